This is an optimization exercise on Yosys and OpenROAD, whose aim is small area, a short achievable clock period and few clock cycles per item, not a production implementation.
RTL that was checked went through simulation tests only; none was proved equivalent to the original.
Order is by start time. A run may have started before the one above it ended, and the first run may already hold edits.
The series may have gaps, and a smaller design here may also do less where the tests do not look.
No functional check of the RTL was part of runs 3 to 5.
Power and IR drop assume default switching activity.

===== flow/run.sh =====
#!/bin/bash
# synth_recipe.tcl (not shown) runs the flow's synth.tcl, then flattens the netlist and writes it again
# the make line also repeats each setting of config.mk as NAME=value (left out here)
make -C /OpenROAD-flow-scripts/flow DESIGN_CONFIG=/design/flow/config.mk WORK_HOME=/design/flow/orfs CLKGATE_MAP_FILE= SYNTH_SCRIPT=/design/flow/synth_recipe.tcl finish

===== flow/config.mk =====
export PLATFORM = sky130hd
export DESIGN_NAME = cosine_similarity_threshold
export DESIGN_NICKNAME = cosine_similarity_threshold
export VERILOG_FILES = /design/flow/design.v
export SDC_FILE = /design/flow/constraint.sdc
export NUM_CORES = 4
export LEC_CHECK = 0
export CAP_MARGIN = 20
export CORE_MARGIN = 2
export CORE_UTILIZATION = 40
export SLEW_MARGIN = 20

===== flow/constraint.sdc =====
create_clock -name core_clock -period 10.0 [get_ports {clk}]
set_input_delay 2.0000 -clock core_clock [delete_from_list [all_inputs] [get_ports {clk}]]
set_output_delay 2.0000 -clock core_clock [all_outputs]
set_load 0.01 [all_outputs]

===== flow/design.v =====
`timescale 1ns / 1ps
package cosim_pkg;
  localparam int ELEM_W  = 16;
  localparam int MAX_LEN = 1024;
  localparam int PROD_W  = 2 * ELEM_W;
  localparam int NORM_W  = 2 * ELEM_W - 1 + $clog2(MAX_LEN);
  localparam int DOT_W   = NORM_W + 1;
  localparam int SCORE_W = 16;
  localparam int FRAC_W  = SCORE_W - 1;
  localparam int SRCH_W  = 2 * DOT_W + 2 * SCORE_W;
  localparam int MUL_STEPS = DOT_W;
  localparam int CNT_W   = $clog2(MUL_STEPS);
  localparam int BIT_W   = $clog2(SCORE_W);
  localparam int QUEUE_DEPTH_DEF = 2;
  localparam logic signed [SCORE_W-1:0] SCORE_MAX = {1'b0, {(SCORE_W-1){1'b1}}};
  localparam logic signed [SCORE_W-1:0] SCORE_MIN = {1'b1, {(SCORE_W-1){1'b0}}};
  localparam logic signed [DOT_W-1:0]   DOT_MAX   = {1'b0, {(DOT_W-1){1'b1}}};
  localparam logic signed [DOT_W-1:0]   DOT_MIN   = {1'b1, {(DOT_W-1){1'b0}}};
  localparam logic [NORM_W-1:0]         NORM_MAX  = {NORM_W{1'b1}};
  typedef struct packed {
    logic signed [DOT_W-1:0] dot;
    logic [NORM_W-1:0]       norm_a;
    logic [NORM_W-1:0]       norm_b;
  } cosim_sums_t;
endpackage
`timescale 1ns / 1ps
import cosim_pkg::*;
module cosim_front
(
  input  logic        clk,
  input  logic        rst,
  input  logic                     elem_valid,
  output logic                     elem_ready,
  input  logic signed [ELEM_W-1:0] elem_a,
  input  logic signed [ELEM_W-1:0] elem_b,
  input  logic                     elem_last,
  input  logic        q_full,
  output logic        push,
  output cosim_pkg::cosim_sums_t push_sums
);
  logic signed [PROD_W-1:0] prod_ab, prod_aa, prod_bb;
  logic                     s1_valid, s1_last, s1_adv, accept;
  logic signed [PROD_W-1:0] s1_p;
  logic [PROD_W-2:0]        s1_pa, s1_pb;
  logic signed [DOT_W-1:0]  dot;
  logic [NORM_W-1:0]        norm_a, norm_b;
  logic signed [DOT_W:0]    dot_wide;
  logic [NORM_W:0]          na_wide, nb_wide;
  logic signed [DOT_W-1:0]  dot_sat;
  logic [NORM_W-1:0]        na_sat, nb_sat;
  assign prod_ab = elem_a * elem_b;
  assign prod_aa = elem_a * elem_a;
  assign prod_bb = elem_b * elem_b;
  assign s1_adv     = s1_valid && (!s1_last || !q_full);
  assign elem_ready = !s1_valid || s1_adv;
  assign accept     = elem_valid && elem_ready;
  always_ff @(posedge clk) begin
    if (rst) begin
      s1_valid <= 1'b0;
    end else if (accept) begin
      s1_valid <= 1'b1;
    end else if (s1_adv) begin
      s1_valid <= 1'b0;
    end
  end
  always_ff @(posedge clk) begin
    if (accept) begin
      s1_last <= elem_last;
      s1_p    <= prod_ab;
      s1_pa   <= prod_aa[PROD_W-2:0];
      s1_pb   <= prod_bb[PROD_W-2:0];
    end
  end
  always_comb begin
    dot_wide = {dot[DOT_W-1], dot} + (DOT_W+1)'(s1_p);
    na_wide  = {1'b0, norm_a} + (NORM_W+1)'(s1_pa);
    nb_wide  = {1'b0, norm_b} + (NORM_W+1)'(s1_pb);
    if (dot_wide[DOT_W] != dot_wide[DOT_W-1]) begin
      dot_sat = dot_wide[DOT_W] ? DOT_MIN : DOT_MAX;
    end else begin
      dot_sat = dot_wide[DOT_W-1:0];
    end
    na_sat = na_wide[NORM_W] ? NORM_MAX : na_wide[NORM_W-1:0];
    nb_sat = nb_wide[NORM_W] ? NORM_MAX : nb_wide[NORM_W-1:0];
  end
  always_ff @(posedge clk) begin
    if (rst) begin
      dot    <= '0;
      norm_a <= '0;
      norm_b <= '0;
    end else if (s1_adv) begin
      dot    <= s1_last ? '0 : dot_sat;
      norm_a <= s1_last ? '0 : na_sat;
      norm_b <= s1_last ? '0 : nb_sat;
    end
  end
  assign push             = s1_adv && s1_last;
  assign push_sums.dot    = dot_sat;
  assign push_sums.norm_a = na_sat;
  assign push_sums.norm_b = nb_sat;
endmodule
`timescale 1ns / 1ps
import cosim_pkg::*;
module cosim_queue
#(
  parameter int DEPTH = QUEUE_DEPTH_DEF
) (
  input  logic        clk,
  input  logic        rst,
  input  logic        push,
  input  cosim_pkg::cosim_sums_t push_sums,
  output logic        full,
  input  logic        pop,
  output logic        head_valid,
  output cosim_pkg::cosim_sums_t head
);
  localparam int AW = (DEPTH > 1) ? $clog2(DEPTH) : 1;
  localparam int CW = $clog2(DEPTH + 1);
  localparam int SW = DOT_W + 2 * NORM_W;
  logic [SW-1:0] slots [DEPTH];
  logic [AW-1:0] wr_ptr, rd_ptr;
  logic [CW-1:0] count;
  assign full       = (count == CW'(DEPTH));
  assign head_valid = (count != '0);
  assign head       = slots[rd_ptr];
  always_ff @(posedge clk) begin
    if (push) begin
      slots[wr_ptr] <= push_sums;
    end
  end
  always_ff @(posedge clk) begin
    if (rst) begin
      wr_ptr <= '0;
      rd_ptr <= '0;
      count  <= '0;
    end else begin
      if (push) begin
        wr_ptr <= (wr_ptr == AW'(DEPTH - 1)) ? '0 : wr_ptr + 1'b1;
      end
      if (pop) begin
        rd_ptr <= (rd_ptr == AW'(DEPTH - 1)) ? '0 : rd_ptr + 1'b1;
      end
      if (push && !pop) begin
        count <= count + 1'b1;
      end else if (pop && !push) begin
        count <= count - 1'b1;
      end
    end
  end
endmodule
`timescale 1ns / 1ps
import cosim_pkg::*;
module cosim_back
(
  input  logic                      clk,
  input  logic                      rst,
  input  logic signed [SCORE_W-1:0] thr,
  input  logic                      q_valid,
  input  cosim_pkg::cosim_sums_t               q_head,
  output logic                      q_pop,
  output logic                      res_valid,
  input  logic                      res_ready,
  output logic signed [SCORE_W-1:0] res_score,
  output logic                      res_is_match,
  output logic                      res_zero_norm
);
  localparam logic [2:0] ST_IDLE   = 3'd0;
  localparam logic [2:0] ST_MUL    = 3'd1;
  localparam logic [2:0] ST_SRCH_A = 3'd2;
  localparam logic [2:0] ST_SRCH_B = 3'd3;
  localparam logic [2:0] ST_FIN    = 3'd4;
  logic [2:0]            st;
  logic [CNT_W-1:0]      cnt;
  logic [BIT_W-1:0]      k;
  logic                  neg, zero;
  logic [2*NORM_W-1:0]   mc_n, acc_n, acc_n_next;
  logic [NORM_W-1:0]     mp_n;
  logic [2*DOT_W-1:0]    mc_d, acc_d, acc_d_next;
  logic [DOT_W-1:0]      mp_d, dot_abs;
  logic [SRCH_W-1:0]     pk, u_acc, s_acc, x_acc, cand, lim;
  logic                  fit, out_free;
  logic [SCORE_W-1:0]    m;
  logic signed [SCORE_W-1:0] score_c;
  assign q_pop    = (st == ST_IDLE) && q_valid;
  assign out_free = !res_valid || res_ready;
  assign dot_abs  = q_head.dot[DOT_W-1] ? DOT_W'(-q_head.dot) : DOT_W'(q_head.dot);
  always_comb begin
    acc_n_next = acc_n + (mp_n[0] ? mc_n : '0);
    acc_d_next = acc_d + (mp_d[0] ? mc_d : '0);
    lim  = {{(SRCH_W-2*DOT_W-2*FRAC_W){1'b0}}, acc_d, {(2*FRAC_W){1'b0}}};
    cand = s_acc + x_acc;
    fit  = (cand <= lim);
    if (zero) begin
      score_c = '0;
    end else if (neg) begin
      score_c = m[SCORE_W-1] ? SCORE_MIN : -$signed(m);
    end else begin
      score_c = m[SCORE_W-1] ? SCORE_MAX : $signed(m);
    end
  end
  always_ff @(posedge clk) begin
    if (rst) begin
      st        <= ST_IDLE;
      res_valid <= 1'b0;
    end else begin
      if (res_valid && res_ready && st != ST_FIN) begin
        res_valid <= 1'b0;
      end
      unique case (st)
        ST_IDLE: begin
          if (q_valid) begin
            zero  <= (q_head.norm_a == '0) || (q_head.norm_b == '0);
            neg   <= q_head.dot[DOT_W-1];
            mc_n  <= (2*NORM_W)'(q_head.norm_a);
            mp_n  <= q_head.norm_b;
            mc_d  <= (2*DOT_W)'(dot_abs);
            mp_d  <= dot_abs;
            acc_n <= '0;
            acc_d <= '0;
            cnt   <= '0;
            m     <= '0;
            s_acc <= '0;
            u_acc <= '0;
            k     <= BIT_W'(SCORE_W - 1);
            st    <= ((q_head.norm_a == '0) || (q_head.norm_b == '0)) ? ST_FIN : ST_MUL;
          end
        end
        ST_MUL: begin
          acc_n <= acc_n_next;
          acc_d <= acc_d_next;
          mc_n  <= mc_n << 1;
          mc_d  <= mc_d << 1;
          mp_n  <= mp_n >> 1;
          mp_d  <= mp_d >> 1;
          cnt   <= cnt + 1'b1;
          if (cnt == CNT_W'(MUL_STEPS - 1)) begin
            pk <= {{(SRCH_W-2*NORM_W-2*FRAC_W){1'b0}}, acc_n_next, {(2*FRAC_W){1'b0}}};
            st <= ST_SRCH_A;
          end
        end
        ST_SRCH_A: begin
          x_acc <= u_acc + pk;
          st    <= ST_SRCH_B;
        end
        ST_SRCH_B: begin
          if (fit) begin
            s_acc <= cand;
            m[k]  <= 1'b1;
            u_acc <= (u_acc >> 1) + pk;
          end else begin
            u_acc <= u_acc >> 1;
          end
          pk <= pk >> 2;
          if (k == '0) begin
            st <= ST_FIN;
          end else begin
            k  <= k - 1'b1;
            st <= ST_SRCH_A;
          end
        end
        ST_FIN: begin
          if (out_free) begin
            res_valid     <= 1'b1;
            res_score     <= score_c;
            res_is_match  <= (score_c >= thr);
            res_zero_norm <= zero;
            st            <= ST_IDLE;
          end
        end
        default: st <= ST_IDLE;
      endcase
    end
  end
endmodule
`timescale 1ns / 1ps
import cosim_pkg::*;
module cosine_similarity_threshold
#(
  parameter int QUEUE_DEPTH = QUEUE_DEPTH_DEF
) (
  input  logic                      clk,
  input  logic                      rst,
  input  logic                      in_valid,
  output logic                      in_ready,
  input  logic signed [ELEM_W-1:0]  in_a,
  input  logic signed [ELEM_W-1:0]  in_b,
  input  logic                      in_last,
  output logic                      out_valid,
  input  logic                      out_ready,
  output logic signed [SCORE_W-1:0] out_score,
  output logic                      out_is_match,
  output logic                      out_zero_norm,
  input  logic                      cfg_wr_en,
  input  logic signed [SCORE_W-1:0] cfg_wr_data
);
  logic signed [SCORE_W-1:0] match_threshold;
  logic                      push, q_full, q_valid, q_pop;
  cosim_pkg::cosim_sums_t               push_sums, q_head;
  always_ff @(posedge clk) begin
    if (rst) begin
      match_threshold <= '0;
    end else if (cfg_wr_en) begin
      match_threshold <= cfg_wr_data;
    end
  end
  cosim_front u_front (
    .clk       (clk),
    .rst       (rst),
    .elem_valid (in_valid),
    .elem_ready (in_ready),
    .elem_a     (in_a),
    .elem_b     (in_b),
    .elem_last  (in_last),
    .q_full    (q_full),
    .push      (push),
    .push_sums (push_sums)
  );
  cosim_queue #(
    .DEPTH (QUEUE_DEPTH)
  ) u_queue (
    .clk        (clk),
    .rst        (rst),
    .push       (push),
    .push_sums  (push_sums),
    .full       (q_full),
    .pop        (q_pop),
    .head_valid (q_valid),
    .head       (q_head)
  );
  cosim_back u_back (
    .clk     (clk),
    .rst     (rst),
    .thr     (match_threshold),
    .q_valid (q_valid),
    .q_head  (q_head),
    .q_pop   (q_pop),
    .res_valid     (out_valid),
    .res_ready     (out_ready),
    .res_score     (out_score),
    .res_is_match  (out_is_match),
    .res_zero_norm (out_zero_norm)
  );
endmodule

==> flow_metrics.tcl, run 1 <==
set metrics [dict create \
    reg2reg_depth 30 \
    initial_core_util 0.401 \
    preCtsSetupSlack_ns 0.330 \
    final_max_slew_viol_count 0 \
    min_delay_path_depth 1 \
    nFillCells 28800 \
    antenna_found_initial 3 \
    synth_top_cell_area_share 0.318 \
    clock_latency_ns 0.84 \
    hold_end "u_front.dot[40]$_SDFFE_PP0P_" \
    ys_seq_area_frac 0.344 \
    track_usage 0.202 \
    rows 200 \
    syn-num-nets 14100 \
    rsz0062_at_grt "no" \
    synth.avg_cell_area_um2 9.61 \
    clk_path_buf_depth 3 \
    die_w_um 550 \
    synthXorXnorAreaFrac 0.0539 \
    finalCriticalPeriod_ns 9.29 \
    wl_per_cell_um 18.9 \
    die-height_um 550 \
    slowest_stage "or4_1" \
    grt_pass1_wl_um 488000 \
    cts-buffers-inserted 163 \
    drive_above_1_share 0.0393 \
    r2r_slack_ns 0.71 \
    path_buf_inv 1 \
    cpLargestDelayFamily "compound AO/OA/AOI/OAI gates" \
    cts_tree "done" \
    synth_top_cells_by_area "edfxtp_1 32%, fa_1 12%, ha_1 10%" \
    synth_compound_area_frac 0.153 \
    port_buffers 73 \
    postCtsSetupRepairBufs 0 \
    area_growth_pct 8.58 \
    routabilityCongestion 0.932 \
    cts_hold_buf 0 \
    ys_ff_latch 1412 \
    vias 87400 \
    io_pins 74 \
    yosysTopAreaCell "edfxtp_1" \
    wirelength_um 309000 \
    yosys-top-cells-count "1262 x edfxtp_1, 1183 x inv_1, 1023 x nor2_1" \
    skew_ns 0.0413 \
    placed_cells 16000 \
    ir_drop_v 0.000495 \
    final_nets 14000 \
    setup_viol 0 \
    synthMuxAreaShare 0.0194 \
    ys.flop_type "edfxtp_1" \
    syn_area_um2 119000 \
    hpwl_um 242000 \
    holdCritStartpoint "u_front.dot[40]$_SDFFE_PP0P_" \
    tightest_slew_ns 1.29 \
    cp.required_ns 10.65 \
    path_class "reg -> reg" \
    path_clk_slew_ns 0.06 \
    drc_errors 0 \
    placed_cell_area_um2 124000 \
    final_cells 16300 \
    h-tree-depth 4 \
    regToRegStartpoint "u_back.x_acc[0]$_DFFE_PP_" \
    worstSetupStartpoint "u_back.x_acc[0]$_DFFE_PP_" \
    cpPeakStageDelay_ns 0.62 \
    power.leakage_nw 55.3 \
    yosysUniqueCellTypes 90 \
    synth_comb_area_leader "adder cells" \
    grt_max_degree 186 \
    cts_root_buf "clkbuf_16" \
    clock.fmax_mhz 108 \
    synth_warnings 4 \
    synth-edff-count 1262 \
    yosys.area_share.simple 0.150 \
    cpMostUsedCell "nand4_1" \
    cap_violations 0 \
    powerDensity_nw_per_um2 344 \
    final_antenna_net_count 0 \
    synthCells 12400 \
    min_period_over_period 0.929 \
    drt_iter0_markers 6202 \
    fp.coreArea_um2 297000 \
    first_pass_iters 6 \
    dieArea_um2 302000 \
    hold_violations 0 \
    end_kind "flip-flop" \
    grt_overflow 0 \
    yosysMostFrequentCell "edfxtp_1" \
    slew_headroom 0.130 \
    synth-async-reset-ratio 0 \
    crit_path_start_kind "flip-flop" \
    critPathArrivalTime_ns 9.94 \
    r2r_end "u_back.u_acc[74]$_SDFFCE_PN0P_" \
    cts_sinks 1412 \
    fin_hold_ws_ns 0.464 \
    final_area_um2 129000 \
    hold_path.class "reg -> reg" \
    layout_setup_ws_ns 0.711 \
    crit_fanout 97 \
    synthAdderAreaFrac 0.225 \
    status "complete, no violations" \
    drt-vias-per-instance 5.36 \
    post-route-util 0.436 \
    grt_pass1_vias 85800 \
]
worst max-delay path by stage:
stage	to	slack (ns)	cells past startpoint
finish	u_back.u_acc[74]$_SDFFCE_PN0P_	0.71	30
floorplan	u_back.acc_d[0]$_SDFFCE_PN0P_	-2.66	2
CTS	u_back.u_acc[74]$_SDFFCE_PN0P_	0.57	29
global placement	u_front.s1_pb[29]$_DFFE_PP_	0.41	25
global route	u_back.u_acc[74]$_SDFFCE_PN0P_	0.07	31
detailed placement	u_front.s1_pb[29]$_DFFE_PP_	0.33	25
registers in the layout, summed over array words and instances, names as in the netlist, 42 cells and up, named ones only:
signal,count
u_queue.slots,248
u_back.s_acc,116
u_back.u_acc,116
u_back.x_acc,116
u_back.pk,112
u_back.acc_d,84
u_back.mc_d,84
u_back.acc_n,82
u_back.mc_n,82
u_back.mp_d,42
u_front.dot,42
logic make-up (layout without fill, tap and decap cells):
| kind of cell | after synthesis | after routing |
|---|---|---|
| xor gates and xnor gates | 733 | 733 |
| muxes | 230 | 230 |
| AOI/OAI and AO/OA | 2869 | 2869 |
| DFF | 1412 | 1412 |
| buffers and inverters | 1731 | 1687 |
| and+or+nand+nor | 3713 | 3713 |
| adders and majority gates | 1705 | 1705 |
| other | 0 | 2 |
metal layers:
layer	vias up	track usage	share of wire
li1	43000	-	-
met3	402	0.0195	0.038
met4	2	0.0734	0.037
met5	-	0	0.00071
met1	42100	0.279	0.46
met2	1797	0.329	0.46
worst reg2reg max path, delay by kind of cell (launching register included):
kind	cells	cell delay [ns]
buf+inv	1	0.22
xor+xnor	1	0.19
fa+ha+maj	3	0.99
simple gates	11	3.40
flops	1	0.36
compound gates	14	3.95
final cells by class:
type / instances / area (um^2) / area share
inverter: 1184 / 4450 / 0.0344
tap: 3939 / 4930 / 0.0381
multi-input combinational: 9250 / 71700 / 0.555
antenna: 2 / 5.00 / 0.0000387
clock inverter: 89 / 968 / 0.00749
clock buffer: 208 / 4430 / 0.0343
sequential: 1412 / 40900 / 0.316
timing repair buffer: 206 / 1860 / 0.0144
cells in the final DEF (no fill, tap or decap), types with 66 or more instances in the layout:
master / count
edfxtp_1: 1262
clkdlybuf4s50_1: 72
nor4_1: 66
nor2_1: 1018
inv_1: 1182
buf_4: 122
a31oi_1: 100
and3_1: 98
nand2_1: 1005
nor3_1: 201
fa_1: 736
clkbuf_16: 166
nand2b_1: 96
a211oi_1: 66
nand4_1: 199
a21o_1: 527
ha_1: 957
and2_1: 595
a21oi_1: 878
nand3_1: 163
dfxtp_1: 149
o21ai_0: 623
xor2_1: 272
a22o_1: 71
nor2b_1: 96
o21a_1: 84
o21bai_1: 140
xnor2_1: 460
mux2i_1: 221
power by group:
part           total, W  internal (W)  switching, W
clock           0.00606       0.00350       0.00257
combinational    0.0281        0.0111        0.0170
sequential       0.0103       0.00949      0.000822
metrics by stage:
| step | power [W] | TNS, ns |
|---|---|---|
| floorplan | 0.0309 | -1216.46 |
| global placement | 0.0384 | 0 |
| detailed placement | 0.0386 | 0 |
| CTS | 0.0448 | 0 |
| global route | 0.0485 | 0 |
| finish | 0.0445 | 0 |
repair_timing:
item                                   CTS  global route
gates resized for setup                  0             1
setup endpoints to repair                0            29
endpoints found under the hold margin    0             0
Testbench counts, summed over its fixed seeds: cycles 74,583, vectors 1,200.
==> run 2, diff against run 1 <==
==> flow/design.v (replaced) <==
`timescale 1ns / 1ps
package cosim_pkg;
  localparam int ELEM_W  = 16;
  localparam int NORM_W  = 41;
  localparam int DOT_W   = 42;
  localparam int SCORE_W = 16;
endpackage
`timescale 1ns / 1ps
module cosim_front (
  input  logic               clk,
  input  logic               rst,
  input  logic               in_valid,
  output logic               in_ready,
  input  logic        [15:0] in_a,
  input  logic        [15:0] in_b,
  input  logic               in_last,
  input  logic               dn_full,
  input  logic               acc_take,
  output logic               acc_full,
  output logic signed [41:0] acc_dot,
  output logic        [40:0] acc_na,
  output logic        [40:0] acc_nb
);
  logic        g;
  logic [15:0] a0, b0;
  logic        v0, l0, v1, l1, first;
  logic [42:0] td_s, td_c, d_s, d_c;
  logic [41:0] ta_s, ta_c, tb_s, tb_c, a_s, a_c, b_s, b_c;
  logic        lasts, clr;
  logic [42:0] dsum;
  logic [41:0] asum, bsum;
  assign lasts    = l0 | l1 | acc_full;
  assign in_ready = !lasts || (!dn_full && (l0 + l1 + acc_full == 2'd1));
  assign g        = in_valid && in_ready && !rst;
  always_ff @(posedge clk) begin
    a0 <= in_a & {16{g}};
    b0 <= in_b & {16{g}};
    v0 <= g;
    l0 <= g && in_last;
  end
  wire bo0 = b0[0] ^ 1'b0;
  wire bt0 = (b0[1] & ~b0[0] & ~1'b0) | (~b0[1] & b0[0] & 1'b0);
  wire bn0 = b0[1];
  wire br0_0 = ((bo0 & a0[0]) | (bt0 & 1'b0)) ^ bn0;
  wire br0_1 = ((bo0 & a0[1]) | (bt0 & a0[0])) ^ bn0;
  wire br0_2 = ((bo0 & a0[2]) | (bt0 & a0[1])) ^ bn0;
  wire br0_3 = ((bo0 & a0[3]) | (bt0 & a0[2])) ^ bn0;
  wire br0_4 = ((bo0 & a0[4]) | (bt0 & a0[3])) ^ bn0;
  wire br0_5 = ((bo0 & a0[5]) | (bt0 & a0[4])) ^ bn0;
  wire br0_6 = ((bo0 & a0[6]) | (bt0 & a0[5])) ^ bn0;
  wire br0_7 = ((bo0 & a0[7]) | (bt0 & a0[6])) ^ bn0;
  wire br0_8 = ((bo0 & a0[8]) | (bt0 & a0[7])) ^ bn0;
  wire br0_9 = ((bo0 & a0[9]) | (bt0 & a0[8])) ^ bn0;
  wire br0_10 = ((bo0 & a0[10]) | (bt0 & a0[9])) ^ bn0;
  wire br0_11 = ((bo0 & a0[11]) | (bt0 & a0[10])) ^ bn0;
  wire br0_12 = ((bo0 & a0[12]) | (bt0 & a0[11])) ^ bn0;
  wire br0_13 = ((bo0 & a0[13]) | (bt0 & a0[12])) ^ bn0;
  wire br0_14 = ((bo0 & a0[14]) | (bt0 & a0[13])) ^ bn0;
  wire br0_15 = ((bo0 & a0[15]) | (bt0 & a0[14])) ^ bn0;
  wire br0_16 = ((bo0 & a0[15]) | (bt0 & a0[15])) ^ bn0;
  wire bo1 = b0[2] ^ b0[1];
  wire bt1 = (b0[3] & ~b0[2] & ~b0[1]) | (~b0[3] & b0[2] & b0[1]);
  wire bn1 = b0[3];
  wire br1_0 = ((bo1 & a0[0]) | (bt1 & 1'b0)) ^ bn1;
  wire br1_1 = ((bo1 & a0[1]) | (bt1 & a0[0])) ^ bn1;
  wire br1_2 = ((bo1 & a0[2]) | (bt1 & a0[1])) ^ bn1;
  wire br1_3 = ((bo1 & a0[3]) | (bt1 & a0[2])) ^ bn1;
  wire br1_4 = ((bo1 & a0[4]) | (bt1 & a0[3])) ^ bn1;
  wire br1_5 = ((bo1 & a0[5]) | (bt1 & a0[4])) ^ bn1;
  wire br1_6 = ((bo1 & a0[6]) | (bt1 & a0[5])) ^ bn1;
  wire br1_7 = ((bo1 & a0[7]) | (bt1 & a0[6])) ^ bn1;
  wire br1_8 = ((bo1 & a0[8]) | (bt1 & a0[7])) ^ bn1;
  wire br1_9 = ((bo1 & a0[9]) | (bt1 & a0[8])) ^ bn1;
  wire br1_10 = ((bo1 & a0[10]) | (bt1 & a0[9])) ^ bn1;
  wire br1_11 = ((bo1 & a0[11]) | (bt1 & a0[10])) ^ bn1;
  wire br1_12 = ((bo1 & a0[12]) | (bt1 & a0[11])) ^ bn1;
  wire br1_13 = ((bo1 & a0[13]) | (bt1 & a0[12])) ^ bn1;
  wire br1_14 = ((bo1 & a0[14]) | (bt1 & a0[13])) ^ bn1;
  wire br1_15 = ((bo1 & a0[15]) | (bt1 & a0[14])) ^ bn1;
  wire br1_16 = ((bo1 & a0[15]) | (bt1 & a0[15])) ^ bn1;
  wire bo2 = b0[4] ^ b0[3];
  wire bt2 = (b0[5] & ~b0[4] & ~b0[3]) | (~b0[5] & b0[4] & b0[3]);
  wire bn2 = b0[5];
  wire br2_0 = ((bo2 & a0[0]) | (bt2 & 1'b0)) ^ bn2;
  wire br2_1 = ((bo2 & a0[1]) | (bt2 & a0[0])) ^ bn2;
  wire br2_2 = ((bo2 & a0[2]) | (bt2 & a0[1])) ^ bn2;
  wire br2_3 = ((bo2 & a0[3]) | (bt2 & a0[2])) ^ bn2;
  wire br2_4 = ((bo2 & a0[4]) | (bt2 & a0[3])) ^ bn2;
  wire br2_5 = ((bo2 & a0[5]) | (bt2 & a0[4])) ^ bn2;
  wire br2_6 = ((bo2 & a0[6]) | (bt2 & a0[5])) ^ bn2;
  wire br2_7 = ((bo2 & a0[7]) | (bt2 & a0[6])) ^ bn2;
  wire br2_8 = ((bo2 & a0[8]) | (bt2 & a0[7])) ^ bn2;
  wire br2_9 = ((bo2 & a0[9]) | (bt2 & a0[8])) ^ bn2;
  wire br2_10 = ((bo2 & a0[10]) | (bt2 & a0[9])) ^ bn2;
  wire br2_11 = ((bo2 & a0[11]) | (bt2 & a0[10])) ^ bn2;
  wire br2_12 = ((bo2 & a0[12]) | (bt2 & a0[11])) ^ bn2;
  wire br2_13 = ((bo2 & a0[13]) | (bt2 & a0[12])) ^ bn2;
  wire br2_14 = ((bo2 & a0[14]) | (bt2 & a0[13])) ^ bn2;
  wire br2_15 = ((bo2 & a0[15]) | (bt2 & a0[14])) ^ bn2;
  wire br2_16 = ((bo2 & a0[15]) | (bt2 & a0[15])) ^ bn2;
  wire bo3 = b0[6] ^ b0[5];
  wire bt3 = (b0[7] & ~b0[6] & ~b0[5]) | (~b0[7] & b0[6] & b0[5]);
  wire bn3 = b0[7];
  wire br3_0 = ((bo3 & a0[0]) | (bt3 & 1'b0)) ^ bn3;
  wire br3_1 = ((bo3 & a0[1]) | (bt3 & a0[0])) ^ bn3;
  wire br3_2 = ((bo3 & a0[2]) | (bt3 & a0[1])) ^ bn3;
  wire br3_3 = ((bo3 & a0[3]) | (bt3 & a0[2])) ^ bn3;
  wire br3_4 = ((bo3 & a0[4]) | (bt3 & a0[3])) ^ bn3;
  wire br3_5 = ((bo3 & a0[5]) | (bt3 & a0[4])) ^ bn3;
  wire br3_6 = ((bo3 & a0[6]) | (bt3 & a0[5])) ^ bn3;
  wire br3_7 = ((bo3 & a0[7]) | (bt3 & a0[6])) ^ bn3;
  wire br3_8 = ((bo3 & a0[8]) | (bt3 & a0[7])) ^ bn3;
  wire br3_9 = ((bo3 & a0[9]) | (bt3 & a0[8])) ^ bn3;
  wire br3_10 = ((bo3 & a0[10]) | (bt3 & a0[9])) ^ bn3;
  wire br3_11 = ((bo3 & a0[11]) | (bt3 & a0[10])) ^ bn3;
  wire br3_12 = ((bo3 & a0[12]) | (bt3 & a0[11])) ^ bn3;
  wire br3_13 = ((bo3 & a0[13]) | (bt3 & a0[12])) ^ bn3;
  wire br3_14 = ((bo3 & a0[14]) | (bt3 & a0[13])) ^ bn3;
  wire br3_15 = ((bo3 & a0[15]) | (bt3 & a0[14])) ^ bn3;
  wire br3_16 = ((bo3 & a0[15]) | (bt3 & a0[15])) ^ bn3;
  wire bo4 = b0[8] ^ b0[7];
  wire bt4 = (b0[9] & ~b0[8] & ~b0[7]) | (~b0[9] & b0[8] & b0[7]);
  wire bn4 = b0[9];
  wire br4_0 = ((bo4 & a0[0]) | (bt4 & 1'b0)) ^ bn4;
  wire br4_1 = ((bo4 & a0[1]) | (bt4 & a0[0])) ^ bn4;
  wire br4_2 = ((bo4 & a0[2]) | (bt4 & a0[1])) ^ bn4;
  wire br4_3 = ((bo4 & a0[3]) | (bt4 & a0[2])) ^ bn4;
  wire br4_4 = ((bo4 & a0[4]) | (bt4 & a0[3])) ^ bn4;
  wire br4_5 = ((bo4 & a0[5]) | (bt4 & a0[4])) ^ bn4;
  wire br4_6 = ((bo4 & a0[6]) | (bt4 & a0[5])) ^ bn4;
  wire br4_7 = ((bo4 & a0[7]) | (bt4 & a0[6])) ^ bn4;
  wire br4_8 = ((bo4 & a0[8]) | (bt4 & a0[7])) ^ bn4;
  wire br4_9 = ((bo4 & a0[9]) | (bt4 & a0[8])) ^ bn4;
  wire br4_10 = ((bo4 & a0[10]) | (bt4 & a0[9])) ^ bn4;
  wire br4_11 = ((bo4 & a0[11]) | (bt4 & a0[10])) ^ bn4;
  wire br4_12 = ((bo4 & a0[12]) | (bt4 & a0[11])) ^ bn4;
  wire br4_13 = ((bo4 & a0[13]) | (bt4 & a0[12])) ^ bn4;
  wire br4_14 = ((bo4 & a0[14]) | (bt4 & a0[13])) ^ bn4;
  wire br4_15 = ((bo4 & a0[15]) | (bt4 & a0[14])) ^ bn4;
  wire br4_16 = ((bo4 & a0[15]) | (bt4 & a0[15])) ^ bn4;
  wire bo5 = b0[10] ^ b0[9];
  wire bt5 = (b0[11] & ~b0[10] & ~b0[9]) | (~b0[11] & b0[10] & b0[9]);
  wire bn5 = b0[11];
  wire br5_0 = ((bo5 & a0[0]) | (bt5 & 1'b0)) ^ bn5;
  wire br5_1 = ((bo5 & a0[1]) | (bt5 & a0[0])) ^ bn5;
  wire br5_2 = ((bo5 & a0[2]) | (bt5 & a0[1])) ^ bn5;
  wire br5_3 = ((bo5 & a0[3]) | (bt5 & a0[2])) ^ bn5;
  wire br5_4 = ((bo5 & a0[4]) | (bt5 & a0[3])) ^ bn5;
  wire br5_5 = ((bo5 & a0[5]) | (bt5 & a0[4])) ^ bn5;
  wire br5_6 = ((bo5 & a0[6]) | (bt5 & a0[5])) ^ bn5;
  wire br5_7 = ((bo5 & a0[7]) | (bt5 & a0[6])) ^ bn5;
  wire br5_8 = ((bo5 & a0[8]) | (bt5 & a0[7])) ^ bn5;
  wire br5_9 = ((bo5 & a0[9]) | (bt5 & a0[8])) ^ bn5;
  wire br5_10 = ((bo5 & a0[10]) | (bt5 & a0[9])) ^ bn5;
  wire br5_11 = ((bo5 & a0[11]) | (bt5 & a0[10])) ^ bn5;
  wire br5_12 = ((bo5 & a0[12]) | (bt5 & a0[11])) ^ bn5;
  wire br5_13 = ((bo5 & a0[13]) | (bt5 & a0[12])) ^ bn5;
  wire br5_14 = ((bo5 & a0[14]) | (bt5 & a0[13])) ^ bn5;
  wire br5_15 = ((bo5 & a0[15]) | (bt5 & a0[14])) ^ bn5;
  wire br5_16 = ((bo5 & a0[15]) | (bt5 & a0[15])) ^ bn5;
  wire bo6 = b0[12] ^ b0[11];
  wire bt6 = (b0[13] & ~b0[12] & ~b0[11]) | (~b0[13] & b0[12] & b0[11]);
  wire bn6 = b0[13];
  wire br6_0 = ((bo6 & a0[0]) | (bt6 & 1'b0)) ^ bn6;
  wire br6_1 = ((bo6 & a0[1]) | (bt6 & a0[0])) ^ bn6;
  wire br6_2 = ((bo6 & a0[2]) | (bt6 & a0[1])) ^ bn6;
  wire br6_3 = ((bo6 & a0[3]) | (bt6 & a0[2])) ^ bn6;
  wire br6_4 = ((bo6 & a0[4]) | (bt6 & a0[3])) ^ bn6;
  wire br6_5 = ((bo6 & a0[5]) | (bt6 & a0[4])) ^ bn6;
  wire br6_6 = ((bo6 & a0[6]) | (bt6 & a0[5])) ^ bn6;
  wire br6_7 = ((bo6 & a0[7]) | (bt6 & a0[6])) ^ bn6;
  wire br6_8 = ((bo6 & a0[8]) | (bt6 & a0[7])) ^ bn6;
  wire br6_9 = ((bo6 & a0[9]) | (bt6 & a0[8])) ^ bn6;
  wire br6_10 = ((bo6 & a0[10]) | (bt6 & a0[9])) ^ bn6;
  wire br6_11 = ((bo6 & a0[11]) | (bt6 & a0[10])) ^ bn6;
  wire br6_12 = ((bo6 & a0[12]) | (bt6 & a0[11])) ^ bn6;
  wire br6_13 = ((bo6 & a0[13]) | (bt6 & a0[12])) ^ bn6;
  wire br6_14 = ((bo6 & a0[14]) | (bt6 & a0[13])) ^ bn6;
  wire br6_15 = ((bo6 & a0[15]) | (bt6 & a0[14])) ^ bn6;
  wire br6_16 = ((bo6 & a0[15]) | (bt6 & a0[15])) ^ bn6;
  wire bo7 = b0[14] ^ b0[13];
  wire bt7 = (b0[15] & ~b0[14] & ~b0[13]) | (~b0[15] & b0[14] & b0[13]);
  wire bn7 = b0[15];
  wire br7_0 = ((bo7 & a0[0]) | (bt7 & 1'b0)) ^ bn7;
  wire br7_1 = ((bo7 & a0[1]) | (bt7 & a0[0])) ^ bn7;
  wire br7_2 = ((bo7 & a0[2]) | (bt7 & a0[1])) ^ bn7;
  wire br7_3 = ((bo7 & a0[3]) | (bt7 & a0[2])) ^ bn7;
  wire br7_4 = ((bo7 & a0[4]) | (bt7 & a0[3])) ^ bn7;
  wire br7_5 = ((bo7 & a0[5]) | (bt7 & a0[4])) ^ bn7;
  wire br7_6 = ((bo7 & a0[6]) | (bt7 & a0[5])) ^ bn7;
  wire br7_7 = ((bo7 & a0[7]) | (bt7 & a0[6])) ^ bn7;
  wire br7_8 = ((bo7 & a0[8]) | (bt7 & a0[7])) ^ bn7;
  wire br7_9 = ((bo7 & a0[9]) | (bt7 & a0[8])) ^ bn7;
  wire br7_10 = ((bo7 & a0[10]) | (bt7 & a0[9])) ^ bn7;
  wire br7_11 = ((bo7 & a0[11]) | (bt7 & a0[10])) ^ bn7;
  wire br7_12 = ((bo7 & a0[12]) | (bt7 & a0[11])) ^ bn7;
  wire br7_13 = ((bo7 & a0[13]) | (bt7 & a0[12])) ^ bn7;
  wire br7_14 = ((bo7 & a0[14]) | (bt7 & a0[13])) ^ bn7;
  wire br7_15 = ((bo7 & a0[15]) | (bt7 & a0[14])) ^ bn7;
  wire br7_16 = ((bo7 & a0[15]) | (bt7 & a0[15])) ^ bn7;
  wire pd_1 = (br0_10) ^ (br1_8);
  wire pd_2 = (br0_10) & (br1_8);
  wire pd_3 = (br0_11) ^ (br1_9);
  wire pd_4 = (br0_11) & (br1_9);
  wire pd_5 = (br0_12) ^ (br1_10) ^ (br2_8);
  wire pd_6 = ((br0_12) & (br1_10)) | ((br0_12) & (br2_8)) | ((br1_10) & (br2_8));
  wire pd_7 = (br3_6) ^ (br4_4);
  wire pd_8 = (br3_6) & (br4_4);
  wire pd_9 = (br0_13) ^ (br1_11) ^ (br2_9);
  wire pd_10 = ((br0_13) & (br1_11)) | ((br0_13) & (br2_9)) | ((br1_11) & (br2_9));
  wire pd_11 = (br3_7) ^ (br4_5);
  wire pd_12 = (br3_7) & (br4_5);
  wire pd_13 = (br0_14) ^ (br1_12) ^ (br2_10);
  wire pd_14 = ((br0_14) & (br1_12)) | ((br0_14) & (br2_10)) | ((br1_12) & (br2_10));
  wire pd_15 = (br3_8) ^ (br4_6) ^ (br5_4);
  wire pd_16 = ((br3_8) & (br4_6)) | ((br3_8) & (br5_4)) | ((br4_6) & (br5_4));
  wire pd_17 = (br6_2) ^ (br7_0);
  wire pd_18 = (br6_2) & (br7_0);
  wire pd_19 = (br0_15) ^ (br1_13) ^ (br2_11);
  wire pd_20 = ((br0_15) & (br1_13)) | ((br0_15) & (br2_11)) | ((br1_13) & (br2_11));
  wire pd_21 = (br3_9) ^ (br4_7) ^ (br5_5);
  wire pd_22 = ((br3_9) & (br4_7)) | ((br3_9) & (br5_5)) | ((br4_7) & (br5_5));
  wire pd_23 = (br6_3) ^ (br7_1);
  wire pd_24 = (br6_3) & (br7_1);
  wire pd_25 = ~(br0_16) ^ (br1_14) ^ (br2_12);
  wire pd_26 = (~(br0_16) & (br1_14)) | (~(br0_16) & (br2_12)) | ((br1_14) & (br2_12));
  wire pd_27 = (br3_10) ^ (br4_8) ^ (br5_6);
  wire pd_28 = ((br3_10) & (br4_8)) | ((br3_10) & (br5_6)) | ((br4_8) & (br5_6));
  wire pd_29 = (br6_4) ^ (br7_2) ^ 1'b1;
  wire pd_30 = ((br6_4) & (br7_2)) | ((br6_4) & 1'b1) | ((br7_2) & 1'b1);
  wire pd_31 = (br1_15) ^ (br2_13) ^ (br3_11);
  wire pd_32 = ((br1_15) & (br2_13)) | ((br1_15) & (br3_11)) | ((br2_13) & (br3_11));
  wire pd_33 = (br4_9) ^ (br5_7) ^ (br6_5);
  wire pd_34 = ((br4_9) & (br5_7)) | ((br4_9) & (br6_5)) | ((br5_7) & (br6_5));
  wire pd_35 = (br7_3) ^ 1'b1;
  wire pd_36 = (br7_3) & 1'b1;
  wire pd_37 = ~(br1_16) ^ (br2_14) ^ (br3_12);
  wire pd_38 = (~(br1_16) & (br2_14)) | (~(br1_16) & (br3_12)) | ((br2_14) & (br3_12));
  wire pd_39 = (br4_10) ^ (br5_8) ^ (br6_6);
  wire pd_40 = ((br4_10) & (br5_8)) | ((br4_10) & (br6_6)) | ((br5_8) & (br6_6));
  wire pd_41 = (br2_15) ^ (br3_13) ^ (br4_11);
  wire pd_42 = ((br2_15) & (br3_13)) | ((br2_15) & (br4_11)) | ((br3_13) & (br4_11));
  wire pd_43 = (br5_9) ^ (br6_7);
  wire pd_44 = (br5_9) & (br6_7);
  wire pd_45 = ~(br2_16) ^ (br3_14) ^ (br4_12);
  wire pd_46 = (~(br2_16) & (br3_14)) | (~(br2_16) & (br4_12)) | ((br3_14) & (br4_12));
  wire pd_47 = (br3_15) ^ (br4_13);
  wire pd_48 = (br3_15) & (br4_13);
  wire pd_49 = (br0_6) ^ (br1_4);
  wire pd_50 = (br0_6) & (br1_4);
  wire pd_51 = (br0_7) ^ (br1_5);
  wire pd_52 = (br0_7) & (br1_5);
  wire pd_53 = (br0_8) ^ (br1_6) ^ (br2_4);
  wire pd_54 = ((br0_8) & (br1_6)) | ((br0_8) & (br2_4)) | ((br1_6) & (br2_4));
  wire pd_55 = (br3_2) ^ (br4_0);
  wire pd_56 = (br3_2) & (br4_0);
  wire pd_57 = (br0_9) ^ (br1_7) ^ (br2_5);
  wire pd_58 = ((br0_9) & (br1_7)) | ((br0_9) & (br2_5)) | ((br1_7) & (br2_5));
  wire pd_59 = (br3_3) ^ (br4_1);
  wire pd_60 = (br3_3) & (br4_1);
  wire pd_61 = pd_1 ^ (br2_6) ^ (br3_4);
  wire pd_62 = (pd_1 & (br2_6)) | (pd_1 & (br3_4)) | ((br2_6) & (br3_4));
  wire pd_63 = (br4_2) ^ (br5_0) ^ (bn5);
  wire pd_64 = ((br4_2) & (br5_0)) | ((br4_2) & (bn5)) | ((br5_0) & (bn5));
  wire pd_65 = pd_2 ^ pd_3 ^ (br2_7);
  wire pd_66 = (pd_2 & pd_3) | (pd_2 & (br2_7)) | (pd_3 & (br2_7));
  wire pd_67 = (br3_5) ^ (br4_3) ^ (br5_1);
  wire pd_68 = ((br3_5) & (br4_3)) | ((br3_5) & (br5_1)) | ((br4_3) & (br5_1));
  wire pd_69 = pd_4 ^ pd_5 ^ pd_7;
  wire pd_70 = (pd_4 & pd_5) | (pd_4 & pd_7) | (pd_5 & pd_7);
  wire pd_71 = (br5_2) ^ (br6_0) ^ (bn6);
  wire pd_72 = ((br5_2) & (br6_0)) | ((br5_2) & (bn6)) | ((br6_0) & (bn6));
  wire pd_73 = pd_6 ^ pd_8 ^ pd_9;
  wire pd_74 = (pd_6 & pd_8) | (pd_6 & pd_9) | (pd_8 & pd_9);
  wire pd_75 = pd_11 ^ (br5_3) ^ (br6_1);
  wire pd_76 = (pd_11 & (br5_3)) | (pd_11 & (br6_1)) | ((br5_3) & (br6_1));
  wire pd_77 = pd_10 ^ pd_12 ^ pd_13;
  wire pd_78 = (pd_10 & pd_12) | (pd_10 & pd_13) | (pd_12 & pd_13);
  wire pd_79 = pd_15 ^ pd_17 ^ (bn7);
  wire pd_80 = (pd_15 & pd_17) | (pd_15 & (bn7)) | (pd_17 & (bn7));
  wire pd_81 = pd_14 ^ pd_16 ^ pd_18;
  wire pd_82 = (pd_14 & pd_16) | (pd_14 & pd_18) | (pd_16 & pd_18);
  wire pd_83 = pd_19 ^ pd_21 ^ pd_23;
  wire pd_84 = (pd_19 & pd_21) | (pd_19 & pd_23) | (pd_21 & pd_23);
  wire pd_85 = pd_20 ^ pd_22 ^ pd_24;
  wire pd_86 = (pd_20 & pd_22) | (pd_20 & pd_24) | (pd_22 & pd_24);
  wire pd_87 = pd_25 ^ pd_27 ^ pd_29;
  wire pd_88 = (pd_25 & pd_27) | (pd_25 & pd_29) | (pd_27 & pd_29);
  wire pd_89 = pd_26 ^ pd_28 ^ pd_30;
  wire pd_90 = (pd_26 & pd_28) | (pd_26 & pd_30) | (pd_28 & pd_30);
  wire pd_91 = pd_31 ^ pd_33 ^ pd_35;
  wire pd_92 = (pd_31 & pd_33) | (pd_31 & pd_35) | (pd_33 & pd_35);
  wire pd_93 = pd_32 ^ pd_34 ^ pd_36;
  wire pd_94 = (pd_32 & pd_34) | (pd_32 & pd_36) | (pd_34 & pd_36);
  wire pd_95 = pd_37 ^ pd_39 ^ (br7_4);
  wire pd_96 = (pd_37 & pd_39) | (pd_37 & (br7_4)) | (pd_39 & (br7_4));
  wire pd_97 = pd_38 ^ pd_40 ^ pd_41;
  wire pd_98 = (pd_38 & pd_40) | (pd_38 & pd_41) | (pd_40 & pd_41);
  wire pd_99 = pd_43 ^ (br7_5) ^ 1'b1;
  wire pd_100 = (pd_43 & (br7_5)) | (pd_43 & 1'b1) | ((br7_5) & 1'b1);
  wire pd_101 = pd_42 ^ pd_44 ^ pd_45;
  wire pd_102 = (pd_42 & pd_44) | (pd_42 & pd_45) | (pd_44 & pd_45);
  wire pd_103 = (br5_10) ^ (br6_8) ^ (br7_6);
  wire pd_104 = ((br5_10) & (br6_8)) | ((br5_10) & (br7_6)) | ((br6_8) & (br7_6));
  wire pd_105 = pd_46 ^ pd_47 ^ (br5_11);
  wire pd_106 = (pd_46 & pd_47) | (pd_46 & (br5_11)) | (pd_47 & (br5_11));
  wire pd_107 = (br6_9) ^ (br7_7) ^ 1'b1;
  wire pd_108 = ((br6_9) & (br7_7)) | ((br6_9) & 1'b1) | ((br7_7) & 1'b1);
  wire pd_109 = pd_48 ^ ~(br3_16) ^ (br4_14);
  wire pd_110 = (pd_48 & ~(br3_16)) | (pd_48 & (br4_14)) | (~(br3_16) & (br4_14));
  wire pd_111 = (br5_12) ^ (br6_10) ^ (br7_8);
  wire pd_112 = ((br5_12) & (br6_10)) | ((br5_12) & (br7_8)) | ((br6_10) & (br7_8));
  wire pd_113 = (br4_15) ^ (br5_13) ^ (br6_11);
  wire pd_114 = ((br4_15) & (br5_13)) | ((br4_15) & (br6_11)) | ((br5_13) & (br6_11));
  wire pd_115 = (br7_9) ^ 1'b1;
  wire pd_116 = (br7_9) & 1'b1;
  wire pd_117 = ~(br4_16) ^ (br5_14) ^ (br6_12);
  wire pd_118 = (~(br4_16) & (br5_14)) | (~(br4_16) & (br6_12)) | ((br5_14) & (br6_12));
  wire pd_119 = (br5_15) ^ (br6_13);
  wire pd_120 = (br5_15) & (br6_13);
  wire pd_121 = (br0_4) ^ (br1_2);
  wire pd_122 = (br0_4) & (br1_2);
  wire pd_123 = (br0_5) ^ (br1_3);
  wire pd_124 = (br0_5) & (br1_3);
  wire pd_125 = pd_49 ^ (br2_2) ^ (br3_0);
  wire pd_126 = (pd_49 & (br2_2)) | (pd_49 & (br3_0)) | ((br2_2) & (br3_0));
  wire pd_127 = pd_50 ^ pd_51 ^ (br2_3);
  wire pd_128 = (pd_50 & pd_51) | (pd_50 & (br2_3)) | (pd_51 & (br2_3));
  wire pd_129 = pd_52 ^ pd_53 ^ pd_55;
  wire pd_130 = (pd_52 & pd_53) | (pd_52 & pd_55) | (pd_53 & pd_55);
  wire pd_131 = pd_54 ^ pd_56 ^ pd_57;
  wire pd_132 = (pd_54 & pd_56) | (pd_54 & pd_57) | (pd_56 & pd_57);
  wire pd_133 = pd_58 ^ pd_60 ^ pd_61;
  wire pd_134 = (pd_58 & pd_60) | (pd_58 & pd_61) | (pd_60 & pd_61);
  wire pd_135 = pd_62 ^ pd_64 ^ pd_65;
  wire pd_136 = (pd_62 & pd_64) | (pd_62 & pd_65) | (pd_64 & pd_65);
  wire pd_137 = pd_66 ^ pd_68 ^ pd_69;
  wire pd_138 = (pd_66 & pd_68) | (pd_66 & pd_69) | (pd_68 & pd_69);
  wire pd_139 = pd_70 ^ pd_72 ^ pd_73;
  wire pd_140 = (pd_70 & pd_72) | (pd_70 & pd_73) | (pd_72 & pd_73);
  wire pd_141 = pd_74 ^ pd_76 ^ pd_77;
  wire pd_142 = (pd_74 & pd_76) | (pd_74 & pd_77) | (pd_76 & pd_77);
  wire pd_143 = pd_78 ^ pd_80 ^ pd_81;
  wire pd_144 = (pd_78 & pd_80) | (pd_78 & pd_81) | (pd_80 & pd_81);
  wire pd_145 = pd_82 ^ pd_84 ^ pd_85;
  wire pd_146 = (pd_82 & pd_84) | (pd_82 & pd_85) | (pd_84 & pd_85);
  wire pd_147 = pd_86 ^ pd_88 ^ pd_89;
  wire pd_148 = (pd_86 & pd_88) | (pd_86 & pd_89) | (pd_88 & pd_89);
  wire pd_149 = pd_90 ^ pd_92 ^ pd_93;
  wire pd_150 = (pd_90 & pd_92) | (pd_90 & pd_93) | (pd_92 & pd_93);
  wire pd_151 = pd_94 ^ pd_96 ^ pd_97;
  wire pd_152 = (pd_94 & pd_96) | (pd_94 & pd_97) | (pd_96 & pd_97);
  wire pd_153 = pd_98 ^ pd_100 ^ pd_101;
  wire pd_154 = (pd_98 & pd_100) | (pd_98 & pd_101) | (pd_100 & pd_101);
  wire pd_155 = pd_102 ^ pd_104 ^ pd_105;
  wire pd_156 = (pd_102 & pd_104) | (pd_102 & pd_105) | (pd_104 & pd_105);
  wire pd_157 = pd_106 ^ pd_108 ^ pd_109;
  wire pd_158 = (pd_106 & pd_108) | (pd_106 & pd_109) | (pd_108 & pd_109);
  wire pd_159 = pd_110 ^ pd_112 ^ pd_113;
  wire pd_160 = (pd_110 & pd_112) | (pd_110 & pd_113) | (pd_112 & pd_113);
  wire pd_161 = pd_114 ^ pd_116 ^ pd_117;
  wire pd_162 = (pd_114 & pd_116) | (pd_114 & pd_117) | (pd_116 & pd_117);
  wire pd_163 = pd_118 ^ pd_119 ^ (br7_11);
  wire pd_164 = (pd_118 & pd_119) | (pd_118 & (br7_11)) | (pd_119 & (br7_11));
  wire pd_165 = pd_120 ^ ~(br5_16) ^ (br6_14);
  wire pd_166 = (pd_120 & ~(br5_16)) | (pd_120 & (br6_14)) | (~(br5_16) & (br6_14));
  wire pd_167 = (br6_15) ^ (br7_13);
  wire pd_168 = (br6_15) & (br7_13);
  wire pd_169 = (br0_2) ^ (br1_0);
  wire pd_170 = (br0_2) & (br1_0);
  wire pd_171 = (br0_3) ^ (br1_1);
  wire pd_172 = (br0_3) & (br1_1);
  wire pd_173 = pd_121 ^ (br2_0) ^ (bn2);
  wire pd_174 = (pd_121 & (br2_0)) | (pd_121 & (bn2)) | ((br2_0) & (bn2));
  wire pd_175 = pd_122 ^ pd_123 ^ (br2_1);
  wire pd_176 = (pd_122 & pd_123) | (pd_122 & (br2_1)) | (pd_123 & (br2_1));
  wire pd_177 = pd_124 ^ pd_125 ^ (bn3);
  wire pd_178 = (pd_124 & pd_125) | (pd_124 & (bn3)) | (pd_125 & (bn3));
  wire pd_179 = pd_126 ^ pd_127 ^ (br3_1);
  wire pd_180 = (pd_126 & pd_127) | (pd_126 & (br3_1)) | (pd_127 & (br3_1));
  wire pd_181 = pd_128 ^ pd_129 ^ (bn4);
  wire pd_182 = (pd_128 & pd_129) | (pd_128 & (bn4)) | (pd_129 & (bn4));
  wire pd_183 = pd_130 ^ pd_131 ^ pd_59;
  wire pd_184 = (pd_130 & pd_131) | (pd_130 & pd_59) | (pd_131 & pd_59);
  wire pd_185 = pd_132 ^ pd_133 ^ pd_63;
  wire pd_186 = (pd_132 & pd_133) | (pd_132 & pd_63) | (pd_133 & pd_63);
  wire pd_187 = pd_134 ^ pd_135 ^ pd_67;
  wire pd_188 = (pd_134 & pd_135) | (pd_134 & pd_67) | (pd_135 & pd_67);
  wire pd_189 = pd_136 ^ pd_137 ^ pd_71;
  wire pd_190 = (pd_136 & pd_137) | (pd_136 & pd_71) | (pd_137 & pd_71);
  wire pd_191 = pd_138 ^ pd_139 ^ pd_75;
  wire pd_192 = (pd_138 & pd_139) | (pd_138 & pd_75) | (pd_139 & pd_75);
  wire pd_193 = pd_140 ^ pd_141 ^ pd_79;
  wire pd_194 = (pd_140 & pd_141) | (pd_140 & pd_79) | (pd_141 & pd_79);
  wire pd_195 = pd_142 ^ pd_143 ^ pd_83;
  wire pd_196 = (pd_142 & pd_143) | (pd_142 & pd_83) | (pd_143 & pd_83);
  wire pd_197 = pd_144 ^ pd_145 ^ pd_87;
  wire pd_198 = (pd_144 & pd_145) | (pd_144 & pd_87) | (pd_145 & pd_87);
  wire pd_199 = pd_146 ^ pd_147 ^ pd_91;
  wire pd_200 = (pd_146 & pd_147) | (pd_146 & pd_91) | (pd_147 & pd_91);
  wire pd_201 = pd_148 ^ pd_149 ^ pd_95;
  wire pd_202 = (pd_148 & pd_149) | (pd_148 & pd_95) | (pd_149 & pd_95);
  wire pd_203 = pd_150 ^ pd_151 ^ pd_99;
  wire pd_204 = (pd_150 & pd_151) | (pd_150 & pd_99) | (pd_151 & pd_99);
  wire pd_205 = pd_152 ^ pd_153 ^ pd_103;
  wire pd_206 = (pd_152 & pd_153) | (pd_152 & pd_103) | (pd_153 & pd_103);
  wire pd_207 = pd_154 ^ pd_155 ^ pd_107;
  wire pd_208 = (pd_154 & pd_155) | (pd_154 & pd_107) | (pd_155 & pd_107);
  wire pd_209 = pd_156 ^ pd_157 ^ pd_111;
  wire pd_210 = (pd_156 & pd_157) | (pd_156 & pd_111) | (pd_157 & pd_111);
  wire pd_211 = pd_158 ^ pd_159 ^ pd_115;
  wire pd_212 = (pd_158 & pd_159) | (pd_158 & pd_115) | (pd_159 & pd_115);
  wire pd_213 = pd_160 ^ pd_161 ^ (br7_10);
  wire pd_214 = (pd_160 & pd_161) | (pd_160 & (br7_10)) | (pd_161 & (br7_10));
  wire pd_215 = pd_162 ^ pd_163 ^ 1'b1;
  wire pd_216 = (pd_162 & pd_163) | (pd_162 & 1'b1) | (pd_163 & 1'b1);
  wire pd_217 = pd_164 ^ pd_165 ^ (br7_12);
  wire pd_218 = (pd_164 & pd_165) | (pd_164 & (br7_12)) | (pd_165 & (br7_12));
  wire pd_219 = pd_166 ^ pd_167 ^ 1'b1;
  wire pd_220 = (pd_166 & pd_167) | (pd_166 & 1'b1) | (pd_167 & 1'b1);
  wire pd_221 = pd_168 ^ ~(br6_16) ^ (br7_14);
  wire pd_222 = (pd_168 & ~(br6_16)) | (pd_168 & (br7_14)) | (~(br6_16) & (br7_14));
  wire pd_223 = (br7_15) ^ 1'b1;
  wire pd_224 = (br7_15) & 1'b1;
  wire pa_1 = ~(a0[0] & a0[15]) ^ (a0[1] & a0[14]);
  wire pa_2 = ~(a0[0] & a0[15]) & (a0[1] & a0[14]);
  wire pa_3 = (a0[0] & a0[11]) ^ (a0[1] & a0[10]);
  wire pa_4 = (a0[0] & a0[11]) & (a0[1] & a0[10]);
  wire pa_5 = (a0[0] & a0[12]) ^ (a0[1] & a0[11]);
  wire pa_6 = (a0[0] & a0[12]) & (a0[1] & a0[11]);
  wire pa_7 = (a0[0] & a0[13]) ^ (a0[1] & a0[12]) ^ (a0[2] & a0[11]);
  wire pa_8 = ((a0[0] & a0[13]) & (a0[1] & a0[12])) | ((a0[0] & a0[13]) & (a0[2] & a0[11])) | ((a0[1] & a0[12]) & (a0[2] & a0[11]));
  wire pa_9 = (a0[3] & a0[10]) ^ (a0[4] & a0[9]);
  wire pa_10 = (a0[3] & a0[10]) & (a0[4] & a0[9]);
  wire pa_11 = (a0[0] & a0[14]) ^ (a0[1] & a0[13]) ^ (a0[2] & a0[12]);
  wire pa_12 = ((a0[0] & a0[14]) & (a0[1] & a0[13])) | ((a0[0] & a0[14]) & (a0[2] & a0[12])) | ((a0[1] & a0[13]) & (a0[2] & a0[12]));
  wire pa_13 = (a0[3] & a0[11]) ^ (a0[4] & a0[10]);
  wire pa_14 = (a0[3] & a0[11]) & (a0[4] & a0[10]);
  wire pa_15 = pa_1 ^ (a0[2] & a0[13]) ^ (a0[3] & a0[12]);
  wire pa_16 = (pa_1 & (a0[2] & a0[13])) | (pa_1 & (a0[3] & a0[12])) | ((a0[2] & a0[13]) & (a0[3] & a0[12]));
  wire pa_17 = (a0[4] & a0[11]) ^ (a0[5] & a0[10]) ^ (a0[6] & a0[9]);
  wire pa_18 = ((a0[4] & a0[11]) & (a0[5] & a0[10])) | ((a0[4] & a0[11]) & (a0[6] & a0[9])) | ((a0[5] & a0[10]) & (a0[6] & a0[9]));
  wire pa_19 = (a0[7] & a0[8]) ^ (a0[8]);
  wire pa_20 = (a0[7] & a0[8]) & (a0[8]);
  wire pa_21 = pa_2 ^ ~(a0[1] & a0[15]) ^ (a0[2] & a0[14]);
  wire pa_22 = (pa_2 & ~(a0[1] & a0[15])) | (pa_2 & (a0[2] & a0[14])) | (~(a0[1] & a0[15]) & (a0[2] & a0[14]));
  wire pa_23 = (a0[3] & a0[13]) ^ (a0[4] & a0[12]) ^ (a0[5] & a0[11]);
  wire pa_24 = ((a0[3] & a0[13]) & (a0[4] & a0[12])) | ((a0[3] & a0[13]) & (a0[5] & a0[11])) | ((a0[4] & a0[12]) & (a0[5] & a0[11]));
  wire pa_25 = (a0[6] & a0[10]) ^ (a0[7] & a0[9]);
  wire pa_26 = (a0[6] & a0[10]) & (a0[7] & a0[9]);
  wire pa_27 = ~(a0[2] & a0[15]) ^ (a0[3] & a0[14]) ^ (a0[4] & a0[13]);
  wire pa_28 = (~(a0[2] & a0[15]) & (a0[3] & a0[14])) | (~(a0[2] & a0[15]) & (a0[4] & a0[13])) | ((a0[3] & a0[14]) & (a0[4] & a0[13]));
  wire pa_29 = (a0[5] & a0[12]) ^ (a0[6] & a0[11]) ^ (a0[7] & a0[10]);
  wire pa_30 = ((a0[5] & a0[12]) & (a0[6] & a0[11])) | ((a0[5] & a0[12]) & (a0[7] & a0[10])) | ((a0[6] & a0[11]) & (a0[7] & a0[10]));
  wire pa_31 = (a0[8] & a0[9]) ^ (a0[9]);
  wire pa_32 = (a0[8] & a0[9]) & (a0[9]);
  wire pa_33 = ~(a0[3] & a0[15]) ^ (a0[4] & a0[14]) ^ (a0[5] & a0[13]);
  wire pa_34 = (~(a0[3] & a0[15]) & (a0[4] & a0[14])) | (~(a0[3] & a0[15]) & (a0[5] & a0[13])) | ((a0[4] & a0[14]) & (a0[5] & a0[13]));
  wire pa_35 = (a0[6] & a0[12]) ^ (a0[7] & a0[11]);
  wire pa_36 = (a0[6] & a0[12]) & (a0[7] & a0[11]);
  wire pa_37 = ~(a0[4] & a0[15]) ^ (a0[5] & a0[14]) ^ (a0[6] & a0[13]);
  wire pa_38 = (~(a0[4] & a0[15]) & (a0[5] & a0[14])) | (~(a0[4] & a0[15]) & (a0[6] & a0[13])) | ((a0[5] & a0[14]) & (a0[6] & a0[13]));
  wire pa_39 = (a0[7] & a0[12]) ^ (a0[8] & a0[11]);
  wire pa_40 = (a0[7] & a0[12]) & (a0[8] & a0[11]);
  wire pa_41 = ~(a0[5] & a0[15]) ^ (a0[6] & a0[14]);
  wire pa_42 = ~(a0[5] & a0[15]) & (a0[6] & a0[14]);
  wire pa_43 = ~(a0[6] & a0[15]) ^ (a0[7] & a0[14]);
  wire pa_44 = ~(a0[6] & a0[15]) & (a0[7] & a0[14]);
  wire pa_45 = (a0[0] & a0[7]) ^ (a0[1] & a0[6]);
  wire pa_46 = (a0[0] & a0[7]) & (a0[1] & a0[6]);
  wire pa_47 = (a0[0] & a0[8]) ^ (a0[1] & a0[7]);
  wire pa_48 = (a0[0] & a0[8]) & (a0[1] & a0[7]);
  wire pa_49 = (a0[0] & a0[9]) ^ (a0[1] & a0[8]) ^ (a0[2] & a0[7]);
  wire pa_50 = ((a0[0] & a0[9]) & (a0[1] & a0[8])) | ((a0[0] & a0[9]) & (a0[2] & a0[7])) | ((a0[1] & a0[8]) & (a0[2] & a0[7]));
  wire pa_51 = (a0[3] & a0[6]) ^ (a0[4] & a0[5]);
  wire pa_52 = (a0[3] & a0[6]) & (a0[4] & a0[5]);
  wire pa_53 = (a0[0] & a0[10]) ^ (a0[1] & a0[9]) ^ (a0[2] & a0[8]);
  wire pa_54 = ((a0[0] & a0[10]) & (a0[1] & a0[9])) | ((a0[0] & a0[10]) & (a0[2] & a0[8])) | ((a0[1] & a0[9]) & (a0[2] & a0[8]));
  wire pa_55 = (a0[3] & a0[7]) ^ (a0[4] & a0[6]);
  wire pa_56 = (a0[3] & a0[7]) & (a0[4] & a0[6]);
  wire pa_57 = pa_3 ^ (a0[2] & a0[9]) ^ (a0[3] & a0[8]);
  wire pa_58 = (pa_3 & (a0[2] & a0[9])) | (pa_3 & (a0[3] & a0[8])) | ((a0[2] & a0[9]) & (a0[3] & a0[8]));
  wire pa_59 = (a0[4] & a0[7]) ^ (a0[5] & a0[6]) ^ (a0[6]);
  wire pa_60 = ((a0[4] & a0[7]) & (a0[5] & a0[6])) | ((a0[4] & a0[7]) & (a0[6])) | ((a0[5] & a0[6]) & (a0[6]));
  wire pa_61 = pa_4 ^ pa_5 ^ (a0[2] & a0[10]);
  wire pa_62 = (pa_4 & pa_5) | (pa_4 & (a0[2] & a0[10])) | (pa_5 & (a0[2] & a0[10]));
  wire pa_63 = (a0[3] & a0[9]) ^ (a0[4] & a0[8]) ^ (a0[5] & a0[7]);
  wire pa_64 = ((a0[3] & a0[9]) & (a0[4] & a0[8])) | ((a0[3] & a0[9]) & (a0[5] & a0[7])) | ((a0[4] & a0[8]) & (a0[5] & a0[7]));
  wire pa_65 = pa_6 ^ pa_7 ^ pa_9;
  wire pa_66 = (pa_6 & pa_7) | (pa_6 & pa_9) | (pa_7 & pa_9);
  wire pa_67 = (a0[5] & a0[8]) ^ (a0[6] & a0[7]) ^ (a0[7]);
  wire pa_68 = ((a0[5] & a0[8]) & (a0[6] & a0[7])) | ((a0[5] & a0[8]) & (a0[7])) | ((a0[6] & a0[7]) & (a0[7]));
  wire pa_69 = pa_8 ^ pa_10 ^ pa_11;
  wire pa_70 = (pa_8 & pa_10) | (pa_8 & pa_11) | (pa_10 & pa_11);
  wire pa_71 = pa_13 ^ (a0[5] & a0[9]) ^ (a0[6] & a0[8]);
  wire pa_72 = (pa_13 & (a0[5] & a0[9])) | (pa_13 & (a0[6] & a0[8])) | ((a0[5] & a0[9]) & (a0[6] & a0[8]));
  wire pa_73 = pa_12 ^ pa_14 ^ pa_15;
  wire pa_74 = (pa_12 & pa_14) | (pa_12 & pa_15) | (pa_14 & pa_15);
  wire pa_75 = pa_17 ^ pa_19 ^ 1'b1;
  wire pa_76 = (pa_17 & pa_19) | (pa_17 & 1'b1) | (pa_19 & 1'b1);
  wire pa_77 = pa_16 ^ pa_18 ^ pa_20;
  wire pa_78 = (pa_16 & pa_18) | (pa_16 & pa_20) | (pa_18 & pa_20);
  wire pa_79 = pa_21 ^ pa_23 ^ pa_25;
  wire pa_80 = (pa_21 & pa_23) | (pa_21 & pa_25) | (pa_23 & pa_25);
  wire pa_81 = pa_22 ^ pa_24 ^ pa_26;
  wire pa_82 = (pa_22 & pa_24) | (pa_22 & pa_26) | (pa_24 & pa_26);
  wire pa_83 = pa_27 ^ pa_29 ^ pa_31;
  wire pa_84 = (pa_27 & pa_29) | (pa_27 & pa_31) | (pa_29 & pa_31);
  wire pa_85 = pa_28 ^ pa_30 ^ pa_32;
  wire pa_86 = (pa_28 & pa_30) | (pa_28 & pa_32) | (pa_30 & pa_32);
  wire pa_87 = pa_33 ^ pa_35 ^ (a0[8] & a0[10]);
  wire pa_88 = (pa_33 & pa_35) | (pa_33 & (a0[8] & a0[10])) | (pa_35 & (a0[8] & a0[10]));
  wire pa_89 = pa_34 ^ pa_36 ^ pa_37;
  wire pa_90 = (pa_34 & pa_36) | (pa_34 & pa_37) | (pa_36 & pa_37);
  wire pa_91 = pa_39 ^ (a0[9] & a0[10]) ^ (a0[10]);
  wire pa_92 = (pa_39 & (a0[9] & a0[10])) | (pa_39 & (a0[10])) | ((a0[9] & a0[10]) & (a0[10]));
  wire pa_93 = pa_38 ^ pa_40 ^ pa_41;
  wire pa_94 = (pa_38 & pa_40) | (pa_38 & pa_41) | (pa_40 & pa_41);
  wire pa_95 = (a0[7] & a0[13]) ^ (a0[8] & a0[12]) ^ (a0[9] & a0[11]);
  wire pa_96 = ((a0[7] & a0[13]) & (a0[8] & a0[12])) | ((a0[7] & a0[13]) & (a0[9] & a0[11])) | ((a0[8] & a0[12]) & (a0[9] & a0[11]));
  wire pa_97 = pa_42 ^ pa_43 ^ (a0[8] & a0[13]);
  wire pa_98 = (pa_42 & pa_43) | (pa_42 & (a0[8] & a0[13])) | (pa_43 & (a0[8] & a0[13]));
  wire pa_99 = (a0[9] & a0[12]) ^ (a0[10] & a0[11]) ^ (a0[11]);
  wire pa_100 = ((a0[9] & a0[12]) & (a0[10] & a0[11])) | ((a0[9] & a0[12]) & (a0[11])) | ((a0[10] & a0[11]) & (a0[11]));
  wire pa_101 = pa_44 ^ ~(a0[7] & a0[15]) ^ (a0[8] & a0[14]);
  wire pa_102 = (pa_44 & ~(a0[7] & a0[15])) | (pa_44 & (a0[8] & a0[14])) | (~(a0[7] & a0[15]) & (a0[8] & a0[14]));
  wire pa_103 = (a0[9] & a0[13]) ^ (a0[10] & a0[12]);
  wire pa_104 = (a0[9] & a0[13]) & (a0[10] & a0[12]);
  wire pa_105 = ~(a0[8] & a0[15]) ^ (a0[9] & a0[14]) ^ (a0[10] & a0[13]);
  wire pa_106 = (~(a0[8] & a0[15]) & (a0[9] & a0[14])) | (~(a0[8] & a0[15]) & (a0[10] & a0[13])) | ((a0[9] & a0[14]) & (a0[10] & a0[13]));
  wire pa_107 = (a0[11] & a0[12]) ^ (a0[12]);
  wire pa_108 = (a0[11] & a0[12]) & (a0[12]);
  wire pa_109 = ~(a0[9] & a0[15]) ^ (a0[10] & a0[14]);
  wire pa_110 = ~(a0[9] & a0[15]) & (a0[10] & a0[14]);
  wire pa_111 = ~(a0[10] & a0[15]) ^ (a0[11] & a0[14]);
  wire pa_112 = ~(a0[10] & a0[15]) & (a0[11] & a0[14]);
  wire pa_113 = (a0[0] & a0[5]) ^ (a0[1] & a0[4]);
  wire pa_114 = (a0[0] & a0[5]) & (a0[1] & a0[4]);
  wire pa_115 = (a0[0] & a0[6]) ^ (a0[1] & a0[5]);
  wire pa_116 = (a0[0] & a0[6]) & (a0[1] & a0[5]);
  wire pa_117 = pa_45 ^ (a0[2] & a0[5]) ^ (a0[3] & a0[4]);
  wire pa_118 = (pa_45 & (a0[2] & a0[5])) | (pa_45 & (a0[3] & a0[4])) | ((a0[2] & a0[5]) & (a0[3] & a0[4]));
  wire pa_119 = pa_46 ^ pa_47 ^ (a0[2] & a0[6]);
  wire pa_120 = (pa_46 & pa_47) | (pa_46 & (a0[2] & a0[6])) | (pa_47 & (a0[2] & a0[6]));
  wire pa_121 = pa_48 ^ pa_49 ^ pa_51;
  wire pa_122 = (pa_48 & pa_49) | (pa_48 & pa_51) | (pa_49 & pa_51);
  wire pa_123 = pa_50 ^ pa_52 ^ pa_53;
  wire pa_124 = (pa_50 & pa_52) | (pa_50 & pa_53) | (pa_52 & pa_53);
  wire pa_125 = pa_54 ^ pa_56 ^ pa_57;
  wire pa_126 = (pa_54 & pa_56) | (pa_54 & pa_57) | (pa_56 & pa_57);
  wire pa_127 = pa_58 ^ pa_60 ^ pa_61;
  wire pa_128 = (pa_58 & pa_60) | (pa_58 & pa_61) | (pa_60 & pa_61);
  wire pa_129 = pa_62 ^ pa_64 ^ pa_65;
  wire pa_130 = (pa_62 & pa_64) | (pa_62 & pa_65) | (pa_64 & pa_65);
  wire pa_131 = pa_66 ^ pa_68 ^ pa_69;
  wire pa_132 = (pa_66 & pa_68) | (pa_66 & pa_69) | (pa_68 & pa_69);
  wire pa_133 = pa_70 ^ pa_72 ^ pa_73;
  wire pa_134 = (pa_70 & pa_72) | (pa_70 & pa_73) | (pa_72 & pa_73);
  wire pa_135 = pa_74 ^ pa_76 ^ pa_77;
  wire pa_136 = (pa_74 & pa_76) | (pa_74 & pa_77) | (pa_76 & pa_77);
  wire pa_137 = pa_78 ^ pa_80 ^ pa_81;
  wire pa_138 = (pa_78 & pa_80) | (pa_78 & pa_81) | (pa_80 & pa_81);
  wire pa_139 = pa_82 ^ pa_84 ^ pa_85;
  wire pa_140 = (pa_82 & pa_84) | (pa_82 & pa_85) | (pa_84 & pa_85);
  wire pa_141 = pa_86 ^ pa_88 ^ pa_89;
  wire pa_142 = (pa_86 & pa_88) | (pa_86 & pa_89) | (pa_88 & pa_89);
  wire pa_143 = pa_90 ^ pa_92 ^ pa_93;
  wire pa_144 = (pa_90 & pa_92) | (pa_90 & pa_93) | (pa_92 & pa_93);
  wire pa_145 = pa_94 ^ pa_96 ^ pa_97;
  wire pa_146 = (pa_94 & pa_96) | (pa_94 & pa_97) | (pa_96 & pa_97);
  wire pa_147 = pa_98 ^ pa_100 ^ pa_101;
  wire pa_148 = (pa_98 & pa_100) | (pa_98 & pa_101) | (pa_100 & pa_101);
  wire pa_149 = pa_102 ^ pa_104 ^ pa_105;
  wire pa_150 = (pa_102 & pa_104) | (pa_102 & pa_105) | (pa_104 & pa_105);
  wire pa_151 = pa_106 ^ pa_108 ^ pa_109;
  wire pa_152 = (pa_106 & pa_108) | (pa_106 & pa_109) | (pa_108 & pa_109);
  wire pa_153 = pa_110 ^ pa_111 ^ (a0[12] & a0[13]);
  wire pa_154 = (pa_110 & pa_111) | (pa_110 & (a0[12] & a0[13])) | (pa_111 & (a0[12] & a0[13]));
  wire pa_155 = pa_112 ^ ~(a0[11] & a0[15]);
  wire pa_156 = pa_112 & ~(a0[11] & a0[15]);
  wire pa_157 = ~(a0[12] & a0[15]) ^ (a0[13] & a0[14]);
  wire pa_158 = ~(a0[12] & a0[15]) & (a0[13] & a0[14]);
  wire pa_159 = (a0[0] & a0[3]) ^ (a0[1] & a0[2]);
  wire pa_160 = (a0[0] & a0[3]) & (a0[1] & a0[2]);
  wire pa_161 = (a0[0] & a0[4]) ^ (a0[1] & a0[3]);
  wire pa_162 = (a0[0] & a0[4]) & (a0[1] & a0[3]);
  wire pa_163 = pa_113 ^ (a0[2] & a0[3]) ^ (a0[3]);
  wire pa_164 = (pa_113 & (a0[2] & a0[3])) | (pa_113 & (a0[3])) | ((a0[2] & a0[3]) & (a0[3]));
  wire pa_165 = pa_114 ^ pa_115 ^ (a0[2] & a0[4]);
  wire pa_166 = (pa_114 & pa_115) | (pa_114 & (a0[2] & a0[4])) | (pa_115 & (a0[2] & a0[4]));
  wire pa_167 = pa_116 ^ pa_117 ^ (a0[4]);
  wire pa_168 = (pa_116 & pa_117) | (pa_116 & (a0[4])) | (pa_117 & (a0[4]));
  wire pa_169 = pa_118 ^ pa_119 ^ (a0[3] & a0[5]);
  wire pa_170 = (pa_118 & pa_119) | (pa_118 & (a0[3] & a0[5])) | (pa_119 & (a0[3] & a0[5]));
  wire pa_171 = pa_120 ^ pa_121 ^ (a0[5]);
  wire pa_172 = (pa_120 & pa_121) | (pa_120 & (a0[5])) | (pa_121 & (a0[5]));
  wire pa_173 = pa_122 ^ pa_123 ^ pa_55;
  wire pa_174 = (pa_122 & pa_123) | (pa_122 & pa_55) | (pa_123 & pa_55);
  wire pa_175 = pa_124 ^ pa_125 ^ pa_59;
  wire pa_176 = (pa_124 & pa_125) | (pa_124 & pa_59) | (pa_125 & pa_59);
  wire pa_177 = pa_126 ^ pa_127 ^ pa_63;
  wire pa_178 = (pa_126 & pa_127) | (pa_126 & pa_63) | (pa_127 & pa_63);
  wire pa_179 = pa_128 ^ pa_129 ^ pa_67;
  wire pa_180 = (pa_128 & pa_129) | (pa_128 & pa_67) | (pa_129 & pa_67);
  wire pa_181 = pa_130 ^ pa_131 ^ pa_71;
  wire pa_182 = (pa_130 & pa_131) | (pa_130 & pa_71) | (pa_131 & pa_71);
  wire pa_183 = pa_132 ^ pa_133 ^ pa_75;
  wire pa_184 = (pa_132 & pa_133) | (pa_132 & pa_75) | (pa_133 & pa_75);
  wire pa_185 = pa_134 ^ pa_135 ^ pa_79;
  wire pa_186 = (pa_134 & pa_135) | (pa_134 & pa_79) | (pa_135 & pa_79);
  wire pa_187 = pa_136 ^ pa_137 ^ pa_83;
  wire pa_188 = (pa_136 & pa_137) | (pa_136 & pa_83) | (pa_137 & pa_83);
  wire pa_189 = pa_138 ^ pa_139 ^ pa_87;
  wire pa_190 = (pa_138 & pa_139) | (pa_138 & pa_87) | (pa_139 & pa_87);
  wire pa_191 = pa_140 ^ pa_141 ^ pa_91;
  wire pa_192 = (pa_140 & pa_141) | (pa_140 & pa_91) | (pa_141 & pa_91);
  wire pa_193 = pa_142 ^ pa_143 ^ pa_95;
  wire pa_194 = (pa_142 & pa_143) | (pa_142 & pa_95) | (pa_143 & pa_95);
  wire pa_195 = pa_144 ^ pa_145 ^ pa_99;
  wire pa_196 = (pa_144 & pa_145) | (pa_144 & pa_99) | (pa_145 & pa_99);
  wire pa_197 = pa_146 ^ pa_147 ^ pa_103;
  wire pa_198 = (pa_146 & pa_147) | (pa_146 & pa_103) | (pa_147 & pa_103);
  wire pa_199 = pa_148 ^ pa_149 ^ pa_107;
  wire pa_200 = (pa_148 & pa_149) | (pa_148 & pa_107) | (pa_149 & pa_107);
  wire pa_201 = pa_150 ^ pa_151 ^ (a0[11] & a0[13]);
  wire pa_202 = (pa_150 & pa_151) | (pa_150 & (a0[11] & a0[13])) | (pa_151 & (a0[11] & a0[13]));
  wire pa_203 = pa_152 ^ pa_153 ^ (a0[13]);
  wire pa_204 = (pa_152 & pa_153) | (pa_152 & (a0[13])) | (pa_153 & (a0[13]));
  wire pa_205 = pa_154 ^ pa_155 ^ (a0[12] & a0[14]);
  wire pa_206 = (pa_154 & pa_155) | (pa_154 & (a0[12] & a0[14])) | (pa_155 & (a0[12] & a0[14]));
  wire pa_207 = pa_156 ^ pa_157 ^ (a0[14]);
  wire pa_208 = (pa_156 & pa_157) | (pa_156 & (a0[14])) | (pa_157 & (a0[14]));
  wire pa_209 = pa_158 ^ ~(a0[13] & a0[15]);
  wire pa_210 = pa_158 & ~(a0[13] & a0[15]);
  wire pa_211 = ~(a0[14] & a0[15]) ^ (a0[15]);
  wire pa_212 = ~(a0[14] & a0[15]) & (a0[15]);
  wire pb_1 = ~(b0[0] & b0[15]) ^ (b0[1] & b0[14]);
  wire pb_2 = ~(b0[0] & b0[15]) & (b0[1] & b0[14]);
  wire pb_3 = (b0[0] & b0[11]) ^ (b0[1] & b0[10]);
  wire pb_4 = (b0[0] & b0[11]) & (b0[1] & b0[10]);
  wire pb_5 = (b0[0] & b0[12]) ^ (b0[1] & b0[11]);
  wire pb_6 = (b0[0] & b0[12]) & (b0[1] & b0[11]);
  wire pb_7 = (b0[0] & b0[13]) ^ (b0[1] & b0[12]) ^ (b0[2] & b0[11]);
  wire pb_8 = ((b0[0] & b0[13]) & (b0[1] & b0[12])) | ((b0[0] & b0[13]) & (b0[2] & b0[11])) | ((b0[1] & b0[12]) & (b0[2] & b0[11]));
  wire pb_9 = (b0[3] & b0[10]) ^ (b0[4] & b0[9]);
  wire pb_10 = (b0[3] & b0[10]) & (b0[4] & b0[9]);
  wire pb_11 = (b0[0] & b0[14]) ^ (b0[1] & b0[13]) ^ (b0[2] & b0[12]);
  wire pb_12 = ((b0[0] & b0[14]) & (b0[1] & b0[13])) | ((b0[0] & b0[14]) & (b0[2] & b0[12])) | ((b0[1] & b0[13]) & (b0[2] & b0[12]));
  wire pb_13 = (b0[3] & b0[11]) ^ (b0[4] & b0[10]);
  wire pb_14 = (b0[3] & b0[11]) & (b0[4] & b0[10]);
  wire pb_15 = pb_1 ^ (b0[2] & b0[13]) ^ (b0[3] & b0[12]);
  wire pb_16 = (pb_1 & (b0[2] & b0[13])) | (pb_1 & (b0[3] & b0[12])) | ((b0[2] & b0[13]) & (b0[3] & b0[12]));
  wire pb_17 = (b0[4] & b0[11]) ^ (b0[5] & b0[10]) ^ (b0[6] & b0[9]);
  wire pb_18 = ((b0[4] & b0[11]) & (b0[5] & b0[10])) | ((b0[4] & b0[11]) & (b0[6] & b0[9])) | ((b0[5] & b0[10]) & (b0[6] & b0[9]));
  wire pb_19 = (b0[7] & b0[8]) ^ (b0[8]);
  wire pb_20 = (b0[7] & b0[8]) & (b0[8]);
  wire pb_21 = pb_2 ^ ~(b0[1] & b0[15]) ^ (b0[2] & b0[14]);
  wire pb_22 = (pb_2 & ~(b0[1] & b0[15])) | (pb_2 & (b0[2] & b0[14])) | (~(b0[1] & b0[15]) & (b0[2] & b0[14]));
  wire pb_23 = (b0[3] & b0[13]) ^ (b0[4] & b0[12]) ^ (b0[5] & b0[11]);
  wire pb_24 = ((b0[3] & b0[13]) & (b0[4] & b0[12])) | ((b0[3] & b0[13]) & (b0[5] & b0[11])) | ((b0[4] & b0[12]) & (b0[5] & b0[11]));
  wire pb_25 = (b0[6] & b0[10]) ^ (b0[7] & b0[9]);
  wire pb_26 = (b0[6] & b0[10]) & (b0[7] & b0[9]);
  wire pb_27 = ~(b0[2] & b0[15]) ^ (b0[3] & b0[14]) ^ (b0[4] & b0[13]);
  wire pb_28 = (~(b0[2] & b0[15]) & (b0[3] & b0[14])) | (~(b0[2] & b0[15]) & (b0[4] & b0[13])) | ((b0[3] & b0[14]) & (b0[4] & b0[13]));
  wire pb_29 = (b0[5] & b0[12]) ^ (b0[6] & b0[11]) ^ (b0[7] & b0[10]);
  wire pb_30 = ((b0[5] & b0[12]) & (b0[6] & b0[11])) | ((b0[5] & b0[12]) & (b0[7] & b0[10])) | ((b0[6] & b0[11]) & (b0[7] & b0[10]));
  wire pb_31 = (b0[8] & b0[9]) ^ (b0[9]);
  wire pb_32 = (b0[8] & b0[9]) & (b0[9]);
  wire pb_33 = ~(b0[3] & b0[15]) ^ (b0[4] & b0[14]) ^ (b0[5] & b0[13]);
  wire pb_34 = (~(b0[3] & b0[15]) & (b0[4] & b0[14])) | (~(b0[3] & b0[15]) & (b0[5] & b0[13])) | ((b0[4] & b0[14]) & (b0[5] & b0[13]));
  wire pb_35 = (b0[6] & b0[12]) ^ (b0[7] & b0[11]);
  wire pb_36 = (b0[6] & b0[12]) & (b0[7] & b0[11]);
  wire pb_37 = ~(b0[4] & b0[15]) ^ (b0[5] & b0[14]) ^ (b0[6] & b0[13]);
  wire pb_38 = (~(b0[4] & b0[15]) & (b0[5] & b0[14])) | (~(b0[4] & b0[15]) & (b0[6] & b0[13])) | ((b0[5] & b0[14]) & (b0[6] & b0[13]));
  wire pb_39 = (b0[7] & b0[12]) ^ (b0[8] & b0[11]);
  wire pb_40 = (b0[7] & b0[12]) & (b0[8] & b0[11]);
  wire pb_41 = ~(b0[5] & b0[15]) ^ (b0[6] & b0[14]);
  wire pb_42 = ~(b0[5] & b0[15]) & (b0[6] & b0[14]);
  wire pb_43 = ~(b0[6] & b0[15]) ^ (b0[7] & b0[14]);
  wire pb_44 = ~(b0[6] & b0[15]) & (b0[7] & b0[14]);
  wire pb_45 = (b0[0] & b0[7]) ^ (b0[1] & b0[6]);
  wire pb_46 = (b0[0] & b0[7]) & (b0[1] & b0[6]);
  wire pb_47 = (b0[0] & b0[8]) ^ (b0[1] & b0[7]);
  wire pb_48 = (b0[0] & b0[8]) & (b0[1] & b0[7]);
  wire pb_49 = (b0[0] & b0[9]) ^ (b0[1] & b0[8]) ^ (b0[2] & b0[7]);
  wire pb_50 = ((b0[0] & b0[9]) & (b0[1] & b0[8])) | ((b0[0] & b0[9]) & (b0[2] & b0[7])) | ((b0[1] & b0[8]) & (b0[2] & b0[7]));
  wire pb_51 = (b0[3] & b0[6]) ^ (b0[4] & b0[5]);
  wire pb_52 = (b0[3] & b0[6]) & (b0[4] & b0[5]);
  wire pb_53 = (b0[0] & b0[10]) ^ (b0[1] & b0[9]) ^ (b0[2] & b0[8]);
  wire pb_54 = ((b0[0] & b0[10]) & (b0[1] & b0[9])) | ((b0[0] & b0[10]) & (b0[2] & b0[8])) | ((b0[1] & b0[9]) & (b0[2] & b0[8]));
  wire pb_55 = (b0[3] & b0[7]) ^ (b0[4] & b0[6]);
  wire pb_56 = (b0[3] & b0[7]) & (b0[4] & b0[6]);
  wire pb_57 = pb_3 ^ (b0[2] & b0[9]) ^ (b0[3] & b0[8]);
  wire pb_58 = (pb_3 & (b0[2] & b0[9])) | (pb_3 & (b0[3] & b0[8])) | ((b0[2] & b0[9]) & (b0[3] & b0[8]));
  wire pb_59 = (b0[4] & b0[7]) ^ (b0[5] & b0[6]) ^ (b0[6]);
  wire pb_60 = ((b0[4] & b0[7]) & (b0[5] & b0[6])) | ((b0[4] & b0[7]) & (b0[6])) | ((b0[5] & b0[6]) & (b0[6]));
  wire pb_61 = pb_4 ^ pb_5 ^ (b0[2] & b0[10]);
  wire pb_62 = (pb_4 & pb_5) | (pb_4 & (b0[2] & b0[10])) | (pb_5 & (b0[2] & b0[10]));
  wire pb_63 = (b0[3] & b0[9]) ^ (b0[4] & b0[8]) ^ (b0[5] & b0[7]);
  wire pb_64 = ((b0[3] & b0[9]) & (b0[4] & b0[8])) | ((b0[3] & b0[9]) & (b0[5] & b0[7])) | ((b0[4] & b0[8]) & (b0[5] & b0[7]));
  wire pb_65 = pb_6 ^ pb_7 ^ pb_9;
  wire pb_66 = (pb_6 & pb_7) | (pb_6 & pb_9) | (pb_7 & pb_9);
  wire pb_67 = (b0[5] & b0[8]) ^ (b0[6] & b0[7]) ^ (b0[7]);
  wire pb_68 = ((b0[5] & b0[8]) & (b0[6] & b0[7])) | ((b0[5] & b0[8]) & (b0[7])) | ((b0[6] & b0[7]) & (b0[7]));
  wire pb_69 = pb_8 ^ pb_10 ^ pb_11;
  wire pb_70 = (pb_8 & pb_10) | (pb_8 & pb_11) | (pb_10 & pb_11);
  wire pb_71 = pb_13 ^ (b0[5] & b0[9]) ^ (b0[6] & b0[8]);
  wire pb_72 = (pb_13 & (b0[5] & b0[9])) | (pb_13 & (b0[6] & b0[8])) | ((b0[5] & b0[9]) & (b0[6] & b0[8]));
  wire pb_73 = pb_12 ^ pb_14 ^ pb_15;
  wire pb_74 = (pb_12 & pb_14) | (pb_12 & pb_15) | (pb_14 & pb_15);
  wire pb_75 = pb_17 ^ pb_19 ^ 1'b1;
  wire pb_76 = (pb_17 & pb_19) | (pb_17 & 1'b1) | (pb_19 & 1'b1);
  wire pb_77 = pb_16 ^ pb_18 ^ pb_20;
  wire pb_78 = (pb_16 & pb_18) | (pb_16 & pb_20) | (pb_18 & pb_20);
  wire pb_79 = pb_21 ^ pb_23 ^ pb_25;
  wire pb_80 = (pb_21 & pb_23) | (pb_21 & pb_25) | (pb_23 & pb_25);
  wire pb_81 = pb_22 ^ pb_24 ^ pb_26;
  wire pb_82 = (pb_22 & pb_24) | (pb_22 & pb_26) | (pb_24 & pb_26);
  wire pb_83 = pb_27 ^ pb_29 ^ pb_31;
  wire pb_84 = (pb_27 & pb_29) | (pb_27 & pb_31) | (pb_29 & pb_31);
  wire pb_85 = pb_28 ^ pb_30 ^ pb_32;
  wire pb_86 = (pb_28 & pb_30) | (pb_28 & pb_32) | (pb_30 & pb_32);
  wire pb_87 = pb_33 ^ pb_35 ^ (b0[8] & b0[10]);
  wire pb_88 = (pb_33 & pb_35) | (pb_33 & (b0[8] & b0[10])) | (pb_35 & (b0[8] & b0[10]));
  wire pb_89 = pb_34 ^ pb_36 ^ pb_37;
  wire pb_90 = (pb_34 & pb_36) | (pb_34 & pb_37) | (pb_36 & pb_37);
  wire pb_91 = pb_39 ^ (b0[9] & b0[10]) ^ (b0[10]);
  wire pb_92 = (pb_39 & (b0[9] & b0[10])) | (pb_39 & (b0[10])) | ((b0[9] & b0[10]) & (b0[10]));
  wire pb_93 = pb_38 ^ pb_40 ^ pb_41;
  wire pb_94 = (pb_38 & pb_40) | (pb_38 & pb_41) | (pb_40 & pb_41);
  wire pb_95 = (b0[7] & b0[13]) ^ (b0[8] & b0[12]) ^ (b0[9] & b0[11]);
  wire pb_96 = ((b0[7] & b0[13]) & (b0[8] & b0[12])) | ((b0[7] & b0[13]) & (b0[9] & b0[11])) | ((b0[8] & b0[12]) & (b0[9] & b0[11]));
  wire pb_97 = pb_42 ^ pb_43 ^ (b0[8] & b0[13]);
  wire pb_98 = (pb_42 & pb_43) | (pb_42 & (b0[8] & b0[13])) | (pb_43 & (b0[8] & b0[13]));
  wire pb_99 = (b0[9] & b0[12]) ^ (b0[10] & b0[11]) ^ (b0[11]);
  wire pb_100 = ((b0[9] & b0[12]) & (b0[10] & b0[11])) | ((b0[9] & b0[12]) & (b0[11])) | ((b0[10] & b0[11]) & (b0[11]));
  wire pb_101 = pb_44 ^ ~(b0[7] & b0[15]) ^ (b0[8] & b0[14]);
  wire pb_102 = (pb_44 & ~(b0[7] & b0[15])) | (pb_44 & (b0[8] & b0[14])) | (~(b0[7] & b0[15]) & (b0[8] & b0[14]));
  wire pb_103 = (b0[9] & b0[13]) ^ (b0[10] & b0[12]);
  wire pb_104 = (b0[9] & b0[13]) & (b0[10] & b0[12]);
  wire pb_105 = ~(b0[8] & b0[15]) ^ (b0[9] & b0[14]) ^ (b0[10] & b0[13]);
  wire pb_106 = (~(b0[8] & b0[15]) & (b0[9] & b0[14])) | (~(b0[8] & b0[15]) & (b0[10] & b0[13])) | ((b0[9] & b0[14]) & (b0[10] & b0[13]));
  wire pb_107 = (b0[11] & b0[12]) ^ (b0[12]);
  wire pb_108 = (b0[11] & b0[12]) & (b0[12]);
  wire pb_109 = ~(b0[9] & b0[15]) ^ (b0[10] & b0[14]);
  wire pb_110 = ~(b0[9] & b0[15]) & (b0[10] & b0[14]);
  wire pb_111 = ~(b0[10] & b0[15]) ^ (b0[11] & b0[14]);
  wire pb_112 = ~(b0[10] & b0[15]) & (b0[11] & b0[14]);
  wire pb_113 = (b0[0] & b0[5]) ^ (b0[1] & b0[4]);
  wire pb_114 = (b0[0] & b0[5]) & (b0[1] & b0[4]);
  wire pb_115 = (b0[0] & b0[6]) ^ (b0[1] & b0[5]);
  wire pb_116 = (b0[0] & b0[6]) & (b0[1] & b0[5]);
  wire pb_117 = pb_45 ^ (b0[2] & b0[5]) ^ (b0[3] & b0[4]);
  wire pb_118 = (pb_45 & (b0[2] & b0[5])) | (pb_45 & (b0[3] & b0[4])) | ((b0[2] & b0[5]) & (b0[3] & b0[4]));
  wire pb_119 = pb_46 ^ pb_47 ^ (b0[2] & b0[6]);
  wire pb_120 = (pb_46 & pb_47) | (pb_46 & (b0[2] & b0[6])) | (pb_47 & (b0[2] & b0[6]));
  wire pb_121 = pb_48 ^ pb_49 ^ pb_51;
  wire pb_122 = (pb_48 & pb_49) | (pb_48 & pb_51) | (pb_49 & pb_51);
  wire pb_123 = pb_50 ^ pb_52 ^ pb_53;
  wire pb_124 = (pb_50 & pb_52) | (pb_50 & pb_53) | (pb_52 & pb_53);
  wire pb_125 = pb_54 ^ pb_56 ^ pb_57;
  wire pb_126 = (pb_54 & pb_56) | (pb_54 & pb_57) | (pb_56 & pb_57);
  wire pb_127 = pb_58 ^ pb_60 ^ pb_61;
  wire pb_128 = (pb_58 & pb_60) | (pb_58 & pb_61) | (pb_60 & pb_61);
  wire pb_129 = pb_62 ^ pb_64 ^ pb_65;
  wire pb_130 = (pb_62 & pb_64) | (pb_62 & pb_65) | (pb_64 & pb_65);
  wire pb_131 = pb_66 ^ pb_68 ^ pb_69;
  wire pb_132 = (pb_66 & pb_68) | (pb_66 & pb_69) | (pb_68 & pb_69);
  wire pb_133 = pb_70 ^ pb_72 ^ pb_73;
  wire pb_134 = (pb_70 & pb_72) | (pb_70 & pb_73) | (pb_72 & pb_73);
  wire pb_135 = pb_74 ^ pb_76 ^ pb_77;
  wire pb_136 = (pb_74 & pb_76) | (pb_74 & pb_77) | (pb_76 & pb_77);
  wire pb_137 = pb_78 ^ pb_80 ^ pb_81;
  wire pb_138 = (pb_78 & pb_80) | (pb_78 & pb_81) | (pb_80 & pb_81);
  wire pb_139 = pb_82 ^ pb_84 ^ pb_85;
  wire pb_140 = (pb_82 & pb_84) | (pb_82 & pb_85) | (pb_84 & pb_85);
  wire pb_141 = pb_86 ^ pb_88 ^ pb_89;
  wire pb_142 = (pb_86 & pb_88) | (pb_86 & pb_89) | (pb_88 & pb_89);
  wire pb_143 = pb_90 ^ pb_92 ^ pb_93;
  wire pb_144 = (pb_90 & pb_92) | (pb_90 & pb_93) | (pb_92 & pb_93);
  wire pb_145 = pb_94 ^ pb_96 ^ pb_97;
  wire pb_146 = (pb_94 & pb_96) | (pb_94 & pb_97) | (pb_96 & pb_97);
  wire pb_147 = pb_98 ^ pb_100 ^ pb_101;
  wire pb_148 = (pb_98 & pb_100) | (pb_98 & pb_101) | (pb_100 & pb_101);
  wire pb_149 = pb_102 ^ pb_104 ^ pb_105;
  wire pb_150 = (pb_102 & pb_104) | (pb_102 & pb_105) | (pb_104 & pb_105);
  wire pb_151 = pb_106 ^ pb_108 ^ pb_109;
  wire pb_152 = (pb_106 & pb_108) | (pb_106 & pb_109) | (pb_108 & pb_109);
  wire pb_153 = pb_110 ^ pb_111 ^ (b0[12] & b0[13]);
  wire pb_154 = (pb_110 & pb_111) | (pb_110 & (b0[12] & b0[13])) | (pb_111 & (b0[12] & b0[13]));
  wire pb_155 = pb_112 ^ ~(b0[11] & b0[15]);
  wire pb_156 = pb_112 & ~(b0[11] & b0[15]);
  wire pb_157 = ~(b0[12] & b0[15]) ^ (b0[13] & b0[14]);
  wire pb_158 = ~(b0[12] & b0[15]) & (b0[13] & b0[14]);
  wire pb_159 = (b0[0] & b0[3]) ^ (b0[1] & b0[2]);
  wire pb_160 = (b0[0] & b0[3]) & (b0[1] & b0[2]);
  wire pb_161 = (b0[0] & b0[4]) ^ (b0[1] & b0[3]);
  wire pb_162 = (b0[0] & b0[4]) & (b0[1] & b0[3]);
  wire pb_163 = pb_113 ^ (b0[2] & b0[3]) ^ (b0[3]);
  wire pb_164 = (pb_113 & (b0[2] & b0[3])) | (pb_113 & (b0[3])) | ((b0[2] & b0[3]) & (b0[3]));
  wire pb_165 = pb_114 ^ pb_115 ^ (b0[2] & b0[4]);
  wire pb_166 = (pb_114 & pb_115) | (pb_114 & (b0[2] & b0[4])) | (pb_115 & (b0[2] & b0[4]));
  wire pb_167 = pb_116 ^ pb_117 ^ (b0[4]);
  wire pb_168 = (pb_116 & pb_117) | (pb_116 & (b0[4])) | (pb_117 & (b0[4]));
  wire pb_169 = pb_118 ^ pb_119 ^ (b0[3] & b0[5]);
  wire pb_170 = (pb_118 & pb_119) | (pb_118 & (b0[3] & b0[5])) | (pb_119 & (b0[3] & b0[5]));
  wire pb_171 = pb_120 ^ pb_121 ^ (b0[5]);
  wire pb_172 = (pb_120 & pb_121) | (pb_120 & (b0[5])) | (pb_121 & (b0[5]));
  wire pb_173 = pb_122 ^ pb_123 ^ pb_55;
  wire pb_174 = (pb_122 & pb_123) | (pb_122 & pb_55) | (pb_123 & pb_55);
  wire pb_175 = pb_124 ^ pb_125 ^ pb_59;
  wire pb_176 = (pb_124 & pb_125) | (pb_124 & pb_59) | (pb_125 & pb_59);
  wire pb_177 = pb_126 ^ pb_127 ^ pb_63;
  wire pb_178 = (pb_126 & pb_127) | (pb_126 & pb_63) | (pb_127 & pb_63);
  wire pb_179 = pb_128 ^ pb_129 ^ pb_67;
  wire pb_180 = (pb_128 & pb_129) | (pb_128 & pb_67) | (pb_129 & pb_67);
  wire pb_181 = pb_130 ^ pb_131 ^ pb_71;
  wire pb_182 = (pb_130 & pb_131) | (pb_130 & pb_71) | (pb_131 & pb_71);
  wire pb_183 = pb_132 ^ pb_133 ^ pb_75;
  wire pb_184 = (pb_132 & pb_133) | (pb_132 & pb_75) | (pb_133 & pb_75);
  wire pb_185 = pb_134 ^ pb_135 ^ pb_79;
  wire pb_186 = (pb_134 & pb_135) | (pb_134 & pb_79) | (pb_135 & pb_79);
  wire pb_187 = pb_136 ^ pb_137 ^ pb_83;
  wire pb_188 = (pb_136 & pb_137) | (pb_136 & pb_83) | (pb_137 & pb_83);
  wire pb_189 = pb_138 ^ pb_139 ^ pb_87;
  wire pb_190 = (pb_138 & pb_139) | (pb_138 & pb_87) | (pb_139 & pb_87);
  wire pb_191 = pb_140 ^ pb_141 ^ pb_91;
  wire pb_192 = (pb_140 & pb_141) | (pb_140 & pb_91) | (pb_141 & pb_91);
  wire pb_193 = pb_142 ^ pb_143 ^ pb_95;
  wire pb_194 = (pb_142 & pb_143) | (pb_142 & pb_95) | (pb_143 & pb_95);
  wire pb_195 = pb_144 ^ pb_145 ^ pb_99;
  wire pb_196 = (pb_144 & pb_145) | (pb_144 & pb_99) | (pb_145 & pb_99);
  wire pb_197 = pb_146 ^ pb_147 ^ pb_103;
  wire pb_198 = (pb_146 & pb_147) | (pb_146 & pb_103) | (pb_147 & pb_103);
  wire pb_199 = pb_148 ^ pb_149 ^ pb_107;
  wire pb_200 = (pb_148 & pb_149) | (pb_148 & pb_107) | (pb_149 & pb_107);
  wire pb_201 = pb_150 ^ pb_151 ^ (b0[11] & b0[13]);
  wire pb_202 = (pb_150 & pb_151) | (pb_150 & (b0[11] & b0[13])) | (pb_151 & (b0[11] & b0[13]));
  wire pb_203 = pb_152 ^ pb_153 ^ (b0[13]);
  wire pb_204 = (pb_152 & pb_153) | (pb_152 & (b0[13])) | (pb_153 & (b0[13]));
  wire pb_205 = pb_154 ^ pb_155 ^ (b0[12] & b0[14]);
  wire pb_206 = (pb_154 & pb_155) | (pb_154 & (b0[12] & b0[14])) | (pb_155 & (b0[12] & b0[14]));
  wire pb_207 = pb_156 ^ pb_157 ^ (b0[14]);
  wire pb_208 = (pb_156 & pb_157) | (pb_156 & (b0[14])) | (pb_157 & (b0[14]));
  wire pb_209 = pb_158 ^ ~(b0[13] & b0[15]);
  wire pb_210 = pb_158 & ~(b0[13] & b0[15]);
  wire pb_211 = ~(b0[14] & b0[15]) ^ (b0[15]);
  wire pb_212 = ~(b0[14] & b0[15]) & (b0[15]);
  assign td_s = {1'b1, 1'b1, 1'b1, 1'b1, 1'b1, 1'b1, 1'b1, 1'b1, 1'b1, 1'b1, 1'b1, 1'b1, pd_224, pd_222, pd_220, pd_218, pd_216, pd_214, pd_212, pd_210, pd_208, pd_206, pd_204, pd_202, pd_200, pd_198, pd_196, pd_194, pd_192, pd_190, pd_188, pd_186, pd_184, pd_182, pd_180, pd_178, pd_176, pd_174, pd_172, pd_170, pd_169, (br0_1), (br0_0)};
  assign td_c = {1'b0, 1'b0, 1'b0, 1'b0, 1'b0, 1'b0, 1'b0, 1'b0, 1'b0, 1'b0, 1'b0, 1'b0, ~(br7_16), pd_223, pd_221, pd_219, pd_217, pd_215, pd_213, pd_211, pd_209, pd_207, pd_205, pd_203, pd_201, pd_199, pd_197, pd_195, pd_193, pd_191, pd_189, pd_187, pd_185, pd_183, pd_181, pd_179, pd_177, pd_175, pd_173, pd_171, (bn1), 1'b0, (bn0)};
  assign ta_s = {1'b1, 1'b1, 1'b1, 1'b1, 1'b1, 1'b1, 1'b1, 1'b1, 1'b1, 1'b1, pa_212, pa_210, pa_208, pa_206, pa_204, pa_202, pa_200, pa_198, pa_196, pa_194, pa_192, pa_190, pa_188, pa_186, pa_184, pa_182, pa_180, pa_178, pa_176, pa_174, pa_172, pa_170, pa_168, pa_166, pa_164, pa_162, pa_160, pa_159, (a0[0] & a0[2]), (a0[0] & a0[1]), 1'b0, (a0[0])};
  assign ta_c = {1'b0, 1'b0, 1'b0, 1'b0, 1'b0, 1'b0, 1'b0, 1'b0, 1'b0, 1'b0, 1'b1, pa_211, pa_209, pa_207, pa_205, pa_203, pa_201, pa_199, pa_197, pa_195, pa_193, pa_191, pa_189, pa_187, pa_185, pa_183, pa_181, pa_179, pa_177, pa_175, pa_173, pa_171, pa_169, pa_167, pa_165, pa_163, pa_161, (a0[2]), 1'b0, (a0[1]), 1'b0, 1'b0};
  assign tb_s = {1'b1, 1'b1, 1'b1, 1'b1, 1'b1, 1'b1, 1'b1, 1'b1, 1'b1, 1'b1, pb_212, pb_210, pb_208, pb_206, pb_204, pb_202, pb_200, pb_198, pb_196, pb_194, pb_192, pb_190, pb_188, pb_186, pb_184, pb_182, pb_180, pb_178, pb_176, pb_174, pb_172, pb_170, pb_168, pb_166, pb_164, pb_162, pb_160, pb_159, (b0[0] & b0[2]), (b0[0] & b0[1]), 1'b0, (b0[0])};
  assign tb_c = {1'b0, 1'b0, 1'b0, 1'b0, 1'b0, 1'b0, 1'b0, 1'b0, 1'b0, 1'b0, 1'b1, pb_211, pb_209, pb_207, pb_205, pb_203, pb_201, pb_199, pb_197, pb_195, pb_193, pb_191, pb_189, pb_187, pb_185, pb_183, pb_181, pb_179, pb_177, pb_175, pb_173, pb_171, pb_169, pb_167, pb_165, pb_163, pb_161, (b0[2]), 1'b0, (b0[1]), 1'b0, 1'b0};
  always_ff @(posedge clk) begin
    d_s <= td_s; d_c <= td_c;
    a_s <= ta_s; a_c <= ta_c;
    b_s <= tb_s; b_c <= tb_c;
    v1  <= v0 && !rst;
    l1  <= l0 && !rst;
  end
  assign clr  = first && v1;
  assign dsum = {acc_dot[41], acc_dot} & {43{!clr}};
  assign asum = {1'b0, acc_na} & {42{!clr}};
  assign bsum = {1'b0, acc_nb} & {42{!clr}};
  logic [42:0] dn;
  logic [41:0] an, bn;
  assign dn = dsum + d_s + d_c;
  assign an = asum + a_s + a_c;
  assign bn = bsum + b_s + b_c;
  always_ff @(posedge clk) begin
    if (dn[42] != dn[41]) acc_dot <= {dn[42], {41{!dn[42]}}};
    else                  acc_dot <= dn[41:0];
    acc_na <= an[40:0] | {41{an[41]}};
    acc_nb <= bn[40:0] | {41{bn[41]}};
  end
  always_ff @(posedge clk) begin
    if (rst) begin
      first    <= 1'b1;
      acc_full <= 1'b0;
    end else begin
      if (v1) first <= l1;
      acc_full <= l1 || (acc_full && !acc_take);
    end
  end
endmodule
`timescale 1ns / 1ps
module cosim_queue (
  input  logic               clk,
  input  logic               rst,
  input  logic               acc_full,
  output logic               acc_take,
  input  logic signed [41:0] acc_dot,
  input  logic        [40:0] acc_na,
  input  logic        [40:0] acc_nb,
  output logic               full,
  input  logic               take,
  output logic        [41:0] q_d,
  output logic        [40:0] q_na,
  output logic        [40:0] q_nb,
  output logic               q_neg,
  output logic               q_zero
);
  assign acc_take = acc_full && (!full || take);
  always_ff @(posedge clk) begin
    if (rst) begin
      full <= 1'b0;
    end else if (acc_take) begin
      full <= 1'b1;
    end else if (take) begin
      full <= 1'b0;
    end
  end
  always_ff @(posedge clk) begin
    if (acc_take) begin
      q_d    <= acc_dot[41] ? 42'(-acc_dot) : acc_dot;
      q_neg  <= acc_dot[41];
      q_zero <= (acc_na == '0) || (acc_nb == '0);
      q_na   <= acc_na;
      q_nb   <= acc_nb;
    end
  end
endmodule
`timescale 1ns / 1ps
module cosim_back (
  input  logic               clk,
  input  logic               rst,
  input  logic signed [15:0] thr,
  input  logic               q_full,
  output logic               q_take,
  input  logic        [41:0] q_d,
  input  logic        [40:0] q_na,
  input  logic        [40:0] q_nb,
  input  logic               q_neg,
  input  logic               q_zero,
  output logic               res_valid,
  input  logic               res_ready,
  output logic signed [15:0] res_score,
  output logic               res_is_match,
  output logic               res_zero_norm
);
  logic        busy, done, ph, neg, zero;
  logic [3:0]  k;
  logic [99:0] A;
  logic [96:0] B;
  logic [82:0] PR;
  logic [15:0] m;
  logic        free, out_load;
  assign out_load = busy && done && !res_valid;
  assign free     = !busy || out_load;
  assign q_take   = free && q_full;
  logic [44:0] sum_d;
  logic [43:0] sum_p;
  assign sum_d = {3'b0, A[83:42]}
               + ({3'b0, B[41:0]}        & {45{A[0]}})
               + ({2'b0, B[41:0], 1'b0}  & {45{A[1]}})
               + ({1'b0, B[41:0], 2'b0}  & {45{A[2]}});
  assign sum_p = {3'b0, PR[82:42]}
               + ({3'b0, B[82:42]}       & {44{PR[0]}})
               + ({2'b0, B[82:42], 1'b0} & {44{PR[1]}})
               + ({1'b0, B[82:42], 2'b0} & {44{PR[2]}});
  logic [100:0] diff;
  logic         fit;
  logic [96:0]  w_add;
  assign diff  = {1'b0, A} - {2'b0, B[96:0], 2'b0} - {19'b0, PR[81:0]};
  assign fit   = !diff[100];
  assign w_add = {B[95:0], 1'b0} + {15'b0, PR[81:0]};
  always_ff @(posedge clk) begin
    if (rst) begin
      busy <= 1'b0;
      done <= 1'b0;
    end else if (q_take) begin
      busy <= 1'b1;
      done <= q_zero;
    end else begin
      if (out_load) busy <= 1'b0;
      if (busy && !done && ph && (k == 4'd0 || (k == 4'd15 && fit))) done <= 1'b1;
    end
  end
  always_ff @(posedge clk) begin
    if (q_take) begin
      A    <= {58'b0, q_d};
      B    <= {14'b0, q_na, q_d};
      PR   <= {42'b0, q_nb};
      neg  <= q_neg;
      zero <= q_zero;
      m    <= '0;
      ph   <= 1'b0;
      k    <= 4'd13;
    end else if (busy && !done) begin
      if (!ph) begin
        A  <= {16'b0, sum_d, A[41:3]};
        PR <= {sum_p, PR[41:3]};
        k  <= k - 4'd1;
        if (k == 4'd0) begin
          ph <= 1'b1;
          k  <= 4'd15;
          B  <= '0;
        end
      end else begin
        A <= fit ? {diff[97:0], 2'b0} : {A[97:0], 2'b0};
        B <= fit ? w_add : {B[95:0], 1'b0};
        m <= (k == 4'd15 && fit) ? 16'h8000 : {m[14:0], fit};
        k <= k - 4'd1;
      end
    end
  end
  logic signed [15:0] score;
  always_comb begin
    if (zero)       score = '0;
    else if (neg)   score = -$signed(m);
    else if (m[15]) score = 16'sh7fff;
    else            score = $signed(m);
  end
  always_ff @(posedge clk) begin
    if (rst) begin
      res_valid <= 1'b0;
    end else if (res_valid) begin
      res_valid <= !res_ready;
    end else begin
      res_valid <= out_load;
    end
  end
  always_ff @(posedge clk) begin
    if (out_load) begin
      res_score     <= score;
      res_is_match  <= score >= thr;
      res_zero_norm <= zero;
    end
  end
endmodule
`timescale 1ns / 1ps
import cosim_pkg::*;
module cosine_similarity_threshold (
  input  logic                      clk,
  input  logic                      rst,
  input  logic                      in_valid,
  output logic                      in_ready,
  input  logic signed [ELEM_W-1:0]  in_a,
  input  logic signed [ELEM_W-1:0]  in_b,
  input  logic                      in_last,
  output logic                      out_valid,
  input  logic                      out_ready,
  output logic signed [SCORE_W-1:0] out_score,
  output logic                      out_is_match,
  output logic                      out_zero_norm,
  input  logic                      cfg_wr_en,
  input  logic signed [SCORE_W-1:0] cfg_wr_data
);
  logic signed [SCORE_W-1:0] match_threshold;
  logic               acc_full, acc_take, q_full, q_take, q_neg, q_zero;
  logic signed [41:0] acc_dot;
  logic        [40:0] acc_na, acc_nb, q_na, q_nb;
  logic        [41:0] q_d;
  always_ff @(posedge clk) begin
    if (rst) begin
      match_threshold <= '0;
    end else if (cfg_wr_en) begin
      match_threshold <= cfg_wr_data;
    end
  end
  cosim_front u_front (
    .clk      (clk),
    .rst      (rst),
    .in_valid (in_valid),
    .in_ready (in_ready),
    .in_a     (in_a),
    .in_b     (in_b),
    .in_last  (in_last),
    .dn_full  (q_full),
    .acc_take (acc_take),
    .acc_full (acc_full),
    .acc_dot  (acc_dot),
    .acc_na   (acc_na),
    .acc_nb   (acc_nb)
  );
  cosim_queue u_queue (
    .clk      (clk),
    .rst      (rst),
    .acc_full (acc_full),
    .acc_take (acc_take),
    .acc_dot  (acc_dot),
    .acc_na   (acc_na),
    .acc_nb   (acc_nb),
    .full     (q_full),
    .take     (q_take),
    .q_d      (q_d),
    .q_na     (q_na),
    .q_nb     (q_nb),
    .q_neg    (q_neg),
    .q_zero   (q_zero)
  );
  cosim_back u_back (
    .clk           (clk),
    .rst           (rst),
    .thr           (match_threshold),
    .q_full        (q_full),
    .q_take        (q_take),
    .q_d           (q_d),
    .q_na          (q_na),
    .q_nb          (q_nb),
    .q_neg         (q_neg),
    .q_zero        (q_zero),
    .res_valid     (out_valid),
    .res_ready     (out_ready),
    .res_score     (out_score),
    .res_is_match  (out_is_match),
    .res_zero_norm (out_zero_norm)
  );
endmodule
==> run 2 against run 1 <==
Net effect:
- still clean
- global-route usage increased by 3.8 points
- critical path depth is 12 lower
- synthesized cell count decreased by 35%
- clock skew increased by 0.020 ns
- combinational power fell by 54%
- count of clock-buffer cells in the layout is 75 lower
- first-iteration DRC count fell by 25%
- maximum frequency grew 54%
- hold slack got worse by 0.014 ns
- register-to-register slack better by 3.3 ns
- clock power shrank 39%
- wire length is 29% lower
- critical path type unchanged
- critical endpoint is now u_front.acc_nb[13]$_DFF_P_
- largest cell class unchanged
==> flow_metrics.tcl, run 2 <==
set metrics [dict create \
    status "complete, no violations" \
    synthCells 8030 \
    clockPowerShare 0.172 \
    drt-vias-per-instance 5.52 \
    min_period_over_period 0.603 \
    clock.fmax_mhz 166 \
    synth.avg_cell_area_um2 8.77 \
    ir_drop_v 0.000268 \
    power_frac_comb 0.602 \
    switchingPower_w 0.0101 \
    cts-buffers-inserted 97 \
    p_seq_frac 0.226 \
    yosysUniqueCellTypes 91 \
    vias 56900 \
    cts_tree "done" \
    tns_ns 0 \
    fp.coreArea_um2 176000 \
    hold_violations 0 \
    switching_share 0.471 \
    ys_seq_area_frac 0.274 \
    ys.flop_type "dfxtp_1" \
    first_pass_iters 6 \
    synth_top_cells_by_area "fa_1 16%, dfxtp_1 14%, edfxtp_1 13%" \
    clk_path_buf_depth 3 \
    rows 154 \
    drc_errors 0 \
    cts_sinks 807 \
    yosys-top-cells-count "1028 x inv_1, 688 x nand2_1, 559 x fa_1" \
    clock_latency_ns 0.74 \
    hpwl_um 172000 \
    track_usage 0.240 \
    cp.required_ns 10.57 \
    cts_root_buf "clkbuf_16" \
    setup_viol 0 \
    synth-edff-count 312 \
    power.leakage_nw 33.3 \
    rsz0062_at_grt "no" \
    die-height_um 424 \
    routabilityCongestion 0.986 \
    yosysTopAreaCell "fa_1" \
    yosysMostFrequentCell "inv_1" \
    path_class "reg -> reg" \
    synth_top_cell_area_share 0.159 \
    postCtsSetupRepairBufs 0 \
    grt_overflow 0 \
    slew_headroom 0.237 \
    grt_max_degree 190 \
    mostFrequentLayoutCell "inv_1" \
    grt_pass1_wl_um 337000 \
    h-tree-depth 3 \
    hold_path.class "reg -> reg" \
    io_pins 74 \
    cap_violations 0 \
    antenna_found_initial 3 \
    final_cell_mix "1024 x inv_1, 683 x nand2_1, 559 x fa_1" \
    initial_core_util 0.401 \
    die_w_um 424 \
    finalCriticalPeriod_ns 6.03 \
    final_antenna_net_count 0 \
    diodes 0 \
    tightest_slew_ns 1.14 \
    final_max_slew_viol_count 0 \
    ys_ff_latch 807 \
    post_cts_resized 0 \
    grt_pass1_vias 56100 \
    cts_hold_buf 0 \
    syn-num-nets 9176 \
    crit_path_start_kind "flip-flop" \
    skew_ns 0.0613 \
    reg.largest.list "u_back.A (100), u_back.B (97), u_back.PR (83)" \
    powerDensity_nw_per_um2 281 \
    synth-async-reset-ratio 0 \
    power.internal_w 0.0114 \
    area_growth_pct 8.78 \
    final_cells 10300 \
    r2r_slack_ns 3.97 \
    synth_warnings 4 \
    end_kind "flip-flop" \
    placed_cells 10100 \
    drt_iter0_markers 4652 \
    regMostFlops "u_back.A" \
    dieArea_um2 180000 \
    drive_above_1_share 0.0361 \
    port_buffers 73 \
    wirelength_um 219000 \
    crit_fanout 84 \
    final_nets 9044 \
    syn_area_um2 70500 \
    largest_reg_flops 100 \
    path_clk_slew_ns 0.06 \
    wl_per_cell_um 21.3 \
    critPathArrivalTime_ns 6.60 \
]
==> run 2: changes by cell type in the layout (fill, tap and decap cells not counted), moves of 180 or more <==
cell / delta
and2_1: -272
o21ai_0: -193
dfxtp_1: +339
a21o_1: -303
a21oi_1: -345
mux2i_1: -180
nor2_1: -474
ha_1: -424
nand2_1: -322
edfxtp_1: -950
==> run 2: final timing paths <==
path / from / endpoint / depth (start not counted)
max reg2reg: u_front.v1$_DFF_P_ / u_front.acc_nb[13]$_DFF_P_ / 18
max: u_front.v1$_DFF_P_ / u_front.acc_nb[13]$_DFF_P_ / 18
min reg2reg: u_front.v0$_DFF_P_ / u_front.v1$_DFF_P_ / 1
min: u_front.v0$_DFF_P_ / u_front.v1$_DFF_P_ / 1
==> run 2: through the flow <==
step                hold WS, ns  total power (W)  utilization  cell area [um^2]  setup WS, ns
floorplan                 0.329           0.0144            -             70500          2.14
global placement          0.417           0.0176        0.418             73300          4.01
detailed placement        0.442           0.0177        0.418             73300          4.02
CTS                       0.451           0.0215        0.437             76600          3.99
global route              0.458           0.0233        0.437             76600          3.49
finish                    0.451           0.0216        0.437             76600          3.97
==> run 2: area by class of cell <==
class	count	area [um^2]
repair buffers	144	1280
flip-flops and latches	807	19300
clock inverters	49	603
inverters	1034	3890
multi-input cells	5814	45900
clock buffers	133	2740
well taps	2340	2930
fillers	17200	98900
==> run 2: kinds of logic after synthesis <==
logic type,count (synthesis),synth area share
muxes,42,0.00598
AOI/OAI and AO/OA,2031,0.182
DFF,807,0.274
and+or+nand+nor,2110,0.142
buffers and inverters,1409,0.0757
adders and majority gates,1097,0.254
xor gates and xnor gates,534,0.0664
==> run 2: layer usage <==
layer  global-route usage  up-vias  part of all wire
met5                    0        -                 0
li1                     -    27000                 -
met4               0.0759        0             0.032
met3               0.0306      331             0.059
met2                0.377     1787              0.44
met1                0.344    27800              0.47
==> run 2: power by group through the flow <==
| stage | Clock, W | Combinational (W) | Sequential [W] |
|---|---|---|---|
| after floorplan | 0 | 0.00988 | 0.00456 |
| after global placement | 0 | 0.0127 | 0.00492 |
| after detailed placement | 0 | 0.0127 | 0.00493 |
| after CTS | 0.00378 | 0.0128 | 0.00486 |
| after global routing | 0.00391 | 0.0144 | 0.00493 |
| final | 0.00370 | 0.0130 | 0.00488 |
==> run 2: critical path, cell delays in order, from the launching register on <==
cell      delay [ns]
dfxtp_1         0.36
nand2_4         0.32
buf_4           0.68
nand2_1         0.18
fa_1            0.56
inv_1           0.04
ha_1            0.34
o21a_1          0.23
a211oi_2        0.27
o211ai_1        0.16
and3_1          0.26
and3_1          0.23
o2111a_1        0.27
o211ai_2        0.21
o21ai_1         0.11
a221o_1         0.34
or4_1           0.43
nand3_2         0.59
o21ai_0         0.19
Testbench counts for the RTL of run 2, summed over its fixed seeds: cycles 40,268, vectors 1,200.
==> run 3, diff against run 2 <==
--- a/flow/design.v
+++ b/flow/design.v
@@ -859,21 +859,31 @@
     v1  <= v0 && !rst;
     l1  <= l0 && !rst;
   end
-  assign clr  = first && v1;
-  assign dsum = {acc_dot[41], acc_dot} & {43{!clr}};
-  assign asum = {1'b0, acc_na} & {42{!clr}};
-  assign bsum = {1'b0, acc_nb} & {42{!clr}};
+  logic        d_ovf, a_ovf, b_ovf;
+  logic [42:0] d_raw;
+  logic [40:0] a_raw, b_raw;
+  logic signed [41:0] dot_cl;
+  assign clr    = first && v1;
+  assign dot_cl = d_ovf ? {d_raw[42], {41{!d_raw[42]}}} : d_raw[41:0];
+  assign dsum   = {dot_cl[41], dot_cl} & {43{!clr}};
+  assign asum   = {1'b0, a_raw} & {42{!clr}};
+  assign bsum   = {1'b0, b_raw} & {42{!clr}};
   logic [42:0] dn;
   logic [41:0] an, bn;
   assign dn = dsum + d_s + d_c;
   assign an = asum + a_s + a_c;
   assign bn = bsum + b_s + b_c;
   always_ff @(posedge clk) begin
-    if (dn[42] != dn[41]) acc_dot <= {dn[42], {41{!dn[42]}}};
-    else                  acc_dot <= dn[41:0];
-    acc_na <= an[40:0] | {41{an[41]}};
-    acc_nb <= bn[40:0] | {41{bn[41]}};
+    d_raw <= dn;
+    d_ovf <= dn[42] != dn[41];
+    a_raw <= an[40:0];
+    b_raw <= bn[40:0];
+    a_ovf <= an[41] || (a_ovf && !clr);
+    b_ovf <= bn[41] || (b_ovf && !clr);
   end
+  assign acc_dot = dot_cl;
+  assign acc_na  = a_raw | {41{a_ovf}};
+  assign acc_nb  = b_raw | {41{b_ovf}};
   always_ff @(posedge clk) begin
     if (rst) begin
       first    <= 1'b1;
--- a/flow/config.mk
+++ b/flow/config.mk
@@ -8,4 +8,5 @@
 export CAP_MARGIN = 20
 export CORE_MARGIN = 2
 export CORE_UTILIZATION = 40
+export SETUP_SLACK_MARGIN = 5
 export SLEW_MARGIN = 20
==> run 3 against run 2 <==
Net effect:
- via count up 5.7%
- synthesized area is 1.5% higher
- total power is 12% higher
- largest power group unchanged
- count of clock-buffer cells in the layout is 4 lower
- hold slack got worse by 0.012 ns
- core utilization is 1.3 points higher
- critical path depth shrank 2
- maximum frequency increased by 21%
- still clean
- sequential cell count grew 4
- non-clock buffer count is 126 higher
- die area rose by 1.5%
- critical path type unchanged
- sequential share of layout area fell by 0.99 points
- highest routed layer unchanged
==> flow_metrics.tcl, run 3 <==
set metrics [dict create \
    clk_path_buf_depth 3 \
    ys.flop_type "dfxtp_1" \
    path_class "reg -> reg" \
    ir_drop_v 0.000321 \
    ys_seq_area_frac 0.271 \
    ys_ff_latch 811 \
    synth_warnings 4 \
    synthXorXnorAreaFrac 0.0654 \
    regMostFlops "u_back.A" \
    final_cell_mix "980 x inv_1, 654 x nand2_1, 636 x a21oi_1" \
    hold_violations 0 \
    cp_num_cells 16 \
    grt_pass1_wl_um 356000 \
    power.leakage_nw 34.7 \
    final_nets 9269 \
    yosysUniqueCellTypes 82 \
    yosys-top-cells-count "1021 x inv_1, 663 x nand2_1, 654 x a21oi_1" \
    track_usage 0.252 \
    fp.coreArea_um2 178000 \
    synth-async-reset-ratio 0 \
    synthCells 8167 \
    drive_above_1_share 0.0808 \
    synth_top_cell_area_share 0.157 \
    final_antenna_net_count 0 \
    hold_path.class "reg -> reg" \
    reg2reg_depth 16 \
    synthMuxAreaShare 0.0106 \
    synth_compound_area_frac 0.178 \
    wirelength_um 238000 \
    clock.fmax_mhz 201 \
    cpPeakStageDelay_ns 0.65 \
    port_buffers 73 \
    syn-num-nets 9311 \
    cap_violations 0 \
    hpwl_um 177000 \
    mostFrequentLayoutCell "inv_1" \
    synth.avg_cell_area_um2 8.75 \
    critPathArrivalTime_ns 5.68 \
    crit_path_start_kind "flip-flop" \
    syn_area_um2 71500 \
    final_max_slew_viol_count 0 \
    fin_hold_ws_ns 0.438 \
    r2r_slack_ns 5.03 \
    drt-vias-per-instance 5.69 \
    crit_path_cell_trace "inv_1 -> fa_1 -> ha_1 -> inv_1 -> o31ai_1 -> a2111oi_0 -> a21oi_1 -> a211oi_1 -> buf_4 -> a21oi_1 -> a31oi_1 -> o221ai_2 -> a31oi_1 -> o31ai_1 -> mux2_2 -> nand2_1" \
    min_period_over_period 0.497 \
    cts_sinks 811 \
    rsz0062_at_grt "yes" \
    die-height_um 427 \
    regToRegStartpoint "u_back.B[49]$_DFFE_PP_" \
    synthAdderAreaFrac 0.249 \
    multi_input_area_um2 47600 \
    synth_top_cells_by_area "fa_1 16%, dfxtp_1 14%, edfxtp_1 13%" \
    cp.required_ns 10.71 \
    yosysMostFrequentCell "inv_1" \
    grt_max_degree 162 \
    initial_core_util 0.402 \
    seq_area_um2 19400 \
    status "complete, no violations" \
    dieArea_um2 182000 \
    antenna_found_initial 4 \
    h-tree-depth 3 \
    path_clk_slew_ns 0.06 \
    slew_headroom 0.227 \
    reg.largest.list "u_back.A (100), u_back.B (97), u_back.PR (83)" \
    drt_iter0_markers 5869 \
    skew_ns 0.0871 \
    end_kind "flip-flop" \
    setup_viol 0 \
    synth-edff-count 312 \
    r2r_end "u_back.A[99]$_SDFFE_PP0P_" \
    crit_fanout 8 \
    slowest_stage "o31ai_1" \
    yosysTopAreaCell "fa_1" \
    tightest_slew_ns 1.16 \
    largest_reg_flops 100 \
    cts_root_buf "clkbuf_16" \
    wl_per_cell_um 22.5 \
    grt_overflow 0 \
    grt_pass1_vias 59300 \
    crit_end "u_back.A[99]$_SDFFE_PP0P_" \
    cts_tree "done" \
    rows 155 \
    routabilityCongestion 0.984 \
    io_pins 74 \
    tns_ns 0 \
    worstSetupStartpoint "u_back.B[49]$_DFFE_PP_" \
    powerDensity_nw_per_um2 301 \
    clock_latency_ns 0.77 \
    yosys.area_share.simple 0.149 \
    drc_errors 0 \
    cpLargestDelayFamily "compound AO/OA/AOI/OAI gates" \
    area_growth_pct 12.0 \
    finalCriticalPeriod_ns 4.97 \
    synth_comb_area_leader "adder cells" \
    vias 60200 \
    path_buf_inv 3 \
    cts-buffers-inserted 97 \
    die_w_um 427 \
    nFillCells 17300 \
    first_pass_iters 6 \
]
-- run 3: cell types whose count changed after synthesis, sizes merged, moves of 46 or more --
cell,change
a21oi,+122
nor2,-68
nor3,+89
o211ai,-48
o21ai,-98
o221ai,+46
or2,+92
-- run 3: through the flow --
step	utilization	cells	total power [W]	instance area (um^2)	setup WS [ns]
after global routing	0.450	10600	0.0257	80100	4.88
final	0.450	10600	0.0241	80100	5.03
after detailed placement	0.418	10300	0.0189	74400	3.85
after global placement	0.418	10300	0.0188	74400	3.91
after CTS	0.443	10500	0.0234	78800	5.00
after floorplan	-	8167	0.0152	71500	5.09
-- run 3: area by class of cell --
| class | count | area share |
|---|---|---|
| inverter | 1030 | 0.0485 |
| antenna | 2 | 0.0000625 |
| clock inverter | 51 | 0.00773 |
| timing repair buffer | 270 | 0.0365 |
| tap | 2355 | 0.0368 |
| clock buffer | 129 | 0.0342 |
| multi-input combinational | 5915 | 0.594 |
| sequential | 811 | 0.242 |
-- run 3: cells by family (layout without fill, tap and decap cells) --
logic type / Yosys count / in the layout
DFF: 811 / 811
xor gates and xnor gates: 534 / 534
muxes: 75 / 75
adders and majority gates: 1090 / 1090
buffers and inverters: 1442 / 1480
other: 0 / 2
AOI/OAI and AO/OA: 2015 / 2015
and+or+nand+nor: 2200 / 2201
-- run 3: timing repair --
action                                  in CTS  in global routing
hold buffers                                 0                  0
endpoints found under the setup margin     250                210
cloned                                       8                 12
pin swaps                                   11                 49
setup buffers                               36                 54
gates resized for setup                    126                136
-- run 3: where the power goes --
part | internal, W | switching [W] | total, W
Sequential | 0.00425 | 0.000753 | 0.00500
Combinational | 0.00627 | 0.00909 | 0.0154
Clock | 0.00218 | 0.00157 | 0.00375
-- run 3: layer usage --
metal / track usage / vias up / part of all wire
met2: 0.402 / 2417 / 0.45
met1: 0.343 / 29500 / 0.43
li1: - / 27700 / -
met3: 0.0354 / 490 / 0.076
met5: 0 / - / 0
met4: 0.105 / 0 / 0.049
-- run 3: how the worst min path moves through the flow --
stage / from / endpoint / cells after the start
5_1_grt: u_front.v0$_DFF_P_ / u_front.v1$_DFF_P_ / 1
2_1_floorplan: u_front.a0[2]$_DFF_P_ / u_front.a_c[4]$_DFF_P_ / 0
3_3_place_gp: u_front.v0$_DFF_P_ / u_front.v1$_DFF_P_ / 1
4_1_cts: u_front.v0$_DFF_P_ / u_front.v1$_DFF_P_ / 1
3_5_place_dp: u_front.v0$_DFF_P_ / u_front.v1$_DFF_P_ / 1
6_report: u_front.v0$_DFF_P_ / u_front.v1$_DFF_P_ / 1
==> run 4, diff against run 3 <==
--- a/flow/design.v
+++ b/flow/design.v
@@ -5,6 +5,35 @@
   localparam int DOT_W   = 42;
   localparam int SCORE_W = 16;
 endpackage
+module cosim_add #(
+  parameter int N = 8
+) (
+  input  logic [N-1:0] a,
+  input  logic [N-1:0] b,
+  input  logic         ci,
+  output logic [N-1:0] s,
+  output logic         co
+);
+  localparam int M = N + 1;
+  localparam int L = $clog2(M);
+  logic [(L+1)*M-1:0] g, p;
+  assign g[M-1:0] = {a & b, ci};
+  assign p[M-1:0] = {a ^ b, 1'b0};
+  for (genvar l = 0; l < L; l++) begin : g_lvl
+    for (genvar i = 0; i < M; i++) begin : g_bit
+      if ((i >> l) % 2 == 1) begin : g_op
+        localparam int J = ((i >> l) << l) - 1;
+        assign g[(l+1)*M+i] = g[l*M+i] | (p[l*M+i] & g[l*M+J]);
+        assign p[(l+1)*M+i] = p[l*M+i] & p[l*M+J];
+      end else begin : g_pass
+        assign g[(l+1)*M+i] = g[l*M+i];
+        assign p[(l+1)*M+i] = p[l*M+i];
+      end
+    end
+  end
+  assign s  = (a ^ b) ^ g[L*M +: N];
+  assign co = g[L*M+N];
+endmodule
 `timescale 1ns / 1ps
 module cosim_front (
   input  logic               clk,
@@ -38,390 +67,426 @@
     v0 <= g;
     l0 <= g && in_last;
   end
-  wire bo0 = b0[0] ^ 1'b0;
-  wire bt0 = (b0[1] & ~b0[0] & ~1'b0) | (~b0[1] & b0[0] & 1'b0);
-  wire bn0 = b0[1];
-  wire br0_0 = ((bo0 & a0[0]) | (bt0 & 1'b0)) ^ bn0;
-  wire br0_1 = ((bo0 & a0[1]) | (bt0 & a0[0])) ^ bn0;
-  wire br0_2 = ((bo0 & a0[2]) | (bt0 & a0[1])) ^ bn0;
-  wire br0_3 = ((bo0 & a0[3]) | (bt0 & a0[2])) ^ bn0;
-  wire br0_4 = ((bo0 & a0[4]) | (bt0 & a0[3])) ^ bn0;
-  wire br0_5 = ((bo0 & a0[5]) | (bt0 & a0[4])) ^ bn0;
-  wire br0_6 = ((bo0 & a0[6]) | (bt0 & a0[5])) ^ bn0;
-  wire br0_7 = ((bo0 & a0[7]) | (bt0 & a0[6])) ^ bn0;
-  wire br0_8 = ((bo0 & a0[8]) | (bt0 & a0[7])) ^ bn0;
-  wire br0_9 = ((bo0 & a0[9]) | (bt0 & a0[8])) ^ bn0;
-  wire br0_10 = ((bo0 & a0[10]) | (bt0 & a0[9])) ^ bn0;
-  wire br0_11 = ((bo0 & a0[11]) | (bt0 & a0[10])) ^ bn0;
-  wire br0_12 = ((bo0 & a0[12]) | (bt0 & a0[11])) ^ bn0;
-  wire br0_13 = ((bo0 & a0[13]) | (bt0 & a0[12])) ^ bn0;
-  wire br0_14 = ((bo0 & a0[14]) | (bt0 & a0[13])) ^ bn0;
-  wire br0_15 = ((bo0 & a0[15]) | (bt0 & a0[14])) ^ bn0;
-  wire br0_16 = ((bo0 & a0[15]) | (bt0 & a0[15])) ^ bn0;
-  wire bo1 = b0[2] ^ b0[1];
-  wire bt1 = (b0[3] & ~b0[2] & ~b0[1]) | (~b0[3] & b0[2] & b0[1]);
-  wire bn1 = b0[3];
-  wire br1_0 = ((bo1 & a0[0]) | (bt1 & 1'b0)) ^ bn1;
-  wire br1_1 = ((bo1 & a0[1]) | (bt1 & a0[0])) ^ bn1;
-  wire br1_2 = ((bo1 & a0[2]) | (bt1 & a0[1])) ^ bn1;
-  wire br1_3 = ((bo1 & a0[3]) | (bt1 & a0[2])) ^ bn1;
-  wire br1_4 = ((bo1 & a0[4]) | (bt1 & a0[3])) ^ bn1;
-  wire br1_5 = ((bo1 & a0[5]) | (bt1 & a0[4])) ^ bn1;
-  wire br1_6 = ((bo1 & a0[6]) | (bt1 & a0[5])) ^ bn1;
-  wire br1_7 = ((bo1 & a0[7]) | (bt1 & a0[6])) ^ bn1;
-  wire br1_8 = ((bo1 & a0[8]) | (bt1 & a0[7])) ^ bn1;
-  wire br1_9 = ((bo1 & a0[9]) | (bt1 & a0[8])) ^ bn1;
-  wire br1_10 = ((bo1 & a0[10]) | (bt1 & a0[9])) ^ bn1;
-  wire br1_11 = ((bo1 & a0[11]) | (bt1 & a0[10])) ^ bn1;
-  wire br1_12 = ((bo1 & a0[12]) | (bt1 & a0[11])) ^ bn1;
-  wire br1_13 = ((bo1 & a0[13]) | (bt1 & a0[12])) ^ bn1;
-  wire br1_14 = ((bo1 & a0[14]) | (bt1 & a0[13])) ^ bn1;
-  wire br1_15 = ((bo1 & a0[15]) | (bt1 & a0[14])) ^ bn1;
-  wire br1_16 = ((bo1 & a0[15]) | (bt1 & a0[15])) ^ bn1;
-  wire bo2 = b0[4] ^ b0[3];
-  wire bt2 = (b0[5] & ~b0[4] & ~b0[3]) | (~b0[5] & b0[4] & b0[3]);
-  wire bn2 = b0[5];
-  wire br2_0 = ((bo2 & a0[0]) | (bt2 & 1'b0)) ^ bn2;
-  wire br2_1 = ((bo2 & a0[1]) | (bt2 & a0[0])) ^ bn2;
-  wire br2_2 = ((bo2 & a0[2]) | (bt2 & a0[1])) ^ bn2;
-  wire br2_3 = ((bo2 & a0[3]) | (bt2 & a0[2])) ^ bn2;
-  wire br2_4 = ((bo2 & a0[4]) | (bt2 & a0[3])) ^ bn2;
-  wire br2_5 = ((bo2 & a0[5]) | (bt2 & a0[4])) ^ bn2;
-  wire br2_6 = ((bo2 & a0[6]) | (bt2 & a0[5])) ^ bn2;
-  wire br2_7 = ((bo2 & a0[7]) | (bt2 & a0[6])) ^ bn2;
-  wire br2_8 = ((bo2 & a0[8]) | (bt2 & a0[7])) ^ bn2;
-  wire br2_9 = ((bo2 & a0[9]) | (bt2 & a0[8])) ^ bn2;
-  wire br2_10 = ((bo2 & a0[10]) | (bt2 & a0[9])) ^ bn2;
-  wire br2_11 = ((bo2 & a0[11]) | (bt2 & a0[10])) ^ bn2;
-  wire br2_12 = ((bo2 & a0[12]) | (bt2 & a0[11])) ^ bn2;
-  wire br2_13 = ((bo2 & a0[13]) | (bt2 & a0[12])) ^ bn2;
-  wire br2_14 = ((bo2 & a0[14]) | (bt2 & a0[13])) ^ bn2;
-  wire br2_15 = ((bo2 & a0[15]) | (bt2 & a0[14])) ^ bn2;
-  wire br2_16 = ((bo2 & a0[15]) | (bt2 & a0[15])) ^ bn2;
-  wire bo3 = b0[6] ^ b0[5];
-  wire bt3 = (b0[7] & ~b0[6] & ~b0[5]) | (~b0[7] & b0[6] & b0[5]);
-  wire bn3 = b0[7];
-  wire br3_0 = ((bo3 & a0[0]) | (bt3 & 1'b0)) ^ bn3;
-  wire br3_1 = ((bo3 & a0[1]) | (bt3 & a0[0])) ^ bn3;
-  wire br3_2 = ((bo3 & a0[2]) | (bt3 & a0[1])) ^ bn3;
-  wire br3_3 = ((bo3 & a0[3]) | (bt3 & a0[2])) ^ bn3;
-  wire br3_4 = ((bo3 & a0[4]) | (bt3 & a0[3])) ^ bn3;
-  wire br3_5 = ((bo3 & a0[5]) | (bt3 & a0[4])) ^ bn3;
-  wire br3_6 = ((bo3 & a0[6]) | (bt3 & a0[5])) ^ bn3;
-  wire br3_7 = ((bo3 & a0[7]) | (bt3 & a0[6])) ^ bn3;
-  wire br3_8 = ((bo3 & a0[8]) | (bt3 & a0[7])) ^ bn3;
-  wire br3_9 = ((bo3 & a0[9]) | (bt3 & a0[8])) ^ bn3;
-  wire br3_10 = ((bo3 & a0[10]) | (bt3 & a0[9])) ^ bn3;
-  wire br3_11 = ((bo3 & a0[11]) | (bt3 & a0[10])) ^ bn3;
-  wire br3_12 = ((bo3 & a0[12]) | (bt3 & a0[11])) ^ bn3;
-  wire br3_13 = ((bo3 & a0[13]) | (bt3 & a0[12])) ^ bn3;
-  wire br3_14 = ((bo3 & a0[14]) | (bt3 & a0[13])) ^ bn3;
-  wire br3_15 = ((bo3 & a0[15]) | (bt3 & a0[14])) ^ bn3;
-  wire br3_16 = ((bo3 & a0[15]) | (bt3 & a0[15])) ^ bn3;
-  wire bo4 = b0[8] ^ b0[7];
-  wire bt4 = (b0[9] & ~b0[8] & ~b0[7]) | (~b0[9] & b0[8] & b0[7]);
-  wire bn4 = b0[9];
-  wire br4_0 = ((bo4 & a0[0]) | (bt4 & 1'b0)) ^ bn4;
-  wire br4_1 = ((bo4 & a0[1]) | (bt4 & a0[0])) ^ bn4;
-  wire br4_2 = ((bo4 & a0[2]) | (bt4 & a0[1])) ^ bn4;
-  wire br4_3 = ((bo4 & a0[3]) | (bt4 & a0[2])) ^ bn4;
-  wire br4_4 = ((bo4 & a0[4]) | (bt4 & a0[3])) ^ bn4;
-  wire br4_5 = ((bo4 & a0[5]) | (bt4 & a0[4])) ^ bn4;
-  wire br4_6 = ((bo4 & a0[6]) | (bt4 & a0[5])) ^ bn4;
-  wire br4_7 = ((bo4 & a0[7]) | (bt4 & a0[6])) ^ bn4;
-  wire br4_8 = ((bo4 & a0[8]) | (bt4 & a0[7])) ^ bn4;
-  wire br4_9 = ((bo4 & a0[9]) | (bt4 & a0[8])) ^ bn4;
-  wire br4_10 = ((bo4 & a0[10]) | (bt4 & a0[9])) ^ bn4;
-  wire br4_11 = ((bo4 & a0[11]) | (bt4 & a0[10])) ^ bn4;
-  wire br4_12 = ((bo4 & a0[12]) | (bt4 & a0[11])) ^ bn4;
-  wire br4_13 = ((bo4 & a0[13]) | (bt4 & a0[12])) ^ bn4;
-  wire br4_14 = ((bo4 & a0[14]) | (bt4 & a0[13])) ^ bn4;
-  wire br4_15 = ((bo4 & a0[15]) | (bt4 & a0[14])) ^ bn4;
-  wire br4_16 = ((bo4 & a0[15]) | (bt4 & a0[15])) ^ bn4;
-  wire bo5 = b0[10] ^ b0[9];
-  wire bt5 = (b0[11] & ~b0[10] & ~b0[9]) | (~b0[11] & b0[10] & b0[9]);
-  wire bn5 = b0[11];
-  wire br5_0 = ((bo5 & a0[0]) | (bt5 & 1'b0)) ^ bn5;
-  wire br5_1 = ((bo5 & a0[1]) | (bt5 & a0[0])) ^ bn5;
-  wire br5_2 = ((bo5 & a0[2]) | (bt5 & a0[1])) ^ bn5;
-  wire br5_3 = ((bo5 & a0[3]) | (bt5 & a0[2])) ^ bn5;
-  wire br5_4 = ((bo5 & a0[4]) | (bt5 & a0[3])) ^ bn5;
-  wire br5_5 = ((bo5 & a0[5]) | (bt5 & a0[4])) ^ bn5;
-  wire br5_6 = ((bo5 & a0[6]) | (bt5 & a0[5])) ^ bn5;
-  wire br5_7 = ((bo5 & a0[7]) | (bt5 & a0[6])) ^ bn5;
-  wire br5_8 = ((bo5 & a0[8]) | (bt5 & a0[7])) ^ bn5;
-  wire br5_9 = ((bo5 & a0[9]) | (bt5 & a0[8])) ^ bn5;
-  wire br5_10 = ((bo5 & a0[10]) | (bt5 & a0[9])) ^ bn5;
-  wire br5_11 = ((bo5 & a0[11]) | (bt5 & a0[10])) ^ bn5;
-  wire br5_12 = ((bo5 & a0[12]) | (bt5 & a0[11])) ^ bn5;
-  wire br5_13 = ((bo5 & a0[13]) | (bt5 & a0[12])) ^ bn5;
-  wire br5_14 = ((bo5 & a0[14]) | (bt5 & a0[13])) ^ bn5;
-  wire br5_15 = ((bo5 & a0[15]) | (bt5 & a0[14])) ^ bn5;
-  wire br5_16 = ((bo5 & a0[15]) | (bt5 & a0[15])) ^ bn5;
-  wire bo6 = b0[12] ^ b0[11];
-  wire bt6 = (b0[13] & ~b0[12] & ~b0[11]) | (~b0[13] & b0[12] & b0[11]);
-  wire bn6 = b0[13];
-  wire br6_0 = ((bo6 & a0[0]) | (bt6 & 1'b0)) ^ bn6;
-  wire br6_1 = ((bo6 & a0[1]) | (bt6 & a0[0])) ^ bn6;
-  wire br6_2 = ((bo6 & a0[2]) | (bt6 & a0[1])) ^ bn6;
-  wire br6_3 = ((bo6 & a0[3]) | (bt6 & a0[2])) ^ bn6;
-  wire br6_4 = ((bo6 & a0[4]) | (bt6 & a0[3])) ^ bn6;
-  wire br6_5 = ((bo6 & a0[5]) | (bt6 & a0[4])) ^ bn6;
-  wire br6_6 = ((bo6 & a0[6]) | (bt6 & a0[5])) ^ bn6;
-  wire br6_7 = ((bo6 & a0[7]) | (bt6 & a0[6])) ^ bn6;
-  wire br6_8 = ((bo6 & a0[8]) | (bt6 & a0[7])) ^ bn6;
-  wire br6_9 = ((bo6 & a0[9]) | (bt6 & a0[8])) ^ bn6;
-  wire br6_10 = ((bo6 & a0[10]) | (bt6 & a0[9])) ^ bn6;
-  wire br6_11 = ((bo6 & a0[11]) | (bt6 & a0[10])) ^ bn6;
-  wire br6_12 = ((bo6 & a0[12]) | (bt6 & a0[11])) ^ bn6;
-  wire br6_13 = ((bo6 & a0[13]) | (bt6 & a0[12])) ^ bn6;
-  wire br6_14 = ((bo6 & a0[14]) | (bt6 & a0[13])) ^ bn6;
-  wire br6_15 = ((bo6 & a0[15]) | (bt6 & a0[14])) ^ bn6;
-  wire br6_16 = ((bo6 & a0[15]) | (bt6 & a0[15])) ^ bn6;
-  wire bo7 = b0[14] ^ b0[13];
-  wire bt7 = (b0[15] & ~b0[14] & ~b0[13]) | (~b0[15] & b0[14] & b0[13]);
-  wire bn7 = b0[15];
-  wire br7_0 = ((bo7 & a0[0]) | (bt7 & 1'b0)) ^ bn7;
-  wire br7_1 = ((bo7 & a0[1]) | (bt7 & a0[0])) ^ bn7;
-  wire br7_2 = ((bo7 & a0[2]) | (bt7 & a0[1])) ^ bn7;
-  wire br7_3 = ((bo7 & a0[3]) | (bt7 & a0[2])) ^ bn7;
-  wire br7_4 = ((bo7 & a0[4]) | (bt7 & a0[3])) ^ bn7;
-  wire br7_5 = ((bo7 & a0[5]) | (bt7 & a0[4])) ^ bn7;
-  wire br7_6 = ((bo7 & a0[6]) | (bt7 & a0[5])) ^ bn7;
-  wire br7_7 = ((bo7 & a0[7]) | (bt7 & a0[6])) ^ bn7;
-  wire br7_8 = ((bo7 & a0[8]) | (bt7 & a0[7])) ^ bn7;
-  wire br7_9 = ((bo7 & a0[9]) | (bt7 & a0[8])) ^ bn7;
-  wire br7_10 = ((bo7 & a0[10]) | (bt7 & a0[9])) ^ bn7;
-  wire br7_11 = ((bo7 & a0[11]) | (bt7 & a0[10])) ^ bn7;
-  wire br7_12 = ((bo7 & a0[12]) | (bt7 & a0[11])) ^ bn7;
-  wire br7_13 = ((bo7 & a0[13]) | (bt7 & a0[12])) ^ bn7;
-  wire br7_14 = ((bo7 & a0[14]) | (bt7 & a0[13])) ^ bn7;
-  wire br7_15 = ((bo7 & a0[15]) | (bt7 & a0[14])) ^ bn7;
-  wire br7_16 = ((bo7 & a0[15]) | (bt7 & a0[15])) ^ bn7;
-  wire pd_1 = (br0_10) ^ (br1_8);
-  wire pd_2 = (br0_10) & (br1_8);
-  wire pd_3 = (br0_11) ^ (br1_9);
-  wire pd_4 = (br0_11) & (br1_9);
-  wire pd_5 = (br0_12) ^ (br1_10) ^ (br2_8);
-  wire pd_6 = ((br0_12) & (br1_10)) | ((br0_12) & (br2_8)) | ((br1_10) & (br2_8));
-  wire pd_7 = (br3_6) ^ (br4_4);
-  wire pd_8 = (br3_6) & (br4_4);
-  wire pd_9 = (br0_13) ^ (br1_11) ^ (br2_9);
-  wire pd_10 = ((br0_13) & (br1_11)) | ((br0_13) & (br2_9)) | ((br1_11) & (br2_9));
-  wire pd_11 = (br3_7) ^ (br4_5);
-  wire pd_12 = (br3_7) & (br4_5);
-  wire pd_13 = (br0_14) ^ (br1_12) ^ (br2_10);
-  wire pd_14 = ((br0_14) & (br1_12)) | ((br0_14) & (br2_10)) | ((br1_12) & (br2_10));
-  wire pd_15 = (br3_8) ^ (br4_6) ^ (br5_4);
-  wire pd_16 = ((br3_8) & (br4_6)) | ((br3_8) & (br5_4)) | ((br4_6) & (br5_4));
-  wire pd_17 = (br6_2) ^ (br7_0);
-  wire pd_18 = (br6_2) & (br7_0);
-  wire pd_19 = (br0_15) ^ (br1_13) ^ (br2_11);
-  wire pd_20 = ((br0_15) & (br1_13)) | ((br0_15) & (br2_11)) | ((br1_13) & (br2_11));
-  wire pd_21 = (br3_9) ^ (br4_7) ^ (br5_5);
-  wire pd_22 = ((br3_9) & (br4_7)) | ((br3_9) & (br5_5)) | ((br4_7) & (br5_5));
-  wire pd_23 = (br6_3) ^ (br7_1);
-  wire pd_24 = (br6_3) & (br7_1);
-  wire pd_25 = ~(br0_16) ^ (br1_14) ^ (br2_12);
-  wire pd_26 = (~(br0_16) & (br1_14)) | (~(br0_16) & (br2_12)) | ((br1_14) & (br2_12));
-  wire pd_27 = (br3_10) ^ (br4_8) ^ (br5_6);
-  wire pd_28 = ((br3_10) & (br4_8)) | ((br3_10) & (br5_6)) | ((br4_8) & (br5_6));
-  wire pd_29 = (br6_4) ^ (br7_2) ^ 1'b1;
-  wire pd_30 = ((br6_4) & (br7_2)) | ((br6_4) & 1'b1) | ((br7_2) & 1'b1);
-  wire pd_31 = (br1_15) ^ (br2_13) ^ (br3_11);
-  wire pd_32 = ((br1_15) & (br2_13)) | ((br1_15) & (br3_11)) | ((br2_13) & (br3_11));
-  wire pd_33 = (br4_9) ^ (br5_7) ^ (br6_5);
-  wire pd_34 = ((br4_9) & (br5_7)) | ((br4_9) & (br6_5)) | ((br5_7) & (br6_5));
-  wire pd_35 = (br7_3) ^ 1'b1;
-  wire pd_36 = (br7_3) & 1'b1;
-  wire pd_37 = ~(br1_16) ^ (br2_14) ^ (br3_12);
-  wire pd_38 = (~(br1_16) & (br2_14)) | (~(br1_16) & (br3_12)) | ((br2_14) & (br3_12));
-  wire pd_39 = (br4_10) ^ (br5_8) ^ (br6_6);
-  wire pd_40 = ((br4_10) & (br5_8)) | ((br4_10) & (br6_6)) | ((br5_8) & (br6_6));
-  wire pd_41 = (br2_15) ^ (br3_13) ^ (br4_11);
-  wire pd_42 = ((br2_15) & (br3_13)) | ((br2_15) & (br4_11)) | ((br3_13) & (br4_11));
-  wire pd_43 = (br5_9) ^ (br6_7);
-  wire pd_44 = (br5_9) & (br6_7);
-  wire pd_45 = ~(br2_16) ^ (br3_14) ^ (br4_12);
-  wire pd_46 = (~(br2_16) & (br3_14)) | (~(br2_16) & (br4_12)) | ((br3_14) & (br4_12));
-  wire pd_47 = (br3_15) ^ (br4_13);
-  wire pd_48 = (br3_15) & (br4_13);
-  wire pd_49 = (br0_6) ^ (br1_4);
-  wire pd_50 = (br0_6) & (br1_4);
-  wire pd_51 = (br0_7) ^ (br1_5);
-  wire pd_52 = (br0_7) & (br1_5);
-  wire pd_53 = (br0_8) ^ (br1_6) ^ (br2_4);
-  wire pd_54 = ((br0_8) & (br1_6)) | ((br0_8) & (br2_4)) | ((br1_6) & (br2_4));
-  wire pd_55 = (br3_2) ^ (br4_0);
-  wire pd_56 = (br3_2) & (br4_0);
-  wire pd_57 = (br0_9) ^ (br1_7) ^ (br2_5);
-  wire pd_58 = ((br0_9) & (br1_7)) | ((br0_9) & (br2_5)) | ((br1_7) & (br2_5));
-  wire pd_59 = (br3_3) ^ (br4_1);
-  wire pd_60 = (br3_3) & (br4_1);
-  wire pd_61 = pd_1 ^ (br2_6) ^ (br3_4);
-  wire pd_62 = (pd_1 & (br2_6)) | (pd_1 & (br3_4)) | ((br2_6) & (br3_4));
-  wire pd_63 = (br4_2) ^ (br5_0) ^ (bn5);
-  wire pd_64 = ((br4_2) & (br5_0)) | ((br4_2) & (bn5)) | ((br5_0) & (bn5));
-  wire pd_65 = pd_2 ^ pd_3 ^ (br2_7);
-  wire pd_66 = (pd_2 & pd_3) | (pd_2 & (br2_7)) | (pd_3 & (br2_7));
-  wire pd_67 = (br3_5) ^ (br4_3) ^ (br5_1);
-  wire pd_68 = ((br3_5) & (br4_3)) | ((br3_5) & (br5_1)) | ((br4_3) & (br5_1));
-  wire pd_69 = pd_4 ^ pd_5 ^ pd_7;
-  wire pd_70 = (pd_4 & pd_5) | (pd_4 & pd_7) | (pd_5 & pd_7);
-  wire pd_71 = (br5_2) ^ (br6_0) ^ (bn6);
-  wire pd_72 = ((br5_2) & (br6_0)) | ((br5_2) & (bn6)) | ((br6_0) & (bn6));
-  wire pd_73 = pd_6 ^ pd_8 ^ pd_9;
-  wire pd_74 = (pd_6 & pd_8) | (pd_6 & pd_9) | (pd_8 & pd_9);
-  wire pd_75 = pd_11 ^ (br5_3) ^ (br6_1);
-  wire pd_76 = (pd_11 & (br5_3)) | (pd_11 & (br6_1)) | ((br5_3) & (br6_1));
-  wire pd_77 = pd_10 ^ pd_12 ^ pd_13;
-  wire pd_78 = (pd_10 & pd_12) | (pd_10 & pd_13) | (pd_12 & pd_13);
-  wire pd_79 = pd_15 ^ pd_17 ^ (bn7);
-  wire pd_80 = (pd_15 & pd_17) | (pd_15 & (bn7)) | (pd_17 & (bn7));
-  wire pd_81 = pd_14 ^ pd_16 ^ pd_18;
-  wire pd_82 = (pd_14 & pd_16) | (pd_14 & pd_18) | (pd_16 & pd_18);
-  wire pd_83 = pd_19 ^ pd_21 ^ pd_23;
-  wire pd_84 = (pd_19 & pd_21) | (pd_19 & pd_23) | (pd_21 & pd_23);
-  wire pd_85 = pd_20 ^ pd_22 ^ pd_24;
-  wire pd_86 = (pd_20 & pd_22) | (pd_20 & pd_24) | (pd_22 & pd_24);
-  wire pd_87 = pd_25 ^ pd_27 ^ pd_29;
-  wire pd_88 = (pd_25 & pd_27) | (pd_25 & pd_29) | (pd_27 & pd_29);
-  wire pd_89 = pd_26 ^ pd_28 ^ pd_30;
-  wire pd_90 = (pd_26 & pd_28) | (pd_26 & pd_30) | (pd_28 & pd_30);
-  wire pd_91 = pd_31 ^ pd_33 ^ pd_35;
-  wire pd_92 = (pd_31 & pd_33) | (pd_31 & pd_35) | (pd_33 & pd_35);
-  wire pd_93 = pd_32 ^ pd_34 ^ pd_36;
-  wire pd_94 = (pd_32 & pd_34) | (pd_32 & pd_36) | (pd_34 & pd_36);
-  wire pd_95 = pd_37 ^ pd_39 ^ (br7_4);
-  wire pd_96 = (pd_37 & pd_39) | (pd_37 & (br7_4)) | (pd_39 & (br7_4));
-  wire pd_97 = pd_38 ^ pd_40 ^ pd_41;
-  wire pd_98 = (pd_38 & pd_40) | (pd_38 & pd_41) | (pd_40 & pd_41);
-  wire pd_99 = pd_43 ^ (br7_5) ^ 1'b1;
-  wire pd_100 = (pd_43 & (br7_5)) | (pd_43 & 1'b1) | ((br7_5) & 1'b1);
-  wire pd_101 = pd_42 ^ pd_44 ^ pd_45;
-  wire pd_102 = (pd_42 & pd_44) | (pd_42 & pd_45) | (pd_44 & pd_45);
-  wire pd_103 = (br5_10) ^ (br6_8) ^ (br7_6);
-  wire pd_104 = ((br5_10) & (br6_8)) | ((br5_10) & (br7_6)) | ((br6_8) & (br7_6));
-  wire pd_105 = pd_46 ^ pd_47 ^ (br5_11);
-  wire pd_106 = (pd_46 & pd_47) | (pd_46 & (br5_11)) | (pd_47 & (br5_11));
-  wire pd_107 = (br6_9) ^ (br7_7) ^ 1'b1;
-  wire pd_108 = ((br6_9) & (br7_7)) | ((br6_9) & 1'b1) | ((br7_7) & 1'b1);
-  wire pd_109 = pd_48 ^ ~(br3_16) ^ (br4_14);
-  wire pd_110 = (pd_48 & ~(br3_16)) | (pd_48 & (br4_14)) | (~(br3_16) & (br4_14));
-  wire pd_111 = (br5_12) ^ (br6_10) ^ (br7_8);
-  wire pd_112 = ((br5_12) & (br6_10)) | ((br5_12) & (br7_8)) | ((br6_10) & (br7_8));
-  wire pd_113 = (br4_15) ^ (br5_13) ^ (br6_11);
-  wire pd_114 = ((br4_15) & (br5_13)) | ((br4_15) & (br6_11)) | ((br5_13) & (br6_11));
-  wire pd_115 = (br7_9) ^ 1'b1;
-  wire pd_116 = (br7_9) & 1'b1;
-  wire pd_117 = ~(br4_16) ^ (br5_14) ^ (br6_12);
-  wire pd_118 = (~(br4_16) & (br5_14)) | (~(br4_16) & (br6_12)) | ((br5_14) & (br6_12));
-  wire pd_119 = (br5_15) ^ (br6_13);
-  wire pd_120 = (br5_15) & (br6_13);
-  wire pd_121 = (br0_4) ^ (br1_2);
-  wire pd_122 = (br0_4) & (br1_2);
-  wire pd_123 = (br0_5) ^ (br1_3);
-  wire pd_124 = (br0_5) & (br1_3);
-  wire pd_125 = pd_49 ^ (br2_2) ^ (br3_0);
-  wire pd_126 = (pd_49 & (br2_2)) | (pd_49 & (br3_0)) | ((br2_2) & (br3_0));
-  wire pd_127 = pd_50 ^ pd_51 ^ (br2_3);
-  wire pd_128 = (pd_50 & pd_51) | (pd_50 & (br2_3)) | (pd_51 & (br2_3));
-  wire pd_129 = pd_52 ^ pd_53 ^ pd_55;
-  wire pd_130 = (pd_52 & pd_53) | (pd_52 & pd_55) | (pd_53 & pd_55);
-  wire pd_131 = pd_54 ^ pd_56 ^ pd_57;
-  wire pd_132 = (pd_54 & pd_56) | (pd_54 & pd_57) | (pd_56 & pd_57);
-  wire pd_133 = pd_58 ^ pd_60 ^ pd_61;
-  wire pd_134 = (pd_58 & pd_60) | (pd_58 & pd_61) | (pd_60 & pd_61);
-  wire pd_135 = pd_62 ^ pd_64 ^ pd_65;
-  wire pd_136 = (pd_62 & pd_64) | (pd_62 & pd_65) | (pd_64 & pd_65);
-  wire pd_137 = pd_66 ^ pd_68 ^ pd_69;
-  wire pd_138 = (pd_66 & pd_68) | (pd_66 & pd_69) | (pd_68 & pd_69);
-  wire pd_139 = pd_70 ^ pd_72 ^ pd_73;
-  wire pd_140 = (pd_70 & pd_72) | (pd_70 & pd_73) | (pd_72 & pd_73);
-  wire pd_141 = pd_74 ^ pd_76 ^ pd_77;
-  wire pd_142 = (pd_74 & pd_76) | (pd_74 & pd_77) | (pd_76 & pd_77);
-  wire pd_143 = pd_78 ^ pd_80 ^ pd_81;
-  wire pd_144 = (pd_78 & pd_80) | (pd_78 & pd_81) | (pd_80 & pd_81);
-  wire pd_145 = pd_82 ^ pd_84 ^ pd_85;
-  wire pd_146 = (pd_82 & pd_84) | (pd_82 & pd_85) | (pd_84 & pd_85);
-  wire pd_147 = pd_86 ^ pd_88 ^ pd_89;
-  wire pd_148 = (pd_86 & pd_88) | (pd_86 & pd_89) | (pd_88 & pd_89);
-  wire pd_149 = pd_90 ^ pd_92 ^ pd_93;
-  wire pd_150 = (pd_90 & pd_92) | (pd_90 & pd_93) | (pd_92 & pd_93);
-  wire pd_151 = pd_94 ^ pd_96 ^ pd_97;
-  wire pd_152 = (pd_94 & pd_96) | (pd_94 & pd_97) | (pd_96 & pd_97);
-  wire pd_153 = pd_98 ^ pd_100 ^ pd_101;
-  wire pd_154 = (pd_98 & pd_100) | (pd_98 & pd_101) | (pd_100 & pd_101);
-  wire pd_155 = pd_102 ^ pd_104 ^ pd_105;
-  wire pd_156 = (pd_102 & pd_104) | (pd_102 & pd_105) | (pd_104 & pd_105);
-  wire pd_157 = pd_106 ^ pd_108 ^ pd_109;
-  wire pd_158 = (pd_106 & pd_108) | (pd_106 & pd_109) | (pd_108 & pd_109);
-  wire pd_159 = pd_110 ^ pd_112 ^ pd_113;
-  wire pd_160 = (pd_110 & pd_112) | (pd_110 & pd_113) | (pd_112 & pd_113);
-  wire pd_161 = pd_114 ^ pd_116 ^ pd_117;
-  wire pd_162 = (pd_114 & pd_116) | (pd_114 & pd_117) | (pd_116 & pd_117);
-  wire pd_163 = pd_118 ^ pd_119 ^ (br7_11);
-  wire pd_164 = (pd_118 & pd_119) | (pd_118 & (br7_11)) | (pd_119 & (br7_11));
-  wire pd_165 = pd_120 ^ ~(br5_16) ^ (br6_14);
-  wire pd_166 = (pd_120 & ~(br5_16)) | (pd_120 & (br6_14)) | (~(br5_16) & (br6_14));
-  wire pd_167 = (br6_15) ^ (br7_13);
-  wire pd_168 = (br6_15) & (br7_13);
-  wire pd_169 = (br0_2) ^ (br1_0);
-  wire pd_170 = (br0_2) & (br1_0);
-  wire pd_171 = (br0_3) ^ (br1_1);
-  wire pd_172 = (br0_3) & (br1_1);
-  wire pd_173 = pd_121 ^ (br2_0) ^ (bn2);
-  wire pd_174 = (pd_121 & (br2_0)) | (pd_121 & (bn2)) | ((br2_0) & (bn2));
-  wire pd_175 = pd_122 ^ pd_123 ^ (br2_1);
-  wire pd_176 = (pd_122 & pd_123) | (pd_122 & (br2_1)) | (pd_123 & (br2_1));
-  wire pd_177 = pd_124 ^ pd_125 ^ (bn3);
-  wire pd_178 = (pd_124 & pd_125) | (pd_124 & (bn3)) | (pd_125 & (bn3));
-  wire pd_179 = pd_126 ^ pd_127 ^ (br3_1);
-  wire pd_180 = (pd_126 & pd_127) | (pd_126 & (br3_1)) | (pd_127 & (br3_1));
-  wire pd_181 = pd_128 ^ pd_129 ^ (bn4);
-  wire pd_182 = (pd_128 & pd_129) | (pd_128 & (bn4)) | (pd_129 & (bn4));
-  wire pd_183 = pd_130 ^ pd_131 ^ pd_59;
-  wire pd_184 = (pd_130 & pd_131) | (pd_130 & pd_59) | (pd_131 & pd_59);
-  wire pd_185 = pd_132 ^ pd_133 ^ pd_63;
-  wire pd_186 = (pd_132 & pd_133) | (pd_132 & pd_63) | (pd_133 & pd_63);
-  wire pd_187 = pd_134 ^ pd_135 ^ pd_67;
-  wire pd_188 = (pd_134 & pd_135) | (pd_134 & pd_67) | (pd_135 & pd_67);
-  wire pd_189 = pd_136 ^ pd_137 ^ pd_71;
-  wire pd_190 = (pd_136 & pd_137) | (pd_136 & pd_71) | (pd_137 & pd_71);
-  wire pd_191 = pd_138 ^ pd_139 ^ pd_75;
-  wire pd_192 = (pd_138 & pd_139) | (pd_138 & pd_75) | (pd_139 & pd_75);
-  wire pd_193 = pd_140 ^ pd_141 ^ pd_79;
-  wire pd_194 = (pd_140 & pd_141) | (pd_140 & pd_79) | (pd_141 & pd_79);
-  wire pd_195 = pd_142 ^ pd_143 ^ pd_83;
-  wire pd_196 = (pd_142 & pd_143) | (pd_142 & pd_83) | (pd_143 & pd_83);
-  wire pd_197 = pd_144 ^ pd_145 ^ pd_87;
-  wire pd_198 = (pd_144 & pd_145) | (pd_144 & pd_87) | (pd_145 & pd_87);
-  wire pd_199 = pd_146 ^ pd_147 ^ pd_91;
-  wire pd_200 = (pd_146 & pd_147) | (pd_146 & pd_91) | (pd_147 & pd_91);
-  wire pd_201 = pd_148 ^ pd_149 ^ pd_95;
-  wire pd_202 = (pd_148 & pd_149) | (pd_148 & pd_95) | (pd_149 & pd_95);
-  wire pd_203 = pd_150 ^ pd_151 ^ pd_99;
-  wire pd_204 = (pd_150 & pd_151) | (pd_150 & pd_99) | (pd_151 & pd_99);
-  wire pd_205 = pd_152 ^ pd_153 ^ pd_103;
-  wire pd_206 = (pd_152 & pd_153) | (pd_152 & pd_103) | (pd_153 & pd_103);
-  wire pd_207 = pd_154 ^ pd_155 ^ pd_107;
-  wire pd_208 = (pd_154 & pd_155) | (pd_154 & pd_107) | (pd_155 & pd_107);
-  wire pd_209 = pd_156 ^ pd_157 ^ pd_111;
-  wire pd_210 = (pd_156 & pd_157) | (pd_156 & pd_111) | (pd_157 & pd_111);
-  wire pd_211 = pd_158 ^ pd_159 ^ pd_115;
-  wire pd_212 = (pd_158 & pd_159) | (pd_158 & pd_115) | (pd_159 & pd_115);
-  wire pd_213 = pd_160 ^ pd_161 ^ (br7_10);
-  wire pd_214 = (pd_160 & pd_161) | (pd_160 & (br7_10)) | (pd_161 & (br7_10));
-  wire pd_215 = pd_162 ^ pd_163 ^ 1'b1;
-  wire pd_216 = (pd_162 & pd_163) | (pd_162 & 1'b1) | (pd_163 & 1'b1);
-  wire pd_217 = pd_164 ^ pd_165 ^ (br7_12);
-  wire pd_218 = (pd_164 & pd_165) | (pd_164 & (br7_12)) | (pd_165 & (br7_12));
-  wire pd_219 = pd_166 ^ pd_167 ^ 1'b1;
-  wire pd_220 = (pd_166 & pd_167) | (pd_166 & 1'b1) | (pd_167 & 1'b1);
-  wire pd_221 = pd_168 ^ ~(br6_16) ^ (br7_14);
-  wire pd_222 = (pd_168 & ~(br6_16)) | (pd_168 & (br7_14)) | (~(br6_16) & (br7_14));
-  wire pd_223 = (br7_15) ^ 1'b1;
-  wire pd_224 = (br7_15) & 1'b1;
+  wire pd_1 = (a0[0] & b0[13]) ^ (a0[1] & b0[12]);
+  wire pd_2 = (a0[0] & b0[13]) & (a0[1] & b0[12]);
+  wire pd_3 = (a0[0] & b0[14]) ^ (a0[1] & b0[13]) ^ (a0[2] & b0[12]);
+  wire pd_4 = ((a0[0] & b0[14]) & (a0[1] & b0[13])) | ((a0[0] & b0[14]) & (a0[2] & b0[12])) | ((a0[1] & b0[13]) & (a0[2] & b0[12]));
+  wire pd_5 = (a0[3] & b0[11]) ^ (a0[4] & b0[10]);
+  wire pd_6 = (a0[3] & b0[11]) & (a0[4] & b0[10]);
+  wire pd_7 = ~(a0[0] & b0[15]) ^ (a0[1] & b0[14]) ^ (a0[2] & b0[13]);
+  wire pd_8 = (~(a0[0] & b0[15]) & (a0[1] & b0[14])) | (~(a0[0] & b0[15]) & (a0[2] & b0[13])) | ((a0[1] & b0[14]) & (a0[2] & b0[13]));
+  wire pd_9 = (a0[3] & b0[12]) ^ (a0[4] & b0[11]) ^ (a0[5] & b0[10]);
+  wire pd_10 = ((a0[3] & b0[12]) & (a0[4] & b0[11])) | ((a0[3] & b0[12]) & (a0[5] & b0[10])) | ((a0[4] & b0[11]) & (a0[5] & b0[10]));
+  wire pd_11 = (a0[6] & b0[9]) ^ (a0[7] & b0[8]);
+  wire pd_12 = (a0[6] & b0[9]) & (a0[7] & b0[8]);
+  wire pd_13 = ~(a0[1] & b0[15]) ^ (a0[2] & b0[14]) ^ (a0[3] & b0[13]);
+  wire pd_14 = (~(a0[1] & b0[15]) & (a0[2] & b0[14])) | (~(a0[1] & b0[15]) & (a0[3] & b0[13])) | ((a0[2] & b0[14]) & (a0[3] & b0[13]));
+  wire pd_15 = (a0[4] & b0[12]) ^ (a0[5] & b0[11]) ^ (a0[6] & b0[10]);
+  wire pd_16 = ((a0[4] & b0[12]) & (a0[5] & b0[11])) | ((a0[4] & b0[12]) & (a0[6] & b0[10])) | ((a0[5] & b0[11]) & (a0[6] & b0[10]));
+  wire pd_17 = (a0[7] & b0[9]) ^ (a0[8] & b0[8]) ^ (a0[9] & b0[7]);
+  wire pd_18 = ((a0[7] & b0[9]) & (a0[8] & b0[8])) | ((a0[7] & b0[9]) & (a0[9] & b0[7])) | ((a0[8] & b0[8]) & (a0[9] & b0[7]));
+  wire pd_19 = ~(a0[2] & b0[15]) ^ (a0[3] & b0[14]) ^ (a0[4] & b0[13]);
+  wire pd_20 = (~(a0[2] & b0[15]) & (a0[3] & b0[14])) | (~(a0[2] & b0[15]) & (a0[4] & b0[13])) | ((a0[3] & b0[14]) & (a0[4] & b0[13]));
+  wire pd_21 = (a0[5] & b0[12]) ^ (a0[6] & b0[11]) ^ (a0[7] & b0[10]);
+  wire pd_22 = ((a0[5] & b0[12]) & (a0[6] & b0[11])) | ((a0[5] & b0[12]) & (a0[7] & b0[10])) | ((a0[6] & b0[11]) & (a0[7] & b0[10]));
+  wire pd_23 = ~(a0[3] & b0[15]) ^ (a0[4] & b0[14]) ^ (a0[5] & b0[13]);
+  wire pd_24 = (~(a0[3] & b0[15]) & (a0[4] & b0[14])) | (~(a0[3] & b0[15]) & (a0[5] & b0[13])) | ((a0[4] & b0[14]) & (a0[5] & b0[13]));
+  wire pd_25 = (a0[0] & b0[9]) ^ (a0[1] & b0[8]);
+  wire pd_26 = (a0[0] & b0[9]) & (a0[1] & b0[8]);
+  wire pd_27 = (a0[0] & b0[10]) ^ (a0[1] & b0[9]) ^ (a0[2] & b0[8]);
+  wire pd_28 = ((a0[0] & b0[10]) & (a0[1] & b0[9])) | ((a0[0] & b0[10]) & (a0[2] & b0[8])) | ((a0[1] & b0[9]) & (a0[2] & b0[8]));
+  wire pd_29 = (a0[3] & b0[7]) ^ (a0[4] & b0[6]);
+  wire pd_30 = (a0[3] & b0[7]) & (a0[4] & b0[6]);
+  wire pd_31 = (a0[0] & b0[11]) ^ (a0[1] & b0[10]) ^ (a0[2] & b0[9]);
+  wire pd_32 = ((a0[0] & b0[11]) & (a0[1] & b0[10])) | ((a0[0] & b0[11]) & (a0[2] & b0[9])) | ((a0[1] & b0[10]) & (a0[2] & b0[9]));
+  wire pd_33 = (a0[3] & b0[8]) ^ (a0[4] & b0[7]) ^ (a0[5] & b0[6]);
+  wire pd_34 = ((a0[3] & b0[8]) & (a0[4] & b0[7])) | ((a0[3] & b0[8]) & (a0[5] & b0[6])) | ((a0[4] & b0[7]) & (a0[5] & b0[6]));
+  wire pd_35 = (a0[6] & b0[5]) ^ (a0[7] & b0[4]);
+  wire pd_36 = (a0[6] & b0[5]) & (a0[7] & b0[4]);
+  wire pd_37 = (a0[0] & b0[12]) ^ (a0[1] & b0[11]) ^ (a0[2] & b0[10]);
+  wire pd_38 = ((a0[0] & b0[12]) & (a0[1] & b0[11])) | ((a0[0] & b0[12]) & (a0[2] & b0[10])) | ((a0[1] & b0[11]) & (a0[2] & b0[10]));
+  wire pd_39 = (a0[3] & b0[9]) ^ (a0[4] & b0[8]) ^ (a0[5] & b0[7]);
+  wire pd_40 = ((a0[3] & b0[9]) & (a0[4] & b0[8])) | ((a0[3] & b0[9]) & (a0[5] & b0[7])) | ((a0[4] & b0[8]) & (a0[5] & b0[7]));
+  wire pd_41 = (a0[6] & b0[6]) ^ (a0[7] & b0[5]) ^ (a0[8] & b0[4]);
+  wire pd_42 = ((a0[6] & b0[6]) & (a0[7] & b0[5])) | ((a0[6] & b0[6]) & (a0[8] & b0[4])) | ((a0[7] & b0[5]) & (a0[8] & b0[4]));
+  wire pd_43 = (a0[9] & b0[3]) ^ (a0[10] & b0[2]);
+  wire pd_44 = (a0[9] & b0[3]) & (a0[10] & b0[2]);
+  wire pd_45 = pd_1 ^ (a0[2] & b0[11]) ^ (a0[3] & b0[10]);
+  wire pd_46 = (pd_1 & (a0[2] & b0[11])) | (pd_1 & (a0[3] & b0[10])) | ((a0[2] & b0[11]) & (a0[3] & b0[10]));
+  wire pd_47 = (a0[4] & b0[9]) ^ (a0[5] & b0[8]) ^ (a0[6] & b0[7]);
+  wire pd_48 = ((a0[4] & b0[9]) & (a0[5] & b0[8])) | ((a0[4] & b0[9]) & (a0[6] & b0[7])) | ((a0[5] & b0[8]) & (a0[6] & b0[7]));
+  wire pd_49 = (a0[7] & b0[6]) ^ (a0[8] & b0[5]) ^ (a0[9] & b0[4]);
+  wire pd_50 = ((a0[7] & b0[6]) & (a0[8] & b0[5])) | ((a0[7] & b0[6]) & (a0[9] & b0[4])) | ((a0[8] & b0[5]) & (a0[9] & b0[4]));
+  wire pd_51 = (a0[10] & b0[3]) ^ (a0[11] & b0[2]) ^ (a0[12] & b0[1]);
+  wire pd_52 = ((a0[10] & b0[3]) & (a0[11] & b0[2])) | ((a0[10] & b0[3]) & (a0[12] & b0[1])) | ((a0[11] & b0[2]) & (a0[12] & b0[1]));
+  wire pd_53 = pd_2 ^ pd_3 ^ pd_5;
+  wire pd_54 = (pd_2 & pd_3) | (pd_2 & pd_5) | (pd_3 & pd_5);
+  wire pd_55 = (a0[5] & b0[9]) ^ (a0[6] & b0[8]) ^ (a0[7] & b0[7]);
+  wire pd_56 = ((a0[5] & b0[9]) & (a0[6] & b0[8])) | ((a0[5] & b0[9]) & (a0[7] & b0[7])) | ((a0[6] & b0[8]) & (a0[7] & b0[7]));
+  wire pd_57 = (a0[8] & b0[6]) ^ (a0[9] & b0[5]) ^ (a0[10] & b0[4]);
+  wire pd_58 = ((a0[8] & b0[6]) & (a0[9] & b0[5])) | ((a0[8] & b0[6]) & (a0[10] & b0[4])) | ((a0[9] & b0[5]) & (a0[10] & b0[4]));
+  wire pd_59 = (a0[11] & b0[3]) ^ (a0[12] & b0[2]) ^ (a0[13] & b0[1]);
+  wire pd_60 = ((a0[11] & b0[3]) & (a0[12] & b0[2])) | ((a0[11] & b0[3]) & (a0[13] & b0[1])) | ((a0[12] & b0[2]) & (a0[13] & b0[1]));
+  wire pd_61 = pd_4 ^ pd_6 ^ pd_7;
+  wire pd_62 = (pd_4 & pd_6) | (pd_4 & pd_7) | (pd_6 & pd_7);
+  wire pd_63 = pd_9 ^ pd_11 ^ (a0[8] & b0[7]);
+  wire pd_64 = (pd_9 & pd_11) | (pd_9 & (a0[8] & b0[7])) | (pd_11 & (a0[8] & b0[7]));
+  wire pd_65 = (a0[9] & b0[6]) ^ (a0[10] & b0[5]) ^ (a0[11] & b0[4]);
+  wire pd_66 = ((a0[9] & b0[6]) & (a0[10] & b0[5])) | ((a0[9] & b0[6]) & (a0[11] & b0[4])) | ((a0[10] & b0[5]) & (a0[11] & b0[4]));
+  wire pd_67 = (a0[12] & b0[3]) ^ (a0[13] & b0[2]) ^ (a0[14] & b0[1]);
+  wire pd_68 = ((a0[12] & b0[3]) & (a0[13] & b0[2])) | ((a0[12] & b0[3]) & (a0[14] & b0[1])) | ((a0[13] & b0[2]) & (a0[14] & b0[1]));
+  wire pd_69 = pd_8 ^ pd_10 ^ pd_12;
+  wire pd_70 = (pd_8 & pd_10) | (pd_8 & pd_12) | (pd_10 & pd_12);
+  wire pd_71 = pd_13 ^ pd_15 ^ pd_17;
+  wire pd_72 = (pd_13 & pd_15) | (pd_13 & pd_17) | (pd_15 & pd_17);
+  wire pd_73 = (a0[10] & b0[6]) ^ (a0[11] & b0[5]) ^ (a0[12] & b0[4]);
+  wire pd_74 = ((a0[10] & b0[6]) & (a0[11] & b0[5])) | ((a0[10] & b0[6]) & (a0[12] & b0[4])) | ((a0[11] & b0[5]) & (a0[12] & b0[4]));
+  wire pd_75 = (a0[13] & b0[3]) ^ (a0[14] & b0[2]) ^ ~(a0[15] & b0[1]);
+  wire pd_76 = ((a0[13] & b0[3]) & (a0[14] & b0[2])) | ((a0[13] & b0[3]) & ~(a0[15] & b0[1])) | ((a0[14] & b0[2]) & ~(a0[15] & b0[1]));
+  wire pd_77 = pd_14 ^ pd_16 ^ pd_18;
+  wire pd_78 = (pd_14 & pd_16) | (pd_14 & pd_18) | (pd_16 & pd_18);
+  wire pd_79 = pd_19 ^ pd_21 ^ (a0[8] & b0[9]);
+  wire pd_80 = (pd_19 & pd_21) | (pd_19 & (a0[8] & b0[9])) | (pd_21 & (a0[8] & b0[9]));
+  wire pd_81 = (a0[9] & b0[8]) ^ (a0[10] & b0[7]) ^ (a0[11] & b0[6]);
+  wire pd_82 = ((a0[9] & b0[8]) & (a0[10] & b0[7])) | ((a0[9] & b0[8]) & (a0[11] & b0[6])) | ((a0[10] & b0[7]) & (a0[11] & b0[6]));
+  wire pd_83 = (a0[12] & b0[5]) ^ (a0[13] & b0[4]) ^ (a0[14] & b0[3]);
+  wire pd_84 = ((a0[12] & b0[5]) & (a0[13] & b0[4])) | ((a0[12] & b0[5]) & (a0[14] & b0[3])) | ((a0[13] & b0[4]) & (a0[14] & b0[3]));
+  wire pd_85 = pd_20 ^ pd_22 ^ pd_23;
+  wire pd_86 = (pd_20 & pd_22) | (pd_20 & pd_23) | (pd_22 & pd_23);
+  wire pd_87 = (a0[6] & b0[12]) ^ (a0[7] & b0[11]) ^ (a0[8] & b0[10]);
+  wire pd_88 = ((a0[6] & b0[12]) & (a0[7] & b0[11])) | ((a0[6] & b0[12]) & (a0[8] & b0[10])) | ((a0[7] & b0[11]) & (a0[8] & b0[10]));
+  wire pd_89 = (a0[9] & b0[9]) ^ (a0[10] & b0[8]) ^ (a0[11] & b0[7]);
+  wire pd_90 = ((a0[9] & b0[9]) & (a0[10] & b0[8])) | ((a0[9] & b0[9]) & (a0[11] & b0[7])) | ((a0[10] & b0[8]) & (a0[11] & b0[7]));
+  wire pd_91 = (a0[12] & b0[6]) ^ (a0[13] & b0[5]) ^ (a0[14] & b0[4]);
+  wire pd_92 = ((a0[12] & b0[6]) & (a0[13] & b0[5])) | ((a0[12] & b0[6]) & (a0[14] & b0[4])) | ((a0[13] & b0[5]) & (a0[14] & b0[4]));
+  wire pd_93 = pd_24 ^ ~(a0[4] & b0[15]) ^ (a0[5] & b0[14]);
+  wire pd_94 = (pd_24 & ~(a0[4] & b0[15])) | (pd_24 & (a0[5] & b0[14])) | (~(a0[4] & b0[15]) & (a0[5] & b0[14]));
+  wire pd_95 = (a0[6] & b0[13]) ^ (a0[7] & b0[12]) ^ (a0[8] & b0[11]);
+  wire pd_96 = ((a0[6] & b0[13]) & (a0[7] & b0[12])) | ((a0[6] & b0[13]) & (a0[8] & b0[11])) | ((a0[7] & b0[12]) & (a0[8] & b0[11]));
+  wire pd_97 = (a0[9] & b0[10]) ^ (a0[10] & b0[9]) ^ (a0[11] & b0[8]);
+  wire pd_98 = ((a0[9] & b0[10]) & (a0[10] & b0[9])) | ((a0[9] & b0[10]) & (a0[11] & b0[8])) | ((a0[10] & b0[9]) & (a0[11] & b0[8]));
+  wire pd_99 = (a0[12] & b0[7]) ^ (a0[13] & b0[6]) ^ (a0[14] & b0[5]);
+  wire pd_100 = ((a0[12] & b0[7]) & (a0[13] & b0[6])) | ((a0[12] & b0[7]) & (a0[14] & b0[5])) | ((a0[13] & b0[6]) & (a0[14] & b0[5]));
+  wire pd_101 = ~(a0[5] & b0[15]) ^ (a0[6] & b0[14]) ^ (a0[7] & b0[13]);
+  wire pd_102 = (~(a0[5] & b0[15]) & (a0[6] & b0[14])) | (~(a0[5] & b0[15]) & (a0[7] & b0[13])) | ((a0[6] & b0[14]) & (a0[7] & b0[13]));
+  wire pd_103 = (a0[8] & b0[12]) ^ (a0[9] & b0[11]) ^ (a0[10] & b0[10]);
+  wire pd_104 = ((a0[8] & b0[12]) & (a0[9] & b0[11])) | ((a0[8] & b0[12]) & (a0[10] & b0[10])) | ((a0[9] & b0[11]) & (a0[10] & b0[10]));
+  wire pd_105 = (a0[11] & b0[9]) ^ (a0[12] & b0[8]) ^ (a0[13] & b0[7]);
+  wire pd_106 = ((a0[11] & b0[9]) & (a0[12] & b0[8])) | ((a0[11] & b0[9]) & (a0[13] & b0[7])) | ((a0[12] & b0[8]) & (a0[13] & b0[7]));
+  wire pd_107 = ~(a0[6] & b0[15]) ^ (a0[7] & b0[14]) ^ (a0[8] & b0[13]);
+  wire pd_108 = (~(a0[6] & b0[15]) & (a0[7] & b0[14])) | (~(a0[6] & b0[15]) & (a0[8] & b0[13])) | ((a0[7] & b0[14]) & (a0[8] & b0[13]));
+  wire pd_109 = (a0[9] & b0[12]) ^ (a0[10] & b0[11]) ^ (a0[11] & b0[10]);
+  wire pd_110 = ((a0[9] & b0[12]) & (a0[10] & b0[11])) | ((a0[9] & b0[12]) & (a0[11] & b0[10])) | ((a0[10] & b0[11]) & (a0[11] & b0[10]));
+  wire pd_111 = ~(a0[7] & b0[15]) ^ (a0[8] & b0[14]) ^ (a0[9] & b0[13]);
+  wire pd_112 = (~(a0[7] & b0[15]) & (a0[8] & b0[14])) | (~(a0[7] & b0[15]) & (a0[9] & b0[13])) | ((a0[8] & b0[14]) & (a0[9] & b0[13]));
+  wire pd_113 = (a0[0] & b0[6]) ^ (a0[1] & b0[5]);
+  wire pd_114 = (a0[0] & b0[6]) & (a0[1] & b0[5]);
+  wire pd_115 = (a0[0] & b0[7]) ^ (a0[1] & b0[6]) ^ (a0[2] & b0[5]);
+  wire pd_116 = ((a0[0] & b0[7]) & (a0[1] & b0[6])) | ((a0[0] & b0[7]) & (a0[2] & b0[5])) | ((a0[1] & b0[6]) & (a0[2] & b0[5]));
+  wire pd_117 = (a0[3] & b0[4]) ^ (a0[4] & b0[3]);
+  wire pd_118 = (a0[3] & b0[4]) & (a0[4] & b0[3]);
+  wire pd_119 = (a0[0] & b0[8]) ^ (a0[1] & b0[7]) ^ (a0[2] & b0[6]);
+  wire pd_120 = ((a0[0] & b0[8]) & (a0[1] & b0[7])) | ((a0[0] & b0[8]) & (a0[2] & b0[6])) | ((a0[1] & b0[7]) & (a0[2] & b0[6]));
+  wire pd_121 = (a0[3] & b0[5]) ^ (a0[4] & b0[4]) ^ (a0[5] & b0[3]);
+  wire pd_122 = ((a0[3] & b0[5]) & (a0[4] & b0[4])) | ((a0[3] & b0[5]) & (a0[5] & b0[3])) | ((a0[4] & b0[4]) & (a0[5] & b0[3]));
+  wire pd_123 = (a0[6] & b0[2]) ^ (a0[7] & b0[1]);
+  wire pd_124 = (a0[6] & b0[2]) & (a0[7] & b0[1]);
+  wire pd_125 = pd_25 ^ (a0[2] & b0[7]) ^ (a0[3] & b0[6]);
+  wire pd_126 = (pd_25 & (a0[2] & b0[7])) | (pd_25 & (a0[3] & b0[6])) | ((a0[2] & b0[7]) & (a0[3] & b0[6]));
+  wire pd_127 = (a0[4] & b0[5]) ^ (a0[5] & b0[4]) ^ (a0[6] & b0[3]);
+  wire pd_128 = ((a0[4] & b0[5]) & (a0[5] & b0[4])) | ((a0[4] & b0[5]) & (a0[6] & b0[3])) | ((a0[5] & b0[4]) & (a0[6] & b0[3]));
+  wire pd_129 = (a0[7] & b0[2]) ^ (a0[8] & b0[1]) ^ (a0[9] & b0[0]);
+  wire pd_130 = ((a0[7] & b0[2]) & (a0[8] & b0[1])) | ((a0[7] & b0[2]) & (a0[9] & b0[0])) | ((a0[8] & b0[1]) & (a0[9] & b0[0]));
+  wire pd_131 = pd_26 ^ pd_27 ^ pd_29;
+  wire pd_132 = (pd_26 & pd_27) | (pd_26 & pd_29) | (pd_27 & pd_29);
+  wire pd_133 = (a0[5] & b0[5]) ^ (a0[6] & b0[4]) ^ (a0[7] & b0[3]);
+  wire pd_134 = ((a0[5] & b0[5]) & (a0[6] & b0[4])) | ((a0[5] & b0[5]) & (a0[7] & b0[3])) | ((a0[6] & b0[4]) & (a0[7] & b0[3]));
+  wire pd_135 = (a0[8] & b0[2]) ^ (a0[9] & b0[1]) ^ (a0[10] & b0[0]);
+  wire pd_136 = ((a0[8] & b0[2]) & (a0[9] & b0[1])) | ((a0[8] & b0[2]) & (a0[10] & b0[0])) | ((a0[9] & b0[1]) & (a0[10] & b0[0]));
+  wire pd_137 = pd_28 ^ pd_30 ^ pd_31;
+  wire pd_138 = (pd_28 & pd_30) | (pd_28 & pd_31) | (pd_30 & pd_31);
+  wire pd_139 = pd_33 ^ pd_35 ^ (a0[8] & b0[3]);
+  wire pd_140 = (pd_33 & pd_35) | (pd_33 & (a0[8] & b0[3])) | (pd_35 & (a0[8] & b0[3]));
+  wire pd_141 = (a0[9] & b0[2]) ^ (a0[10] & b0[1]) ^ (a0[11] & b0[0]);
+  wire pd_142 = ((a0[9] & b0[2]) & (a0[10] & b0[1])) | ((a0[9] & b0[2]) & (a0[11] & b0[0])) | ((a0[10] & b0[1]) & (a0[11] & b0[0]));
+  wire pd_143 = pd_32 ^ pd_34 ^ pd_36;
+  wire pd_144 = (pd_32 & pd_34) | (pd_32 & pd_36) | (pd_34 & pd_36);
+  wire pd_145 = pd_37 ^ pd_39 ^ pd_41;
+  wire pd_146 = (pd_37 & pd_39) | (pd_37 & pd_41) | (pd_39 & pd_41);
+  wire pd_147 = pd_43 ^ (a0[11] & b0[1]) ^ (a0[12] & b0[0]);
+  wire pd_148 = (pd_43 & (a0[11] & b0[1])) | (pd_43 & (a0[12] & b0[0])) | ((a0[11] & b0[1]) & (a0[12] & b0[0]));
+  wire pd_149 = pd_38 ^ pd_40 ^ pd_42;
+  wire pd_150 = (pd_38 & pd_40) | (pd_38 & pd_42) | (pd_40 & pd_42);
+  wire pd_151 = pd_44 ^ pd_45 ^ pd_47;
+  wire pd_152 = (pd_44 & pd_45) | (pd_44 & pd_47) | (pd_45 & pd_47);
+  wire pd_153 = pd_49 ^ pd_51 ^ (a0[13] & b0[0]);
+  wire pd_154 = (pd_49 & pd_51) | (pd_49 & (a0[13] & b0[0])) | (pd_51 & (a0[13] & b0[0]));
+  wire pd_155 = pd_46 ^ pd_48 ^ pd_50;
+  wire pd_156 = (pd_46 & pd_48) | (pd_46 & pd_50) | (pd_48 & pd_50);
+  wire pd_157 = pd_52 ^ pd_53 ^ pd_55;
+  wire pd_158 = (pd_52 & pd_53) | (pd_52 & pd_55) | (pd_53 & pd_55);
+  wire pd_159 = pd_57 ^ pd_59 ^ (a0[14] & b0[0]);
+  wire pd_160 = (pd_57 & pd_59) | (pd_57 & (a0[14] & b0[0])) | (pd_59 & (a0[14] & b0[0]));
+  wire pd_161 = pd_54 ^ pd_56 ^ pd_58;
+  wire pd_162 = (pd_54 & pd_56) | (pd_54 & pd_58) | (pd_56 & pd_58);
+  wire pd_163 = pd_60 ^ pd_61 ^ pd_63;
+  wire pd_164 = (pd_60 & pd_61) | (pd_60 & pd_63) | (pd_61 & pd_63);
+  wire pd_165 = pd_65 ^ pd_67 ^ ~(a0[15] & b0[0]);
+  wire pd_166 = (pd_65 & pd_67) | (pd_65 & ~(a0[15] & b0[0])) | (pd_67 & ~(a0[15] & b0[0]));
+  wire pd_167 = pd_62 ^ pd_64 ^ pd_66;
+  wire pd_168 = (pd_62 & pd_64) | (pd_62 & pd_66) | (pd_64 & pd_66);
+  wire pd_169 = pd_68 ^ pd_69 ^ pd_71;
+  wire pd_170 = (pd_68 & pd_69) | (pd_68 & pd_71) | (pd_69 & pd_71);
+  wire pd_171 = pd_73 ^ pd_75 ^ 1'b1;
+  wire pd_172 = (pd_73 & pd_75) | (pd_73 & 1'b1) | (pd_75 & 1'b1);
+  wire pd_173 = pd_70 ^ pd_72 ^ pd_74;
+  wire pd_174 = (pd_70 & pd_72) | (pd_70 & pd_74) | (pd_72 & pd_74);
+  wire pd_175 = pd_76 ^ pd_77 ^ pd_79;
+  wire pd_176 = (pd_76 & pd_77) | (pd_76 & pd_79) | (pd_77 & pd_79);
+  wire pd_177 = pd_81 ^ pd_83 ^ ~(a0[15] & b0[2]);
+  wire pd_178 = (pd_81 & pd_83) | (pd_81 & ~(a0[15] & b0[2])) | (pd_83 & ~(a0[15] & b0[2]));
+  wire pd_179 = pd_78 ^ pd_80 ^ pd_82;
+  wire pd_180 = (pd_78 & pd_80) | (pd_78 & pd_82) | (pd_80 & pd_82);
+  wire pd_181 = pd_84 ^ pd_85 ^ pd_87;
+  wire pd_182 = (pd_84 & pd_85) | (pd_84 & pd_87) | (pd_85 & pd_87);
+  wire pd_183 = pd_89 ^ pd_91 ^ ~(a0[15] & b0[3]);
+  wire pd_184 = (pd_89 & pd_91) | (pd_89 & ~(a0[15] & b0[3])) | (pd_91 & ~(a0[15] & b0[3]));
+  wire pd_185 = pd_86 ^ pd_88 ^ pd_90;
+  wire pd_186 = (pd_86 & pd_88) | (pd_86 & pd_90) | (pd_88 & pd_90);
+  wire pd_187 = pd_92 ^ pd_93 ^ pd_95;
+  wire pd_188 = (pd_92 & pd_93) | (pd_92 & pd_95) | (pd_93 & pd_95);
+  wire pd_189 = pd_97 ^ pd_99 ^ ~(a0[15] & b0[4]);
+  wire pd_190 = (pd_97 & pd_99) | (pd_97 & ~(a0[15] & b0[4])) | (pd_99 & ~(a0[15] & b0[4]));
+  wire pd_191 = pd_94 ^ pd_96 ^ pd_98;
+  wire pd_192 = (pd_94 & pd_96) | (pd_94 & pd_98) | (pd_96 & pd_98);
+  wire pd_193 = pd_100 ^ pd_101 ^ pd_103;
+  wire pd_194 = (pd_100 & pd_101) | (pd_100 & pd_103) | (pd_101 & pd_103);
+  wire pd_195 = pd_105 ^ (a0[14] & b0[6]) ^ ~(a0[15] & b0[5]);
+  wire pd_196 = (pd_105 & (a0[14] & b0[6])) | (pd_105 & ~(a0[15] & b0[5])) | ((a0[14] & b0[6]) & ~(a0[15] & b0[5]));
+  wire pd_197 = pd_102 ^ pd_104 ^ pd_106;
+  wire pd_198 = (pd_102 & pd_104) | (pd_102 & pd_106) | (pd_104 & pd_106);
+  wire pd_199 = pd_107 ^ pd_109 ^ (a0[12] & b0[9]);
+  wire pd_200 = (pd_107 & pd_109) | (pd_107 & (a0[12] & b0[9])) | (pd_109 & (a0[12] & b0[9]));
+  wire pd_201 = (a0[13] & b0[8]) ^ (a0[14] & b0[7]) ^ ~(a0[15] & b0[6]);
+  wire pd_202 = ((a0[13] & b0[8]) & (a0[14] & b0[7])) | ((a0[13] & b0[8]) & ~(a0[15] & b0[6])) | ((a0[14] & b0[7]) & ~(a0[15] & b0[6]));
+  wire pd_203 = pd_108 ^ pd_110 ^ pd_111;
+  wire pd_204 = (pd_108 & pd_110) | (pd_108 & pd_111) | (pd_110 & pd_111);
+  wire pd_205 = (a0[10] & b0[12]) ^ (a0[11] & b0[11]) ^ (a0[12] & b0[10]);
+  wire pd_206 = ((a0[10] & b0[12]) & (a0[11] & b0[11])) | ((a0[10] & b0[12]) & (a0[12] & b0[10])) | ((a0[11] & b0[11]) & (a0[12] & b0[10]));
+  wire pd_207 = (a0[13] & b0[9]) ^ (a0[14] & b0[8]) ^ ~(a0[15] & b0[7]);
+  wire pd_208 = ((a0[13] & b0[9]) & (a0[14] & b0[8])) | ((a0[13] & b0[9]) & ~(a0[15] & b0[7])) | ((a0[14] & b0[8]) & ~(a0[15] & b0[7]));
+  wire pd_209 = pd_112 ^ ~(a0[8] & b0[15]) ^ (a0[9] & b0[14]);
+  wire pd_210 = (pd_112 & ~(a0[8] & b0[15])) | (pd_112 & (a0[9] & b0[14])) | (~(a0[8] & b0[15]) & (a0[9] & b0[14]));
+  wire pd_211 = (a0[10] & b0[13]) ^ (a0[11] & b0[12]) ^ (a0[12] & b0[11]);
+  wire pd_212 = ((a0[10] & b0[13]) & (a0[11] & b0[12])) | ((a0[10] & b0[13]) & (a0[12] & b0[11])) | ((a0[11] & b0[12]) & (a0[12] & b0[11]));
+  wire pd_213 = (a0[13] & b0[10]) ^ (a0[14] & b0[9]) ^ ~(a0[15] & b0[8]);
+  wire pd_214 = ((a0[13] & b0[10]) & (a0[14] & b0[9])) | ((a0[13] & b0[10]) & ~(a0[15] & b0[8])) | ((a0[14] & b0[9]) & ~(a0[15] & b0[8]));
+  wire pd_215 = ~(a0[9] & b0[15]) ^ (a0[10] & b0[14]) ^ (a0[11] & b0[13]);
+  wire pd_216 = (~(a0[9] & b0[15]) & (a0[10] & b0[14])) | (~(a0[9] & b0[15]) & (a0[11] & b0[13])) | ((a0[10] & b0[14]) & (a0[11] & b0[13]));
+  wire pd_217 = (a0[12] & b0[12]) ^ (a0[13] & b0[11]) ^ (a0[14] & b0[10]);
+  wire pd_218 = ((a0[12] & b0[12]) & (a0[13] & b0[11])) | ((a0[12] & b0[12]) & (a0[14] & b0[10])) | ((a0[13] & b0[11]) & (a0[14] & b0[10]));
+  wire pd_219 = ~(a0[10] & b0[15]) ^ (a0[11] & b0[14]) ^ (a0[12] & b0[13]);
+  wire pd_220 = (~(a0[10] & b0[15]) & (a0[11] & b0[14])) | (~(a0[10] & b0[15]) & (a0[12] & b0[13])) | ((a0[11] & b0[14]) & (a0[12] & b0[13]));
+  wire pd_221 = (a0[0] & b0[4]) ^ (a0[1] & b0[3]);
+  wire pd_222 = (a0[0] & b0[4]) & (a0[1] & b0[3]);
+  wire pd_223 = (a0[0] & b0[5]) ^ (a0[1] & b0[4]) ^ (a0[2] & b0[3]);
+  wire pd_224 = ((a0[0] & b0[5]) & (a0[1] & b0[4])) | ((a0[0] & b0[5]) & (a0[2] & b0[3])) | ((a0[1] & b0[4]) & (a0[2] & b0[3]));
+  wire pd_225 = (a0[3] & b0[2]) ^ (a0[4] & b0[1]);
+  wire pd_226 = (a0[3] & b0[2]) & (a0[4] & b0[1]);
+  wire pd_227 = pd_113 ^ (a0[2] & b0[4]) ^ (a0[3] & b0[3]);
+  wire pd_228 = (pd_113 & (a0[2] & b0[4])) | (pd_113 & (a0[3] & b0[3])) | ((a0[2] & b0[4]) & (a0[3] & b0[3]));
+  wire pd_229 = (a0[4] & b0[2]) ^ (a0[5] & b0[1]) ^ (a0[6] & b0[0]);
+  wire pd_230 = ((a0[4] & b0[2]) & (a0[5] & b0[1])) | ((a0[4] & b0[2]) & (a0[6] & b0[0])) | ((a0[5] & b0[1]) & (a0[6] & b0[0]));
+  wire pd_231 = pd_114 ^ pd_115 ^ pd_117;
+  wire pd_232 = (pd_114 & pd_115) | (pd_114 & pd_117) | (pd_115 & pd_117);
+  wire pd_233 = (a0[5] & b0[2]) ^ (a0[6] & b0[1]) ^ (a0[7] & b0[0]);
+  wire pd_234 = ((a0[5] & b0[2]) & (a0[6] & b0[1])) | ((a0[5] & b0[2]) & (a0[7] & b0[0])) | ((a0[6] & b0[1]) & (a0[7] & b0[0]));
+  wire pd_235 = pd_116 ^ pd_118 ^ pd_119;
+  wire pd_236 = (pd_116 & pd_118) | (pd_116 & pd_119) | (pd_118 & pd_119);
+  wire pd_237 = pd_121 ^ pd_123 ^ (a0[8] & b0[0]);
+  wire pd_238 = (pd_121 & pd_123) | (pd_121 & (a0[8] & b0[0])) | (pd_123 & (a0[8] & b0[0]));
+  wire pd_239 = pd_120 ^ pd_122 ^ pd_124;
+  wire pd_240 = (pd_120 & pd_122) | (pd_120 & pd_124) | (pd_122 & pd_124);
+  wire pd_241 = pd_125 ^ pd_127 ^ pd_129;
+  wire pd_242 = (pd_125 & pd_127) | (pd_125 & pd_129) | (pd_127 & pd_129);
+  wire pd_243 = pd_126 ^ pd_128 ^ pd_130;
+  wire pd_244 = (pd_126 & pd_128) | (pd_126 & pd_130) | (pd_128 & pd_130);
+  wire pd_245 = pd_131 ^ pd_133 ^ pd_135;
+  wire pd_246 = (pd_131 & pd_133) | (pd_131 & pd_135) | (pd_133 & pd_135);
+  wire pd_247 = pd_132 ^ pd_134 ^ pd_136;
+  wire pd_248 = (pd_132 & pd_134) | (pd_132 & pd_136) | (pd_134 & pd_136);
+  wire pd_249 = pd_137 ^ pd_139 ^ pd_141;
+  wire pd_250 = (pd_137 & pd_139) | (pd_137 & pd_141) | (pd_139 & pd_141);
+  wire pd_251 = pd_138 ^ pd_140 ^ pd_142;
+  wire pd_252 = (pd_138 & pd_140) | (pd_138 & pd_142) | (pd_140 & pd_142);
+  wire pd_253 = pd_143 ^ pd_145 ^ pd_147;
+  wire pd_254 = (pd_143 & pd_145) | (pd_143 & pd_147) | (pd_145 & pd_147);
+  wire pd_255 = pd_144 ^ pd_146 ^ pd_148;
+  wire pd_256 = (pd_144 & pd_146) | (pd_144 & pd_148) | (pd_146 & pd_148);
+  wire pd_257 = pd_149 ^ pd_151 ^ pd_153;
+  wire pd_258 = (pd_149 & pd_151) | (pd_149 & pd_153) | (pd_151 & pd_153);
+  wire pd_259 = pd_150 ^ pd_152 ^ pd_154;
+  wire pd_260 = (pd_150 & pd_152) | (pd_150 & pd_154) | (pd_152 & pd_154);
+  wire pd_261 = pd_155 ^ pd_157 ^ pd_159;
+  wire pd_262 = (pd_155 & pd_157) | (pd_155 & pd_159) | (pd_157 & pd_159);
+  wire pd_263 = pd_156 ^ pd_158 ^ pd_160;
+  wire pd_264 = (pd_156 & pd_158) | (pd_156 & pd_160) | (pd_158 & pd_160);
+  wire pd_265 = pd_161 ^ pd_163 ^ pd_165;
+  wire pd_266 = (pd_161 & pd_163) | (pd_161 & pd_165) | (pd_163 & pd_165);
+  wire pd_267 = pd_162 ^ pd_164 ^ pd_166;
+  wire pd_268 = (pd_162 & pd_164) | (pd_162 & pd_166) | (pd_164 & pd_166);
+  wire pd_269 = pd_167 ^ pd_169 ^ pd_171;
+  wire pd_270 = (pd_167 & pd_169) | (pd_167 & pd_171) | (pd_169 & pd_171);
+  wire pd_271 = pd_168 ^ pd_170 ^ pd_172;
+  wire pd_272 = (pd_168 & pd_170) | (pd_168 & pd_172) | (pd_170 & pd_172);
+  wire pd_273 = pd_173 ^ pd_175 ^ pd_177;
+  wire pd_274 = (pd_173 & pd_175) | (pd_173 & pd_177) | (pd_175 & pd_177);
+  wire pd_275 = pd_174 ^ pd_176 ^ pd_178;
+  wire pd_276 = (pd_174 & pd_176) | (pd_174 & pd_178) | (pd_176 & pd_178);
+  wire pd_277 = pd_179 ^ pd_181 ^ pd_183;
+  wire pd_278 = (pd_179 & pd_181) | (pd_179 & pd_183) | (pd_181 & pd_183);
+  wire pd_279 = pd_180 ^ pd_182 ^ pd_184;
+  wire pd_280 = (pd_180 & pd_182) | (pd_180 & pd_184) | (pd_182 & pd_184);
+  wire pd_281 = pd_185 ^ pd_187 ^ pd_189;
+  wire pd_282 = (pd_185 & pd_187) | (pd_185 & pd_189) | (pd_187 & pd_189);
+  wire pd_283 = pd_186 ^ pd_188 ^ pd_190;
+  wire pd_284 = (pd_186 & pd_188) | (pd_186 & pd_190) | (pd_188 & pd_190);
+  wire pd_285 = pd_191 ^ pd_193 ^ pd_195;
+  wire pd_286 = (pd_191 & pd_193) | (pd_191 & pd_195) | (pd_193 & pd_195);
+  wire pd_287 = pd_192 ^ pd_194 ^ pd_196;
+  wire pd_288 = (pd_192 & pd_194) | (pd_192 & pd_196) | (pd_194 & pd_196);
+  wire pd_289 = pd_197 ^ pd_199 ^ pd_201;
+  wire pd_290 = (pd_197 & pd_199) | (pd_197 & pd_201) | (pd_199 & pd_201);
+  wire pd_291 = pd_198 ^ pd_200 ^ pd_202;
+  wire pd_292 = (pd_198 & pd_200) | (pd_198 & pd_202) | (pd_200 & pd_202);
+  wire pd_293 = pd_203 ^ pd_205 ^ pd_207;
+  wire pd_294 = (pd_203 & pd_205) | (pd_203 & pd_207) | (pd_205 & pd_207);
+  wire pd_295 = pd_204 ^ pd_206 ^ pd_208;
+  wire pd_296 = (pd_204 & pd_206) | (pd_204 & pd_208) | (pd_206 & pd_208);
+  wire pd_297 = pd_209 ^ pd_211 ^ pd_213;
+  wire pd_298 = (pd_209 & pd_211) | (pd_209 & pd_213) | (pd_211 & pd_213);
+  wire pd_299 = pd_210 ^ pd_212 ^ pd_214;
+  wire pd_300 = (pd_210 & pd_212) | (pd_210 & pd_214) | (pd_212 & pd_214);
+  wire pd_301 = pd_215 ^ pd_217 ^ ~(a0[15] & b0[9]);
+  wire pd_302 = (pd_215 & pd_217) | (pd_215 & ~(a0[15] & b0[9])) | (pd_217 & ~(a0[15] & b0[9]));
+  wire pd_303 = pd_216 ^ pd_218 ^ pd_219;
+  wire pd_304 = (pd_216 & pd_218) | (pd_216 & pd_219) | (pd_218 & pd_219);
+  wire pd_305 = (a0[13] & b0[12]) ^ (a0[14] & b0[11]) ^ ~(a0[15] & b0[10]);
+  wire pd_306 = ((a0[13] & b0[12]) & (a0[14] & b0[11])) | ((a0[13] & b0[12]) & ~(a0[15] & b0[10])) | ((a0[14] & b0[11]) & ~(a0[15] & b0[10]));
+  wire pd_307 = pd_220 ^ ~(a0[11] & b0[15]) ^ (a0[12] & b0[14]);
+  wire pd_308 = (pd_220 & ~(a0[11] & b0[15])) | (pd_220 & (a0[12] & b0[14])) | (~(a0[11] & b0[15]) & (a0[12] & b0[14]));
+  wire pd_309 = (a0[13] & b0[13]) ^ (a0[14] & b0[12]) ^ ~(a0[15] & b0[11]);
+  wire pd_310 = ((a0[13] & b0[13]) & (a0[14] & b0[12])) | ((a0[13] & b0[13]) & ~(a0[15] & b0[11])) | ((a0[14] & b0[12]) & ~(a0[15] & b0[11]));
+  wire pd_311 = ~(a0[12] & b0[15]) ^ (a0[13] & b0[14]) ^ (a0[14] & b0[13]);
+  wire pd_312 = (~(a0[12] & b0[15]) & (a0[13] & b0[14])) | (~(a0[12] & b0[15]) & (a0[14] & b0[13])) | ((a0[13] & b0[14]) & (a0[14] & b0[13]));
+  wire pd_313 = (a0[0] & b0[3]) ^ (a0[1] & b0[2]);
+  wire pd_314 = (a0[0] & b0[3]) & (a0[1] & b0[2]);
+  wire pd_315 = pd_221 ^ (a0[2] & b0[2]) ^ (a0[3] & b0[1]);
+  wire pd_316 = (pd_221 & (a0[2] & b0[2])) | (pd_221 & (a0[3] & b0[1])) | ((a0[2] & b0[2]) & (a0[3] & b0[1]));
+  wire pd_317 = pd_222 ^ pd_223 ^ pd_225;
+  wire pd_318 = (pd_222 & pd_223) | (pd_222 & pd_225) | (pd_223 & pd_225);
+  wire pd_319 = pd_224 ^ pd_226 ^ pd_227;
+  wire pd_320 = (pd_224 & pd_226) | (pd_224 & pd_227) | (pd_226 & pd_227);
+  wire pd_321 = pd_228 ^ pd_230 ^ pd_231;
+  wire pd_322 = (pd_228 & pd_230) | (pd_228 & pd_231) | (pd_230 & pd_231);
+  wire pd_323 = pd_232 ^ pd_234 ^ pd_235;
+  wire pd_324 = (pd_232 & pd_234) | (pd_232 & pd_235) | (pd_234 & pd_235);
+  wire pd_325 = pd_236 ^ pd_238 ^ pd_239;
+  wire pd_326 = (pd_236 & pd_238) | (pd_236 & pd_239) | (pd_238 & pd_239);
+  wire pd_327 = pd_240 ^ pd_242 ^ pd_243;
+  wire pd_328 = (pd_240 & pd_242) | (pd_240 & pd_243) | (pd_242 & pd_243);
+  wire pd_329 = pd_244 ^ pd_246 ^ pd_247;
+  wire pd_330 = (pd_244 & pd_246) | (pd_244 & pd_247) | (pd_246 & pd_247);
+  wire pd_331 = pd_248 ^ pd_250 ^ pd_251;
+  wire pd_332 = (pd_248 & pd_250) | (pd_248 & pd_251) | (pd_250 & pd_251);
+  wire pd_333 = pd_252 ^ pd_254 ^ pd_255;
+  wire pd_334 = (pd_252 & pd_254) | (pd_252 & pd_255) | (pd_254 & pd_255);
+  wire pd_335 = pd_256 ^ pd_258 ^ pd_259;
+  wire pd_336 = (pd_256 & pd_258) | (pd_256 & pd_259) | (pd_258 & pd_259);
+  wire pd_337 = pd_260 ^ pd_262 ^ pd_263;
+  wire pd_338 = (pd_260 & pd_262) | (pd_260 & pd_263) | (pd_262 & pd_263);
+  wire pd_339 = pd_264 ^ pd_266 ^ pd_267;
+  wire pd_340 = (pd_264 & pd_266) | (pd_264 & pd_267) | (pd_266 & pd_267);
+  wire pd_341 = pd_268 ^ pd_270 ^ pd_271;
+  wire pd_342 = (pd_268 & pd_270) | (pd_268 & pd_271) | (pd_270 & pd_271);
+  wire pd_343 = pd_272 ^ pd_274 ^ pd_275;
+  wire pd_344 = (pd_272 & pd_274) | (pd_272 & pd_275) | (pd_274 & pd_275);
+  wire pd_345 = pd_276 ^ pd_278 ^ pd_279;
+  wire pd_346 = (pd_276 & pd_278) | (pd_276 & pd_279) | (pd_278 & pd_279);
+  wire pd_347 = pd_280 ^ pd_282 ^ pd_283;
+  wire pd_348 = (pd_280 & pd_282) | (pd_280 & pd_283) | (pd_282 & pd_283);
+  wire pd_349 = pd_284 ^ pd_286 ^ pd_287;
+  wire pd_350 = (pd_284 & pd_286) | (pd_284 & pd_287) | (pd_286 & pd_287);
+  wire pd_351 = pd_288 ^ pd_290 ^ pd_291;
+  wire pd_352 = (pd_288 & pd_290) | (pd_288 & pd_291) | (pd_290 & pd_291);
+  wire pd_353 = pd_292 ^ pd_294 ^ pd_295;
+  wire pd_354 = (pd_292 & pd_294) | (pd_292 & pd_295) | (pd_294 & pd_295);
+  wire pd_355 = pd_296 ^ pd_298 ^ pd_299;
+  wire pd_356 = (pd_296 & pd_298) | (pd_296 & pd_299) | (pd_298 & pd_299);
+  wire pd_357 = pd_300 ^ pd_302 ^ pd_303;
+  wire pd_358 = (pd_300 & pd_302) | (pd_300 & pd_303) | (pd_302 & pd_303);
+  wire pd_359 = pd_304 ^ pd_306 ^ pd_307;
+  wire pd_360 = (pd_304 & pd_306) | (pd_304 & pd_307) | (pd_306 & pd_307);
+  wire pd_361 = pd_308 ^ pd_310 ^ pd_311;
+  wire pd_362 = (pd_308 & pd_310) | (pd_308 & pd_311) | (pd_310 & pd_311);
+  wire pd_363 = pd_312 ^ ~(a0[13] & b0[15]) ^ (a0[14] & b0[14]);
+  wire pd_364 = (pd_312 & ~(a0[13] & b0[15])) | (pd_312 & (a0[14] & b0[14])) | (~(a0[13] & b0[15]) & (a0[14] & b0[14]));
+  wire pd_365 = (a0[0] & b0[2]) ^ (a0[1] & b0[1]);
+  wire pd_366 = (a0[0] & b0[2]) & (a0[1] & b0[1]);
+  wire pd_367 = pd_313 ^ (a0[2] & b0[1]) ^ (a0[3] & b0[0]);
+  wire pd_368 = (pd_313 & (a0[2] & b0[1])) | (pd_313 & (a0[3] & b0[0])) | ((a0[2] & b0[1]) & (a0[3] & b0[0]));
+  wire pd_369 = pd_314 ^ pd_315 ^ (a0[4] & b0[0]);
+  wire pd_370 = (pd_314 & pd_315) | (pd_314 & (a0[4] & b0[0])) | (pd_315 & (a0[4] & b0[0]));
+  wire pd_371 = pd_316 ^ pd_317 ^ (a0[5] & b0[0]);
+  wire pd_372 = (pd_316 & pd_317) | (pd_316 & (a0[5] & b0[0])) | (pd_317 & (a0[5] & b0[0]));
+  wire pd_373 = pd_318 ^ pd_319 ^ pd_229;
+  wire pd_374 = (pd_318 & pd_319) | (pd_318 & pd_229) | (pd_319 & pd_229);
+  wire pd_375 = pd_320 ^ pd_321 ^ pd_233;
+  wire pd_376 = (pd_320 & pd_321) | (pd_320 & pd_233) | (pd_321 & pd_233);
+  wire pd_377 = pd_322 ^ pd_323 ^ pd_237;
+  wire pd_378 = (pd_322 & pd_323) | (pd_322 & pd_237) | (pd_323 & pd_237);
+  wire pd_379 = pd_324 ^ pd_325 ^ pd_241;
+  wire pd_380 = (pd_324 & pd_325) | (pd_324 & pd_241) | (pd_325 & pd_241);
+  wire pd_381 = pd_326 ^ pd_327 ^ pd_245;
+  wire pd_382 = (pd_326 & pd_327) | (pd_326 & pd_245) | (pd_327 & pd_245);
+  wire pd_383 = pd_328 ^ pd_329 ^ pd_249;
+  wire pd_384 = (pd_328 & pd_329) | (pd_328 & pd_249) | (pd_329 & pd_249);
+  wire pd_385 = pd_330 ^ pd_331 ^ pd_253;
+  wire pd_386 = (pd_330 & pd_331) | (pd_330 & pd_253) | (pd_331 & pd_253);
+  wire pd_387 = pd_332 ^ pd_333 ^ pd_257;
+  wire pd_388 = (pd_332 & pd_333) | (pd_332 & pd_257) | (pd_333 & pd_257);
+  wire pd_389 = pd_334 ^ pd_335 ^ pd_261;
+  wire pd_390 = (pd_334 & pd_335) | (pd_334 & pd_261) | (pd_335 & pd_261);
+  wire pd_391 = pd_336 ^ pd_337 ^ pd_265;
+  wire pd_392 = (pd_336 & pd_337) | (pd_336 & pd_265) | (pd_337 & pd_265);
+  wire pd_393 = pd_338 ^ pd_339 ^ pd_269;
+  wire pd_394 = (pd_338 & pd_339) | (pd_338 & pd_269) | (pd_339 & pd_269);
+  wire pd_395 = pd_340 ^ pd_341 ^ pd_273;
+  wire pd_396 = (pd_340 & pd_341) | (pd_340 & pd_273) | (pd_341 & pd_273);
+  wire pd_397 = pd_342 ^ pd_343 ^ pd_277;
+  wire pd_398 = (pd_342 & pd_343) | (pd_342 & pd_277) | (pd_343 & pd_277);
+  wire pd_399 = pd_344 ^ pd_345 ^ pd_281;
+  wire pd_400 = (pd_344 & pd_345) | (pd_344 & pd_281) | (pd_345 & pd_281);
+  wire pd_401 = pd_346 ^ pd_347 ^ pd_285;
+  wire pd_402 = (pd_346 & pd_347) | (pd_346 & pd_285) | (pd_347 & pd_285);
+  wire pd_403 = pd_348 ^ pd_349 ^ pd_289;
+  wire pd_404 = (pd_348 & pd_349) | (pd_348 & pd_289) | (pd_349 & pd_289);
+  wire pd_405 = pd_350 ^ pd_351 ^ pd_293;
+  wire pd_406 = (pd_350 & pd_351) | (pd_350 & pd_293) | (pd_351 & pd_293);
+  wire pd_407 = pd_352 ^ pd_353 ^ pd_297;
+  wire pd_408 = (pd_352 & pd_353) | (pd_352 & pd_297) | (pd_353 & pd_297);
+  wire pd_409 = pd_354 ^ pd_355 ^ pd_301;
+  wire pd_410 = (pd_354 & pd_355) | (pd_354 & pd_301) | (pd_355 & pd_301);
+  wire pd_411 = pd_356 ^ pd_357 ^ pd_305;
+  wire pd_412 = (pd_356 & pd_357) | (pd_356 & pd_305) | (pd_357 & pd_305);
+  wire pd_413 = pd_358 ^ pd_359 ^ pd_309;
+  wire pd_414 = (pd_358 & pd_359) | (pd_358 & pd_309) | (pd_359 & pd_309);
+  wire pd_415 = pd_360 ^ pd_361 ^ ~(a0[15] & b0[12]);
+  wire pd_416 = (pd_360 & pd_361) | (pd_360 & ~(a0[15] & b0[12])) | (pd_361 & ~(a0[15] & b0[12]));
+  wire pd_417 = pd_362 ^ pd_363 ^ ~(a0[15] & b0[13]);
+  wire pd_418 = (pd_362 & pd_363) | (pd_362 & ~(a0[15] & b0[13])) | (pd_363 & ~(a0[15] & b0[13]));
+  wire pd_419 = pd_364 ^ ~(a0[14] & b0[15]) ^ ~(a0[15] & b0[14]);
+  wire pd_420 = (pd_364 & ~(a0[14] & b0[15])) | (pd_364 & ~(a0[15] & b0[14])) | (~(a0[14] & b0[15]) & ~(a0[15] & b0[14]));
   wire pa_1 = ~(a0[0] & a0[15]) ^ (a0[1] & a0[14]);
   wire pa_2 = ~(a0[0] & a0[15]) & (a0[1] & a0[14]);
   wire pa_3 = (a0[0] & a0[11]) ^ (a0[1] & a0[10]);
@@ -846,8 +911,8 @@
   wire pb_210 = pb_158 & ~(b0[13] & b0[15]);
   wire pb_211 = ~(b0[14] & b0[15]) ^ (b0[15]);
   wire pb_212 = ~(b0[14] & b0[15]) & (b0[15]);
-  assign td_s = {1'b1, 1'b1, 1'b1, 1'b1, 1'b1, 1'b1, 1'b1, 1'b1, 1'b1, 1'b1, 1'b1, 1'b1, pd_224, pd_222, pd_220, pd_218, pd_216, pd_214, pd_212, pd_210, pd_208, pd_206, pd_204, pd_202, pd_200, pd_198, pd_196, pd_194, pd_192, pd_190, pd_188, pd_186, pd_184, pd_182, pd_180, pd_178, pd_176, pd_174, pd_172, pd_170, pd_169, (br0_1), (br0_0)};
-  assign td_c = {1'b0, 1'b0, 1'b0, 1'b0, 1'b0, 1'b0, 1'b0, 1'b0, 1'b0, 1'b0, 1'b0, 1'b0, ~(br7_16), pd_223, pd_221, pd_219, pd_217, pd_215, pd_213, pd_211, pd_209, pd_207, pd_205, pd_203, pd_201, pd_199, pd_197, pd_195, pd_193, pd_191, pd_189, pd_187, pd_185, pd_183, pd_181, pd_179, pd_177, pd_175, pd_173, pd_171, (bn1), 1'b0, (bn0)};
+  assign td_s = {1'b1, 1'b1, 1'b1, 1'b1, 1'b1, 1'b1, 1'b1, 1'b1, 1'b1, 1'b1, 1'b1, 1'b1, pd_420, pd_418, pd_416, pd_414, pd_412, pd_410, pd_408, pd_406, pd_404, pd_402, pd_400, pd_398, pd_396, pd_394, pd_392, pd_390, pd_388, pd_386, pd_384, pd_382, pd_380, pd_378, pd_376, pd_374, pd_372, pd_370, pd_368, pd_366, pd_365, (a0[0] & b0[1]), (a0[0] & b0[0])};
+  assign td_c = {1'b0, 1'b0, 1'b0, 1'b0, 1'b0, 1'b0, 1'b0, 1'b0, 1'b0, 1'b0, 1'b0, 1'b0, (a0[15] & b0[15]), pd_419, pd_417, pd_415, pd_413, pd_411, pd_409, pd_407, pd_405, pd_403, pd_401, pd_399, pd_397, pd_395, pd_393, pd_391, pd_389, pd_387, pd_385, pd_383, pd_381, pd_379, pd_377, pd_375, pd_373, pd_371, pd_369, pd_367, (a0[2] & b0[0]), (a0[1] & b0[0]), 1'b0};
   assign ta_s = {1'b1, 1'b1, 1'b1, 1'b1, 1'b1, 1'b1, 1'b1, 1'b1, 1'b1, 1'b1, pa_212, pa_210, pa_208, pa_206, pa_204, pa_202, pa_200, pa_198, pa_196, pa_194, pa_192, pa_190, pa_188, pa_186, pa_184, pa_182, pa_180, pa_178, pa_176, pa_174, pa_172, pa_170, pa_168, pa_166, pa_164, pa_162, pa_160, pa_159, (a0[0] & a0[2]), (a0[0] & a0[1]), 1'b0, (a0[0])};
   assign ta_c = {1'b0, 1'b0, 1'b0, 1'b0, 1'b0, 1'b0, 1'b0, 1'b0, 1'b0, 1'b0, 1'b1, pa_211, pa_209, pa_207, pa_205, pa_203, pa_201, pa_199, pa_197, pa_195, pa_193, pa_191, pa_189, pa_187, pa_185, pa_183, pa_181, pa_179, pa_177, pa_175, pa_173, pa_171, pa_169, pa_167, pa_165, pa_163, pa_161, (a0[2]), 1'b0, (a0[1]), 1'b0, 1'b0};
   assign tb_s = {1'b1, 1'b1, 1'b1, 1'b1, 1'b1, 1'b1, 1'b1, 1'b1, 1'b1, 1'b1, pb_212, pb_210, pb_208, pb_206, pb_204, pb_202, pb_200, pb_198, pb_196, pb_194, pb_192, pb_190, pb_188, pb_186, pb_184, pb_182, pb_180, pb_178, pb_176, pb_174, pb_172, pb_170, pb_168, pb_166, pb_164, pb_162, pb_160, pb_159, (b0[0] & b0[2]), (b0[0] & b0[1]), 1'b0, (b0[0])};
@@ -868,11 +933,17 @@
   assign dsum   = {dot_cl[41], dot_cl} & {43{!clr}};
   assign asum   = {1'b0, a_raw} & {42{!clr}};
   assign bsum   = {1'b0, b_raw} & {42{!clr}};
-  logic [42:0] dn;
-  logic [41:0] an, bn;
-  assign dn = dsum + d_s + d_c;
-  assign an = asum + a_s + a_c;
-  assign bn = bsum + b_s + b_c;
+  logic [42:0] dn, dx, dy;
+  logic [41:0] an, bn, ax, ay, bx, by;
+  assign dx = dsum ^ d_s ^ d_c;
+  assign dy = (dsum & d_s) | (dsum & d_c) | (d_s & d_c);
+  assign ax = asum ^ a_s ^ a_c;
+  assign ay = (asum & a_s) | (asum & a_c) | (a_s & a_c);
+  assign bx = bsum ^ b_s ^ b_c;
+  assign by = (bsum & b_s) | (bsum & b_c) | (b_s & b_c);
+  cosim_add #(43) u_dadd (.a(dx), .b({dy[41:0], 1'b0}), .ci(1'b0), .s(dn), .co());
+  cosim_add #(42) u_aadd (.a(ax), .b({ay[40:0], 1'b0}), .ci(1'b0), .s(an), .co());
+  cosim_add #(42) u_badd (.a(bx), .b({by[40:0], 1'b0}), .ci(1'b0), .s(bn), .co());
   always_ff @(posedge clk) begin
     d_raw <= dn;
     d_ovf <= dn[42] != dn[41];
@@ -912,6 +983,8 @@
   output logic               q_zero
 );
   assign acc_take = acc_full && (!full || take);
+  logic [41:0] dot_neg;
+  cosim_add #(42) u_neg (.a(~acc_dot), .b('0), .ci(1'b1), .s(dot_neg), .co());
   always_ff @(posedge clk) begin
     if (rst) begin
       full <= 1'b0;
@@ -923,7 +996,7 @@
   end
   always_ff @(posedge clk) begin
     if (acc_take) begin
-      q_d    <= acc_dot[41] ? 42'(-acc_dot) : acc_dot;
+      q_d    <= acc_dot[41] ? dot_neg : acc_dot;
       q_neg  <= acc_dot[41];
       q_zero <= (acc_na == '0) || (acc_nb == '0);
       q_na   <= acc_na;
@@ -959,22 +1032,35 @@
   assign out_load = busy && done && !res_valid;
   assign free     = !busy || out_load;
   assign q_take   = free && q_full;
-  logic [44:0] sum_d;
-  logic [43:0] sum_p;
-  assign sum_d = {3'b0, A[83:42]}
-               + ({3'b0, B[41:0]}        & {45{A[0]}})
-               + ({2'b0, B[41:0], 1'b0}  & {45{A[1]}})
-               + ({1'b0, B[41:0], 2'b0}  & {45{A[2]}});
-  assign sum_p = {3'b0, PR[82:42]}
-               + ({3'b0, B[82:42]}       & {44{PR[0]}})
-               + ({2'b0, B[82:42], 1'b0} & {44{PR[1]}})
-               + ({1'b0, B[82:42], 2'b0} & {44{PR[2]}});
-  logic [100:0] diff;
+  logic [44:0] sum_d, d_t0, d_t1, d_t2, d_x1, d_y1, d_x2, d_y2;
+  logic [43:0] sum_p, p_t0, p_t1, p_t2, p_x1, p_y1, p_x2, p_y2;
+  assign d_t0 = {3'b0, B[41:0]}       & {45{A[0]}};
+  assign d_t1 = {2'b0, B[41:0], 1'b0} & {45{A[1]}};
+  assign d_t2 = {1'b0, B[41:0], 2'b0} & {45{A[2]}};
+  assign d_x1 = {3'b0, A[83:42]} ^ d_t0 ^ d_t1;
+  assign d_y1 = ({3'b0, A[83:42]} & d_t0) | ({3'b0, A[83:42]} & d_t1) | (d_t0 & d_t1);
+  assign d_x2 = d_x1 ^ {d_y1[43:0], 1'b0} ^ d_t2;
+  assign d_y2 = (d_x1 & {d_y1[43:0], 1'b0}) | (d_x1 & d_t2) | ({d_y1[43:0], 1'b0} & d_t2);
+  cosim_add #(45) u_dadd (.a(d_x2), .b({d_y2[43:0], 1'b0}), .ci(1'b0), .s(sum_d), .co());
+  assign p_t0 = {3'b0, B[82:42]}       & {44{PR[0]}};
+  assign p_t1 = {2'b0, B[82:42], 1'b0} & {44{PR[1]}};
+  assign p_t2 = {1'b0, B[82:42], 2'b0} & {44{PR[2]}};
+  assign p_x1 = {3'b0, PR[82:42]} ^ p_t0 ^ p_t1;
+  assign p_y1 = ({3'b0, PR[82:42]} & p_t0) | ({3'b0, PR[82:42]} & p_t1) | (p_t0 & p_t1);
+  assign p_x2 = p_x1 ^ {p_y1[42:0], 1'b0} ^ p_t2;
+  assign p_y2 = (p_x1 & {p_y1[42:0], 1'b0}) | (p_x1 & p_t2) | ({p_y1[42:0], 1'b0} & p_t2);
+  cosim_add #(44) u_padd (.a(p_x2), .b({p_y2[42:0], 1'b0}), .ci(1'b0), .s(sum_p), .co());
+  logic [100:0] diff, s_r, s_w, s_p, s_x, s_y;
   logic         fit;
   logic [96:0]  w_add;
-  assign diff  = {1'b0, A} - {2'b0, B[96:0], 2'b0} - {19'b0, PR[81:0]};
-  assign fit   = !diff[100];
-  assign w_add = {B[95:0], 1'b0} + {15'b0, PR[81:0]};
+  assign s_r  = {1'b0, A};
+  assign s_w  = ~{2'b0, B[96:0], 2'b0};
+  assign s_p  = ~{19'b0, PR[81:0]};
+  assign s_x  = s_r ^ s_w ^ s_p;
+  assign s_y  = (s_r & s_w) | (s_r & s_p) | (s_w & s_p);
+  cosim_add #(101) u_sadd (.a(s_x), .b({s_y[99:0], 1'b1}), .ci(1'b1), .s(diff), .co());
+  assign fit  = !diff[100];
+  cosim_add #(97) u_wadd (.a({B[95:0], 1'b0}), .b({15'b0, PR[81:0]}), .ci(1'b0), .s(w_add), .co());
   always_ff @(posedge clk) begin
     if (rst) begin
       busy <= 1'b0;
==> run 4 against run 3 <==
Net effect:
- highest routed layer unchanged
- die area shrank 5.4%
- first-iteration DRC count shrank 31%
- count of clock-buffer cells in the layout shrank 2
- non-clock buffer count shrank 39
- clock skew shrank 0.044 ns
- critical endpoint is now u_back.A[79]$_SDFFE_PP0P_
- still clean
- wire length shrank 18%
- critical path type unchanged
==> flow_metrics.tcl, run 4 <==
set metrics [dict create \
    status "complete, no violations" \
    grt_pass1_vias 52100 \
    yosysMostFrequentCell "inv_1" \
    path_buf_inv 2 \
    synthXorXnorAreaFrac 0.0432 \
    regMostFlops "u_back.A" \
    cts_root_buf "clkbuf_16" \
    wl_per_cell_um 20.2 \
    final_antenna_net_count 0 \
    clockPowerShare 0.197 \
    min_delay_path_depth 1 \
    path_class "reg -> reg" \
    finalCriticalPeriod_ns 4.94 \
    die-height_um 415 \
    drt-vias-per-instance 5.31 \
    largest_reg_flops 100 \
    cpPeakStageDelay_ns 0.57 \
    hold_path.class "reg -> reg" \
    crit_path_cell_trace "fa_1 -> ha_1 -> nand4_1 -> or3_4 -> or3_4 -> a211oi_4 -> o211ai_1 -> a31oi_2 -> o211ai_4 -> and2_4 -> buf_4 -> bufbuf_16 -> o311a_1 -> a211oi_2" \
    fin_hold_ws_ns 0.437 \
    synth-edff-count 312 \
    cts-buffers-inserted 99 \
    critPathArrivalTime_ns 5.58 \
    drive_above_1_share 0.0732 \
    slowest_stage "dfxtp_1" \
    mostFrequentLayoutCell "inv_1" \
    power.leakage_nw 34.2 \
    yosys.area_share.simple 0.155 \
    met2WireLength_um 87500 \
    cp.required_ns 10.64 \
    reg2reg_depth 14 \
    setup_viol 0 \
    ir_drop_v 0.000186 \
    final_cell_mix "1220 x inv_1, 699 x fa_1, 685 x nand2_1" \
    grt_pass1_wl_um 304000 \
    io_pins 74 \
    synth_top_cell_area_share 0.207 \
    cpMostUsedCell "or3_4" \
    preCtsSetupSlack_ns 3.74 \
    synth_comb_area_leader "adder cells" \
    hpwl_um 144000 \
    clk_path_buf_depth 3 \
    rsz0062_at_grt "yes" \
    crit_fanout 49 \
    hold_end "u_front.v1$_DFF_P_" \
    regToRegStartpoint "u_back.A[52]$_SDFFE_PP0P_" \
    wirelength_um 196000 \
    initial_core_util 0.404 \
    synth_warnings 4 \
    fp.coreArea_um2 167000 \
    crit_path_start_kind "flip-flop" \
    grt_overflow 0 \
    switching_share 0.438 \
    rows 150 \
    r2r_slack_ns 5.06 \
    switchingPower_w 0.00844 \
    antenna_found_initial 2 \
    dieArea_um2 172000 \
    r2r_end "u_back.A[79]$_SDFFE_PP0P_" \
    tightest_slew_ns 1.17 \
    ys_ff_latch 812 \
    hold_violations 0 \
    syn-num-nets 8640 \
    synthMuxAreaShare 0.00446 \
    grt_max_degree 86 \
    ys_seq_area_frac 0.287 \
    die_w_um 415 \
    cts_sinks 812 \
    final_max_slew_viol_count 0 \
    power_frac_comb 0.556 \
    synth-async-reset-ratio 0 \
    drt_iter0_markers 4065 \
    ys.flop_type "dfxtp_1" \
    tns_ns 0 \
    cts_tree "done" \
    routed.top_layer "met4" \
    power.internal_w 0.0108 \
    h-tree-depth 3 \
    first_pass_iters 8 \
    yosysUniqueCellTypes 85 \
    syn_area_um2 67600 \
    end_kind "flip-flop" \
    port_buffers 73 \
    synth_top_cells_by_area "fa_1 21%, dfxtp_1 15%, edfxtp_1 14%" \
    synthCells 7372 \
    drc_errors 0 \
    yosysTopAreaCell "fa_1" \
    holdCritStartpoint "u_front.v0$_DFF_P_" \
    routabilityCongestion 0.972 \
    wl_met3_um 12800 \
    reg.largest.list "u_back.A (100), u_back.B (97), u_back.PR (83)" \
    met1_length_um 88300 \
    clock_latency_ns 0.74 \
    synthAdderAreaFrac 0.302 \
    powerDensity_nw_per_um2 255 \
    clock.fmax_mhz 202 \
    cap_violations 0 \
    track_usage 0.226 \
    yosys-top-cells-count "1233 x inv_1, 700 x fa_1, 694 x nand2_1" \
    synth_compound_area_frac 0.122 \
    area_growth_pct 11.7 \
    skew_ns 0.0432 \
    p_seq_frac 0.247 \
    cts_hold_buf 0 \
    layout_setup_ws_ns 5.06 \
    slew_headroom 0.217 \
    path_clk_slew_ns 0.06 \
    min_period_over_period 0.494 \
    vias 51600 \
    cpLargestDelayFamily "compound AO/OA/AOI/OAI gates" \
    nFillCells 16200 \
    final_nets 8680 \
    synth.avg_cell_area_um2 9.17 \
]
-- run 4: through the flow --
stage / utilization / total power (W) / instances / area (um^2)
after detailed placement: 0.422 / 0.0148 / 9430 / 70600
final: 0.451 / 0.0193 / 9704 / 75500
after global placement: 0.422 / 0.0147 / 9430 / 70600
after floorplan: - / 0.0124 / 7372 / 67600
after CTS: 0.446 / 0.0190 / 9650 / 74700
after global routing: 0.451 / 0.0208 / 9702 / 75500
-- run 4: cell type report --
cell class                      count  area [um^2]  share of cell area
Clock inverter                     60          657             0.00870
Antenna cell                        2         5.00           0.0000663
Sequential cell                   812        19400               0.257
Clock buffer                      127         2760              0.0366
Tap cell                         2204         2760              0.0365
Timing Repair Buffer              231         2260              0.0299
Multi-Input combinational cell   5033        43000               0.570
Inverter                         1235         4650              0.0616
-- run 4: routing by layer --
layer	vias to the layer above	GRT usage
met1	25600	0.310
met5	-	0
met2	1558	0.360
li1	24000	-
met4	0	0.0835
met3	355	0.0327
-- run 4: cell families after synthesis --
group,count (synthesis)
simple gates,2150
buf+inv,1532
compound gates,1301
fa+ha+maj,1214
flops,812
xor+xnor,333
mux,30
-- run 4: worst max-delay path by stage --
stage	start	endpoint	slack (ns)	cells past startpoint
floorplan	u_front.d_ovf$_DFF_P_	u_front.d_raw[38]$_DFF_P_	5.04	23
global placement	u_back.PR[2]$_DFFE_PP_	u_back.A[40]$_DFFE_PP_	3.83	16
detailed placement	u_back.PR[2]$_DFFE_PP_	u_back.B[53]$_DFFE_PP_	3.74	15
CTS	u_back.B[50]$_DFFE_PP_	u_back.A[40]$_DFFE_PP_	4.99	16
global route	u_back.A[1]$_DFFE_PP_	u_back.A[82]$_SDFFE_PP0P_	4.85	21
finish	u_back.A[52]$_SDFFE_PP0P_	u_back.A[79]$_SDFFE_PP0P_	5.06	14
-- run 4: worst register-to-register path, stage by stage (launching register included) --
cell,delay [ns]
dfxtp_1,0.57
fa_1,0.50
ha_1,0.38
nand4_1,0.20
or3_4,0.44
or3_4,0.44
a211oi_4,0.25
o211ai_1,0.22
a31oi_2,0.34
o211ai_4,0.13
and2_4,0.23
buf_4,0.17
bufbuf_16,0.33
o311a_1,0.44
a211oi_2,0.21
-- run 4: power groups by stage --
stage	Clock [W]	Combinational, W	Sequential (W)
floorplan	0	0.00785	0.00452
global placement	0	0.00986	0.00480
detailed placement	0	0.0100	0.00482
CTS	0.00387	0.0104	0.00475
global route	0.00400	0.0120	0.00482
finish	0.00380	0.0107	0.00477
-- run 4: timing repair --
| action | 4_1_cts | 5_1_grt |
|---|---|---|
| pin swaps | 13 | 38 |
| cloned | 6 | 5 |
| endpoints found under the hold margin | 0 | 0 |
| setup endpoints to repair | 249 | 183 |
| resized for setup | 65 | 86 |
| setup buffers | 27 | 46 |
==> run 5, diff against run 4 <==
--- a/flow/config.mk
+++ b/flow/config.mk
@@ -7,6 +7,6 @@
 export LEC_CHECK = 0
 export CAP_MARGIN = 20
 export CORE_MARGIN = 2
-export CORE_UTILIZATION = 40
+export CORE_UTILIZATION = 60
 export SETUP_SLACK_MARGIN = 5
 export SLEW_MARGIN = 20
==> run 5 against run 4 <==
Net effect:
- still clean
- sequential cell count is the same
- combinational power is essentially flat
- register-to-register slack lost 0.09 ns
- first-iteration DRC count grew 8.5%
- total power grew 0.44%
- count of clock-buffer cells in the layout grew 5
- largest cell class unchanged
- highest routed layer is now met5
==> flow_metrics.tcl, run 5 <==
set metrics [dict create \
    synth.avg_cell_area_um2 9.17 \
    seq_area_um2 19400 \
    cts_root_buf "clkbuf_16" \
    synth-edff-count 312 \
    port_buffers 73 \
    synth_warnings 4 \
    drt_iter0_markers 4412 \
    layout_setup_ws_ns 4.96 \
    post-route-util 0.667 \
    grt_pass1_vias 52100 \
    mostFrequentLayoutCell "inv_1" \
    cp_num_cells 17 \
    end_kind "flip-flop" \
    path_clk_slew_ns 0.07 \
    clock.fmax_mhz 199 \
    synth_comb_area_leader "adder cells" \
    final_cell_mix "1215 x inv_1, 700 x fa_1, 686 x nand2_1" \
    yosysUniqueCellTypes 85 \
    synthMuxAreaShare 0.00446 \
    fp.coreArea_um2 112000 \
    grt.busiest_layer "met2" \
    crit_path_cell_trace "inv_1 -> fa_1 -> ha_1 -> nand4_1 -> nor3_2 -> nand2_1 -> or3_4 -> nor4_4 -> o211ai_1 -> a31oi_2 -> o211ai_4 -> buf_12 -> nand2_8 -> buf_4 -> nand2_4 -> nor3_1 -> nand2b_1" \
    crit_path_start_kind "flip-flop" \
    syn_area_um2 67600 \
    vias 52200 \
    skew_ns 0.0394 \
    crit_fanout 17 \
    final_antenna_net_count 0 \
    reg2reg_depth 17 \
    cts_sinks 812 \
    tns_ns 0 \
    cts-buffers-inserted 97 \
    holdCritStartpoint "u_front.b_s[0]$_DFF_P_" \
    wl_per_cell_um 22.0 \
    clk_path_buf_depth 3 \
    tightest_slew_ns 1.21 \
    first_pass_iters 8 \
    ir_drop_v 0.000172 \
    cts_tree "done" \
    drt-vias-per-instance 5.79 \
    synth_top_cell_area_share 0.207 \
    wirelength_um 198000 \
    yosysTopAreaCell "fa_1" \
    dieArea_um2 115000 \
    area_growth_pct 10.6 \
    hold_violations 0 \
    synth_compound_area_frac 0.122 \
    min_period_over_period 0.504 \
    r2r_end "u_back.B[43]$_DFFE_PP_" \
    r2r_slack_ns 4.96 \
    preCtsSetupSlack_ns 3.70 \
    cp.required_ns 10.58 \
    hpwl_um 145000 \
    synth_top_cells_by_area "fa_1 21%, dfxtp_1 15%, edfxtp_1 14%" \
    path_class "reg -> reg" \
    synthXorXnorAreaFrac 0.0432 \
    grt_overflow 0 \
    critPathArrivalTime_ns 5.62 \
    hold_path.class "reg -> reg" \
    powerDensity_nw_per_um2 259 \
    die_w_um 340 \
    yosysMostFrequentCell "inv_1" \
    track_usage 0.341 \
    initial_core_util 0.603 \
    synthCells 7372 \
    path_buf_inv 3 \
    die-height_um 340 \
    met1_usage 0.460 \
    grt_use_met2 0.530 \
    rows 123 \
    antenna_found_initial 0 \
    setup_viol 0 \
    reg.largest.list "u_back.A (100), u_back.B (97), u_back.PR (83)" \
    grt_util_met3 0.0672 \
    slowest_stage "edfxtp_1" \
    ys.flop_type "dfxtp_1" \
    final_max_slew_viol_count 0 \
    synthAdderAreaFrac 0.302 \
    finalCriticalPeriod_ns 5.04 \
    ys_seq_area_frac 0.287 \
    yosys.area_share.simple 0.155 \
    min_delay_path_depth 1 \
    drive_above_1_share 0.0764 \
    io_pins 74 \
    multi_input_area_um2 43200 \
    clock_latency_ns 0.72 \
    routabilityCongestion 0.994 \
    nFillCells 9396 \
    cpLargestDelayFamily "simple AND/OR/NAND/NOR gates" \
    largest_reg_flops 100 \
    final_nets 8693 \
    cap_violations 0 \
    ys_ff_latch 812 \
    rsz0062_at_grt "yes" \
    cpPeakStageDelay_ns 0.49 \
    grt_pass1_wl_um 303000 \
    syn-num-nets 8640 \
    regMostFlops "u_back.A" \
    synth-async-reset-ratio 0 \
    yosys-top-cells-count "1233 x inv_1, 700 x fa_1, 694 x nand2_1" \
    slew_headroom 0.195 \
    grt_max_degree 74 \
    hold_end "u_front.b_raw[0]$_DFF_P_" \
    h-tree-depth 3 \
    drc_errors 0 \
    regToRegStartpoint "u_back.B[42]$_DFFE_PP_" \
    status "complete, no violations" \
    power.leakage_nw 34.2 \
]
run 5: changes by cell type in the layout (fill, tap and decap cells not counted), moves of 5 or more:
cell / delta
clkbuf_1: +6
ha_4: +11
buf_12: +6
inv_1: -5
clkbuf_8: +6
ha_1: -9
buf_4: +12
run 5: stage by stage:
step	instance area, um^2	cells	total power, W	hold slack (ns)
floorplan	67600	7372	0.0124	0.368
global placement	69700	8728	0.0148	0.420
detailed placement	69700	8728	0.0150	0.436
CTS	73500	8933	0.0189	0.450
global route	74800	9009	0.0208	0.458
finish	74800	9010	0.0194	0.448
run 5: cell type report:
type | instances | share of cell area
Timing Repair Buffer | 246 | 0.0321
Clock inverter | 51 | 0.00693
Inverter | 1235 | 0.0623
Antenna cell | 1 | 0.0000335
Tap cell | 1500 | 0.0251
Sequential cell | 812 | 0.259
Clock buffer | 132 | 0.0368
Multi-Input combinational cell | 5033 | 0.577
run 5: logic make-up after synthesis:
group	Yosys count
simple gates	2150
mux	30
fa+ha+maj	1214
buf+inv	1532
flops	812
compound gates	1301
xor+xnor	333
run 5: metal layers:
| metal | vias to the layer above | routed length (um) |
|---|---|---|
| met5 | - | 140 |
| met4 | 2 | 11300 |
| met3 | 498 | 16700 |
| met2 | 2060 | 87600 |
| met1 | 25500 | 82200 |
| li1 | 24100 | - |
run 5: how the worst max path moves through the flow:
stage                                 startpoint                         to  slack [ns]
after global placement     u_back.A[1]$_DFFE_PP_   u_back.m[5]$_SDFFE_PP0P_        3.82
after floorplan            u_front.d_ovf$_DFF_P_  u_front.d_raw[38]$_DFF_P_        5.04
final                     u_back.B[42]$_DFFE_PP_     u_back.B[43]$_DFFE_PP_        4.96
after CTS                     u_front.v1$_DFF_P_      u_front.b_ovf$_DFF_P_        4.99
after global routing      u_back.B[44]$_DFFE_PP_  u_back.A[70]$_SDFFE_PP0P_        4.85
after detailed placement   u_back.A[1]$_DFFE_PP_  u_back.m[13]$_SDFFE_PP0P_        3.70
run 5: what timing repair did:
| action | 4_1_cts | 5_1_grt |
|---|---|---|
| setup buffers | 17 | 68 |
| setup endpoints to repair | 243 | 223 |
| gates cloned | 5 | 7 |
| pin swaps | 9 | 39 |
| hold buffers | 0 | 0 |
| hold endpoints to repair | 0 | 0 |
| gates resized for setup | 59 | 110 |
run 5: where the power goes:
part           switching [W]  leakage, nW  internal (W)
Sequential          0.000694         6.89       0.00416
Clock                0.00154         1.61       0.00210
Combinational        0.00635         25.7       0.00454
Total                0.00859         34.2        0.0108
==> run 6, diff against run 5 <==
--- a/flow/design.v
+++ b/flow/design.v
@@ -1022,89 +1022,117 @@
   output logic               res_is_match,
   output logic               res_zero_norm
 );
-  logic        busy, done, ph, neg, zero;
+  logic        mbusy, mdone, mneg, mzero;
+  logic [3:0]  mk;
+  logic [83:0] DA;
+  logic [82:0] PA;
+  logic [41:0] MD;
+  logic [40:0] MP;
+  logic        sbusy, sdone, sneg, szero;
   logic [3:0]  k;
-  logic [99:0] A;
-  logic [96:0] B;
-  logic [82:0] PR;
+  logic [99:0] R;
+  logic [96:0] W;
+  logic [81:0] P;
   logic [15:0] m;
-  logic        free, out_load;
-  assign out_load = busy && done && !res_valid;
-  assign free     = !busy || out_load;
-  assign q_take   = free && q_full;
+  logic        out_load, s_free, m_xfer, m_free;
+  assign out_load = sbusy && sdone && !res_valid;
+  assign s_free   = !sbusy || out_load;
+  assign m_xfer   = mbusy && mdone && s_free;
+  assign m_free   = !mbusy || m_xfer;
+  assign q_take   = q_full && m_free;
   logic [44:0] sum_d, d_t0, d_t1, d_t2, d_x1, d_y1, d_x2, d_y2;
   logic [43:0] sum_p, p_t0, p_t1, p_t2, p_x1, p_y1, p_x2, p_y2;
-  assign d_t0 = {3'b0, B[41:0]}       & {45{A[0]}};
-  assign d_t1 = {2'b0, B[41:0], 1'b0} & {45{A[1]}};
-  assign d_t2 = {1'b0, B[41:0], 2'b0} & {45{A[2]}};
-  assign d_x1 = {3'b0, A[83:42]} ^ d_t0 ^ d_t1;
-  assign d_y1 = ({3'b0, A[83:42]} & d_t0) | ({3'b0, A[83:42]} & d_t1) | (d_t0 & d_t1);
+  assign d_t0 = {3'b0, MD}       & {45{DA[0]}};
+  assign d_t1 = {2'b0, MD, 1'b0} & {45{DA[1]}};
+  assign d_t2 = {1'b0, MD, 2'b0} & {45{DA[2]}};
+  assign d_x1 = {3'b0, DA[83:42]} ^ d_t0 ^ d_t1;
+  assign d_y1 = ({3'b0, DA[83:42]} & d_t0) | ({3'b0, DA[83:42]} & d_t1) | (d_t0 & d_t1);
   assign d_x2 = d_x1 ^ {d_y1[43:0], 1'b0} ^ d_t2;
   assign d_y2 = (d_x1 & {d_y1[43:0], 1'b0}) | (d_x1 & d_t2) | ({d_y1[43:0], 1'b0} & d_t2);
   cosim_add #(45) u_dadd (.a(d_x2), .b({d_y2[43:0], 1'b0}), .ci(1'b0), .s(sum_d), .co());
-  assign p_t0 = {3'b0, B[82:42]}       & {44{PR[0]}};
-  assign p_t1 = {2'b0, B[82:42], 1'b0} & {44{PR[1]}};
-  assign p_t2 = {1'b0, B[82:42], 2'b0} & {44{PR[2]}};
-  assign p_x1 = {3'b0, PR[82:42]} ^ p_t0 ^ p_t1;
-  assign p_y1 = ({3'b0, PR[82:42]} & p_t0) | ({3'b0, PR[82:42]} & p_t1) | (p_t0 & p_t1);
+  assign p_t0 = {3'b0, MP}       & {44{PA[0]}};
+  assign p_t1 = {2'b0, MP, 1'b0} & {44{PA[1]}};
+  assign p_t2 = {1'b0, MP, 2'b0} & {44{PA[2]}};
+  assign p_x1 = {3'b0, PA[82:42]} ^ p_t0 ^ p_t1;
+  assign p_y1 = ({3'b0, PA[82:42]} & p_t0) | ({3'b0, PA[82:42]} & p_t1) | (p_t0 & p_t1);
   assign p_x2 = p_x1 ^ {p_y1[42:0], 1'b0} ^ p_t2;
   assign p_y2 = (p_x1 & {p_y1[42:0], 1'b0}) | (p_x1 & p_t2) | ({p_y1[42:0], 1'b0} & p_t2);
   cosim_add #(44) u_padd (.a(p_x2), .b({p_y2[42:0], 1'b0}), .ci(1'b0), .s(sum_p), .co());
+  always_ff @(posedge clk) begin
+    if (rst) begin
+      mbusy <= 1'b0;
+      mdone <= 1'b0;
+    end else if (q_take) begin
+      mbusy <= 1'b1;
+      mdone <= q_zero;
+    end else begin
+      if (m_xfer) mbusy <= 1'b0;
+      if (mbusy && !mdone && mk == 4'd0) mdone <= 1'b1;
+    end
+  end
+  always_ff @(posedge clk) begin
+    if (q_take) begin
+      DA    <= {42'b0, q_d};
+      PA    <= {42'b0, q_nb};
+      MD    <= q_d;
+      MP    <= q_na;
+      mneg  <= q_neg;
+      mzero <= q_zero;
+      mk    <= 4'd13;
+    end else if (mbusy && !mdone) begin
+      DA <= {sum_d, DA[41:3]};
+      PA <= {sum_p, PA[41:3]};
+      mk <= mk - 4'd1;
+    end
+  end
   logic [100:0] diff, s_r, s_w, s_p, s_x, s_y;
   logic         fit;
   logic [96:0]  w_add;
-  assign s_r  = {1'b0, A};
-  assign s_w  = ~{2'b0, B[96:0], 2'b0};
-  assign s_p  = ~{19'b0, PR[81:0]};
+  assign s_r  = {1'b0, R};
+  assign s_w  = ~{2'b0, W, 2'b0};
+  assign s_p  = ~{19'b0, P};
   assign s_x  = s_r ^ s_w ^ s_p;
   assign s_y  = (s_r & s_w) | (s_r & s_p) | (s_w & s_p);
   cosim_add #(101) u_sadd (.a(s_x), .b({s_y[99:0], 1'b1}), .ci(1'b1), .s(diff), .co());
   assign fit  = !diff[100];
-  cosim_add #(97) u_wadd (.a({B[95:0], 1'b0}), .b({15'b0, PR[81:0]}), .ci(1'b0), .s(w_add), .co());
+  cosim_add #(97) u_wadd (.a({W[95:0], 1'b0}), .b({15'b0, P}), .ci(1'b0), .s(w_add), .co());
   always_ff @(posedge clk) begin
     if (rst) begin
-      busy <= 1'b0;
-      done <= 1'b0;
-    end else if (q_take) begin
-      busy <= 1'b1;
-      done <= q_zero;
+      sbusy <= 1'b0;
+      sdone <= 1'b0;
+    end else if (m_xfer) begin
+      sbusy <= 1'b1;
+      sdone <= mzero;
     end else begin
-      if (out_load) busy <= 1'b0;
-      if (busy && !done && ph && (k == 4'd0 || (k == 4'd15 && fit))) done <= 1'b1;
+      if (out_load) sbusy <= 1'b0;
+      if (sbusy && !sdone && (k == 4'd0 || (k == 4'd15 && fit))) sdone <= 1'b1;
     end
   end
   always_ff @(posedge clk) begin
-    if (q_take) begin
-      A    <= {58'b0, q_d};
-      B    <= {14'b0, q_na, q_d};
-      PR   <= {42'b0, q_nb};
-      neg  <= q_neg;
-      zero <= q_zero;
-      m    <= '0;
-      ph   <= 1'b0;
-      k    <= 4'd13;
-    end else if (busy && !done) begin
-      if (!ph) begin
-        A  <= {16'b0, sum_d, A[41:3]};
-        PR <= {sum_p, PR[41:3]};
-        k  <= k - 4'd1;
-        if (k == 4'd0) begin
-          ph <= 1'b1;
-          k  <= 4'd15;
-          B  <= '0;
-        end
-      end else begin
-        A <= fit ? {diff[97:0], 2'b0} : {A[97:0], 2'b0};
-        B <= fit ? w_add : {B[95:0], 1'b0};
-        m <= (k == 4'd15 && fit) ? 16'h8000 : {m[14:0], fit};
-        k <= k - 4'd1;
-      end
+    if (m_xfer) begin
+      R <= {16'b0, DA};
+      W <= '0;
+    end else begin
+      R <= fit ? {diff[97:0], 2'b0} : {R[97:0], 2'b0};
+      W <= fit ? w_add : {W[95:0], 1'b0};
+    end
+  end
+  always_ff @(posedge clk) begin
+    if (m_xfer) begin
+      P     <= PA[81:0];
+      sneg  <= mneg;
+      szero <= mzero;
+      m     <= '0;
+      k     <= 4'd15;
+    end else if (sbusy && !sdone) begin
+      m <= (k == 4'd15 && fit) ? 16'h8000 : {m[14:0], fit};
+      k <= k - 4'd1;
     end
   end
   logic signed [15:0] score;
   always_comb begin
-    if (zero)       score = '0;
-    else if (neg)   score = -$signed(m);
+    if (szero)      score = '0;
+    else if (sneg)  score = -$signed(m);
     else if (m[15]) score = 16'sh7fff;
     else            score = $signed(m);
   end
@@ -1121,7 +1149,7 @@
     if (out_load) begin
       res_score     <= score;
       res_is_match  <= score >= thr;
-      res_zero_norm <= zero;
+      res_zero_norm <= szero;
     end
   end
 endmodule
--- a/flow/config.mk
+++ b/flow/config.mk
@@ -7,6 +7,6 @@
 export LEC_CHECK = 0
 export CAP_MARGIN = 20
 export CORE_MARGIN = 2
-export CORE_UTILIZATION = 60
+export CORE_UTILIZATION = 40
 export SETUP_SLACK_MARGIN = 5
 export SLEW_MARGIN = 20
==> run 6 against run 5 <==
Net effect:
- clock skew rose by 0.020 ns
- sequential power is 38% higher
- final area grew 10%
- critical path type unchanged
- now fails the layout checks on capacitance limit, slew limit
- synthesized cell count is 4.9% higher
- core utilization shrank 22 points
==> flow_metrics.tcl, run 6 <==
set metrics [dict create \
    drt-vias-per-instance 5.03 \
    placed_cells 10000 \
    r2r_end "u_back.DA[81]$_SDFFE_PP0P_" \
    vias 51800 \
    die-height_um 434 \
    path_clk_slew_ns 0.06 \
    hold_path.class "reg -> reg" \
    cts_hold_buf 0 \
    reg2reg_depth 19 \
    synth-async-reset-ratio 0 \
    final_cells 10300 \
    largest_reg_flops 100 \
    critPathArrivalTime_ns 5.68 \
    synth-edff-count 396 \
    cap_violations 1 \
    grt_pass1_wl_um 293000 \
    status "failed layout checks" \
    powerDensity_nw_per_um2 328 \
    hold_violations 0 \
    routabilityCongestion 0.898 \
    drive_above_1_share 0.0656 \
    cpPeakStageDelay_ns 0.52 \
    min_delay_path_depth 2 \
    crit_path_start_kind "flip-flop" \
    violatedChecks "capacitance limit, slew limit" \
    nFillCells 17300 \
    cp_num_cells 19 \
    final_nets 9014 \
    power.internal_w 0.0153 \
    final_cell_mix "1222 x inv_1, 930 x nand2_1, 697 x fa_1" \
    grt_overflow 0 \
    ys.flop_type "dfxtp_1" \
    h-tree-depth 3 \
    clk_path_buf_depth 3 \
    rsz0062_at_grt "yes" \
    synth_warnings 4 \
    crit_end "u_back.DA[81]$_SDFFE_PP0P_" \
    initial_core_util 0.403 \
    ir_drop_v 0.000386 \
    fp.coreArea_um2 183000 \
    tightest_slew_ns 1.62 \
    end_kind "flip-flop" \
    skew_ns 0.0594 \
    power.leakage_nw 37.4 \
    synth_top_cells_by_area "fa_1 19%, dfxtp_1 18%, edfxtp_1 16%" \
    finalCriticalPeriod_ns 5.05 \
    cts_root_buf "clkbuf_16" \
    slowest_stage "fa_1" \
    regToRegStartpoint "u_back.DA[1]$_DFFE_PP_" \
    slew_headroom -0.0791 \
    cpLargestDelayFamily "compound AO/OA/AOI/OAI gates" \
    drt_iter0_markers 3120 \
    clock_latency_ns 0.77 \
    cp.required_ns 10.63 \
    path_class "reg -> reg" \
    grt_max_degree 135 \
    cts_sinks 1068 \
    clockPowerShare 0.172 \
    switchingPower_w 0.0117 \
    grt_pass1_vias 53500 \
    r2r_slack_ns 4.95 \
    power_frac_comb 0.580 \
    seq_area_um2 25400 \
    p_seq_frac 0.248 \
    synthCells 7731 \
    crit_fanout 5 \
    worstSetupStartpoint "u_back.DA[1]$_DFFE_PP_" \
    dieArea_um2 188000 \
    tns_ns 0 \
    ys_ff_latch 1068 \
    syn-num-nets 8999 \
    wirelength_um 183000 \
    io_pins 74 \
    die_w_um 434 \
    ys_seq_area_frac 0.343 \
    final_antenna_net_count 0 \
    cts_tree "done" \
    yosys-top-cells-count "1230 x inv_1, 937 x nand2_1, 700 x fa_1" \
    setup_viol 0 \
    yosysTopAreaCell "fa_1" \
    synth_top_cell_area_share 0.190 \
    synth.avg_cell_area_um2 9.56 \
    clock.fmax_mhz 198 \
    regMostFlops "u_back.R" \
    port_buffers 73 \
    antenna_found_initial 7 \
    first_pass_iters 6 \
    cts-buffers-inserted 117 \
    crit_path_cell_trace "buf_12 -> buf_8 -> and2_4 -> fa_1 -> inv_2 -> fa_1 -> inv_2 -> ha_4 -> a211oi_2 -> nor2_2 -> o211ai_1 -> or3b_4 -> a31o_4 -> a21bo_4 -> o41a_1 -> a2111o_1 -> a21oi_2 -> xor2_1 -> o21ai_1" \
    wl_per_cell_um 17.7 \
    rows 157 \
    drc_errors 0 \
    mostFrequentLayoutCell "inv_1" \
    yosysMostFrequentCell "inv_1" \
    final_max_slew_viol_count 9 \
    path_buf_inv 4 \
    placed_cell_area_um2 77200 \
    track_usage 0.195 \
    yosysUniqueCellTypes 96 \
    syn_area_um2 73900 \
    multi_input_area_um2 43200 \
    area_growth_pct 11.4 \
    reg.largest.list "u_back.R (100), u_back.W (97), u_back.DA (84)" \
    min_period_over_period 0.505 \
    switching_share 0.433 \
    hpwl_um 133000 \
    final_area_um2 82400 \
    fin_total_pwr_w 0.0270 \
]
[run 6: cell types whose count changed after synthesis, sizes merged, moves of 14 or more]
cell    delta
a21oi     +45
a22oi     -21
a32oi     -14
and2      +72
dfxtp    +172
edfxtp    +84
nand2    +243
nor2      -79
nor3      -37
o21a      -18
o21ai     -76
o31ai     -27
xnor2     +16
[run 6: logic make-up after synthesis]
kind of cell	count (synthesis)	share of synthesized area
and+or+nand+nor	2394	0.159
xor gates and xnor gates	354	0.0420
buffers and inverters	1524	0.0780
muxes	25	0.00340
adders and majority gates	1214	0.277
DFF	1068	0.343
AOI/OAI and AO/OA	1152	0.0984
[run 6: worst reg2reg max path, stage by stage, from the launching register on]
cell      delay [ns]
edfxtp_1        0.45
buf_12          0.16
buf_8           0.12
and2_4          0.15
fa_1            0.52
inv_2           0.04
fa_1            0.40
inv_2           0.10
ha_4            0.20
a211oi_2        0.24
nor2_2          0.09
o211ai_1        0.26
or3b_4          0.44
a31o_4          0.26
a21bo_4         0.24
o41a_1          0.42
a2111o_1        0.44
a21oi_2         0.16
xor2_1          0.15
o21ai_1         0.08
[run 6: layout make-up]
type | instances | area share
Timing Repair Buffer | 185 | 0.0230
Multi-Input combinational cell | 5142 | 0.525
Clock inverter | 87 | 0.0131
Inverter | 1232 | 0.0564
Tap cell | 2464 | 0.0374
Sequential cell | 1068 | 0.308
Antenna cell | 2 | 0.0000608
Clock buffer | 134 | 0.0373
[run 6: what timing repair did]
item / 4_1_cts / 5_1_grt
pin swaps: 18 / 34
gates resized for setup: 56 / 65
endpoints found under the setup margin: 183 / 293
setup buffers: 10 / 33
gates cloned: 5 / 5
hold endpoints to repair: 0 / 0
[run 6: power groups by stage]
stage	combinational, W	clock [W]	sequential [W]
2_1_floorplan	0.0120	0	0.00635
3_3_place_gp	0.0146	0	0.00676
3_5_place_dp	0.0149	0	0.00676
4_1_cts	0.0152	0.00475	0.00667
5_1_grt	0.0177	0.00490	0.00680
6_report	0.0157	0.00464	0.00668
[run 6: worst min-delay path by stage]
stage                                    from                 endpoint  slack [ns]
floorplan               u_front.a0[1]$_DFF_P_   u_front.a_c[2]$_DFF_P_        0.37
global placement    u_queue.q_na[0]$_DFFE_PP_   u_back.MP[0]$_DFFE_PP_        0.40
detailed placement  u_queue.q_na[0]$_DFFE_PP_   u_back.MP[0]$_DFFE_PP_        0.40
CTS                   u_back.R[85]$_SDFF_PP0_  u_back.R[87]$_SDFF_PP0_        0.41
global route        u_queue.q_na[2]$_DFFE_PP_   u_back.MP[2]$_DFFE_PP_        0.42
finish                u_back.R[85]$_SDFF_PP0_  u_back.R[87]$_SDFF_PP0_        0.41
[run 6: stage by stage]
stage / util / hold WS (ns) / worst slack [ns]
6_report: 0.449 / 0.407 / 4.95
5_1_grt: 0.449 / 0.424 / 4.83
4_1_cts: 0.446 / 0.408 / 4.97
3_5_place_dp: 0.421 / 0.405 / 4.49
3_3_place_gp: 0.421 / 0.401 / 4.51
2_1_floorplan: - / 0.368 / 5.02
[run 6: per-layer routing]
| metal | vias to the layer above | track usage | wire length [um] |
|---|---|---|---|
| met1 | 25500 | 0.273 | 84900 |
| met4 | 0 | 0.0551 | 5210 |
| met3 | 288 | 0.0222 | 8570 |
| met2 | 1098 | 0.320 | 84300 |
| met5 | - | 0 | 0 |
| li1 | 24900 | - | - |
Testbench counts for the RTL of run 6, summed over its fixed seeds: cycles 35,645, vectors 1,200.
==> run 7, diff against run 6 <==
--- a/flow/config.mk
+++ b/flow/config.mk
@@ -5,8 +5,8 @@
 export SDC_FILE = /design/flow/constraint.sdc
 export NUM_CORES = 4
 export LEC_CHECK = 0
-export CAP_MARGIN = 20
+export CAP_MARGIN = 35
 export CORE_MARGIN = 2
 export CORE_UTILIZATION = 40
 export SETUP_SLACK_MARGIN = 5
-export SLEW_MARGIN = 20
+export SLEW_MARGIN = 35
==> run 7 against run 6 <==
Net effect:
- highest routed layer is now met5
- final cell count is 0.13% lower
- total power is 0.32% lower
- largest power group unchanged
- the run now finishes clean
- hold slack worse by 0.0024 ns
==> flow_metrics.tcl, run 7 <==
set metrics [dict create \
    grt_overflow 0 \
    die_w_um 434 \
    cts_tree "done" \
    antenna_found_initial 6 \
    cts_sinks 1068 \
    path_clk_slew_ns 0.07 \
    synth-edff-count 396 \
    cts_root_buf "clkbuf_16" \
    syn_area_um2 73900 \
    regMostFlops "u_back.R" \
    post-route-util 0.449 \
    drc_errors 0 \
    powerDensity_nw_per_um2 327 \
    cap_violations 0 \
    crit_path_start_kind "flip-flop" \
    critPathArrivalTime_ns 5.64 \
    wl_per_cell_um 17.8 \
    ys_ff_latch 1068 \
    synth-async-reset-ratio 0 \
    final_max_slew_viol_count 0 \
    fp.coreArea_um2 183000 \
    grt_pass1_wl_um 293000 \
    clk_path_buf_depth 3 \
    crit_fanout 11 \
    routabilityCongestion 0.898 \
    drive_above_1_share 0.0655 \
    final_cell_mix "1223 x inv_1, 930 x nand2_1, 697 x fa_1" \
    rsz0062_at_grt "yes" \
    initial_core_util 0.403 \
    ys.flop_type "dfxtp_1" \
    cts_hold_buf 0 \
    wirelength_um 183000 \
    fin_total_pwr_w 0.0269 \
    ys_seq_area_frac 0.343 \
    die-height_um 434 \
    area_growth_pct 11.4 \
    slew_headroom 0.370 \
    fin_hold_ws_ns 0.404 \
    path_class "reg -> reg" \
    ir_drop_v 0.000341 \
    drt_iter0_markers 3030 \
    final_nets 9003 \
    cp.required_ns 10.62 \
    port_buffers 73 \
    h-tree-depth 3 \
    yosysMostFrequentCell "inv_1" \
    grt_pass1_vias 53100 \
    min_period_over_period 0.501 \
    reg.largest.list "u_back.R (100), u_back.W (97), u_back.DA (84)" \
    io_pins 74 \
    syn-num-nets 8999 \
    final_antenna_net_count 0 \
    hold_violations 0 \
    synthCells 7731 \
    drt-vias-per-instance 5.01 \
    synth_top_cell_area_share 0.190 \
    grt_max_degree 135 \
    yosys-top-cells-count "1230 x inv_1, 937 x nand2_1, 700 x fa_1" \
    finalCriticalPeriod_ns 5.01 \
    setup_viol 0 \
    tns_ns 0 \
    skew_ns 0.0438 \
    clock.fmax_mhz 199 \
    hold_path.class "reg -> reg" \
    dieArea_um2 188000 \
    largest_reg_flops 100 \
    end_kind "flip-flop" \
    mostFrequentLayoutCell "inv_1" \
    track_usage 0.196 \
    status "complete, no violations" \
    rows 157 \
    first_pass_iters 6 \
    vias 51600 \
    hpwl_um 134000 \
    cts-buffers-inserted 118 \
    power.leakage_nw 37.3 \
    synth_warnings 4 \
    synth_top_cells_by_area "fa_1 19%, dfxtp_1 18%, edfxtp_1 16%" \
    yosysTopAreaCell "fa_1" \
    yosysUniqueCellTypes 96 \
    clock_latency_ns 0.76 \
    tightest_slew_ns 0.938 \
    synth.avg_cell_area_um2 9.56 \
]
## run 7: worst paths after layout
path                                                   end                  startpoint  slack (ns)  cells past startpoint
worst min register to register     u_back.MP[15]$_DFFE_PP_  u_queue.q_na[15]$_DFFE_PP_        0.40                      0
worst max register to register  u_back.DA[81]$_SDFFE_PP0P_      u_back.DA[0]$_DFFE_PP_        4.99                     19
worst max-delay path            u_back.DA[81]$_SDFFE_PP0P_      u_back.DA[0]$_DFFE_PP_        4.99                     19
worst min-delay path               u_back.MP[15]$_DFFE_PP_  u_queue.q_na[15]$_DFFE_PP_        0.40                      0
## run 7: logic make-up after synthesis
kind of cell | share of synthesized area
AOI/OAI and AO/OA | 0.0984
xor gates and xnor gates | 0.0420
and+or+nand+nor | 0.159
buffers and inverters | 0.0780
DFF | 0.343
muxes | 0.00340
adders and majority gates | 0.277
## run 7: cell type report
cell class	instances	area (um^2)
clock inverter	85	1050
tap	2464	3080
sequential	1068	25400
timing repair buffer	172	1820
clock buffer	135	3090
inverter	1232	4650
fill	17400	101000
multi-input combinational	5143	43200
antenna	2	5.00
## run 7: repair_timing
| action | in CTS | in global routing |
|---|---|---|
| setup buffers | 10 | 19 |
| setup endpoints to repair | 178 | 261 |
| resized for setup | 56 | 54 |
| cloned | 5 | 6 |
| pin swaps | 18 | 33 |
## run 7: critical path, cell delays in order, from the launching register on
cell and delay [ns]:
edfxtp_1 0.48, buf_4 0.16, buf_6 0.10, buf_16 0.14, nand2_2 0.06, fa_1 0.55, inv_1 0.06, fa_1 0.56
ha_4 0.23, a21o_1 0.18, a21o_1 0.18, a21o_1 0.20, a22o_1 0.24, a31o_4 0.23, a21bo_4 0.23, o41a_1 0.43
a2111o_1 0.44, a21oi_2 0.17, xor2_1 0.15, o21ai_1 0.07
## run 7: power breakdown
| group | leakage, nW | total [W] | internal, W | switching, W |
|---|---|---|---|---|
| clock network | 2.01 | 0.00462 | 0.00269 | 0.00192 |
| logic | 26.2 | 0.0156 | 0.00673 | 0.00886 |
| registers | 9.11 | 0.00668 | 0.00579 | 0.000898 |
| total | 37.3 | 0.0269 | 0.0152 | 0.0117 |
## run 7: per-stage QoR
step           cell area, um^2  instances  setup WS (ns)
2_1_floorplan            73900       7731           5.02
3_3_place_gp             77200      10000           4.51
3_5_place_dp             77200      10000           4.47
4_1_cts                  81800      10300           4.98
5_1_grt                  82300      10300           4.86
6_report                 82300      10300           4.99
## run 7: layer usage
| metal | vias to the layer above | global-route usage | wire length [um] |
|---|---|---|---|
| li1 | 24900 | - | - |
| met1 | 25300 | 0.272 | 85500 |
| met2 | 1111 | 0.322 | 84800 |
| met3 | 272 | 0.0229 | 8110 |
| met4 | 2 | 0.0525 | 4700 |
| met5 | - | 0 | 19 |
==> run 8, diff against run 7 <==
--- a/flow/design.v
+++ b/flow/design.v
@@ -983,8 +983,6 @@
   output logic               q_zero
 );
   assign acc_take = acc_full && (!full || take);
-  logic [41:0] dot_neg;
-  cosim_add #(42) u_neg (.a(~acc_dot), .b('0), .ci(1'b1), .s(dot_neg), .co());
   always_ff @(posedge clk) begin
     if (rst) begin
       full <= 1'b0;
@@ -996,7 +994,7 @@
   end
   always_ff @(posedge clk) begin
     if (acc_take) begin
-      q_d    <= acc_dot[41] ? dot_neg : acc_dot;
+      q_d    <= acc_dot ^ {42{acc_dot[41]}};
       q_neg  <= acc_dot[41];
       q_zero <= (acc_na == '0) || (acc_nb == '0);
       q_na   <= acc_na;
@@ -1072,7 +1070,7 @@
   end
   always_ff @(posedge clk) begin
     if (q_take) begin
-      DA    <= {42'b0, q_d};
+      DA    <= {{q_d[40:0], 1'b1} & {42{q_neg}}, q_d};
       PA    <= {42'b0, q_nb};
       MD    <= q_d;
       MP    <= q_na;
@@ -1108,14 +1106,15 @@
       if (sbusy && !sdone && (k == 4'd0 || (k == 4'd15 && fit))) sdone <= 1'b1;
     end
   end
+  logic        take_diff;
+  logic [99:0] r_keep;
+  logic [96:0] w_keep;
+  assign take_diff = fit && !m_xfer;
+  assign r_keep    = m_xfer ? {16'b0, DA} : {R[97:0], 2'b0};
+  assign w_keep    = m_xfer ? '0 : {W[95:0], 1'b0};
   always_ff @(posedge clk) begin
-    if (m_xfer) begin
-      R <= {16'b0, DA};
-      W <= '0;
-    end else begin
-      R <= fit ? {diff[97:0], 2'b0} : {R[97:0], 2'b0};
-      W <= fit ? w_add : {W[95:0], 1'b0};
-    end
+    R <= take_diff ? {diff[97:0], 2'b0} : r_keep;
+    W <= take_diff ? w_add : w_keep;
   end
   always_ff @(posedge clk) begin
     if (m_xfer) begin
==> run 8 against run 7 <==
Net effect:
- the layout now fails its checks (antenna rules)
- clock skew rose by 0.031 ns
- hold slack improved by 0.0035 ns
- synthesized cell count fell by 1.7%
- register-to-register slack improved by 0.17 ns
- sequential share of layout area rose by 0.84 points
- core utilization fell by 0.42 points
- setup slack improved by 0.17 ns
- wire length fell by 0.82%
- via count fell by 1.7%
- sequential power fell by 3%
- critical endpoint is now u_back.R[84]$_DFF_P_
- largest power group unchanged
- highest routed layer is now met4
==> flow_metrics.tcl, run 8 <==
set metrics [dict create \
    rows 157 \
    tightest_slew_ns 1.02 \
    fp.coreArea_um2 183000 \
    multi_input_area_um2 42200 \
    hold_violations 0 \
    io_pins 74 \
    clk_path_buf_depth 3 \
    regMostFlops "u_back.R" \
    nFillCells 17500 \
    r2r_slack_ns 5.15 \
    setup_viol 0 \
    ys_seq_area_frac 0.350 \
    h-tree-depth 3 \
    clock_latency_ns 0.78 \
    reg.largest.list "u_back.R (100), u_back.W (97), u_back.DA (84)" \
    yosysMostFrequentCell "inv_1" \
    first_pass_iters 5 \
    cts_tree "done" \
    rsz0062_at_grt "yes" \
    ys_ff_latch 1066 \
    reg2reg_depth 16 \
    antenna_found_initial 2 \
    min_period_over_period 0.485 \
    r2r_end "u_back.R[84]$_DFF_P_" \
    grt_max_degree 128 \
    final_cells 10100 \
    tns_ns 0 \
    min_delay_path_depth 0 \
    largest_reg_flops 100 \
    hold_path.class "reg -> reg" \
    crit_fanout 64 \
    syn-num-nets 8859 \
    ir_drop_v 0.000384 \
    vias 50700 \
    synth.avg_cell_area_um2 9.67 \
    holdCritStartpoint "u_queue.q_na[18]$_DFFE_PP_" \
    skew_ns 0.0748 \
    hold_end "u_back.MP[18]$_DFFE_PP_" \
    area_growth_pct 10.7 \
    grt_pass1_wl_um 289000 \
    drt_iter0_markers 3003 \
    routabilityCongestion 0.877 \
    cp.required_ns 10.59 \
    drt-vias-per-instance 5.03 \
    crit_path_start_kind "flip-flop" \
    syn_area_um2 73400 \
    final_max_slew_viol_count 0 \
    violatedChecks "antenna rules" \
    placed_cells 9829 \
    cts_sinks 1066 \
    die_w_um 432 \
    end_kind "flip-flop" \
    powerDensity_nw_per_um2 319 \
    yosysTopAreaCell "fa_1" \
    synthCells 7597 \
    track_usage 0.194 \
    path_clk_slew_ns 0.06 \
    synth_top_cells_by_area "fa_1 19%, edfxtp_1 18%, dfxtp_1 17%" \
    drc_errors 0 \
    power.leakage_nw 36.8 \
    wl_per_cell_um 18.0 \
    clock.fmax_mhz 206 \
    mostFrequentLayoutCell "inv_1" \
    dieArea_um2 187000 \
    wirelength_um 182000 \
    cts_root_buf "clkbuf_16" \
    synth-async-reset-ratio 0 \
    yosys-top-cells-count "1258 x inv_1, 909 x nand2_1, 698 x fa_1" \
    grt_pass1_vias 52300 \
    regToRegStartpoint "u_back.W[6]$_DFF_P_" \
    port_buffers 73 \
    cap_violations 0 \
    finalCriticalPeriod_ns 4.85 \
    hpwl_um 129000 \
    final_nets 8853 \
    path_class "reg -> reg" \
    status "failed layout checks" \
    slew_headroom 0.320 \
    drive_above_1_share 0.0599 \
    cts-buffers-inserted 119 \
    grt_overflow 0 \
    final_antenna_net_count 1 \
    initial_core_util 0.402 \
    die-height_um 432 \
    seq_area_um2 25700 \
    synth-edff-count 436 \
    synth_warnings 4 \
    ys.flop_type "dfxtp_1" \
    critPathArrivalTime_ns 5.44 \
    final_cell_mix "1254 x inv_1, 906 x nand2_1, 698 x fa_1" \
    synth_top_cell_area_share 0.190 \
    yosysUniqueCellTypes 88 \
]
## run 8: cell types whose count changed in the layout (fill, tap and decap cells not counted), sizes merged, moves of 21 or more
cell | previous run | this run
dfxtp | 672 | 630
nand2 | 938 | 909
clkbuf | 138 | 169
nand2b | 50 | 81
a21o | 136 | 158
nor2b | 67 | 46
inv | 1232 | 1268
nand3 | 83 | 148
a21oi | 396 | 313
nor2 | 351 | 282
edfxtp | 396 | 436
## run 8: how the worst max path moves through the flow
stage                                 startpoint                    endpoint  slack (ns)  depth (start not counted)
after floorplan           u_back.PA[0]$_DFFE_PP_  u_back.PA[75]$_SDFFE_PP0P_        5.21                         18
after global placement      u_back.W[30]$_DFF_P_        u_back.R[71]$_DFF_P_        4.19                         15
after detailed placement    u_back.W[30]$_DFF_P_        u_back.R[84]$_DFF_P_        4.33                         15
after CTS                 u_back.DA[1]$_DFFE_PP_     u_back.DA[80]$_DFFE_PP_        5.01                         19
after global routing      u_back.DA[1]$_DFFE_PP_     u_back.DA[76]$_DFFE_PP_        4.90                         19
final                        u_back.W[6]$_DFF_P_        u_back.R[84]$_DFF_P_        5.15                         16
## run 8: repair_timing
item / 4_1_cts / 5_1_grt
setup endpoints to repair: 221 / 163
hold buffers: 0 / 0
setup buffers: 5 / 13
gates cloned: 2 / 6
resized for setup: 32 / 49
pin swaps: 5 / 14
## run 8: report_power, final
group	switching, W	internal [W]	total (W)
combinational	0.00866	0.00631	0.0150
clock	0.00193	0.00249	0.00442
sequential	0.000780	0.00573	0.00651
## run 8: stage by stage
stage	power, W	setup WS [ns]	instance area [um^2]	utilization	hold slack, ns
floorplan	0.0176	5.21	73500	-	0.368
detailed placement	0.0208	4.33	76600	0.420	0.405
finish	0.0259	5.15	81300	0.445	0.408
CTS	0.0257	5.01	80800	0.442	0.400
global placement	0.0205	4.19	76600	0.419	0.402
global route	0.0283	4.90	81200	0.445	0.422
## run 8: layout make-up
cell class                      instances  share of cell area
Multi-Input combinational cell       4984               0.519
Sequential cell                      1066               0.316
Inverter                             1259              0.0584
Clock buffer                          162              0.0406
Tap cell                             2385              0.0367
Timing Repair Buffer                  161              0.0205
Clock inverter                         65             0.00778
Antenna cell                            6            0.000185
## run 8: critical path, cell delays in order, from the launching register on
cell	delay, ns
dfxtp_1	0.40
inv_1	0.08
fa_1	0.46
ha_1	0.36
a21o_1	0.23
a21o_1	0.19
a21o_1	0.19
and3_4	0.18
o311a_1	0.46
o21a_1	0.28
o2111a_2	0.35
o21ai_4	0.26
a21oi_4	0.09
clkbuf_8	0.30
buf_16	0.26
o211a_1	0.17
a2111oi_1	0.37
## run 8: cells by family (layout without fill, tap and decap cells)
| group | count (synthesis) | count (layout) | share of synthesized area |
|---|---|---|---|
| AO/OA/AOI/OAI | 1062 | 1064 | 0.0916 |
| XOR/XNOR | 350 | 350 | 0.0417 |
| adder cells (fa/ha/maj) | 1208 | 1208 | 0.277 |
| buffers and inverters | 1549 | 1647 | 0.0797 |
| flip-flops | 1066 | 1066 | 0.350 |
| multiplexers | 22 | 22 | 0.00303 |
| other | 0 | 6 | 0 |
| AND/OR/NAND/NOR | 2340 | 2340 | 0.157 |
## run 8: metal layers
| layer | up-vias | routed length [um] | GRT usage |
|---|---|---|---|
| li1 | 24400 | - | - |
| met1 | 25100 | 84000 | 0.267 |
| met2 | 963 | 84700 | 0.320 |
| met3 | 287 | 7240 | 0.0220 |
| met4 | 0 | 5660 | 0.0575 |
| met5 | - | 0 | 0 |
Testbench counts for the RTL of run 8, summed over its fixed seeds: cycles 35,645, vectors 1,200.
==> run 9, diff against run 8 <==
--- a/flow/config.mk
+++ b/flow/config.mk
@@ -8,5 +8,6 @@
 export CAP_MARGIN = 35
 export CORE_MARGIN = 2
 export CORE_UTILIZATION = 40
+export CTS_BUF_LIST = sky130_fd_sc_hd__clkbuf_8
 export SETUP_SLACK_MARGIN = 5
 export SLEW_MARGIN = 35
==> run 9 against run 8 <==
Net effect:
- now clean on timing, DRC and antenna
- count of clock-buffer cells in the layout grew 50
- final area is 0.26% lower
- wire length rose by 0.24%
- synthesized cell count unchanged
- hold slack improved by 0.00092 ns
- maximum frequency rose by 0.66%
- sequential power barely moved
- sequential cell count unchanged
- synthesized area did not move
- critical path type unchanged
==> flow_metrics.tcl, run 9 <==
set metrics [dict create \
    port_buffers 73 \
    placed_cell_area_um2 76600 \
    status "complete, no violations" \
    cap_violations 0 \
    grt_pass1_vias 53200 \
    mostFrequentLayoutCell "inv_1" \
    reg.largest.list "u_back.R (100), u_back.W (97), u_back.DA (84)" \
    yosysTopAreaCell "fa_1" \
    wirelength_um 182000 \
    setup_viol 0 \
    vias 51100 \
    dieArea_um2 187000 \
    synth-async-reset-ratio 0 \
    yosys-top-cells-count "1258 x inv_1, 909 x nand2_1, 698 x fa_1" \
    synth-edff-count 436 \
    wl_per_cell_um 17.8 \
    fin_total_pwr_w 0.0256 \
    die-height_um 432 \
    hold_path.class "reg -> reg" \
    initial_core_util 0.402 \
    ys_ff_latch 1066 \
    synth_top_cell_area_share 0.190 \
    cts_sinks 1066 \
    power.leakage_nw 37.1 \
    yosysMostFrequentCell "inv_1" \
    rsz0062_at_grt "yes" \
    path_clk_slew_ns 0.07 \
    drive_above_1_share 0.0668 \
    skew_ns 0.0514 \
    ir_drop_v 0.000385 \
    final_antenna_net_count 0 \
    routabilityCongestion 0.877 \
    crit_path_start_kind "flip-flop" \
    final_area_um2 81000 \
    synth.avg_cell_area_um2 9.67 \
    routed.top_layer "met4" \
    drt_iter0_markers 3028 \
    h-tree-depth 4 \
    drt-vias-per-instance 5.01 \
    tightest_slew_ns 0.950 \
    area_growth_pct 10.4 \
    clk_path_buf_depth 3 \
    hpwl_um 129000 \
    fp.coreArea_um2 183000 \
    final_cell_mix "1332 x inv_1, 906 x nand2_1, 698 x fa_1" \
    clock_latency_ns 0.93 \
    cts_root_buf "clkbuf_8" \
    min_period_over_period 0.481 \
    grt_overflow 0 \
    slew_headroom 0.367 \
    syn-num-nets 8859 \
    cts_tree "done" \
    path_class "reg -> reg" \
    ys.flop_type "dfxtp_1" \
    cts-buffers-inserted 189 \
    ys_seq_area_frac 0.350 \
    end_kind "flip-flop" \
    clock.fmax_mhz 208 \
    critPathArrivalTime_ns 5.46 \
    regMostFlops "u_back.R" \
    tns_ns 0 \
    synth_top_cells_by_area "fa_1 19%, edfxtp_1 18%, dfxtp_1 17%" \
    synth_warnings 4 \
    grt_pass1_wl_um 291000 \
    final_nets 8917 \
    yosysUniqueCellTypes 88 \
    grt_max_degree 128 \
    track_usage 0.196 \
    crit_fanout 21 \
    finalCriticalPeriod_ns 4.81 \
    met1_length_um 83900 \
    antenna_found_initial 4 \
    rows 157 \
    cts_hold_buf 0 \
    largest_reg_flops 100 \
    cp.required_ns 10.65 \
    powerDensity_nw_per_um2 316 \
    synthCells 7597 \
    wl_met3_um 7620 \
    final_max_slew_viol_count 0 \
    die_w_um 432 \
    first_pass_iters 8 \
    syn_area_um2 73400 \
    hold_violations 0 \
    io_pins 74 \
    met2WireLength_um 85100 \
    drc_errors 0 \
]
run 9: cell count changes in the layout (fill, tap and decap cells not counted), moves of 4 or more:
cell / delta
clkbuf_8: +198
clkbuf_16: -122
inv_1: +78
clkbuf_1: -28
clkinv_1: +11
clkinv_2: -6
inv_12: +6
buf_4: -5
clkinv_16: -4
run 9: timing repair:
item	4_1_cts	5_1_grt
setup endpoints to repair	219	141
gates resized for setup	33	49
cloned	2	4
setup buffers	6	8
pin swaps	5	12
run 9: final timing paths:
| kind | start | end | slack [ns] | cells past startpoint |
|---|---|---|---|---|
| setup / recovery | u_back.DA[0]$_DFFE_PP_ | u_back.DA[76]$_DFFE_PP_ | 5.19 | 19 |
| hold / removal | u_queue.q_na[7]$_DFFE_PP_ | u_back.MP[7]$_DFFE_PP_ | 0.41 | 0 |
| setup reg to reg | u_back.DA[0]$_DFFE_PP_ | u_back.DA[76]$_DFFE_PP_ | 5.19 | 19 |
| hold reg to reg | u_queue.q_na[7]$_DFFE_PP_ | u_back.MP[7]$_DFFE_PP_ | 0.41 | 0 |
run 9: metrics by stage:
step | hold slack [ns] | utilization | setup WS (ns) | cells
final | 0.409 | 0.444 | 5.19 | 10200
after global routing | 0.422 | 0.444 | 4.97 | 10200
after CTS | 0.410 | 0.441 | 5.00 | 10200
after detailed placement | 0.405 | 0.420 | 4.33 | 9829
after global placement | 0.402 | 0.419 | 4.19 | 9829
after floorplan | 0.368 | - | 5.21 | 7597
run 9: routing by layer:
metal	track usage	vias to the layer above
met2	0.322	1070
li1	-	24600
met3	0.0263	281
met1	0.266	25200
met4	0.0648	0
met5	0	-
run 9: where the power goes:
part	total [W]	switching [W]	leakage (nW)	internal, W
clock network	0.00411	0.00197	2.23	0.00215
logic	0.0150	0.00866	25.8	0.00630
registers	0.00651	0.000780	9.12	0.00573
total	0.0256	0.0114	37.1	0.0142
run 9: cell families (layout without fill, tap and decap cells):
| group | after synthesis | after routing | share of synthesized area |
|---|---|---|---|
| AO/OA/AOI/OAI | 1062 | 1064 | 0.0916 |
| XOR/XNOR | 350 | 350 | 0.0417 |
| adder cells (fa/ha/maj) | 1208 | 1208 | 0.277 |
| buffers and inverters | 1549 | 1767 | 0.0797 |
| flip-flops | 1066 | 1066 | 0.350 |
| multiplexers | 22 | 22 | 0.00303 |
| other | 0 | 5 | 0 |
| AND/OR/NAND/NOR | 2340 | 2340 | 0.157 |
run 9: final cells by class:
cell class	count	area (um^2)
repair buffers	155	1590
well taps	2385	2980
clock buffers	212	2920
multi-input cells	4984	42200
inverters	1259	4750
diodes	5	12.5
clock inverters	141	882
flip-flops and latches	1066	25700
fillers	17600	102000
run 9: worst max-delay path, stage by stage, from the launching register on:
cell,delay [ns]
edfxtp_1,0.44
buf_12,0.19
and2_1,0.16
fa_1,0.54
inv_1,0.06
fa_1,0.53
inv_1,0.05
ha_1,0.30
a21oi_1,0.12
o211ai_1,0.33
nand3_2,0.17
a211oi_4,0.42
o2111ai_4,0.20
buf_4,0.19
a21oi_2,0.13
nor2_1,0.08
o21bai_2,0.19
a21oi_2,0.11
nor4b_2,0.25
nor3_1,0.07
==> run 10, diff against run 9 <==
--- a/flow/config.mk
+++ b/flow/config.mk
@@ -9,5 +9,6 @@
 export CORE_MARGIN = 2
 export CORE_UTILIZATION = 40
 export CTS_BUF_LIST = sky130_fd_sc_hd__clkbuf_8
+export CTS_CLUSTER_SIZE = 20
 export SETUP_SLACK_MARGIN = 5
 export SLEW_MARGIN = 35
==> run 10 against run 9 <==
Net effect:
- sequential share of layout area did not move
- synthesized area did not move
- critical path depth did not move
- first-iteration DRC count did not move
- count of clock-buffer cells in the layout did not move
- largest cell class unchanged
- highest routed layer unchanged
==> flow_metrics.tcl, run 10 <==
set metrics [dict create \
    status "complete, no violations" \
    hold_path.class "reg -> reg" \
    regToRegStartpoint "u_back.DA[0]$_DFFE_PP_" \
    largest_reg_flops 100 \
    end_kind "flip-flop" \
    holdCritStartpoint "u_queue.q_na[7]$_DFFE_PP_" \
    skew_ns 0.0514 \
    power.leakage_nw 37.1 \
    grt_max_degree 128 \
    final_antenna_net_count 0 \
    ys.flop_type "dfxtp_1" \
    cp.required_ns 10.65 \
    placed_cell_area_um2 76600 \
    path_class "reg -> reg" \
    tightest_slew_ns 0.950 \
    crit_path_start_kind "flip-flop" \
    powerDensity_nw_per_um2 316 \
    crit_fanout 21 \
    wl_per_cell_um 17.8 \
    hpwl_um 129000 \
    fp.coreArea_um2 183000 \
    slew_headroom 0.367 \
    die-height_um 432 \
    antenna_found_initial 4 \
    tns_ns 0 \
    ys_seq_area_frac 0.350 \
    reg2reg_depth 19 \
    cpLargestDelayFamily "compound AO/OA/AOI/OAI gates" \
    clock_latency_ns 0.93 \
    rsz0062_at_grt "yes" \
    drive_above_1_share 0.0668 \
    drc_errors 0 \
    hold_violations 0 \
    h-tree-depth 4 \
    synth-edff-count 436 \
    yosysTopAreaCell "fa_1" \
    reg.largest.list "u_back.R (100), u_back.W (97), u_back.DA (84)" \
    finalCriticalPeriod_ns 4.81 \
    path_buf_inv 4 \
    critPathArrivalTime_ns 5.46 \
    slowest_stage "fa_1" \
    initial_core_util 0.402 \
    track_usage 0.196 \
    port_buffers 73 \
    syn_area_um2 73400 \
    min_period_over_period 0.481 \
    synthCells 7597 \
    drt-vias-per-instance 5.01 \
    synth.avg_cell_area_um2 9.67 \
    cpPeakStageDelay_ns 0.54 \
    dieArea_um2 187000 \
    cts_sinks 1066 \
    synth_warnings 4 \
    r2r_slack_ns 5.19 \
    cts_tree "done" \
    synth_top_cells_by_area "fa_1 19%, edfxtp_1 18%, dfxtp_1 17%" \
    drt_iter0_markers 3028 \
    clk_path_buf_depth 3 \
    path_clk_slew_ns 0.07 \
    clock.fmax_mhz 208 \
    cts_root_buf "clkbuf_8" \
    final_cell_mix "1332 x inv_1, 906 x nand2_1, 698 x fa_1" \
    r2r_end "u_back.DA[76]$_DFFE_PP_" \
    final_area_um2 81000 \
    final_max_slew_viol_count 0 \
    area_growth_pct 10.4 \
    cap_violations 0 \
    cts_hold_buf 0 \
    yosys-top-cells-count "1258 x inv_1, 909 x nand2_1, 698 x fa_1" \
    syn-num-nets 8859 \
    grt_pass1_vias 53200 \
    yosysUniqueCellTypes 88 \
    layout_setup_ws_ns 5.19 \
    vias 51100 \
    cts-buffers-inserted 189 \
    grt_pass1_wl_um 291000 \
    regMostFlops "u_back.R" \
    crit_path_cell_trace "buf_12 -> and2_1 -> fa_1 -> inv_1 -> fa_1 -> inv_1 -> ha_1 -> a21oi_1 -> o211ai_1 -> nand3_2 -> a211oi_4 -> o2111ai_4 -> buf_4 -> a21oi_2 -> nor2_1 -> o21bai_2 -> a21oi_2 -> nor4b_2 -> nor3_1" \
    mostFrequentLayoutCell "inv_1" \
    wirelength_um 182000 \
    synth_top_cell_area_share 0.190 \
    grt_overflow 0 \
    ir_drop_v 0.000385 \
    hold_end "u_back.MP[7]$_DFFE_PP_" \
    final_nets 8917 \
    routabilityCongestion 0.877 \
    yosysMostFrequentCell "inv_1" \
    ys_ff_latch 1066 \
    preCtsSetupSlack_ns 4.33 \
    synth-async-reset-ratio 0 \
    die_w_um 432 \
    first_pass_iters 8 \
    io_pins 74 \
    setup_viol 0 \
    rows 157 \
    min_delay_path_depth 0 \
]
run 10: final cells by class:
| cell class | instances | area (um^2) |
|---|---|---|
| Fill cell | 17600 | 102000 |
| Tap cell | 2385 | 2980 |
| Antenna cell | 5 | 12.5 |
| Clock inverter | 141 | 882 |
| Timing Repair Buffer | 155 | 1590 |
| Multi-Input combinational cell | 4984 | 42200 |
| Sequential cell | 1066 | 25700 |
| Inverter | 1259 | 4750 |
| Clock buffer | 212 | 2920 |
run 10: power breakdown:
group          switching [W]  internal [W]  total, W
logic                0.00866       0.00630    0.0150
clock network        0.00197       0.00215   0.00411
registers           0.000780       0.00573   0.00651
total                 0.0114        0.0142    0.0256
run 10: cells by family (layout without fill, tap and decap cells):
family | Yosys count | in the layout | synth area share
AOI/OAI and AO/OA | 1062 | 1064 | 0.0916
xor gates and xnor gates | 350 | 350 | 0.0417
adders and majority gates | 1208 | 1208 | 0.277
buffers and inverters | 1549 | 1767 | 0.0797
DFF | 1066 | 1066 | 0.350
muxes | 22 | 22 | 0.00303
other | 0 | 5 | 0
and+or+nand+nor | 2340 | 2340 | 0.157
run 10: timing repair:
item                                    4_1_cts  5_1_grt
setup buffers                                 6        8
hold endpoints to repair                      0        0
pin swaps                                     5       12
gates resized for setup                      33       49
endpoints found under the setup margin      219      141
cloned                                        2        4
run 10: metal layers:
metal	share of wire	vias to the layer above	global-route usage
met1	0.46	25200	0.266
met2	0.47	1070	0.322
met3	0.042	281	0.0263
li1	-	24600	-
met4	0.029	0	0.0648
met5	0	-	0
run 10: worst max path at each step:
| stage | startpoint | end | slack (ns) | depth (start not counted) |
|---|---|---|---|---|
| after global routing | u_back.DA[1]$_DFFE_PP_ | u_back.DA[80]$_DFFE_PP_ | 4.97 | 18 |
| after detailed placement | u_back.W[30]$_DFF_P_ | u_back.R[84]$_DFF_P_ | 4.33 | 15 |
| after CTS | u_back.PA[0]$_DFFE_PP_ | u_back.PA[81]$_SDFFE_PP0P_ | 5.00 | 18 |
| final | u_back.DA[0]$_DFFE_PP_ | u_back.DA[76]$_DFFE_PP_ | 5.19 | 19 |
| after global placement | u_back.W[30]$_DFF_P_ | u_back.R[71]$_DFF_P_ | 4.19 | 15 |
| after floorplan | u_back.PA[0]$_DFFE_PP_ | u_back.PA[75]$_SDFFE_PP0P_ | 5.21 | 18 |
run 10: per-stage QoR:
stage | cells | utilization | hold slack [ns] | power, W
2_1_floorplan | 7597 | - | 0.368 | 0.0176
3_3_place_gp | 9829 | 0.419 | 0.402 | 0.0205
3_5_place_dp | 9829 | 0.420 | 0.405 | 0.0208
4_1_cts | 10200 | 0.441 | 0.410 | 0.0254
5_1_grt | 10200 | 0.444 | 0.422 | 0.0280
6_report | 10200 | 0.444 | 0.409 | 0.0256
==> run 11, diff against run 10 <==
--- a/flow/config.mk
+++ b/flow/config.mk
@@ -8,7 +8,6 @@
 export CAP_MARGIN = 35
 export CORE_MARGIN = 2
 export CORE_UTILIZATION = 40
-export CTS_BUF_LIST = sky130_fd_sc_hd__clkbuf_8
-export CTS_CLUSTER_SIZE = 20
+export CTS_BUF_LIST = sky130_fd_sc_hd__clkbuf_4 sky130_fd_sc_hd__clkbuf_8
 export SETUP_SLACK_MARGIN = 5
 export SLEW_MARGIN = 35
==> run 11 against run 10 <==
Net effect:
- still clean
- clock skew is 0.0041 ns higher
- via count barely moved
- synthesized area stayed put
- core utilization is 0.17 points higher
- highest routed layer unchanged
==> flow_metrics.tcl, run 11 <==
set metrics [dict create \
    status "complete, no violations" \
    crit_path_start_kind "flip-flop" \
    critPathArrivalTime_ns 5.61 \
    cts-buffers-inserted 189 \
    skew_ns 0.0556 \
    grt_pass1_wl_um 291000 \
    clock_latency_ns 0.93 \
    drc_errors 0 \
    cts_sinks 1066 \
    synthCells 7597 \
    yosysUniqueCellTypes 88 \
    synth-edff-count 436 \
    yosysMostFrequentCell "inv_1" \
    final_cell_mix "1255 x inv_1, 906 x nand2_1, 698 x fa_1" \
    drt_iter0_markers 3043 \
    fin_total_pwr_w 0.0258 \
    synth-async-reset-ratio 0 \
    fp.coreArea_um2 183000 \
    synth_top_cell_area_share 0.190 \
    first_pass_iters 5 \
    synth_warnings 4 \
    yosys-top-cells-count "1258 x inv_1, 909 x nand2_1, 698 x fa_1" \
    cap_violations 0 \
    fin_hold_ws_ns 0.408 \
    wl_per_cell_um 17.8 \
    port_buffers 73 \
    layout_setup_ws_ns 5.17 \
    antenna_found_initial 5 \
    setup_viol 0 \
    syn_area_um2 73400 \
    ys_ff_latch 1066 \
    clk_path_buf_depth 3 \
    cp.required_ns 10.77 \
    h-tree-depth 4 \
    synth_top_cells_by_area "fa_1 19%, edfxtp_1 18%, dfxtp_1 17%" \
    cts_tree "done" \
    clock.fmax_mhz 207 \
    grt_overflow 0 \
    die_w_um 432 \
    slew_headroom 0.376 \
    finalCriticalPeriod_ns 4.83 \
    synth.avg_cell_area_um2 9.67 \
    path_class "reg -> reg" \
    track_usage 0.196 \
    cts_hold_buf 0 \
    tightest_slew_ns 0.936 \
    yosysTopAreaCell "fa_1" \
    final_nets 8917 \
    rows 157 \
    final_antenna_net_count 0 \
    reg.largest.list "u_back.R (100), u_back.W (97), u_back.DA (84)" \
    grt_max_degree 128 \
    area_growth_pct 10.8 \
    cts_root_buf "clkbuf_8" \
    mostFrequentLayoutCell "inv_1" \
    die-height_um 432 \
    regMostFlops "u_back.R" \
    hold_path.class "reg -> reg" \
    min_period_over_period 0.483 \
    io_pins 74 \
    tns_ns 0 \
    rsz0062_at_grt "yes" \
    final_max_slew_viol_count 0 \
    end_kind "flip-flop" \
    wirelength_um 182000 \
    drt-vias-per-instance 5.01 \
    crit_fanout 85 \
    vias 51100 \
    initial_core_util 0.402 \
    syn-num-nets 8859 \
    grt_pass1_vias 53200 \
    drive_above_1_share 0.0771 \
    routabilityCongestion 0.877 \
    path_clk_slew_ns 0.07 \
    hold_violations 0 \
    powerDensity_nw_per_um2 317 \
    hpwl_um 129000 \
    power.leakage_nw 37.0 \
    placed_cells 9829 \
    final_cells 10200 \
    dieArea_um2 187000 \
    largest_reg_flops 100 \
    ys_seq_area_frac 0.350 \
    ys.flop_type "dfxtp_1" \
    ir_drop_v 0.000387 \
    preCtsSetupSlack_ns 4.33 \
]
-- run 11: changes by cell type in the layout (fill, tap and decap cells not counted), sizes merged --
cell,previous run,this run
diode,5,4
inv,1347,1270
clkbuf,217,294
-- run 11: layout make-up --
class / instances / area, um^2
clock buffer: 289 / 3500
antenna: 4 / 10.0
multi-input combinational: 4984 / 42200
timing repair buffer: 155 / 1580
fill: 17500 / 101000
tap: 2385 / 2980
inverter: 1259 / 4750
sequential: 1066 / 25700
clock inverter: 64 / 593
-- run 11: kinds of logic after synthesis --
family	count (synthesis)	share of synthesized area
xor+xnor	350	0.0417
buf+inv	1549	0.0797
mux	22	0.00303
simple gates	2340	0.157
fa+ha+maj	1208	0.277
flops	1066	0.350
compound gates	1062	0.0916
-- run 11: through the flow --
step	util	instance area [um^2]
2_1_floorplan	-	73500
3_3_place_gp	0.419	76600
3_5_place_dp	0.420	76600
4_1_cts	0.443	80900
5_1_grt	0.445	81300
6_report	0.445	81400
-- run 11: what timing repair did --
item | CTS | global route
setup buffers | 6 | 8
cloned | 2 | 4
resized for setup | 33 | 50
pin swaps | 5 | 14
endpoints found under the setup margin | 219 | 148
-- run 11: power breakdown --
part           switching (W)  internal, W  leakage, nW
Combinational        0.00861      0.00625         25.8
Sequential          0.000780      0.00573         9.12
Clock                0.00196      0.00244         2.17
-- run 11: worst max-delay path, stage by stage (launching register included) --
cell	delay, ns
dfxtp_1	0.39
inv_1	0.08
fa_1	0.46
ha_1	0.37
a21o_1	0.23
a21o_1	0.19
a21o_1	0.19
and3_4	0.18
o311a_1	0.46
o21a_1	0.27
o2111a_2	0.34
o21ai_4	0.26
a21o_4	0.39
buf_16	0.37
nor4_1	0.11
a2111oi_1	0.35
-- run 11: layer usage --
metal,GRT usage,wire (um),vias up,part of all wire
li1,-,-,24600,-
met1,0.266,83800,25200,0.46
met2,0.322,84500,1078,0.47
met3,0.0262,7910,291,0.044
met4,0.0645,5430,0,0.030
met5,0,0,-,0
-- run 11: final timing paths --
path,endpoint,cells after the start,start,slack (ns)
setup / recovery,u_back.R[84]$_DFF_P_,15,u_back.W[6]$_DFF_P_,5.17
hold / removal,u_back.MP[13]$_DFFE_PP_,0,u_queue.q_na[13]$_DFFE_PP_,0.41
setup reg to reg,u_back.R[84]$_DFF_P_,15,u_back.W[6]$_DFF_P_,5.17
hold reg to reg,u_back.MP[13]$_DFFE_PP_,0,u_queue.q_na[13]$_DFFE_PP_,0.41
==> run 12, diff against run 11 <==
--- a/flow/config.mk
+++ b/flow/config.mk
@@ -8,6 +8,7 @@
 export CAP_MARGIN = 35
 export CORE_MARGIN = 2
 export CORE_UTILIZATION = 40
-export CTS_BUF_LIST = sky130_fd_sc_hd__clkbuf_4 sky130_fd_sc_hd__clkbuf_8
+export CTS_BUF_LIST = sky130_fd_sc_hd__clkbuf_8
+export PLACE_DENSITY = 0.75
 export SETUP_SLACK_MARGIN = 5
 export SLEW_MARGIN = 35
==> run 12 against run 11 <==
Net effect:
- count of clock-buffer cells in the layout shrank 83
- register-to-register slack lost 0.06 ns
- still clean on timing, DRC and antenna
- clock skew shrank 0.016 ns
- highest routed layer unchanged
==> flow_metrics.tcl, run 12 <==
set metrics [dict create \
    setup_viol 0 \
    h-tree-depth 4 \
    path_clk_slew_ns 0.06 \
    hold_path.class "reg -> reg" \
    ys_seq_area_frac 0.350 \
    final_nets 8896 \
    cts-buffers-inserted 174 \
    rsz0062_at_grt "yes" \
    grt_pass1_wl_um 286000 \
    final_cell_mix "1308 x inv_1, 906 x nand2_1, 698 x fa_1" \
    drive_above_1_share 0.0634 \
    vias 52000 \
    port_buffers 73 \
    reg.largest.list "u_back.R (100), u_back.W (97), u_back.DA (84)" \
    status "complete, no violations" \
    final_cells 10200 \
    yosysUniqueCellTypes 88 \
    synth-async-reset-ratio 0 \
    cp.required_ns 10.70 \
    cts_root_buf "clkbuf_8" \
    mostFrequentLayoutCell "inv_1" \
    ir_drop_v 0.000440 \
    drt-vias-per-instance 5.11 \
    drc_errors 0 \
    finalCriticalPeriod_ns 4.90 \
    wl_per_cell_um 17.3 \
    cts_sinks 1066 \
    yosysTopAreaCell "fa_1" \
    clock.fmax_mhz 204 \
    preCtsSetupSlack_ns 4.31 \
    clock_latency_ns 0.89 \
    yosysMostFrequentCell "inv_1" \
    cts_tree "done" \
    die_w_um 432 \
    skew_ns 0.0396 \
    cap_violations 0 \
    min_period_over_period 0.490 \
    wirelength_um 176000 \
    regMostFlops "u_back.R" \
    die-height_um 432 \
    cts_hold_buf 0 \
    synth_top_cell_area_share 0.190 \
    fp.coreArea_um2 183000 \
    fin_hold_ws_ns 0.416 \
    crit_path_start_kind "flip-flop" \
    antenna_found_initial 7 \
    layout_setup_ws_ns 5.10 \
    grt_pass1_vias 54500 \
    track_usage 0.190 \
    holdCritStartpoint "u_queue.q_na[4]$_DFFE_PP_" \
    synth.avg_cell_area_um2 9.67 \
    grt_max_degree 156 \
    final_max_slew_viol_count 0 \
    grt_overflow 0 \
    end_kind "flip-flop" \
    synth-edff-count 436 \
    syn-num-nets 8859 \
    clk_path_buf_depth 3 \
    worstSetupStartpoint "u_back.W[34]$_DFF_P_" \
    hold_violations 0 \
    rows 157 \
    drt_iter0_markers 4002 \
    tightest_slew_ns 1.08 \
    tns_ns 0 \
    synth_warnings 4 \
    path_class "reg -> reg" \
    ys_ff_latch 1066 \
    yosys-top-cells-count "1258 x inv_1, 909 x nand2_1, 698 x fa_1" \
    post-route-util 0.441 \
    synth_top_cells_by_area "fa_1 19%, edfxtp_1 18%, dfxtp_1 17%" \
    hpwl_um 126000 \
    slew_headroom 0.281 \
    dieArea_um2 187000 \
    syn_area_um2 73400 \
    final_antenna_net_count 0 \
    initial_core_util 0.402 \
    crit_fanout 73 \
    powerDensity_nw_per_um2 317 \
    critPathArrivalTime_ns 5.60 \
    routabilityCongestion 0.930 \
    io_pins 74 \
    power.leakage_nw 36.9 \
    first_pass_iters 6 \
    largest_reg_flops 100 \
    regToRegStartpoint "u_back.W[34]$_DFF_P_" \
    synthCells 7597 \
    placed_cells 9825 \
    ys.flop_type "dfxtp_1" \
    area_growth_pct 9.78 \
]
## run 12: through the flow
stage               area (um^2)  total power, W
CTS                       80400          0.0254
detailed placement        76600          0.0208
global placement          76600          0.0202
finish                    80600          0.0256
floorplan                 73500          0.0176
global route              80600          0.0278
## run 12: per-layer routing
layer / vias to the layer above / routed length (um) / GRT usage
li1: 24500 / - / -
met1: 25500 / 76000 / 0.251
met2: 1649 / 82500 / 0.313
met3: 387 / 11900 / 0.0325
met4: 0 / 6100 / 0.0704
met5: - / 0 / 0
## run 12: worst paths after layout
check                                               to  slack, ns  cells past startpoint
worst max-delay path               u_back.R[6]$_DFF_P_       5.10                     16
worst min-delay path            u_back.MP[4]$_DFFE_PP_       0.42                      0
worst max register to register     u_back.R[6]$_DFF_P_       5.10                     16
worst min register to register  u_back.MP[4]$_DFFE_PP_       0.42                      0
## run 12: critical path: stages (launching register included)
cell and delay (ns):
dfxtp_1 0.37, inv_1 0.09, fa_1 0.49, ha_1 0.39, a21o_1 0.21, a21o_1 0.19
a221oi_2 0.35, o221ai_1 0.28, a21oi_1 0.25, o21ai_0 0.17, o2111a_2 0.38, o21ai_4 0.34
a21o_4 0.36, buf_12 0.28, nor2_1 0.12, a21oi_1 0.18, o21ai_0 0.10
## run 12: kinds of logic after synthesis
kind of cell	count (synthesis)	synth area share
adder cells (fa/ha/maj)	1208	0.277
buffers and inverters	1549	0.0797
AND/OR/NAND/NOR	2340	0.157
XOR/XNOR	350	0.0417
flip-flops	1066	0.350
AO/OA/AOI/OAI	1062	0.0916
multiplexers	22	0.00303
## run 12: where the power goes
group / switching [W] / internal [W]
logic: 0.00890 / 0.00631
registers: 0.000798 / 0.00573
clock network: 0.00184 / 0.00201
## run 12: timing repair
action                                  CTS  global route
pin swaps                                 3            10
gates resized for setup                  28            37
endpoints found under the setup margin  142           176
setup buffers                             6             5
cloned                                    4             3
## run 12: final cells by class
| type | count | area, um^2 |
|---|---|---|
| Inverter | 1259 | 4750 |
| Fill cell | 17000 | 102000 |
| Timing Repair Buffer | 148 | 1520 |
| Clock buffer | 206 | 2840 |
| Tap cell | 2385 | 2980 |
| Clock inverter | 118 | 673 |
| Antenna cell | 3 | 7.51 |
| Multi-Input combinational cell | 4985 | 42100 |
| Sequential cell | 1066 | 25700 |
==> run 13, diff against run 12 <==
--- a/flow/config.mk
+++ b/flow/config.mk
@@ -7,8 +7,8 @@
 export LEC_CHECK = 0
 export CAP_MARGIN = 35
 export CORE_MARGIN = 2
-export CORE_UTILIZATION = 40
+export CORE_UTILIZATION = 50
 export CTS_BUF_LIST = sky130_fd_sc_hd__clkbuf_8
-export PLACE_DENSITY = 0.75
+export PLACE_DENSITY = 0.65
 export SETUP_SLACK_MARGIN = 5
 export SLEW_MARGIN = 35
==> run 13 against run 12 <==
Net effect:
- still clean
- count of clock-buffer cells in the layout is 18 higher
- first-iteration DRC count is 20% lower
- critical path depth is 11 lower
- final area is 0.20% lower
- die area is 20% lower
- final cell count is 4.4% lower
==> flow_metrics.tcl, run 13 <==
set metrics [dict create \
    status "complete, no violations" \
    min_period_over_period 0.480 \
    yosysTopAreaCell "fa_1" \
    setup_viol 0 \
    synthCells 7597 \
    drt_iter0_markers 3195 \
    clk_path_buf_depth 3 \
    final_cell_mix "1321 x inv_1, 906 x nand2_1, 698 x fa_1" \
    ir_drop_v 0.000543 \
    grt_pass1_wl_um 287000 \
    drc_errors 0 \
    mostFrequentLayoutCell "inv_1" \
    reg.largest.list "u_back.R (100), u_back.W (97), u_back.DA (84)" \
    crit_fanout 3 \
    drive_above_1_share 0.0668 \
    path_clk_slew_ns 0.06 \
    cap_violations 0 \
    area_growth_pct 9.56 \
    path_class "reg -> out" \
    rsz0062_at_grt "yes" \
    synth_warnings 4 \
    antenna_found_initial 7 \
    slew_headroom 0.260 \
    rows 140 \
    fin_hold_ws_ns 0.393 \
    ys.flop_type "dfxtp_1" \
    cts-buffers-inserted 186 \
    yosysMostFrequentCell "inv_1" \
    io_pins 74 \
    routabilityCongestion 0.889 \
    grt_pass1_vias 52600 \
    skew_ns 0.0435 \
    grt_max_degree 98 \
    port_buffers 73 \
    crit_path_start_kind "flip-flop" \
    die-height_um 387 \
    wirelength_um 179000 \
    final_max_slew_viol_count 0 \
    critPathArrivalTime_ns 2.80 \
    fp.coreArea_um2 146000 \
    power.leakage_nw 37.1 \
    clock.fmax_mhz 208 \
    syn_area_um2 73400 \
    fin_total_pwr_w 0.0255 \
    yosysUniqueCellTypes 88 \
    grt_overflow 0 \
    hold_path.class "reg -> reg" \
    largest_reg_flops 100 \
    hpwl_um 129000 \
    vias 51300 \
    final_antenna_net_count 0 \
    initial_core_util 0.504 \
    syn-num-nets 8859 \
    end_kind "output port" \
    regMostFlops "u_back.R" \
    wl_per_cell_um 18.4 \
    hold_violations 0 \
    track_usage 0.240 \
    cts_tree "done" \
    final_nets 8906 \
    cts_hold_buf 0 \
    yosys-top-cells-count "1258 x inv_1, 909 x nand2_1, 698 x fa_1" \
    cts_root_buf "clkbuf_8" \
    drt-vias-per-instance 5.28 \
    cts_sinks 1066 \
    finalCriticalPeriod_ns 4.80 \
    synth_top_cell_area_share 0.190 \
    dieArea_um2 150000 \
    synth.avg_cell_area_um2 9.67 \
    powerDensity_nw_per_um2 317 \
    die_w_um 387 \
    cp.required_ns 8.00 \
    tightest_slew_ns 1.10 \
    synth_top_cells_by_area "fa_1 19%, edfxtp_1 18%, dfxtp_1 17%" \
    first_pass_iters 6 \
    synth-async-reset-ratio 0 \
    clock_latency_ns 0.90 \
    ys_seq_area_frac 0.350 \
    tns_ns 0 \
    ys_ff_latch 1066 \
    synth-edff-count 436 \
    h-tree-depth 4 \
]
-- run 13: cell types whose count changed in the layout (fill, tap and decap cells not counted), sizes merged --
| cell | previous run | this run |
|---|---|---|
| buf | 73 | 69 |
| clkdlybuf4s50 | 71 | 72 |
| clkinv | 50 | 41 |
| inv | 1318 | 1328 |
| diode | 3 | 5 |
| bufinv | 5 | 9 |
| clkbuf | 208 | 228 |
| bufbuf | 2 | 1 |
-- run 13: path summary, 6_finish.rpt --
check                       startpoint                       to  slack (ns)  depth (start not counted)
min reg2reg  u_queue.q_na[2]$_DFFE_PP_   u_back.MP[2]$_DFFE_PP_        0.39                          0
max                 u_front.l1$_DFF_P_                 in_ready        5.20                          5
max reg2reg     u_back.DA[0]$_DFFE_PP_  u_back.DA[76]$_DFFE_PP_        5.20                         18
min          u_queue.q_na[2]$_DFFE_PP_   u_back.MP[2]$_DFFE_PP_        0.39                          0
-- run 13: stage by stage --
stage	utilization	setup slack (ns)	std cells	cell area (um^2)
finish	0.552	5.20	9725	80400
global placement	0.521	4.44	9350	75900
CTS	0.549	5.00	9704	80000
floorplan	-	5.21	7597	73500
detailed placement	0.521	4.36	9350	75900
global route	0.552	4.96	9723	80400
-- run 13: final cells by class --
class	count	area, um^2
fillers	13100	65300
multi-input cells	4985	42200
flip-flops and latches	1066	25700
inverters	1259	4750
clock buffers	224	3080
well taps	1917	2400
repair buffers	146	1530
clock inverters	123	773
diodes	5	12.5
-- run 13: critical path, cell delays in order, from the launching register on --
cell and delay (ns):
dfxtp_2 0.49, inv_1 0.14, fa_1 0.47, nor2_1 0.10, a32o_1 0.17, clkdlybuf4s50_1 0.54
-- run 13: layer usage --
layer  up-vias  routed length (um)  part of all wire  GRT usage
met3       310                8350             0.047     0.0328
met5         -                  12          0.000067          0
met2      1212               85400              0.48      0.402
met1     25300               79800              0.45      0.322
li1      24500                   -                 -          -
met4         2                5360             0.030     0.0805
-- run 13: repair_timing --
item	4_1_cts	5_1_grt
pin swaps	4	9
setup endpoints to repair	144	163
gates resized for setup	27	41
setup buffers	4	10
cloned	3	4
-- run 13: kinds of logic after synthesis --
| group | synth area share |
|---|---|
| AO/OA/AOI/OAI | 0.0916 |
| multiplexers | 0.00303 |
| buffers and inverters | 0.0797 |
| adder cells (fa/ha/maj) | 0.277 |
| flip-flops | 0.350 |
| XOR/XNOR | 0.0417 |
| AND/OR/NAND/NOR | 0.157 |
-- run 13: report_power, final --
part	total (W)	switching, W	internal, W
clock network	0.00414	0.00188	0.00226
logic	0.0148	0.00858	0.00624
registers	0.00657	0.000834	0.00573

-- separate check: timing with driven ports --
In the flow no input, the clock included, has a driving cell. The finished layouts below were timed again as built, in two steps. Step 1: set_driving_cell puts a clkbuf_16 on clk and a buf_2 on each other input, an assumption about the parent block. Step 2 adds t to the input delays and takes it off the output delays; t is the mean of the earliest and latest rising clock arrival at the registers after step 1. Input paths then give back, and output paths get back, about the clock's delay inside the block. a / b / c = ideal / step 1 / step 2; a / b = the first two.
run	t (ns)	slack for setup (ns)	hold WS [ns]	worst slew at a driven data input, ns
run 1	0.909	0.711 / 0.711 / 0.266	0.464 / 0.464 / 0.464	0.08
run 2	0.797	3.970 / 3.970 / 3.970	0.451 / 0.451 / 0.451	0.09
run 3	0.801	5.029 / 5.029 / 5.029	0.438 / 0.438 / 0.438	0.09
run 4	0.805	5.057 / 5.057 / 5.057	0.437 / 0.437 / 0.437	0.07
run 5	0.782	4.964 / 4.964 / 4.964	0.448 / 0.448 / 0.448	0.04
run 6	0.829	4.951 / 4.951 / 4.951	0.407 / 0.407 / 0.407	0.07
run 7	0.829	4.985 / 4.985 / 4.985	0.404 / 0.404 / 0.404	0.07
run 8	0.828	5.154 / 5.116 / 5.154	0.408 / 0.408 / 0.408	0.04
run 9	0.984	5.186 / 5.111 / 5.186	0.409 / 0.409 / 0.409	0.04
run 10	0.984	5.186 / 5.111 / 5.186	0.409 / 0.409 / 0.409	0.04
run 11	0.986	5.167 / 5.127 / 5.167	0.408 / 0.408 / 0.408	0.04
run 12	0.953	5.105 / 5.105 / 5.105	0.416 / 0.416 / 0.416	0.08
run 13	0.955	5.199 / 5.126 / 5.203	0.393 / 0.393 / 0.393	0.04
For run 1, which loses most, drivers alone change the setup slack by 0.000 ns; drivers and shift together by -0.445 ns.
